This is an optimization exercise on Yosys and OpenROAD, whose aim is small area, a short achievable clock period and few clock cycles per item, not a production implementation. Where RTL was checked, it was by simulation tests only, not by an equivalence proof against the original. Order is by start time. A run may have started before the one above it ended, and the first run may already hold edits. The series may have gaps, and a smaller design here may also do less where the tests do not look. The RTL of runs 2 to 7, 10 to 13, 18 to 23, 25, 26, 31, 33 to 35, 37, 42, 44, 45, 47, 51, 52, 55, 57 and 59 was laid out without a check of its function. Power figures rest on the tool's default switching activity, not on a simulated workload.

## config.mk

```make
export PLATFORM = sky130hd
export DESIGN_NAME = bch_decoder
export DESIGN_NICKNAME = bch_decoder
export VERILOG_FILES = /design/flow/design.v
export SDC_FILE = /design/flow/constraint.sdc
export NUM_CORES = 4
export LEC_CHECK = 0
export CAP_MARGIN = 20
export CORE_MARGIN = 2
export CORE_UTILIZATION = 40
export SLEW_MARGIN = 20
```

## constraint.sdc

```tcl
create_clock -name core_clock -period 10.0 [get_ports {clk}]
set_input_delay 2.0000 -clock core_clock [delete_from_list [all_inputs] [get_ports {clk}]]
set_output_delay 2.0000 -clock core_clock [all_outputs]
set_load 0.01 [all_outputs]
```

## design.v

```verilog
package bch_pkg;
	typedef enum logic [1:0] {
		CODE_63  = 2'd1,
		CODE_255 = 2'd2
	} code_e;
	typedef enum logic [1:0] {
		SYN_IDLE,
		SYN_LOAD,
		SYN_HOLD
	} syn_state_e;
	typedef enum logic [1:0] {
		BER_IDLE,
		BER_RUN,
		BER_HOLD
	} ber_state_e;
	typedef enum logic [1:0] {
		CHI_IDLE,
		CHI_SEARCH,
		CHI_OUT
	} chien_state_e;
	typedef struct packed {
		code_e                code;
		logic [8-1:0] s1;
		logic [8-1:0] s2;
		logic [8-1:0] s3;
		logic [8-1:0] s4;
	} syn_t;
	typedef struct packed {
		code_e                code;
		logic [8-1:0] lambda0;
		logic [8-1:0] lambda1;
		logic [8-1:0] lambda2;
	} locator_t;
	localparam logic [8-1:0] ALPHA_INV1_63  = 8'h21;
	localparam logic [8-1:0] ALPHA_INV8_63  = 8'h2e;
	localparam logic [8-1:0] ALPHA_INV1_255 = 8'h8e;
	localparam logic [8-1:0] ALPHA_INV8_255 = 8'h83;
	localparam logic [8:0] POLY_63  = 9'h043;
	localparam logic [8:0] POLY_255 = 9'h11d;
	function automatic logic [8-1:0] gf_mul(
		input code_e                code,
		input logic [8-1:0] a,
		input logic [8-1:0] b
	);
		logic [8:0]   sh;
		logic [8-1:0] acc;
		acc = '0;
		sh = {1'b0, a};
		for (int k = 0; k < 8; k++) begin
			if (b[k]) begin
				acc = acc ^ sh[8-1:0];
			end
			sh = sh << 1;
			if (code == 2'd1 && sh[6]) begin
				sh = sh ^ POLY_63;
			end else if (code != 2'd1 && sh[8]) begin
				sh = sh ^ POLY_255;
			end
		end
		gf_mul = acc;
	endfunction
endpackage
module bch_syndrome (
	input                          clk,
	input                          rstn,
	input                          i_set,
	input  bch_pkg::code_e         i_code,
	input  [8-1:0]       i_data,
	output                         o_ready,
	output                         o_syn_valid,
	input                          i_syn_accept,
	output bch_pkg::syn_t          o_syn
);
	bch_pkg::syn_state_e  state_q;
	logic [4:0]           cnt_q;
	logic [4:0]           last_cnt;
	bch_pkg::syn_t        syn_q;
	logic [8-1:0] syn_acc [4];
	assign last_cnt = (syn_q.code == bch_pkg::CODE_63) ? 5'd7 : 5'd31;
	always_comb begin
		logic [8-1:0] bits;
		bits = i_data;
		if (cnt_q == '0) begin
			bits[8-1] = 1'b0;
		end
		syn_acc[0] = syn_q.s1;
		syn_acc[1] = syn_q.s2;
		syn_acc[2] = syn_q.s3;
		syn_acc[3] = syn_q.s4;
		for (int j = 0; j < 4; j++) begin
			for (int b = 8 - 1; b >= 0; b--) begin
				syn_acc[j] = bch_pkg::gf_mul(syn_q.code, syn_acc[j], 8'h02 << j) ^
					{{(8 - 1){1'b0}}, bits[b]};
			end
		end
	end
	always_ff @(posedge clk or negedge rstn) begin
		if (!rstn) begin
			state_q <= bch_pkg::SYN_IDLE;
			cnt_q <= '0;
		end else begin
			case (state_q)
				bch_pkg::SYN_IDLE: begin
					cnt_q <= '0;
					if (i_set) begin
						state_q <= bch_pkg::SYN_LOAD;
					end
				end
				bch_pkg::SYN_LOAD: begin
					cnt_q <= cnt_q + 5'd1;
					if (cnt_q == last_cnt) begin
						state_q <= bch_pkg::SYN_HOLD;
					end
				end
				bch_pkg::SYN_HOLD: begin
					if (i_syn_accept) begin
						state_q <= bch_pkg::SYN_IDLE;
					end
				end
				default: state_q <= bch_pkg::SYN_IDLE;
			endcase
		end
	end
	always_ff @(posedge clk) begin
		if (state_q == bch_pkg::SYN_IDLE && i_set) begin
			syn_q.code <= i_code;
			syn_q.s1 <= '0;
			syn_q.s2 <= '0;
			syn_q.s3 <= '0;
			syn_q.s4 <= '0;
		end else if (state_q == bch_pkg::SYN_LOAD) begin
			syn_q.s1 <= syn_acc[0];
			syn_q.s2 <= syn_acc[1];
			syn_q.s3 <= syn_acc[2];
			syn_q.s4 <= syn_acc[3];
		end
	end
	assign o_ready = (state_q == bch_pkg::SYN_LOAD);
	assign o_syn_valid = (state_q == bch_pkg::SYN_HOLD);
	assign o_syn = syn_q;
endmodule
module bch_berlekamp (
	input                      clk,
	input                      rstn,
	input                      i_syn_valid,
	output                     o_syn_accept,
	input  bch_pkg::syn_t      i_syn,
	output                     o_loc_valid,
	input                      i_loc_accept,
	output bch_pkg::locator_t  o_loc
);
	bch_pkg::ber_state_e  state_q;
	logic signed [3:0]    mu_q;
	bch_pkg::syn_t        syn_q;
	logic [8-1:0] syn [4];
	logic [8-1:0] lam_q [2 + 1];
	logic [8-1:0] lam_rho_q [2 + 1];
	logic [8-1:0] lam_d [2 + 1];
	logic [8-1:0] d_q;
	logic [8-1:0] d_rho_q;
	logic [8-1:0] d_next;
	logic signed [3:0]    l_q;
	logic signed [3:0]    l_rho_q;
	logic signed [3:0]    l_d;
	logic signed [3:0]    rho_q;
	logic                 upd_rho;
	assign syn[0] = syn_q.s1;
	assign syn[1] = syn_q.s2;
	assign syn[2] = syn_q.s3;
	assign syn[3] = syn_q.s4;
	always_comb begin
		int shift;
		int sidx;
		logic signed [3:0] l_alt;
		shift = int'(mu_q - rho_q);
		l_alt = l_rho_q + mu_q - rho_q;
		for (int i = 0; i <= 2; i++) begin
			lam_d[i] = lam_q[i];
			if (d_q != '0) begin
				lam_d[i] = bch_pkg::gf_mul(syn_q.code, d_rho_q, lam_q[i]);
				if (i >= shift) begin
					lam_d[i] = lam_d[i] ^ bch_pkg::gf_mul(syn_q.code, d_q, lam_rho_q[i - shift]);
				end
			end
		end
		l_d = (d_q != '0 && l_alt > l_q) ? l_alt : l_q;
		upd_rho = (d_q != '0) && ((mu_q - l_q) > (rho_q - l_rho_q));
		d_next = '0;
		for (int i = 0; i <= 2; i++) begin
			sidx = int'(mu_q) + 2 - i;
			if (i <= int'(l_d) && sidx >= 1 && sidx <= 4) begin
				d_next = d_next ^ bch_pkg::gf_mul(syn_q.code, lam_d[i], syn[sidx - 1]);
			end
		end
	end
	always_ff @(posedge clk or negedge rstn) begin
		if (!rstn) begin
			state_q <= bch_pkg::BER_IDLE;
			mu_q <= '0;
		end else begin
			case (state_q)
				bch_pkg::BER_IDLE: begin
					mu_q <= '0;
					if (i_syn_valid) begin
						state_q <= bch_pkg::BER_RUN;
					end
				end
				bch_pkg::BER_RUN: begin
					mu_q <= mu_q + 4'sd1;
					if (mu_q == 4'sd3) begin
						state_q <= bch_pkg::BER_HOLD;
					end
				end
				bch_pkg::BER_HOLD: begin
					if (i_loc_accept) begin
						state_q <= bch_pkg::BER_IDLE;
					end
				end
				default: state_q <= bch_pkg::BER_IDLE;
			endcase
		end
	end
	always_ff @(posedge clk) begin
		if (state_q == bch_pkg::BER_IDLE && i_syn_valid) begin
			syn_q <= i_syn;
			for (int i = 0; i <= 2; i++) begin
				lam_q[i] <= (i == 0) ? 8'h01 : 8'h00;
				lam_rho_q[i] <= (i == 0) ? 8'h01 : 8'h00;
			end
			d_q <= i_syn.s1;
			d_rho_q <= 8'h01;
			l_q <= '0;
			l_rho_q <= '0;
			rho_q <= -4'sd1;
		end else if (state_q == bch_pkg::BER_RUN) begin
			for (int i = 0; i <= 2; i++) begin
				lam_q[i] <= lam_d[i];
			end
			l_q <= l_d;
			d_q <= d_next;
			if (upd_rho) begin
				rho_q <= mu_q;
				l_rho_q <= l_q;
				d_rho_q <= d_q;
				for (int i = 0; i <= 2; i++) begin
					lam_rho_q[i] <= lam_q[i];
				end
			end
		end
	end
	assign o_syn_accept = (state_q == bch_pkg::BER_IDLE) && i_syn_valid;
	assign o_loc_valid = (state_q == bch_pkg::BER_HOLD);
	assign o_loc = {syn_q.code, lam_q[0], lam_q[1], lam_q[2]};
endmodule
module bch_chien (
	input                      clk,
	input                      rstn,
	input                      i_loc_valid,
	output                     o_loc_accept,
	input  bch_pkg::locator_t  i_loc,
	output                     o_finish,
	output [8-1:0]    o_odata
);
	bch_pkg::chien_state_e state_q;
	bch_pkg::locator_t     loc_q;
	logic [1:0]            found_q;
	logic [1:0]            found_d;
	logic                  out_idx_q;
	logic [8:0]            base_q;
	logic [8:0]            n_pos;
	logic [8-1:0]  a_inv8;
	logic [8-1:0]  power_q [8];
	logic [8-1:0]  pw_init [8];
	logic [8-1:0] slot_q [2];
	logic [8-1:0] slot_d [2];
	assign n_pos = (loc_q.code == bch_pkg::CODE_63) ? 9'd63 : 9'd255;
	assign a_inv8 = (loc_q.code == bch_pkg::CODE_63) ? bch_pkg::ALPHA_INV8_63 :
		bch_pkg::ALPHA_INV8_255;
	always_comb begin
		logic [8-1:0] p;
		logic [8-1:0] a_inv1;
		a_inv1 = (i_loc.code == bch_pkg::CODE_63) ? bch_pkg::ALPHA_INV1_63 :
			bch_pkg::ALPHA_INV1_255;
		p = 8'h01;
		for (int k = 0; k < 8; k++) begin
			pw_init[k] = p;
			p = bch_pkg::gf_mul(i_loc.code, p, a_inv1);
		end
	end
	always_comb begin
		logic [8-1:0] p2;
		logic [8-1:0] eval;
		logic [8:0]           pos;
		found_d = found_q;
		for (int s = 0; s < 2; s++) begin
			slot_d[s] = slot_q[s];
		end
		for (int k = 0; k < 8; k++) begin
			pos = base_q + 9'(k);
			p2 = bch_pkg::gf_mul(loc_q.code, power_q[k], power_q[k]);
			eval = loc_q.lambda0 ^ bch_pkg::gf_mul(loc_q.code, power_q[k], loc_q.lambda1) ^
				bch_pkg::gf_mul(loc_q.code, p2, loc_q.lambda2);
			if (eval == '0 && pos < n_pos && found_d < 2'(2)) begin
				slot_d[found_d[0]] = pos[8-1:0];
				found_d = found_d + 2'd1;
			end
		end
	end
	always_ff @(posedge clk or negedge rstn) begin
		if (!rstn) begin
			state_q <= bch_pkg::CHI_IDLE;
			found_q <= '0;
			out_idx_q <= 1'b0;
		end else begin
			case (state_q)
				bch_pkg::CHI_IDLE: begin
					found_q <= '0;
					if (i_loc_valid) begin
						state_q <= bch_pkg::CHI_SEARCH;
					end
				end
				bch_pkg::CHI_SEARCH: begin
					found_q <= found_d;
					out_idx_q <= 1'b0;
					if (found_d == 2'(2) || base_q + 8 > n_pos) begin
						state_q <= bch_pkg::CHI_OUT;
					end
				end
				bch_pkg::CHI_OUT: begin
					out_idx_q <= ~out_idx_q;
					if (out_idx_q) begin
						state_q <= bch_pkg::CHI_IDLE;
					end
				end
				default: state_q <= bch_pkg::CHI_IDLE;
			endcase
		end
	end
	always_ff @(posedge clk) begin
		if (state_q == bch_pkg::CHI_IDLE && i_loc_valid) begin
			loc_q <= i_loc;
			base_q <= '0;
			for (int k = 0; k < 8; k++) begin
				power_q[k] <= pw_init[k];
			end
			for (int s = 0; s < 2; s++) begin
				slot_q[s] <= 8'(255);
			end
		end else if (state_q == bch_pkg::CHI_SEARCH) begin
			base_q <= base_q + 8;
			for (int s = 0; s < 2; s++) begin
				slot_q[s] <= slot_d[s];
			end
			for (int k = 0; k < 8; k++) begin
				power_q[k] <= bch_pkg::gf_mul(loc_q.code, power_q[k], a_inv8);
			end
		end
	end
	assign o_loc_accept = (state_q == bch_pkg::CHI_IDLE) && i_loc_valid;
	assign o_finish = (state_q == bch_pkg::CHI_OUT);
	assign o_odata = o_finish ? slot_q[out_idx_q] : '0;
endmodule
module bch_decoder (
	input                      clk,
	input                      rstn,
	input                      i_set,
	input  [1:0]               i_code,
	input  [8-1:0]   i_data,
	output                     o_ready,
	output                     o_finish,
	output [8-1:0]    o_odata
);
	logic              syn_valid;
	logic              syn_accept;
	bch_pkg::syn_t     syn;
	logic              loc_valid;
	logic              loc_accept;
	bch_pkg::locator_t loc;
	bch_syndrome u_syndrome (
		.clk          (clk),
		.rstn         (rstn),
		.i_set        (i_set),
		.i_code       (bch_pkg::code_e'(i_code)),
		.i_data       (i_data),
		.o_ready      (o_ready),
		.o_syn_valid  (syn_valid),
		.i_syn_accept (syn_accept),
		.o_syn        (syn)
	);
	bch_berlekamp u_berlekamp (
		.clk          (clk),
		.rstn         (rstn),
		.i_syn_valid  (syn_valid),
		.o_syn_accept (syn_accept),
		.i_syn        (syn),
		.o_loc_valid  (loc_valid),
		.i_loc_accept (loc_accept),
		.o_loc        (loc)
	);
	bch_chien u_chien (
		.clk          (clk),
		.rstn         (rstn),
		.i_loc_valid  (loc_valid),
		.o_loc_accept (loc_accept),
		.i_loc        (loc),
		.o_finish     (o_finish),
		.o_odata      (o_odata)
	);
endmodule
```

## run.sh

```bash
#!/bin/bash
# synth_recipe.tcl (not shown) runs the flow's synth.tcl, then flattens the netlist and writes it again
# the make line also repeats each setting of config.mk as NAME=value (left out here)
make -C /OpenROAD-flow-scripts/flow DESIGN_CONFIG=/design/flow/config.mk WORK_HOME=/design/flow/orfs CLKGATE_MAP_FILE= SYNTH_SCRIPT=/design/flow/synth_recipe.tcl finish
```

==> results of run 1 <==
## through the flow
step,hold slack (ns),cell area (um^2),setup slack (ns),util (%)
floorplan,0.406,67200,3.36,-
global placement,0.459,68600,1.73,41.1
detailed placement,0.458,68700,1.63,41.1
CTS,0.470,70100,1.57,42.0
global route,0.497,70100,0.851,42.0
finish,0.478,70200,1.39,42.0
## synthesized netlist by cell type, types with 63 or more instances
cell,number,area [um^2]
a31oi_1,63,394
inv_1,117,439
xnor3_1,217,4890
xor2_1,564,4940
dfxtp_1,130,2600
o22ai_1,77,482
nand3_1,223,1120
mux2i_1,187,1870
buf_2,130,651
nor3_1,144,721
a211oi_1,68,510
clkbuf_1,479,1800
nor2_1,794,2980
a21oi_1,484,2420
edfxtp_1,126,3780
o211ai_1,97,728
xnor2_1,1790,15700
buf_1,125,469
o21ai_0,530,2650
a22oi_1,65,488
nand2_1,1539,5780
nand2b_1,81,507
## registers in the layout, indices dropped and copies added (netlist names)
| name | cells |
|---|---|
| u_berlekamp.d_q | 8 |
| u_berlekamp.d_rho_q | 8 |
| u_berlekamp.l_q | 4 |
| u_berlekamp.l_rho_q | 4 |
| u_berlekamp.lam_q | 24 |
| u_berlekamp.lam_rho_q | 24 |
| u_berlekamp.mu_q | 4 |
| u_berlekamp.rho_q | 4 |
| u_berlekamp.state_q | 2 |
| u_berlekamp.syn_q | 34 |
| u_chien.base_q | 6 |
| u_chien.found_q | 2 |
| u_chien.loc_q | 26 |
| u_chien.out_idx_q | 1 |
| u_chien.power_q | 64 |
| u_chien.slot_q | 16 |
| u_chien.state_q | 2 |
| u_syndrome.cnt_q | 5 |
| u_syndrome.state_q | 2 |
| u_syndrome.syn_q | 34 |
## final cells by class
cell class / instances / share of cell area (%)
clock buffer: 48 / 1.56
multi-input combinational: 8081 / 80.4
clock inverter: 26 / 0.481
inverter: 144 / 0.810
antenna: 7 / 0.0250
sequential: 274 / 9.75
tap: 2204 / 3.93
timing repair buffer: 258 / 3.04
## logic make-up (layout without fill, tap and decap cells)
group,Yosys count,in the layout,share of synthesized area (%)
compound gates,1959,1959,18.8
xor+xnor,2622,2622,39.6
fa+ha+maj,56,56,1.11
buf+inv,941,476,6.02
flops,274,274,10.2
mux,210,210,3.17
other cells,0,7,0
simple gates,3234,3234,21.2
## layer usage
metal | GRT usage, % | vias up
li1 | - | 30600
met1 | 42.5 | 32200
met2 | 45.7 | 3922
met3 | 5.46 | 680
met4 | 12.1 | 6
met5 | 0 | -
## worst paths after layout
kind	endpoint	cells past startpoint	slack, ns
max	u_chien.state_q[1]	22	1.39
min	u_berlekamp.l_q[2]	1	0.48
max reg2reg	u_chien.state_q[1]	22	1.39
min reg2reg	u_berlekamp.l_q[2]	1	0.48
max in group asynchronous	u_chien.found_q[1]	2	7.94
min in group asynchronous	u_berlekamp.mu_q[2]	2	1.72
==> metrics.md, run 1 <==
| Metric | Value |
|---|---|
| Outcome | timing/DRC/antenna clean |
| Crit-path most repeated cell | xnor3_1 |
| Syn Nets | 9,364 |
| Die Y-Extent | between 400 and 500 um |
| Vias | 67,500 |
| Die footprint | 171,000 um^2 |
| Crit. Startpoint | u_chien.loc_q[24] |
| CP Data Required Time | 10.52 ns |
| Cell Count, Final, Fillers Out | 11,000 |
| Final Cycle Share | 86.1% |
| GP Congestion | 1.00 |
| Syn_area_per_cell | between 7 and 8 um^2 |
| Hold Crit Class | flip-flop to flip-flop |
| Vias per cell | between 6 and 7 |
| Total GRT Usage | 30.4% |
| Final-layout fill cell count | 17,300 |
| Share of cells above drive strength 1 | 5.40% |
| Critical path's largest stage delay | 0.93 ns |
| Synth async-reset ratio | 6.57% |
| Reg2Reg Launch Point | u_chien.loc_q[24] |
| Hold buffer count at cts | 0 |
| Max Cap Viol | 0 |
| FMAX | 0.116 GHz |
| Met2 WL | 115,000 um |
| Synth Instances | 9,296 |
| Cell family with most CP delay | simple AND/OR/NAND/NOR gates |
| DRC Markers | 0 |
| Wire length on met3 | 29,200 um |
| Multi-input logic area | 56,400 um^2 |
| CP Cell Sequence | nand2b_4 > clkinv_16 > o21a_1 > xor2_1 > xor3_1 > xor3_2 > xnor2_2 > nand2_1 > a21oi_1 > xnor3_1 > xnor2_1 > xnor3_1 > or4_4 > nor4_4 > inv_2 > nand3_1 > a31oi_1 > nor2_1 > nor2_2 > a311o_1 > a222oi_1 > mux2i_1 |
| Sequential area share after synthesis | 10.2% |
| Post-synth cell types | 130 |
| Worst slew pin tran | 1.21 ns |
| CTS Root Buffer Type | clkbuf_16 |
| Yosys Warn Count | 12 |
| Worst setup SP type | flip-flop |
| Register bit total from synthesis | ~270 |
| Post-CTS setup buffers | 0 |
| Largest net degree at the start of global routing | between 200 and 300 |
| I/O Buffers | 22 |
| Number of global-route vias before repair | 62,400 |
| Post-CTS Resized | 0 |
| Primary FF master, synth | dfxtp_1 |
| IO Pins | 23 |
| Commonest non-fill, non-tap cells in the layout | xnor2_1, nand2_1, nor2_1 |
| Top Metal Used | met5 |
| Antenna viol nets, final | 0 |
| Fin. max-slew vios | 0 |
| Initial Util | 40.2% |
| Critical Path AT | between 9 and 10 ns |
| Remaining Overflow, GRT | 0 |
| Setup TNS | 0 ns |
| Skew-Pair Late Insertion Delay | 0.68 ns |
| Antenna violations before repair | 13 |
| Clock buffers created by TritonCTS | 40 |
| RSZ-0062 raised after global routing | false |
| Hpwl dp | 185,000 um |
| DR iter-0 viols | 9,401 |
| Final wirelength | 270,000 um |
| Placed Cells | 11,000 |
| Final worst path period need | 8.61 ns |
| Die width | 414 um |
| Worst Skew | roughly 0.074 ns |
| Slowest CP cell | nor4_4 |
| Final hold vios | 0 |
| Worst Path Max Fanout | 250 |
| Average wire per standard cell | about 24 um |
| Critical Path End Type | flip-flop |
| DRT Pass-1 Iters | 8 |
| Reg clk slew, reported paths | 0.08 ns |
| Setup CP Type | flip-flop to flip-flop |
| H-tree levels | 2 |
| Clk sinks | 274 |
| First-pass GRT wire length | 405,000 um |
| Final nets | just under 9,000 |
| CTS tree | built |
| Area delta synth->final | 4.41% |
| M1 WL | 113,000 um |
| Worst path bufs/invs | 2 |
| Core Area | 167,000 um^2 |
| Post-Syn Area | 67,200 um^2 |
| Max_slew headroom | 18.9% |
| EDFF count, synth | 126 |
| Num rows | 150 |
| Commonest non-fill, non-tap cell in the layout | xnor2_1 |
| Clock Path Buffers | 3 |
| Final setup viols | 0 |
| Hold wc startpoint | u_berlekamp.l_q[2] |
| Reg area | 6840 um^2 |
Testbench counts, summed over its fixed seeds: cycles 15,193, frames 512.
Power of run 1 is not shown: default switching activity piles up to over one toggle a cycle in this logic, so the estimate is an artifact.
==> run 2, diff against run 1 <==
==> design.v (replaced) <==
package bch_pkg;
	localparam logic [63:0] M_A1_63  = 64'h00000a052330180c;  
	localparam logic [63:0] M_D1_63  = 64'h0603201008040201;  
	localparam logic [63:0] M_A3_63  = 64'h0000381c0e072211;  
	localparam logic [63:0] M_D3_63  = 64'h3b0f280518030801;  
	localparam logic [63:0] M_SQ_63  = 64'h0000300c03100401;  
	localparam logic [63:0] M_MB_63  = 64'h0000040201213139;  
	localparam logic [63:0] M_L_63   = 64'h000000201424263a;  
	localparam int          NPOW_63 = 8;  
	localparam logic [63:0] POW_63 = 64'h1f0d2f0911130c01;
	localparam logic [63:0] M_A1_255  = 64'h261387cde8743a1d;  
	localparam logic [63:0] M_D1_255  = 64'h8040201008040201;  
	localparam logic [63:0] M_A3_255  = 64'hc06030180c06038f;  
	localparam logic [63:0] M_D3_255  = 64'h752d26cd3a400801;  
	localparam logic [63:0] M_SQ_255  = 64'h13cd741d40100401;  
	localparam logic [63:0] M_MB_255  = 64'h10080402018e47ad;  
	localparam logic [63:0] M_L_255   = 64'h502400ee2ceae8d6;  
	localparam int          NPOW_255 = 32;  
	localparam logic [255:0] POW_255 = 256'h1b2cf712c3511c8295e3fce649a84f853b810dd9fefd655f5d466a9d8f4c1d01;
	localparam int Q63 = 8;
	function automatic logic [7:0] lin(input logic [7:0] x, input logic [63:0] m);
		lin = '0;
		for (int i = 0; i < 8; i++) begin
			if (x[i]) lin = lin ^ m[8*i +: 8];
		end
	endfunction
	function automatic logic [7:0] div_a(input logic is63, input logic [7:0] u);
		if (is63) div_a = {2'b00, u[0], u[5:1]} ^ {7'd0, u[0]};
		else div_a = {u[0], u[7:1]} ^ {4'd0, u[0], u[0], u[0], 1'b0};
	endfunction
endpackage
module bch_syndrome (
	input                          clk,
	input                          rstn,
	input                          i_set,
	input  [1:0]                   i_code,
	input  [8-1:0]       i_data,
	output                         o_ready,
	output                         o_valid,
	input                          i_take,
	output logic [7:0]             o_s1,
	output logic [7:0]             o_s3,
	output logic                   o_is63
);
	logic [4:0] cnt_q;
	logic       pend_q;
	logic       is63;
	logic       busy;
	logic       take;
	logic       last;
	logic [7:0] bits;
	logic [7:0] s1_d;
	logic [7:0] s3_d;
	assign is63 = (i_code == 2'd1);
	assign busy = (cnt_q != 5'd0);
	assign o_ready = !pend_q || i_take;
	assign take = o_ready && (i_set || busy);
	assign last = (cnt_q == (is63 ? 5'd7 : 5'd31));
	assign o_valid = pend_q;
	always_comb begin
		bits = {i_data[7] & busy, i_data[6:0]};
		if (is63) begin
			s1_d = bch_pkg::lin(bits, bch_pkg::M_D1_63);
			s3_d = bch_pkg::lin(bits, bch_pkg::M_D3_63);
			if (busy) begin
				s1_d = s1_d ^ bch_pkg::lin(o_s1, bch_pkg::M_A1_63);
				s3_d = s3_d ^ bch_pkg::lin(o_s3, bch_pkg::M_A3_63);
			end
		end else begin
			s1_d = bch_pkg::lin(bits, bch_pkg::M_D1_255);
			s3_d = bch_pkg::lin(bits, bch_pkg::M_D3_255);
			if (busy) begin
				s1_d = s1_d ^ bch_pkg::lin(o_s1, bch_pkg::M_A1_255);
				s3_d = s3_d ^ bch_pkg::lin(o_s3, bch_pkg::M_A3_255);
			end
		end
	end
	always_ff @(posedge clk or negedge rstn) begin
		if (!rstn) begin
			cnt_q <= '0;
			pend_q <= 1'b0;
		end else begin
			if (take) begin
				cnt_q <= last ? 5'd0 : cnt_q + 5'd1;
			end
			pend_q <= (take && last) || (pend_q && !i_take);
		end
	end
	always_ff @(posedge clk) begin
		if (take) begin
			o_s1 <= s1_d;
			o_s3 <= s3_d;
			if (last) begin
				o_is63 <= is63;
			end
		end
	end
endmodule
module bch_berlekamp (
	input                          clk,
	input                          rstn,
	input                          i_valid,
	output                         o_take,
	input  [7:0]                   i_s1,
	input  [7:0]                   i_s3,
	input                          i_is63,
	output                         o_finish,
	output [8-1:0]        o_odata
);
	typedef enum logic [2:0] {
		ST_IDLE, ST_A, ST_B, ST_C, ST_E1, ST_E2, ST_O0, ST_O1
	} st_e;
	st_e        st_q;
	logic [2:0] j_q;
	logic       is63_q;
	logic [7:0] z_q;
	logic [7:0] r_q;
	logic [7:0] a_q;
	logic       hit;
	logic [4:0] gi;
	logic       zero;
	logic       found;
	logic [7:0] l;
	logic [7:0] z_step;
	logic [7:0] r_exp;
	logic       a_bit;
	logic       b_last;
	logic [7:0] y;
	logic [8:0] sum;
	logic [7:0] p;
	logic [7:0] p_out;
	logic       load;
	bch_chien u_search (
		.i_z    (z_q),
		.i_is63 (is63_q),
		.o_hit  (hit),
		.o_i    (gi)
	);
	assign zero = (z_q == 8'd0);
	assign found = hit || zero;
	assign l = (bch_pkg::Q63 == 8 || !is63_q) ? {gi, j_q} : {1'b0, gi, j_q[0]};
	always_comb begin
		if (is63_q) begin
			a_bit = a_q[3'd5 - j_q];
			r_exp = bch_pkg::lin(r_q, bch_pkg::M_SQ_63);
			if (a_bit) r_exp = bch_pkg::lin(r_exp, bch_pkg::M_MB_63);
			y = bch_pkg::lin(r_q ^ 8'd1, bch_pkg::M_L_63);
			b_last = (j_q == 3'd5);
		end else begin
			a_bit = a_q[3'd7 - j_q];
			r_exp = bch_pkg::lin(r_q, bch_pkg::M_SQ_255);
			if (a_bit) r_exp = bch_pkg::lin(r_exp, bch_pkg::M_MB_255);
			y = bch_pkg::lin(r_q ^ 8'd1, bch_pkg::M_L_255);
			b_last = (j_q == 3'd7);
		end
		z_step = bch_pkg::div_a(is63_q, z_q);
	end
	always_comb begin
		sum = {1'b0, a_q} + {1'b0, l};
		if (is63_q) begin
			p = (sum >= 9'd63) ? 8'(sum - 9'd63) : sum[7:0];
		end else begin
			p = (sum >= 9'd255) ? 8'(sum - 9'd255) : sum[7:0];
		end
		p_out = zero ? 8'd255 : p;
	end
	assign load = (st_q == ST_IDLE || st_q == ST_O1) && i_valid;
	assign o_take = load;
	always_ff @(posedge clk or negedge rstn) begin
		if (!rstn) begin
			st_q <= ST_IDLE;
		end else begin
			case (st_q)
				ST_IDLE: if (i_valid) st_q <= ST_A;
				ST_A: begin
					if (zero) st_q <= ST_O0;
					else if (hit) st_q <= ST_B;
				end
				ST_B: if (b_last) st_q <= ST_C;
				ST_C: st_q <= ST_E1;
				ST_E1: if (found) st_q <= ST_E2;
				ST_E2: if (found) st_q <= ST_O0;
				ST_O0: st_q <= ST_O1;
				ST_O1: st_q <= i_valid ? ST_A : ST_IDLE;
				default: st_q <= ST_IDLE;
			endcase
		end
	end
	always_ff @(posedge clk) begin
		if (load || st_q == ST_C || (st_q == ST_B ? b_last : found)) begin
			j_q <= '0;
		end else begin
			j_q <= j_q + 3'd1;
		end
		if (load) begin
			is63_q <= i_is63;
		end
		if (st_q == ST_A && hit) begin
			a_q <= l;
		end
		case (st_q)
			ST_A: begin
				if (zero) begin
					z_q <= 8'd255;
				end else if (!hit) begin
					z_q <= z_step;
				end
			end
			ST_C: z_q <= y;
			ST_E1: z_q <= found ? (y ^ 8'd1) : z_step;
			ST_E2: z_q <= found ? p_out : z_step;
			default: ;
		endcase
		case (st_q)
			ST_A: if (zero) r_q <= 8'd255;
			ST_B: r_q <= r_exp;
			ST_E1: if (found) r_q <= p_out;
			default: ;
		endcase
		if (load) begin
			z_q <= i_s1;
			r_q <= i_s3;
		end
	end
	logic lt;
	logic sel_z;
	assign lt = (r_q < z_q);
	assign sel_z = lt ^ (st_q == ST_O0);
	assign o_finish = (st_q == ST_O0) || (st_q == ST_O1);
	assign o_odata = sel_z ? z_q : r_q;
endmodule
module bch_chien (
	input  [7:0]                   i_z,
	input                          i_is63,
	output logic                   o_hit,
	output logic [4:0]             o_i
);
	always_comb begin
		o_hit = 1'b0;
		o_i = '0;
		if (i_is63) begin
			for (int i = 0; i < bch_pkg::NPOW_63; i++) begin
				if (i_z == bch_pkg::POW_63[8*i +: 8]) begin
					o_hit = 1'b1;
					o_i = o_i | 5'(i);
				end
			end
		end else begin
			for (int i = 0; i < bch_pkg::NPOW_255; i++) begin
				if (i_z == bch_pkg::POW_255[8*i +: 8]) begin
					o_hit = 1'b1;
					o_i = o_i | 5'(i);
				end
			end
		end
	end
endmodule
module bch_decoder (
	input                      clk,
	input                      rstn,
	input                      i_set,
	input  [1:0]               i_code,
	input  [8-1:0]   i_data,
	output                     o_ready,
	output                     o_finish,
	output [8-1:0]    o_odata
);
	logic       syn_valid;
	logic       syn_take;
	logic [7:0] s1;
	logic [7:0] s3;
	logic       is63;
	bch_syndrome u_syndrome (
		.clk     (clk),
		.rstn    (rstn),
		.i_set   (i_set),
		.i_code  (i_code),
		.i_data  (i_data),
		.o_ready (o_ready),
		.o_valid (syn_valid),
		.i_take  (syn_take),
		.o_s1    (s1),
		.o_s3    (s3),
		.o_is63  (is63)
	);
	bch_berlekamp u_solver (
		.clk      (clk),
		.rstn     (rstn),
		.i_valid  (syn_valid),
		.o_take   (syn_take),
		.i_s1     (s1),
		.i_s3     (s3),
		.i_is63   (is63),
		.o_finish (o_finish),
		.o_odata  (o_odata)
	);
endmodule
==> metrics.md, run 2 <==
| Metric | Value |
|---|---|
| Clk sinks | 54 |
| R2R setup slack | 4.58 ns |
| Hold Crit Class | flip-flop to flip-flop |
| Setup CP Type | flip-flop to output pin |
| Post-synth cell types | 85 |
| Post-Syn Area | 6140 um^2 |
| Hold endpoint | u_solver.is63_q |
| Syn Nets | 775 |
| IO Pins | 23 |
| CTS tree | built |
| Hold Crit Depth | 0 |
| GR Util met3 | 2.80% |
| Antenna viol nets, final | 0 |
| Critical Path AT | 3.84 ns |
| Setup TNS | 0 ns |
| RR Endpoint | u_solver.r_q[4] |
| Post-synth top area share | 20.5% |
| Critical path's largest stage delay | 0.93 ns |
| Initial Util | 40.7% |
| Most frequent cells after synthesis | xnor2_1, a21oi_1, nand2_1, nor2_1, o21ai_0 |
| Hold buffer count at cts | 0 |
| Hold wc startpoint | u_syndrome.o_is63 |
| Met2 Use GR | ~36% |
| Post-CTS Resized | 0 |
| DRC Markers | 0 |
| Layer with the highest usage | met2 |
| H-tree levels | 2 |
| DR iter-0 viols | 545 |
| Final nets | approximately 760 |
| Slowest CP cell | edfxtp_1 |
| Placement Setup Slack | about 4.6 ns |
| Depth of the most critical reg-to-reg path | 14 |
| FMAX | roughly 0.17 GHz |
| CP Cell Sequence | inv_1 > ha_1 > nor2b_1 > o21ai_0 > a21oi_1 > xor2_1 > mux2_2 > clkdlybuf4s50_1 |
| Critical Path End Type | output pin |
| Remaining Overflow, GRT | 0 |
| Worst setup SP type | flip-flop |
| Skew-Pair Late Insertion Delay | 0.32 ns |
| DRT Pass-1 Iters | 6 |
| Synth async-reset ratio | 16.7% |
| Fin. max-slew vios | 0 |
| Vias per cell | 6.12 |
| Max_slew headroom | 36.7% |
| Top post-synthesis cells by area | edfxtp_1, xnor2_1, ha_1, xor2_1, a21oi_1 |
| Clock buffers created by TritonCTS | 5 |
| Final worst path period need | 5.84 ns |
| Cell family with most CP delay | flip-flops |
| Final hold vios | 0 |
| GP Congestion | 0.925 |
| Antenna violations before repair | 0 |
| Average wire per standard cell | 19.6 um |
| Synth Instances | 732 |
| Design area | roughly 6600 um^2 |
| Final Cycle Share | approximately three fifths |
| Worst slew pin tran | about 0.95 ns |
| Primary FF master, synth | edfxtp_1 |
| RSZ-0062 raised after global routing | false |
| Cell Count, Final, Fillers Out | 901 |
| Dpl cell area | 6390 um^2 |
| Final wirelength | ~18,000 um |
| Sequential area share after synthesis | 25.2% |
| Placed Cells | between 800 and 900 |
| Share of cells above drive strength 1 | 6.59% |
| Die width | about 130 um |
| Area delta synth->final | 6.72% |
| Worst path bufs/invs | 2 |
| Yosys top cell by area | edfxtp_1 |
| Worst Path Max Fanout | 27 |
| Hpwl dp | roughly 13,000 um |
| Number of global-route vias before repair | approximately 5,200 |
| CTS Root Buffer Type | clkbuf_16 |
| Largest net degree at the start of global routing | a little over 40 |
| ANT cells | 0 |
| Dominant cell by count in the synthesized netlist | xnor2_1 |
| CP Data Required Time | 8.00 ns |
| First-pass GRT wire length | 28,100 um |
| Final-layout fill cell count | between 1,000 and 1,500 |
| Commonest non-fill, non-tap cell in the layout | xnor2_1 |
| EDFF count, synth | 42 |
| Reg clk slew, reported paths | 0.07 ns |
| Yosys Warn Count | 3 |
| Syn_area_per_cell | about 8.4 um^2 |
| Vias | 5,516 |
| Clock Path Buffers | 2 |
| Num rows | 45 |
| Max Cap Viol | 0 |
| Final worst slack | about 4.2 ns |
| Global Route met1 Usage | 28.7% |
| Core Area | 15,100 um^2 |
| Register bit total from synthesis | 54 |
| Post-CTS setup buffers | 0 |
| Worst Skew | 0.00700 ns |
| Die Y-Extent | 128 um |
| Outcome | timing/DRC/antenna clean |
| Final setup viols | 0 |
| Reg2Reg Launch Point | u_solver.z_q[4] |
| Total GRT Usage | 21.6% |
| I/O Buffers | 22 |
| Die footprint | 16,400 um^2 |
| Commonest non-fill, non-tap cells in the layout | xnor2_1, a21oi_1, nand2_1, nor2_1, o21ai_0 |
| Crit. Startpoint | u_solver.z_q[4] |
[run 2: changes by cell type after synthesis, sizes merged, moves of 104 or more]
cell | before | now
nand2 | 1542 | 52
xor2 | 574 | 40
clkbuf | 480 | 33
a21oi | 486 | 54
mux2i | 187 | 17
xnor3 | 218 | 0
inv | 124 | 20
buf | 317 | 21
xnor2 | 1799 | 73
nor2 | 800 | 53
o21ai | 574 | 47
nor3 | 147 | 17
dfxtp | 130 | 3
nand3 | 223 | 28
[run 2: how the worst max path moves through the flow]
stage,endpoint,slack [ns],cells after the start
after CTS,o_odata[5],4.23,8
after detailed placement,o_odata[5],4.57,8
after floorplan,u_solver.r_q[1],5.61,20
final,o_odata[5],4.16,8
after global routing,o_odata[5],3.98,8
after global placement,o_odata[1],4.67,8
[run 2: final cells by class]
type	instances	area, um^2	share of cell area, %
multi-input combinational	603	4270	65.2
timing repair buffer	27	258	3.93
clock inverter	2	13.8	0.210
clock buffer	6	150	2.29
inverter	21	78.8	1.20
tap	188	235	3.59
sequential	54	1550	23.6
[run 2: cell families after synthesis]
kind of cell               Yosys count  share of synthesized area [%]
and+or+nand+nor                    232                           20.1
DFF                                 54                           25.2
buffers and inverters               75                           5.36
adders and majority gates           30                           6.23
xor gates and xnor gates           113                           16.2
muxes                               31                           5.70
AOI/OAI and AO/OA                  197                           21.2
[run 2: stage by stage]
step,utilization (%),hold slack (ns)
final,43.4,0.437
after global routing,43.4,0.457
after CTS,43.4,0.441
after detailed placement,42.4,0.424
after global placement,42.4,0.415
after floorplan,-,0.400
[run 2: per-layer routing]
metal | vias up | routed length (um)
met2 | 240 | 8240
met1 | 2580 | 7890
met5 | - | 0
met4 | 0 | 533
li1 | 2651 | -
met3 | 45 | 970
Power of run 2 is not shown: the default activity estimate is doubtful for this run.
==> run 3, diff against run 2 <==
--- a/config.mk
+++ b/config.mk
@@ -6,6 +6,8 @@
 export NUM_CORES = 4
 export LEC_CHECK = 0
+export ABC_CLOCK_PERIOD_IN_PS = 4000
 export CAP_MARGIN = 20
 export CORE_MARGIN = 2
 export CORE_UTILIZATION = 40
+export SETUP_SLACK_MARGIN = 5
 export SLEW_MARGIN = 20
==> metrics.md, run 3 <==
| Metric | Value |
|---|---|
| Outcome | timing/DRC/antenna clean |
| Remaining Overflow, GRT | 0 |
| Vias per cell | 6.17 |
| IO Pins | 23 |
| Yosys top cell by area | edfxtp_1 |
| Worst Skew | 0.00819 ns |
| ANT cells | 0 |
| Commonest non-fill, non-tap cells in the layout | xnor2_1, nand2_1, nor2_1, a21oi_1 |
| DRT Pass-1 Iters | 5 |
| Commonest non-fill, non-tap cell in the layout | xnor2_1 |
| Number of global-route vias before repair | 5,345 |
| Setup CP Type | flip-flop to flip-flop |
| DRC Markers | 0 |
| Adder-cell share of the synthesized area | 6.23% |
| Slowest CP cell | nor4_2 |
| Initial Util | 40.7% |
| Area delta synth->final | 12.2% |
| Critical Path End Type | flip-flop |
| Vias | 5,699 |
| Final Cycle Share | 48.8% |
| Max Cap Viol | 0 |
| DR iter-0 viols | 595 |
| Register bit total from synthesis | 54 |
| Hold buffer count at cts | 0 |
| Simple-gate portion of the synthesized area | 20.1% |
| Post-synth top area share | 20.5% |
| Synth async-reset ratio | about 17% |
| CTS Root Buffer Type | clkbuf_16 |
| Die Y-Extent | 128 um |
| Top post-synthesis cells by area | edfxtp_1, xnor2_1, ha_1, xor2_1, a21oi_1 |
| Depth of the most critical reg-to-reg path | 19 |
| EDFF count, synth | between 40 and 50 |
| Clock buffers created by TritonCTS | 5 |
| Skew-Pair Late Insertion Delay | 0.32 ns |
| Final nets | 777 |
| Antenna violations before repair | 0 |
| Hpwl dp | 13,000 um |
| RSZ-0062 raised after global routing | true |
| Share of cells above drive strength 1 | 12.4% |
| Most frequent cells after synthesis | xnor2_1, a21oi_1, nand2_1, nor2_1, o21ai_0 |
| CTS tree | built |
| Post-Syn Area | 6140 um^2 |
| Critical path's largest stage delay | 0.52 ns |
| Primary FF master, synth | edfxtp_1 |
| Core Area | between 15,000 and 20,000 um^2 |
| Die footprint | around 16,000 um^2 |
| Final-layout fill cell count | roughly 1,500 |
| FMAX | 0.205 GHz |
| Largest family of logic cells by synthesized area | compound AO/OA/AOI/OAI gates |
| Crit-path most repeated cell | a21oi_1 |
| Syn Nets | 775 |
| Final wirelength | 18,200 um |
| Critical Path AT | 4.95 ns |
| CP Data Required Time | 10.07 ns |
| Hold endpoint | u_solver.is63_q |
| Clk sinks | 54 |
| Total GRT Usage | 22.0% |
| Average wire per standard cell | 19.7 um |
| Final setup viols | 0 |
| Fin. max-slew vios | 0 |
| H-tree levels | 2 |
| Setup TNS | 0 ns |
| Post-synth cell types | 85 |
| CP Cell Sequence | buf_4 > ha_2 > and3_1 > nand2_1 > a21oi_1 > a31oi_1 > nor2_1 > nor3_1 > a32oi_2 > ha_1 > a21o_1 > a2bb2oi_1 > nor4b_1 > or2_2 > o21ai_0 > a21oi_1 > nor4_2 > a21oi_1 > a21o_1 |
| Num rows | 45 |
| Hold Crit Class | flip-flop to flip-flop |
| Hold Crit Depth | 0 |
| Dominant cell by count in the synthesized netlist | xnor2_1 |
| Post-synthesis compound-gate area fraction | 21.2% |
| Clock Path Buffers | 2 |
| Synth Instances | 732 |
## run 3: changes by cell type in the layout (fill, tap and decap cells not counted), moves of 3 or more
| cell | previous run | this run |
|---|---|---|
| buf_4 | 5 | 23 |
| clkdlybuf4s50_1 | 22 | 14 |
| dlygate4sd2_1 | 0 | 8 |
| ha_1 | 29 | 24 |
| buf_12 | 0 | 3 |
| ha_4 | 0 | 3 |
## run 3: timing repair
action                                  CTS  global route
endpoints found under the setup margin   13            20
pin swaps                                 1             3
resized for setup                        15            24
setup buffers                            13             9
## run 3: layer usage
metal  up-vias  GRT usage, %  wire (um)
met5         -             0          0
met4         0          7.56        511
met3        32          3.05       1150
met2       256          37.0       8610
met1      2724          29.2       7960
li1       2687             -          -
## run 3: metrics by stage
stage | cell area [um^2] | utilization, % | cells | hold WS, ns | worst slack (ns)
after floorplan | 6140 | - | 732 | 0.400 | 5.61
after global placement | 6390 | 42.4 | 893 | 0.415 | 4.67
after detailed placement | 6390 | 42.4 | 893 | 0.424 | 4.57
after CTS | 6670 | 44.2 | 914 | 0.441 | 5.07
after global routing | 6890 | 45.7 | 923 | 0.457 | 4.94
final | 6890 | 45.7 | 923 | 0.438 | 5.12
## run 3: area by class of cell
cell class	instances	area (um^2)	area share, %
Multi-Input combinational cell	603	4420	64.0
Tap cell	188	235	3.41
Clock inverter	2	13.8	0.200
Sequential cell	54	1550	22.4
Clock buffer	6	150	2.18
Inverter	21	78.8	1.14
Timing Repair Buffer	49	454	6.59
## run 3: worst max-delay path by stage
stage,startpoint,end,depth (start not counted)
3_3_place_gp,u_solver.z_q[4],o_odata[1],8
6_report,u_solver.z_q[1],u_solver.r_q[4],19
2_1_floorplan,u_solver.z_q[1],u_solver.r_q[1],20
3_5_place_dp,u_solver.z_q[4],o_odata[5],8
5_1_grt,u_solver.z_q[1],u_solver.z_q[2],16
4_1_cts,u_solver.z_q[0],u_solver.r_q[1],17
Power of run 3 is not shown: the default activity estimate is doubtful for this run.
==> run 4, diff against run 3 <==
==> design.v (replaced) <==
package bch_pkg;
	localparam logic [63:0] M_A1_63 = 64'h28140a052330180c;  
	localparam logic [63:0] M_R1_63 = 64'h0603201008040201;  
	localparam logic [63:0] M_A3_63 = 64'h092f3c1e0f2c160b;  
	localparam logic [63:0] M_R3_63 = 64'h2e17201008040201;  
	localparam logic [63:0] M_SQ_63 = 64'h00002c0b17100401;  
	localparam logic [63:0] M_LT_63 = 64'h0000141e341c143a;  
	localparam logic [7:0]  L1_63   = 8'h3a;  
	localparam logic [8:0]  M3_63   = 9'h057;
	localparam int          NPOW_63 = 8;  
	localparam logic [63:0] POW_63 = 64'h1f0d2f0911130c01;
	localparam logic [63:0] M_A1_255 = 64'h261387cde8743a1d;  
	localparam logic [63:0] M_R1_255 = 64'h8040201008040201;  
	localparam logic [63:0] M_A3_255 = 64'hfe7f844221abee77;  
	localparam logic [63:0] M_R3_255 = 64'h8040201008040201;  
	localparam logic [63:0] M_SQ_255 = 64'h7f42ab7740100401;  
	localparam logic [63:0] M_LT_255 = 64'hf61002642a242cd6;  
	localparam logic [7:0]  L1_255   = 8'hd6;  
	localparam logic [8:0]  M3_255   = 9'h177;
	localparam int          NPOW_255 = 32;  
	localparam logic [255:0] POW_255 = 256'h1b2cf712c3511c8295e3fce649a84f853b810dd9fefd655f5d466a9d8f4c1d01;
	function automatic logic [7:0] lin(input logic [7:0] x, input logic [63:0] m);
		lin = '0;
		for (int i = 0; i < 8; i++) begin
			if (x[i]) lin = lin ^ m[8*i +: 8];
		end
	endfunction
	function automatic logic [7:0] div_a(input logic is63, input logic [7:0] u);
		if (is63) div_a = {2'b00, u[0], u[5:1]} ^ {7'd0, u[0]};
		else div_a = {u[0], u[7:1]} ^ {4'd0, u[0], u[0], u[0], 1'b0};
	endfunction
	function automatic logic [7:0] div_x3(input logic is63, input logic [7:0] u);
		if (is63) div_x3 = 8'((u[0] ? ({1'b0, u} ^ M3_63) : {1'b0, u}) >> 1);
		else div_x3 = 8'((u[0] ? ({1'b0, u} ^ M3_255) : {1'b0, u}) >> 1);
	endfunction
endpackage
module bch_syndrome (
	input                          clk,
	input                          rstn,
	input                          i_set,
	input  [1:0]                   i_code,
	input  [8-1:0]       i_data,
	output                         o_ready,
	output                         o_valid,
	input                          i_take,
	output logic [7:0]             o_s1,
	output logic [7:0]             o_s3,
	output logic                   o_is63
);
	logic [4:0] cnt_q;
	logic       pend_q;
	logic       busy;
	logic       en;
	logic       last;
	logic [7:0] bits;
	logic [7:0] s1_fb;
	logic [7:0] s3_fb;
	assign busy = (cnt_q != 5'd0);
	assign en = !pend_q || i_take;
	assign o_ready = en;
	assign last = busy && (cnt_q == (o_is63 ? 5'd7 : 5'd31));
	assign o_valid = pend_q;
	always_comb begin
		s1_fb = '0;
		s3_fb = '0;
		if (busy) begin
			if (o_is63) begin
				s1_fb = bch_pkg::lin(o_s1, bch_pkg::M_A1_63);
				s3_fb = bch_pkg::lin(o_s3, bch_pkg::M_A3_63);
			end else begin
				s1_fb = bch_pkg::lin(o_s1, bch_pkg::M_A1_255);
				s3_fb = bch_pkg::lin(o_s3, bch_pkg::M_A3_255);
			end
		end
		bits = {i_data[7] & busy, i_data[6:0]};
	end
	always_ff @(posedge clk or negedge rstn) begin
		if (!rstn) begin
			cnt_q <= '0;
			pend_q <= 1'b0;
		end else begin
			if (en && (i_set || busy)) begin
				cnt_q <= last ? 5'd0 : cnt_q + 5'd1;
			end
			pend_q <= (en && last) || (pend_q && !i_take);
		end
	end
	always_ff @(posedge clk) begin
		if (en) begin
			o_s1 <= s1_fb ^ bits;
			o_s3 <= s3_fb ^ bits;
			if (!busy) begin
				o_is63 <= (i_code == 2'd1);
			end
		end
	end
endmodule
module bch_berlekamp (
	input                          clk,
	input                          rstn,
	input                          i_valid,
	output                         o_take,
	input  [7:0]                   i_s1,
	input  [7:0]                   i_s3,
	input                          i_is63,
	output logic                   o_finish,
	output [8-1:0]        o_odata
);
	typedef enum logic [3:0] {
		ST_IDLE, ST_A, ST_B, ST_C, ST_E1, ST_E2, ST_ADD, ST_SORT, ST_O0, ST_O1
	} st_e;
	st_e        st_q;
	logic [2:0] j_q;
	logic       is63_q;
	logic [7:0] z_q;
	logic [7:0] r_q;
	logic [7:0] a_q;
	logic       sel_q;
	logic       first_q;
	logic       hit;
	logic [4:0] gi;
	logic       zero;
	logic       found;
	logic [7:0] l;
	logic [7:0] z_step;
	logic [7:0] r_sq;
	logic [7:0] r_exp;
	logic       a_bit;
	logic       b_last;
	logic [7:0] y;
	logic [7:0] s1_red;
	logic [7:0] s3_red;
	logic [7:0] add_in;
	logic [8:0] sum;
	logic [7:0] p;
	logic       load;
	bch_chien u_search (
		.i_z    (z_q),
		.i_is63 (is63_q),
		.o_hit  (hit),
		.o_i    (gi)
	);
	assign zero = (z_q == 8'd0);
	assign found = hit || zero;
	assign l = zero ? 8'd255 : {gi, j_q};
	always_comb begin
		if (is63_q) begin
			a_bit = a_q[3'd5 - j_q];
			r_sq = bch_pkg::lin(r_q, bch_pkg::M_SQ_63);
			y = bch_pkg::lin(r_q, bch_pkg::M_LT_63) ^ bch_pkg::L1_63;
			b_last = (j_q == 3'd5);
		end else begin
			a_bit = a_q[3'd7 - j_q];
			r_sq = bch_pkg::lin(r_q, bch_pkg::M_SQ_255);
			y = bch_pkg::lin(r_q, bch_pkg::M_LT_255) ^ bch_pkg::L1_255;
			b_last = (j_q == 3'd7);
		end
		r_exp = a_bit ? bch_pkg::div_x3(is63_q, r_sq) : r_sq;
		z_step = bch_pkg::div_a(is63_q, z_q);
		if (i_is63) begin
			s1_red = bch_pkg::lin(i_s1, bch_pkg::M_R1_63);
			s3_red = bch_pkg::lin(i_s3, bch_pkg::M_R3_63);
		end else begin
			s1_red = i_s1;
			s3_red = i_s3;
		end
	end
	always_comb begin
		add_in = (st_q == ST_E2) ? r_q : z_q;
		sum = {1'b0, a_q} + {1'b0, add_in};
		if (is63_q) begin
			p = (sum >= 9'd63) ? 8'(sum - 9'd63) : sum[7:0];
		end else begin
			p = (sum >= 9'd255) ? 8'(sum - 9'd255) : sum[7:0];
		end
	end
	assign load = (st_q == ST_IDLE || st_q == ST_O1) && i_valid;
	assign o_take = load;
	always_ff @(posedge clk or negedge rstn) begin
		if (!rstn) begin
			st_q <= ST_IDLE;
			o_finish <= 1'b0;
		end else begin
			case (st_q)
				ST_IDLE: if (i_valid) st_q <= ST_A;
				ST_A: begin
					if (zero) st_q <= ST_O0;
					else if (hit) st_q <= ST_B;
				end
				ST_B: if (b_last) st_q <= ST_C;
				ST_C: st_q <= ST_E1;
				ST_E1: if (found) st_q <= ST_E2;
				ST_E2: if (found) st_q <= ST_ADD;
				ST_ADD: st_q <= ST_SORT;
				ST_SORT: st_q <= ST_O0;
				ST_O0: st_q <= ST_O1;
				ST_O1: st_q <= i_valid ? ST_A : ST_IDLE;
				default: st_q <= ST_IDLE;
			endcase
			o_finish <= (st_q == ST_SORT) || (st_q == ST_O0) || (st_q == ST_A && zero);
		end
	end
	always_ff @(posedge clk) begin
		if (load || st_q == ST_C || (st_q == ST_B ? b_last : found)) begin
			j_q <= '0;
		end else begin
			j_q <= j_q + 3'd1;
		end
		first_q <= (st_q == ST_E1);
		if (load) begin
			is63_q <= i_is63;
		end
		if (st_q == ST_A && hit) begin
			a_q <= l;
		end
		case (st_q)
			ST_A: begin
				if (zero) begin
					z_q <= 8'd255;
				end else if (!hit) begin
					z_q <= z_step;
				end
			end
			ST_C: z_q <= y;
			ST_E1: z_q <= found ? (y ^ 8'd1) : z_step;
			ST_E2: z_q <= found ? l : z_step;
			ST_ADD: z_q <= p;
			default: ;
		endcase
		case (st_q)
			ST_A: if (zero) r_q <= 8'd255;
			ST_B: r_q <= r_exp;
			ST_E1: if (found) r_q <= l;
			ST_E2: if (first_q && r_q != 8'd255) r_q <= p;
			default: ;
		endcase
		if (load) begin
			z_q <= s1_red;
			r_q <= s3_red;
		end
		if (st_q == ST_SORT) begin
			sel_q <= !(r_q < z_q);
		end else if (st_q == ST_O0) begin
			sel_q <= !sel_q;
		end
	end
	assign o_odata = sel_q ? z_q : r_q;
endmodule
module bch_chien (
	input  [7:0]                   i_z,
	input                          i_is63,
	output logic                   o_hit,
	output logic [4:0]             o_i
);
	always_comb begin
		o_hit = 1'b0;
		o_i = '0;
		if (i_is63) begin
			for (int i = 0; i < bch_pkg::NPOW_63; i++) begin
				if (i_z == bch_pkg::POW_63[8*i +: 8]) begin
					o_hit = 1'b1;
					o_i = o_i | 5'(i);
				end
			end
		end else begin
			for (int i = 0; i < bch_pkg::NPOW_255; i++) begin
				if (i_z == bch_pkg::POW_255[8*i +: 8]) begin
					o_hit = 1'b1;
					o_i = o_i | 5'(i);
				end
			end
		end
	end
endmodule
module bch_decoder (
	input                      clk,
	input                      rstn,
	input                      i_set,
	input  [1:0]               i_code,
	input  [8-1:0]   i_data,
	output                     o_ready,
	output                     o_finish,
	output [8-1:0]    o_odata
);
	logic       syn_valid;
	logic       syn_take;
	logic [7:0] s1;
	logic [7:0] s3;
	logic       is63;
	bch_syndrome u_syndrome (
		.clk     (clk),
		.rstn    (rstn),
		.i_set   (i_set),
		.i_code  (i_code),
		.i_data  (i_data),
		.o_ready (o_ready),
		.o_valid (syn_valid),
		.i_take  (syn_take),
		.o_s1    (s1),
		.o_s3    (s3),
		.o_is63  (is63)
	);
	bch_berlekamp u_solver (
		.clk      (clk),
		.rstn     (rstn),
		.i_valid  (syn_valid),
		.o_take   (syn_take),
		.i_s1     (s1),
		.i_s3     (s3),
		.i_is63   (is63),
		.o_finish (o_finish),
		.o_odata  (o_odata)
	);
endmodule
--- a/config.mk
+++ b/config.mk
@@ -6,5 +6,5 @@
 export NUM_CORES = 4
 export LEC_CHECK = 0
-export ABC_CLOCK_PERIOD_IN_PS = 4000
+export ABC_CLOCK_PERIOD_IN_PS = 10000
 export CAP_MARGIN = 20
 export CORE_MARGIN = 2
==> metrics.md, run 4 <==
| Metric | Value |
|---|---|
| Outcome | timing/DRC/antenna clean |
| Hold Crit Depth | 1 |
| Number of multi-input logic gates | 653 |
| Clock Path Buffers | 2 |
| H-tree levels | 3 |
| Syn_area_per_cell | 7.99 um^2 |
| Syn Nets | around 850 |
| Final worst path period need | 4.64 ns |
| Critical Path End Type | output pin |
| FMAX | around 0.22 GHz |
| Average wire per standard cell | 20.5 um |
| Multi-input logic area | 4460 um^2 |
| Final wirelength | 20,800 um |
| Non-clock buffers | 37 |
| M1 WL | slightly below 9000 um |
| Largest net degree at the start of global routing | 44 |
| Cell family with most CP delay | buffers and inverters |
| Vias per cell | 6.15 |
| GP Congestion | 0.965 |
| CTS tree | built |
| DR iter-0 viols | between 800 and 900 |
| CP Data Required Time | 8.00 ns |
| Final-layout fill cell count | 1,535 |
| Max_slew headroom | 25.3% |
| Final hold vios | 0 |
| Met2 Use GR | 39.9% |
| Dominant cell by count in the synthesized netlist | xnor2_1 |
| CP Cell Sequence | clkinvlp_4 > nor2_1 > nor4_1 > nor2b_1 > inv_1 > buf_4 > clkdlybuf4s50_1 |
| Critical path's largest stage delay | 0.55 ns |
| DRT Pass-1 Iters | 6 |
| Post-Syn Area | 6420 um^2 |
| Reg area | 1650 um^2 |
| Fin. max-slew vios | 0 |
| Hpwl dp | 15,200 um |
| Non-clock inverters | 33 |
| Synth async-reset ratio | 19.0% |
| Commonest non-fill, non-tap cells in the layout | xnor2_1, nand2_1, nor2_1 |
| I/O Buffers | 22 |
| Slowest CP cell | dfrtp_2 |
| Final Cycle Share | between 40% and 50% |
| Clock-cell share of area | 4.25% |
| EDFF count, synth | 43 |
| Seq/total area | 23.1% |
| Met2 WL | 9380 um |
| Cell Count, Final, Fillers Out | slightly above 1,000 |
| Reg clk slew, reported paths | 0.05 ns |
| Antenna violations before repair | 0 |
| Share of cells above drive strength 1 | about 8.7% |
| Final worst slack | 5.36 ns |
| Worst Path Max Fanout | 18 |
| Placed Cells | 990 |
| Worst Skew | 0.00487 ns |
| Vias | 6,231 |
| Layer with the highest usage | met2 |
| Clk sinks | 58 |
| Critical Path AT | 2.64 ns |
| Top class by area | multi-input gates |
| Register bit total from synthesis | 58 |
| Yosys Warn Count | 3 |
| Final nets | 834 |
| Worst slew pin tran | about 1.1 ns |
| Clock buffers created by TritonCTS | 9 |
| RSZ-0062 raised after global routing | false |
| Max Cap Viol | 0 |
| Top post-synthesis cells by area | edfxtp_1, xnor2_1, ha_1, o21ai_0, nand2_1 |
| Post-synth top area share | ~20% |
| Top Metal Used | met4 |
| Core Area | 15,800 um^2 |
| Worst setup SP type | flip-flop |
| Synth Instances | 803 |
| IO Pins | 23 |
| DRC Markers | 0 |
| GR Util met3 | 3.66% |
| Commonest non-fill, non-tap cell in the layout | xnor2_1 |
| Setup CP Type | flip-flop to output pin |
| Depth of the most critical reg-to-reg path | 16 |
| Sequential cell count | 58 |
| Area delta synth->final | 11.4% |
| Yosys top cell by area | edfxtp_1 |
| Placement Setup Slack | 4.39 ns |
| Antenna viol nets, final | 0 |
| Sequential area share after synthesis | 25.7% |
| Num rows | 46 |
| Setup TNS | 0 ns |
| Non-clock buffers, area share | between 4 and 5% |
| Most frequent cells after synthesis | xnor2_1, nand2_1, nor2_1 |
| Hold Crit Class | flip-flop to flip-flop |
| Global Route met1 Usage | between 30% and 40% |
| Skew-Pair Late Insertion Delay | 0.34 ns |
| Cell depth of the worst setup path | 7 |
| ANT cells | 0 |
| Wire length on met3 | approximately 1600 um |
| Primary FF master, synth | edfxtp_1 |
| First-pass GRT wire length | 32,500 um |
| Die Y-Extent | 131 um |
| Hold WS | 0.534 ns |
| Post-synth cell types | 79 |
| Worst path bufs/invs | 4 |
| Initial Util | 40.7% |
| Die footprint | between 15,000 and 20,000 um^2 |
| # Taps | around 220 |
| Multi-input gate share of total cell area | 62.4% |
-- run 4: changes by cell type in the layout (fill, tap and decap cells not counted), sizes merged, moves of 8 or more --
| cell | before | now |
|---|---|---|
| nand3 | 28 | 16 |
| clkbuf | 6 | 15 |
| xnor2 | 73 | 82 |
| nor2 | 53 | 65 |
| inv | 21 | 30 |
| buf | 27 | 15 |
| dlygate4sd2 | 8 | 0 |
| mux2i | 17 | 7 |
| nand2 | 52 | 81 |
| o21ai | 47 | 62 |
| clkdlybuf4s50 | 14 | 22 |
-- run 4: cell families after synthesis --
| group | count (synthesis) | share of synthesized area [%] |
|---|---|---|
| and+or+nand+nor | 265 | 20.7 |
| buffers and inverters | 93 | 5.67 |
| AOI/OAI and AO/OA | 220 | 22.2 |
| muxes | 22 | 4.07 |
| adders and majority gates | 29 | 5.77 |
| xor gates and xnor gates | 116 | 15.8 |
| DFF | 58 | 25.7 |
-- run 4: per-stage QoR --
stage          utilization [%]  instance area, um^2
2_1_floorplan                -                 6420
4_1_cts                   44.8                 7060
3_3_place_gp              42.7                 6740
5_1_grt                   45.3                 7150
6_report                  45.3                 7150
3_5_place_dp              42.7                 6740
-- run 4: what timing repair did --
action	CTS	global route
gates resized for setup	3	10
endpoints found under the setup margin	16	17
cloned	1	0
setup buffers	0	6
pin swaps	1	1
hold buffers	0	0
-- run 4: final timing paths --
kind                                       start                   to  slack [ns]
min in group asynchronous                   rstn  u_syndrome.cnt_q[4]        2.00
max in group asynchronous                   rstn     u_solver.st_q[2]        7.61
worst max-delay path            u_solver.st_q[0]              o_ready        5.36
worst min register to register   u_solver.j_q[0]      u_solver.j_q[0]        0.53
worst min-delay path             u_solver.j_q[0]      u_solver.j_q[0]        0.53
worst max register to register  u_solver.st_q[1]      u_solver.r_q[4]        5.37
Power of run 4 is not shown: the default activity estimate is doubtful for this run.
==> run 5, diff against run 4 <==
--- a/config.mk
+++ b/config.mk
@@ -6,5 +6,5 @@
 export NUM_CORES = 4
 export LEC_CHECK = 0
-export ABC_CLOCK_PERIOD_IN_PS = 10000
+export ABC_CLOCK_PERIOD_IN_PS = 3000
 export CAP_MARGIN = 20
 export CORE_MARGIN = 2
==> metrics.md, run 5 <==
| Metric | Value |
|---|---|
| Syn_area_per_cell | 7.99 um^2 |
| Reg clk slew, reported paths | 0.05 ns |
| Slowest CP cell | dfrtp_2 |
| Clock buffers created by TritonCTS | 9 |
| Final setup viols | 0 |
| Area delta synth->final | 11.4% |
| Cell family with most CP delay | buffers and inverters |
| Die footprint | about 17,000 um^2 |
| Setup TNS | 0 ns |
| FMAX | about 0.22 GHz |
| Hpwl dp | 15,200 um |
| GP Congestion | approximately 0.97 |
| Die Y-Extent | 131 um |
| Setup CP Type | flip-flop to output pin |
| Number of global-route vias before repair | 5,931 |
| Placement Setup Slack | 4.39 ns |
| Clk sinks | 58 |
| Design area | roughly 7100 um^2 |
| CTS Root Buffer Type | clkbuf_16 |
| Outcome | timing/DRC/antenna clean |
| Critical Path AT | between 2 and 3 ns |
| Worst Path Max Fanout | 18 |
| Cell Count, Final, Fillers Out | 1,013 |
| Total GRT Usage | 25.2% |
| Placed Cells | 990 |
| H-tree levels | 3 |
| Post-synth cell types | 79 |
| Dominant cell by count in the synthesized netlist | xnor2_1 |
| Share of cells above drive strength 1 | 8.66% |
| Util after Layout | 45.3% |
| Vias | 6,231 |
| Post-Syn Area | 6420 um^2 |
| EDFF count, synth | 43 |
| CP Data Required Time | around 8 ns |
| Post-synth top area share | 20.1% |
| Commonest non-fill, non-tap cells in the layout | xnor2_1, nand2_1, nor2_1 |
| DR iter-0 viols | 837 |
| Syn Nets | 845 |
| Initial Util | roughly 41% |
| Final worst slack | 5.36 ns |
| IO Pins | 23 |
| Antenna viol nets, final | 0 |
| I/O Buffers | 22 |
| Largest net degree at the start of global routing | 44 |
| Worst slew pin tran | 1.12 ns |
| Final hold vios | 0 |
| Critical path's largest stage delay | 0.55 ns |
| Max_slew headroom | 25.3% |
| Fin. max-slew vios | 0 |
| Commonest non-fill, non-tap cell in the layout | xnor2_1 |
| Hold WS | around 0.53 ns |
| DRC Markers | 0 |
| Primary FF master, synth | edfxtp_1 |
| Final wirelength | approximately 21,000 um |
| Final Cycle Share | a little under half |
| Critical Path End Type | output pin |
| Hold Crit Class | flip-flop to flip-flop |
| ANT cells | 0 |
| Remaining Overflow, GRT | 0 |
| Worst setup SP type | flip-flop |
| Register bit total from synthesis | 58 |
| Yosys top cell by area | edfxtp_1 |
| Worst path bufs/invs | 4 |
| Yosys Warn Count | 3 |
| R2R setup slack | ~5.4 ns |
| Core Area | around 16,000 um^2 |
| Dpl cell area | about 6700 um^2 |
| Num rows | 46 |
| Skew-Pair Late Insertion Delay | 0.34 ns |
| Die width | 131 um |
| Final-layout fill cell count | 1,535 |
| DRT Pass-1 Iters | 6 |
| Max Cap Viol | 0 |
| Top post-synthesis cells by area | edfxtp_1, xnor2_1, ha_1, o21ai_0, nand2_1 |
| Most frequent cells after synthesis | xnor2_1, nand2_1, nor2_1 |
| Clock Path Buffers | 2 |
| CTS tree | built |
| Worst Skew | approximately 0.0049 ns |
| Synth Instances | 803 |
| Final worst path period need | 4.64 ns |
| Vias per cell | 6.15 |
| Multi-input logic area | between 4000 and 5000 um^2 |
| Synth async-reset ratio | 19.0% |
| First-pass GRT wire length | 32,500 um |
| Sequential area share after synthesis | 25.7% |
| Average wire per standard cell | 20.5 um |
| CP Cell Sequence | clkinvlp_4 > nor2_1 > nor4_1 > nor2b_1 > inv_1 > buf_4 > clkdlybuf4s50_1 |
| RSZ-0062 raised after global routing | false |
| Antenna violations before repair | 0 |
| Reg area | approximately 1700 um^2 |
| Final nets | around 830 |
[run 5: path summary, 6_finish.rpt]
kind | startpoint | end | cells after the start
setup / recovery | u_solver.st_q[0] | o_ready | 7
max in group asynchronous | rstn | u_solver.st_q[2] | 1
setup reg to reg | u_solver.st_q[1] | u_solver.r_q[4] | 16
hold / removal | u_solver.j_q[0] | u_solver.j_q[0] | 1
min in group asynchronous | rstn | u_syndrome.cnt_q[4] | 1
hold reg to reg | u_solver.j_q[0] | u_solver.j_q[0] | 1
[run 5: final cells by class]
class                   count  share of cell area [%]
multi-input cells         653                    62.4
flip-flops and latches     58                    23.1
repair buffers             37                    4.66
clock buffers              15                    4.18
well taps                 216                    3.78
inverters                  33                    1.79
clock inverters             1                  0.0700
[run 5: routing by layer]
layer,track usage [%],up-vias,part of all wire [%]
li1,-,2881,-
met5,0,-,0
met1,33.3,2943,42
met2,39.9,346,45
met3,3.66,61,7.9
met4,13.5,0,4.9
[run 5: repair_timing]
item                       4_1_cts  5_1_grt
pin swaps                        1        1
setup buffers                    0        6
resized for setup                3       10
cloned                           1        0
hold buffers                     0        0
setup endpoints to repair       16       17
[run 5: kinds of logic (layout without fill, tap and decap cells)]
kind of cell | after synthesis | after routing | share of synthesized area, %
DFF | 58 | 58 | 25.7
and+or+nand+nor | 265 | 266 | 20.7
AOI/OAI and AO/OA | 220 | 220 | 22.2
muxes | 22 | 22 | 4.07
adders and majority gates | 29 | 29 | 5.77
buffers and inverters | 93 | 86 | 5.67
xor gates and xnor gates | 116 | 116 | 15.8
[run 5: worst register-to-register path, stage by stage (launching register included)]
cell and delay (ns):
dfrtp_1 0.72, or2_2 0.39, nor2_4 0.08, buf_4 0.17, o21ai_0 0.16, ha_1 0.22
inv_1 0.07, fa_1 0.43, nand2b_1 0.24, a2111oi_2 0.41, a211o_1 0.19, a41oi_1 0.14
a311oi_2 0.36, nor2_1 0.17, o31a_1 0.29, o21ai_0 0.21, a32oi_1 0.13
Power of run 5 is not shown: the default activity estimate is doubtful for this run.
==> run 6, diff against run 5 <==
==> flow/run.sh (new file) <==
#!/bin/bash
# Standard layout, with timing repair aiming for 7 ns of setup slack at the
# 10 ns clock, so the paths are optimised for a shorter achieved period.
set -euo pipefail
bash standard.sh SETUP_SLACK_MARGIN=7 finish > make_finish.log 2>&1
==> standard.sh (new file) <==
#!/bin/bash
# synth_recipe.tcl (not shown) runs the flow's synth.tcl, then flattens the netlist and writes it again
# the make line also repeats each setting of config.mk as NAME=value (left out here)
make -C /OpenROAD-flow-scripts/flow DESIGN_CONFIG=/design/flow/config.mk WORK_HOME=/design/flow/orfs CLKGATE_MAP_FILE= SYNTH_SCRIPT=/design/flow/synth_recipe.tcl "${@:-finish}"
--- a/config.mk
+++ b/config.mk
@@ -6,8 +6,6 @@
 export NUM_CORES = 4
 export LEC_CHECK = 0
-export ABC_CLOCK_PERIOD_IN_PS = 3000
 export CAP_MARGIN = 20
 export CORE_MARGIN = 2
 export CORE_UTILIZATION = 40
-export SETUP_SLACK_MARGIN = 5
 export SLEW_MARGIN = 20
removed: run.sh
==> metrics.md, run 6 <==
| Metric | Value |
|---|---|
| Outcome | timing/DRC/antenna clean |
| Clock Path Buffers | 2 |
| Multi-input logic area | 4920 um^2 |
| Hold Crit Class | flip-flop to flip-flop |
| Antenna viol nets, final | 0 |
| Max_slew headroom | 33.7% |
| I/O Buffers | 22 |
| Dominant cell by count in the synthesized netlist | xnor2_1 |
| Final worst slack | ~6.1 ns |
| Yosys top cell by area | edfxtp_1 |
| Primary FF master, synth | edfxtp_1 |
| Largest family of logic cells by synthesized area | compound AO/OA/AOI/OAI gates |
| Post-synthesis compound-gate area fraction | 22.2% |
| RSZ-0062 raised after global routing | true |
| Critical Path End Type | flip-flop |
| Synth Instances | between 800 and 900 |
| Vias per cell | 6.11 |
| Worst Path Max Fanout | 5 |
| Post-synth top area share | between 20 and 25% |
| Adder-cell share of the synthesized area | 5.77% |
| Skew-Pair Late Insertion Delay | about 0.34 ns |
| Max Cap Viol | 0 |
| Worst path bufs/invs | 4 |
| Reg area | 1650 um^2 |
| Clock buffers created by TritonCTS | 9 |
| Final setup viols | 0 |
| DR iter-0 viols | 871 |
| Slowest CP cell | dfrtp_2 |
| Die Y-Extent | 131 um |
| Top post-synthesis cells by area | edfxtp_1, xnor2_1, ha_1, o21ai_0, nand2_1 |
| Critical path's largest stage delay | about 0.4 ns |
| Final-layout fill cell count | 1,433 |
| Post-synthesis mux area share | 4.07% |
| Syn Nets | around 850 |
| Post-synth cell types | 79 |
| IO Pins | 23 |
| Worst slew pin tran | 0.980 ns |
| CTS Root Buffer Type | clkbuf_16 |
| Total GRT Usage | 27.4% |
| DRC Markers | 0 |
| Final worst path period need | between 3 and 4 ns |
| Antenna violations before repair | 1 |
| Yosys Warn Count | 3 |
| Placement Setup Slack | 5.44 ns |
| Die footprint | about 17,000 um^2 |
| Synth async-reset ratio | 19.0% |
| Number of global-route vias before repair | 6,477 |
| CP Cell Sequence | nand2b_4 > or2_4 > nor2_4 > nand2_1 > o21ai_1 > ha_2 > inv_2 > fa_2 > buf_4 > xor2_2 > nor3_2 > buf_4 > nand3_1 > a311oi_2 > buf_4 > nor2_4 > o31a_1 > o21ai_2 > a31oi_1 |
| Cell family with most CP delay | simple AND/OR/NAND/NOR gates |
| Reg clk slew, reported paths | about 0.050 ns |
| H-tree levels | 3 |
| Largest net degree at the start of global routing | 44 |
| Final hold vios | 0 |
| Sequential area share after synthesis | 25.7% |
| CTS tree | built |
| Average wire per standard cell | between 20 and 25 um |
| Die width | 131 um |
| Num rows | 46 |
| Crit-path most repeated cell | buf_4 |
| CP Data Required Time | 10.07 ns |
| EDFF count, synth | 43 |
| Initial Util | ~40% |
| Share of cells above drive strength 1 | roughly a quarter |
| Vias | 6,701 |
| First-pass GRT wire length | roughly 36,000 um |
| Fin. max-slew vios | 0 |
| Commonest non-fill, non-tap cells in the layout | xnor2_1, nand2_1, buf_4 |
| Post-Syn Area | about 6400 um^2 |
| Hpwl dp | 15,000 um |
| Register bit total from synthesis | 58 |
| Final nets | 916 |
| Post-synthesis xor/xnor area fraction | ~16% |
| Most frequent cells after synthesis | xnor2_1, nand2_1, nor2_1 |
| Simple-gate portion of the synthesized area | 20.7% |
| FMAX | between 0.2 and 0.3 GHz |
| Remaining Overflow, GRT | 0 |
| Commonest non-fill, non-tap cell in the layout | xnor2_1 |
| Critical Path AT | 3.99 ns |
| Clk sinks | 58 |
| GP Congestion | between 0.9 and 1 |
| Final wirelength | 23,000 um |
| Syn_area_per_cell | 7.99 um^2 |
| Hold buffer count at cts | 0 |
| Worst Skew | 0.00520 ns |
| Final Cycle Share | 39.1% |
| Core Area | 15,800 um^2 |
| Area delta synth->final | 29.8% |
| Setup TNS | 0 ns |
| DRT Pass-1 Iters | 6 |
| Worst setup SP type | flip-flop |
| Setup CP Type | flip-flop to flip-flop |
-- run 6: cells by family (layout without fill, tap and decap cells) --
logic type,count (synthesis),in the layout
simple gates,265,267
mux,22,22
compound gates,220,220
flops,58,58
buf+inv,93,167
fa+ha+maj,29,29
xor+xnor,116,116
other cells,0,1
-- run 6: worst paths after layout --
check                                  from               end  slack [ns]  cells after the start
min reg2reg                 u_solver.j_q[0]   u_solver.j_q[0]        0.53                      1
min in group asynchronous              rstn  u_solver.st_q[0]        2.00                      1
min                         u_solver.j_q[0]   u_solver.j_q[0]        0.53                      1
max reg2reg                u_solver.st_q[3]   u_solver.z_q[4]        6.09                     19
max                        u_solver.st_q[3]   u_solver.z_q[4]        6.09                     19
max in group asynchronous              rstn  u_solver.st_q[2]        7.62                      1
-- run 6: what timing repair did --
action	CTS	global route
resized for setup	97	42
pin swaps	36	21
setup buffers	76	16
setup endpoints to repair	56	55
gates cloned	2	0
-- run 6: layer usage --
metal  share of wire (%)  up-vias  global-route usage, %
met5                   0        -                      0
met4                 4.2        0                   11.8
met3                  10       79                   7.21
met2                  45      400                   43.5
met1                  41     3175                   35.3
li1                    -     3047                      -
-- run 6: metrics by stage --
stage,instance area [um^2],instances,hold slack [ns],utilization [%]
2_1_floorplan,6670,803,0.463,-
3_3_place_gp,6860,985,0.498,43.5
3_5_place_dp,6860,985,0.515,43.5
4_1_cts,8010,1079,0.524,50.8
5_1_grt,8320,1095,0.566,52.8
6_report,8330,1096,0.525,52.8
-- run 6: area by class of cell --
| type | count | area share [%] |
|---|---|---|
| Tap cell | 216 | 3.25 |
| Multi-Input combinational cell | 654 | 59.1 |
| Sequential cell | 58 | 19.9 |
| Clock buffer | 15 | 3.10 |
| Clock inverter | 1 | 0.0601 |
| Antenna cell | 1 | 0.0301 |
| Inverter | 33 | 1.76 |
| Timing Repair Buffer | 118 | 12.8 |
Power of run 6 is not shown: the default activity estimate is doubtful for this run.
==> run 7, diff against run 6 <==
==> flow/run.sh (replaced) <==
#!/bin/bash
# Standard layout, with timing repair aiming for 6 ns of setup slack at the
# 10 ns clock, so the paths are optimised for a shorter achieved period.
set -euo pipefail
bash standard.sh SETUP_SLACK_MARGIN=6 finish > make_finish.log 2>&1
==> metrics.md, run 7 <==
| Metric | Value |
|---|---|
| Number of global-route vias before repair | 5,949 |
| Slowest CP cell | dfrtp_2 |
| CTS tree | built |
| Die Y-Extent | 131 um |
| Util after Layout | around half |
| Reg clk slew, reported paths | 0.05 ns |
| Cell Count, Final, Fillers Out | ~1,000 |
| Final worst path period need | 4.09 ns |
| Yosys top cell by area | edfxtp_1 |
| GP Congestion | 0.981 |
| Critical Path End Type | flip-flop |
| Share of cells above drive strength 1 | 16.7% |
| Register bit total from synthesis | 58 |
| CP Cell Sequence | nand2b_4 > or2_4 > nor2_4 > nand2_1 > o21ai_2 > ha_2 > inv_2 > fa_2 > nand2b_4 > a2111oi_4 > a211o_1 > a41oi_2 > a311oi_4 > nor2_4 > o31a_1 > o21ai_2 > a31oi_1 |
| Post-synth cell types | 79 |
| Cell depth of the worst setup path | 17 |
| Core Area | 15,800 um^2 |
| CP Data Required Time | 10.08 ns |
| Final setup viols | 0 |
| Primary FF master, synth | edfxtp_1 |
| Hold buffer count at cts | 0 |
| Clk sinks | 58 |
| Max Cap Viol | 0 |
| Commonest non-fill, non-tap cell in the layout | xnor2_1 |
| Syn_area_per_cell | 7.99 um^2 |
| First-pass GRT wire length | about 33,000 um |
| Clock buffers created by TritonCTS | 9 |
| Syn Nets | 845 |
| Commonest non-fill, non-tap cells in the layout | xnor2_1, nand2_1, nor2_1 |
| Clock Path Buffers | 2 |
| I/O Buffers | 22 |
| Top post-synthesis cells by area | edfxtp_1, xnor2_1, ha_1, o21ai_0, nand2_1 |
| RR Endpoint | u_solver.z_q[4] |
| Die width | 131 um |
| Hpwl dp | 14,900 um |
| DR iter-0 viols | around 770 |
| Critical Path AT | 4.16 ns |
| DRT Pass-1 Iters | 5 |
| Setup CP Type | flip-flop to flip-flop |
| Post-Syn Area | 6420 um^2 |
| Depth of the most critical reg-to-reg path | 17 |
| Hold wc startpoint | u_syndrome.cnt_q[4] |
| Reg2Reg Launch Point | u_solver.st_q[3] |
| Worst slew pin tran | 1.04 ns |
| Crit. Startpoint | u_solver.st_q[3] |
| Num rows | 46 |
| Area delta synth->final | 19.2% |
| R2R setup slack | 5.91 ns |
| Hold Crit Class | flip-flop to flip-flop |
| Critical path's largest stage delay | 0.43 ns |
| CP endpoint | u_solver.z_q[4] |
| Fin. max-slew vios | 0 |
| Dominant cell by count in the synthesized netlist | xnor2_1 |
| Skew-Pair Late Insertion Delay | 0.34 ns |
| Total GRT Usage | 25.3% |
| FMAX | 0.245 GHz |
| Antenna violations before repair | 0 |
| Setup TNS | 0 ns |
| Initial Util | a little over 40% |
| Worst setup SP type | flip-flop |
| Synth async-reset ratio | 19.0% |
| Final wirelength | approximately 22,000 um |
| Die footprint | 17,100 um^2 |
| Final Cycle Share | 40.9% |
| Yosys Warn Count | 3 |
| Placed Cells | about 1,000 |
| Final hold vios | 0 |
| Sequential area share after synthesis | 25.7% |
| Vias | about 6,400 |
| IO Pins | 23 |
| CTS Root Buffer Type | clkbuf_16 |
| Most frequent cells after synthesis | xnor2_1, nand2_1, nor2_1 |
| Largest net degree at the start of global routing | 33 |
| DRC Markers | 0 |
| ANT cells | 0 |
| Worst path bufs/invs | 1 |
| Remaining Overflow, GRT | 0 |
| Final nets | 869 |
| Synth Instances | 803 |
| EDFF count, synth | 43 |
| Vias per cell | 6.14 |
| Cell family with most CP delay | compound AO/OA/AOI/OAI gates |
| Outcome | timing/DRC/antenna clean |
| Antenna viol nets, final | 0 |
| Post-synth top area share | 20.1% |
| Average wire per standard cell | 20.6 um |
| H-tree levels | 3 |
| Worst Path Max Fanout | 6 |
| Max_slew headroom | 29.6% |
| Worst Skew | 0.0106 ns |
| RSZ-0062 raised after global routing | true |
-- run 7: metal layers --
layer | part of all wire [%] | global-route usage, % | vias up
met3 | 8.5 | 4.48 | 61
met5 | 0 | 0 | -
met4 | 3.1 | 9.26 | 0
met1 | 43 | 34.9 | 3082
met2 | 45 | 39.8 | 337
li1 | - | - | 2950
-- run 7: logic make-up (layout without fill, tap and decap cells) --
kind of cell,Yosys count,after routing,share of synthesized area [%]
compound gates,220,220,22.2
flops,58,58,25.7
buf+inv,93,120,5.67
fa+ha+maj,29,29,5.77
xor+xnor,116,116,15.8
mux,22,22,4.07
simple gates,265,267,20.7
-- run 7: how the worst min path moves through the flow --
stage,depth (start not counted),endpoint
6_report,1,u_syndrome.cnt_q[4]
5_1_grt,1,u_solver.j_q[0]
4_1_cts,1,u_syndrome.cnt_q[4]
3_5_place_dp,1,u_syndrome.cnt_q[4]
3_3_place_gp,1,u_syndrome.cnt_q[4]
2_1_floorplan,1,u_solver.j_q[0]
-- run 7: through the flow --
step	setup WS (ns)	instance area [um^2]	hold WS, ns
finish	5.91	7650	0.525
floorplan	5.98	6510	0.463
global placement	5.31	6790	0.502
CTS	5.95	7310	0.522
global route	5.74	7650	0.557
detailed placement	5.17	6790	0.509
-- run 7: layout make-up --
type / count / area, um^2
multi-input cells: 654 / 4700
flip-flops and latches: 58 / 1650
repair buffers: 71 / 602
well taps: 216 / 270
clock inverters: 5 / 53.8
fillers: 1528 / 8120
inverters: 33 / 133
clock buffers: 11 / 243
-- run 7: timing repair --
item                       in CTS  in global routing
cloned                          2                  0
pin swaps                       6                 28
setup endpoints to repair      26                 26
setup buffers                  19                 23
resized for setup              19                 40
Power of run 7 is not shown: the default activity estimate is doubtful for this run.
==> run 8, diff against run 7 <==
--- a/design.v
+++ b/design.v
@@ -20,4 +20,5 @@
 	localparam int          NPOW_255 = 32;  
 	localparam logic [255:0] POW_255 = 256'h1b2cf712c3511c8295e3fce649a84f853b810dd9fefd655f5d466a9d8f4c1d01;
+	localparam int Q63 = 8;
 	function automatic logic [7:0] lin(input logic [7:0] x, input logic [63:0] m);
 		lin = '0;
@@ -107,8 +108,5 @@
 	output [8-1:0]        o_odata
 );
-	typedef enum logic [3:0] {
-		ST_IDLE, ST_A, ST_B, ST_C, ST_E1, ST_E2, ST_ADD, ST_SORT, ST_O0, ST_O1
-	} st_e;
-	st_e        st_q;
+	logic       s_idle, s_a, s_b, s_c, s_e1, s_e2, s_add, s_sort, s_o0, s_o1;
 	logic [2:0] j_q;
 	logic       is63_q;
@@ -132,5 +130,6 @@
 	logic [7:0] s3_red;
 	logic [7:0] add_in;
-	logic [8:0] sum;
+	logic [8:0] sum0;
+	logic [8:0] sum1;
 	logic [7:0] p;
 	logic       load;
@@ -143,5 +142,13 @@
 	assign zero = (z_q == 8'd0);
 	assign found = hit || zero;
-	assign l = zero ? 8'd255 : {gi, j_q};
+	always_comb begin
+		if (zero) begin
+			l = 8'd255;
+		end else if (is63_q && bch_pkg::Q63 == 2) begin
+			l = {2'b00, gi, j_q[0]};
+		end else begin
+			l = {gi, j_q};
+		end
+	end
 	always_comb begin
 		if (is63_q) begin
@@ -167,79 +174,84 @@
 	end
 	always_comb begin
-		add_in = (st_q == ST_E2) ? r_q : z_q;
-		sum = {1'b0, a_q} + {1'b0, add_in};
+		add_in = first_q ? r_q : z_q;
+		sum0 = {1'b0, a_q} + {1'b0, add_in};
+		sum1 = {1'b0, a_q} + {1'b0, add_in} + 9'd1;
 		if (is63_q) begin
-			p = (sum >= 9'd63) ? 8'(sum - 9'd63) : sum[7:0];
+			p = sum1[6] ? {2'b00, sum1[5:0]} : sum0[7:0];
 		end else begin
-			p = (sum >= 9'd255) ? 8'(sum - 9'd255) : sum[7:0];
+			p = sum1[8] ? sum1[7:0] : sum0[7:0];
 		end
 	end
-	assign load = (st_q == ST_IDLE || st_q == ST_O1) && i_valid;
+	assign load = (s_idle || s_o1) && i_valid;
 	assign o_take = load;
 	always_ff @(posedge clk or negedge rstn) begin
 		if (!rstn) begin
-			st_q <= ST_IDLE;
+			s_idle <= 1'b1;
+			s_a <= 1'b0;
+			s_b <= 1'b0;
+			s_c <= 1'b0;
+			s_e1 <= 1'b0;
+			s_e2 <= 1'b0;
+			s_add <= 1'b0;
+			s_sort <= 1'b0;
+			s_o0 <= 1'b0;
+			s_o1 <= 1'b0;
 			o_finish <= 1'b0;
 		end else begin
-			case (st_q)
-				ST_IDLE: if (i_valid) st_q <= ST_A;
-				ST_A: begin
-					if (zero) st_q <= ST_O0;
-					else if (hit) st_q <= ST_B;
-				end
-				ST_B: if (b_last) st_q <= ST_C;
-				ST_C: st_q <= ST_E1;
-				ST_E1: if (found) st_q <= ST_E2;
-				ST_E2: if (found) st_q <= ST_ADD;
-				ST_ADD: st_q <= ST_SORT;
-				ST_SORT: st_q <= ST_O0;
-				ST_O0: st_q <= ST_O1;
-				ST_O1: st_q <= i_valid ? ST_A : ST_IDLE;
-				default: st_q <= ST_IDLE;
-			endcase
-			o_finish <= (st_q == ST_SORT) || (st_q == ST_O0) || (st_q == ST_A && zero);
+			s_idle <= (s_idle || s_o1) && !i_valid;
+			s_a <= load || (s_a && !found);
+			s_b <= (s_a && hit && !zero) || (s_b && !b_last);
+			s_c <= s_b && b_last;
+			s_e1 <= s_c || (s_e1 && !found);
+			s_e2 <= (s_e1 && found) || (s_e2 && !found);
+			s_add <= s_e2 && found;
+			s_sort <= s_add;
+			s_o0 <= s_sort || (s_a && zero);
+			s_o1 <= s_o0;
+			o_finish <= s_sort || (s_a && zero) || s_o0;
 		end
 	end
 	always_ff @(posedge clk) begin
-		if (load || st_q == ST_C || (st_q == ST_B ? b_last : found)) begin
+		if (load || s_c || (s_b ? b_last : found)) begin
 			j_q <= '0;
 		end else begin
 			j_q <= j_q + 3'd1;
 		end
-		first_q <= (st_q == ST_E1);
+		first_q <= s_e1 && found;
 		if (load) begin
 			is63_q <= i_is63;
 		end
-		if (st_q == ST_A && hit) begin
+		if (s_a && hit) begin
 			a_q <= l;
 		end
-		case (st_q)
-			ST_A: begin
-				if (zero) begin
-					z_q <= 8'd255;
-				end else if (!hit) begin
-					z_q <= z_step;
-				end
-			end
-			ST_C: z_q <= y;
-			ST_E1: z_q <= found ? (y ^ 8'd1) : z_step;
-			ST_E2: z_q <= found ? l : z_step;
-			ST_ADD: z_q <= p;
-			default: ;
-		endcase
-		case (st_q)
-			ST_A: if (zero) r_q <= 8'd255;
-			ST_B: r_q <= r_exp;
-			ST_E1: if (found) r_q <= l;
-			ST_E2: if (first_q && r_q != 8'd255) r_q <= p;
-			default: ;
-		endcase
 		if (load) begin
 			z_q <= s1_red;
+		end else if (s_a && zero) begin
+			z_q <= 8'd255;
+		end else if ((s_a || s_e1 || s_e2) && !found) begin
+			z_q <= z_step;
+		end else if (s_c) begin
+			z_q <= y;
+		end else if (s_e1) begin
+			z_q <= y ^ 8'd1;
+		end else if (s_e2) begin
+			z_q <= l;
+		end else if (s_add) begin
+			z_q <= p;
+		end
+		if (load) begin
 			r_q <= s3_red;
+		end else if (s_a && zero) begin
+			r_q <= 8'd255;
+		end else if (s_b) begin
+			r_q <= r_exp;
+		end else if (s_e1 && found) begin
+			r_q <= l;
+		end else if (first_q && r_q != 8'd255) begin
+			r_q <= p;
 		end
-		if (st_q == ST_SORT) begin
+		if (s_sort) begin
 			sel_q <= !(r_q < z_q);
-		end else if (st_q == ST_O0) begin
+		end else if (s_o0) begin
 			sel_q <= !sel_q;
 		end
==> flow/run.sh (replaced) <==
#!/bin/bash
# Standard layout, with timing repair aiming for 7 ns of setup slack at the
# 10 ns clock, so the paths are optimised for a shorter achieved period.
set -euo pipefail
bash standard.sh SETUP_SLACK_MARGIN=7 finish > make_finish.log 2>&1
==> metrics.md, run 8 <==
| Metric | Value |
|---|---|
| Post-synth cell types | 79 |
| Dominant cell by count in the synthesized netlist | xnor2_1 |
| M1 WL | 9000 um |
| Worst setup SP type | flip-flop |
| Final wirelength | approximately 22,000 um |
| EDFF count, synth | between 40 and 50 |
| Area delta synth->final | 25.4% |
| H-tree levels | 3 |
| DRT Pass-1 Iters | 5 |
| Critical Path End Type | flip-flop |
| Final worst path period need | 3.66 ns |
| Commonest non-fill, non-tap cells in the layout | xnor2_1, nand2_1, nor2_1 |
| Yosys Warn Count | 3 |
| Yosys top cell by area | edfxtp_1 |
| Largest family of logic cells by synthesized area | compound AO/OA/AOI/OAI gates |
| CTS tree | built |
| GP Congestion | approximately 1 |
| DR iter-0 viols | around 480 |
| Outcome | timing/DRC/antenna clean |
| Register bit total from synthesis | 64 |
| DRC Markers | 0 |
| Primary FF master, synth | edfxtp_1 |
| Met2 WL | 10,200 um |
| Hold Crit Class | flip-flop to flip-flop |
| Slowest CP cell | edfxtp_1 |
| Worst Skew | 0.00749 ns |
| Util after Layout | 51.0% |
| Final hold vios | 0 |
| Vias | 6,130 |
| Worst Path Max Fanout | 7 |
| Cell family with most CP delay | compound AO/OA/AOI/OAI gates |
| CTS Root Buffer Type | clkbuf_16 |
| Antenna violations before repair | 0 |
| Max_slew headroom | 31.3% |
| Largest net degree at the start of global routing | 34 |
| Num rows | 46 |
| First-pass GRT wire length | 33,600 um |
| Die width | 131 um |
| Number of global-route vias before repair | 6,033 |
| Multi-input logic area | 4740 um^2 |
| Hold WS | 0.377 ns |
| Fin. max-slew vios | 0 |
| Layer with the highest usage | met2 |
| Post-Syn Area | 6440 um^2 |
| Critical Path AT | approximately 3.8 ns |
| Top Metal Used | met4 |
| Most frequent cells after synthesis | xnor2_1, nand2_1, nor2_1 |
| Setup CP Type | flip-flop to flip-flop |
| Average wire per standard cell | 20.9 um |
| Worst slew pin tran | 1.02 ns |
| Placed Cells | about 950 |
| Final nets | 853 |
| Cell Count, Final, Fillers Out | a little over 1,000 |
| Die Y-Extent | ~130 um |
| Top post-synthesis cells by area | edfxtp_1, xnor2_1, dfrtp_1, ha_1, xor2_1 |
| Final setup viols | 0 |
| Wire length on met3 | 1510 um |
| Synth Instances | 764 |
| Vias per cell | just under 6 |
| Max Cap Viol | 0 |
| Final-layout fill cell count | 1,467 |
| Syn Nets | 807 |
| Worst path bufs/invs | 2 |
| Post-synthesis compound-gate area fraction | 20.3% |
| Commonest non-fill, non-tap cell in the layout | xnor2_1 |
| ANT cells | 0 |
| CP Cell Sequence | buf_6 > nand2_2 > o21ai_2 > ha_2 > fa_2 > a211oi_4 > buf_4 > o21ba_4 > nor4_4 > and2_4 > ha_4 > nand2_4 > o21ai_4 > mux2_4 > and3_4 > o31a_1 |
| Clk sinks | 64 |
| CP Data Required Time | just over 10 ns |
| Clock buffers created by TritonCTS | 9 |
| Antenna viol nets, final | 0 |
==> run 8: cell types whose count changed in the layout (fill, tap and decap cells not counted), sizes merged, moves of 5 or more <==
cell,before,now
a21o,9,14
a21oi,56,39
a311oi,5,0
a31oi,9,15
a41oi,1,6
buf,49,78
clkdlybuf4s50,21,12
dfrtp,11,16
mux2i,7,15
nand2,81,71
o21ai,62,48
xnor2,82,76
==> run 8: layout make-up <==
cell class                 instances  area share [%]
clock buffer                       9            2.79
clock inverter                     7            1.07
inverter                          26            1.33
multi-input combinational        617            58.7
sequential                        64            22.3
tap                              216            3.35
timing repair buffer              92            10.4
==> run 8: where the power goes <==
part           switching (W)  total, W  internal (W)
clock               0.000120  0.000336      0.000216
combinational       0.000280  0.000583      0.000304
sequential         0.0000860  0.000459      0.000373
total               0.000486   0.00138      0.000892
==> run 8: stage by stage <==
step	power [W]	worst slack [ns]	cell area, um^2
floorplan	0.000940	6.42	6790
global placement	0.00102	5.68	6930
detailed placement	0.00103	5.54	6930
CTS	0.00138	6.24	7820
global route	0.00147	6.22	8070
finish	0.00138	6.34	8070
==> run 8: repair_timing <==
action                     4_1_cts  5_1_grt
setup buffers                   49       16
resized for setup               76       44
pin swaps                       23       21
gates cloned                     1        0
setup endpoints to repair       61       60
==> run 8: worst paths after layout <==
| check | slack (ns) | cells after the start | end | startpoint |
|---|---|---|---|---|
| setup / recovery | 6.34 | 16 | u_solver.z_q[5] | u_solver.r_q[0] |
| hold / removal | 0.38 | 0 | u_solver.s_o1 | u_solver.s_o0 |
| setup reg to reg | 6.34 | 16 | u_solver.z_q[5] | u_solver.r_q[0] |
| hold reg to reg | 0.38 | 0 | u_solver.s_o1 | u_solver.s_o0 |
| max in group asynchronous | 7.29 | 1 | u_solver.o_finish | rstn |
| min in group asynchronous | 2.16 | 1 | u_solver.s_add | rstn |
Testbench counts for the RTL of run 8, summed over its fixed seeds: cycles 14,717, frames 512.
==> run 9, diff against run 8 <==
==> flow/run.sh (replaced) <==
#!/bin/bash
# Standard layout, with timing repair aiming for 6 ns of setup slack at the
# 10 ns clock, so the paths are optimised for a shorter achieved period.
set -euo pipefail
bash standard.sh SETUP_SLACK_MARGIN=6 finish > make_finish.log 2>&1
==> metrics.md, run 9 <==
| Metric | Value |
|---|---|
| Depth of the most critical reg-to-reg path | 13 |
| CP Data Required Time | 10.08 ns |
| Final-layout fill cell count | between 1,500 and 2,000 |
| Hold Crit Class | flip-flop to flip-flop |
| DRT Pass-1 Iters | 5 |
| R2R setup slack | 6.08 ns |
| Final nets | between 800 and 900 |
| Worst slew pin tran | 1.03 ns |
| CTS tree | built |
| Worst setup SP type | flip-flop |
| Yosys Warn Count | 3 |
| Hold endpoint | u_solver.s_o1 |
| Final worst slack | around 6.1 ns |
| Clk sinks | 64 |
| Antenna viol nets, final | 0 |
| Final Cycle Share | 39.2% |
| Vias | 5,816 |
| Post-synth cell types | 79 |
| Wire length on met3 | around 1400 um |
| RSZ-0062 raised after global routing | true |
| First-pass GRT wire length | 30,400 um |
| Setup CP Type | flip-flop to flip-flop |
| Most frequent cells after synthesis | xnor2_1, nand2_1, nor2_1 |
| Initial Util | 40.7% |
| Number of global-route vias before repair | 5,584 |
| Syn_area_per_cell | 8.43 um^2 |
| M1 WL | 8280 um |
| Primary FF master, synth | edfxtp_1 |
| Leak | 2.81 nW |
| H-tree levels | 3 |
| Reg clk slew, reported paths | 0.06 ns |
| ANT cells | 0 |
| Hold Crit Depth | 0 |
| DR iter-0 viols | 716 |
| Syn Nets | 807 |
| Worst Path Max Fanout | 6 |
| Final wirelength | 19,200 um |
| Top Metal Used | met4 |
| Skew-Pair Late Insertion Delay | ~0.34 ns |
| Hold wc startpoint | u_solver.s_o0 |
| Cell Pwr Density | 186 nW/um^2 |
| DRC Markers | 0 |
| Final worst path period need | a little under 4 ns |
| IO Pins | 23 |
| Commonest non-fill, non-tap cell in the layout | xnor2_1 |
| GR Util met3 | 3.05% |
| Reg area | 1800 um^2 |
| CTS Root Buffer Type | clkbuf_16 |
| Critical Path AT | 4.00 ns |
| Hpwl dp | between 10,000 and 15,000 um |
| Clock Path Buffers | 2 |
| Placement Setup Slack | 5.55 ns |
| Total GRT Usage | 23.0% |
| Final hold vios | 0 |
| Largest net degree at the start of global routing | 43 |
| Setup TNS | 0 ns |
| Register bit total from synthesis | 64 |
| EDFF count, synth | 43 |
| Met2 WL | just under 9000 um |
| Outcome | timing/DRC/antenna clean |
| Reg2Reg Launch Point | u_solver.z_q[0] |
| Yosys top cell by area | edfxtp_1 |
| FMAX | roughly 0.25 GHz |
| Share of cells above drive strength 1 | 12.1% |
| Die Y-Extent | 131 um |
| Global Route met1 Usage | 30.9% |
| Synth Instances | 764 |
| Final setup viols | 0 |
| Average wire per standard cell | 19.3 um |
| Die width | 131 um |
| Clock buffers created by TritonCTS | 9 |
| Met2 Use GR | 38.3% |
| Max_slew headroom | a little under a third |
| Commonest non-fill, non-tap cells in the layout | xnor2_1, nand2_1, nor2_1 |
| Remaining Overflow, GRT | 0 |
| I/O Buffers | 22 |
| Synth async-reset ratio | 26.6% |
| Top post-synthesis cells by area | edfxtp_1, xnor2_1, dfrtp_1, ha_1, xor2_1 |
| CP endpoint | u_solver.z_q[5] |
| Vias per cell | 5.85 |
| Fin. max-slew vios | 0 |
| Multi-input logic area | 4380 um^2 |
| Num rows | 46 |
| Dominant cell by count in the synthesized netlist | xnor2_1 |
| Antenna violations before repair | 0 |
| VDD IR-drop max | between 0.15 and 0.2 mV |
| Max Cap Viol | 0 |
| Sequential area share after synthesis | between 20% and 30% |
| Post-Syn Area | between 6000 and 7000 um^2 |
| Area delta synth->final | 14.4% |
| Core Area | between 15,000 and 20,000 um^2 |
| Post-synth top area share | 20.1% |
| Crit. Startpoint | u_solver.z_q[0] |
| Layer with the highest usage | met2 |
| GP Congestion | between 0.9 and 1 |
| Die footprint | 17,100 um^2 |
| Hold buffer count at cts | 0 |
| Worst Skew | 0.00998 ns |
| Critical Path End Type | flip-flop |
| RR Endpoint | u_solver.z_q[5] |
-- run 9: cell counts after synthesis --
Identical to the previous run, type by type.
-- run 9: critical path, stage by stage, from the launching register on --
cell and delay (ns):
edfxtp_1 0.41, inv_2 0.11, o21ai_0 0.13, ha_2 0.23, fa_2 0.59, ha_4 0.17
o211ai_1 0.14, nor4_4 0.36, nand4_2 0.18, xor2_2 0.24, o21ai_4 0.26, mux2_1 0.39
and3_1 0.18, o31a_1 0.29
-- run 9: cell type report --
cell class | count | area share, %
Sequential cell | 64 | 24.5
Tap cell | 216 | 3.67
Clock buffer | 14 | 3.89
Inverter | 26 | 1.38
Timing Repair Buffer | 57 | 6.66
Clock inverter | 2 | 0.476
Multi-Input combinational cell | 616 | 59.5
-- run 9: repair_timing --
action / in CTS / in global routing
setup buffers: 12 / 15
endpoints found under the setup margin: 18 / 23
gates resized for setup: 8 / 16
pin swaps: 3 / 4
-- run 9: stage by stage --
step / cells / total power (W) / utilization [%] / hold slack (ns) / cell area, um^2
finish: 995 / 0.00137 / 46.5 / 0.386 / 7370
CTS: 980 / 0.00138 / 45.4 / 0.388 / 7190
global route: 995 / 0.00146 / 46.5 / 0.409 / 7370
global placement: 952 / 0.00102 / 42.7 / 0.366 / 6760
detailed placement: 952 / 0.00104 / 42.7 / 0.360 / 6760
floorplan: 764 / 0.000939 / - / 0.346 / 6440
-- run 9: cell families (layout without fill, tap and decap cells) --
family	count (synthesis)	after routing	synth area share [%]
AND/OR/NAND/NOR	247	247	19.6
AO/OA/AOI/OAI	195	195	20.3
XOR/XNOR	114	114	15.7
buffers and inverters	84	99	5.13
adder cells (fa/ha/maj)	30	30	5.95
flip-flops	64	64	27.9
multiplexers	30	30	5.31
-- run 9: power breakdown --
part	internal [W]	switching [W]	leakage, nW
Sequential	0.000373	0.0000820	0.655
Combinational	0.000301	0.000275	2.00
Clock	0.000223	0.000116	0.157
==> run 10, diff against run 9 <==
--- a/design.v
+++ b/design.v
@@ -184,4 +184,14 @@
 	end
 	assign load = (s_idle || s_o1) && i_valid;
+	logic [7:0] z_d;
+	logic [7:0] r_d;
+	always_comb begin
+		z_d = ({8{load}} & s1_red) | ({8{s_c}} & y) | ({8{s_add}} & p);
+		if (s_a) z_d = z_d | (zero ? 8'd255 : z_step);
+		if (s_e1) z_d = z_d | (found ? (y ^ 8'd1) : z_step);
+		if (s_e2) z_d = z_d | (found ? l : z_step);
+		r_d = ({8{load}} & s3_red) | ({8{s_a}}) | ({8{s_b}} & r_exp) | ({8{first_q}} & p);
+		if (s_e1) r_d = l;
+	end
 	assign o_take = load;
 	always_ff @(posedge clk or negedge rstn) begin
@@ -225,29 +235,9 @@
 			a_q <= l;
 		end
-		if (load) begin
-			z_q <= s1_red;
-		end else if (s_a && zero) begin
-			z_q <= 8'd255;
-		end else if ((s_a || s_e1 || s_e2) && !found) begin
-			z_q <= z_step;
-		end else if (s_c) begin
-			z_q <= y;
-		end else if (s_e1) begin
-			z_q <= y ^ 8'd1;
-		end else if (s_e2) begin
-			z_q <= l;
-		end else if (s_add) begin
-			z_q <= p;
+		if (load || s_a || s_c || s_e1 || s_e2 || s_add) begin
+			z_q <= z_d;
 		end
-		if (load) begin
-			r_q <= s3_red;
-		end else if (s_a && zero) begin
-			r_q <= 8'd255;
-		end else if (s_b) begin
-			r_q <= r_exp;
-		end else if (s_e1 && found) begin
-			r_q <= l;
-		end else if (first_q && r_q != 8'd255) begin
-			r_q <= p;
+		if (load || (s_a && zero) || s_b || (s_e1 && found) || (first_q && r_q != 8'd255)) begin
+			r_q <= r_d;
 		end
 		if (s_sort) begin
==> metrics.md, run 10 <==
| Metric | Value |
|---|---|
| Post-synth top area share | 19.4% |
| Worst setup SP type | flip-flop |
| Total GRT Usage | 24.2% |
| Final Cycle Share | 39.4% |
| CP endpoint | o_odata[7] |
| Setup CP Type | flip-flop to output pin |
| Antenna viol nets, final | 0 |
| Max Cap Viol | 0 |
| Clock buffers created by TritonCTS | 9 |
| CTS Root Buffer Type | clkbuf_16 |
| DR iter-0 viols | roughly 790 |
| EDFF count, synth | 43 |
| Most frequent cells after synthesis | xnor2_1, nand2_1, o21ai_0 |
| Hold endpoint | u_solver.s_o1 |
| Fin. max-slew vios | 0 |
| VDD IR-drop max | 0.242 mV |
| Final setup viols | 0 |
| Share of cells above drive strength 1 | between 10% and 20% |
| Crit. Startpoint | u_solver.r_q[7] |
| FMAX | 0.254 GHz |
| Final wirelength | 21,500 um |
| First-pass GRT wire length | 33,200 um |
| Initial Util | 40.5% |
| Post-Syn Area | 6650 um^2 |
| Vias per cell | 6.20 |
| Hold wc startpoint | u_solver.s_o0 |
| Area delta synth->final | 12.1% |
| ANT cells | 0 |
| I/O Buffers | 22 |
| H-tree levels | 3 |
| DRT Pass-1 Iters | 6 |
| Antenna violations before repair | 0 |
| Tot Pwr | 0.00135 W |
| Skew-Pair Late Insertion Delay | 0.34 ns |
| CP Data Required Time | about 8.0 ns |
| Outcome | timing/DRC/antenna clean |
| Critical Path AT | about 1.9 ns |
| Cell Pwr Density | between 150 and 200 nW/um^2 |
| RSZ-0062 raised after global routing | true |
| Yosys Warn Count | 3 |
| Final nets | 816 |
| Primary FF master, synth | edfxtp_1 |
| Reg area | 1800 um^2 |
| Hold Crit Depth | 0 |
| RR Endpoint | u_solver.z_q[2] |
| DRC Markers | 0 |
| Critical Path End Type | output pin |
| IO Pins | 23 |
| Depth of the most critical reg-to-reg path | 13 |
| Largest net degree at the start of global routing | 44 |
| Final hold vios | 0 |
| Worst slew pin tran | 1.11 ns |
| Multi-input logic area | 4530 um^2 |
| Synth async-reset ratio | 26.6% |
| Setup TNS | 0 ns |
| Reg2Reg Launch Point | u_solver.z_q[0] |
| Leak | 2.82 nW |
| Placement Setup Slack | between 5 and 6 ns |
| Cell Count, Final, Fillers Out | 998 |
| Die footprint | 17,700 um^2 |
| Num rows | 47 |
| Final-layout fill cell count | 1,546 |
| Dominant cell by count in the synthesized netlist | xnor2_1 |
| Average wire per standard cell | ~22 um |
| R2R setup slack | roughly 6 ns |
| GP Congestion | 0.958 |
| Number of global-route vias before repair | slightly below 6,000 |
| Synth Instances | 770 |
| Max_slew headroom | between 20% and 30% |
| Worst Path Max Fanout | 11 |
| Commonest non-fill, non-tap cells in the layout | xnor2_1, nand2_1, o21ai_0 |
| Sequential area share after synthesis | between 20% and 30% |
| Clock Path Buffers | 2 |
| Clk sinks | 64 |
| Syn_area_per_cell | 8.64 um^2 |
| CTS tree | built |
| Hpwl dp | 15,200 um |
| Reg clk slew, reported paths | roughly 0.06 ns |
| Final worst slack | 6.06 ns |
| Commonest non-fill, non-tap cell in the layout | xnor2_1 |
| Hold Crit Class | flip-flop to flip-flop |
| Vias | 6,189 |
| Final worst path period need | approximately 4 ns |
| Die width | about 130 um |
| Placed Cells | around 960 |
| Worst Skew | 0.00410 ns |
| Post-synth cell types | 93 |
| Register bit total from synthesis | 64 |
| Yosys top cell by area | edfxtp_1 |
| Syn Nets | 813 |
| Remaining Overflow, GRT | 0 |
| Core Area | around 16,000 um^2 |
| Top post-synthesis cells by area | edfxtp_1, xnor2_1, dfrtp_1, ha_1, xor2_1 |
| Die Y-Extent | 133 um |
[run 10: changes by cell type in the layout (fill, tap and decap cells not counted), sizes merged, moves of 7 or more]
cell | previous run | this run
a221oi | 2 | 9
nand2 | 70 | 78
nand3 | 18 | 32
nand4 | 7 | 15
nor2 | 63 | 35
nor3 | 12 | 19
o2111ai | 2 | 9
o211ai | 11 | 4
[run 10: logic make-up (layout without fill, tap and decap cells)]
group	count (synthesis)	after routing	share of synthesized area, %
compound gates	186	186	19.5
xor+xnor	122	122	16.8
fa+ha+maj	30	30	5.76
buf+inv	88	96	5.74
flops	64	64	27.0
mux	30	30	5.30
simple gates	250	250	19.9
[run 10: final cells by class]
class	count	share of cell area, %
tap	220	3.69
multi-input combinational	618	60.8
sequential	64	24.2
inverter	28	1.41
clock inverter	6	0.923
clock buffer	10	3.07
timing repair buffer	52	5.97
[run 10: through the flow]
step                hold slack [ns]  instance area, um^2  util [%]
global placement              0.362                 6900      42.1
finish                        0.373                 7460      45.5
detailed placement            0.370                 6900      42.1
floorplan                     0.346                 6650         -
global route                  0.384                 7460      45.5
CTS                           0.378                 7330      44.7
[run 10: critical path, cell delays in order (launching register included)]
cell             delay (ns)
edfxtp_1               0.77
mux2_2                 0.28
clkdlybuf4s50_1        0.55
[run 10: power breakdown]
part | switching [W] | internal [W]
clock | 0.000125 | 0.000194
sequential | 0.0000870 | 0.000373
combinational | 0.000272 | 0.000303
total | 0.000484 | 0.000870
[run 10: routing by layer]
layer  global-route usage [%]  vias to the layer above  wire (um)  share of wire [%]
met2                     40.2                      333      10100                 47
met1                     30.6                     2939       8730                 41
met5                        0                        -          0                  0
met3                     3.83                       89       1610                7.5
met4                     12.1                        0       1060                4.9
li1                         -                     2828          -                  -
[run 10: timing repair]
item | CTS | global route
hold endpoints to repair | 0 | 0
pin swaps | 0 | 3
hold buffers | 0 | 0
resized for setup | 10 | 9
endpoints found under the setup margin | 19 | 12
setup buffers | 14 | 12
gates cloned | 0 | 0
==> run 11, diff against run 10 <==
--- a/design.v
+++ b/design.v
@@ -4,5 +4,5 @@
 	localparam logic [63:0] M_A3_63 = 64'h092f3c1e0f2c160b;  
 	localparam logic [63:0] M_R3_63 = 64'h2e17201008040201;  
-	localparam logic [63:0] M_SQ_63 = 64'h00002c0b17100401;  
+	localparam logic [63:0] M_SQ_63 = 64'h00002b121e0b1001;  
 	localparam logic [63:0] M_LT_63 = 64'h0000141e341c143a;  
 	localparam logic [7:0]  L1_63   = 8'h3a;  
@@ -14,5 +14,5 @@
 	localparam logic [63:0] M_A3_255 = 64'hfe7f844221abee77;  
 	localparam logic [63:0] M_R3_255 = 64'h8040201008040201;  
-	localparam logic [63:0] M_SQ_255 = 64'h7f42ab7740100401;  
+	localparam logic [63:0] M_SQ_255 = 64'hcb46918b42771001;  
 	localparam logic [63:0] M_LT_255 = 64'hf61002642a242cd6;  
 	localparam logic [7:0]  L1_255   = 8'hd6;  
@@ -124,5 +124,5 @@
 	logic [7:0] r_sq;
 	logic [7:0] r_exp;
-	logic       a_bit;
+	logic [1:0] a_bits;
 	logic       b_last;
 	logic [7:0] y;
@@ -153,15 +153,16 @@
 	always_comb begin
 		if (is63_q) begin
-			a_bit = a_q[3'd5 - j_q];
+			a_bits = {a_q[3'd5 - {j_q[1:0], 1'b0}], a_q[3'd4 - {j_q[1:0], 1'b0}]};
 			r_sq = bch_pkg::lin(r_q, bch_pkg::M_SQ_63);
 			y = bch_pkg::lin(r_q, bch_pkg::M_LT_63) ^ bch_pkg::L1_63;
-			b_last = (j_q == 3'd5);
+			b_last = (j_q == 3'd2);
 		end else begin
-			a_bit = a_q[3'd7 - j_q];
+			a_bits = {a_q[3'd7 - {j_q[1:0], 1'b0}], a_q[3'd6 - {j_q[1:0], 1'b0}]};
 			r_sq = bch_pkg::lin(r_q, bch_pkg::M_SQ_255);
 			y = bch_pkg::lin(r_q, bch_pkg::M_LT_255) ^ bch_pkg::L1_255;
-			b_last = (j_q == 3'd7);
+			b_last = (j_q == 3'd3);
 		end
-		r_exp = a_bit ? bch_pkg::div_x3(is63_q, r_sq) : r_sq;
+		r_exp = a_bits[0] ? bch_pkg::div_x3(is63_q, r_sq) : r_sq;
+		if (a_bits[1]) r_exp = bch_pkg::div_x3(is63_q, bch_pkg::div_x3(is63_q, r_exp));
 		z_step = bch_pkg::div_a(is63_q, z_q);
 		if (i_is63) begin
==> metrics.md, run 11 <==
| Metric | Value |
|---|---|
| Outcome | timing/DRC/antenna clean |
| Critical path's largest stage delay | 0.68 ns |
| Max Cap Viol | 0 |
| CP Cell Sequence | mux2_2 > clkdlybuf4s50_1 |
| Reg clk slew, reported paths | 0.06 ns |
| Commonest non-fill, non-tap cells in the layout | xnor2_1, nand2_1, nor2_1 |
| Yosys Warn Count | 3 |
| Remaining Overflow, GRT | 0 |
| EDFF count, synth | 43 |
| Util after Layout | a little under half |
| Post-synth cell types | a little over 80 |
| Syn Nets | 794 |
| Fin. max-slew vios | 0 |
| Largest net degree at the start of global routing | 40 |
| Skew-Pair Late Insertion Delay | 0.34 ns |
| Cell family with most CP delay | flip-flops |
| Worst slew pin tran | 1.01 ns |
| First-pass GRT wire length | a little over 30,000 um |
| Most frequent cells after synthesis | xnor2_1, nand2_1, nor2_1 |
| Sequential area share after synthesis | between 20% and 30% |
| Dominant cell by count in the synthesized netlist | xnor2_1 |
| Cell Count, Final, Fillers Out | 980 |
| Placed Cells | 941 |
| M1 WL | slightly above 8000 um |
| Wire length on met3 | 1210 um |
| Cell Pwr Density | 189 nW/um^2 |
| Final worst path period need | around 3.9 ns |
| Max_slew headroom | 32.4% |
| Average wire per standard cell | 20.2 um |
| Commonest non-fill, non-tap cell in the layout | xnor2_1 |
| Number of global-route vias before repair | 5,589 |
| Register bit total from synthesis | 64 |
| Final nets | 800 |
| H-tree levels | 3 |
| Critical Path End Type | output pin |
| Design area | 7200 um^2 |
| Worst Path Max Fanout | 9 |
| Antenna violations before repair | 0 |
| Synth async-reset ratio | 26.6% |
| Placement Setup Slack | 5.62 ns |
| R2R setup slack | 6.19 ns |
| Reg area | 1800 um^2 |
| Total GRT Usage | 23.7% |
| Hold buffer count at cts | 0 |
| Die Y-Extent | 131 um |
| Initial Util | 40.6% |
| Num rows | 46 |
| ANT cells | 0 |
| Syn_area_per_cell | between 8 and 9 um^2 |
| Worst Skew | 0.0103 ns |
| Post-synth top area share | 20.2% |
| RSZ-0062 raised after global routing | true |
| Hold Crit Class | flip-flop to flip-flop |
| IO Pins | 23 |
| Top post-synthesis cells by area | edfxtp_1, xnor2_1, dfrtp_1, ha_1, xor2_1 |
| Post-Syn Area | 6400 um^2 |
| Slowest CP cell | edfxtp_1 |
| Leak | approximately 2.8 nW |
| Antenna viol nets, final | 0 |
| Final wirelength | 19,800 um |
| Critical Path AT | 1.92 ns |
| Final setup viols | 0 |
| Hold WS | approximately 0.37 ns |
| GP Congestion | 0.976 |
| FMAX | approximately 0.26 GHz |
| Final hold vios | 0 |
| Clock Path Buffers | 2 |
| Primary FF master, synth | edfxtp_1 |
| Share of cells above drive strength 1 | 10.6% |
| Dpl cell area | 6680 um^2 |
| Synth Instances | 753 |
| Multi-input logic area | 4280 um^2 |
| CTS tree | built |
| VDD IR-drop max | between 0.2 and 0.25 mV |
| Worst path bufs/invs | 1 |
| Vias | 5,745 |
| Yosys top cell by area | edfxtp_1 |
| Die footprint | 17,000 um^2 |
| Core Area | between 15,000 and 20,000 um^2 |
| Tot Pwr | 0.00136 W |
| Hpwl dp | 14,600 um |
| Setup CP Type | flip-flop to output pin |
| Met2 WL | a little under 10,000 um |
| Area delta synth->final | 12.4% |
| I/O Buffers | 22 |
| Clock buffers created by TritonCTS | 9 |
| CTS Root Buffer Type | clkbuf_16 |
| Clk sinks | 64 |
| Die width | 131 um |
| DRC Markers | 0 |
| Worst setup SP type | flip-flop |
| DR iter-0 viols | 623 |
| Setup TNS | 0 ns |
| Final Cycle Share | 39.2% |
| Vias per cell | approximately 5.9 |
| DRT Pass-1 Iters | 7 |
| Final worst slack | 6.08 ns |
| CP Data Required Time | 8.00 ns |
| Final-layout fill cell count | 1,565 |
| Top Metal Used | met4 |
## run 11: cell types whose count changed after synthesis, sizes merged, moves of 5 or more
cell | before | now
a211oi | 2 | 7
mux2i | 16 | 8
clkbuf | 44 | 34
xnor2 | 82 | 100
nand4 | 15 | 5
nor3 | 19 | 14
o2111ai | 9 | 3
nor2 | 35 | 50
o211ai | 4 | 12
nand3b | 7 | 1
o31ai | 7 | 1
## run 11: power breakdown
group          switching [W]  total, W  internal [W]  leakage [nW]
logic               0.000277  0.000576      0.000299          1.98
clock network       0.000126  0.000327      0.000201         0.157
registers          0.0000821  0.000455      0.000373         0.631
## run 11: cells by family (layout without fill, tap and decap cells)
kind of cell / after synthesis / count (layout) / synth area share (%)
buffers and inverters: 84 / 95 / 5.55
adders and majority gates: 28 / 28 / 5.59
xor gates and xnor gates: 136 / 136 / 18.7
and+or+nand+nor: 243 / 243 / 19.4
muxes: 20 / 20 / 3.71
AOI/OAI and AO/OA: 178 / 178 / 19.0
DFF: 64 / 64 / 28.1
## run 11: per-layer routing
metal	GRT usage (%)	vias up
met5	0	-
met1	30.5	2755
met2	39.2	238
met3	3.26	41
li1	-	2711
met4	12.0	0
## run 11: final timing paths
kind                            startpoint                          to  cells past startpoint
max reg2reg                u_solver.r_q[0]             u_solver.r_q[1]                     15
max in group asynchronous             rstn           u_solver.o_finish                      1
min in group asynchronous             rstn  asynchronous set/reset pin                      1
min reg2reg                  u_solver.s_o0               u_solver.s_o1                      0
max                         u_solver.sel_q                  o_odata[0]                      2
min                          u_solver.s_o0               u_solver.s_o1                      0
## run 11: cell type report
cell class              instances  area share [%]
clock buffers                  11            3.82
well taps                     216            3.75
flip-flops and latches         64            25.0
inverters                      31            1.62
multi-input cells             605            59.4
repair buffers                 48            5.77
clock inverters                 5           0.574
## run 11: what timing repair did
action                     CTS  global route
setup endpoints to repair   14            20
gates resized for setup      3             5
setup buffers                9            14
pin swaps                    1             1
==> run 12, diff against run 11 <==
--- a/design.v
+++ b/design.v
@@ -185,14 +185,4 @@
 	end
 	assign load = (s_idle || s_o1) && i_valid;
-	logic [7:0] z_d;
-	logic [7:0] r_d;
-	always_comb begin
-		z_d = ({8{load}} & s1_red) | ({8{s_c}} & y) | ({8{s_add}} & p);
-		if (s_a) z_d = z_d | (zero ? 8'd255 : z_step);
-		if (s_e1) z_d = z_d | (found ? (y ^ 8'd1) : z_step);
-		if (s_e2) z_d = z_d | (found ? l : z_step);
-		r_d = ({8{load}} & s3_red) | ({8{s_a}}) | ({8{s_b}} & r_exp) | ({8{first_q}} & p);
-		if (s_e1) r_d = l;
-	end
 	assign o_take = load;
 	always_ff @(posedge clk or negedge rstn) begin
@@ -236,9 +226,29 @@
 			a_q <= l;
 		end
-		if (load || s_a || s_c || s_e1 || s_e2 || s_add) begin
-			z_q <= z_d;
+		if (load) begin
+			z_q <= s1_red;
+		end else if (s_a && zero) begin
+			z_q <= 8'd255;
+		end else if ((s_a || s_e1 || s_e2) && !found) begin
+			z_q <= z_step;
+		end else if (s_c) begin
+			z_q <= y;
+		end else if (s_e1) begin
+			z_q <= y ^ 8'd1;
+		end else if (s_e2) begin
+			z_q <= l;
+		end else if (s_add) begin
+			z_q <= p;
 		end
-		if (load || (s_a && zero) || s_b || (s_e1 && found) || (first_q && r_q != 8'd255)) begin
-			r_q <= r_d;
+		if (load) begin
+			r_q <= s3_red;
+		end else if (s_a && zero) begin
+			r_q <= 8'd255;
+		end else if (s_b) begin
+			r_q <= r_exp;
+		end else if (s_e1 && found) begin
+			r_q <= l;
+		end else if (first_q && r_q != 8'd255) begin
+			r_q <= p;
 		end
 		if (s_sort) begin
==> metrics.md, run 12 <==
| Metric | Value |
|---|---|
| Top post-synthesis cells by area | edfxtp_1, xnor2_1, dfrtp_1, ha_1, nand2_1 |
| Commonest non-fill, non-tap cell in the layout | nand2_1 |
| Reg clk slew, reported paths | 0.06 ns |
| Seq pwr share | roughly a third |
| Post-synth top area share | 18.3% |
| Cell Pwr Density | about 170 nW/um^2 |
| GP Congestion | 0.954 |
| Gate power share | 43.9% |
| Largest net degree at the start of global routing | 55 |
| Max Cap Viol | 0 |
| Setup CP Type | flip-flop to flip-flop |
| Worst Path Max Fanout | 7 |
| Antenna viol nets, final | 0 |
| Final hold vios | 0 |
| Power of the sequential group | 0.000461 W |
| Comb. pwr | 0.000601 W |
| Critical path's largest stage delay | roughly 0.43 ns |
| Vias | 6,534 |
| Commonest non-fill, non-tap cells in the layout | nand2_1, xnor2_1, nor2_1 |
| DR iter-0 viols | 632 |
| DRT Pass-1 Iters | 5 |
| Num rows | 48 |
| Wire length on met3 | 1510 um |
| DRC Markers | 0 |
| ANT cells | 0 |
| Primary FF master, synth | edfxtp_1 |
| Design area | approximately 7900 um^2 |
| Share of cells above drive strength 1 | 13.1% |
| Max_slew headroom | 34.9% |
| Worst Skew | ~0.008 ns |
| P_int | ~0.00087 W |
| Tot Pwr | 0.00137 W |
| Critical Path AT | 4.11 ns |
| Hpwl dp | 16,100 um |
| Yosys Warn Count | 3 |
| Final worst slack | 6.08 ns |
| Die footprint | 18,800 um^2 |
| Psw | approximately 0.0005 W |
| Most frequent cells after synthesis | nand2_1, xnor2_1, nor2_1 |
| Total GRT Usage | between 20 and 25% |
| Dpl cell area | 7340 um^2 |
| Final Cycle Share | 39.2% |
| Outcome | timing/DRC/antenna clean |
| CP Data Required Time | 10.19 ns |
| Die Y-Extent | 137 um |
| Top Metal Used | met4 |
| Placed Cells | 1,044 |
| I/O Buffers | 22 |
| Fin. max-slew vios | 0 |
| Switch share | between 30 and 40% |
| EDFF count, synth | 43 |
| Worst setup SP type | flip-flop |
| Average wire per standard cell | 20.7 um |
| Register bit total from synthesis | 64 |
| Final setup viols | 0 |
| Skew-Pair Late Insertion Delay | about 0.35 ns |
| First-pass GRT wire length | 35,400 um |
| Syn_area_per_cell | between 8 and 9 um^2 |
| Sequential area share after synthesis | 25.4% |
| Remaining Overflow, GRT | 0 |
| H-tree levels | 3 |
| Power share of the clock group | around 23% |
| Dominant cell by count in the synthesized netlist | nand2_1 |
| CTS Root Buffer Type | clkbuf_16 |
| Slowest CP cell | edfxtp_1 |
| CTS tree | built |
| VDD IR-drop max | 0.240 mV |
| Initial Util | 40.9% |
| Worst path bufs/invs | 3 |
| Worst slew pin tran | 0.964 ns |
| Setup TNS | 0 ns |
| Util after Layout | 45.9% |
| Area delta synth->final | 12.4% |
| Hold Crit Class | flip-flop to flip-flop |
| Placement Setup Slack | ~5.3 ns |
| Syn Nets | 893 |
| Synth Instances | approximately 850 |
| M1 WL | 10,000 um |
| Antenna violations before repair | 0 |
| Yosys top cell by area | edfxtp_1 |
| Clock buffers created by TritonCTS | 9 |
| Critical Path End Type | flip-flop |
| Leak | 3.09 nW |
| Cell family with most CP delay | compound AO/OA/AOI/OAI gates |
| IO Pins | 23 |
| Clk sinks | 64 |
| Number of global-route vias before repair | 6,162 |
| Synth async-reset ratio | 26.6% |
| Clock distribution power | 0.000308 W |
| Pwr top | combinational logic |
| Met2 WL | 10,300 um |
| Post-synth cell types | 88 |
| Vias per cell | approximately 6.0 |
| Cell Count, Final, Fillers Out | 1,089 |
| Clock Path Buffers | 2 |
| RSZ-0062 raised after global routing | true |
| Hold WS | 0.368 ns |
| FMAX | 0.255 GHz |
| Die width | 137 um |
| Final nets | 900 |
| Post-Syn Area | 7070 um^2 |
| Final worst path period need | 3.92 ns |
## run 12: changes by cell type in the layout (fill, tap and decap cells not counted), sizes merged, moves of 7 or more
| cell | change |
|---|---|
| nand2b | +8 |
| nand3 | -7 |
| nor3 | +8 |
| a211oi | +7 |
| xnor2 | -15 |
| buf | +13 |
| nor2 | +13 |
| nand2 | +9 |
## run 12: final timing paths
| path | start | slack [ns] | depth (start not counted) | endpoint |
|---|---|---|---|---|
| worst max-delay path | u_solver.z_q[0] | 6.08 | 15 | u_solver.z_q[5] |
| worst min-delay path | u_solver.s_o0 | 0.37 | 0 | u_solver.s_o1 |
| worst max register to register | u_solver.z_q[0] | 6.08 | 15 | u_solver.z_q[5] |
| worst min register to register | u_solver.s_o0 | 0.37 | 0 | u_solver.s_o1 |
| max in group asynchronous | rstn | 7.36 | 1 | u_syndrome.cnt_q[3] |
| min in group asynchronous | rstn | 2.13 | 1 | u_solver.s_a |
## run 12: cells by family (layout without fill, tap and decap cells)
group,after synthesis,in the layout,synth area share [%]
buf+inv,95,107,6.05
flops,64,64,25.4
mux,25,25,4.27
simple gates,303,303,21.5
fa+ha+maj,28,28,5.06
xor+xnor,125,125,16.3
compound gates,212,212,21.4
## run 12: what timing repair did
item / 4_1_cts / 5_1_grt
setup endpoints to repair: 18 / 24
gates resized for setup: 8 / 20
hold buffers: 0 / 0
setup buffers: 16 / 13
pin swaps: 0 / 1
## run 12: layer usage
layer / vias up / GRT usage [%]
li1: 3115 / -
met1: 3092 / 34.2
met2: 270 / 38.5
met4: 0 / 9.22
met5: - / 0
met3: 57 / 3.59
## run 12: cell type report
cell class                      instances  area [um^2]
Clock buffer                           11          254
Clock inverter                          5         27.5
Fill cell                            1720         9350
Inverter                               30          113
Multi-Input combinational cell        693         4950
Sequential cell                        64         1800
Tap cell                              225          282
Timing Repair Buffer                   61          517
==> run 13, diff against run 12 <==
--- a/design.v
+++ b/design.v
@@ -35,4 +35,30 @@
 		else div_x3 = 8'((u[0] ? ({1'b0, u} ^ M3_255) : {1'b0, u}) >> 1);
 	endfunction
+	function automatic logic [7:0] add_mod(input logic is63, input logic [7:0] a,
+		input logic [7:0] b);
+		logic [7:0] g, t, gg, tt, gn, tn, c;
+		logic       w;
+		g = a & b;
+		t = a ^ b;
+		gg = g;
+		tt = t;
+		for (int d = 1; d < 8; d = d * 2) begin
+			gn = gg;
+			tn = tt;
+			for (int i = d; i < 8; i++) begin
+				gn[i] = gg[i] | (tt[i] & gg[i-d]);
+				tn[i] = tt[i] & tt[i-d];
+			end
+			gg = gn;
+			tt = tn;
+		end
+		w = is63 ? (gg[5] | tt[5]) : (gg[7] | tt[7]);
+		c[0] = w;
+		for (int i = 1; i < 8; i++) begin
+			c[i] = gg[i-1] | (tt[i-1] & w);
+		end
+		add_mod = t ^ c;
+		if (is63) add_mod[7:6] = 2'b00;
+	endfunction
 endpackage
 module bch_syndrome (
@@ -130,6 +156,4 @@
 	logic [7:0] s3_red;
 	logic [7:0] add_in;
-	logic [8:0] sum0;
-	logic [8:0] sum1;
 	logic [7:0] p;
 	logic       load;
@@ -174,15 +198,17 @@
 		end
 	end
+	assign add_in = first_q ? r_q : z_q;
+	assign p = bch_pkg::add_mod(is63_q, a_q, add_in);
+	assign load = (s_idle || s_o1) && i_valid;
+	logic [7:0] z_d;
+	logic [7:0] r_d;
 	always_comb begin
-		add_in = first_q ? r_q : z_q;
-		sum0 = {1'b0, a_q} + {1'b0, add_in};
-		sum1 = {1'b0, a_q} + {1'b0, add_in} + 9'd1;
-		if (is63_q) begin
-			p = sum1[6] ? {2'b00, sum1[5:0]} : sum0[7:0];
-		end else begin
-			p = sum1[8] ? sum1[7:0] : sum0[7:0];
-		end
+		z_d = ({8{load}} & s1_red) | ({8{s_c}} & y) | ({8{s_add}} & p);
+		if (s_a) z_d = z_d | (zero ? 8'd255 : z_step);
+		if (s_e1) z_d = z_d | (found ? (y ^ 8'd1) : z_step);
+		if (s_e2) z_d = z_d | (found ? l : z_step);
+		r_d = ({8{load}} & s3_red) | ({8{s_a}}) | ({8{s_b}} & r_exp) | ({8{first_q}} & p);
+		if (s_e1) r_d = l;
 	end
-	assign load = (s_idle || s_o1) && i_valid;
 	assign o_take = load;
 	always_ff @(posedge clk or negedge rstn) begin
@@ -226,29 +252,9 @@
 			a_q <= l;
 		end
-		if (load) begin
-			z_q <= s1_red;
-		end else if (s_a && zero) begin
-			z_q <= 8'd255;
-		end else if ((s_a || s_e1 || s_e2) && !found) begin
-			z_q <= z_step;
-		end else if (s_c) begin
-			z_q <= y;
-		end else if (s_e1) begin
-			z_q <= y ^ 8'd1;
-		end else if (s_e2) begin
-			z_q <= l;
-		end else if (s_add) begin
-			z_q <= p;
+		if (load || s_a || s_c || s_e1 || s_e2 || s_add) begin
+			z_q <= z_d;
 		end
-		if (load) begin
-			r_q <= s3_red;
-		end else if (s_a && zero) begin
-			r_q <= 8'd255;
-		end else if (s_b) begin
-			r_q <= r_exp;
-		end else if (s_e1 && found) begin
-			r_q <= l;
-		end else if (first_q && r_q != 8'd255) begin
-			r_q <= p;
+		if (load || (s_a && zero) || s_b || (s_e1 && found) || (first_q && r_q != 8'd255)) begin
+			r_q <= r_d;
 		end
 		if (s_sort) begin
==> metrics.md, run 13 <==
| Metric | Value |
|---|---|
| Dominant cell by count in the synthesized netlist | xnor2_1 |
| Vias | 5,851 |
| ANT cells | 0 |
| Die Y-Extent | roughly 130 um |
| Reg2Reg Launch Point | u_solver.z_q[4] |
| GP Congestion | 0.942 |
| Initial Util | 41.1% |
| Post-Syn Area | between 6000 and 7000 um^2 |
| RSZ-0062 raised after global routing | true |
| CTS Root Buffer Type | clkbuf_16 |
| Commonest non-fill, non-tap cells in the layout | xnor2_1, nand2_1, nor2_1 |
| Vias per cell | ~6.0 |
| Post-CTS Resized | 1 |
| Final hold vios | 0 |
| DRT Pass-1 Iters | 5 |
| Synth Instances | 766 |
| Total GRT Usage | 21.8% |
| Max Cap Viol | 0 |
| Die footprint | 17,400 um^2 |
| IO Pins | 23 |
| Post-CTS setup buffers | 3 |
| Setup CP Type | flip-flop to output pin |
| Commonest non-fill, non-tap cell in the layout | xnor2_1 |
| Hold buffer count at cts | 0 |
| Area delta synth->final | 9.49% |
| Hold wc startpoint | u_solver.s_o0 |
| Cell Pwr Density | 193 nW/um^2 |
| Adder-cell share of the synthesized area | 5.08% |
| VDD IR-drop max | 0.202 mV |
| Synth async-reset ratio | 26.6% |
| Worst slew pin tran | around 1.0 ns |
| Post-synthesis xor/xnor area fraction | a little under a fifth |
| Hpwl dp | 13,800 um |
| Final nets | around 790 |
| Reg clk slew, reported paths | roughly 0.060 ns |
| Clock buffers created by TritonCTS | 9 |
| Largest net degree at the start of global routing | 45 |
| Tot Pwr | ~0.0014 W |
| FMAX | 0.255 GHz |
| Worst setup SP type | flip-flop |
| Die width | between 100 and 150 um |
| Post-synthesis mux area share | 3.86% |
| Setup TNS | 0 ns |
| Hold Crit Class | flip-flop to flip-flop |
| CP Cell Sequence | mux2_2 > clkdlybuf4s50_1 |
| Clk sinks | between 60 and 70 |
| Clock Path Buffers | 2 |
| Critical Path End Type | output pin |
| Fin. max-slew vios | 0 |
| Num rows | 46 |
| First-pass GRT wire length | 30,600 um |
| Post-synth top area share | between 15 and 20% |
| Largest family of logic cells by synthesized area | compound AO/OA/AOI/OAI gates |
| Worst path bufs/invs | 1 |
| EDFF count, synth | 43 |
| Core Area | 15,900 um^2 |
| CP Data Required Time | 8.00 ns |
| Primary FF master, synth | edfxtp_1 |
| Final setup viols | 0 |
| Top post-synthesis cells by area | edfxtp_1, xnor2_1, dfrtp_1, nand2_1, xor2_1 |
| Outcome | timing/DRC/antenna clean |
| Skew-Pair Late Insertion Delay | 0.33 ns |
| Final Cycle Share | 39.2% |
| I/O Buffers | 22 |
| Crit. Startpoint | u_solver.z_q[7] |
| Slowest CP cell | edfxtp_1 |
| Number of global-route vias before repair | 5,594 |
| Remaining Overflow, GRT | 0 |
| Worst Skew | 0.00985 ns |
| Simple-gate portion of the synthesized area | between 10% and 20% |
| Reg area | ~1800 um^2 |
| Multi-input logic area | 4370 um^2 |
| H-tree levels | 3 |
| Yosys top cell by area | edfxtp_1 |
| Share of cells above drive strength 1 | 9.40% |
| Antenna viol nets, final | 0 |
| Worst Path Max Fanout | 18 |
| Critical Path AT | 1.92 ns |
| Leak | around 2.7 nW |
| Final wirelength | about 19,000 um |
| Syn Nets | between 800 and 900 |
| DR iter-0 viols | 847 |
| Final-layout fill cell count | 1,576 |
| DRC Markers | 0 |
| Register bit total from synthesis | 64 |
| CTS tree | built |
| Critical path's largest stage delay | between 0.7 and 0.8 ns |
| Most frequent cells after synthesis | xnor2_1, nand2_1, nor2_1 |
| Syn_area_per_cell | 8.55 um^2 |
| Yosys Warn Count | 3 |
| Post-synthesis compound-gate area fraction | approximately a fifth |
| Post-synth cell types | 96 |
| Final worst path period need | 3.92 ns |
| Antenna violations before repair | 0 |
| Max_slew headroom | between 30% and 40% |
| Sequential area share after synthesis | 27.4% |
| Hold WS | 0.394 ns |
| Average wire per standard cell | 19.9 um |
| Cell family with most CP delay | flip-flops |
## run 13: cell types whose count changed in the layout (fill, tap and decap cells not counted), sizes merged, moves of 6 or more
cell and delta:
buf -27, nor3 -14, nor2 -13, a211oi -11
nand2b -7, a211o -6, a31oi +6, nor4 -6
## run 13: stage by stage
stage	std cells	setup slack (ns)	instance area, um^2	utilization (%)
floorplan	766	6.52	6550	-
global placement	948	5.91	6800	42.6
detailed placement	948	5.84	6800	42.6
CTS	967	5.97	7140	44.8
global route	971	5.91	7170	45.0
finish	971	6.08	7170	45.0
## run 13: layout make-up
cell class | instances | share of cell area [%]
clock buffers | 9 | 3.14
clock inverters | 7 | 1.34
inverters | 27 | 1.41
multi-input cells | 614 | 60.9
flip-flops and latches | 64 | 25.1
well taps | 216 | 3.77
repair buffers | 34 | 4.33
## run 13: routing by layer
metal | part of all wire [%] | GRT usage (%) | vias to the layer above
met4 | 1.4 | 5.19 | 0
met3 | 7.7 | 3.11 | 31
met5 | 0 | 0 | -
li1 | - | - | 2731
met1 | 45 | 31.3 | 2794
met2 | 46 | 34.7 | 295
## run 13: report_power, final
part | internal [W] | switching [W] | total (W)
logic | 0.000301 | 0.000287 | 0.000588
clock network | 0.000218 | 0.000121 | 0.000339
registers | 0.000373 | 0.0000820 | 0.000455
total | 0.000892 | 0.000489 | 0.00138
## run 13: cell families after synthesis
family                   count (synthesis)
AND/OR/NAND/NOR                        248
XOR/XNOR                               128
buffers and inverters                   88
multiplexers                            20
AO/OA/AOI/OAI                          192
adder cells (fa/ha/maj)                 26
flip-flops                              64
## run 13: final timing paths
check	endpoint	slack, ns	cells after the start
min in group asynchronous	u_solver.s_add	2.15	1
hold / removal	u_solver.s_o1	0.39	0
max in group asynchronous	u_solver.s_o1	7.32	1
setup / recovery	o_odata[7]	6.08	2
hold reg to reg	u_solver.s_o1	0.39	0
setup reg to reg	u_solver.z_q[1]	6.14	13
==> run 14, diff against run 13 <==
--- a/design.v
+++ b/design.v
@@ -201,14 +201,4 @@
 	assign p = bch_pkg::add_mod(is63_q, a_q, add_in);
 	assign load = (s_idle || s_o1) && i_valid;
-	logic [7:0] z_d;
-	logic [7:0] r_d;
-	always_comb begin
-		z_d = ({8{load}} & s1_red) | ({8{s_c}} & y) | ({8{s_add}} & p);
-		if (s_a) z_d = z_d | (zero ? 8'd255 : z_step);
-		if (s_e1) z_d = z_d | (found ? (y ^ 8'd1) : z_step);
-		if (s_e2) z_d = z_d | (found ? l : z_step);
-		r_d = ({8{load}} & s3_red) | ({8{s_a}}) | ({8{s_b}} & r_exp) | ({8{first_q}} & p);
-		if (s_e1) r_d = l;
-	end
 	assign o_take = load;
 	always_ff @(posedge clk or negedge rstn) begin
@@ -252,9 +242,29 @@
 			a_q <= l;
 		end
-		if (load || s_a || s_c || s_e1 || s_e2 || s_add) begin
-			z_q <= z_d;
+		if (load) begin
+			z_q <= s1_red;
+		end else if (s_a && zero) begin
+			z_q <= 8'd255;
+		end else if ((s_a || s_e1 || s_e2) && !found) begin
+			z_q <= z_step;
+		end else if (s_c) begin
+			z_q <= y;
+		end else if (s_e1) begin
+			z_q <= y ^ 8'd1;
+		end else if (s_e2) begin
+			z_q <= l;
+		end else if (s_add) begin
+			z_q <= p;
 		end
-		if (load || (s_a && zero) || s_b || (s_e1 && found) || (first_q && r_q != 8'd255)) begin
-			r_q <= r_d;
+		if (load) begin
+			r_q <= s3_red;
+		end else if (s_a && zero) begin
+			r_q <= 8'd255;
+		end else if (s_b) begin
+			r_q <= r_exp;
+		end else if (s_e1 && found) begin
+			r_q <= l;
+		end else if (first_q && r_q != 8'd255) begin
+			r_q <= p;
 		end
 		if (s_sort) begin
==> metrics.md, run 14 <==
| Metric | Value |
|---|---|
| Die footprint | 17,500 um^2 |
| Total GRT Usage | 21.7% |
| DRT Pass-1 Iters | 6 |
| EDFF count, synth | 43 |
| Final hold vios | 0 |
| Seq pwr share | 34.4% |
| Clock Path Buffers | 2 |
| Clock distribution power | between 0.0002 and 0.0003 W |
| Worst Skew | 0.00856 ns |
| Slowest CP cell | edfxtp_1 |
| CTS Root Buffer Type | clkbuf_16 |
| Critical Path End Type | output pin |
| Share of cells above drive strength 1 | 8.28% |
| P_int | between 0.0008 and 0.0009 W |
| Hold buffer count at cts | 0 |
| Post-synth cell types | 91 |
| Clock buffers created by TritonCTS | 9 |
| Sequential area share after synthesis | a little over a quarter |
| Skew-Pair Late Insertion Delay | 0.33 ns |
| Top post-synthesis cells by area | edfxtp_1, xnor2_1, dfrtp_1, xor2_1, ha_1 |
| Commonest non-fill, non-tap cell in the layout | xnor2_1 |
| Initial Util | 41.1% |
| Hold Crit Depth | 0 |
| CP Cell Sequence | inv_1 > o21ai_0 > clkdlybuf4s50_1 |
| FMAX | roughly 0.26 GHz |
| Number of global-route vias before repair | 5,367 |
| Worst slew pin tran | 1.06 ns |
| Critical path's largest stage delay | roughly 0.60 ns |
| Core Area | 16,000 um^2 |
| Power share of the clock group | 21.8% |
| Vias | 5,845 |
| Worst path bufs/invs | 2 |
| Hold wc startpoint | u_solver.s_o0 |
| Synth async-reset ratio | 26.6% |
| Setup CP Type | flip-flop to output pin |
| Power of the sequential group | approximately 0.00046 W |
| DRC Markers | 0 |
| Outcome | timing/DRC/antenna clean |
| RR Endpoint | u_solver.r_q[3] |
| R2R setup slack | 6.25 ns |
| H-tree levels | 3 |
| Dpl cell area | 6820 um^2 |
| Remaining Overflow, GRT | 0 |
| Final wirelength | between 15,000 and 20,000 um |
| Cell Pwr Density | ~180 nW/um^2 |
| Gate power share | 43.8% |
| Final Cycle Share | 38.9% |
| Register bit total from synthesis | between 60 and 70 |
| ANT cells | 0 |
| Commonest non-fill, non-tap cells in the layout | xnor2_1, nand2_1, nor2_1 |
| Final nets | 795 |
| Final-layout fill cell count | 1,595 |
| Largest net degree at the start of global routing | 47 |
| Placed Cells | 950 |
| Max_slew headroom | 28.6% |
| DR iter-0 viols | between 500 and 600 |
| CP Data Required Time | approximately 8 ns |
| Fin. max-slew vios | 0 |
| Switch share | 35.8% |
| Critical Path AT | ~1.9 ns |
| Max Cap Viol | 0 |
| Reg clk slew, reported paths | 0.05 ns |
| Hold Crit Class | flip-flop to flip-flop |
| Multi-input logic area | 4390 um^2 |
| Num rows | 46 |
| RSZ-0062 raised after global routing | false |
| Reg2Reg Launch Point | u_solver.is63_q |
| Yosys Warn Count | 3 |
| Antenna violations before repair | 0 |
| I/O Buffers | 22 |
| Setup TNS | 0 ns |
[run 14: cell types whose count changed after synthesis, moves of 8 or more]
cell / change
nand2_1: -20
nor2_1: +15
a211oi_1: +13
nand3_1: -12
o21ai_0: -11
a21oi_1: +8
a221oi_1: -8
[run 14: logic make-up (layout without fill, tap and decap cells)]
family,count (synthesis),in the layout,share of synthesized area [%]
buffers and inverters,82,81,5.99
XOR/XNOR,129,129,17.4
AO/OA/AOI/OAI,183,183,19.3
AND/OR/NAND/NOR,250,250,19.9
multiplexers,28,28,5.11
flip-flops,64,64,27.3
adder cells (fa/ha/maj),26,26,5.06
[run 14: area by class of cell]
type	instances	area share [%]
clock buffer	12	3.58
clock inverter	4	0.262
inverter	28	1.47
multi-input combinational	616	61.2
sequential	64	25.1
tap	216	3.77
timing repair buffer	37	4.64
[run 14: stage by stage]
step	hold slack [ns]	setup WS [ns]	power, W
2_1_floorplan	0.346	6.76	0.000936
3_3_place_gp	0.369	6.21	0.00102
3_5_place_dp	0.355	6.27	0.00103
4_1_cts	0.376	6.05	0.00133
5_1_grt	0.389	6.03	0.00142
6_report	0.375	6.11	0.00132
[run 14: worst max-delay path by stage]
stage / start / to / slack [ns] / depth (start not counted)
after floorplan: u_solver.z_q[5] / u_solver.z_q[0] / 6.76 / 14
after global routing: u_solver.first_q / u_solver.z_q[0] / 6.03 / 11
final: u_solver.r_q[3] / o_odata[3] / 6.11 / 3
after global placement: u_solver.z_q[7] / u_solver.z_q[0] / 6.21 / 10
after detailed placement: u_solver.z_q[3] / u_solver.z_q[0] / 6.27 / 12
after CTS: u_solver.z_q[2] / o_odata[2] / 6.05 / 2
[run 14: metal layers]
metal  up-vias  wire length [um]  track usage, %
li1       2734                 -               -
met1      2780              8660            30.4
met2       275              8670            33.4
met3        56              1290            3.73
met4         0               722            8.60
met5         -                 0               0
[run 14: what timing repair did]
action	CTS	global route
setup endpoints to repair	1	7
setup buffers	1	10
hold endpoints to repair	0	0
Testbench counts for the RTL of run 14, summed over its fixed seeds: cycles 14,414, frames 512.
==> run 15, diff against run 14 <==
==> flow/run.sh (replaced) <==
#!/bin/bash
# Standard layout, with timing repair aiming for 7 ns of setup slack at the
# 10 ns clock, so the paths are optimised for a shorter achieved period.
set -euo pipefail
bash standard.sh SETUP_SLACK_MARGIN=7 finish > make_finish.log 2>&1
==> metrics.md, run 15 <==
| Metric | Value |
|---|---|
| Worst setup SP type | flip-flop |
| VDD IR-drop max | 0.194 mV |
| DRC Markers | 0 |
| EDFF count, synth | 43 |
| Placed Cells | 949 |
| Setup CP Type | flip-flop to output pin |
| Final-layout fill cell count | 1,446 |
| Reg clk slew, reported paths | around 0.060 ns |
| Final wirelength | ~24,000 um |
| Cell Count, Final, Fillers Out | ~1,100 |
| Total GRT Usage | 25.7% |
| Worst path bufs/invs | 2 |
| Area delta synth->final | 30.2% |
| Setup TNS | 0 ns |
| Cell family with most CP delay | flip-flops |
| Share of cells above drive strength 1 | roughly 28% |
| Placement Setup Slack | ~5.8 ns |
| Post-synth top area share | roughly a fifth |
| Tot Pwr | 0.00140 W |
| Outcome | timing/DRC/antenna clean |
| Critical Path AT | around 1.4 ns |
| CTS Root Buffer Type | clkbuf_16 |
| Num rows | 46 |
| Die footprint | 17,500 um^2 |
| Sequential area share after synthesis | 27.3% |
| Hold buffer count at cts | 0 |
| Antenna violations before repair | 1 |
| Fin. max-slew vios | 0 |
| Reg area | 1800 um^2 |
| Adder-cell share of the synthesized area | 5.06% |
| Critical Path End Type | output pin |
| Clock buffers created by TritonCTS | 9 |
| Multi-input logic area | around 5000 um^2 |
| Top post-synthesis cells by area | edfxtp_1, xnor2_1, dfrtp_1, xor2_1, ha_1 |
| RSZ-0062 raised after global routing | true |
| CP Cell Sequence | buf_6 > mux2_2 > buf_6 |
| Final hold vios | 0 |
| Average wire per standard cell | 22.2 um |
| Initial Util | 41.1% |
| Worst slew pin tran | between 0.9 and 1 ns |
| Remaining Overflow, GRT | 0 |
| Crit-path most repeated cell | buf_6 |
| Yosys Warn Count | 3 |
| Post-synth cell types | 91 |
| Die width | 132 um |
| Synth async-reset ratio | roughly a quarter |
| DRT Pass-1 Iters | 8 |
| I/O Buffers | 22 |
| Clk sinks | 64 |
| Post-synthesis mux area share | 5.11% |
| Number of global-route vias before repair | 6,068 |
| Antenna viol nets, final | 0 |
| FMAX | 0.296 GHz |
| Hold Crit Class | flip-flop to flip-flop |
| Largest family of logic cells by synthesized area | simple AND/OR/NAND/NOR gates |
| First-pass GRT wire length | 35,200 um |
| Die Y-Extent | approximately 130 um |
| Slowest CP cell | edfxtp_1 |
| Post-synthesis xor/xnor area fraction | 17.4% |
| CP Data Required Time | 8.00 ns |
| Dpl cell area | 6840 um^2 |
| DR iter-0 viols | 772 |
| Design area | about 8600 um^2 |
| H-tree levels | 3 |
| Final worst path period need | 3.37 ns |
| Cell Pwr Density | 163 nW/um^2 |
| Final worst slack | 6.63 ns |
| CTS tree | built |
| Util after Layout | 53.6% |
| Syn Nets | 801 |
| Clock Path Buffers | 2 |
==> run 15: timing repair <==
item / CTS / global route
setup buffers: 67 / 28
gates resized for setup: 106 / 60
pin swaps: 15 / 38
setup endpoints to repair: 54 / 54
gates cloned: 5 / 0
==> run 15: cells by family (layout without fill, tap and decap cells) <==
logic type / after synthesis / count (layout)
AND/OR/NAND/NOR: 250 / 252
other: 0 / 1
buffers and inverters: 82 / 166
adder cells (fa/ha/maj): 26 / 26
XOR/XNOR: 129 / 129
multiplexers: 28 / 29
flip-flops: 64 / 64
AO/OA/AOI/OAI: 183 / 183
==> run 15: layer usage <==
| layer | routed length, um | up-vias | GRT usage [%] |
|---|---|---|---|
| li1 | - | 2928 | - |
| met1 | 9450 | 3119 | 33.5 |
| met2 | 11000 | 406 | 41.7 |
| met3 | 1900 | 102 | 3.84 |
| met4 | 1330 | 0 | 12.5 |
| met5 | 0 | - | 0 |
==> run 15: cell type report <==
type | instances | area share, %
multi-input cells | 619 | 57.5
clock inverters | 2 | 0.131
flip-flops and latches | 64 | 21.0
clock buffers | 14 | 3.82
inverters | 28 | 1.27
diodes | 1 | 0.0292
repair buffers | 122 | 13.1
well taps | 216 | 3.15
==> run 15: power breakdown <==
group / internal [W] / switching (W) / total [W] / leakage, nW
clock network: 0.000227 / 0.000124 / 0.000350 / 0.171
registers: 0.000373 / 0.0000849 / 0.000457 / 0.652
logic: 0.000302 / 0.000285 / 0.000587 / 2.50
==> run 15: worst paths after layout <==
path | slack (ns) | depth (start not counted) | end | start
worst min register to register | 0.38 | 0 | u_solver.s_o1 | u_solver.s_o0
max in group asynchronous | 7.42 | 1 | u_solver.s_add | rstn
worst min-delay path | 0.38 | 0 | u_solver.s_o1 | u_solver.s_o0
worst max-delay path | 6.63 | 3 | o_odata[1] | u_solver.sel_q
worst max register to register | 6.74 | 15 | u_solver.z_q[5] | u_solver.r_q[1]
min in group asynchronous | 2.11 | 1 | u_solver.s_sort | rstn
==> run 16, diff against run 15 <==
==> flow/run.sh (replaced) <==
#!/bin/bash
# Standard layout, with timing repair aiming for 6.5 ns of setup slack at the
# 10 ns clock, so the paths are optimised for a shorter achieved period.
set -euo pipefail
bash standard.sh SETUP_SLACK_MARGIN=6.5 finish > make_finish.log 2>&1
==> metrics.md, run 16 <==
| Metric | Value |
|---|---|
| Outcome | timing/DRC/antenna clean |
| Fin. max-slew vios | 0 |
| CTS Root Buffer Type | clkbuf_16 |
| Hold WS | 0.376 ns |
| Commonest non-fill, non-tap cell in the layout | xnor2_1 |
| Register bit total from synthesis | between 60 and 70 |
| Commonest non-fill, non-tap cells in the layout | xnor2_1, nand2_1, nor2_1 |
| Post-synth top area share | 19.6% |
| Number of global-route vias before repair | ~5,600 |
| Yosys Warn Count | 3 |
| CP Data Required Time | 8.00 ns |
| Cell family with most CP delay | buffers and inverters |
| Area delta synth->final | 14.0% |
| GP Congestion | 1.03 |
| Worst path bufs/invs | 2 |
| Hold Crit Class | flip-flop to flip-flop |
| Primary FF master, synth | edfxtp_1 |
| Layer with the highest usage | met2 |
| Die footprint | 17,500 um^2 |
| Clk sinks | 64 |
| I/O Buffers | 22 |
| Tot Pwr | 0.00134 W |
| Most frequent cells after synthesis | xnor2_1, nand2_1, nor2_1 |
| Largest net degree at the start of global routing | 47 |
| Final Cycle Share | 34.7% |
| Synth async-reset ratio | between 20% and 30% |
| Vias per cell | 6.05 |
| Cell Pwr Density | 179 nW/um^2 |
| Design area | 7510 um^2 |
| Setup TNS | 0 ns |
| Critical Path AT | 1.47 ns |
| Worst Path Max Fanout | 5 |
| Antenna violations before repair | 0 |
| Hold buffer count at cts | 0 |
| CTS tree | built |
| IO Pins | 23 |
| ANT cells | 0 |
| Sequential area share after synthesis | a little over a quarter |
| Reg2Reg Launch Point | u_solver.z_q[0] |
| Worst slew pin tran | 1.07 ns |
| DRT Pass-1 Iters | 5 |
| Leak | 2.87 nW |
| Final hold vios | 0 |
| Crit. Startpoint | u_solver.sel_q |
| Total GRT Usage | 23.7% |
| Final setup viols | 0 |
| Worst Skew | 0.00762 ns |
| Final worst path period need | 3.47 ns |
| Die width | 132 um |
| Syn Nets | 801 |
| Critical Path End Type | output pin |
| Final-layout fill cell count | approximately 1,600 |
| Top post-synthesis cells by area | edfxtp_1, xnor2_1, dfrtp_1, xor2_1, ha_1 |
| DRC Markers | 0 |
| CP Cell Sequence | buf_4 > mux2_2 > dlygate4sd2_1 |
| Clock buffers created by TritonCTS | 9 |
| Syn_area_per_cell | 8.64 um^2 |
| Global Route met1 Usage | between 30% and 40% |
| Final nets | roughly 800 |
| VDD IR-drop max | 0.198 mV |
| Skew-Pair Late Insertion Delay | between 0.3 and 0.4 ns |
| Post-Syn Area | around 6600 um^2 |
| Max Cap Viol | 0 |
| Yosys top cell by area | edfxtp_1 |
| First-pass GRT wire length | around 33,000 um |
| Num rows | 46 |
| Setup CP Type | flip-flop to output pin |
| Final wirelength | 21,100 um |
| RSZ-0062 raised after global routing | true |
| Met2 Use GR | 37.2% |
| Synth Instances | 762 |
| Max_slew headroom | between 20% and 30% |
| Cell Count, Final, Fillers Out | 1,003 |
| Dominant cell by count in the synthesized netlist | xnor2_1 |
| Initial Util | 41.1% |
| Core Area | roughly 16,000 um^2 |
| Reg clk slew, reported paths | 0.06 ns |
| Die Y-Extent | 132 um |
| Worst setup SP type | flip-flop |
| Hold wc startpoint | u_solver.s_o0 |
| Share of cells above drive strength 1 | between 10% and 20% |
| Post-synth cell types | 91 |
| GR Util met3 | between 4 and 5% |
| Average wire per standard cell | 21.0 um |
| DR iter-0 viols | roughly 580 |
| Clock Path Buffers | 2 |
| Antenna viol nets, final | 0 |
| Hpwl dp | 14,200 um |
| Vias | 6,066 |
| FMAX | ~0.29 GHz |
| EDFF count, synth | 43 |
| Critical path's largest stage delay | ~0.38 ns |
| Dpl cell area | ~6800 um^2 |
| H-tree levels | 3 |
| Remaining Overflow, GRT | 0 |
| Slowest CP cell | edfxtp_1 |
| Placed Cells | 950 |
run 16: kinds of logic after synthesis:
logic type	after synthesis	share of synthesized area, %
AO/OA/AOI/OAI	183	19.3
XOR/XNOR	129	17.4
adder cells (fa/ha/maj)	26	5.06
buffers and inverters	82	5.99
flip-flops	64	27.3
multiplexers	28	5.11
AND/OR/NAND/NOR	250	19.9
run 16: power by group:
| part | switching (W) | internal, W |
|---|---|---|
| combinational | 0.000289 | 0.000312 |
| sequential | 0.0000834 | 0.000373 |
| clock | 0.000109 | 0.000179 |
run 16: path summary, 6_finish.rpt:
check / to / slack [ns] / depth (start not counted)
min in group asynchronous: asynchronous set/reset pin / 2.13 / 1
hold / removal: u_solver.s_o1 / 0.38 / 0
hold reg to reg: u_solver.s_o1 / 0.38 / 0
setup reg to reg: u_solver.r_q[6] / 6.59 / 10
max in group asynchronous: u_syndrome.cnt_q[4] / 7.38 / 1
setup / recovery: o_odata[6] / 6.53 / 3
run 16: stage by stage:
stage                     setup WS [ns]  util, %
after CTS                          6.35     46.1
after floorplan                    6.76        -
final                              6.53     46.9
after detailed placement           6.27     42.6
after global placement             6.21     42.6
after global routing               6.47     46.9
run 16: metal layers:
layer,vias to the layer above,share of wire (%)
met5,-,0
met4,0,3.4
met3,54,7.3
met2,301,45
met1,2920,44
li1,2791,-
run 16: timing repair:
action / CTS / global route
endpoints found under the setup margin: 25 / 38
resized for setup: 18 / 23
setup buffers: 31 / 4
pin swaps: 0 / 3
gates cloned: 1 / 1
run 16: cell type report:
| class | instances | area, um^2 | area share, % |
|---|---|---|---|
| clock buffers | 12 | 256 | 3.42 |
| clock inverters | 4 | 18.8 | 0.250 |
| inverters | 28 | 105 | 1.40 |
| multi-input cells | 617 | 4500 | 60.0 |
| flip-flops and latches | 64 | 1800 | 24.0 |
| well taps | 216 | 270 | 3.60 |
| repair buffers | 62 | 554 | 7.38 |
==> run 17, diff against run 16 <==
--- a/config.mk
+++ b/config.mk
@@ -8,4 +8,4 @@
 export CAP_MARGIN = 20
 export CORE_MARGIN = 2
-export CORE_UTILIZATION = 40
+export CORE_UTILIZATION = 60
 export SLEW_MARGIN = 20
==> metrics.md, run 17 <==
| Metric | Value |
|---|---|
| Outcome | timing/DRC/antenna clean |
| Wire length on met3 | ~2100 um |
| Die footprint | approximately 12,000 um^2 |
| Final worst path period need | around 3.5 ns |
| Die Y-Extent | 109 um |
| Vias per cell | around 6.6 |
| Util after Layout | between 60% and 70% |
| Global Route met1 Usage | about 46% |
| Slowest CP cell | edfxtp_1 |
| Sequential area share after synthesis | between 20% and 30% |
| Syn_area_per_cell | 8.64 um^2 |
| Cell family with most CP delay | buffers and inverters |
| Final worst slack | between 6 and 7 ns |
| Reg area | 1800 um^2 |
| Yosys top cell by area | edfxtp_1 |
| Worst slew pin tran | between 1 and 1.5 ns |
| Met2 Use GR | between 50% and 60% |
| EDFF count, synth | 43 |
| Setup CP Type | flip-flop to output pin |
| Power share of the clock group | 17.7% |
| Die width | approximately 110 um |
| Layer with the highest usage | met2 |
| Worst Path Max Fanout | 10 |
| Initial Util | 61.0% |
| Average wire per standard cell | between 20 and 25 um |
| Final setup viols | 0 |
| FMAX | 0.287 GHz |
| Setup TNS | 0 ns |
| CP Data Required Time | about 8.0 ns |
| Hpwl dp | 13,800 um |
| GR Util met3 | 8.25% |
| Num rows | 38 |
| Cell depth of the worst setup path | 3 |
| RSZ-0062 raised after global routing | true |
| Synth async-reset ratio | 26.6% |
| Final Cycle Share | a little over a third |
| Reg clk slew, reported paths | 0.08 ns |
| Hold Crit Class | flip-flop to flip-flop |
| CTS tree | built |
| Antenna viol nets, final | 0 |
| Top Metal Used | met4 |
| Final nets | 824 |
| Final hold vios | 0 |
| Clk sinks | 64 |
| Largest net degree at the start of global routing | 47 |
| Critical path's largest stage delay | 0.35 ns |
| Area delta synth->final | 11.5% |
| DRT Pass-1 Iters | 7 |
| Hold WS | 0.410 ns |
| Max Cap Viol | 0 |
| Yosys Warn Count | 3 |
| Number of global-route vias before repair | 5,783 |
| Antenna violations before repair | 1 |
| Top post-synthesis cells by area | edfxtp_1, xnor2_1, dfrtp_1, xor2_1, ha_1 |
| Hold Crit Depth | 0 |
| DR iter-0 viols | 729 |
| Clock Path Buffers | 2 |
| Commonest non-fill, non-tap cell in the layout | xnor2_1 |
| Worst path bufs/invs | 2 |
| Primary FF master, synth | edfxtp_1 |
| Max_slew headroom | 25.8% |
| Synth Instances | about 760 |
| Switch share | 37.9% |
| Most frequent cells after synthesis | xnor2_1, nand2_1, nor2_1 |
| M1 WL | 8180 um |
| Register bit total from synthesis | 64 |
| CP Cell Sequence | buf_6 > mux2_2 > dlygate4sd2_1 |
| Post-Syn Area | between 6000 and 7000 um^2 |
| Design area | roughly 7300 um^2 |
| Dpl cell area | roughly 6700 um^2 |
| DRC Markers | 0 |
| Multi-input logic area | around 4500 um^2 |
| Syn Nets | approximately 800 |
| Skew-Pair Late Insertion Delay | 0.35 ns |
| Depth of the most critical reg-to-reg path | 9 |
| Leak | 2.84 nW |
| GP Congestion | 1.04 |
| Post-synth cell types | 91 |
| Total GRT Usage | approximately 36% |
| IO Pins | 23 |
| Psw | a little under 0.0005 W |
| First-pass GRT wire length | 32,500 um |
| Worst setup SP type | flip-flop |
| Fin. max-slew vios | 0 |
| Seq pwr share | about 36% |
| Share of cells above drive strength 1 | 13.7% |
| I/O Buffers | 22 |
| Cell Pwr Density | ~170 nW/um^2 |
| VDD IR-drop max | about 0.26 mV |
| Critical Path End Type | output pin |
| CTS Root Buffer Type | clkbuf_8 |
| Met2 WL | 9310 um |
| Final-layout fill cell count | about 890 |
| Final wirelength | 20,800 um |
| Core Area | approximately 11,000 um^2 |
| Dominant cell by count in the synthesized netlist | xnor2_1 |
| Post-synth top area share | 19.6% |
| H-tree levels | 3 |
| Placement Setup Slack | 6.12 ns |
| Remaining Overflow, GRT | 0 |
| Clock buffers created by TritonCTS | 9 |
| P_int | 0.000787 W |
## run 17: cell counts after synthesis
Identical to the previous run, type by type.
## run 17: power groups by stage
stage / Combinational (W) / Sequential [W] / Clock [W]
CTS: 0.000591 / 0.000454 / 0.000226
global placement: 0.000565 / 0.000454 / 0
finish: 0.000589 / 0.000455 / 0.000225
detailed placement: 0.000580 / 0.000457 / 0
floorplan: 0.000524 / 0.000412 / 0
global route: 0.000666 / 0.000463 / 0.000238
## run 17: cell families after synthesis
logic type               count (synthesis)  share of synthesized area, %
XOR/XNOR                               129                          17.4
multiplexers                            28                          5.11
adder cells (fa/ha/maj)                 26                          5.06
flip-flops                              64                          27.3
AO/OA/AOI/OAI                          183                          19.3
buffers and inverters                   82                          5.99
AND/OR/NAND/NOR                        250                          19.9
## run 17: stage by stage
stage	instances	total power [W]
floorplan	762	0.000936
global placement	874	0.00102
detailed placement	874	0.00104
CTS	920	0.00127
global route	930	0.00137
finish	931	0.00127
## run 17: path summary, 6_finish.rpt
kind,startpoint,endpoint,slack (ns)
setup reg to reg,u_solver.is63_q,u_solver.r_q[3],6.57
setup / recovery,u_solver.sel_q,o_odata[0],6.51
hold reg to reg,u_solver.s_add,u_solver.s_sort,0.41
min in group asynchronous,rstn,u_solver.s_o0,2.08
max in group asynchronous,rstn,u_syndrome.cnt_q[1],7.45
hold / removal,u_solver.s_add,u_solver.s_sort,0.41
## run 17: what timing repair did
| item | in CTS | in global routing |
|---|---|---|
| setup buffers | 28 | 10 |
| endpoints found under the setup margin | 27 | 39 |
| resized for setup | 20 | 16 |
| pin swaps | 1 | 2 |
| hold buffers | 0 | 0 |
| gates cloned | 2 | 0 |
## run 17: area by class of cell
cell class                 count  area share [%]
sequential                    64            24.5
clock inverter                 4           0.307
tap                          140            2.39
clock buffer                  12            2.40
antenna                        1          0.0341
timing repair buffer          64            7.21
multi-input combinational    618            61.7
inverter                      28            1.43
==> run 18, diff against run 17 <==
--- a/design.v
+++ b/design.v
@@ -71,4 +71,5 @@
 	output                         o_valid,
 	input                          i_take,
+	input                          i_free_next,
 	output logic [7:0]             o_s1,
 	output logic [7:0]             o_s3,
@@ -78,4 +79,6 @@
 	logic       pend_q;
 	logic       busy;
+	logic       rdy_q;
+	logic       pend_d;
 	logic       en;
 	logic       last;
@@ -84,6 +87,7 @@
 	logic [7:0] s3_fb;
 	assign busy = (cnt_q != 5'd0);
-	assign en = !pend_q || i_take;
-	assign o_ready = en;
+	assign en = rdy_q;
+	assign o_ready = rdy_q;
+	assign pend_d = (en && last) || (pend_q && !i_take);
 	assign last = busy && (cnt_q == (o_is63 ? 5'd7 : 5'd31));
 	assign o_valid = pend_q;
@@ -106,9 +110,15 @@
 			cnt_q <= '0;
 			pend_q <= 1'b0;
+			rdy_q <= 1'b1;
 		end else begin
-			if (en && (i_set || busy)) begin
-				cnt_q <= last ? 5'd0 : cnt_q + 5'd1;
+			if (busy) begin
+				if (en) begin
+					cnt_q <= last ? 5'd0 : cnt_q + 5'd1;
+				end
+			end else begin
+				cnt_q <= {4'd0, en && i_set};
 			end
-			pend_q <= (en && last) || (pend_q && !i_take);
+			pend_q <= pend_d;
+			rdy_q <= !pend_d || i_free_next;
 		end
 	end
@@ -128,4 +138,5 @@
 	input                          i_valid,
 	output                         o_take,
+	output                         o_free_next,
 	input  [7:0]                   i_s1,
 	input  [7:0]                   i_s3,
@@ -135,4 +146,5 @@
 );
 	logic       s_idle, s_a, s_b, s_c, s_e1, s_e2, s_add, s_sort, s_o0, s_o1;
+	logic       n_idle, n_a, n_b, n_c, n_e1, n_e2, n_add, n_sort, n_o0, n_o1;
 	logic [2:0] j_q;
 	logic       is63_q;
@@ -140,12 +152,14 @@
 	logic [7:0] r_q;
 	logic [7:0] a_q;
-	logic       sel_q;
 	logic       first_q;
-	logic       hit;
-	logic [4:0] gi;
+	logic       hit_q;
+	logic [4:0] gi_q;
+	logic       hit_n;
+	logic [4:0] gi_n;
 	logic       zero;
 	logic       found;
 	logic [7:0] l;
 	logic [7:0] z_step;
+	logic [7:0] z_srch;
 	logic [7:0] r_sq;
 	logic [7:0] r_exp;
@@ -157,22 +171,10 @@
 	logic [7:0] add_in;
 	logic [7:0] p;
+	logic       lt;
 	logic       load;
-	bch_chien u_search (
-		.i_z    (z_q),
-		.i_is63 (is63_q),
-		.o_hit  (hit),
-		.o_i    (gi)
-	);
+	logic       is63_n;
 	assign zero = (z_q == 8'd0);
-	assign found = hit || zero;
-	always_comb begin
-		if (zero) begin
-			l = 8'd255;
-		end else if (is63_q && bch_pkg::Q63 == 2) begin
-			l = {2'b00, gi, j_q[0]};
-		end else begin
-			l = {gi, j_q};
-		end
-	end
+	assign found = hit_q || zero;
+	assign l = zero ? 8'd255 : {gi_q, j_q};
 	always_comb begin
 		if (is63_q) begin
@@ -200,6 +202,38 @@
 	assign add_in = first_q ? r_q : z_q;
 	assign p = bch_pkg::add_mod(is63_q, a_q, add_in);
+	assign lt = (r_q < z_q);
 	assign load = (s_idle || s_o1) && i_valid;
 	assign o_take = load;
+	always_comb begin
+		n_idle = (s_idle || s_o1) && !i_valid;
+		n_a = load || (s_a && !found);
+		n_b = (s_a && hit_q && !zero) || (s_b && !b_last);
+		n_c = s_b && b_last;
+		n_e1 = s_c || (s_e1 && !found);
+		n_e2 = (s_e1 && found) || (s_e2 && !found);
+		n_add = s_e2 && found;
+		n_sort = s_add;
+		n_o0 = s_sort || (s_a && zero);
+		n_o1 = s_o0;
+	end
+	assign o_free_next = n_idle || n_o1;
+	assign is63_n = load ? i_is63 : is63_q;
+	always_comb begin
+		if (load) begin
+			z_srch = s1_red;
+		end else if (s_c) begin
+			z_srch = y;
+		end else if (s_e1 && found) begin
+			z_srch = y ^ 8'd1;
+		end else begin
+			z_srch = z_step;
+		end
+	end
+	bch_chien u_search (
+		.i_z    (z_srch),
+		.i_is63 (is63_n),
+		.o_hit  (hit_n),
+		.o_i    (gi_n)
+	);
 	always_ff @(posedge clk or negedge rstn) begin
 		if (!rstn) begin
@@ -216,18 +250,20 @@
 			o_finish <= 1'b0;
 		end else begin
-			s_idle <= (s_idle || s_o1) && !i_valid;
-			s_a <= load || (s_a && !found);
-			s_b <= (s_a && hit && !zero) || (s_b && !b_last);
-			s_c <= s_b && b_last;
-			s_e1 <= s_c || (s_e1 && !found);
-			s_e2 <= (s_e1 && found) || (s_e2 && !found);
-			s_add <= s_e2 && found;
-			s_sort <= s_add;
-			s_o0 <= s_sort || (s_a && zero);
-			s_o1 <= s_o0;
-			o_finish <= s_sort || (s_a && zero) || s_o0;
+			s_idle <= n_idle;
+			s_a <= n_a;
+			s_b <= n_b;
+			s_c <= n_c;
+			s_e1 <= n_e1;
+			s_e2 <= n_e2;
+			s_add <= n_add;
+			s_sort <= n_sort;
+			s_o0 <= n_o0;
+			s_o1 <= n_o1;
+			o_finish <= n_o0 || n_o1;
 		end
 	end
 	always_ff @(posedge clk) begin
+		hit_q <= hit_n;
+		gi_q <= gi_n;
 		if (load || s_c || (s_b ? b_last : found)) begin
 			j_q <= '0;
@@ -236,24 +272,24 @@
 		end
 		first_q <= s_e1 && found;
-		if (load) begin
-			is63_q <= i_is63;
-		end
-		if (s_a && hit) begin
+		is63_q <= is63_n;
+		if (s_a && hit_q) begin
 			a_q <= l;
 		end
 		if (load) begin
 			z_q <= s1_red;
-		end else if (s_a && zero) begin
-			z_q <= 8'd255;
-		end else if ((s_a || s_e1 || s_e2) && !found) begin
-			z_q <= z_step;
+		end else if (s_a) begin
+			z_q <= zero ? 8'd255 : z_step;
 		end else if (s_c) begin
 			z_q <= y;
 		end else if (s_e1) begin
-			z_q <= y ^ 8'd1;
+			z_q <= found ? (y ^ 8'd1) : z_step;
 		end else if (s_e2) begin
-			z_q <= l;
+			z_q <= found ? l : z_step;
 		end else if (s_add) begin
 			z_q <= p;
+		end else if (s_sort) begin
+			if (lt) z_q <= r_q;
+		end else if (s_o0) begin
+			z_q <= r_q;
 		end
 		if (load) begin
@@ -267,12 +303,9 @@
 		end else if (first_q && r_q != 8'd255) begin
 			r_q <= p;
-		end
-		if (s_sort) begin
-			sel_q <= !(r_q < z_q);
-		end else if (s_o0) begin
-			sel_q <= !sel_q;
+		end else if (s_sort && lt) begin
+			r_q <= z_q;
 		end
 	end
-	assign o_odata = sel_q ? z_q : r_q;
+	assign o_odata = z_q;
 endmodule
 module bch_chien (
@@ -314,4 +347,5 @@
 	logic       syn_valid;
 	logic       syn_take;
+	logic       free_next;
 	logic [7:0] s1;
 	logic [7:0] s3;
@@ -326,4 +360,5 @@
 		.o_valid (syn_valid),
 		.i_take  (syn_take),
+		.i_free_next (free_next),
 		.o_s1    (s1),
 		.o_s3    (s3),
@@ -335,4 +370,5 @@
 		.i_valid  (syn_valid),
 		.o_take   (syn_take),
+		.o_free_next (free_next),
 		.i_s1     (s1),
 		.i_s3     (s3),
--- a/config.mk
+++ b/config.mk
@@ -8,4 +8,4 @@
 export CAP_MARGIN = 20
 export CORE_MARGIN = 2
-export CORE_UTILIZATION = 60
+export CORE_UTILIZATION = 40
 export SLEW_MARGIN = 20
==> metrics.md, run 18 <==
| Metric | Value |
|---|---|
| Outcome | timing/DRC/antenna clean |
| Post-CTS Resized | 26 |
| Clock Path Buffers | 2 |
| RR Endpoint | u_solver.gi_q[1] |
| RSZ-0062 raised after global routing | true |
| Antenna viol nets, final | 0 |
| Final wirelength | ~22,000 um |
| Largest net degree at the start of global routing | 32 |
| Number of global-route vias before repair | about 6,000 |
| Clk sinks | 70 |
| Gate power share | roughly two fifths |
| Post-CTS setup buffers | 17 |
| Max Cap Viol | 0 |
| Die footprint | 18,100 um^2 |
| Initial Util | 41.0% |
| Primary FF master, synth | edfxtp_1 |
| Post-Syn Area | between 6000 and 7000 um^2 |
| GP Congestion | 1.02 |
| Reg clk slew, reported paths | 0.06 ns |
| GR Util met3 | 2.63% |
| Crit. Startpoint | u_solver.z_q[5] |
| DRC Markers | 0 |
| Power share of the clock group | 24.9% |
| Critical Path AT | 3.83 ns |
| H-tree levels | 3 |
| Setup CP Type | flip-flop to flip-flop |
| P_int | 0.000843 W |
| Leak | 3.23 nW |
| CP endpoint | u_solver.gi_q[1] |
| Hold wc startpoint | u_solver.s_o0 |
| Wire length on met3 | 1540 um |
| Final worst path period need | 3.65 ns |
| Met2 Use GR | between 30% and 40% |
| Hold buffer count at cts | 0 |
| Area delta synth->final | 20.3% |
| CP Data Required Time | 10.18 ns |
| Remaining Overflow, GRT | 0 |
| Sequential area share after synthesis | around 28% |
| CTS tree | built |
| Clock buffers created by TritonCTS | 9 |
| Register bit total from synthesis | 70 |
| Reg2Reg Launch Point | u_solver.z_q[5] |
| Yosys Warn Count | 3 |
| Total GRT Usage | 24.0% |
| Top post-synthesis cells by area | edfxtp_1, xnor2_1, dfrtp_1, xor2_1, nand2_1 |
| Hold endpoint | u_solver.s_o1 |
| Hpwl dp | 15,500 um |
| Setup TNS | 0 ns |
| Average wire per standard cell | ~20 um |
| Post-synth top area share | 18.0% |
| Global Route met1 Usage | 33.8% |
| Met2 WL | 9990 um |
| Vias | about 6,600 |
| Antenna violations before repair | 0 |
| CTS Root Buffer Type | clkbuf_16 |
| Yosys top cell by area | edfxtp_1 |
| Fin. max-slew vios | 0 |
| Cell Pwr Density | roughly 160 nW/um^2 |
| Tot Pwr | 0.00133 W |
| ANT cells | 0 |
| Core Area | 16,600 um^2 |
| Top Metal Used | met4 |
| Hold Crit Class | flip-flop to flip-flop |
| Syn Nets | 855 |
| Commonest non-fill, non-tap cell in the layout | nand2_1 |
| Most frequent cells after synthesis | nand2_1, nor2_1, xnor2_1 |
| Final Cycle Share | 36.5% |
| Worst setup SP type | flip-flop |
| Dominant cell by count in the synthesized netlist | nand2_1 |
| M1 WL | between 9000 and 10,000 um |
| Layer with the highest usage | met2 |
| Die Y-Extent | roughly 130 um |
| EDFF count, synth | 41 |
| IO Pins | 23 |
| Num rows | 47 |
| Depth of the most critical reg-to-reg path | 11 |
| FMAX | 0.274 GHz |
| Skew-Pair Late Insertion Delay | between 0.3 and 0.4 ns |
| Critical Path End Type | flip-flop |
| Synth Instances | 819 |
| Post-synth cell types | 93 |
| Hold Crit Depth | 0 |
| Share of cells above drive strength 1 | between 10% and 20% |
| Switch share | ~37% |
| Final nets | about 900 |
| Psw | 0.000484 W |
| Commonest non-fill, non-tap cells in the layout | nand2_1, xnor2_1, nor2_1 |
| Die width | approximately 130 um |
| Final-layout fill cell count | about 1,600 |
| Worst Skew | 0.0101 ns |
| Max_slew headroom | about 47% |
| Worst Path Max Fanout | 8 |
| VDD IR-drop max | 0.163 mV |
| Final setup viols | 0 |
| DR iter-0 viols | 740 |
| Syn_area_per_cell | between 8 and 9 um^2 |
| R2R setup slack | 6.35 ns |
| DRT Pass-1 Iters | 7 |
| Final hold vios | 0 |
| Vias per cell | 6.02 |
| I/O Buffers | 22 |
| Worst slew pin tran | about 0.8 ns |
| Seq pwr share | about a third |
| Synth async-reset ratio | between 20 and 30% |
| First-pass GRT wire length | 34,000 um |
==> run 18: changes by cell type after synthesis, sizes merged, moves of 10 or more <==
cell	previous run	this run
a21oi	42	64
buf	25	15
nand2	66	92
xnor2	88	75
o21ai	39	59
==> run 18: cell families after synthesis <==
logic type | synth area share [%]
buffers and inverters | 5.12
flip-flops | 27.9
multiplexers | 4.09
AND/OR/NAND/NOR | 19.1
XOR/XNOR | 17.1
adder cells (fa/ha/maj) | 4.33
AO/OA/AOI/OAI | 22.3
==> run 18: worst max-delay path, cell delays in order, from the launching register on <==
cell and delay, ns:
edfxtp_1 0.51, buf_4 0.20, or4b_4 0.56, o21ai_4 0.19, mux2_2 0.38, a21o_1 0.32, nand2_1 0.28, nor4_1 0.10
o21ai_0 0.33, nand4_1 0.16, nor4bb_2 0.35, mux2i_1 0.12
==> run 18: power groups by stage <==
stage	Combinational (W)	Clock, W	Sequential, W
final	0.000547	0.000331	0.000449
after global routing	0.000612	0.000347	0.000458
after CTS	0.000551	0.000334	0.000449
after detailed placement	0.000542	0	0.000456
after global placement	0.000538	0	0.000456
after floorplan	0.000496	0	0.000406
==> run 18: metrics by stage <==
stage	instance area, um^2	util (%)	setup WS, ns	hold WS [ns]	cells
floorplan	6820	-	6.55	0.352	819
global placement	7150	43.0	6.02	0.386	1017
global route	8200	49.3	6.21	0.414	1091
detailed placement	7150	43.0	5.96	0.396	1017
CTS	7670	46.1	6.50	0.409	1050
finish	8200	49.3	6.35	0.411	1091
==> run 18: layout make-up <==
| type | count | area, um^2 | share of cell area (%) |
|---|---|---|---|
| Clock buffer | 12 | 279 | 3.40 |
| Timing Repair Buffer | 88 | 733 | 8.94 |
| Sequential cell | 70 | 1910 | 23.3 |
| Inverter | 27 | 110 | 1.34 |
| Multi-Input combinational cell | 670 | 4860 | 59.3 |
| Clock inverter | 4 | 32.5 | 0.397 |
| Tap cell | 220 | 275 | 3.36 |
==> run 19, diff against run 18 <==
==> flow/run.sh (replaced) <==
#!/bin/bash
# Standard layout, with timing repair aiming for 7 ns of setup slack at the
# 10 ns clock, so the paths are optimised for a shorter achieved period.
set -euo pipefail
bash standard.sh SETUP_SLACK_MARGIN=7 finish > make_finish.log 2>&1
==> metrics.md, run 19 <==
| Metric | Value |
|---|---|
| Worst setup SP type | flip-flop |
| Number of global-route vias before repair | 6,403 |
| Placed Cells | 1,016 |
| Top Metal Used | met4 |
| Max Cap Viol | 0 |
| Hold endpoint | u_solver.s_o1 |
| Area delta synth->final | 31.0% |
| Reg area | 1920 um^2 |
| Worst slew pin tran | 0.858 ns |
| Average wire per standard cell | around 21 um |
| RR Endpoint | u_solver.gi_q[2] |
| Dominant cell by count in the synthesized netlist | nand2_1 |
| Cell Count, Final, Fillers Out | approximately 1,100 |
| Synth Instances | 819 |
| Die footprint | 18,100 um^2 |
| Vias per cell | 5.95 |
| Commonest non-fill, non-tap cells in the layout | buf_4, nand2_1, xnor2_1 |
| Critical Path End Type | flip-flop |
| H-tree levels | 3 |
| Tot Pwr | around 0.0013 W |
| Cell depth of the worst setup path | 15 |
| Clock Path Buffers | 2 |
| IO Pins | 23 |
| R2R setup slack | 6.60 ns |
| Final-layout fill cell count | approximately 1,500 |
| Initial Util | around two fifths |
| VDD IR-drop max | 0.135 mV |
| Final hold vios | 0 |
| FMAX | 0.294 GHz |
| Worst path bufs/invs | 3 |
| Sequential area share after synthesis | 27.9% |
| Primary FF master, synth | edfxtp_1 |
| Reg clk slew, reported paths | 0.06 ns |
| Clk sinks | 70 |
| Critical path's largest stage delay | 0.53 ns |
| Synth async-reset ratio | 25.7% |
| Worst Path Max Fanout | 6 |
| CTS tree | built |
| DRC Markers | 0 |
| Num rows | 47 |
| Largest net degree at the start of global routing | 32 |
| CTS Root Buffer Type | clkbuf_16 |
| GP Congestion | 0.991 |
| Post-synth top area share | 18.0% |
| Fin. max-slew vios | 0 |
| Cell Pwr Density | 149 nW/um^2 |
| I/O Buffers | 22 |
| Setup CP Type | flip-flop to flip-flop |
| ANT cells | 0 |
| Hold Crit Depth | 0 |
| Reg2Reg Launch Point | u_solver.z_q[1] |
| Final setup viols | 0 |
| Die Y-Extent | 135 um |
| Final nets | 950 |
| Critical Path AT | approximately 3.6 ns |
| M1 WL | 9870 um |
| Hpwl dp | 15,600 um |
| First-pass GRT wire length | around 36,000 um |
| Util after Layout | 53.7% |
| Outcome | timing/DRC/antenna clean |
| Crit. Startpoint | u_solver.z_q[1] |
| Final worst path period need | 3.40 ns |
| Syn_area_per_cell | 8.33 um^2 |
| Total GRT Usage | 25.6% |
| Wire length on met3 | 1830 um |
| Syn Nets | 855 |
| Multi-input logic area | 5170 um^2 |
| Antenna viol nets, final | 0 |
| Post-Syn Area | 6820 um^2 |
| Setup TNS | 0 ns |
| Vias | 6,781 |
| Top post-synthesis cells by area | edfxtp_1, xnor2_1, dfrtp_1, xor2_1, nand2_1 |
| EDFF count, synth | a little over 40 |
| Skew-Pair Late Insertion Delay | 0.34 ns |
| Cell family with most CP delay | simple AND/OR/NAND/NOR gates |
| Final wirelength | about 24,000 um |
| Post-synth cell types | 93 |
| Core Area | approximately 17,000 um^2 |
| Worst Skew | 0.00671 ns |
| Hold buffer count at cts | 0 |
| Commonest non-fill, non-tap cell in the layout | buf_4 |
| RSZ-0062 raised after global routing | true |
| Yosys top cell by area | edfxtp_1 |
| DR iter-0 viols | 689 |
| Slowest CP cell | or4_4 |
| Antenna violations before repair | 0 |
| Final worst slack | 6.60 ns |
| Met2 WL | roughly 11,000 um |
| Remaining Overflow, GRT | 0 |
| Final Cycle Share | 34.0% |
| Depth of the most critical reg-to-reg path | 15 |
| Crit-path most repeated cell | nor3_1 |
| Register bit total from synthesis | 70 |
| Clock buffers created by TritonCTS | 9 |
| Placement Setup Slack | 6.29 ns |
| Share of cells above drive strength 1 | 29.7% |
| Most frequent cells after synthesis | nand2_1, nor2_1, xnor2_1 |
| CP Data Required Time | 10.20 ns |
| Max_slew headroom | 42.6% |
| DRT Pass-1 Iters | 5 |
| Hold Crit Class | flip-flop to flip-flop |
| Yosys Warn Count | 3 |
## run 19: cell count changes in the layout (fill, tap and decap cells not counted), sizes merged
cell and change:
clkinv +1, dlymetal6s2s -1, inv -2, buf +56, clkbuf +1, clkdlybuf4s50 -8, bufinv +2, clkinvlp -1
## run 19: power by group
part / leakage, nW / internal (W) / switching, W
sequential: 0.699 / 0.000372 / 0.0000783
clock: 0.148 / 0.000218 / 0.000123
combinational: 2.69 / 0.000269 / 0.000273
total: 3.54 / 0.000860 / 0.000475
## run 19: routing by layer
metal,vias to the layer above,track usage (%)
li1,3132,-
met1,3204,35.2
met2,357,39.8
met3,88,3.60
met4,0,12.1
met5,-,0
## run 19: layout make-up
class                   instances  share of cell area (%)
well taps                     220                    3.08
flip-flops and latches         70                    21.5
clock buffers                  12                    2.65
multi-input cells             670                    57.9
repair buffers                136                    12.8
clock inverters                 4                   0.812
inverters                      27                    1.25
## run 19: logic make-up after synthesis
kind of cell	synth area share [%]
compound gates	22.3
flops	27.9
fa+ha+maj	4.33
buf+inv	5.12
xor+xnor	17.1
mux	4.09
simple gates	19.1
## run 19: how the worst max path moves through the flow
stage	end	slack (ns)
floorplan	u_solver.hit_q	6.81
global placement	u_solver.gi_q[1]	6.19
detailed placement	u_solver.gi_q[2]	6.29
CTS	u_solver.gi_q[1]	6.74
global route	u_solver.z_q[0]	6.49
finish	u_solver.gi_q[2]	6.60
## run 19: metrics by stage
| stage | area [um^2] | hold slack (ns) |
|---|---|---|
| final | 8930 | 0.407 |
| after global routing | 8930 | 0.418 |
| after CTS | 8380 | 0.405 |
| after detailed placement | 7180 | 0.394 |
| after global placement | 7180 | 0.387 |
| after floorplan | 6870 | 0.352 |
## run 19: timing repair
action	CTS	global route
gates resized for setup	129	70
cloned	0	2
setup endpoints to repair	48	46
setup buffers	74	31
pin swaps	37	43
==> run 20, diff against run 19 <==
--- a/design.v
+++ b/design.v
@@ -154,4 +154,5 @@
 	logic       first_q;
 	logic       hit_q;
+	logic       zero_q;
 	logic [4:0] gi_q;
 	logic       hit_n;
@@ -174,5 +175,5 @@
 	logic       load;
 	logic       is63_n;
-	assign zero = (z_q == 8'd0);
+	assign zero = zero_q;
 	assign found = hit_q || zero;
 	assign l = zero ? 8'd255 : {gi_q, j_q};
@@ -265,4 +266,5 @@
 	always_ff @(posedge clk) begin
 		hit_q <= hit_n;
+		zero_q <= (z_srch == 8'd0);
 		gi_q <= gi_n;
 		if (load || s_c || (s_b ? b_last : found)) begin
==> metrics.md, run 20 <==
| Metric | Value |
|---|---|
| Final Cycle Share | roughly a third |
| Worst slew pin tran | 1.08 ns |
| Global Route met1 Usage | 35.3% |
| Depth of the most critical reg-to-reg path | 19 |
| IO Pins | 23 |
| CTS tree | built |
| Cell Pwr Density | 144 nW/um^2 |
| RSZ-0062 raised after global routing | true |
| Hold endpoint | u_solver.j_q[0] |
| Num rows | 49 |
| Die width | 139 um |
| Reg2Reg Launch Point | u_solver.z_q[0] |
| Tot Pwr | 0.00136 W |
| R2R setup slack | 6.48 ns |
| Post-Syn Area | 7250 um^2 |
| FMAX | between 0.2 and 0.3 GHz |
| Cell depth of the worst setup path | 19 |
| Max_slew headroom | 27.7% |
| Final worst path period need | 3.52 ns |
| EDFF count, synth | 41 |
| DR iter-0 viols | 1,088 |
| Area delta synth->final | 29.5% |
| Yosys top cell by area | edfxtp_1 |
| Most frequent cells after synthesis | nor2_1, nand2_1, xnor2_1 |
| Max Cap Viol | 0 |
| Worst Path Max Fanout | 7 |
| ANT cells | 0 |
| Final nets | ~1,000 |
| Commonest non-fill, non-tap cell in the layout | buf_4 |
| Final hold vios | 0 |
| Syn_area_per_cell | roughly 8.3 um^2 |
| CP endpoint | u_solver.hit_q |
| Largest net degree at the start of global routing | 36 |
| First-pass GRT wire length | 40,000 um |
| Dominant cell by count in the synthesized netlist | nor2_1 |
| Commonest non-fill, non-tap cells in the layout | buf_4, nand2_1, nor2_1 |
| Die footprint | 19,200 um^2 |
| Clock Path Buffers | 2 |
| DRC Markers | 0 |
| Number of global-route vias before repair | 7,088 |
| GP Congestion | 1.00 |
| Leak | ~3.7 nW |
| Setup TNS | 0 ns |
| Outcome | timing/DRC/antenna clean |
| Hold Crit Class | flip-flop to flip-flop |
| Skew-Pair Late Insertion Delay | between 0.3 and 0.4 ns |
| Synth async-reset ratio | ~25% |
| Hold wc startpoint | u_solver.j_q[0] |
| CTS Root Buffer Type | clkbuf_16 |
| Final setup viols | 0 |
| Slowest CP cell | mux4_2 |
| Register bit total from synthesis | 71 |
| Vias | 7,583 |
| Initial Util | 40.5% |
| Post-synth top area share | 17.0% |
| Remaining Overflow, GRT | 0 |
| GR Util met3 | 5.52% |
| Layer with the highest usage | met2 |
| Post-CTS Resized | 120 |
| Met2 Use GR | approximately two fifths |
| Hold Crit Depth | 1 |
| Antenna viol nets, final | 0 |
| Crit. Startpoint | u_solver.z_q[0] |
| Yosys Warn Count | 3 |
| Average wire per standard cell | roughly 22 um |
| Total GRT Usage | 26.2% |
| Sequential area share after synthesis | 26.5% |
| Share of cells above drive strength 1 | 27.3% |
| Top post-synthesis cells by area | edfxtp_1, xnor2_1, dfrtp_1, xor2_1, nor2_1 |
| Die Y-Extent | 139 um |
| Hpwl dp | 17,500 um |
run 20: cell count changes after synthesis, sizes merged, moves of 6 or more:
| cell | delta |
|---|---|
| a211oi | +8 |
| a21oi | -18 |
| buf | +12 |
| mux2i | -10 |
| nand2 | -11 |
| nor2 | +9 |
| nor3 | +6 |
| o211ai | +8 |
| or2 | +9 |
| or3 | +8 |
| xnor2 | -8 |
run 20: worst register-to-register path, delay by kind of cell, from the launching register on:
kind,cells,cell delay [ns]
muxes,1,0.51
buffers and inverters,12,1.30
DFF,1,0.40
AOI/OAI and AO/OA,6,1.16
run 20: cell type report:
class	count	area [um^2]
fillers	1626	8510
multi-input cells	715	5430
flip-flops and latches	71	1940
repair buffers	144	1320
well taps	229	287
clock buffers	12	279
inverters	29	111
clock inverters	4	30.0
run 20: power breakdown:
group | total [W] | switching [W] | internal [W] | leakage, nW
Combinational | 0.000561 | 0.000289 | 0.000271 | 2.87
Clock | 0.000336 | 0.000136 | 0.000200 | 0.154
Sequential | 0.000461 | 0.0000843 | 0.000376 | 0.708
run 20: stage by stage:
step                instances  setup slack [ns]  cell area (um^2)  utilization (%)  hold WS (ns)
floorplan                 876              6.78              7290                -         0.388
global placement         1072              6.01              7560             42.2         0.476
detailed placement       1072              6.12              7560             42.2         0.480
CTS                      1190              6.60              9090             50.8         0.465
global route             1204              6.41              9400             52.5         0.504
finish                   1204              6.48              9400             52.5         0.486
run 20: cell families (layout without fill, tap and decap cells):
family	count (synthesis)	after routing	synth area share, %
compound gates	259	259	24.9
simple gates	301	302	20.5
buf+inv	91	189	5.36
xor+xnor	117	117	16.0
flops	71	71	26.5
fa+ha+maj	22	22	3.90
mux	15	15	2.83
run 20: routing by layer:
| metal | wire [um] | up-vias |
|---|---|---|
| met2 | 11800 | 499 |
| met1 | 10400 | 3581 |
| li1 | - | 3394 |
| met4 | 1290 | 0 |
| met5 | 0 | - |
| met3 | 2570 | 109 |
==> run 21, diff against run 20 <==
==> flow/run.sh (replaced) <==
#!/bin/bash
# Standard layout, with timing repair aiming for 6.5 ns of setup slack at the
# 10 ns clock, so the paths are optimised for a shorter achieved period.
set -euo pipefail
bash standard.sh SETUP_SLACK_MARGIN=6.5 finish > make_finish.log 2>&1
==> metrics.md, run 21 <==
| Metric | Value |
|---|---|
| Worst Skew | 0.0107 ns |
| Power share of the clock group | 24.7% |
| Worst setup SP type | flip-flop |
| Comb. pwr | 0.000555 W |
| Remaining Overflow, GRT | 0 |
| Critical path's largest stage delay | ~0.60 ns |
| Worst slew pin tran | 0.806 ns |
| Reg2Reg Launch Point | u_solver.z_q[1] |
| DRC Markers | 0 |
| Area delta synth->final | 14.2% |
| Reg clk slew, reported paths | 0.05 ns |
| Total GRT Usage | 23.3% |
| I/O Buffers | 22 |
| Sequential area share after synthesis | a little over a quarter |
| Pwr top | combinational logic |
| CP Data Required Time | 8.00 ns |
| Hold wc startpoint | u_solver.s_o0 |
| Yosys top cell by area | edfxtp_1 |
| Syn_area_per_cell | 8.28 um^2 |
| Die Y-Extent | ~140 um |
| Primary FF master, synth | edfxtp_1 |
| Final worst path period need | between 3 and 4 ns |
| VDD IR-drop max | 0.192 mV |
| Critical Path End Type | output pin |
| Hpwl dp | 16,600 um |
| CTS tree | built |
| Post-synth cell types | 97 |
| Number of global-route vias before repair | 6,332 |
| Worst path bufs/invs | 1 |
| First-pass GRT wire length | between 30,000 and 40,000 um |
| Num rows | 49 |
| Cell Pwr Density | 163 nW/um^2 |
| IO Pins | 23 |
| Cell Count, Final, Fillers Out | 1,123 |
| P_int | 0.000856 W |
| Antenna violations before repair | 0 |
| GP Congestion | 0.960 |
| Outcome | timing/DRC/antenna clean |
| RSZ-0062 raised after global routing | false |
| Synth Instances | 876 |
| Top post-synthesis cells by area | edfxtp_1, xnor2_1, dfrtp_1, xor2_1, nor2_1 |
| Skew-Pair Late Insertion Delay | 0.35 ns |
| DRT Pass-1 Iters | 6 |
| Crit. Startpoint | u_solver.z_q[4] |
| Hold Crit Class | flip-flop to flip-flop |
| Core Area | 17,900 um^2 |
| Max_slew headroom | 46.1% |
| FMAX | roughly 0.29 GHz |
| Commonest non-fill, non-tap cells in the layout | nor2_1, nand2_1, xnor2_1 |
| Final wirelength | 23,100 um |
| Hold WS | 0.445 ns |
| Share of cells above drive strength 1 | between 10% and 20% |
| Power of the sequential group | 0.000459 W |
| Hold buffer count at cts | 0 |
| Psw | ~0.0005 W |
| DR iter-0 viols | 751 |
| Critical Path AT | 1.48 ns |
| Clock Path Buffers | 2 |
| Largest net degree at the start of global routing | between 40 and 50 |
| Setup CP Type | flip-flop to output pin |
| CP Cell Sequence | clkdlybuf4s50_1 |
| Final hold vios | 0 |
| Max Cap Viol | 0 |
| Vias | 6,942 |
| Gate power share | 41.2% |
| Die width | approximately 140 um |
| EDFF count, synth | 41 |
| Dominant cell by count in the synthesized netlist | nor2_1 |
| Register bit total from synthesis | 71 |
| Post-Syn Area | 7250 um^2 |
| Clock distribution power | 0.000333 W |
| Syn Nets | 911 |
| Most frequent cells after synthesis | nor2_1, nand2_1, xnor2_1 |
| Final nets | 924 |
| Setup TNS | 0 ns |
| Worst Path Max Fanout | 4 |
| Average wire per standard cell | just over 20 um |
| Antenna viol nets, final | 0 |
| Clk sinks | 71 |
| Final setup viols | 0 |
| Slowest CP cell | clkdlybuf4s50_1 |
| Seq pwr share | 34.1% |
| Final-layout fill cell count | between 1,500 and 2,000 |
| ANT cells | 0 |
| Leak | 3.21 nW |
| Commonest non-fill, non-tap cell in the layout | nor2_1 |
| Die footprint | roughly 19,000 um^2 |
| Post-synth top area share | 17.0% |
| Yosys Warn Count | 3 |
| Fin. max-slew vios | 0 |
| Cell family with most CP delay | buffers and inverters |
| Initial Util | between 40 and 50% |
| Final Cycle Share | 34.8% |
| Placed Cells | about 1,100 |
| CTS Root Buffer Type | clkbuf_16 |
| Vias per cell | approximately 6.2 |
| H-tree levels | 3 |
| Clock buffers created by TritonCTS | 9 |
| Switch share | 36.5% |
| Synth async-reset ratio | 25.4% |
run 21: through the flow:
stage	util, %	cell area (um^2)	setup WS (ns)	power (W)
2_1_floorplan	-	7260	6.50	0.000908
5_1_grt	46.3	8280	6.48	0.00144
3_5_place_dp	42.2	7550	6.04	0.00101
3_3_place_gp	42.2	7550	6.08	0.00101
6_report	46.3	8280	6.52	0.00135
4_1_cts	44.9	8040	6.46	0.00135
run 21: path summary, 6_finish.rpt:
| kind | end | slack (ns) | depth (start not counted) |
|---|---|---|---|
| max | o_odata[4] | 6.52 | 1 |
| min | u_solver.s_o1 | 0.45 | 0 |
| max reg2reg | u_solver.z_q[1] | 6.60 | 17 |
| min reg2reg | u_solver.s_o1 | 0.45 | 0 |
| max in group asynchronous | u_solver.s_e1 | 7.31 | 1 |
| min in group asynchronous | u_syndrome.cnt_q[0] | 2.12 | 1 |
run 21: cell type report:
class                           count  area [um^2]  area share (%)
Multi-Input combinational cell    714         5050            61.0
Sequential cell                    71         1930            23.4
Timing Repair Buffer               64          583            7.04
Inverter                           29          111            1.34
Clock buffer                       12          258            3.11
Tap cell                          229          287            3.46
Clock inverter                      4         53.8           0.650
run 21: kinds of logic (layout without fill, tap and decap cells):
family | after synthesis | in the layout | share of synthesized area (%)
simple gates | 301 | 301 | 20.5
mux | 15 | 15 | 2.83
flops | 71 | 71 | 26.5
xor+xnor | 117 | 117 | 16.0
buf+inv | 91 | 109 | 5.36
fa+ha+maj | 22 | 22 | 3.90
compound gates | 259 | 259 | 24.9
run 21: routing by layer:
| metal | up-vias | track usage, % | wire [um] |
|---|---|---|---|
| li1 | 3230 | - | - |
| met4 | 0 | 6.96 | 530 |
| met3 | 49 | 3.94 | 1860 |
| met5 | - | 0 | 0 |
| met1 | 3334 | 32.9 | 10100 |
| met2 | 329 | 36.9 | 10600 |
run 21: repair_timing:
action	CTS	global route
pin swaps	2	6
setup buffers	17	17
cloned	0	0
setup endpoints to repair	19	16
gates resized for setup	10	24
==> run 22, diff against run 21 <==
--- a/design.v
+++ b/design.v
@@ -153,4 +153,5 @@
 	logic [7:0] a_q;
 	logic       first_q;
+	logic       valid_q;
 	logic       hit_q;
 	logic       zero_q;
@@ -162,5 +163,5 @@
 	logic [7:0] l;
 	logic [7:0] z_step;
-	logic [7:0] z_srch;
+	logic       srch;
 	logic [7:0] r_sq;
 	logic [7:0] r_exp;
@@ -176,5 +177,5 @@
 	logic       is63_n;
 	assign zero = zero_q;
-	assign found = hit_q || zero;
+	assign found = valid_q && (hit_q || zero);
 	assign l = zero ? 8'd255 : {gi_q, j_q};
 	always_comb begin
@@ -209,5 +210,5 @@
 		n_idle = (s_idle || s_o1) && !i_valid;
 		n_a = load || (s_a && !found);
-		n_b = (s_a && hit_q && !zero) || (s_b && !b_last);
+		n_b = (s_a && found && !zero) || (s_b && !b_last);
 		n_c = s_b && b_last;
 		n_e1 = s_c || (s_e1 && !found);
@@ -215,23 +216,12 @@
 		n_add = s_e2 && found;
 		n_sort = s_add;
-		n_o0 = s_sort || (s_a && zero);
+		n_o0 = s_sort || (s_a && found && zero);
 		n_o1 = s_o0;
 	end
 	assign o_free_next = n_idle || n_o1;
 	assign is63_n = load ? i_is63 : is63_q;
-	always_comb begin
-		if (load) begin
-			z_srch = s1_red;
-		end else if (s_c) begin
-			z_srch = y;
-		end else if (s_e1 && found) begin
-			z_srch = y ^ 8'd1;
-		end else begin
-			z_srch = z_step;
-		end
-	end
 	bch_chien u_search (
-		.i_z    (z_srch),
-		.i_is63 (is63_n),
+		.i_z    (z_q),
+		.i_is63 (is63_q),
 		.o_hit  (hit_n),
 		.o_i    (gi_n)
@@ -266,8 +256,10 @@
 	always_ff @(posedge clk) begin
 		hit_q <= hit_n;
-		zero_q <= (z_srch == 8'd0);
+		zero_q <= (z_q == 8'd0);
 		gi_q <= gi_n;
-		if (load || s_c || (s_b ? b_last : found)) begin
-			j_q <= '0;
+		if (load || s_c || (s_e1 && found)) begin
+			j_q <= 3'd7;
+		end else if (s_a && found) begin
+			j_q <= 3'd0;
 		end else begin
 			j_q <= j_q + 3'd1;
@@ -275,11 +267,12 @@
 		first_q <= s_e1 && found;
 		is63_q <= is63_n;
-		if (s_a && hit_q) begin
+		if (s_a && found) begin
 			a_q <= l;
 		end
+		valid_q <= (s_a || s_e1 || s_e2) && !found;
 		if (load) begin
 			z_q <= s1_red;
 		end else if (s_a) begin
-			z_q <= zero ? 8'd255 : z_step;
+			z_q <= (found && zero) ? 8'd255 : z_step;
 		end else if (s_c) begin
 			z_q <= y;
@@ -297,5 +290,5 @@
 		if (load) begin
 			r_q <= s3_red;
-		end else if (s_a && zero) begin
+		end else if (s_a && found && zero) begin
 			r_q <= 8'd255;
 		end else if (s_b) begin
==> metrics.md, run 22 <==
| Metric | Value |
|---|---|
| Outcome | timing/DRC/antenna clean |
| Reg clk slew, reported paths | 0.05 ns |
| GP Congestion | 0.966 |
| Clock buffers created by TritonCTS | 9 |
| Die footprint | 18,000 um^2 |
| Syn_area_per_cell | 8.16 um^2 |
| Worst slew pin tran | 0.891 ns |
| CTS Root Buffer Type | clkbuf_16 |
| Total GRT Usage | between 20% and 30% |
| Synth async-reset ratio | about a quarter |
| Final-layout fill cell count | 1,623 |
| Hpwl dp | between 10,000 and 15,000 um |
| Primary FF master, synth | edfxtp_1 |
| Commonest non-fill, non-tap cell in the layout | nand2_1 |
| Yosys top cell by area | edfxtp_1 |
| Most frequent cells after synthesis | nand2_1, xnor2_1, nor2_1, o21ai_0, a21oi_1 |
| Largest net degree at the start of global routing | 43 |
| Num rows | 47 |
| Worst Path Max Fanout | 3 |
| ANT cells | 0 |
| Number of global-route vias before repair | 5,905 |
| Placement Setup Slack | 5.86 ns |
| Commonest non-fill, non-tap cells in the layout | nand2_1, xnor2_1, nor2_1 |
| Final worst slack | between 6 and 7 ns |
| Area delta synth->final | 15.6% |
| Setup CP Type | flip-flop to output pin |
| Synth Instances | 831 |
| Die Y-Extent | 134 um |
| Hold Crit Class | flip-flop to flip-flop |
| Remaining Overflow, GRT | 0 |
| I/O Buffers | 22 |
| R2R setup slack | 6.46 ns |
| Final hold vios | 0 |
| Final worst path period need | around 3.6 ns |
| DR iter-0 viols | 795 |
| First-pass GRT wire length | 32,800 um |
| Die width | 134 um |
| H-tree levels | 3 |
| Final wirelength | 21,200 um |
| Yosys Warn Count | 3 |
| Cell Count, Final, Fillers Out | around 1,100 |
| Register bit total from synthesis | 72 |
| Setup TNS | 0 ns |
| Leak | 3.05 nW |
| Antenna viol nets, final | 0 |
| Tot Pwr | 0.00129 W |
| EDFF count, synth | 42 |
| Average wire per standard cell | 19.6 um |
| Post-synth top area share | between 10% and 20% |
| Vias per cell | 5.94 |
| DRT Pass-1 Iters | 6 |
| Sequential area share after synthesis | 28.8% |
| Placed Cells | 1,016 |
| Top post-synthesis cells by area | edfxtp_1, xnor2_1, xor2_1, dfrtp_1, ha_1 |
| Final nets | 900 |
| Clock Path Buffers | 2 |
| Post-synth cell types | approximately 70 |
| Dominant cell by count in the synthesized netlist | nand2_1 |
| Hold WS | 0.427 ns |
| VDD IR-drop max | around 0.22 mV |
| Antenna violations before repair | 0 |
| Final Cycle Share | around 36% |
| Critical Path AT | approximately 1.6 ns |
| Skew-Pair Late Insertion Delay | 0.34 ns |
| CTS tree | built |
| Post-Syn Area | 6780 um^2 |
| DRC Markers | 0 |
| Dpl cell area | between 7000 and 8000 um^2 |
| RSZ-0062 raised after global routing | true |
| Cell Pwr Density | 165 nW/um^2 |
| Worst setup SP type | flip-flop |
| Util after Layout | 47.2% |
| Max_slew headroom | 40.4% |
| Initial Util | 40.9% |
| Final setup viols | 0 |
| Syn Nets | 870 |
| Vias | 6,453 |
| Fin. max-slew vios | 0 |
| Core Area | 16,600 um^2 |
| FMAX | 0.279 GHz |
| Design area | 7840 um^2 |
| Critical Path End Type | output pin |
| IO Pins | 23 |
| Max Cap Viol | 0 |
| Share of cells above drive strength 1 | between 10% and 20% |
| Clk sinks | 72 |
| Worst Skew | 0.0117 ns |
| CP Data Required Time | 8.00 ns |
[run 22: path summary, 6_finish.rpt]
check | startpoint | to | depth (start not counted)
min in group asynchronous | rstn | u_solver.s_e1 | 1
worst min-delay path | u_solver.s_o0 | u_solver.s_o1 | 0
worst max-delay path | u_solver.z_q[2] | o_odata[2] | 3
worst min register to register | u_solver.s_o0 | u_solver.s_o1 | 0
worst max register to register | u_solver.r_q[7] | u_solver.z_q[1] | 16
max in group asynchronous | rstn | u_solver.s_o0 | 1
[run 22: layer usage]
layer  track usage, %  vias up  part of all wire [%]
met5                0        -                     0
met4             10.8        0                   4.8
met3             5.67       80                   9.5
met2             35.6      384                    43
met1             31.4     2938                    42
li1                 -     3051                     -
[run 22: cell type report]
cell class              instances  area, um^2  area share (%)
clock inverters                 2        15.0           0.192
multi-input cells             663        4500            57.4
clock buffers                  14         254            3.24
well taps                     220         275            3.51
inverters                      31         128            1.63
flip-flops and latches         72        1960            25.0
repair buffers                 84         708            9.04
[run 22: report_power, final]
part | total (W) | leakage [nW] | switching, W | internal (W)
combinational | 0.000543 | 2.20 | 0.000276 | 0.000267
clock | 0.000300 | 0.131 | 0.000124 | 0.000176
sequential | 0.000452 | 0.714 | 0.0000707 | 0.000382
total | 0.00129 | 3.05 | 0.000470 | 0.000825
[run 22: critical path, stage by stage (launching register included)]
cell             delay, ns
edfxtp_1              0.46
buf_4                 0.18
buf_4                 0.13
clkdlybuf4s50_1       0.47
[run 22: cells by family after synthesis]
family / after synthesis / synth area share (%)
xor gates and xnor gates: 129 / 17.2
and+or+nand+nor: 256 / 18.1
adders and majority gates: 26 / 4.91
AOI/OAI and AO/OA: 230 / 21.4
buffers and inverters: 96 / 5.76
muxes: 22 / 3.88
DFF: 72 / 28.8
[run 22: repair_timing]
item | 4_1_cts | 5_1_grt
gates resized for setup | 6 | 15
setup buffers | 18 | 36
setup endpoints to repair | 18 | 12
pin swaps | 0 | 3
hold buffers | 0 | 0
==> run 23, diff against run 22 <==
==> flow/run.sh (replaced) <==
#!/bin/bash
# Standard layout, with timing repair aiming for 7 ns of setup slack at the
# 10 ns clock, so the paths are optimised for a shorter achieved period.
set -euo pipefail
bash standard.sh SETUP_SLACK_MARGIN=7 finish > make_finish.log 2>&1
==> metrics.md, run 23 <==
| Metric | Value |
|---|---|
| Outcome | timing/DRC/antenna clean |
| Average wire per standard cell | 21.1 um |
| Commonest non-fill, non-tap cells in the layout | nand2_1, buf_4, xnor2_1 |
| Vias | 6,866 |
| Hold buffer count at cts | 0 |
| Slowest CP cell | edfxtp_1 |
| Multi-input logic area | 4790 um^2 |
| Final Cycle Share | 34.1% |
| EDFF count, synth | 42 |
| Clk sinks | 72 |
| Final-layout fill cell count | 1,529 |
| Hold Crit Class | flip-flop to flip-flop |
| Worst path bufs/invs | 1 |
| Final worst path period need | roughly 3.4 ns |
| Sequential area share after synthesis | 28.8% |
| Cell Pwr Density | 155 nW/um^2 |
| CTS tree | built |
| Syn Nets | 870 |
| Tot Pwr | around 0.0013 W |
| Share of cells above drive strength 1 | between 20% and 30% |
| Post-Syn Area | 6780 um^2 |
| Final worst slack | ~6.6 ns |
| Worst Skew | 0.00611 ns |
| Area delta synth->final | 24.8% |
| Critical path's largest stage delay | between 0.4 and 0.5 ns |
| Primary FF master, synth | edfxtp_1 |
| Largest net degree at the start of global routing | 43 |
| Final setup viols | 0 |
| H-tree levels | 3 |
| Dpl cell area | 7080 um^2 |
| Fin. max-slew vios | 0 |
| CP Cell Sequence | nand2_1 > o21ai_2 > ha_2 > buf_4 > o21a_4 > nor3_4 > or2_4 > fa_2 > xnor2_2 > mux2i_1 > nor2_1 > a31oi_1 > o22ai_1 > a221oi_1 > a311oi_1 > a21o_1 |
| Register bit total from synthesis | 72 |
| DRT Pass-1 Iters | 8 |
| Worst setup SP type | flip-flop |
| First-pass GRT wire length | 35,400 um |
| Worst slew pin tran | approximately 0.9 ns |
| FMAX | 0.294 GHz |
| Commonest non-fill, non-tap cell in the layout | nand2_1 |
| Max_slew headroom | between 40% and 50% |
| CP Data Required Time | just over 10 ns |
| Dominant cell by count in the synthesized netlist | nand2_1 |
| IO Pins | 23 |
| Clock Path Buffers | 2 |
| Worst Path Max Fanout | 3 |
| R2R setup slack | 6.59 ns |
| Reg area | 1960 um^2 |
| Most frequent cells after synthesis | nand2_1, xnor2_1, nor2_1, o21ai_0, a21oi_1 |
| Final hold vios | 0 |
| Leak | around 3.3 nW |
| Critical Path End Type | flip-flop |
| Final wirelength | 23,500 um |
| Synth Instances | 831 |
| Syn_area_per_cell | 8.16 um^2 |
| Yosys Warn Count | 3 |
| Cell Count, Final, Fillers Out | 1,118 |
| Antenna violations before repair | 0 |
| Skew-Pair Late Insertion Delay | 0.35 ns |
| Setup CP Type | flip-flop to flip-flop |
| Die Y-Extent | 134 um |
| DRC Markers | 0 |
| Die footprint | 18,000 um^2 |
| Num rows | 47 |
| Reg clk slew, reported paths | 0.06 ns |
| Antenna viol nets, final | 0 |
| Top post-synthesis cells by area | edfxtp_1, xnor2_1, xor2_1, dfrtp_1, ha_1 |
| Final nets | 932 |
| Die width | 134 um |
| Setup TNS | 0 ns |
| Util after Layout | 51.0% |
| RSZ-0062 raised after global routing | true |
| Max Cap Viol | 0 |
| Hold WS | 0.432 ns |
| Core Area | 16,600 um^2 |
| Synth async-reset ratio | around 25% |
| VDD IR-drop max | 0.169 mV |
| Remaining Overflow, GRT | 0 |
| CTS Root Buffer Type | clkbuf_16 |
| I/O Buffers | 22 |
| Post-synth cell types | between 70 and 80 |
| Placement Setup Slack | 5.86 ns |
| Cell family with most CP delay | compound AO/OA/AOI/OAI gates |
| Vias per cell | 6.14 |
| Hpwl dp | approximately 15,000 um |
| Number of global-route vias before repair | 6,307 |
| GP Congestion | slightly below 1 |
| Yosys top cell by area | edfxtp_1 |
| Total GRT Usage | 25.3% |
| DR iter-0 viols | 1,061 |
| Critical Path AT | 3.51 ns |
| Initial Util | about two fifths |
| Placed Cells | 1,015 |
| Design area | 8460 um^2 |
| Clock buffers created by TritonCTS | 9 |
| ANT cells | 0 |
| Post-synth top area share | between 10% and 20% |
[run 23: final cells by class]
cell class / count / share of cell area, %
well taps: 220 / 3.25
clock buffers: 10 / 2.71
multi-input cells: 664 / 56.7
repair buffers: 115 / 12.1
flip-flops and latches: 72 / 23.2
inverters: 31 / 1.52
clock inverters: 6 / 0.503
[run 23: kinds of logic (layout without fill, tap and decap cells)]
group | Yosys count | count (layout) | synth area share (%)
and+or+nand+nor | 256 | 256 | 18.1
AOI/OAI and AO/OA | 230 | 230 | 21.4
xor gates and xnor gates | 129 | 129 | 17.2
buffers and inverters | 96 | 162 | 5.76
DFF | 72 | 72 | 28.8
adders and majority gates | 26 | 26 | 4.91
muxes | 22 | 23 | 3.88
[run 23: where the power goes]
part / switching [W] / leakage [nW] / internal (W) / total, W
Clock: 0.000140 / 0.129 / 0.000169 / 0.000308
Sequential: 0.0000716 / 0.715 / 0.000381 / 0.000453
Combinational: 0.000278 / 2.48 / 0.000268 / 0.000546
[run 23: per-layer routing]
metal / wire length, um / vias up / part of all wire [%] / GRT usage, %
met4: 1270 / 0 / 5.4 / 10.6
met5: 0 / - / 0 / 0
met3: 2230 / 118 / 9.5 / 4.57
met1: 9380 / 3169 / 40 / 33.2
met2: 10700 / 463 / 45 / 41.1
li1: - / 3116 / - / -
[run 23: path summary, 6_finish.rpt]
kind                                 startpoint                  end  depth (start not counted)
worst min-delay path              u_solver.s_o0        u_solver.s_o1                          0
worst max-delay path            u_solver.r_q[6]      u_solver.z_q[1]                         16
worst min register to register    u_solver.s_o0        u_solver.s_o1                          0
min in group asynchronous                  rstn         u_solver.s_b                          1
worst max register to register  u_solver.r_q[6]      u_solver.z_q[1]                         16
max in group asynchronous                  rstn  u_syndrome.cnt_q[2]                          1
[run 23: what timing repair did]
| action | CTS | global route |
|---|---|---|
| gates cloned | 2 | 1 |
| endpoints found under the setup margin | 43 | 31 |
| pin swaps | 12 | 19 |
| gates resized for setup | 80 | 59 |
| setup buffers | 60 | 24 |
==> run 24, diff against run 23 <==
==> design.v: back to that of run 14 <==
==> flow/run.sh (replaced) <==
#!/bin/bash
# Standard layout, with timing repair aiming for 6.5 ns of setup slack at the
# 10 ns clock, so the paths are optimised for a shorter achieved period.
set -euo pipefail
bash standard.sh SETUP_SLACK_MARGIN=6.5 finish > make_finish.log 2>&1
--- a/config.mk
+++ b/config.mk
@@ -10,2 +10,3 @@
 export CORE_UTILIZATION = 40
 export SLEW_MARGIN = 20
+export TNS_END_PERCENT = 10
==> metrics.md, run 24 <==
| Metric | Value |
|---|---|
| Outcome | timing/DRC/antenna clean |
| Commonest non-fill, non-tap cells in the layout | xnor2_1, nand2_1, nor2_1 |
| Post-synth top area share | 19.6% |
| Antenna viol nets, final | 0 |
| Seq pwr share | 34.3% |
| Core Area | 16,000 um^2 |
| Most frequent cells after synthesis | xnor2_1, nand2_1, nor2_1 |
| Critical Path End Type | output pin |
| Initial Util | about two fifths |
| Clk sinks | 64 |
| Critical Path AT | 1.69 ns |
| Number of global-route vias before repair | 5,515 |
| Final worst path period need | 3.69 ns |
| Post-Syn Area | between 6000 and 7000 um^2 |
| Antenna violations before repair | 0 |
| Worst slew pin tran | around 1.0 ns |
| Synth Instances | 762 |
| Max Cap Viol | 0 |
| Depth of the most critical reg-to-reg path | 10 |
| I/O Buffers | 22 |
| Sequential area share after synthesis | 27.3% |
| EDFF count, synth | 43 |
| H-tree levels | 3 |
| Post-synthesis xor/xnor area fraction | 17.4% |
| Syn_area_per_cell | around 8.6 um^2 |
| CTS Root Buffer Type | clkbuf_16 |
| Placed Cells | 950 |
| Yosys top cell by area | edfxtp_1 |
| Final Cycle Share | between 30% and 40% |
| Final hold vios | 0 |
| Primary FF master, synth | edfxtp_1 |
| Final nets | 819 |
| Switch share | a little over a third |
| Die Y-Extent | 132 um |
| Simple-gate portion of the synthesized area | 19.9% |
| IO Pins | 23 |
| Worst Path Max Fanout | 8 |
| Syn Nets | 801 |
| Synth async-reset ratio | 26.6% |
| Worst setup SP type | flip-flop |
| CP endpoint | o_odata[1] |
| Dominant cell by count in the synthesized netlist | xnor2_1 |
| Num rows | 46 |
| Register bit total from synthesis | 64 |
| Largest family of logic cells by synthesized area | simple AND/OR/NAND/NOR gates |
| Setup CP Type | flip-flop to output pin |
| DRT Pass-1 Iters | 6 |
| Cell Count, Final, Fillers Out | 1,001 |
| Reg clk slew, reported paths | 0.05 ns |
| VDD IR-drop max | 0.196 mV |
| Psw | 0.000474 W |
| Hold buffer count at cts | 0 |
| Average wire per standard cell | 20.8 um |
| R2R setup slack | 6.58 ns |
| Vias per cell | 6.06 |
| Share of cells above drive strength 1 | 12.4% |
| Post-synthesis mux area share | 5.11% |
| ANT cells | 0 |
| Crit. Startpoint | u_solver.r_q[1] |
| Clock Path Buffers | 2 |
| Die footprint | 17,500 um^2 |
| Cell Pwr Density | 178 nW/um^2 |
| Gate power share | 44.1% |
| Hold endpoint | u_solver.s_o1 |
| Top post-synthesis cells by area | edfxtp_1, xnor2_1, dfrtp_1, xor2_1, ha_1 |
| Final setup viols | 0 |
| Hold Crit Depth | 0 |
| Power share of the clock group | 21.6% |
| Post-synth cell types | 91 |
| RSZ-0062 raised after global routing | true |
| Clock buffers created by TritonCTS | 9 |
| Fin. max-slew vios | 0 |
| Die width | ~130 um |
| Hpwl dp | 14,200 um |
| Post-synthesis compound-gate area fraction | 19.3% |
| RR Endpoint | u_solver.r_q[6] |
| Vias | between 6,000 and 7,000 |
| FMAX | around 0.27 GHz |
| Hold Crit Class | flip-flop to flip-flop |
| Worst Skew | 0.00835 ns |
| Final wirelength | between 20,000 and 25,000 um |
| Skew-Pair Late Insertion Delay | 0.33 ns |
| Remaining Overflow, GRT | 0 |
| CTS tree | built |
| DR iter-0 viols | 619 |
| Commonest non-fill, non-tap cell in the layout | xnor2_1 |
| Total GRT Usage | a little under a quarter |
| Largest net degree at the start of global routing | 47 |
| Adder-cell share of the synthesized area | 5.06% |
| Max_slew headroom | between 20% and 30% |
| Reg2Reg Launch Point | u_solver.z_q[0] |
| Setup TNS | 0 ns |
| DRC Markers | 0 |
| Leak | 2.85 nW |
| P_int | ~0.00085 W |
| CP Data Required Time | about 8.0 ns |
| Yosys Warn Count | 3 |
| Hold wc startpoint | u_solver.s_o0 |
| Area delta synth->final | 13.2% |
| GP Congestion | 1.03 |
| First-pass GRT wire length | ~32,000 um |
run 24: layout make-up:
type,count,area [um^2]
well taps,216,270
clock buffers,12,256
fillers,1578,8550
clock inverters,4,18.8
flip-flops and latches,64,1800
inverters,28,105
multi-input cells,617,4480
repair buffers,60,522
run 24: kinds of logic (layout without fill, tap and decap cells):
group | Yosys count | count (layout)
compound gates | 183 | 183
xor+xnor | 129 | 129
fa+ha+maj | 26 | 26
buf+inv | 82 | 104
flops | 64 | 64
mux | 28 | 29
simple gates | 250 | 250
run 24: routing by layer:
metal,GRT usage [%],up-vias,share of wire (%)
met2,35.3,315,46
met3,3.96,63,7.3
met5,0,-,0
met4,8.48,0,3.6
met1,31.9,2899,44
li1,-,2793,-
run 24: power groups by stage:
| stage | Clock [W] | Sequential [W] | Combinational, W |
|---|---|---|---|
| final | 0.000287 | 0.000456 | 0.000585 |
| after floorplan | 0 | 0.000412 | 0.000524 |
| after global placement | 0 | 0.000456 | 0.000566 |
| after detailed placement | 0 | 0.000459 | 0.000576 |
| after CTS | 0.000292 | 0.000454 | 0.000589 |
| after global routing | 0.000305 | 0.000464 | 0.000653 |
run 24: critical path, stage by stage (launching register included):
cell and delay, ns:
edfxtp_1 0.54, mux2_2 0.34, clkdlybuf4s50_1 0.48
run 24: per-stage QoR:
step | cell area [um^2] | total power [W] | worst slack [ns] | utilization, % | hold WS (ns)
2_1_floorplan | 6580 | 0.000936 | 6.76 | - | 0.346
3_3_place_gp | 6820 | 0.00102 | 6.21 | 42.6 | 0.369
3_5_place_dp | 6820 | 0.00103 | 6.27 | 42.6 | 0.355
4_1_cts | 7260 | 0.00134 | 6.27 | 45.3 | 0.376
5_1_grt | 7450 | 0.00142 | 6.27 | 46.6 | 0.389
6_report | 7450 | 0.00133 | 6.31 | 46.6 | 0.376
run 24: repair_timing:
action,in CTS,in global routing
pin swaps,0,1
resized for setup,6,21
gates cloned,0,1
setup endpoints to repair,25,40
setup buffers,21,13
Testbench counts for the RTL of run 24, summed over its fixed seeds: cycles 14,414, frames 512.
==> run 25, diff against run 24 <==
--- a/design.v
+++ b/design.v
@@ -71,4 +71,5 @@
 	output                         o_valid,
 	input                          i_take,
+	input                          i_free_next,
 	output logic [7:0]             o_s1,
 	output logic [7:0]             o_s3,
@@ -78,4 +79,6 @@
 	logic       pend_q;
 	logic       busy;
+	logic       rdy_q;
+	logic       pend_d;
 	logic       en;
 	logic       last;
@@ -84,6 +87,7 @@
 	logic [7:0] s3_fb;
 	assign busy = (cnt_q != 5'd0);
-	assign en = !pend_q || i_take;
-	assign o_ready = en;
+	assign en = rdy_q;
+	assign o_ready = rdy_q;
+	assign pend_d = (en && last) || (pend_q && !i_take);
 	assign last = busy && (cnt_q == (o_is63 ? 5'd7 : 5'd31));
 	assign o_valid = pend_q;
@@ -106,9 +110,15 @@
 			cnt_q <= '0;
 			pend_q <= 1'b0;
+			rdy_q <= 1'b1;
 		end else begin
-			if (en && (i_set || busy)) begin
-				cnt_q <= last ? 5'd0 : cnt_q + 5'd1;
+			if (busy) begin
+				if (en) begin
+					cnt_q <= last ? 5'd0 : cnt_q + 5'd1;
+				end
+			end else begin
+				cnt_q <= {4'd0, en && i_set};
 			end
-			pend_q <= (en && last) || (pend_q && !i_take);
+			pend_q <= pend_d;
+			rdy_q <= !pend_d || i_free_next;
 		end
 	end
@@ -128,4 +138,5 @@
 	input                          i_valid,
 	output                         o_take,
+	output                         o_free_next,
 	input  [7:0]                   i_s1,
 	input  [7:0]                   i_s3,
@@ -135,4 +146,5 @@
 );
 	logic       s_idle, s_a, s_b, s_c, s_e1, s_e2, s_add, s_sort, s_o0, s_o1;
+	logic       n_idle, n_a, n_b, n_c, n_e1, n_e2, n_add, n_sort, n_o0, n_o1;
 	logic [2:0] j_q;
 	logic       is63_q;
@@ -140,12 +152,16 @@
 	logic [7:0] r_q;
 	logic [7:0] a_q;
-	logic       sel_q;
 	logic       first_q;
-	logic       hit;
-	logic [4:0] gi;
+	logic       valid_q;
+	logic       hit_q;
+	logic       zero_q;
+	logic [4:0] gi_q;
+	logic       hit_n;
+	logic [4:0] gi_n;
 	logic       zero;
 	logic       found;
 	logic [7:0] l;
 	logic [7:0] z_step;
+	logic       srch;
 	logic [7:0] r_sq;
 	logic [7:0] r_exp;
@@ -157,22 +173,10 @@
 	logic [7:0] add_in;
 	logic [7:0] p;
+	logic       lt;
 	logic       load;
-	bch_chien u_search (
-		.i_z    (z_q),
-		.i_is63 (is63_q),
-		.o_hit  (hit),
-		.o_i    (gi)
-	);
-	assign zero = (z_q == 8'd0);
-	assign found = hit || zero;
-	always_comb begin
-		if (zero) begin
-			l = 8'd255;
-		end else if (is63_q && bch_pkg::Q63 == 2) begin
-			l = {2'b00, gi, j_q[0]};
-		end else begin
-			l = {gi, j_q};
-		end
-	end
+	logic       is63_n;
+	assign zero = zero_q;
+	assign found = valid_q && (hit_q || zero);
+	assign l = zero ? 8'd255 : {gi_q, j_q};
 	always_comb begin
 		if (is63_q) begin
@@ -200,6 +204,27 @@
 	assign add_in = first_q ? r_q : z_q;
 	assign p = bch_pkg::add_mod(is63_q, a_q, add_in);
+	assign lt = (r_q < z_q);
 	assign load = (s_idle || s_o1) && i_valid;
 	assign o_take = load;
+	always_comb begin
+		n_idle = (s_idle || s_o1) && !i_valid;
+		n_a = load || (s_a && !found);
+		n_b = (s_a && found && !zero) || (s_b && !b_last);
+		n_c = s_b && b_last;
+		n_e1 = s_c || (s_e1 && !found);
+		n_e2 = (s_e1 && found) || (s_e2 && !found);
+		n_add = s_e2 && found;
+		n_sort = s_add;
+		n_o0 = s_sort || (s_a && found && zero);
+		n_o1 = s_o0;
+	end
+	assign o_free_next = n_idle || n_o1;
+	assign is63_n = load ? i_is63 : is63_q;
+	bch_chien u_search (
+		.i_z    (z_q),
+		.i_is63 (is63_q),
+		.o_hit  (hit_n),
+		.o_i    (gi_n)
+	);
 	always_ff @(posedge clk or negedge rstn) begin
 		if (!rstn) begin
@@ -216,63 +241,64 @@
 			o_finish <= 1'b0;
 		end else begin
-			s_idle <= (s_idle || s_o1) && !i_valid;
-			s_a <= load || (s_a && !found);
-			s_b <= (s_a && hit && !zero) || (s_b && !b_last);
-			s_c <= s_b && b_last;
-			s_e1 <= s_c || (s_e1 && !found);
-			s_e2 <= (s_e1 && found) || (s_e2 && !found);
-			s_add <= s_e2 && found;
-			s_sort <= s_add;
-			s_o0 <= s_sort || (s_a && zero);
-			s_o1 <= s_o0;
-			o_finish <= s_sort || (s_a && zero) || s_o0;
+			s_idle <= n_idle;
+			s_a <= n_a;
+			s_b <= n_b;
+			s_c <= n_c;
+			s_e1 <= n_e1;
+			s_e2 <= n_e2;
+			s_add <= n_add;
+			s_sort <= n_sort;
+			s_o0 <= n_o0;
+			s_o1 <= n_o1;
+			o_finish <= n_o0 || n_o1;
 		end
 	end
 	always_ff @(posedge clk) begin
-		if (load || s_c || (s_b ? b_last : found)) begin
-			j_q <= '0;
+		hit_q <= hit_n;
+		zero_q <= (z_q == 8'd0);
+		gi_q <= gi_n;
+		if (load || s_c || (s_e1 && found)) begin
+			j_q <= 3'd7;
+		end else if (s_a && found) begin
+			j_q <= 3'd0;
 		end else begin
 			j_q <= j_q + 3'd1;
 		end
 		first_q <= s_e1 && found;
-		if (load) begin
-			is63_q <= i_is63;
-		end
-		if (s_a && hit) begin
+		is63_q <= is63_n;
+		if (s_a && found) begin
 			a_q <= l;
 		end
-		if (load) begin
-			z_q <= s1_red;
-		end else if (s_a && zero) begin
-			z_q <= 8'd255;
-		end else if ((s_a || s_e1 || s_e2) && !found) begin
-			z_q <= z_step;
+		valid_q <= (s_a || s_e1 || s_e2) && !found;
+		if (s_add) begin
+			z_q <= p;
+		end else if (s_e2) begin
+			z_q <= found ? l : z_step;
+		end else if (s_e1) begin
+			z_q <= found ? (y ^ 8'd1) : z_step;
+		end else if (s_a) begin
+			z_q <= (found && zero) ? 8'd255 : z_step;
 		end else if (s_c) begin
 			z_q <= y;
-		end else if (s_e1) begin
-			z_q <= y ^ 8'd1;
-		end else if (s_e2) begin
-			z_q <= l;
-		end else if (s_add) begin
-			z_q <= p;
+		end else if (s_o0 || (s_sort && lt)) begin
+			z_q <= r_q;
+		end else if (load) begin
+			z_q <= s1_red;
 		end
-		if (load) begin
-			r_q <= s3_red;
-		end else if (s_a && zero) begin
-			r_q <= 8'd255;
-		end else if (s_b) begin
-			r_q <= r_exp;
+		if (first_q && r_q != 8'd255) begin
+			r_q <= p;
 		end else if (s_e1 && found) begin
 			r_q <= l;
-		end else if (first_q && r_q != 8'd255) begin
-			r_q <= p;
-		end
-		if (s_sort) begin
-			sel_q <= !(r_q < z_q);
-		end else if (s_o0) begin
-			sel_q <= !sel_q;
+		end else if (s_b) begin
+			r_q <= r_exp;
+		end else if (s_sort && lt) begin
+			r_q <= z_q;
+		end else if (s_a && found && zero) begin
+			r_q <= 8'd255;
+		end else if (load) begin
+			r_q <= s3_red;
 		end
 	end
-	assign o_odata = sel_q ? z_q : r_q;
+	assign o_odata = z_q;
 endmodule
 module bch_chien (
@@ -314,4 +340,5 @@
 	logic       syn_valid;
 	logic       syn_take;
+	logic       free_next;
 	logic [7:0] s1;
 	logic [7:0] s3;
@@ -326,4 +353,5 @@
 		.o_valid (syn_valid),
 		.i_take  (syn_take),
+		.i_free_next (free_next),
 		.o_s1    (s1),
 		.o_s3    (s3),
@@ -335,4 +363,5 @@
 		.i_valid  (syn_valid),
 		.o_take   (syn_take),
+		.o_free_next (free_next),
 		.i_s1     (s1),
 		.i_s3     (s3),
--- a/config.mk
+++ b/config.mk
@@ -10,3 +10,2 @@
 export CORE_UTILIZATION = 40
 export SLEW_MARGIN = 20
-export TNS_END_PERCENT = 10
==> metrics.md, run 25 <==
| Metric | Value |
|---|---|
| Skew-Pair Late Insertion Delay | 0.34 ns |
| Area delta synth->final | 12.8% |
| Final worst path period need | approximately 3.6 ns |
| Final wirelength | about 21,000 um |
| Vias | 6,311 |
| Reg2Reg Launch Point | u_solver.z_q[0] |
| Hold wc startpoint | u_syndrome.pend_q |
| Final setup viols | 0 |
| Remaining Overflow, GRT | 0 |
| IO Pins | 23 |
| Cell Pwr Density | 186 nW/um^2 |
| Post-synth top area share | 18.2% |
| ANT cells | 0 |
| Final worst slack | 6.44 ns |
| Post-Syn Area | slightly below 7000 um^2 |
| VDD IR-drop max | about 0.18 mV |
| Max_slew headroom | 38.8% |
| CP Data Required Time | around 8 ns |
| Crit. Startpoint | u_syndrome.rdy_q |
| DRT Pass-1 Iters | 5 |
| I/O Buffers | 22 |
| Outcome | timing/DRC/antenna clean |
| Post-synthesis mux area share | 5.16% |
| Num rows | 48 |
| Clock buffers created by TritonCTS | 9 |
| Reg clk slew, reported paths | 0.06 ns |
| Antenna viol nets, final | 0 |
| Fin. max-slew vios | 0 |
| CTS tree | built |
| Syn_area_per_cell | 8.25 um^2 |
| Register bit total from synthesis | between 70 and 80 |
| Antenna violations before repair | 0 |
| Worst Skew | 0.00582 ns |
| Clock Path Buffers | 2 |
| RSZ-0062 raised after global routing | true |
| Die footprint | between 15,000 and 20,000 um^2 |
| Share of cells above drive strength 1 | 10.2% |
| Dominant cell by count in the synthesized netlist | nand2_1 |
| First-pass GRT wire length | around 33,000 um |
| Hpwl dp | 14,700 um |
| Vias per cell | 5.82 |
| GP Congestion | 0.971 |
| DR iter-0 viols | 623 |
| Core Area | about 17,000 um^2 |
| H-tree levels | 3 |
| Worst Path Max Fanout | 7 |
| Post-synth cell types | between 70 and 80 |
| Final nets | 893 |
| Max Cap Viol | 0 |
| Slowest CP cell | dfstp_4 |
| Primary FF master, synth | edfxtp_1 |
| Clk sinks | 72 |
| Critical Path End Type | output pin |
| Largest net degree at the start of global routing | 47 |
| Adder-cell share of the synthesized area | 4.80% |
| Setup CP Type | flip-flop to output pin |
| Final hold vios | 0 |
| Top post-synthesis cells by area | edfxtp_1, xnor2_1, xor2_1, dfrtp_1, nand2_1 |
| Post-synthesis compound-gate area fraction | between 20 and 25% |
| Initial Util | 40.5% |
| Worst setup SP type | flip-flop |
| Die width | 136 um |
| Hold buffer count at cts | 0 |
| Leak | 3.06 nW |
| Hold Crit Class | flip-flop to flip-flop |
| Yosys top cell by area | edfxtp_1 |
| Sequential area share after synthesis | 28.2% |
| Largest family of logic cells by synthesized area | compound AO/OA/AOI/OAI gates |
| Setup TNS | 0 ns |
| Syn Nets | a little under 900 |
| Post-synthesis xor/xnor area fraction | between 10% and 20% |
| FMAX | 0.281 GHz |
| Worst slew pin tran | 0.915 ns |
| DRC Markers | 0 |
| Tot Pwr | 0.00146 W |
| Average wire per standard cell | 19.4 um |
| Most frequent cells after synthesis | nand2_1, xnor2_1, nor2_1 |
| Yosys Warn Count | 3 |
| Placement Setup Slack | 6.10 ns |
| Critical path's largest stage delay | 0.67 ns |
| CTS Root Buffer Type | clkbuf_16 |
| Worst path bufs/invs | 1 |
| Synth Instances | 841 |
| Commonest non-fill, non-tap cell in the layout | nand2_1 |
| Total GRT Usage | between 20% and 30% |
| Util after Layout | a little under half |
| Commonest non-fill, non-tap cells in the layout | nand2_1, xnor2_1, nor2_1 |
| Critical Path AT | 1.56 ns |
| Synth async-reset ratio | 25.0% |
| Cell family with most CP delay | flip-flops |
| CP Cell Sequence | clkdlybuf4s50_1 |
| Simple-gate portion of the synthesized area | a little under a fifth |
| Die Y-Extent | 136 um |
| EDFF count, synth | 42 |
| Final Cycle Share | 35.6% |
| Number of global-route vias before repair | 5,818 |
[run 25: cell count changes after synthesis, sizes merged, moves of 9 or more]
cell    delta
o21ai     +30
nand2     +25
xor2      +12
a211oi    -11
clkbuf    +11
mux2i     +11
nor2      +11
a21oi     +10
xnor2      -9
[run 25: report_power, final]
group          switching, W  internal, W
Combinational      0.000327     0.000325
Clock              0.000130     0.000209
Sequential        0.0000672     0.000397
Total              0.000525     0.000932
[run 25: cell families (layout without fill, tap and decap cells)]
logic type | after synthesis | after routing
xor+xnor | 133 | 133
fa+ha+maj | 26 | 26
simple gates | 274 | 274
flops | 72 | 72
buf+inv | 86 | 104
compound gates | 219 | 219
mux | 31 | 31
[run 25: layout make-up]
class | instances | area, um^2
multi-input combinational | 683 | 4650
clock buffer | 12 | 258
tap | 225 | 282
inverter | 29 | 109
sequential | 72 | 1960
fill | 1685 | 9290
clock inverter | 4 | 52.6
timing repair buffer | 59 | 513
[run 25: metrics by stage]
stage               area [um^2]  hold WS [ns]  instances
floorplan                  6940         0.388        841
global placement           7270         0.426       1041
detailed placement         7270         0.431       1041
CTS                        7690         0.439       1071
global route               7820         0.477       1084
finish                     7820         0.441       1084
[run 25: routing by layer]
layer / GRT usage, % / vias up / part of all wire (%)
met3: 3.63 / 44 / 7.7
met2: 37.1 / 299 / 46
met1: 32.0 / 2949 / 43
met4: 8.45 / 0 / 3.0
met5: 0 / - / 0
li1: - / 3019 / -
[run 25: what timing repair did]
item / CTS / global route
setup buffers: 14 / 13
setup endpoints to repair: 28 / 7
gates resized for setup: 3 / 7
[run 25: final timing paths]
check,end,slack (ns),depth (start not counted)
max,o_ready,6.44,1
min,u_solver.s_idle,0.44,1
max reg2reg,u_solver.r_q[1],6.69,12
min reg2reg,u_solver.s_idle,0.44,1
max in group asynchronous,u_solver.o_finish,7.26,1
min in group asynchronous,u_solver.s_c,2.17,1
==> run 26, diff against run 25 <==
==> flow/run.sh (replaced) <==
#!/bin/bash
# Standard layout, with timing repair aiming for 7 ns of setup slack at the
# 10 ns clock, so the paths are optimised for a shorter achieved period.
set -euo pipefail
bash standard.sh SETUP_SLACK_MARGIN=7 finish > make_finish.log 2>&1
==> metrics.md, run 26 <==
| Metric | Value |
|---|---|
| Remaining Overflow, GRT | 0 |
| Antenna violations before repair | 0 |
| Syn_area_per_cell | 8.25 um^2 |
| Core Area | 17,100 um^2 |
| VDD IR-drop max | around 0.18 mV |
| Power share of the clock group | 24.0% |
| Number of global-route vias before repair | ~6,200 |
| Hold Crit Class | flip-flop to flip-flop |
| Clock buffers created by TritonCTS | 9 |
| Die Y-Extent | ~140 um |
| Post-synth top area share | 18.2% |
| Reg clk slew, reported paths | 0.06 ns |
| Placement Setup Slack | 6.08 ns |
| Final worst path period need | 3.12 ns |
| Switch share | between 30% and 40% |
| Clock distribution power | 0.000355 W |
| Hold WS | 0.438 ns |
| Crit-path most repeated cell | buf_6 |
| RSZ-0062 raised after global routing | true |
| Primary FF master, synth | edfxtp_1 |
| EDFF count, synth | 42 |
| Hold Crit Depth | 1 |
| DR iter-0 viols | 745 |
| Hpwl dp | ~15,000 um |
| I/O Buffers | 22 |
| Clock Path Buffers | 2 |
| Synth async-reset ratio | 25.0% |
| Vias per cell | just under 6 |
| Worst slew pin tran | 0.762 ns |
| Sequential area share after synthesis | 28.2% |
| Commonest non-fill, non-tap cells in the layout | nand2_1, nor2_1, xnor2_1 |
| Final worst slack | 6.88 ns |
| Largest net degree at the start of global routing | 39 |
| Reg area | approximately 2000 um^2 |
| Setup CP Type | flip-flop to output pin |
| Seq pwr share | 31.4% |
| Critical path's largest stage delay | 0.42 ns |
| Multi-input logic area | 4770 um^2 |
| Depth of the most critical reg-to-reg path | 13 |
| Dominant cell by count in the synthesized netlist | nand2_1 |
| Worst path bufs/invs | 3 |
| Critical Path AT | 1.12 ns |
| Gate power share | roughly 45% |
| Design area | 8260 um^2 |
| Leak | between 3 and 4 nW |
| Cell Pwr Density | around 180 nW/um^2 |
| Worst Path Max Fanout | 2 |
| Num rows | 48 |
| Dpl cell area | 7270 um^2 |
| Share of cells above drive strength 1 | between 10% and 20% |
| Pwr top | combinational logic |
| Max Cap Viol | 0 |
| ANT cells | 0 |
| Die width | 136 um |
| Psw | 0.000535 W |
| CP Cell Sequence | buf_6 > buf_6 > buf_6 |
| Worst Skew | approximately 0.0075 ns |
| FMAX | about 0.32 GHz |
| CP Data Required Time | 8.00 ns |
| Die footprint | 18,400 um^2 |
| Final wirelength | 22,300 um |
| Slowest CP cell | edfxtp_1 |
| Power of the sequential group | 0.000465 W |
| CTS tree | built |
| Most frequent cells after synthesis | nand2_1, xnor2_1, nor2_1 |
| First-pass GRT wire length | 34,500 um |
| Average wire per standard cell | 20.0 um |
| Hold buffer count at cts | 0 |
| DRT Pass-1 Iters | 6 |
| Area delta synth->final | 19.1% |
| Commonest non-fill, non-tap cell in the layout | nand2_1 |
| Antenna viol nets, final | 0 |
| Tot Pwr | 0.00148 W |
| Util after Layout | 48.3% |
| Yosys Warn Count | 3 |
| Final setup viols | 0 |
| Syn Nets | approximately 900 |
| Top post-synthesis cells by area | edfxtp_1, xnor2_1, xor2_1, dfrtp_1, nand2_1 |
| Vias | ~6,600 |
| Yosys top cell by area | edfxtp_1 |
| IO Pins | 23 |
| Fin. max-slew vios | 0 |
| Post-Syn Area | ~6900 um^2 |
| Final hold vios | 0 |
| GP Congestion | 0.938 |
| Skew-Pair Late Insertion Delay | 0.34 ns |
| Final nets | 923 |
| Cell family with most CP delay | flip-flops |
| Register bit total from synthesis | between 70 and 80 |
| Critical Path End Type | output pin |
| Cell Count, Final, Fillers Out | about 1,100 |
| Outcome | timing/DRC/antenna clean |
| Comb. pwr | 0.000662 W |
| Clk sinks | 72 |
| CTS Root Buffer Type | clkbuf_16 |
| Synth Instances | 841 |
| Initial Util | 40.5% |
| H-tree levels | 3 |
| Setup TNS | 0 ns |
| P_int | 0.000947 W |
| Final Cycle Share | a little under a third |
| Worst setup SP type | flip-flop |
| Cell depth of the worst setup path | 3 |
| Placed Cells | 1,041 |
| Final-layout fill cell count | 1,664 |
| Total GRT Usage | 24.3% |
| Post-synth cell types | 79 |
| Max_slew headroom | 48.2% |
| DRC Markers | 0 |
[run 26: cell types whose count changed in the layout (fill, tap and decap cells not counted), moves of 3 or more]
cell	change
mux2i_1	-3
inv_6	+4
o21ai_1	+4
o21ai_0	-9
inv_2	+5
mux2i_2	+3
o21ai_2	+5
buf_6	+15
inv_1	-9
clkdlybuf4s50_1	-11
buf_4	+20
[run 26: worst paths after layout]
check,startpoint,to,slack [ns]
min reg2reg,u_syndrome.pend_q,u_solver.s_idle,0.44
min in group asynchronous,rstn,asynchronous set/reset pin,1.62
max in group asynchronous,rstn,u_solver.s_idle,8.01
min,u_syndrome.pend_q,u_solver.s_idle,0.44
max,u_solver.z_q[5],o_odata[5],6.88
max reg2reg,u_solver.z_q[5],u_solver.r_q[0],6.95
[run 26: what timing repair did]
item | in CTS | in global routing
endpoints found under the hold margin | 0 | 0
resized for setup | 69 | 45
cloned | 1 | 0
endpoints found under the setup margin | 42 | 39
setup buffers | 42 | 14
pin swaps | 9 | 19
[run 26: layout make-up]
class,count,area share (%)
tap,225,3.41
clock inverter,7,1.11
multi-input combinational,683,57.8
timing repair buffer,89,9.66
sequential,72,23.8
inverter,29,1.53
clock buffer,9,2.73
[run 26: cells by family (layout without fill, tap and decap cells)]
group           after synthesis  after routing  share of synthesized area [%]
compound gates              219            219                           20.1
xor+xnor                    133            133                           18.3
fa+ha+maj                    26             26                           4.80
buf+inv                      86            134                           5.21
flops                        72             72                           28.2
mux                          31             31                           5.16
simple gates                274            274                           18.2
[run 26: metal layers]
| layer | vias up | track usage (%) | wire, um |
|---|---|---|---|
| li1 | 3076 | - | - |
| met1 | 3111 | 32.8 | 9600 |
| met2 | 323 | 37.1 | 9670 |
| met3 | 87 | 5.16 | 1820 |
| met4 | 0 | 10.9 | 1180 |
| met5 | - | 0 | 0 |
==> run 27, diff against run 26 <==
--- a/design.v
+++ b/design.v
@@ -145,6 +145,6 @@
 	output [8-1:0]        o_odata
 );
-	logic       s_idle, s_a, s_b, s_c, s_e1, s_e2, s_add, s_sort, s_o0, s_o1;
-	logic       n_idle, n_a, n_b, n_c, n_e1, n_e2, n_add, n_sort, n_o0, n_o1;
+	logic       s_idle, s_a, s_b, s_c, s_e1, s_e2, s_sort, s_o0, s_o1;
+	logic       n_idle, n_a, n_b, n_c, n_e1, n_e2, n_sort, n_o0, n_o1;
 	logic [2:0] j_q;
 	logic       is63_q;
@@ -152,5 +152,4 @@
 	logic [7:0] r_q;
 	logic [7:0] a_q;
-	logic       first_q;
 	logic       valid_q;
 	logic       hit_q;
@@ -171,5 +170,4 @@
 	logic [7:0] s1_red;
 	logic [7:0] s3_red;
-	logic [7:0] add_in;
 	logic [7:0] p;
 	logic       lt;
@@ -202,6 +200,5 @@
 		end
 	end
-	assign add_in = first_q ? r_q : z_q;
-	assign p = bch_pkg::add_mod(is63_q, a_q, add_in);
+	assign p = zero ? 8'd255 : bch_pkg::add_mod(is63_q, a_q, {gi_q, j_q});
 	assign lt = (r_q < z_q);
 	assign load = (s_idle || s_o1) && i_valid;
@@ -214,6 +211,5 @@
 		n_e1 = s_c || (s_e1 && !found);
 		n_e2 = (s_e1 && found) || (s_e2 && !found);
-		n_add = s_e2 && found;
-		n_sort = s_add;
+		n_sort = s_e2 && found;
 		n_o0 = s_sort || (s_a && found && zero);
 		n_o1 = s_o0;
@@ -235,5 +231,4 @@
 			s_e1 <= 1'b0;
 			s_e2 <= 1'b0;
-			s_add <= 1'b0;
 			s_sort <= 1'b0;
 			s_o0 <= 1'b0;
@@ -247,5 +242,4 @@
 			s_e1 <= n_e1;
 			s_e2 <= n_e2;
-			s_add <= n_add;
 			s_sort <= n_sort;
 			s_o0 <= n_o0;
@@ -265,5 +259,4 @@
 			j_q <= j_q + 3'd1;
 		end
-		first_q <= s_e1 && found;
 		is63_q <= is63_n;
 		if (s_a && found) begin
@@ -271,8 +264,6 @@
 		end
 		valid_q <= (s_a || s_e1 || s_e2) && !found;
-		if (s_add) begin
-			z_q <= p;
-		end else if (s_e2) begin
-			z_q <= found ? l : z_step;
+		if (s_e2) begin
+			z_q <= found ? p : z_step;
 		end else if (s_e1) begin
 			z_q <= found ? (y ^ 8'd1) : z_step;
@@ -286,8 +277,6 @@
 			z_q <= s1_red;
 		end
-		if (first_q && r_q != 8'd255) begin
+		if (s_e1 && found) begin
 			r_q <= p;
-		end else if (s_e1 && found) begin
-			r_q <= l;
 		end else if (s_b) begin
 			r_q <= r_exp;
==> flow/run.sh (replaced) <==
#!/bin/bash
# Standard layout, with timing repair aiming for 6.5 ns of setup slack at the
# 10 ns clock, so the paths are optimised for a shorter achieved period.
set -euo pipefail
bash standard.sh SETUP_SLACK_MARGIN=6.5 finish > make_finish.log 2>&1
==> metrics.md, run 27 <==
| Metric | Value |
|---|---|
| FMAX | between 0.2 and 0.3 GHz |
| Final Cycle Share | between 30% and 40% |
| Reg clk slew, reported paths | 0.06 ns |
| Max Cap Viol | 0 |
| Dpl cell area | 6600 um^2 |
| Layer with the highest usage | met2 |
| Final worst path period need | roughly 3.5 ns |
| Antenna viol nets, final | 0 |
| Max_slew headroom | 47.4% |
| GP Congestion | slightly below 1 |
| Hold buffer count at cts | 0 |
| First-pass GRT wire length | 29,700 um |
| Largest net degree at the start of global routing | between 40 and 50 |
| Post-synth cell types | approximately 70 |
| Commonest non-fill, non-tap cell in the layout | nand2_1 |
| EDFF count, synth | 42 |
| Worst slew pin tran | between 0.7 and 0.8 ns |
| Cell Count, Final, Fillers Out | 959 |
| Worst Path Max Fanout | 3 |
| Global Route met1 Usage | 29.1% |
| Area delta synth->final | 12.0% |
| Cell family with most CP delay | flip-flops |
| Skew-Pair Late Insertion Delay | 0.35 ns |
| Wire length on met3 | 1340 um |
| DRT Pass-1 Iters | 7 |
| GR Util met3 | 4.42% |
| Average wire per standard cell | between 15 and 20 um |
| Commonest non-fill, non-tap cells in the layout | nand2_1, xnor2_1, nor2_1 |
| Top post-synthesis cells by area | edfxtp_1, xnor2_1, xor2_1, dfrtp_1, nand2_1 |
| Antenna violations before repair | 0 |
| Share of cells above drive strength 1 | 8.82% |
| Worst Skew | slightly below 0.009 ns |
| Die Y-Extent | 129 um |
| Synth Instances | 744 |
| Hold Crit Class | flip-flop to flip-flop |
| Primary FF master, synth | edfxtp_1 |
| DRC Markers | 0 |
| Setup CP Type | flip-flop to output pin |
| Post-Syn Area | 6300 um^2 |
| M1 WL | 7710 um |
| Final setup viols | 0 |
| Leak | 2.73 nW |
| Total GRT Usage | 23.0% |
| Synth async-reset ratio | about a quarter |
| Design area | about 7000 um^2 |
| RSZ-0062 raised after global routing | true |
| Slowest CP cell | dfstp_4 |
| Sequential area share after synthesis | 30.3% |
| Hpwl dp | 13,400 um |
| Final wirelength | 18,700 um |
| Clock buffers created by TritonCTS | 9 |
| Yosys top cell by area | edfxtp_1 |
| Syn Nets | 780 |
| Fin. max-slew vios | 0 |
| CP Data Required Time | 8.00 ns |
| Post-CTS Resized | 2 |
| Post-synth top area share | roughly 20% |
| Die width | around 130 um |
| CP Cell Sequence | clkdlybuf4s50_1 |
| Core Area | 15,300 um^2 |
| Remaining Overflow, GRT | 0 |
| Number of global-route vias before repair | about 5,400 |
| Initial Util | 41.1% |
| Final nets | 779 |
| Vias | 5,654 |
| Clk sinks | 70 |
| Syn_area_per_cell | roughly 8.5 um^2 |
| CTS tree | built |
| Num rows | 45 |
| CTS Root Buffer Type | clkbuf_16 |
| Worst path bufs/invs | 1 |
| Outcome | timing/DRC/antenna clean |
| Top Metal Used | met4 |
| H-tree levels | 3 |
| Yosys Warn Count | 3 |
| Clock Path Buffers | 2 |
| Final hold vios | 0 |
| Critical Path End Type | output pin |
| Met2 Use GR | 38.0% |
| ANT cells | 0 |
| Placed Cells | 930 |
| Most frequent cells after synthesis | nand2_1, xnor2_1, nor2_1 |
| Post-CTS setup buffers | 10 |
| VDD IR-drop max | 0.215 mV |
| Vias per cell | roughly 6 |
| IO Pins | 23 |
| Met2 WL | 8980 um |
| Critical Path AT | roughly 1.5 ns |
| Cell Pwr Density | 208 nW/um^2 |
| Setup TNS | 0 ns |
| I/O Buffers | 22 |
| Die footprint | between 15,000 and 20,000 um^2 |
| DR iter-0 viols | 718 |
| Placement Setup Slack | between 6 and 7 ns |
| Register bit total from synthesis | 70 |
| Worst setup SP type | flip-flop |
| Final worst slack | approximately 6.5 ns |
| Dominant cell by count in the synthesized netlist | nand2_1 |
| Critical path's largest stage delay | 0.63 ns |
## run 27: changes by cell type after synthesis, moves of 7 or more
| cell | delta |
|---|---|
| nor2_1 | -13 |
| nand2_1 | -17 |
| xnor2_1 | -10 |
| o21ai_0 | -24 |
| mux2i_1 | -7 |
| nand3_1 | -7 |
| inv_1 | -9 |
| a21oi_1 | -14 |
## run 27: kinds of logic after synthesis
family	after synthesis	share of synthesized area [%]
and+or+nand+nor	249	18.9
adders and majority gates	23	4.69
muxes	23	4.15
xor gates and xnor gates	122	18.1
AOI/OAI and AO/OA	184	19.0
DFF	70	30.3
buffers and inverters	73	4.75
## run 27: where the power goes
| group | total, W | switching (W) | internal, W |
|---|---|---|---|
| sequential | 0.000461 | 0.0000719 | 0.000389 |
| clock | 0.000344 | 0.000127 | 0.000217 |
| combinational | 0.000660 | 0.000335 | 0.000325 |
| total | 0.00146 | 0.000534 | 0.000930 |
## run 27: through the flow
stage,utilization (%),hold slack (ns),total power [W]
3_5_place_dp,43.1,0.426,0.00112
4_1_cts,45.7,0.435,0.00148
5_1_grt,46.0,0.450,0.00156
6_report,46.0,0.428,0.00146
3_3_place_gp,43.1,0.417,0.00111
2_1_floorplan,-,0.396,0.000994
## run 27: worst paths after layout
kind / depth (start not counted) / end / from / slack [ns]
max in group asynchronous: 1 / asynchronous set/reset pin / rstn / 7.40
min: 1 / u_solver.s_idle / u_syndrome.pend_q / 0.43
min reg2reg: 1 / u_solver.s_idle / u_syndrome.pend_q / 0.43
min in group asynchronous: 1 / u_solver.s_c / rstn / 2.11
max reg2reg: 11 / u_solver.z_q[1] / u_solver.j_q[0] / 6.66
max: 1 / o_ready / u_syndrome.rdy_q / 6.50
## run 27: layout make-up
class / instances / area [um^2]
repair buffers: 40 / 359
multi-input cells: 601 / 4120
clock inverters: 7 / 87.6
well taps: 211 / 264
fillers: 1510 / 8260
inverters: 21 / 78.8
clock buffers: 9 / 225
flip-flops and latches: 70 / 1910
Testbench counts for the RTL of run 27, summed over its fixed seeds: cycles 14,575, frames 512.
==> run 28, diff against run 27 <==
==> flow/run.sh (replaced) <==
#!/bin/bash
# Standard layout, with timing repair aiming for 7.25 ns of setup slack at the
# 10 ns clock, so the paths are optimised for a shorter achieved period.
set -euo pipefail
bash standard.sh SETUP_SLACK_MARGIN=7.25 finish > make_finish.log 2>&1
==> metrics.md, run 28 <==
| Metric | Value |
|---|---|
| Cell Count, Final, Fillers Out | between 1,000 and 1,500 |
| CP Cell Sequence | buf_6 |
| Skew-Pair Late Insertion Delay | around 0.35 ns |
| DR iter-0 viols | 834 |
| Post-synth cell types | 68 |
| Yosys top cell by area | edfxtp_1 |
| Worst path bufs/invs | 1 |
| Average wire per standard cell | 20.9 um |
| R2R setup slack | 7.05 ns |
| Number of global-route vias before repair | 5,982 |
| Share of cells above drive strength 1 | 24.6% |
| VDD IR-drop max | 0.233 mV |
| Critical Path AT | 1.10 ns |
| DRT Pass-1 Iters | 5 |
| Final worst path period need | about 3.1 ns |
| Critical Path End Type | output pin |
| Most frequent cells after synthesis | nand2_1, xnor2_1, nor2_1 |
| Worst Path Max Fanout | 2 |
| Total GRT Usage | 25.6% |
| Syn Nets | 780 |
| Final-layout fill cell count | 1,386 |
| Reg2Reg Launch Point | u_solver.a_q[0] |
| Cell depth of the worst setup path | 1 |
| Worst Skew | 0.00699 ns |
| Cell family with most CP delay | flip-flops |
| CTS tree | built |
| Slowest CP cell | dfstp_4 |
| Antenna violations before repair | 0 |
| Hold Crit Class | flip-flop to flip-flop |
| Vias | 6,120 |
| Final worst slack | 6.90 ns |
| GP Congestion | 0.929 |
| Synth Instances | 744 |
| Setup CP Type | flip-flop to output pin |
| ANT cells | 0 |
| Hold Crit Depth | 1 |
| Post-Syn Area | 6300 um^2 |
| RSZ-0062 raised after global routing | true |
| Outcome | timing/DRC/antenna clean |
| Hold endpoint | u_solver.s_idle |
| Initial Util | around two fifths |
| Reg clk slew, reported paths | ~0.070 ns |
| Largest net degree at the start of global routing | 35 |
| Placement Setup Slack | 5.87 ns |
| Yosys Warn Count | 3 |
| Hold buffer count at cts | 0 |
| H-tree levels | 3 |
| Clock Path Buffers | 2 |
| Clk sinks | 70 |
| Final Cycle Share | 31.0% |
| CTS Root Buffer Type | clkbuf_16 |
| Final setup viols | 0 |
| Worst setup SP type | flip-flop |
| Critical path's largest stage delay | 0.65 ns |
| Commonest non-fill, non-tap cells in the layout | nand2_1, buf_4, xnor2_1 |
| Hold wc startpoint | u_syndrome.pend_q |
| Remaining Overflow, GRT | 0 |
| Leak | 3.18 nW |
| RR Endpoint | u_solver.z_q[1] |
| Num rows | 45 |
| I/O Buffers | 22 |
| Die Y-Extent | 129 um |
| Die width | ~130 um |
| Sequential area share after synthesis | a little under a third |
| Synth async-reset ratio | 24.3% |
| Final wirelength | between 20,000 and 25,000 um |
| Hpwl dp | 13,400 um |
| Core Area | 15,300 um^2 |
| Dpl cell area | around 6600 um^2 |
| Final hold vios | 0 |
| CP Data Required Time | 8.00 ns |
| Util after Layout | 52.7% |
| Dominant cell by count in the synthesized netlist | nand2_1 |
| Final nets | 847 |
| Setup TNS | 0 ns |
| Worst slew pin tran | between 0.9 and 1 ns |
| Max Cap Viol | 0 |
| Design area | 8070 um^2 |
| IO Pins | 23 |
| Primary FF master, synth | edfxtp_1 |
| Placed Cells | approximately 930 |
| Antenna viol nets, final | 0 |
| Fin. max-slew vios | 0 |
| Max_slew headroom | 39.4% |
| Vias per cell | 5.96 |
| Syn_area_per_cell | about 8.5 um^2 |
| EDFF count, synth | 42 |
| Top post-synthesis cells by area | edfxtp_1, xnor2_1, xor2_1, dfrtp_1, nand2_1 |
| FMAX | 0.322 GHz |
| Hold WS | about 0.45 ns |
| Tot Pwr | 0.00145 W |
| Area delta synth->final | 28.2% |
| First-pass GRT wire length | 32,700 um |
| Cell Pwr Density | 180 nW/um^2 |
| Post-synth top area share | 20.0% |
| Die footprint | 16,800 um^2 |
| Clock buffers created by TritonCTS | 9 |
| Depth of the most critical reg-to-reg path | 11 |
| Register bit total from synthesis | 70 |
| DRC Markers | 0 |
run 28: cell counts after synthesis:
No cell type changed its count.
run 28: power breakdown:
| part | leakage, nW | internal (W) | switching (W) |
|---|---|---|---|
| clock network | 0.149 | 0.000189 | 0.000148 |
| registers | 0.709 | 0.000389 | 0.0000726 |
| logic | 2.33 | 0.000328 | 0.000322 |
| total | 3.18 | 0.000906 | 0.000543 |
run 28: repair_timing:
item | CTS | global route
setup buffers | 60 | 20
gates cloned | 2 | 0
pin swaps | 13 | 35
setup endpoints to repair | 61 | 35
hold endpoints to repair | 0 | 0
resized for setup | 92 | 52
run 28: worst max-delay path by stage:
stage / from / end / slack (ns)
3_3_place_gp: u_solver.z_q[6] / u_solver.z_q[4] / 5.91
2_1_floorplan: u_solver.z_q[5] / u_solver.z_q[2] / 7.27
5_1_grt: u_syndrome.rdy_q / o_ready / 6.87
4_1_cts: u_syndrome.rdy_q / o_ready / 6.87
3_5_place_dp: u_solver.z_q[6] / u_solver.z_q[2] / 5.87
6_report: u_syndrome.rdy_q / o_ready / 6.90
run 28: cells by family after synthesis:
| family | synth area share (%) |
|---|---|
| and+or+nand+nor | 18.9 |
| AOI/OAI and AO/OA | 19.0 |
| xor gates and xnor gates | 18.1 |
| buffers and inverters | 4.75 |
| DFF | 30.3 |
| muxes | 4.15 |
| adders and majority gates | 4.69 |
run 28: cell type report:
class | count | area, um^2 | area share, %
clock buffer | 10 | 250 | 3.10
clock inverter | 6 | 56.3 | 0.698
inverter | 21 | 82.6 | 1.02
multi-input combinational | 601 | 4570 | 56.6
sequential | 70 | 1920 | 23.8
tap | 211 | 264 | 3.27
timing repair buffer | 108 | 928 | 11.5
run 28: routing by layer:
metal	track usage, %	vias up	share of wire, %
met2	44.2	343	49
met3	5.53	92	7.4
li1	-	2787	-
met4	13.7	0	5.4
met5	0	-	0
met1	29.7	2898	38
==> run 29, diff against run 28 <==
==> flow/run.sh (replaced) <==
#!/bin/bash
# Standard layout, with timing repair aiming for 7.5 ns of setup slack at the
# 10 ns clock, so the paths are optimised for a shorter achieved period.
set -euo pipefail
bash standard.sh SETUP_SLACK_MARGIN=7.5 finish > make_finish.log 2>&1
==> metrics.md, run 29 <==
| Metric | Value |
|---|---|
| Most frequent cells after synthesis | nand2_1, xnor2_1, nor2_1 |
| Num rows | 45 |
| Hold WS | 0.434 ns |
| Reg area | 1920 um^2 |
| Critical Path AT | 1.09 ns |
| Initial Util | 41.1% |
| Placement Setup Slack | 5.99 ns |
| Vias | 6,236 |
| Hold endpoint | u_solver.s_idle |
| DRT Pass-1 Iters | 6 |
| Worst Skew | 0.00948 ns |
| VDD IR-drop max | around 0.19 mV |
| Slowest CP cell | dfstp_4 |
| CTS tree | built |
| Depth of the most critical reg-to-reg path | 11 |
| Top post-synthesis cells by area | edfxtp_1, xnor2_1, xor2_1, dfrtp_1, nand2_1 |
| IO Pins | 23 |
| Reg2Reg Launch Point | u_solver.a_q[5] |
| Total GRT Usage | 26.2% |
| Cell family with most CP delay | flip-flops |
| Worst path bufs/invs | 1 |
| Final worst slack | between 6 and 7 ns |
| Syn_area_per_cell | 8.46 um^2 |
| Die width | approximately 130 um |
| Max Cap Viol | 0 |
| Register bit total from synthesis | 70 |
| Commonest non-fill, non-tap cells in the layout | buf_4, nand2_1, xnor2_1 |
| Final hold vios | 0 |
| I/O Buffers | 22 |
| Post-Syn Area | 6300 um^2 |
| Post-CTS Resized | 132 |
| Max_slew headroom | ~43% |
| FMAX | 0.324 GHz |
| Synth async-reset ratio | 24.3% |
| H-tree levels | 3 |
| Antenna viol nets, final | 0 |
| Yosys Warn Count | 3 |
| Hold Crit Class | flip-flop to flip-flop |
| Clock Path Buffers | 2 |
| Commonest non-fill, non-tap cell in the layout | buf_4 |
| Area delta synth->final | 34.6% |
| Final nets | 864 |
| Outcome | timing/DRC/antenna clean |
| Switch share | 38.2% |
| Hpwl dp | around 14,000 um |
| Worst setup SP type | flip-flop |
| Die footprint | 16,800 um^2 |
| Util after Layout | about 55% |
| Final-layout fill cell count | about 1,400 |
| Final wirelength | 21,700 um |
| EDFF count, synth | 42 |
| Power share of the clock group | approximately a fifth |
| Clk sinks | 70 |
| Hold wc startpoint | u_syndrome.pend_q |
| Design area | approximately 8500 um^2 |
| Synth Instances | 744 |
| Share of cells above drive strength 1 | 30.4% |
| DR iter-0 viols | 761 |
| First-pass GRT wire length | 33,600 um |
| Post-CTS setup buffers | 75 |
| Cell Pwr Density | between 150 and 200 nW/um^2 |
| GP Congestion | 0.939 |
| Worst slew pin tran | 0.851 ns |
| Placed Cells | 929 |
| RR Endpoint | u_solver.z_q[1] |
| Vias per cell | 5.97 |
| Fin. max-slew vios | 0 |
| R2R setup slack | ~7 ns |
| CP Data Required Time | 8.00 ns |
| CP Cell Sequence | buf_6 |
| Final Cycle Share | 30.9% |
| Setup CP Type | flip-flop to output pin |
| Worst Path Max Fanout | 2 |
| Psw | 0.000550 W |
| Hold buffer count at cts | 0 |
| P_int | 0.000891 W |
| Antenna violations before repair | 0 |
| DRC Markers | 0 |
| Post-synth top area share | 20.0% |
| Gate power share | 46.6% |
| ANT cells | 0 |
| Final worst path period need | just over 3 ns |
| Seq pwr share | 32.1% |
| Largest net degree at the start of global routing | 39 |
| CTS Root Buffer Type | clkbuf_16 |
| Critical Path End Type | output pin |
| Multi-input logic area | 4800 um^2 |
| RSZ-0062 raised after global routing | true |
| Dpl cell area | 6750 um^2 |
| Average wire per standard cell | 20.8 um |
| Skew-Pair Late Insertion Delay | 0.35 ns |
| Tot Pwr | 0.00144 W |
| Yosys top cell by area | edfxtp_1 |
| Dominant cell by count in the synthesized netlist | nand2_1 |
| Hold Crit Depth | 1 |
| Reg clk slew, reported paths | 0.06 ns |
| Final setup viols | 0 |
| Sequential area share after synthesis | between 30 and 40% |
| Post-synth cell types | slightly below 70 |
| Die Y-Extent | between 100 and 150 um |
| Core Area | roughly 15,000 um^2 |
| Cell depth of the worst setup path | 1 |
-- run 29: worst max path at each step --
| stage | slack [ns] | end | startpoint |
|---|---|---|---|
| floorplan | 7.30 | o_ready | u_syndrome.rdy_q |
| global route | 6.88 | o_ready | u_syndrome.rdy_q |
| global placement | 6.03 | u_solver.z_q[6] | u_solver.z_q[6] |
| detailed placement | 5.99 | u_solver.z_q[2] | u_solver.z_q[6] |
| finish | 6.91 | o_ready | u_syndrome.rdy_q |
| CTS | 6.89 | o_ready | u_syndrome.rdy_q |
-- run 29: power by group through the flow --
stage | Clock (W) | Sequential, W | Combinational [W]
after floorplan | 0 | 0.000425 | 0.000572
after global placement | 0 | 0.000469 | 0.000652
after detailed placement | 0 | 0.000470 | 0.000654
after CTS | 0.000314 | 0.000462 | 0.000665
after global routing | 0.000328 | 0.000468 | 0.000754
final | 0.000307 | 0.000462 | 0.000671
-- run 29: worst register-to-register path, stage by stage, from the launching register on --
cell	delay [ns]
edfxtp_1	0.44
ha_4	0.29
a21o_4	0.25
a31oi_4	0.17
nand2b_4	0.17
a21oi_1	0.07
or2_4	0.26
fa_2	0.38
xor2_4	0.19
nor3_2	0.12
a211oi_1	0.07
a21o_1	0.19
-- run 29: layout make-up --
cell class / instances / share of cell area [%]
Tap cell: 211 / 3.12
Clock inverter: 7 / 0.620
Inverter: 21 / 1.12
Clock buffer: 9 / 2.66
Timing Repair Buffer: 125 / 13.2
Sequential cell: 70 / 22.6
Multi-Input combinational cell: 601 / 56.6
-- run 29: cells by family after synthesis --
group	after synthesis	synth area share, %
compound gates	184	19.0
xor+xnor	122	18.1
fa+ha+maj	23	4.69
buf+inv	73	4.75
flops	70	30.3
mux	23	4.15
simple gates	249	18.9
-- run 29: per-layer routing --
metal | global-route usage, % | wire, um | up-vias
met5 | 0 | 0 | -
met4 | 13.2 | 1190 | 0
met3 | 5.12 | 1600 | 93
met2 | 43.5 | 10500 | 345
met1 | 32.5 | 8410 | 2973
li1 | - | - | 2825
==> run 30, diff against run 29 <==
==> flow/run.sh (replaced) <==
#!/bin/bash
# Standard layout, with timing repair aiming for 7 ns of setup slack at the
# 10 ns clock, so the paths are optimised for a shorter achieved period.
set -euo pipefail
bash standard.sh SETUP_SLACK_MARGIN=7 finish > make_finish.log 2>&1
==> metrics.md, run 30 <==
| Metric | Value |
|---|---|
| Primary FF master, synth | edfxtp_1 |
| Commonest non-fill, non-tap cell in the layout | nand2_1 |
| Reg2Reg Launch Point | u_solver.a_q[0] |
| Die Y-Extent | 129 um |
| FMAX | 0.326 GHz |
| Number of global-route vias before repair | 5,805 |
| Post-synth cell types | 68 |
| CP Cell Sequence | buf_6 |
| Vias | 5,886 |
| Die width | 129 um |
| Hold buffer count at cts | 0 |
| DRT Pass-1 Iters | 6 |
| Post-CTS Resized | 56 |
| Util after Layout | 48.4% |
| Core Area | approximately 15,000 um^2 |
| Final worst path period need | around 3 ns |
| Critical path's largest stage delay | a little over 0.6 ns |
| Placed Cells | 930 |
| Max_slew headroom | a little under half |
| Yosys Warn Count | 3 |
| Outcome | timing/DRC/antenna clean |
| Worst path bufs/invs | 1 |
| Setup TNS | 0 ns |
| Psw | 0.000539 W |
| Skew-Pair Late Insertion Delay | 0.35 ns |
| Synth Instances | between 700 and 800 |
| DRC Markers | 0 |
| Synth async-reset ratio | about 24% |
| Vias per cell | 5.94 |
| Cell Pwr Density | around 190 nW/um^2 |
| RSZ-0062 raised after global routing | true |
| First-pass GRT wire length | ~32,000 um |
| Post-Syn Area | 6300 um^2 |
| DR iter-0 viols | 815 |
| Slowest CP cell | dfstp_4 |
| CP Data Required Time | 8.00 ns |
| CP endpoint | o_ready |
| R2R setup slack | ~7.0 ns |
| Worst Path Max Fanout | 2 |
| Final Cycle Share | 30.7% |
| P_int | 0.000882 W |
| Largest net degree at the start of global routing | 42 |
| Reg clk slew, reported paths | 0.06 ns |
| Cell Count, Final, Fillers Out | 991 |
| Syn_area_per_cell | 8.46 um^2 |
| GP Congestion | around 0.95 |
| Worst Skew | around 0.0037 ns |
| Placement Setup Slack | 6.25 ns |
| Worst slew pin tran | 0.779 ns |
| Average wire per standard cell | roughly 20 um |
| Hold Crit Class | flip-flop to flip-flop |
| Final nets | 811 |
| Syn Nets | 780 |
| ANT cells | 0 |
| Final hold vios | 0 |
| Share of cells above drive strength 1 | 16.3% |
| Yosys top cell by area | edfxtp_1 |
| Clk sinks | 70 |
| Commonest non-fill, non-tap cells in the layout | nand2_1, xnor2_1, nor2_1 |
| EDFF count, synth | 42 |
| RR Endpoint | u_solver.z_q[7] |
| Clock buffers created by TritonCTS | 9 |
| Post-synth top area share | 20.0% |
| Final-layout fill cell count | 1,467 |
| IO Pins | 23 |
| Total GRT Usage | around 25% |
| Power share of the clock group | around a fifth |
| Final worst slack | 6.93 ns |
| Fin. max-slew vios | 0 |
| Critical Path AT | 1.07 ns |
| Hpwl dp | 13,500 um |
| H-tree levels | 3 |
| Top post-synthesis cells by area | edfxtp_1, xnor2_1, xor2_1, dfrtp_1, nand2_1 |
| Register bit total from synthesis | 70 |
| Setup CP Type | flip-flop to output pin |
| Switch share | 37.9% |
| Post-CTS setup buffers | 24 |
| Final setup viols | 0 |
| Depth of the most critical reg-to-reg path | 10 |
| I/O Buffers | 22 |
| Max Cap Viol | 0 |
| Leak | ~2.9 nW |
| Clock Path Buffers | 2 |
| Antenna violations before repair | 0 |
| Final wirelength | 20,100 um |
| Initial Util | 41.1% |
| CTS tree | built |
| Gate power share | 46.2% |
| Seq pwr share | 32.4% |
| Cell depth of the worst setup path | 1 |
| Crit. Startpoint | u_syndrome.rdy_q |
| Critical Path End Type | output pin |
| Die footprint | 16,800 um^2 |
| Remaining Overflow, GRT | 0 |
| Antenna viol nets, final | 0 |
| Cell family with most CP delay | flip-flops |
| Most frequent cells after synthesis | nand2_1, xnor2_1, nor2_1 |
| Num rows | 45 |
| Hold Crit Depth | 1 |
| CTS Root Buffer Type | clkbuf_16 |
| VDD IR-drop max | 0.205 mV |
| Sequential area share after synthesis | 30.3% |
| Dominant cell by count in the synthesized netlist | nand2_1 |
| Worst setup SP type | flip-flop |
| Area delta synth->final | 17.7% |
==> run 30: worst min-delay path by stage <==
stage,from,endpoint,slack (ns)
2_1_floorplan,u_syndrome.pend_q,u_solver.s_idle,0.40
5_1_grt,u_syndrome.pend_q,u_solver.s_idle,0.46
4_1_cts,u_syndrome.pend_q,u_solver.s_idle,0.44
3_3_place_gp,u_syndrome.pend_q,u_solver.s_idle,0.42
3_5_place_dp,u_syndrome.pend_q,u_solver.s_idle,0.43
6_report,u_syndrome.pend_q,u_solver.s_idle,0.43
==> run 30: area by class of cell <==
type	instances	area (um^2)	share of cell area (%)
Inverter	21	78.8	1.06
Multi-Input combinational cell	601	4300	58.0
Clock buffer	9	225	3.04
Sequential cell	70	1910	25.8
Tap cell	211	264	3.56
Clock inverter	7	48.8	0.658
Timing Repair Buffer	72	586	7.90
==> run 30: logic make-up after synthesis <==
logic type / count (synthesis) / synth area share [%]
xor+xnor: 122 / 18.1
buf+inv: 73 / 4.75
flops: 70 / 30.3
mux: 23 / 4.15
compound gates: 184 / 19.0
simple gates: 249 / 18.9
fa+ha+maj: 23 / 4.69
==> run 30: metal layers <==
layer,GRT usage [%],wire (um),up-vias
met1,30.9,8170,2812
met4,9.87,679,0
met2,41.8,9870,289
li1,-,-,2727
met5,0,0,-
met3,4.25,1380,58
==> run 30: stage by stage <==
| stage | instance area (um^2) | power (W) | hold slack, ns |
|---|---|---|---|
| finish | 7410 | 0.00142 | 0.435 |
| global route | 7410 | 0.00153 | 0.461 |
| CTS | 7140 | 0.00143 | 0.438 |
| detailed placement | 6610 | 0.00112 | 0.430 |
| global placement | 6610 | 0.00110 | 0.418 |
| floorplan | 6300 | 0.000994 | 0.396 |
==> run 30: power by group through the flow <==
stage	logic, W	clock network, W	registers [W]
after CTS	0.000662	0.000305	0.000462
final	0.000657	0.000303	0.000461
after global placement	0.000636	0	0.000468
after global routing	0.000740	0.000315	0.000472
after detailed placement	0.000651	0	0.000469
after floorplan	0.000569	0	0.000425
==> run 31, diff against run 30 <==
--- a/design.v
+++ b/design.v
@@ -179,10 +179,10 @@
 	always_comb begin
 		if (is63_q) begin
-			a_bits = {a_q[3'd5 - {j_q[1:0], 1'b0}], a_q[3'd4 - {j_q[1:0], 1'b0}]};
+			a_bits = s_a ? gi_q[2:1] : {a_q[3'd5 - {j_q[1:0], 1'b0}], a_q[3'd4 - {j_q[1:0], 1'b0}]};
 			r_sq = bch_pkg::lin(r_q, bch_pkg::M_SQ_63);
 			y = bch_pkg::lin(r_q, bch_pkg::M_LT_63) ^ bch_pkg::L1_63;
 			b_last = (j_q == 3'd2);
 		end else begin
-			a_bits = {a_q[3'd7 - {j_q[1:0], 1'b0}], a_q[3'd6 - {j_q[1:0], 1'b0}]};
+			a_bits = s_a ? gi_q[4:3] : {a_q[3'd7 - {j_q[1:0], 1'b0}], a_q[3'd6 - {j_q[1:0], 1'b0}]};
 			r_sq = bch_pkg::lin(r_q, bch_pkg::M_SQ_255);
 			y = bch_pkg::lin(r_q, bch_pkg::M_LT_255) ^ bch_pkg::L1_255;
@@ -255,5 +255,5 @@
 			j_q <= 3'd7;
 		end else if (s_a && found) begin
-			j_q <= 3'd0;
+			j_q <= 3'd1;
 		end else begin
 			j_q <= j_q + 3'd1;
@@ -279,5 +279,5 @@
 		if (s_e1 && found) begin
 			r_q <= p;
-		end else if (s_b) begin
+		end else if (s_b || (s_a && found && !zero)) begin
 			r_q <= r_exp;
 		end else if (s_sort && lt) begin
==> metrics.md, run 31 <==
| Metric | Value |
|---|---|
| Yosys top cell by area | edfxtp_1 |
| Number of global-route vias before repair | approximately 5,900 |
| Clock Path Buffers | 2 |
| DRT Pass-1 Iters | 5 |
| VDD IR-drop max | around 0.20 mV |
| CP Data Required Time | ~8 ns |
| CTS tree | built |
| Post-CTS Resized | 54 |
| Hold Crit Class | flip-flop to flip-flop |
| Worst Skew | just under 0.008 ns |
| Primary FF master, synth | edfxtp_1 |
| Worst setup SP type | flip-flop |
| Cell family with most CP delay | flip-flops |
| Largest net degree at the start of global routing | 39 |
| Num rows | 46 |
| Critical Path AT | 1.09 ns |
| I/O Buffers | 22 |
| Final nets | 858 |
| Critical path's largest stage delay | 0.65 ns |
| Core Area | 15,800 um^2 |
| CTS Root Buffer Type | clkbuf_16 |
| EDFF count, synth | 42 |
| Post-synthesis xor/xnor area fraction | 17.7% |
| Final setup viols | 0 |
| Total GRT Usage | 24.6% |
| Setup TNS | 0 ns |
| Design area | a little under 8000 um^2 |
| Die width | 131 um |
| DRC Markers | 0 |
| IO Pins | 23 |
| Post-CTS setup buffers | 41 |
| Hold wc startpoint | u_syndrome.pend_q |
| Syn_area_per_cell | 8.43 um^2 |
| Reg clk slew, reported paths | around 0.06 ns |
| Commonest non-fill, non-tap cell in the layout | nand2_1 |
| Die footprint | between 15,000 and 20,000 um^2 |
| M1 WL | 8510 um |
| Vias | 6,191 |
| Syn Nets | about 800 |
| Dominant cell by count in the synthesized netlist | nand2_1 |
| Fin. max-slew vios | 0 |
| Cell Pwr Density | 188 nW/um^2 |
| GP Congestion | 0.971 |
| Critical Path End Type | output pin |
| Clock buffers created by TritonCTS | 9 |
| FMAX | 0.324 GHz |
| Crit. Startpoint | u_syndrome.rdy_q |
| Worst path bufs/invs | 1 |
| ANT cells | 0 |
| Largest family of logic cells by synthesized area | simple AND/OR/NAND/NOR gates |
| Worst slew pin tran | roughly 0.84 ns |
| H-tree levels | 3 |
| Outcome | timing/DRC/antenna clean |
| First-pass GRT wire length | 32,300 um |
| Post-synthesis compound-gate area fraction | 19.2% |
| CP endpoint | o_ready |
| Final hold vios | 0 |
| Worst Path Max Fanout | 2 |
| Setup CP Type | flip-flop to output pin |
| Antenna violations before repair | 0 |
| Top post-synthesis cells by area | edfxtp_1, xnor2_1, xor2_1, dfrtp_1, nand2_1 |
| Reg2Reg Launch Point | u_solver.z_q[6] |
| Commonest non-fill, non-tap cells in the layout | nand2_1, nor2_1, buf_4 |
| Area delta synth->final | 21.7% |
| Final wirelength | 21,100 um |
| Yosys Warn Count | 3 |
| Depth of the most critical reg-to-reg path | 13 |
| CP Cell Sequence | buf_6 |
| Cell depth of the worst setup path | 1 |
| Top Metal Used | met4 |
| Synth Instances | 763 |
| Share of cells above drive strength 1 | 20.1% |
| Die Y-Extent | 131 um |
| Vias per cell | about 5.9 |
| Leak | 3.08 nW |
| RR Endpoint | u_solver.z_q[0] |
| Sequential area share after synthesis | 29.7% |
| Average wire per standard cell | approximately 20 um |
| Synth async-reset ratio | about a quarter |
| Skew-Pair Late Insertion Delay | between 0.3 and 0.4 ns |
| Adder-cell share of the synthesized area | 4.59% |
| RSZ-0062 raised after global routing | true |
| Wire length on met3 | approximately 1600 um |
| Post-synth cell types | 76 |
| Final Cycle Share | roughly 31% |
| Initial Util | 40.6% |
| Max_slew headroom | 44.1% |
| R2R setup slack | 6.99 ns |
| Met2 WL | 10,200 um |
| Clk sinks | 70 |
| Register bit total from synthesis | 70 |
| Post-synth top area share | 19.6% |
| Post-synthesis mux area share | 4.63% |
| Max Cap Viol | 0 |
| Antenna viol nets, final | 0 |
| Final worst path period need | 3.09 ns |
| Slowest CP cell | dfstp_4 |
| Hpwl dp | 13,900 um |
| Hold buffer count at cts | 0 |
| Remaining Overflow, GRT | 0 |
| Simple-gate portion of the synthesized area | between 10% and 20% |
| Dpl cell area | approximately 6700 um^2 |
| DR iter-0 viols | 580 |
| Most frequent cells after synthesis | nand2_1, nor2_1, xnor2_1 |
| Post-Syn Area | 6430 um^2 |
-- run 31: cell types whose count changed in the layout (fill, tap and decap cells not counted), moves of 6 or more --
cell      before  now
xor2_1        43   50
o21ai_1        3   11
nand3_1       14   23
buf_4         47   71
a311oi_1       7    1
a21oi_1       38   29
nor2_1        63   72
-- run 31: final cells by class --
| cell class | instances | area, um^2 |
|---|---|---|
| Multi-Input combinational cell | 619 | 4420 |
| Clock inverter | 5 | 61.3 |
| Sequential cell | 70 | 1920 |
| Timing Repair Buffer | 99 | 785 |
| Fill cell | 1458 | 8000 |
| Tap cell | 216 | 270 |
| Inverter | 23 | 97.6 |
| Clock buffer | 11 | 275 |
-- run 31: how the worst min path moves through the flow --
stage / cells after the start / end
2_1_floorplan: 0 / u_solver.s_o1
3_5_place_dp: 1 / u_solver.s_idle
6_report: 1 / u_solver.s_idle
4_1_cts: 1 / u_solver.s_idle
5_1_grt: 1 / u_solver.s_idle
3_3_place_gp: 1 / u_solver.s_idle
-- run 31: power by group --
part           leakage (nW)  switching, W  internal [W]  total [W]
combinational          2.20      0.000322      0.000322   0.000645
sequential            0.710     0.0000776      0.000387   0.000465
clock                 0.166      0.000134      0.000225   0.000359
total                  3.08      0.000534      0.000934    0.00147
-- run 31: metrics by stage --
stage	cells	worst slack [ns]	power, W	hold WS, ns	utilization [%]
floorplan	763	7.04	0.000978	0.390	-
global placement	954	5.92	0.00108	0.411	42.6
detailed placement	954	5.87	0.00109	0.416	42.6
CTS	1011	6.90	0.00146	0.428	47.0
global route	1043	6.88	0.00155	0.465	49.4
finish	1043	6.91	0.00147	0.425	49.4
-- run 31: layer usage --
layer,track usage (%),up-vias
met4,10.5,0
met2,40.9,337
li1,-,2839
met5,0,-
met1,32.3,2947
met3,3.22,68
==> run 32, diff against run 31 <==
--- a/design.v
+++ b/design.v
@@ -179,10 +179,10 @@
 	always_comb begin
 		if (is63_q) begin
-			a_bits = s_a ? gi_q[2:1] : {a_q[3'd5 - {j_q[1:0], 1'b0}], a_q[3'd4 - {j_q[1:0], 1'b0}]};
+			a_bits = {a_q[3'd5 - {j_q[1:0], 1'b0}], a_q[3'd4 - {j_q[1:0], 1'b0}]};
 			r_sq = bch_pkg::lin(r_q, bch_pkg::M_SQ_63);
 			y = bch_pkg::lin(r_q, bch_pkg::M_LT_63) ^ bch_pkg::L1_63;
 			b_last = (j_q == 3'd2);
 		end else begin
-			a_bits = s_a ? gi_q[4:3] : {a_q[3'd7 - {j_q[1:0], 1'b0}], a_q[3'd6 - {j_q[1:0], 1'b0}]};
+			a_bits = {a_q[3'd7 - {j_q[1:0], 1'b0}], a_q[3'd6 - {j_q[1:0], 1'b0}]};
 			r_sq = bch_pkg::lin(r_q, bch_pkg::M_SQ_255);
 			y = bch_pkg::lin(r_q, bch_pkg::M_LT_255) ^ bch_pkg::L1_255;
@@ -255,5 +255,5 @@
 			j_q <= 3'd7;
 		end else if (s_a && found) begin
-			j_q <= 3'd1;
+			j_q <= 3'd0;
 		end else begin
 			j_q <= j_q + 3'd1;
@@ -279,5 +279,5 @@
 		if (s_e1 && found) begin
 			r_q <= p;
-		end else if (s_b || (s_a && found && !zero)) begin
+		end else if (s_b) begin
 			r_q <= r_exp;
 		end else if (s_sort && lt) begin
--- a/config.mk
+++ b/config.mk
@@ -8,4 +8,5 @@
 export CAP_MARGIN = 20
 export CORE_MARGIN = 2
-export CORE_UTILIZATION = 40
+export CORE_UTILIZATION = 55
+export CTS_BUF_LIST = sky130_fd_sc_hd__clkbuf_2 sky130_fd_sc_hd__clkbuf_4 sky130_fd_sc_hd__clkbuf_8
 export SLEW_MARGIN = 20
==> metrics.md, run 32 <==
| Metric | Value |
|---|---|
| Final Cycle Share | 31.2% |
| Leak | 2.88 nW |
| Syn_area_per_cell | 8.46 um^2 |
| Critical path's largest stage delay | 0.65 ns |
| Vias per cell | 6.47 |
| Final worst path period need | 3.12 ns |
| Post-Syn Area | 6300 um^2 |
| Tot Pwr | 0.00144 W |
| Final worst slack | ~6.9 ns |
| CP Data Required Time | 8.00 ns |
| Vias | approximately 5,900 |
| Worst slew pin tran | 0.851 ns |
| Final hold vios | 0 |
| Commonest non-fill, non-tap cells in the layout | nand2_1, xnor2_1, nor2_1 |
| Critical Path AT | 1.12 ns |
| Slowest CP cell | dfstp_4 |
| H-tree levels | 3 |
| Placed Cells | around 860 |
| Cell Pwr Density | 197 nW/um^2 |
| Worst path bufs/invs | 1 |
| Fin. max-slew vios | 0 |
| Critical Path End Type | output pin |
| Core Area | 11,300 um^2 |
| Post-synth top area share | around 20% |
| Initial Util | 55.9% |
| EDFF count, synth | 42 |
| Average wire per standard cell | 21.4 um |
| Clock Path Buffers | 2 |
| VDD IR-drop max | 0.246 mV |
| Total GRT Usage | 31.3% |
| Final wirelength | approximately 20,000 um |
| I/O Buffers | 22 |
| CP Cell Sequence | buf_6 |
| First-pass GRT wire length | 30,500 um |
| Skew-Pair Late Insertion Delay | 0.37 ns |
| Final-layout fill cell count | 938 |
| CTS tree | built |
| Placement Setup Slack | a little over 6 ns |
| Antenna viol nets, final | 0 |
| Yosys Warn Count | 3 |
| Share of cells above drive strength 1 | between 15 and 20% |
| Num rows | 39 |
| Cell family with most CP delay | flip-flops |
| Hold buffer count at cts | 0 |
| DRC Markers | 0 |
| Top post-synthesis cells by area | edfxtp_1, xnor2_1, xor2_1, dfrtp_1, nand2_1 |
| Hold Crit Class | flip-flop to flip-flop |
| Hpwl dp | 13,200 um |
| Yosys top cell by area | edfxtp_1 |
| Outcome | timing/DRC/antenna clean |
| GP Congestion | 0.942 |
| Antenna violations before repair | 0 |
| Die Y-Extent | 111 um |
| FMAX | approximately 0.32 GHz |
| RSZ-0062 raised after global routing | true |
| Hold WS | 0.438 ns |
| Synth Instances | 744 |
| Setup TNS | 0 ns |
| Post-synth cell types | between 60 and 70 |
| Multi-input logic area | approximately 4300 um^2 |
| R2R setup slack | 7.00 ns |
| Post-CTS setup buffers | 23 |
| Most frequent cells after synthesis | nand2_1, xnor2_1, nor2_1 |
| Number of global-route vias before repair | roughly 5,700 |
| Remaining Overflow, GRT | 0 |
| Synth async-reset ratio | between 20% and 30% |
| Setup CP Type | flip-flop to output pin |
| Largest net degree at the start of global routing | 42 |
| Die width | 111 um |
| Reg clk slew, reported paths | about 0.08 ns |
| Max Cap Viol | 0 |
| CTS Root Buffer Type | clkbuf_8 |
| Worst Skew | 0.00780 ns |
| Reg area | 1920 um^2 |
| Primary FF master, synth | edfxtp_1 |
| DR iter-0 viols | 820 |
| IO Pins | 23 |
| Commonest non-fill, non-tap cell in the layout | nand2_1 |
| Max_slew headroom | 43.1% |
| Final setup viols | 0 |
| ANT cells | 0 |
| Clock buffers created by TritonCTS | 9 |
| Clk sinks | 70 |
| Worst setup SP type | flip-flop |
| Sequential area share after synthesis | 30.3% |
| Cell Count, Final, Fillers Out | 916 |
| DRT Pass-1 Iters | 6 |
| Worst Path Max Fanout | 2 |
| Post-CTS Resized | 59 |
| Final nets | 804 |
| Register bit total from synthesis | 70 |
| Dominant cell by count in the synthesized netlist | nand2_1 |
| Syn Nets | 780 |
| Die footprint | 12,300 um^2 |
| Area delta synth->final | 15.6% |
==> run 32: cell types whose count changed after synthesis, sizes merged, moves of 6 or more <==
| cell | change |
|---|---|
| a21oi | +6 |
| o21ai | -14 |
| nand3 | -10 |
| nor2 | -9 |
==> run 32: worst paths after layout <==
path,start,end,depth (start not counted)
hold / removal,u_syndrome.pend_q,u_solver.s_idle,1
min in group asynchronous,rstn,u_solver.s_e1,1
hold reg to reg,u_syndrome.pend_q,u_solver.s_idle,1
setup reg to reg,u_solver.a_q[5],u_solver.z_q[1],11
setup / recovery,u_syndrome.rdy_q,o_ready,1
max in group asynchronous,rstn,u_solver.s_o0,1
==> run 32: where the power goes <==
part | internal (W) | total, W | switching, W
logic | 0.000325 | 0.000654 | 0.000329
clock network | 0.000205 | 0.000322 | 0.000117
registers | 0.000388 | 0.000460 | 0.0000719
total | 0.000918 | 0.00144 | 0.000518
==> run 32: kinds of logic after synthesis <==
logic type      Yosys count  synth area share, %
mux                      23                 4.15
simple gates            249                 18.9
flops                    70                 30.3
xor+xnor                122                 18.1
buf+inv                  73                 4.75
compound gates          184                 19.0
fa+ha+maj                23                 4.69
==> run 32: cell type report <==
| type | instances | share of cell area [%] |
|---|---|---|
| multi-input cells | 601 | 58.8 |
| clock buffers | 11 | 2.08 |
| clock inverters | 5 | 1.77 |
| well taps | 143 | 2.46 |
| inverters | 21 | 1.19 |
| repair buffers | 65 | 7.41 |
| flip-flops and latches | 70 | 26.3 |
==> run 32: stage by stage <==
| step | cell area [um^2] | util (%) |
|---|---|---|
| floorplan | 6300 | - |
| global placement | 6530 | 57.9 |
| detailed placement | 6530 | 57.9 |
| CTS | 7050 | 62.5 |
| global route | 7280 | 64.6 |
| finish | 7280 | 64.6 |
==> run 32: metal layers <==
layer / vias up / wire length [um] / global-route usage, %
met5: - / 0 / 0
met4: 0 / 1030 / 17.5
met3: 87 / 1390 / 4.70
met2: 326 / 9580 / 52.1
met1: 2814 / 7630 / 39.0
li1: 2700 / - / -
Testbench counts for the RTL of run 32, summed over its fixed seeds: cycles 14,575, frames 512.
==> run 33, diff against run 32 <==
--- a/design.v
+++ b/design.v
@@ -274,6 +274,10 @@
 		end else if (s_o0 || (s_sort && lt)) begin
 			z_q <= r_q;
+		end else if (s_sort) begin
+			z_q <= z_q;
 		end else if (load) begin
 			z_q <= s1_red;
+		end else begin
+			z_q <= z_step;
 		end
 		if (s_e1 && found) begin
--- a/config.mk
+++ b/config.mk
@@ -8,5 +8,5 @@
 export CAP_MARGIN = 20
 export CORE_MARGIN = 2
-export CORE_UTILIZATION = 55
+export CORE_UTILIZATION = 40
 export CTS_BUF_LIST = sky130_fd_sc_hd__clkbuf_2 sky130_fd_sc_hd__clkbuf_4 sky130_fd_sc_hd__clkbuf_8
 export SLEW_MARGIN = 20
==> metrics.md, run 33 <==
| Metric | Value |
|---|---|
| Final-layout fill cell count | 1,693 |
| Psw | about 0.00050 W |
| Die Y-Extent | 133 um |
| Post-synthesis mux area share | 4.60% |
| Met2 Use GR | 36.4% |
| Share of cells above drive strength 1 | approximately 15% |
| Tot Pwr | 0.00128 W |
| Setup CP Type | flip-flop to output pin |
| Hpwl dp | 13,700 um |
| Critical Path AT | 1.09 ns |
| Cell Pwr Density | approximately 170 nW/um^2 |
| Top post-synthesis cells by area | edfxtp_1, xnor2_1, xor2_1, dfrtp_1, nand2_1 |
| Largest net degree at the start of global routing | 41 |
| IO Pins | 23 |
| GR Util met3 | 4.22% |
| Worst Path Max Fanout | 2 |
| Area delta synth->final | 13.8% |
| Comb. pwr | 0.000603 W |
| Leak | 2.94 nW |
| Fin. max-slew vios | 0 |
| Synth Instances | 801 |
| Power share of the clock group | 17.1% |
| I/O Buffers | 22 |
| Core Area | approximately 16,000 um^2 |
| Dominant cell by count in the synthesized netlist | nand2_1 |
| Register bit total from synthesis | 70 |
| Power of the sequential group | 0.000455 W |
| Sequential area share after synthesis | 28.6% |
| FMAX | 0.324 GHz |
| Clock buffers created by TritonCTS | 9 |
| Num rows | 47 |
| Critical path's largest stage delay | 0.62 ns |
| Number of global-route vias before repair | 5,854 |
| Post-synthesis compound-gate area fraction | 19.7% |
| Final Cycle Share | 30.9% |
| Setup TNS | 0 ns |
| Design area | 7590 um^2 |
| Reg clk slew, reported paths | 0.08 ns |
| Most frequent cells after synthesis | nand2_1, nor2_1, xnor2_1 |
| Final wirelength | 20,300 um |
| Slowest CP cell | dfstp_4 |
| GP Congestion | 0.932 |
| VDD IR-drop max | about 0.22 mV |
| DR iter-0 viols | 873 |
| RSZ-0062 raised after global routing | true |
| Antenna violations before repair | 0 |
| Largest family of logic cells by synthesized area | compound AO/OA/AOI/OAI gates |
| Syn Nets | 837 |
| Max Cap Viol | 0 |
| CP Data Required Time | ~8.0 ns |
| Cell Count, Final, Fillers Out | around 1,100 |
| Clock Path Buffers | 2 |
| Die width | 133 um |
| CP Cell Sequence | buf_6 |
| Final setup viols | 0 |
| Post-Syn Area | 6670 um^2 |
| Clk sinks | 70 |
| Remaining Overflow, GRT | 0 |
| Pwr top | combinational logic |
| Yosys Warn Count | 3 |
| DRT Pass-1 Iters | 6 |
| Hold buffer count at cts | 0 |
| Global Route met1 Usage | 31.4% |
| EDFF count, synth | 42 |
| Post-synth top area share | 18.9% |
| Simple-gate portion of the synthesized area | 19.4% |
| Final nets | 862 |
| Worst Skew | 0.0176 ns |
| P_int | between 0.0007 and 0.0008 W |
| Vias per cell | slightly below 6 |
| Post-synthesis xor/xnor area fraction | 16.9% |
| Layer with the highest usage | met2 |
| First-pass GRT wire length | 32,200 um |
| Worst slew pin tran | 1.17 ns |
| Commonest non-fill, non-tap cells in the layout | nand2_1, nor2_1, xnor2_1 |
| Syn_area_per_cell | 8.33 um^2 |
| Seq pwr share | 35.7% |
| Total GRT Usage | 23.1% |
| Initial Util | 40.5% |
| Commonest non-fill, non-tap cell in the layout | nand2_1 |
| Final hold vios | 0 |
| DRC Markers | 0 |
| Post-synth cell types | 79 |
| Placed Cells | 989 |
| CTS Root Buffer Type | clkbuf_8 |
| Primary FF master, synth | edfxtp_1 |
| Worst path bufs/invs | 1 |
| Max_slew headroom | 21.6% |
| Outcome | timing/DRC/antenna clean |
| Cell family with most CP delay | flip-flops |
| Critical Path End Type | output pin |
| Average wire per standard cell | 19.4 um |
| Synth async-reset ratio | roughly 24% |
| Gate power share | ~47% |
| Hold Crit Class | flip-flop to flip-flop |
| Adder-cell share of the synthesized area | 4.43% |
| H-tree levels | 3 |
| Worst setup SP type | flip-flop |
| Dpl cell area | 6890 um^2 |
| Final worst path period need | about 3 ns |
| Hold WS | between 0.4 and 0.5 ns |
| Switch share | 39.5% |
[run 33: cells by family (layout without fill, tap and decap cells)]
logic type,after synthesis,count (layout)
xor+xnor,121,121
flops,70,70
simple gates,273,274
buf+inv,84,112
mux,24,25
compound gates,206,206
fa+ha+maj,23,23
[run 33: layout make-up]
class	instances	area, um^2	share of cell area [%]
inverters	25	101	1.34
multi-input cells	649	4540	59.9
clock inverters	6	45.0	0.594
flip-flops and latches	70	1920	25.3
well taps	220	275	3.63
repair buffers	71	572	7.54
clock buffers	10	131	1.73
[run 33: worst reg2reg max path, cell delays in order (launching register included)]
cell and delay (ns):
edfxtp_1 0.41, buf_12 0.21, xor2_4 0.33, mux4_2 0.70
nand2_1 0.10, o21ai_0 0.10, xnor2_1 0.26, xnor2_1 0.12
a211oi_2 0.31, o22ai_1 0.13
[run 33: per-layer routing]
metal / routed length (um) / vias up
met5: 0 / -
met4: 840 / 0
met2: 9180 / 323
met1: 8700 / 2913
met3: 1610 / 78
li1: - / 2918
[run 33: final timing paths]
check | cells after the start | start | slack (ns) | end
max | 1 | u_syndrome.rdy_q | 6.91 | o_ready
min | 1 | u_syndrome.pend_q | 0.44 | u_solver.s_idle
max reg2reg | 9 | u_solver.is63_q | 7.06 | u_solver.r_q[5]
min reg2reg | 1 | u_syndrome.pend_q | 0.44 | u_solver.s_idle
max in group asynchronous | 1 | rstn | 7.41 | u_solver.s_c
min in group asynchronous | 1 | rstn | 2.08 | u_solver.s_sort
[run 33: timing repair]
action | CTS | global route
resized for setup | 57 | 20
setup buffers | 28 | 15
setup endpoints to repair | 32 | 21
cloned | 1 | 1
endpoints found under the hold margin | 0 | 0
[run 33: stage by stage]
stage	worst slack [ns]	util (%)
after floorplan	7.00	-
after global placement	6.40	41.8
after detailed placement	6.38	41.8
after CTS	6.87	44.6
after global routing	6.87	46.1
final	6.91	46.1
==> run 34, diff against run 33 <==
--- a/design.v
+++ b/design.v
@@ -162,5 +162,5 @@
 	logic [7:0] l;
 	logic [7:0] z_step;
-	logic       srch;
+	logic [7:0] z_cmp;
 	logic [7:0] r_sq;
 	logic [7:0] r_exp;
@@ -217,7 +217,8 @@
 	assign o_free_next = n_idle || n_o1;
 	assign is63_n = load ? i_is63 : is63_q;
+	assign z_cmp = load ? s1_red : z_q;
 	bch_chien u_search (
-		.i_z    (z_q),
-		.i_is63 (is63_q),
+		.i_z    (z_cmp),
+		.i_is63 (is63_n),
 		.o_hit  (hit_n),
 		.o_i    (gi_n)
@@ -250,7 +251,9 @@
 	always_ff @(posedge clk) begin
 		hit_q <= hit_n;
-		zero_q <= (z_q == 8'd0);
+		zero_q <= (z_cmp == 8'd0);
 		gi_q <= gi_n;
-		if (load || s_c || (s_e1 && found)) begin
+		if (load) begin
+			j_q <= 3'd0;
+		end else if (s_c || (s_e1 && found)) begin
 			j_q <= 3'd7;
 		end else if (s_a && found) begin
@@ -263,5 +266,5 @@
 			a_q <= l;
 		end
-		valid_q <= (s_a || s_e1 || s_e2) && !found;
+		valid_q <= load || ((s_a || s_e1 || s_e2) && !found);
 		if (s_e2) begin
 			z_q <= found ? p : z_step;
@@ -274,10 +277,6 @@
 		end else if (s_o0 || (s_sort && lt)) begin
 			z_q <= r_q;
-		end else if (s_sort) begin
-			z_q <= z_q;
 		end else if (load) begin
-			z_q <= s1_red;
-		end else begin
-			z_q <= z_step;
+			z_q <= bch_pkg::div_a(i_is63, s1_red);
 		end
 		if (s_e1 && found) begin
==> metrics.md, run 34 <==
| Metric | Value |
|---|---|
| Num rows | 47 |
| Share of cells above drive strength 1 | 19.0% |
| Switch share | 41.8% |
| Dpl cell area | 7080 um^2 |
| Die width | 134 um |
| RR Endpoint | u_solver.r_q[1] |
| Reg2Reg Launch Point | u_solver.r_q[2] |
| RSZ-0062 raised after global routing | true |
| Cell family with most CP delay | flip-flops |
| Area delta synth->final | 19.5% |
| Psw | 0.000629 W |
| Die footprint | 18,000 um^2 |
| Die Y-Extent | 134 um |
| Setup CP Type | flip-flop to output pin |
| Hold endpoint | u_solver.s_idle |
| Critical path's largest stage delay | 0.66 ns |
| ANT cells | 0 |
| Critical Path AT | around 1.1 ns |
| Register bit total from synthesis | 70 |
| CTS Root Buffer Type | clkbuf_8 |
| Syn Nets | 866 |
| Final Cycle Share | 31.3% |
| GP Congestion | between 0.9 and 1 |
| Max Cap Viol | 0 |
| Final worst path period need | 3.13 ns |
| Placement Setup Slack | 6.45 ns |
| Clock Path Buffers | 2 |
| CTS tree | built |
| DRT Pass-1 Iters | 5 |
| Largest net degree at the start of global routing | 40 |
| Total GRT Usage | between 20 and 25% |
| Placed Cells | 1,028 |
| Commonest non-fill, non-tap cells in the layout | nand2_1, nor2_1, xnor2_1 |
| Worst slew pin tran | 0.882 ns |
| Synth Instances | 834 |
| Post-Syn Area | 6760 um^2 |
| Antenna viol nets, final | 0 |
| Gate power share | 54.1% |
| I/O Buffers | 22 |
| Power share of the clock group | 14.4% |
| Core Area | 16,600 um^2 |
| Setup TNS | 0 ns |
| Worst setup SP type | flip-flop |
| Remaining Overflow, GRT | 0 |
| Cell Pwr Density | between 150 and 200 nW/um^2 |
| Fin. max-slew vios | 0 |
| Number of global-route vias before repair | 5,895 |
| Final worst slack | 6.87 ns |
| Commonest non-fill, non-tap cell in the layout | nand2_1 |
| Reg clk slew, reported paths | 0.08 ns |
| Util after Layout | a little under 50% |
| Final nets | ~900 |
| Primary FF master, synth | edfxtp_1 |
| VDD IR-drop max | ~0.18 mV |
| Yosys top cell by area | edfxtp_1 |
| Post-synth top area share | 18.2% |
| Cell Count, Final, Fillers Out | 1,108 |
| Depth of the most critical reg-to-reg path | 9 |
| Hold Crit Depth | 1 |
| Critical Path End Type | output pin |
| Final hold vios | 0 |
| CP Cell Sequence | buf_6 |
| Clock buffers created by TritonCTS | 9 |
| Hold WS | between 0.4 and 0.5 ns |
| First-pass GRT wire length | 32,700 um |
| IO Pins | 23 |
| DRC Markers | 0 |
| Seq pwr share | 31.5% |
| Clk sinks | 70 |
| Vias | 6,409 |
| R2R setup slack | ~7 ns |
| Outcome | timing/DRC/antenna clean |
| Design area | 8080 um^2 |
| Dominant cell by count in the synthesized netlist | nand2_1 |
| Worst Skew | 0.0145 ns |
| FMAX | 0.320 GHz |
| Syn_area_per_cell | 8.11 um^2 |
| Final wirelength | ~21,000 um |
| Antenna violations before repair | 0 |
| Worst path bufs/invs | 1 |
| DR iter-0 viols | 694 |
| Most frequent cells after synthesis | nand2_1, nor2_1, xnor2_1 |
| Worst Path Max Fanout | 2 |
| P_int | between 0.0008 and 0.0009 W |
| Post-synth cell types | 76 |
| Sequential area share after synthesis | 28.1% |
| Hold wc startpoint | u_syndrome.pend_q |
| Hold Crit Class | flip-flop to flip-flop |
| Final setup viols | 0 |
| Max_slew headroom | 41.1% |
| Leak | 3.22 nW |
| Vias per cell | 5.78 |
| CP Data Required Time | 8.00 ns |
| EDFF count, synth | 41 |
| Top post-synthesis cells by area | edfxtp_1, xnor2_1, xor2_1, dfrtp_1, nand2_1 |
| H-tree levels | 3 |
| Average wire per standard cell | around 19 um |
| Yosys Warn Count | 3 |
| Tot Pwr | 0.00150 W |
| Slowest CP cell | dfstp_4 |
| Hpwl dp | ~14,000 um |
| Synth async-reset ratio | 24.3% |
| Initial Util | 40.8% |
| Skew-Pair Late Insertion Delay | 0.36 ns |
[run 34: power by group through the flow]
stage               registers, W  logic, W  clock network [W]
detailed placement      0.000489  0.000752                  0
floorplan               0.000415  0.000667                  0
finish                  0.000474  0.000813           0.000216
global placement        0.000490  0.000752                  0
CTS                     0.000475  0.000791           0.000220
global route            0.000481  0.000902           0.000229
[run 34: cell type report]
cell class              count  area, um^2
multi-input cells         682        4830
fillers                  1616        8500
inverters                  28         115
repair buffers             92         764
clock inverters             5        35.0
clock buffers              11         145
flip-flops and latches     70        1910
well taps                 220         275
[run 34: metal layers]
metal	track usage [%]	vias to the layer above	share of wire [%]
met2	37.5	253	47
met5	0	-	0
met1	32.8	3050	45
met3	2.34	41	6.0
li1	-	3065	-
met4	6.84	0	2.2
[run 34: kinds of logic (layout without fill, tap and decap cells)]
logic type                 Yosys count  after routing  synth area share [%]
muxes                               31             31                  5.40
and+or+nand+nor                    277            277                  19.1
AOI/OAI and AO/OA                  225            225                  20.9
xor gates and xnor gates           130            130                  17.9
adders and majority gates           19             19                  3.63
buffers and inverters               82            136                  5.00
DFF                                 70             70                  28.1
[run 34: how the worst max path moves through the flow]
stage                           from               to  slack, ns  cells after the start
floorplan            u_solver.j_q[0]  u_solver.r_q[3]       7.05                     11
global placement    u_syndrome.rdy_q          o_ready       6.45                      1
detailed placement  u_syndrome.rdy_q          o_ready       6.45                      1
CTS                 u_syndrome.rdy_q          o_ready       6.87                      1
global route         u_solver.r_q[2]  u_solver.r_q[1]       6.85                      9
finish              u_syndrome.rdy_q          o_ready       6.87                      1
[run 34: what timing repair did]
item	CTS	global route
pin swaps	3	10
setup buffers	36	27
gates resized for setup	72	41
hold buffers	0	0
endpoints found under the setup margin	37	19
gates cloned	1	0
hold endpoints to repair	0	0
==> run 35, diff against run 34 <==
==> flow/run.sh (replaced) <==
#!/bin/bash
# Standard layout, with timing repair aiming for 6.8 ns of setup slack at the
# 10 ns clock, so the paths are optimised for a shorter achieved period.
set -euo pipefail
bash standard.sh SETUP_SLACK_MARGIN=6.8 finish > make_finish.log 2>&1
==> metrics.md, run 35 <==
| Metric | Value |
|---|---|
| Hold WS | 0.511 ns |
| Synth async-reset ratio | 24.3% |
| Setup TNS | 0 ns |
| Total GRT Usage | about 23% |
| Initial Util | approximately two fifths |
| Post-synth cell types | 76 |
| Core Area | approximately 17,000 um^2 |
| R2R setup slack | 6.90 ns |
| Worst slew pin tran | 0.873 ns |
| Yosys Warn Count | 3 |
| Syn Nets | a little under 900 |
| Critical Path AT | approximately 1.2 ns |
| Fin. max-slew vios | 0 |
| Synth Instances | approximately 830 |
| Cell family with most CP delay | flip-flops |
| Slowest CP cell | dfstp_4 |
| Depth of the most critical reg-to-reg path | 9 |
| Max_slew headroom | a little over two fifths |
| Num rows | 47 |
| Vias per cell | 5.85 |
| Seq pwr share | 30.9% |
| Final hold vios | 0 |
| Syn_area_per_cell | 8.11 um^2 |
| Post-Syn Area | 6760 um^2 |
| Commonest non-fill, non-tap cells in the layout | nand2_1, nor2_1, xnor2_1 |
| Antenna viol nets, final | 0 |
| Commonest non-fill, non-tap cell in the layout | nand2_1 |
| CTS tree | built |
| Clk sinks | 70 |
| Final-layout fill cell count | about 1,700 |
| Worst Path Max Fanout | 2 |
| ANT cells | 0 |
| VDD IR-drop max | 0.197 mV |
| Remaining Overflow, GRT | 0 |
| Clock buffers created by TritonCTS | 9 |
| Area delta synth->final | 15.7% |
| Post-synth top area share | 18.2% |
| Die width | 134 um |
| Outcome | timing/DRC/antenna clean |
| Leak | slightly above 3 nW |
| Vias | 6,354 |
| CP Cell Sequence | clkbuf_2 |
| DRT Pass-1 Iters | 6 |
| Final wirelength | ~21,000 um |
| Psw | about 0.00063 W |
| RSZ-0062 raised after global routing | true |
| Final Cycle Share | 31.5% |
| Reg clk slew, reported paths | 0.08 ns |
| Hold wc startpoint | u_syndrome.pend_q |
| Dominant cell by count in the synthesized netlist | nand2_1 |
| DR iter-0 viols | 694 |
| Power share of the clock group | 18.6% |
| Setup CP Type | flip-flop to output pin |
| DRC Markers | 0 |
| Sequential area share after synthesis | 28.1% |
| Reg area | ~1900 um^2 |
| EDFF count, synth | 41 |
| Worst Skew | 0.0162 ns |
| Hpwl dp | 14,300 um |
| H-tree levels | 3 |
| Critical path's largest stage delay | about 0.64 ns |
| First-pass GRT wire length | between 30,000 and 40,000 um |
| CP Data Required Time | roughly 8.0 ns |
| Most frequent cells after synthesis | nand2_1, nor2_1, xnor2_1 |
| Average wire per standard cell | 19.0 um |
| Yosys top cell by area | edfxtp_1 |
| Largest net degree at the start of global routing | 40 |
| Die footprint | 18,000 um^2 |
| Max Cap Viol | 0 |
| Hold Crit Depth | 1 |
| Primary FF master, synth | edfxtp_1 |
| Hold buffer count at cts | 0 |
| Die Y-Extent | 134 um |
| Share of cells above drive strength 1 | 13.0% |
| Register bit total from synthesis | 70 |
| GP Congestion | 0.953 |
| Final nets | 894 |
| Multi-input logic area | 4660 um^2 |
| Critical Path End Type | output pin |
| IO Pins | 23 |
| Hold endpoint | u_solver.s_idle |
| Util after Layout | 47.2% |
| Gate power share | 50.5% |
| Final setup viols | 0 |
| Worst setup SP type | flip-flop |
| P_int | 0.000927 W |
| Number of global-route vias before repair | about 5,800 |
| CTS Root Buffer Type | clkbuf_8 |
| Switch share | 40.4% |
| Cell Pwr Density | a little under 200 nW/um^2 |
| Top post-synthesis cells by area | edfxtp_1, xnor2_1, xor2_1, dfrtp_1, nand2_1 |
| Final worst path period need | 3.15 ns |
| Hold Crit Class | flip-flop to flip-flop |
| Worst path bufs/invs | 1 |
| Skew-Pair Late Insertion Delay | 0.38 ns |
| RR Endpoint | u_solver.hit_q |
| I/O Buffers | 22 |
| Crit. Startpoint | u_syndrome.rdy_q |
| Reg2Reg Launch Point | u_syndrome.o_s1[6] |
| Antenna violations before repair | 0 |
| Clock Path Buffers | 2 |
| FMAX | 0.318 GHz |
run 35: how the worst max path moves through the flow:
stage                                  to  depth (start not counted)
after global routing       u_solver.hit_q                          9
final                             o_ready                          1
after floorplan           u_solver.r_q[3]                         11
after detailed placement          o_ready                          1
after global placement            o_ready                          1
after CTS                         o_ready                          1
run 35: cell type report:
cell class	instances	area share, %
Inverter	28	1.45
Multi-Input combinational cell	682	59.6
Clock inverter	7	1.55
Sequential cell	70	24.4
Tap cell	220	3.52
Timing Repair Buffer	71	7.94
Clock buffer	9	1.58
run 35: cell families after synthesis:
kind of cell	share of synthesized area (%)
AO/OA/AOI/OAI	20.9
XOR/XNOR	17.9
adder cells (fa/ha/maj)	3.63
buffers and inverters	5.00
flip-flops	28.1
multiplexers	5.40
AND/OR/NAND/NOR	19.1
run 35: stage by stage:
stage	setup slack [ns]	power [W]	std cells	cell area, um^2
after global routing	6.73	0.00166	1087	7830
after global placement	6.46	0.00124	1027	7070
after floorplan	7.00	0.00108	834	6760
after CTS	6.70	0.00154	1061	7480
final	6.85	0.00156	1087	7830
after detailed placement	6.45	0.00124	1027	7070
run 35: repair_timing:
item | 4_1_cts | 5_1_grt
pin swaps | 0 | 4
setup buffers | 18 | 25
cloned | 0 | 1
gates resized for setup | 19 | 28
setup endpoints to repair | 28 | 17
run 35: power by group through the flow:
stage                     Clock (W)  Combinational [W]  Sequential [W]
after floorplan                   0           0.000667        0.000415
after global placement            0           0.000752        0.000491
after detailed placement          0           0.000752        0.000491
after CTS                  0.000294           0.000763        0.000483
after global routing       0.000306           0.000870        0.000488
final                      0.000290           0.000785        0.000480
run 35: per-layer routing:
layer / up-vias / part of all wire [%] / GRT usage [%]
li1: 3016 / - / -
met1: 3023 / 45 / 32.9
met2: 276 / 45 / 34.9
met3: 39 / 7.4 / 3.40
met4: 0 / 2.6 / 8.13
met5: - / 0 / 0
==> run 36, diff against run 35 <==
--- a/design.v
+++ b/design.v
@@ -162,5 +162,5 @@
 	logic [7:0] l;
 	logic [7:0] z_step;
-	logic [7:0] z_cmp;
+	logic       srch;
 	logic [7:0] r_sq;
 	logic [7:0] r_exp;
@@ -217,8 +217,7 @@
 	assign o_free_next = n_idle || n_o1;
 	assign is63_n = load ? i_is63 : is63_q;
-	assign z_cmp = load ? s1_red : z_q;
 	bch_chien u_search (
-		.i_z    (z_cmp),
-		.i_is63 (is63_n),
+		.i_z    (z_q),
+		.i_is63 (is63_q),
 		.o_hit  (hit_n),
 		.o_i    (gi_n)
@@ -251,9 +250,7 @@
 	always_ff @(posedge clk) begin
 		hit_q <= hit_n;
-		zero_q <= (z_cmp == 8'd0);
+		zero_q <= (z_q == 8'd0);
 		gi_q <= gi_n;
-		if (load) begin
-			j_q <= 3'd0;
-		end else if (s_c || (s_e1 && found)) begin
+		if (load || s_c || (s_e1 && found)) begin
 			j_q <= 3'd7;
 		end else if (s_a && found) begin
@@ -266,5 +263,5 @@
 			a_q <= l;
 		end
-		valid_q <= load || ((s_a || s_e1 || s_e2) && !found);
+		valid_q <= (s_a || s_e1 || s_e2) && !found;
 		if (s_e2) begin
 			z_q <= found ? p : z_step;
@@ -278,5 +275,5 @@
 			z_q <= r_q;
 		end else if (load) begin
-			z_q <= bch_pkg::div_a(i_is63, s1_red);
+			z_q <= s1_red;
 		end
 		if (s_e1 && found) begin
==> flow/run.sh (replaced) <==
#!/bin/bash
# Standard layout, with timing repair aiming for 7 ns of setup slack at the
# 10 ns clock, so the paths are optimised for a shorter achieved period.
set -euo pipefail
bash standard.sh SETUP_SLACK_MARGIN=7 finish > make_finish.log 2>&1
==> metrics.md, run 36 <==
| Metric | Value |
|---|---|
| Critical Path End Type | output pin |
| Total GRT Usage | 24.5% |
| Dpl cell area | approximately 6600 um^2 |
| Worst Path Max Fanout | 2 |
| R2R setup slack | slightly below 7 ns |
| Die width | around 130 um |
| Reg2Reg Launch Point | u_solver.a_q[0] |
| Number of global-route vias before repair | about 5,800 |
| Max_slew headroom | 47.2% |
| Clock Path Buffers | 2 |
| Hpwl dp | 13,500 um |
| Num rows | 45 |
| Hold Crit Class | flip-flop to flip-flop |
| Antenna violations before repair | 0 |
| CP endpoint | o_ready |
| Clk sinks | 70 |
| Syn_area_per_cell | ~8.5 um^2 |
| Syn Nets | 780 |
| Commonest non-fill, non-tap cell in the layout | nand2_1 |
| Yosys Warn Count | 3 |
| GR Util met3 | 4.13% |
| Global Route met1 Usage | a little under a third |
| Primary FF master, synth | edfxtp_1 |
| Initial Util | 41.1% |
| Cell depth of the worst setup path | 1 |
| Layer with the highest usage | met2 |
| DRT Pass-1 Iters | 5 |
| H-tree levels | 3 |
| Remaining Overflow, GRT | 0 |
| Largest net degree at the start of global routing | 42 |
| IO Pins | 23 |
| Final wirelength | 20,000 um |
| Average wire per standard cell | around 20 um |
| Commonest non-fill, non-tap cells in the layout | nand2_1, xnor2_1, nor2_1 |
| Antenna viol nets, final | 0 |
| VDD IR-drop max | 0.204 mV |
| Synth async-reset ratio | 24.3% |
| CTS Root Buffer Type | clkbuf_8 |
| Vias per cell | 5.90 |
| RSZ-0062 raised after global routing | true |
| Cell family with most CP delay | flip-flops |
| Max Cap Viol | 0 |
| Depth of the most critical reg-to-reg path | 10 |
| ANT cells | 0 |
| Vias | 5,844 |
| Critical Path AT | about 1.1 ns |
| Outcome | timing/DRC/antenna clean |
| Top post-synthesis cells by area | edfxtp_1, xnor2_1, xor2_1, dfrtp_1, nand2_1 |
| Share of cells above drive strength 1 | 16.3% |
| Slowest CP cell | dfstp_4 |
| Leak | between 2 and 3 nW |
| Final nets | 810 |
| Critical path's largest stage delay | around 0.64 ns |
| CTS tree | built |
| Sequential area share after synthesis | 30.3% |
| GP Congestion | 0.946 |
| Most frequent cells after synthesis | nand2_1, xnor2_1, nor2_1 |
| Setup TNS | 0 ns |
| Final hold vios | 0 |
| Final setup viols | 0 |
| EDFF count, synth | 42 |
| Synth Instances | roughly 740 |
| Final Cycle Share | 31.2% |
| Register bit total from synthesis | 70 |
| Fin. max-slew vios | 0 |
| Hold buffer count at cts | 0 |
| Post-synth top area share | 20.0% |
| Setup CP Type | flip-flop to output pin |
| CP Cell Sequence | buf_6 |
| Skew-Pair Late Insertion Delay | 0.39 ns |
| RR Endpoint | u_solver.z_q[7] |
| Hold endpoint | u_solver.s_idle |
| Placement Setup Slack | 6.25 ns |
| Clock buffers created by TritonCTS | 9 |
| Final worst slack | around 7 ns |
| DRC Markers | 0 |
| First-pass GRT wire length | 31,700 um |
| Yosys top cell by area | edfxtp_1 |
| Dominant cell by count in the synthesized netlist | nand2_1 |
| Reg clk slew, reported paths | 0.08 ns |
| Worst setup SP type | flip-flop |
| CP Data Required Time | 8.00 ns |
| Worst Skew | 0.0143 ns |
| DR iter-0 viols | roughly 730 |
| Worst path bufs/invs | 1 |
| FMAX | 0.321 GHz |
| Cell Pwr Density | 183 nW/um^2 |
| Post-Syn Area | between 6000 and 7000 um^2 |
| Met2 Use GR | 42.0% |
| Hold wc startpoint | u_syndrome.pend_q |
| Worst slew pin tran | 0.790 ns |
| Final worst path period need | slightly above 3 ns |
| Die footprint | approximately 17,000 um^2 |
| Design area | 7310 um^2 |
| Core Area | 15,300 um^2 |
| I/O Buffers | 22 |
| Post-synth cell types | just under 70 |
| Hold Crit Depth | 1 |
| Die Y-Extent | between 100 and 150 um |
| Crit. Startpoint | u_syndrome.rdy_q |
| Area delta synth->final | 16.1% |
[run 36: changes by cell type after synthesis, sizes merged, moves of 5 or more]
cell | before | now
a31oi | 8 | 15
nor2 | 84 | 64
nor3 | 14 | 23
a21oi | 60 | 38
o21ai | 69 | 47
xnor2 | 76 | 71
nand2 | 91 | 74
clkbuf | 43 | 37
inv | 28 | 18
[run 36: what timing repair did]
action / in CTS / in global routing
endpoints found under the setup margin: 42 / 23
setup buffers: 26 / 18
pin swaps: 3 / 1
gates resized for setup: 62 / 18
[run 36: power by group]
| group | switching [W] | internal (W) |
|---|---|---|
| combinational | 0.000335 | 0.000325 |
| sequential | 0.0000721 | 0.000388 |
| clock | 0.000126 | 0.0000902 |
| total | 0.000533 | 0.000803 |
[run 36: area by class of cell]
| cell class | instances | area [um^2] |
|---|---|---|
| timing repair buffer | 71 | 561 |
| clock buffer | 9 | 124 |
| clock inverter | 7 | 48.8 |
| inverter | 21 | 78.8 |
| sequential | 70 | 1910 |
| tap | 211 | 264 |
| fill | 1490 | 8010 |
| multi-input combinational | 601 | 4320 |
[run 36: metrics by stage]
step                instances  utilization [%]  hold slack [ns]  power [W]
floorplan                 744                -            0.396   0.000994
global placement          930             43.2            0.418    0.00110
detailed placement        930             43.2            0.430    0.00112
CTS                       972             46.0            0.440    0.00134
global route              990             47.7            0.463    0.00144
finish                    990             47.7            0.444    0.00134
[run 36: routing by layer]
| layer | part of all wire (%) | routed length [um] | up-vias |
|---|---|---|---|
| li1 | - | - | 2706 |
| met4 | 3.2 | 634 | 0 |
| met1 | 41 | 8240 | 2823 |
| met2 | 50 | 9920 | 256 |
| met3 | 6.1 | 1230 | 59 |
| met5 | 0 | 0 | - |
[run 36: kinds of logic after synthesis]
family	share of synthesized area, %
buffers and inverters	4.75
adder cells (fa/ha/maj)	4.69
flip-flops	30.3
AND/OR/NAND/NOR	18.9
AO/OA/AOI/OAI	19.0
multiplexers	4.15
XOR/XNOR	18.1
Testbench counts for the RTL of run 36, summed over its fixed seeds: cycles 14,575, frames 512.
==> run 37, diff against run 36 <==
--- a/design.v
+++ b/design.v
@@ -162,5 +162,5 @@
 	logic [7:0] l;
 	logic [7:0] z_step;
-	logic       srch;
+	logic [7:0] z_cmp;
 	logic [7:0] r_sq;
 	logic [7:0] r_exp;
@@ -179,10 +179,10 @@
 	always_comb begin
 		if (is63_q) begin
-			a_bits = {a_q[3'd5 - {j_q[1:0], 1'b0}], a_q[3'd4 - {j_q[1:0], 1'b0}]};
+			a_bits = s_a ? gi_q[2:1] : {a_q[3'd5 - {j_q[1:0], 1'b0}], a_q[3'd4 - {j_q[1:0], 1'b0}]};
 			r_sq = bch_pkg::lin(r_q, bch_pkg::M_SQ_63);
 			y = bch_pkg::lin(r_q, bch_pkg::M_LT_63) ^ bch_pkg::L1_63;
 			b_last = (j_q == 3'd2);
 		end else begin
-			a_bits = {a_q[3'd7 - {j_q[1:0], 1'b0}], a_q[3'd6 - {j_q[1:0], 1'b0}]};
+			a_bits = s_a ? gi_q[4:3] : {a_q[3'd7 - {j_q[1:0], 1'b0}], a_q[3'd6 - {j_q[1:0], 1'b0}]};
 			r_sq = bch_pkg::lin(r_q, bch_pkg::M_SQ_255);
 			y = bch_pkg::lin(r_q, bch_pkg::M_LT_255) ^ bch_pkg::L1_255;
@@ -217,7 +217,8 @@
 	assign o_free_next = n_idle || n_o1;
 	assign is63_n = load ? i_is63 : is63_q;
+	assign z_cmp = load ? s1_red : z_q;
 	bch_chien u_search (
-		.i_z    (z_q),
-		.i_is63 (is63_q),
+		.i_z    (z_cmp),
+		.i_is63 (is63_n),
 		.o_hit  (hit_n),
 		.o_i    (gi_n)
@@ -250,10 +251,12 @@
 	always_ff @(posedge clk) begin
 		hit_q <= hit_n;
-		zero_q <= (z_q == 8'd0);
+		zero_q <= (z_cmp == 8'd0);
 		gi_q <= gi_n;
-		if (load || s_c || (s_e1 && found)) begin
+		if (load) begin
+			j_q <= 3'd0;
+		end else if (s_c || (s_e1 && found)) begin
 			j_q <= 3'd7;
 		end else if (s_a && found) begin
-			j_q <= 3'd0;
+			j_q <= 3'd1;
 		end else begin
 			j_q <= j_q + 3'd1;
@@ -263,5 +266,5 @@
 			a_q <= l;
 		end
-		valid_q <= (s_a || s_e1 || s_e2) && !found;
+		valid_q <= load || ((s_a || s_e1 || s_e2) && !found);
 		if (s_e2) begin
 			z_q <= found ? p : z_step;
@@ -275,9 +278,9 @@
 			z_q <= r_q;
 		end else if (load) begin
-			z_q <= s1_red;
+			z_q <= bch_pkg::div_a(i_is63, s1_red);
 		end
 		if (s_e1 && found) begin
 			r_q <= p;
-		end else if (s_b) begin
+		end else if (s_b || (s_a && found && !zero)) begin
 			r_q <= r_exp;
 		end else if (s_sort && lt) begin
==> metrics.md, run 37 <==
| Metric | Value |
|---|---|
| Outcome | timing/DRC/antenna clean |
| GR Util met3 | 4.00% |
| Total GRT Usage | 22.6% |
| Final Cycle Share | 30.9% |
| Remaining Overflow, GRT | 0 |
| Synth Instances | 844 |
| Hpwl dp | approximately 15,000 um |
| Register bit total from synthesis | 70 |
| Layer with the highest usage | met2 |
| Yosys Warn Count | 3 |
| Clock Path Buffers | 2 |
| Core Area | 17,300 um^2 |
| Setup CP Type | flip-flop to output pin |
| Post-synthesis compound-gate area fraction | 21.8% |
| DRC Markers | 0 |
| Hold Crit Class | flip-flop to flip-flop |
| FMAX | between 0.3 and 0.4 GHz |
| Hold wc startpoint | u_solver.s_sort |
| Primary FF master, synth | edfxtp_1 |
| CTS Root Buffer Type | clkbuf_8 |
| Final worst path period need | 3.09 ns |
| Initial Util | 40.9% |
| Antenna viol nets, final | 0 |
| Final setup viols | 0 |
| Post-synth top area share | 17.4% |
| CP Cell Sequence | buf_6 |
| Skew-Pair Late Insertion Delay | 0.37 ns |
| Final-layout fill cell count | 1,706 |
| Largest family of logic cells by synthesized area | compound AO/OA/AOI/OAI gates |
| EDFF count, synth | 41 |
| Reg area | 1910 um^2 |
| CTS tree | built |
| Leak | 3.02 nW |
| DRT Pass-1 Iters | 6 |
| Worst Path Max Fanout | 2 |
| Crit. Startpoint | u_syndrome.rdy_q |
| Clock buffers created by TritonCTS | 9 |
| Syn Nets | 876 |
| Most frequent cells after synthesis | nand2_1, xnor2_1, nor2_1 |
| Area delta synth->final | 11.0% |
| Worst path bufs/invs | 1 |
| Number of global-route vias before repair | 6,056 |
| RSZ-0062 raised after global routing | true |
| Slowest CP cell | dfstp_4 |
| Hold buffer count at cts | 0 |
| Die width | 137 um |
| I/O Buffers | 22 |
| H-tree levels | 3 |
| Syn_area_per_cell | roughly 8.4 um^2 |
| Final hold vios | 0 |
| Util after Layout | between 40% and 50% |
| CP Data Required Time | about 8 ns |
| Dominant cell by count in the synthesized netlist | nand2_1 |
| Reg2Reg Launch Point | u_solver.a_q[5] |
| Vias per cell | between 5 and 6 |
| Reg clk slew, reported paths | 0.09 ns |
| Cell family with most CP delay | flip-flops |
| Synth async-reset ratio | 24.3% |
| Final nets | around 880 |
| Critical Path End Type | output pin |
| GP Congestion | 0.943 |
| Fin. max-slew vios | 0 |
| Num rows | between 40 and 50 |
| Yosys top cell by area | edfxtp_1 |
| Average wire per standard cell | 19.3 um |
| Antenna violations before repair | 1 |
| Sequential area share after synthesis | 26.9% |
| Commonest non-fill, non-tap cells in the layout | nand2_1, xnor2_1, nor2_1 |
| Met2 Use GR | a little over a third |
| Die Y-Extent | 137 um |
| Worst setup SP type | flip-flop |
| Final wirelength | 20,800 um |
| Worst Skew | roughly 0.016 ns |
| Critical path's largest stage delay | 0.63 ns |
| Die footprint | 18,800 um^2 |
| Max_slew headroom | 40.6% |
| Worst slew pin tran | between 0.8 and 0.9 ns |
| Simple-gate portion of the synthesized area | between 10% and 20% |
| VDD IR-drop max | 0.239 mV |
| Critical Path AT | 1.09 ns |
| Max Cap Viol | 0 |
| Post-synthesis mux area share | 6.72% |
| Post-Syn Area | 7070 um^2 |
| Top post-synthesis cells by area | edfxtp_1, xnor2_1, xor2_1, dfrtp_1, nand2_1 |
| Setup TNS | 0 ns |
| Vias | 6,413 |
| Clk sinks | 70 |
| Post-synth cell types | 93 |
| Adder-cell share of the synthesized area | 3.47% |
| ANT cells | 0 |
| First-pass GRT wire length | 32,800 um |
| DR iter-0 viols | 479 |
| Commonest non-fill, non-tap cell in the layout | nand2_1 |
| Multi-input logic area | 4890 um^2 |
| Global Route met1 Usage | approximately 32% |
| Post-synthesis xor/xnor area fraction | 16.9% |
| Cell Pwr Density | between 150 and 200 nW/um^2 |
| IO Pins | 23 |
| Largest net degree at the start of global routing | 44 |
| Share of cells above drive strength 1 | 15.8% |
run 37: final timing paths:
| check | end | slack [ns] | cells past startpoint |
|---|---|---|---|
| min reg2reg | u_solver.s_o0 | 0.52 | 1 |
| min in group asynchronous | u_solver.s_sort | 2.12 | 1 |
| max reg2reg | u_solver.z_q[1] | 7.13 | 10 |
| max in group asynchronous | asynchronous set/reset pin | 7.32 | 1 |
| min | u_solver.s_o0 | 0.52 | 1 |
| max | o_ready | 6.91 | 1 |
run 37: layer usage:
metal | routed length, um | share of wire (%)
met5 | 13 | 0.062
met3 | 1330 | 6.4
met4 | 420 | 2.0
met2 | 9400 | 45
met1 | 9690 | 46
run 37: cell type report:
type	instances	area share [%]
Inverter	25	1.26
Clock inverter	7	1.24
Sequential cell	70	24.3
Multi-Input combinational cell	688	62.3
Timing Repair Buffer	56	5.67
Tap cell	225	3.59
Clock buffer	9	1.58
run 37: cell families after synthesis:
| logic type | after synthesis |
|---|---|
| simple gates | 276 |
| buf+inv | 86 |
| mux | 38 |
| fa+ha+maj | 19 |
| flops | 70 |
| xor+xnor | 132 |
| compound gates | 223 |
run 37: what timing repair did:
action / 4_1_cts / 5_1_grt
pin swaps: 0 / 2
setup endpoints to repair: 29 / 33
resized for setup: 46 / 28
setup buffers: 11 / 15
run 37: through the flow:
step                      power (W)  cells  hold slack (ns)  worst slack (ns)  instance area [um^2]
final                       0.00151   1080            0.523              6.91                  7850
after global placement      0.00122   1038            0.474              6.48                  7330
after floorplan             0.00109    844            0.390              7.29                  7070
after detailed placement    0.00123   1038            0.473              6.49                  7330
after global routing        0.00163   1080            0.542              6.87                  7850
after CTS                   0.00149   1065            0.486              6.76                  7630
run 37: where the power goes:
part | internal (W) | switching, W | total, W
logic | 0.000377 | 0.000380 | 0.000757
registers | 0.000390 | 0.0000960 | 0.000486
clock network | 0.000141 | 0.000122 | 0.000263
total | 0.000908 | 0.000598 | 0.00151
==> run 38, diff against run 37 <==
--- a/design.v
+++ b/design.v
@@ -162,5 +162,5 @@
 	logic [7:0] l;
 	logic [7:0] z_step;
-	logic [7:0] z_cmp;
+	logic       srch;
 	logic [7:0] r_sq;
 	logic [7:0] r_exp;
@@ -179,10 +179,10 @@
 	always_comb begin
 		if (is63_q) begin
-			a_bits = s_a ? gi_q[2:1] : {a_q[3'd5 - {j_q[1:0], 1'b0}], a_q[3'd4 - {j_q[1:0], 1'b0}]};
+			a_bits = {a_q[3'd5 - {j_q[1:0], 1'b0}], a_q[3'd4 - {j_q[1:0], 1'b0}]};
 			r_sq = bch_pkg::lin(r_q, bch_pkg::M_SQ_63);
 			y = bch_pkg::lin(r_q, bch_pkg::M_LT_63) ^ bch_pkg::L1_63;
 			b_last = (j_q == 3'd2);
 		end else begin
-			a_bits = s_a ? gi_q[4:3] : {a_q[3'd7 - {j_q[1:0], 1'b0}], a_q[3'd6 - {j_q[1:0], 1'b0}]};
+			a_bits = {a_q[3'd7 - {j_q[1:0], 1'b0}], a_q[3'd6 - {j_q[1:0], 1'b0}]};
 			r_sq = bch_pkg::lin(r_q, bch_pkg::M_SQ_255);
 			y = bch_pkg::lin(r_q, bch_pkg::M_LT_255) ^ bch_pkg::L1_255;
@@ -217,8 +217,7 @@
 	assign o_free_next = n_idle || n_o1;
 	assign is63_n = load ? i_is63 : is63_q;
-	assign z_cmp = load ? s1_red : z_q;
 	bch_chien u_search (
-		.i_z    (z_cmp),
-		.i_is63 (is63_n),
+		.i_z    (z_q),
+		.i_is63 (is63_q),
 		.o_hit  (hit_n),
 		.o_i    (gi_n)
@@ -251,12 +250,10 @@
 	always_ff @(posedge clk) begin
 		hit_q <= hit_n;
-		zero_q <= (z_cmp == 8'd0);
+		zero_q <= (z_q == 8'd0);
 		gi_q <= gi_n;
-		if (load) begin
-			j_q <= 3'd0;
-		end else if (s_c || (s_e1 && found)) begin
+		if (load || s_c || (s_e1 && found)) begin
 			j_q <= 3'd7;
 		end else if (s_a && found) begin
-			j_q <= 3'd1;
+			j_q <= 3'd0;
 		end else begin
 			j_q <= j_q + 3'd1;
@@ -266,5 +263,5 @@
 			a_q <= l;
 		end
-		valid_q <= load || ((s_a || s_e1 || s_e2) && !found);
+		valid_q <= (s_a || s_e1 || s_e2) && !found;
 		if (s_e2) begin
 			z_q <= found ? p : z_step;
@@ -278,9 +275,9 @@
 			z_q <= r_q;
 		end else if (load) begin
-			z_q <= bch_pkg::div_a(i_is63, s1_red);
+			z_q <= s1_red;
 		end
 		if (s_e1 && found) begin
 			r_q <= p;
-		end else if (s_b || (s_a && found && !zero)) begin
+		end else if (s_b) begin
 			r_q <= r_exp;
 		end else if (s_sort && lt) begin
--- a/config.mk
+++ b/config.mk
@@ -10,3 +10,5 @@
 export CORE_UTILIZATION = 40
 export CTS_BUF_LIST = sky130_fd_sc_hd__clkbuf_2 sky130_fd_sc_hd__clkbuf_4 sky130_fd_sc_hd__clkbuf_8
+export CTS_CLUSTER_DIAMETER = 200
+export CTS_CLUSTER_SIZE = 30
 export SLEW_MARGIN = 20
==> metrics.md, run 38 <==
| Metric | Value |
|---|---|
| Outcome | timing/DRC/antenna clean |
| Die width | 129 um |
| Critical Path End Type | output pin |
| Psw | between 0.0005 and 0.0006 W |
| CP Data Required Time | 8.00 ns |
| Commonest non-fill, non-tap cell in the layout | nand2_1 |
| Area delta synth->final | 16.1% |
| Hpwl dp | between 10,000 and 15,000 um |
| Leak | 2.87 nW |
| Placed Cells | 930 |
| First-pass GRT wire length | around 32,000 um |
| Number of global-route vias before repair | between 5,000 and 6,000 |
| Final wirelength | 20,000 um |
| Skew-Pair Late Insertion Delay | a little under 0.4 ns |
| Comb. pwr | between 0.0006 and 0.0007 W |
| Cell depth of the worst setup path | 1 |
| Most frequent cells after synthesis | nand2_1, xnor2_1, nor2_1 |
| Syn Nets | 780 |
| Fin. max-slew vios | 0 |
| FMAX | between 0.3 and 0.4 GHz |
| Max Cap Viol | 0 |
| Multi-input logic area | about 4300 um^2 |
| CTS tree | built |
| Max_slew headroom | 47.2% |
| Share of cells above drive strength 1 | 16.3% |
| DRT Pass-1 Iters | 5 |
| Worst path bufs/invs | 1 |
| Die footprint | 16,800 um^2 |
| Post-synth top area share | 20.0% |
| Clock distribution power | approximately 0.00022 W |
| Cell Pwr Density | roughly 180 nW/um^2 |
| Yosys Warn Count | 3 |
| DR iter-0 viols | ~730 |
| Met2 WL | just under 10,000 um |
| Commonest non-fill, non-tap cells in the layout | nand2_1, xnor2_1, nor2_1 |
| Syn_area_per_cell | 8.46 um^2 |
| Clock buffers created by TritonCTS | 9 |
| Hold buffer count at cts | 0 |
| Clock Path Buffers | 2 |
| Synth async-reset ratio | around a quarter |
| Yosys top cell by area | edfxtp_1 |
| Top post-synthesis cells by area | edfxtp_1, xnor2_1, xor2_1, dfrtp_1, nand2_1 |
| Remaining Overflow, GRT | 0 |
| Num rows | between 40 and 50 |
| Sequential area share after synthesis | between 30% and 40% |
| Util after Layout | between 40% and 50% |
| Final worst slack | just under 7 ns |
| RSZ-0062 raised after global routing | true |
| Worst Path Max Fanout | 2 |
| Wire length on met3 | 1230 um |
| EDFF count, synth | 42 |
| DRC Markers | 0 |
| Antenna viol nets, final | 0 |
| Worst Skew | 0.0143 ns |
| Core Area | 15,300 um^2 |
| Hold Crit Class | flip-flop to flip-flop |
| Critical Path AT | roughly 1.1 ns |
| Post-synth cell types | 68 |
| Final worst path period need | 3.12 ns |
| Placement Setup Slack | 6.25 ns |
| VDD IR-drop max | 0.204 mV |
| Vias per cell | approximately 5.9 |
| I/O Buffers | 22 |
| Power share of the clock group | ~16% |
| Clk sinks | 70 |
| Final hold vios | 0 |
| GP Congestion | 0.946 |
| Vias | 5,844 |
| Cell family with most CP delay | flip-flops |
| Total GRT Usage | 24.5% |
| Gate power share | approximately 49% |
| M1 WL | 8240 um |
| Seq pwr share | 34.5% |
| Worst setup SP type | flip-flop |
| Antenna violations before repair | 0 |
| Final setup viols | 0 |
| Worst slew pin tran | 0.790 ns |
| Cell Count, Final, Fillers Out | 990 |
| Hold WS | 0.444 ns |
| Pwr top | combinational logic |
| Synth Instances | 744 |
| Top Metal Used | met4 |
| Dpl cell area | 6610 um^2 |
| ANT cells | 0 |
| IO Pins | 23 |
| Register bit total from synthesis | 70 |
| Power of the sequential group | 0.000461 W |
| Setup CP Type | flip-flop to output pin |
| Reg clk slew, reported paths | approximately 0.08 ns |
| Critical path's largest stage delay | around 0.64 ns |
| CP Cell Sequence | buf_6 |
| Hold Crit Depth | 1 |
| CTS Root Buffer Type | clkbuf_8 |
| Die Y-Extent | roughly 130 um |
| Final-layout fill cell count | 1,490 |
| Largest net degree at the start of global routing | 42 |
| Setup TNS | 0 ns |
| Dominant cell by count in the synthesized netlist | nand2_1 |
| Slowest CP cell | dfstp_4 |
| Reg area | ~1900 um^2 |
| Final nets | 810 |
| Average wire per standard cell | around 20 um |
[run 38: cell types whose count changed after synthesis, moves of 6 or more]
cell,previous run,this run
a21oi_1,51,38
nor2_1,72,63
xnor2_1,82,68
buf_2,15,5
a22oi_1,7,0
nor3_1,16,23
nand2_1,91,74
clkbuf_1,31,37
mux2_2,11,2
[run 38: cell families (layout without fill, tap and decap cells)]
family | after synthesis | in the layout | share of synthesized area (%)
AND/OR/NAND/NOR | 249 | 249 | 18.9
AO/OA/AOI/OAI | 184 | 184 | 19.0
XOR/XNOR | 122 | 122 | 18.1
buffers and inverters | 73 | 108 | 4.75
flip-flops | 70 | 70 | 30.3
adder cells (fa/ha/maj) | 23 | 23 | 4.69
multiplexers | 23 | 23 | 4.15
[run 38: metal layers]
metal  track usage, %  vias to the layer above
li1                 -                     2706
met1             31.1                     2823
met2             42.0                      256
met3             4.13                       59
met4             9.23                        0
met5                0                        -
[run 38: timing repair]
| item | 4_1_cts | 5_1_grt |
|---|---|---|
| setup buffers | 26 | 18 |
| endpoints found under the setup margin | 42 | 23 |
| pin swaps | 3 | 1 |
| cloned | 0 | 0 |
| endpoints found under the hold margin | 0 | 0 |
| gates resized for setup | 62 | 18 |
[run 38: worst paths after layout]
kind,end,startpoint,slack [ns]
setup / recovery,o_ready,u_syndrome.rdy_q,6.88
hold / removal,u_solver.s_idle,u_syndrome.pend_q,0.44
setup reg to reg,u_solver.z_q[7],u_solver.a_q[0],6.95
hold reg to reg,u_solver.s_idle,u_syndrome.pend_q,0.44
max in group asynchronous,u_syndrome.cnt_q[4],rstn,7.44
min in group asynchronous,u_syndrome.cnt_q[1],rstn,2.07
[run 38: area by class of cell]
cell class | count | share of cell area (%)
clock buffer | 9 | 1.70
clock inverter | 7 | 0.668
inverter | 21 | 1.08
multi-input combinational | 601 | 59.1
sequential | 70 | 26.2
tap | 211 | 3.61
timing repair buffer | 71 | 7.67
Testbench counts for the RTL of run 38, summed over its fixed seeds: cycles 14,575, frames 512.
==> run 39, diff against run 38 <==
--- a/config.mk
+++ b/config.mk
@@ -11,4 +11,4 @@
 export CTS_BUF_LIST = sky130_fd_sc_hd__clkbuf_2 sky130_fd_sc_hd__clkbuf_4 sky130_fd_sc_hd__clkbuf_8
 export CTS_CLUSTER_DIAMETER = 200
-export CTS_CLUSTER_SIZE = 30
+export CTS_CLUSTER_SIZE = 60
 export SLEW_MARGIN = 20
==> metrics.md, run 39 <==
| Metric | Value |
|---|---|
| Outcome | timing/DRC/antenna clean |
| Critical Path End Type | output pin |
| Die footprint | roughly 17,000 um^2 |
| Critical path's largest stage delay | 0.64 ns |
| Placed Cells | 930 |
| Worst Path Max Fanout | 2 |
| Skew-Pair Late Insertion Delay | 0.39 ns |
| Final Cycle Share | 31.2% |
| Final nets | 810 |
| Util after Layout | a little under half |
| EDFF count, synth | 42 |
| Num rows | 45 |
| Antenna violations before repair | 0 |
| Clk sinks | 70 |
| Post-CTS setup buffers | 26 |
| Fin. max-slew vios | 0 |
| Setup TNS | 0 ns |
| Final wirelength | about 20,000 um |
| Setup CP Type | flip-flop to output pin |
| Hold buffer count at cts | 0 |
| Switch share | 39.9% |
| GP Congestion | 0.946 |
| Post-synthesis compound-gate area fraction | 19.0% |
| Share of cells above drive strength 1 | around 16% |
| Simple-gate portion of the synthesized area | 18.9% |
| Post-synth top area share | 20.0% |
| Area delta synth->final | 16.1% |
| Remaining Overflow, GRT | 0 |
| Total GRT Usage | 24.5% |
| Post-synthesis mux area share | 4.15% |
| IO Pins | 23 |
| Most frequent cells after synthesis | nand2_1, xnor2_1, nor2_1 |
| Hold Crit Class | flip-flop to flip-flop |
| VDD IR-drop max | between 0.2 and 0.25 mV |
| Post-CTS Resized | 62 |
| I/O Buffers | 22 |
| Antenna viol nets, final | 0 |
| Max_slew headroom | 47.2% |
| Worst path bufs/invs | 1 |
| Average wire per standard cell | 20.2 um |
| Commonest non-fill, non-tap cell in the layout | nand2_1 |
| Largest net degree at the start of global routing | 42 |
| Cell Count, Final, Fillers Out | 990 |
| Reg clk slew, reported paths | 0.08 ns |
| RSZ-0062 raised after global routing | true |
| Depth of the most critical reg-to-reg path | 10 |
| Hold endpoint | u_solver.s_idle |
| Primary FF master, synth | edfxtp_1 |
| Worst slew pin tran | 0.790 ns |
| Cell Pwr Density | 183 nW/um^2 |
| P_int | around 0.0008 W |
| CTS tree | built |
| Sequential area share after synthesis | ~30% |
| Final worst slack | 6.88 ns |
| Yosys Warn Count | 3 |
| Cell family with most CP delay | flip-flops |
| Power share of the clock group | 16.2% |
| Number of global-route vias before repair | 5,807 |
| Worst Skew | 0.0143 ns |
| Critical Path AT | about 1.1 ns |
| RR Endpoint | u_solver.z_q[7] |
| H-tree levels | 3 |
| Max Cap Viol | 0 |
| Final hold vios | 0 |
| Psw | between 0.0005 and 0.0006 W |
| Final worst path period need | 3.12 ns |
| Gate power share | 49.4% |
| Yosys top cell by area | edfxtp_1 |
| Hold Crit Depth | 1 |
| DR iter-0 viols | between 700 and 800 |
| Commonest non-fill, non-tap cells in the layout | nand2_1, xnor2_1, nor2_1 |
| Hpwl dp | 13,500 um |
| CTS Root Buffer Type | clkbuf_8 |
| Adder-cell share of the synthesized area | 4.69% |
| CP Data Required Time | 8.00 ns |
| DRC Markers | 0 |
| Vias per cell | 5.90 |
| Die width | 129 um |
| Vias | roughly 6,000 |
| First-pass GRT wire length | 31,700 um |
| Register bit total from synthesis | 70 |
| Post-synthesis xor/xnor area fraction | 18.1% |
| Clock buffers created by TritonCTS | 9 |
| Initial Util | 41.1% |
| Reg2Reg Launch Point | u_solver.a_q[0] |
| Seq pwr share | 34.5% |
| Hold wc startpoint | u_syndrome.pend_q |
| Clock Path Buffers | 2 |
| CP Cell Sequence | buf_6 |
| R2R setup slack | around 7.0 ns |
| Final setup viols | 0 |
| Slowest CP cell | dfstp_4 |
| Largest family of logic cells by synthesized area | compound AO/OA/AOI/OAI gates |
| ANT cells | 0 |
| Synth async-reset ratio | between 20 and 25% |
| Placement Setup Slack | around 6.3 ns |
| Crit. Startpoint | u_syndrome.rdy_q |
| Post-synth cell types | 68 |
| Syn Nets | 780 |
| Synth Instances | 744 |
| Syn_area_per_cell | approximately 8.5 um^2 |
| Leak | between 2 and 3 nW |
run 39: logic make-up (layout without fill, tap and decap cells):
group | count (synthesis) | count (layout)
muxes | 23 | 23
and+or+nand+nor | 249 | 249
adders and majority gates | 23 | 23
DFF | 70 | 70
xor gates and xnor gates | 122 | 122
buffers and inverters | 73 | 108
AOI/OAI and AO/OA | 184 | 184
run 39: layout make-up:
| type | count | area [um^2] |
|---|---|---|
| clock buffer | 9 | 124 |
| clock inverter | 7 | 48.8 |
| fill | 1490 | 8010 |
| inverter | 21 | 78.8 |
| multi-input combinational | 601 | 4320 |
| sequential | 70 | 1910 |
| tap | 211 | 264 |
| timing repair buffer | 71 | 561 |
run 39: worst max-delay path by stage:
stage                           end  cells after the start
CTS                         o_ready                      1
floorplan           u_solver.z_q[1]                     11
global placement    u_solver.z_q[1]                      7
finish                      o_ready                      1
detailed placement  u_solver.z_q[0]                      7
global route                o_ready                      1
run 39: routing by layer:
| layer | track usage, % | part of all wire [%] |
|---|---|---|
| met1 | 31.1 | 41 |
| met2 | 42.0 | 50 |
| met3 | 4.13 | 6.1 |
| met4 | 9.23 | 3.2 |
| met5 | 0 | 0 |
run 39: power by group through the flow:
stage                     registers [W]  clock network (W)  logic [W]
after floorplan                0.000425                  0   0.000569
after global placement         0.000468                  0   0.000636
after detailed placement       0.000469                  0   0.000651
after CTS                      0.000461           0.000218   0.000662
after global routing           0.000471           0.000227   0.000741
final                          0.000461           0.000216   0.000660
run 39: stage by stage:
step | hold WS [ns] | power, W | area, um^2
finish | 0.444 | 0.00134 | 7310
global route | 0.463 | 0.00144 | 7310
CTS | 0.440 | 0.00134 | 7050
detailed placement | 0.430 | 0.00112 | 6610
global placement | 0.418 | 0.00110 | 6610
floorplan | 0.396 | 0.000994 | 6300
==> run 40, diff against run 39 <==
==> flow/run.sh (replaced) <==
#!/bin/bash
# Standard layout, with timing repair aiming for 7.1 ns of setup slack at the
# 10 ns clock, so the paths are optimised for a shorter achieved period.
set -euo pipefail
bash standard.sh SETUP_SLACK_MARGIN=7.1 finish > make_finish.log 2>&1
--- a/config.mk
+++ b/config.mk
@@ -10,5 +10,3 @@
 export CORE_UTILIZATION = 40
 export CTS_BUF_LIST = sky130_fd_sc_hd__clkbuf_2 sky130_fd_sc_hd__clkbuf_4 sky130_fd_sc_hd__clkbuf_8
-export CTS_CLUSTER_DIAMETER = 200
-export CTS_CLUSTER_SIZE = 60
 export SLEW_MARGIN = 20
==> metrics.md, run 40 <==
| Metric | Value |
|---|---|
| Hpwl dp | 13,400 um |
| Post-Syn Area | 6300 um^2 |
| Cell Pwr Density | 181 nW/um^2 |
| Worst Skew | 0.0158 ns |
| Final Cycle Share | 31.0% |
| DRT Pass-1 Iters | 5 |
| Remaining Overflow, GRT | 0 |
| Yosys Warn Count | 3 |
| Worst slew pin tran | roughly 0.88 ns |
| Fin. max-slew vios | 0 |
| GP Congestion | between 0.9 and 1 |
| Seq pwr share | between 30% and 40% |
| Worst Path Max Fanout | 2 |
| Dpl cell area | between 6000 and 7000 um^2 |
| Final wirelength | 20,700 um |
| CTS tree | built |
| Gate power share | between 40% and 50% |
| Util after Layout | 50.7% |
| Critical Path End Type | output pin |
| Outcome | timing/DRC/antenna clean |
| Switch share | 37.0% |
| Tot Pwr | 0.00140 W |
| Clock buffers created by TritonCTS | 9 |
| Setup CP Type | flip-flop to output pin |
| Slowest CP cell | dfstp_4 |
| H-tree levels | 3 |
| Placement Setup Slack | 5.82 ns |
| Post-synth cell types | 68 |
| Area delta synth->final | 23.2% |
| I/O Buffers | 22 |
| Depth of the most critical reg-to-reg path | 11 |
| Worst setup SP type | flip-flop |
| FMAX | 0.323 GHz |
| Vias per cell | 5.89 |
| Final worst slack | 6.90 ns |
| Initial Util | 41.1% |
| RR Endpoint | u_solver.z_q[1] |
| Clk sinks | 70 |
| Reg2Reg Launch Point | u_solver.a_q[0] |
| First-pass GRT wire length | 31,300 um |
| Antenna violations before repair | 0 |
| CP Cell Sequence | buf_6 |
| Final hold vios | 0 |
| Synth Instances | 744 |
| Power of the sequential group | 0.000459 W |
| Cell family with most CP delay | flip-flops |
| Leak | 3.07 nW |
| Commonest non-fill, non-tap cell in the layout | nand2_1 |
| EDFF count, synth | 42 |
| Max_slew headroom | 41.0% |
| Critical path's largest stage delay | 0.63 ns |
| P_int | 0.000882 W |
| DR iter-0 viols | 702 |
| Syn Nets | 780 |
| CTS Root Buffer Type | clkbuf_8 |
| VDD IR-drop max | 0.170 mV |
| Sequential area share after synthesis | 30.3% |
| Number of global-route vias before repair | 5,853 |
| Max Cap Viol | 0 |
| Yosys top cell by area | edfxtp_1 |
| Num rows | 45 |
| CP Data Required Time | 8.00 ns |
| Core Area | 15,300 um^2 |
| Commonest non-fill, non-tap cells in the layout | nand2_1, buf_4, xnor2_1 |
| Die footprint | 16,800 um^2 |
| Share of cells above drive strength 1 | 21.4% |
| CP endpoint | o_ready |
| Reg clk slew, reported paths | 0.08 ns |
| IO Pins | 23 |
| Cell Count, Final, Fillers Out | 1,018 |
| Final nets | between 800 and 900 |
| Largest net degree at the start of global routing | 42 |
| Placed Cells | 929 |
| Most frequent cells after synthesis | nand2_1, xnor2_1, nor2_1 |
| Comb. pwr | 0.000653 W |
| Hold WS | 0.442 ns |
| Skew-Pair Late Insertion Delay | 0.37 ns |
| Critical Path AT | 1.10 ns |
| Cell depth of the worst setup path | 1 |
| Psw | roughly 0.00052 W |
| Vias | roughly 6,000 |
| Top post-synthesis cells by area | edfxtp_1, xnor2_1, xor2_1, dfrtp_1, nand2_1 |
| Die width | 129 um |
| Register bit total from synthesis | 70 |
| Worst path bufs/invs | 1 |
| Dominant cell by count in the synthesized netlist | nand2_1 |
| Crit. Startpoint | u_syndrome.rdy_q |
| Setup TNS | 0 ns |
| Total GRT Usage | between 20% and 30% |
| Synth async-reset ratio | 24.3% |
| RSZ-0062 raised after global routing | true |
| R2R setup slack | 7.02 ns |
| Final worst path period need | 3.10 ns |
| Power share of the clock group | 20.6% |
| Syn_area_per_cell | 8.46 um^2 |
| Antenna viol nets, final | 0 |
| Clock Path Buffers | 2 |
| Final-layout fill cell count | around 1,500 |
| Design area | 7760 um^2 |
| Hold Crit Class | flip-flop to flip-flop |
| Average wire per standard cell | slightly above 20 um |
| Post-synth top area share | 20.0% |
run 40: worst min-delay path by stage:
stage	slack [ns]	to	from	cells past startpoint
2_1_floorplan	0.40	u_solver.s_idle	u_syndrome.pend_q	1
3_3_place_gp	0.41	u_solver.s_idle	u_syndrome.pend_q	1
3_5_place_dp	0.43	u_solver.s_idle	u_syndrome.pend_q	1
4_1_cts	0.44	u_solver.s_idle	u_syndrome.pend_q	1
5_1_grt	0.47	u_solver.s_idle	u_syndrome.pend_q	1
6_report	0.44	u_solver.s_idle	u_syndrome.pend_q	1
run 40: metal layers:
metal / wire length (um) / GRT usage (%)
met1: 8540 / 29.8
met2: 10100 / 42.2
met3: 1200 / 4.75
met4: 836 / 8.29
met5: 0 / 0
run 40: what timing repair did:
action                                  4_1_cts  5_1_grt
pin swaps                                    10        2
setup buffers                                52       19
endpoints found under the setup margin       42       26
hold buffers                                  0        0
gates resized for setup                      73       33
hold endpoints to repair                      0        0
gates cloned                                  0        2
run 40: cell type report:
class | instances | area (um^2) | share of cell area (%)
Inverter | 21 | 78.8 | 1.02
Timing Repair Buffer | 99 | 812 | 10.5
Clock inverter | 6 | 110 | 1.42
Sequential cell | 70 | 1920 | 24.7
Multi-Input combinational cell | 601 | 4440 | 57.3
Tap cell | 211 | 264 | 3.40
Clock buffer | 10 | 131 | 1.69
run 40: cells by family after synthesis:
group	Yosys count	synth area share [%]
flip-flops	70	30.3
adder cells (fa/ha/maj)	23	4.69
buffers and inverters	73	4.75
AO/OA/AOI/OAI	184	19.0
AND/OR/NAND/NOR	249	18.9
XOR/XNOR	122	18.1
multiplexers	23	4.15
run 40: worst register-to-register path, delay by kind of cell (launching register included):
| family | cells | cell delay, ns |
|---|---|---|
| compound gates | 6 | 1.03 |
| flops | 1 | 0.44 |
| xor+xnor | 1 | 0.20 |
| fa+ha+maj | 2 | 0.67 |
| simple gates | 2 | 0.41 |
==> run 41, diff against run 40 <==
==> flow/run.sh (replaced) <==
#!/bin/bash
# Standard layout, with timing repair aiming for 6.9 ns of setup slack at the
# 10 ns clock, so the paths are optimised for a shorter achieved period.
set -euo pipefail
bash standard.sh SETUP_SLACK_MARGIN=6.9 finish > make_finish.log 2>&1
==> metrics.md, run 41 <==
| Metric | Value |
|---|---|
| Num rows | 45 |
| Sequential area share after synthesis | 30.3% |
| Final worst path period need | 3.10 ns |
| Global Route met1 Usage | 29.4% |
| Largest family of logic cells by synthesized area | compound AO/OA/AOI/OAI gates |
| Dpl cell area | approximately 6600 um^2 |
| Simple-gate portion of the synthesized area | 18.9% |
| Antenna viol nets, final | 0 |
| Die footprint | 16,800 um^2 |
| Initial Util | between 40% and 50% |
| Post-synthesis mux area share | ~4.2% |
| Hpwl dp | 13,400 um |
| Final wirelength | between 15,000 and 20,000 um |
| Register bit total from synthesis | 70 |
| GR Util met3 | a little over 5% |
| Post-synth top area share | 20.0% |
| Dominant cell by count in the synthesized netlist | nand2_1 |
| Commonest non-fill, non-tap cells in the layout | nand2_1, xnor2_1, nor2_1 |
| Synth async-reset ratio | about a quarter |
| Gate power share | ~48% |
| Critical Path End Type | output pin |
| Post-synthesis compound-gate area fraction | between 10% and 20% |
| Synth Instances | 744 |
| Clk sinks | 70 |
| DRT Pass-1 Iters | 8 |
| Clock distribution power | 0.000256 W |
| Cell family with most CP delay | flip-flops |
| Remaining Overflow, GRT | 0 |
| Max_slew headroom | between 40 and 50% |
| Total GRT Usage | 23.5% |
| Met2 WL | 9250 um |
| CTS Root Buffer Type | clkbuf_8 |
| Yosys top cell by area | edfxtp_1 |
| First-pass GRT wire length | 30,500 um |
| Worst path bufs/invs | 1 |
| Top post-synthesis cells by area | edfxtp_1, xnor2_1, xor2_1, dfrtp_1, nand2_1 |
| Design area | 7350 um^2 |
| RSZ-0062 raised after global routing | true |
| DRC Markers | 0 |
| Share of cells above drive strength 1 | between 10% and 20% |
| Core Area | about 15,000 um^2 |
| Final nets | 814 |
| Adder-cell share of the synthesized area | 4.69% |
| Post-synthesis xor/xnor area fraction | 18.1% |
| Critical Path AT | around 1.1 ns |
| Worst slew pin tran | 0.790 ns |
| EDFF count, synth | 42 |
| Post-Syn Area | 6300 um^2 |
| Reg clk slew, reported paths | approximately 0.08 ns |
| Yosys Warn Count | 3 |
| Clock buffers created by TritonCTS | 9 |
| Switch share | 38.2% |
| Layer with the highest usage | met2 |
| Vias per cell | 5.82 |
| Hold buffer count at cts | 0 |
| Wire length on met3 | 1280 um |
| Skew-Pair Late Insertion Delay | 0.37 ns |
| Final-layout fill cell count | roughly 1,500 |
| Slowest CP cell | dfstp_4 |
| H-tree levels | 3 |
| P_int | 0.000852 W |
| Commonest non-fill, non-tap cell in the layout | nand2_1 |
| GP Congestion | 0.968 |
| IO Pins | 23 |
| VDD IR-drop max | 0.219 mV |
| Outcome | timing/DRC/antenna clean |
| Die width | approximately 130 um |
| Critical path's largest stage delay | around 0.63 ns |
| Worst setup SP type | flip-flop |
| Clock Path Buffers | 2 |
| CTS tree | built |
| Final Cycle Share | 31.0% |
| Syn_area_per_cell | 8.46 um^2 |
| Setup TNS | 0 ns |
| Worst Path Max Fanout | 2 |
| Die Y-Extent | 129 um |
| Cell Pwr Density | roughly 190 nW/um^2 |
| Number of global-route vias before repair | around 5,600 |
| Hold Crit Class | flip-flop to flip-flop |
| FMAX | 0.323 GHz |
| Leak | 2.90 nW |
| Seq pwr share | 33.4% |
| Largest net degree at the start of global routing | 42 |
| Vias | 5,786 |
| Worst Skew | 0.0116 ns |
| Final setup viols | 0 |
| Power share of the clock group | 18.6% |
| Antenna violations before repair | 0 |
| Most frequent cells after synthesis | nand2_1, xnor2_1, nor2_1 |
| Syn Nets | 780 |
| Met2 Use GR | 39.8% |
| Post-synth cell types | between 60 and 70 |
| Average wire per standard cell | 19.4 um |
| Fin. max-slew vios | 0 |
| Setup CP Type | flip-flop to output pin |
| CP Data Required Time | 8.00 ns |
| ANT cells | 0 |
| Area delta synth->final | 16.8% |
| Power of the sequential group | 0.000461 W |
| Comb. pwr | around 0.00066 W |
| Max Cap Viol | 0 |
| M1 WL | 8030 um |
## run 41: cell type report
cell class / instances / area, um^2 / area share [%]
Clock buffer: 9 / 124 / 1.69
Clock inverter: 7 / 87.6 / 1.19
Inverter: 21 / 82.6 / 1.12
Multi-Input combinational cell: 601 / 4240 / 57.7
Sequential cell: 70 / 1920 / 26.1
Tap cell: 211 / 264 / 3.59
Timing Repair Buffer: 75 / 634 / 8.63
## run 41: worst paths after layout
check | from | end | slack, ns | cells past startpoint
min | u_syndrome.pend_q | u_solver.s_idle | 0.43 | 1
max | u_syndrome.rdy_q | o_ready | 6.90 | 1
max reg2reg | u_solver.is63_q | u_solver.r_q[4] | 6.99 | 8
min in group asynchronous | rstn | u_solver.s_c | 2.09 | 1
min reg2reg | u_syndrome.pend_q | u_solver.s_idle | 0.43 | 1
max in group asynchronous | rstn | u_syndrome.cnt_q[2] | 7.42 | 1
## run 41: logic make-up (layout without fill, tap and decap cells)
group / after synthesis / in the layout
AOI/OAI and AO/OA: 184 / 184
and+or+nand+nor: 249 / 249
DFF: 70 / 70
buffers and inverters: 73 / 112
xor gates and xnor gates: 122 / 122
adders and majority gates: 23 / 23
muxes: 23 / 23
## run 41: what timing repair did
| item | 4_1_cts | 5_1_grt |
|---|---|---|
| resized for setup | 33 | 18 |
| setup buffers | 26 | 22 |
| endpoints found under the setup margin | 33 | 27 |
| pin swaps | 2 | 4 |
| hold endpoints to repair | 0 | 0 |
## run 41: metrics by stage
stage          hold WS (ns)  util, %  worst slack [ns]  power [W]  instances
2_1_floorplan         0.396        -              6.94   0.000994        744
3_3_place_gp          0.417     43.1              6.19    0.00111        930
3_5_place_dp          0.426     43.1              6.22    0.00112        930
4_1_cts               0.438     46.5              6.73    0.00139        972
5_1_grt               0.454     48.0              6.88    0.00147        994
6_report              0.433     48.0              6.90    0.00138        994
==> run 42, diff against run 41 <==
--- a/design.v
+++ b/design.v
@@ -297,21 +297,26 @@
 	output logic [4:0]             o_i
 );
+	logic [15:0] hi;
+	logic [15:0] lo;
+	logic [bch_pkg::NPOW_255-1:0] m255;
+	logic [bch_pkg::NPOW_63-1:0]  m63;
 	always_comb begin
-		o_hit = 1'b0;
+		for (int v = 0; v < 16; v++) begin
+			hi[v] = (i_z[7:4] == 4'(v));
+			lo[v] = (i_z[3:0] == 4'(v));
+		end
+		for (int i = 0; i < bch_pkg::NPOW_255; i++) begin
+			m255[i] = hi[bch_pkg::POW_255[8*i+4 +: 4]] && lo[bch_pkg::POW_255[8*i +: 4]] && !i_is63;
+		end
+		for (int i = 0; i < bch_pkg::NPOW_63; i++) begin
+			m63[i] = hi[bch_pkg::POW_63[8*i+4 +: 4]] && lo[bch_pkg::POW_63[8*i +: 4]] && i_is63;
+		end
+		o_hit = (|m255) || (|m63);
 		o_i = '0;
-		if (i_is63) begin
-			for (int i = 0; i < bch_pkg::NPOW_63; i++) begin
-				if (i_z == bch_pkg::POW_63[8*i +: 8]) begin
-					o_hit = 1'b1;
-					o_i = o_i | 5'(i);
-				end
-			end
-		end else begin
-			for (int i = 0; i < bch_pkg::NPOW_255; i++) begin
-				if (i_z == bch_pkg::POW_255[8*i +: 8]) begin
-					o_hit = 1'b1;
-					o_i = o_i | 5'(i);
-				end
-			end
+		for (int i = 0; i < bch_pkg::NPOW_255; i++) begin
+			if (m255[i]) o_i = o_i | 5'(i);
+		end
+		for (int i = 0; i < bch_pkg::NPOW_63; i++) begin
+			if (m63[i]) o_i = o_i | 5'(i);
 		end
 	end
==> flow/run.sh (replaced) <==
#!/bin/bash
# Standard layout, with timing repair aiming for 7 ns of setup slack at the
# 10 ns clock, so the paths are optimised for a shorter achieved period.
set -euo pipefail
bash standard.sh SETUP_SLACK_MARGIN=7 finish > make_finish.log 2>&1
==> metrics.md, run 42 <==
| Metric | Value |
|---|---|
| Clock Path Buffers | 2 |
| Met2 Use GR | 37.7% |
| Final wirelength | between 20,000 and 25,000 um |
| Cell Count, Final, Fillers Out | roughly 1,000 |
| Layer with the highest usage | met2 |
| Critical path's largest stage delay | 0.65 ns |
| Area delta synth->final | 15.8% |
| Reg2Reg Launch Point | u_solver.z_q[2] |
| IO Pins | 23 |
| Placed Cells | 979 |
| Skew-Pair Late Insertion Delay | 0.37 ns |
| Max Cap Viol | 0 |
| Psw | between 0.0005 and 0.0006 W |
| I/O Buffers | 22 |
| Syn_area_per_cell | 8.39 um^2 |
| CTS tree | built |
| Yosys top cell by area | edfxtp_1 |
| FMAX | 0.320 GHz |
| Max_slew headroom | 29.3% |
| Commonest non-fill, non-tap cells in the layout | nand2_1, xnor2_1, nor2_1 |
| Cell Pwr Density | roughly 180 nW/um^2 |
| First-pass GRT wire length | 31,400 um |
| Top post-synthesis cells by area | edfxtp_1, xnor2_1, xor2_1, dfrtp_1, nand2_1 |
| Antenna viol nets, final | 0 |
| H-tree levels | 3 |
| Share of cells above drive strength 1 | 16.5% |
| Outcome | timing/DRC/antenna clean |
| Vias | 6,063 |
| Total GRT Usage | 22.8% |
| M1 WL | 8380 um |
| Clk sinks | 70 |
| Hold WS | 0.434 ns |
| Seq pwr share | approximately 34% |
| Setup CP Type | flip-flop to output pin |
| Clock buffers created by TritonCTS | 9 |
| Antenna violations before repair | 0 |
| Number of global-route vias before repair | 5,705 |
| Design area | 7660 um^2 |
| Hpwl dp | 13,700 um |
| GR Util met3 | 4.33% |
| Dominant cell by count in the synthesized netlist | nand2_1 |
| Final-layout fill cell count | 1,624 |
| Final worst slack | 6.87 ns |
| Final worst path period need | ~3.1 ns |
| Final nets | 855 |
| Reg clk slew, reported paths | 0.09 ns |
| CP Cell Sequence | buf_6 |
| Primary FF master, synth | edfxtp_1 |
| Worst setup SP type | flip-flop |
| GP Congestion | around 1 |
| Switch share | 39.3% |
| Critical Path End Type | output pin |
| Die Y-Extent | 133 um |
| Final Cycle Share | roughly 31% |
| Wire length on met3 | about 1300 um |
| Vias per cell | 5.81 |
| Sequential area share after synthesis | 28.9% |
| Critical Path AT | 1.13 ns |
| Synth Instances | 788 |
| CTS Root Buffer Type | clkbuf_8 |
| DRT Pass-1 Iters | 5 |
| Cell depth of the worst setup path | 1 |
| R2R setup slack | roughly 7.0 ns |
| Fin. max-slew vios | 0 |
| Hold Crit Class | flip-flop to flip-flop |
| Top Metal Used | met4 |
| Post-synth top area share | around a fifth |
| Final setup viols | 0 |
| DRC Markers | 0 |
| Depth of the most critical reg-to-reg path | 12 |
| Core Area | between 15,000 and 20,000 um^2 |
| P_int | 0.000822 W |
| Most frequent cells after synthesis | nand2_1, xnor2_1, nor2_1 |
| RSZ-0062 raised after global routing | true |
| Crit. Startpoint | u_syndrome.rdy_q |
| Gate power share | 49.3% |
| Num rows | between 40 and 50 |
| Post-synth cell types | 75 |
| Largest net degree at the start of global routing | 56 |
| Util after Layout | 46.9% |
| Yosys Warn Count | 3 |
| Met2 WL | around 9600 um |
| Setup TNS | 0 ns |
| Cell family with most CP delay | flip-flops |
| Worst path bufs/invs | 1 |
| Worst Skew | 0.0137 ns |
| Dpl cell area | approximately 6900 um^2 |
| Average wire per standard cell | between 15 and 20 um |
| Slowest CP cell | dfstp_4 |
| Leak | 3.15 nW |
| Die width | 133 um |
| VDD IR-drop max | just over 0.2 mV |
| Worst Path Max Fanout | 2 |
| Hold Crit Depth | 1 |
| Hold wc startpoint | u_syndrome.pend_q |
| Placement Setup Slack | 6.26 ns |
| ANT cells | 0 |
| Remaining Overflow, GRT | 0 |
| Hold buffer count at cts | 0 |
| Global Route met1 Usage | 29.1% |
| Final hold vios | 0 |
| Post-Syn Area | 6610 um^2 |
[run 42: changes by cell type in the layout (fill, tap and decap cells not counted), sizes merged, moves of 7 or more]
cell and change:
inv +11, nor2b +7, o21ai +10, xor2 +8, nand2 +14, buf +7
a311oi -7
[run 42: final timing paths]
check,to
worst max-delay path,o_ready
worst min-delay path,u_solver.s_idle
worst max register to register,u_solver.z_q[6]
worst min register to register,u_solver.s_idle
max in group asynchronous,u_solver.s_b
min in group asynchronous,u_syndrome.cnt_q[0]
[run 42: layout make-up]
class	instances	area [um^2]	share of cell area, %
inverter	29	113	1.47
timing repair buffer	76	679	8.87
tap	220	275	3.59
multi-input combinational	633	4490	58.6
clock inverter	5	40.0	0.523
clock buffer	11	145	1.89
sequential	70	1920	25.0
[run 42: worst register-to-register path, delay by kind of cell (launching register included)]
kind	cells	cell delay, ns
buf+inv	4	0.53
simple gates	2	0.25
compound gates	4	0.93
fa+ha+maj	1	0.28
mux	1	0.33
flops	1	0.44
[run 42: power by group through the flow]
stage,sequential [W],clock [W],combinational (W)
2_1_floorplan,0.000426,0,0.000573
3_5_place_dp,0.000466,0,0.000657
6_report,0.000459,0.000227,0.000667
5_1_grt,0.000465,0.000243,0.000747
4_1_cts,0.000458,0.000232,0.000669
3_3_place_gp,0.000463,0,0.000651
[run 42: logic make-up after synthesis]
family / after synthesis / synth area share, %
xor gates and xnor gates: 129 / 18.7
and+or+nand+nor: 265 / 19.1
AOI/OAI and AO/OA: 189 / 18.8
buffers and inverters: 85 / 5.34
adders and majority gates: 23 / 4.47
muxes: 27 / 4.81
DFF: 70 / 28.9
[run 42: repair_timing]
action | CTS | global route
pin swaps | 1 | 2
cloned | 1 | 0
setup buffers | 22 | 26
endpoints found under the setup margin | 42 | 31
gates resized for setup | 51 | 36
==> run 43, diff against run 42 <==
--- a/design.v
+++ b/design.v
@@ -4,5 +4,5 @@
 	localparam logic [63:0] M_A3_63 = 64'h092f3c1e0f2c160b;  
 	localparam logic [63:0] M_R3_63 = 64'h2e17201008040201;  
-	localparam logic [63:0] M_SQ_63 = 64'h00002b121e0b1001;  
+	localparam logic [63:0] M_SQ_63 = 64'h00002c0b17100401;  
 	localparam logic [63:0] M_LT_63 = 64'h0000141e341c143a;  
 	localparam logic [7:0]  L1_63   = 8'h3a;  
@@ -14,5 +14,5 @@
 	localparam logic [63:0] M_A3_255 = 64'hfe7f844221abee77;  
 	localparam logic [63:0] M_R3_255 = 64'h8040201008040201;  
-	localparam logic [63:0] M_SQ_255 = 64'hcb46918b42771001;  
+	localparam logic [63:0] M_SQ_255 = 64'h7f42ab7740100401;  
 	localparam logic [63:0] M_LT_255 = 64'hf61002642a242cd6;  
 	localparam logic [7:0]  L1_255   = 8'hd6;  
@@ -165,5 +165,5 @@
 	logic [7:0] r_sq;
 	logic [7:0] r_exp;
-	logic [1:0] a_bits;
+	logic       a_bit;
 	logic       b_last;
 	logic [7:0] y;
@@ -179,16 +179,15 @@
 	always_comb begin
 		if (is63_q) begin
-			a_bits = {a_q[3'd5 - {j_q[1:0], 1'b0}], a_q[3'd4 - {j_q[1:0], 1'b0}]};
+			a_bit = a_q[3'd5 - j_q];
 			r_sq = bch_pkg::lin(r_q, bch_pkg::M_SQ_63);
 			y = bch_pkg::lin(r_q, bch_pkg::M_LT_63) ^ bch_pkg::L1_63;
-			b_last = (j_q == 3'd2);
+			b_last = (j_q == 3'd5);
 		end else begin
-			a_bits = {a_q[3'd7 - {j_q[1:0], 1'b0}], a_q[3'd6 - {j_q[1:0], 1'b0}]};
+			a_bit = a_q[3'd7 - j_q];
 			r_sq = bch_pkg::lin(r_q, bch_pkg::M_SQ_255);
 			y = bch_pkg::lin(r_q, bch_pkg::M_LT_255) ^ bch_pkg::L1_255;
-			b_last = (j_q == 3'd3);
+			b_last = (j_q == 3'd7);
 		end
-		r_exp = a_bits[0] ? bch_pkg::div_x3(is63_q, r_sq) : r_sq;
-		if (a_bits[1]) r_exp = bch_pkg::div_x3(is63_q, bch_pkg::div_x3(is63_q, r_exp));
+		r_exp = a_bit ? bch_pkg::div_x3(is63_q, r_sq) : r_sq;
 		z_step = bch_pkg::div_a(is63_q, z_q);
 		if (i_is63) begin
==> metrics.md, run 43 <==
| Metric | Value |
|---|---|
| Skew-Pair Late Insertion Delay | 0.37 ns |
| Synth async-reset ratio | 24.3% |
| IO Pins | 23 |
| Final worst slack | 6.88 ns |
| Num rows | 45 |
| Yosys top cell by area | edfxtp_1 |
| Share of cells above drive strength 1 | 9.74% |
| Hold WS | about 0.43 ns |
| CP Cell Sequence | buf_6 |
| Slowest CP cell | dfstp_4 |
| Vias per cell | 5.99 |
| Primary FF master, synth | edfxtp_1 |
| Hold endpoint | u_solver.s_idle |
| R2R setup slack | 7.06 ns |
| DRC Markers | 0 |
| Number of global-route vias before repair | 5,447 |
| Worst Path Max Fanout | 2 |
| Placement Setup Slack | 6.45 ns |
| Cell Count, Final, Fillers Out | 917 |
| Clk sinks | 70 |
| Max Cap Viol | 0 |
| Clock Path Buffers | 2 |
| Worst path bufs/invs | 1 |
| Leak | 2.72 nW |
| Largest net degree at the start of global routing | 47 |
| CTS Root Buffer Type | clkbuf_8 |
| Outcome | timing/DRC/antenna clean |
| Die width | 128 um |
| Setup CP Type | flip-flop to output pin |
| Final nets | about 760 |
| Commonest non-fill, non-tap cells in the layout | nor2_1, nand2_1, xnor2_1 |
| Reg2Reg Launch Point | u_solver.z_q[1] |
| Final hold vios | 0 |
| Cell depth of the worst setup path | 1 |
| Syn Nets | ~760 |
| First-pass GRT wire length | 29,300 um |
| Dominant cell by count in the synthesized netlist | nor2_1 |
| Register bit total from synthesis | 70 |
| Remaining Overflow, GRT | 0 |
| Initial Util | ~41% |
| Yosys Warn Count | 3 |
| Cell Pwr Density | 212 nW/um^2 |
| Dpl cell area | 6410 um^2 |
| Setup TNS | 0 ns |
| I/O Buffers | 22 |
| DRT Pass-1 Iters | 7 |
| Area delta synth->final | 10.1% |
| Antenna violations before repair | 0 |
| EDFF count, synth | 42 |
| GR Util met3 | 4.17% |
| Critical path's largest stage delay | about 0.65 ns |
| CP Data Required Time | 8.00 ns |
| DR iter-0 viols | 496 |
| Vias | 5,490 |
| Synth Instances | 723 |
| GP Congestion | 0.980 |
| Final worst path period need | 3.12 ns |
| Antenna viol nets, final | 0 |
| Global Route met1 Usage | a little under 30% |
| Cell family with most CP delay | flip-flops |
| Met2 Use GR | 38.6% |
| Fin. max-slew vios | 0 |
| Final Cycle Share | 31.2% |
| Most frequent cells after synthesis | nor2_1, nand2_1, xnor2_1 |
| Critical Path AT | ~1.1 ns |
| Hpwl dp | 13,200 um |
| Critical Path End Type | output pin |
| Depth of the most critical reg-to-reg path | 11 |
| Worst Skew | 0.0127 ns |
| Post-Syn Area | 6120 um^2 |
| Design area | 6740 um^2 |
| Tot Pwr | 0.00143 W |
| RSZ-0062 raised after global routing | true |
| Core Area | 15,100 um^2 |
| Final-layout fill cell count | 1,500 |
| Placed Cells | 889 |
| Syn_area_per_cell | roughly 8.5 um^2 |
| Layer with the highest usage | met2 |
| Post-synth top area share | 20.6% |
| Average wire per standard cell | around 20 um |
| CTS tree | built |
| FMAX | 0.321 GHz |
| Final wirelength | 18,500 um |
| Hold Crit Depth | 1 |
| Hold wc startpoint | u_syndrome.pend_q |
| Reg clk slew, reported paths | 0.08 ns |
| Worst slew pin tran | 1.08 ns |
| Top post-synthesis cells by area | edfxtp_1, xnor2_1, xor2_1, dfrtp_1, ha_1 |
| Clock buffers created by TritonCTS | 9 |
| Max_slew headroom | between 20 and 30% |
| VDD IR-drop max | 0.196 mV |
| Hold Crit Class | flip-flop to flip-flop |
| Final setup viols | 0 |
| Worst setup SP type | flip-flop |
| Util after Layout | 44.7% |
| H-tree levels | 3 |
| Die Y-Extent | around 130 um |
| Post-synth cell types | 75 |
| Die footprint | 16,300 um^2 |
| RR Endpoint | u_solver.r_q[7] |
| Total GRT Usage | 23.2% |
| ANT cells | 0 |
| Sequential area share after synthesis | between 30% and 40% |
[run 43: cell types whose count changed in the layout (fill, tap and decap cells not counted), moves of 4 or more]
cell	before	now
buf_4	44	15
a21oi_1	38	33
buf_6	9	4
nor2_1	61	67
a311o_1	5	0
o211ai_1	9	3
nand2b_1	9	15
and3_1	10	6
xnor2_1	64	56
ha_1	19	24
a211oi_1	3	7
o21ai_0	52	45
nand2_1	87	67
[run 43: how the worst max path moves through the flow]
stage | startpoint | to | slack (ns)
3_3_place_gp | u_syndrome.rdy_q | o_ready | 6.48
4_1_cts | u_syndrome.rdy_q | o_ready | 6.82
5_1_grt | u_syndrome.rdy_q | o_ready | 6.84
2_1_floorplan | u_syndrome.rdy_q | o_ready | 7.29
3_5_place_dp | u_syndrome.rdy_q | o_ready | 6.45
6_report | u_syndrome.rdy_q | o_ready | 6.88
[run 43: layout make-up]
type	instances	area, um^2	share of cell area [%]
clock inverter	6	92.6	1.37
timing repair buffer	39	323	4.79
sequential	70	1910	28.4
clock buffer	10	131	1.95
inverter	24	97.6	1.45
multi-input combinational	580	3950	58.5
tap	188	235	3.49
[run 43: repair_timing]
item	4_1_cts	5_1_grt
hold endpoints to repair	0	0
gates cloned	0	0
endpoints found under the setup margin	37	32
resized for setup	42	10
hold buffers	0	0
setup buffers	12	0
[run 43: report_power, final]
group	switching [W]	internal, W
sequential	0.0000819	0.000415
clock	0.000120	0.000145
combinational	0.000339	0.000330
[run 43: kinds of logic (layout without fill, tap and decap cells)]
family,count (synthesis),in the layout,synth area share (%)
muxes,24,24,4.17
and+or+nand+nor,256,256,20.3
xor gates and xnor gates,112,112,16.6
buffers and inverters,73,79,4.93
adders and majority gates,25,25,5.24
DFF,70,70,31.2
AOI/OAI and AO/OA,163,163,17.6
[run 43: metal layers]
metal / share of wire [%] / vias to the layer above
li1: - / 2569
met1: 42 / 2595
met2: 47 / 262
met3: 6.5 / 64
met4: 4.6 / 0
met5: 0 / -
Testbench counts for the RTL of run 43, summed over its fixed seeds: cycles 14,902, frames 512.
==> run 44, diff against run 43 <==
--- a/design.v
+++ b/design.v
@@ -79,5 +79,5 @@
 	logic       pend_q;
 	logic       busy;
-	logic       rdy_q;
+	logic       nrdy_q;
 	logic       pend_d;
 	logic       en;
@@ -87,6 +87,6 @@
 	logic [7:0] s3_fb;
 	assign busy = (cnt_q != 5'd0);
-	assign en = rdy_q;
-	assign o_ready = rdy_q;
+	assign en = !nrdy_q;
+	assign o_ready = !nrdy_q;
 	assign pend_d = (en && last) || (pend_q && !i_take);
 	assign last = busy && (cnt_q == (o_is63 ? 5'd7 : 5'd31));
@@ -110,5 +110,5 @@
 			cnt_q <= '0;
 			pend_q <= 1'b0;
-			rdy_q <= 1'b1;
+			nrdy_q <= 1'b0;
 		end else begin
 			if (busy) begin
@@ -120,5 +120,5 @@
 			end
 			pend_q <= pend_d;
-			rdy_q <= !pend_d || i_free_next;
+			nrdy_q <= pend_d && !i_free_next;
 		end
 	end
==> metrics.md, run 44 <==
| Metric | Value |
|---|---|
| Outcome | timing/DRC/antenna clean |
| Adder-cell share of the synthesized area | under 10% |
| Register bit total from synthesis | 70 |
| Post-synth cell types | 78 |
| Final setup viols | 0 |
| CP Cell Sequence | buf_4 > inv_1 > ha_1 > and4_1 > nor4_2 > buf_4 > mux2_2 > a21oi_1 > o21ai_1 |
| DRC Markers | 0 |
| Reg clk slew, reported paths | 0.09 ns |
| Final worst path period need | 3.12 ns |
| H-tree levels | 3 |
| Vias per cell | 6.10 |
| Final Cycle Share | 31.2% |
| Syn Nets | 773 |
| Worst slew pin tran | 0.848 ns |
| Hold endpoint | u_solver.s_idle |
| Vias | 5,695 |
| CP Data Required Time | 10.13 ns |
| ANT cells | 0 |
| Die width | ~130 um |
| Simple-gate portion of the synthesized area | 20.6% |
| DRT Pass-1 Iters | 7 |
| Skew-Pair Late Insertion Delay | between 0.3 and 0.4 ns |
| Clock Path Buffers | 2 |
| Synth Instances | between 700 and 800 |
| Clock buffers created by TritonCTS | 9 |
| Slowest CP cell | nor4_2 |
| Post-Syn Area | ~6200 um^2 |
| FMAX | 0.321 GHz |
| Top post-synthesis cells by area | edfxtp_1, xnor2_1, dfrtp_1, xor2_1, nand2_1 |
| Remaining Overflow, GRT | 0 |
| Synth async-reset ratio | 24.3% |
| Yosys Warn Count | 3 |
| Commonest non-fill, non-tap cell in the layout | nand2_1 |
| Leak | 2.64 nW |
| Util after Layout | 45.0% |
| Tot Pwr | approximately 0.0015 W |
| Critical path's largest stage delay | 0.46 ns |
| Max Cap Viol | 0 |
| Hold Crit Depth | 1 |
| Depth of the most critical reg-to-reg path | 9 |
| Area delta synth->final | 10.3% |
| Worst setup SP type | flip-flop |
| Largest family of logic cells by synthesized area | simple AND/OR/NAND/NOR gates |
| Post-synth top area share | 20.4% |
| Commonest non-fill, non-tap cells in the layout | nand2_1, xnor2_1, nor2_1 |
| Final worst slack | 6.88 ns |
| Worst Path Max Fanout | 15 |
| R2R setup slack | 6.88 ns |
| Largest net degree at the start of global routing | 45 |
| Antenna viol nets, final | 0 |
| Critical Path AT | 3.25 ns |
| Max_slew headroom | 43.4% |
| Fin. max-slew vios | 0 |
| Most frequent cells after synthesis | nand2_1, xnor2_1, nor2_1 |
| Initial Util | between 40% and 50% |
| Primary FF master, synth | edfxtp_1 |
| Antenna violations before repair | 0 |
| Placement Setup Slack | 6.33 ns |
| Hpwl dp | 13,700 um |
| Hold wc startpoint | u_syndrome.pend_q |
| CTS Root Buffer Type | clkbuf_8 |
| Final nets | 779 |
| First-pass GRT wire length | 29,900 um |
| Post-synthesis xor/xnor area fraction | 16.1% |
| Sequential area share after synthesis | between 30% and 40% |
| Post-synthesis mux area share | under 10% |
| Syn_area_per_cell | 8.42 um^2 |
| Average wire per standard cell | 20.3 um |
| Setup TNS | 0 ns |
| CTS tree | built |
| Hold Crit Class | flip-flop to flip-flop |
==> run 44: layer usage <==
metal / GRT usage (%) / up-vias / wire length, um / share of wire [%]
met5: 0 / - / 0 / 0
met4: 10.8 / 0 / 843 / 4.5
met3: 4.45 / 63 / 1150 / 6.1
met2: 39.6 / 284 / 8940 / 47
met1: 29.2 / 2702 / 7990 / 42
li1: - / 2646 / - / -
==> run 44: kinds of logic (layout without fill, tap and decap cells) <==
family                   count (synthesis)  count (layout)
AND/OR/NAND/NOR                        261             261
buffers and inverters                   77              88
AO/OA/AOI/OAI                          164             164
XOR/XNOR                               112             112
flip-flops                              70              70
multiplexers                            26              26
adder cells (fa/ha/maj)                 25              25
==> run 44: timing repair <==
item                       CTS  global route
setup endpoints to repair   38            19
resized for setup           44             4
pin swaps                    1             1
setup buffers               12             2
==> run 44: metrics by stage <==
stage	hold WS [ns]	std cells	area [um^2]
floorplan	0.395	735	6190
global placement	0.409	904	6500
detailed placement	0.415	904	6510
CTS	0.428	932	6790
global route	0.463	934	6820
finish	0.429	934	6820
==> run 44: power breakdown <==
| group | total, W | internal [W] | leakage, nW | switching, W |
|---|---|---|---|---|
| Sequential | 0.000496 | 0.000412 | 0.690 | 0.0000845 |
| Combinational | 0.000700 | 0.000355 | 1.83 | 0.000345 |
| Clock | 0.000273 | 0.000144 | 0.112 | 0.000128 |
| Total | 0.00147 | 0.000911 | 2.64 | 0.000557 |
==> run 44: layout make-up <==
cell class / count / area [um^2]
fill: 1443 / 8320
multi-input combinational: 588 / 4010
sequential: 70 / 1910
timing repair buffer: 42 / 327
tap: 188 / 235
clock buffer: 9 / 124
inverter: 30 / 116
clock inverter: 7 / 105
==> run 44: critical path, delay by kind of cell (launching register included) <==
family | cells | cell delay (ns)
multiplexers | 1 | 0.35
adder cells (fa/ha/maj) | 1 | 0.34
buffers and inverters | 3 | 0.70
flip-flops | 1 | 0.45
AND/OR/NAND/NOR | 2 | 0.72
AO/OA/AOI/OAI | 2 | 0.31
==> run 45, diff against run 44 <==
==> flow/run.sh (replaced) <==
#!/bin/bash
# Standard layout, with timing repair aiming for 7.1 ns of setup slack at the
# 10 ns clock, so the paths are optimised for a shorter achieved period.
set -euo pipefail
bash standard.sh SETUP_SLACK_MARGIN=7.1 finish > make_finish.log 2>&1
==> metrics.md, run 45 <==
| Metric | Value |
|---|---|
| Final worst slack | 6.95 ns |
| Hold Crit Depth | 1 |
| Placement Setup Slack | ~6.5 ns |
| DRC Markers | 0 |
| Worst Path Max Fanout | 2 |
| Outcome | timing/DRC/antenna clean |
| Register bit total from synthesis | 70 |
| Leak | 2.67 nW |
| Slowest CP cell | edfxtp_1 |
| Post-Syn Area | between 6000 and 7000 um^2 |
| ANT cells | 0 |
| Skew-Pair Late Insertion Delay | 0.37 ns |
| Num rows | 45 |
| Largest net degree at the start of global routing | 35 |
| Post-synth cell types | 78 |
| Critical path's largest stage delay | 0.49 ns |
| Critical Path AT | 1.05 ns |
| GP Congestion | approximately 0.96 |
| Hold wc startpoint | u_syndrome.pend_q |
| FMAX | 0.328 GHz |
| Critical Path End Type | output pin |
| Number of global-route vias before repair | 5,495 |
| IO Pins | 23 |
| Final worst path period need | about 3.0 ns |
| Yosys Warn Count | 3 |
| Primary FF master, synth | edfxtp_1 |
| Worst setup SP type | flip-flop |
| Hold Crit Class | flip-flop to flip-flop |
| Post-synth top area share | 20.4% |
| Commonest non-fill, non-tap cells in the layout | nand2_1, xnor2_1, nor2_1 |
| Util after Layout | a little under half |
| Antenna violations before repair | 0 |
| I/O Buffers | 22 |
| CP Data Required Time | approximately 8.0 ns |
| Crit. Startpoint | u_solver.z_q[2] |
| EDFF count, synth | between 40 and 50 |
| Final nets | between 700 and 800 |
| VDD IR-drop max | 0.222 mV |
| Core Area | 15,100 um^2 |
| Clk sinks | 70 |
| Max Cap Viol | 0 |
| Vias | 5,680 |
| Antenna viol nets, final | 0 |
| Final Cycle Share | 30.5% |
| Die Y-Extent | between 100 and 150 um |
| Total GRT Usage | 23.9% |
| CTS Root Buffer Type | clkbuf_8 |
| Cell family with most CP delay | flip-flops |
| Sequential area share after synthesis | 30.8% |
| Die footprint | about 16,000 um^2 |
| CTS tree | built |
| Depth of the most critical reg-to-reg path | 10 |
| Setup TNS | 0 ns |
| Area delta synth->final | 11.2% |
| Worst slew pin tran | roughly 0.9 ns |
| Remaining Overflow, GRT | 0 |
| Top post-synthesis cells by area | edfxtp_1, xnor2_1, dfrtp_1, xor2_1, nand2_1 |
| Cell depth of the worst setup path | 1 |
| Clock buffers created by TritonCTS | 9 |
| Initial Util | 40.9% |
| Final setup viols | 0 |
| DRT Pass-1 Iters | 5 |
| Syn Nets | 773 |
| Synth async-reset ratio | about a quarter |
| Vias per cell | 6.01 |
| Synth Instances | 735 |
| First-pass GRT wire length | ~30,000 um |
| Average wire per standard cell | 20.3 um |
| Worst Skew | between 0.008 and 0.009 ns |
| CP Cell Sequence | buf_2 |
| Worst path bufs/invs | 1 |
| Syn_area_per_cell | between 8 and 9 um^2 |
| Die width | 128 um |
| Max_slew headroom | 40.6% |
| RSZ-0062 raised after global routing | true |
| Final hold vios | 0 |
| Reg2Reg Launch Point | u_solver.z_q[2] |
| H-tree levels | 3 |
| Dominant cell by count in the synthesized netlist | nand2_1 |
| Most frequent cells after synthesis | nand2_1, xnor2_1, nor2_1 |
| DR iter-0 viols | 646 |
| Final wirelength | 19,200 um |
| Fin. max-slew vios | 0 |
| Yosys top cell by area | edfxtp_1 |
| Setup CP Type | flip-flop to output pin |
| Commonest non-fill, non-tap cell in the layout | nand2_1 |
| Cell Pwr Density | 205 nW/um^2 |
| Reg clk slew, reported paths | 0.08 ns |
| Share of cells above drive strength 1 | 11.9% |
| Hpwl dp | 13,600 um |
| Clock Path Buffers | 2 |
run 45: cell counts after synthesis:
Identical to the previous run, type by type.
run 45: worst paths after layout:
| kind | to | slack, ns |
|---|---|---|
| worst min-delay path | u_solver.s_idle | 0.44 |
| min in group asynchronous | u_syndrome.cnt_q[2] | 2.08 |
| max in group asynchronous | u_syndrome.nrdy_q | 7.40 |
| worst max-delay path | o_odata[2] | 6.95 |
| worst min register to register | u_solver.s_idle | 0.44 |
| worst max register to register | u_solver.z_q[3] | 7.08 |
run 45: repair_timing:
action | CTS | global route
hold buffers | 0 | 0
pin swaps | 1 | 1
gates resized for setup | 46 | 8
setup buffers | 17 | 8
endpoints found under the setup margin | 38 | 31
run 45: metrics by stage:
step,instance area [um^2],hold WS (ns),instances,total power [W]
6_report,6880,0.437,945,0.00141
5_1_grt,6880,0.473,945,0.00152
4_1_cts,6780,0.432,937,0.00141
3_5_place_dp,6500,0.416,904,0.00119
3_3_place_gp,6500,0.409,904,0.00117
2_1_floorplan,6190,0.395,735,0.00106
run 45: logic make-up after synthesis:
logic type / synth area share [%]
AO/OA/AOI/OAI: 17.7
XOR/XNOR: 16.1
adder cells (fa/ha/maj): 5.18
buffers and inverters: 5.12
flip-flops: 30.8
multiplexers: 4.49
AND/OR/NAND/NOR: 20.6
run 45: per-layer routing:
layer | vias up | global-route usage (%) | part of all wire, %
met5 | - | 0 | 0
met4 | 0 | 10.3 | 4.1
met2 | 259 | 40.0 | 48
met3 | 66 | 4.32 | 6.0
met1 | 2695 | 30.4 | 42
li1 | 2660 | - | -
run 45: area by class of cell:
class                   count  area (um^2)
clock buffers              11          139
clock inverters             5         33.8
fillers                  1474         8260
inverters                  30          116
multi-input cells         588         4030
flip-flops and latches     70         1910
well taps                 188          235
repair buffers             53          415
run 45: where the power goes:
group	internal (W)	switching, W	leakage [nW]
clock	0.0000964	0.000120	0.0914
sequential	0.000412	0.0000848	0.690
combinational	0.000357	0.000340	1.89
==> run 46, diff against run 45 <==
--- a/design.v
+++ b/design.v
@@ -79,5 +79,5 @@
 	logic       pend_q;
 	logic       busy;
-	logic       nrdy_q;
+	logic       rdy_q;
 	logic       pend_d;
 	logic       en;
@@ -87,6 +87,6 @@
 	logic [7:0] s3_fb;
 	assign busy = (cnt_q != 5'd0);
-	assign en = !nrdy_q;
-	assign o_ready = !nrdy_q;
+	assign en = rdy_q;
+	assign o_ready = rdy_q;
 	assign pend_d = (en && last) || (pend_q && !i_take);
 	assign last = busy && (cnt_q == (o_is63 ? 5'd7 : 5'd31));
@@ -110,5 +110,5 @@
 			cnt_q <= '0;
 			pend_q <= 1'b0;
-			nrdy_q <= 1'b0;
+			rdy_q <= 1'b1;
 		end else begin
 			if (busy) begin
@@ -120,5 +120,5 @@
 			end
 			pend_q <= pend_d;
-			nrdy_q <= pend_d && !i_free_next;
+			rdy_q <= !pend_d || i_free_next;
 		end
 	end
@@ -263,12 +263,10 @@
 		end
 		valid_q <= (s_a || s_e1 || s_e2) && !found;
-		if (s_e2) begin
-			z_q <= found ? p : z_step;
-		end else if (s_e1) begin
-			z_q <= found ? (y ^ 8'd1) : z_step;
-		end else if (s_a) begin
-			z_q <= (found && zero) ? 8'd255 : z_step;
-		end else if (s_c) begin
-			z_q <= y;
+		if (found && (s_a || s_e2)) begin
+			z_q <= p;
+		end else if (s_c || (s_e1 && found)) begin
+			z_q <= y ^ {7'd0, s_e1};
+		end else if (s_a || s_e1 || s_e2) begin
+			z_q <= z_step;
 		end else if (s_o0 || (s_sort && lt)) begin
 			z_q <= r_q;
@@ -276,5 +274,5 @@
 			z_q <= s1_red;
 		end
-		if (s_e1 && found) begin
+		if (found && (s_e1 || (s_a && zero))) begin
 			r_q <= p;
 		end else if (s_b) begin
@@ -282,6 +280,4 @@
 		end else if (s_sort && lt) begin
 			r_q <= z_q;
-		end else if (s_a && found && zero) begin
-			r_q <= 8'd255;
 		end else if (load) begin
 			r_q <= s3_red;
==> flow/run.sh (replaced) <==
#!/bin/bash
# Standard layout, with timing repair aiming for 7 ns of setup slack at the
# 10 ns clock, so the paths are optimised for a shorter achieved period.
set -euo pipefail
bash standard.sh SETUP_SLACK_MARGIN=7 finish > make_finish.log 2>&1
==> metrics.md, run 46 <==
| Metric | Value |
|---|---|
| Remaining Overflow, GRT | 0 |
| Slowest CP cell | dfstp_4 |
| Hold Crit Depth | 0 |
| Clock Path Buffers | 2 |
| Final nets | 736 |
| P_int | between 0.0008 and 0.0009 W |
| Total GRT Usage | 21.4% |
| Adder-cell share of the synthesized area | 5.50% |
| Setup TNS | 0 ns |
| RR Endpoint | u_solver.z_q[3] |
| Power share of the clock group | 17.4% |
| DR iter-0 viols | 468 |
| Worst Path Max Fanout | 2 |
| Die width | 125 um |
| Placement Setup Slack | 6.49 ns |
| CP Data Required Time | about 8.0 ns |
| Antenna viol nets, final | 0 |
| Commonest non-fill, non-tap cell in the layout | nand2_1 |
| Worst slew pin tran | 1.10 ns |
| Post-Syn Area | 5830 um^2 |
| Synth async-reset ratio | 24.3% |
| Hold endpoint | u_solver.s_o1 |
| H-tree levels | 3 |
| Sequential cell count | 70 |
| Average wire per standard cell | 18.7 um |
| Post-synthesis xor/xnor area fraction | 16.9% |
| Seq pwr share | 36.2% |
| Register bit total from synthesis | 70 |
| Critical path's largest stage delay | 0.65 ns |
| Seq/total area | 29.6% |
| Commonest non-fill, non-tap cells in the layout | nand2_1, nor2_1, xnor2_1 |
| Area delta synth->final | 10.8% |
| CTS Root Buffer Type | clkbuf_8 |
| Hpwl dp | 11,900 um |
| Sequential area share after synthesis | around a third |
| Largest net degree at the start of global routing | 45 |
| GP Congestion | 0.940 |
| Top class by area | multi-input gates |
| RSZ-0062 raised after global routing | true |
| IO Pins | 23 |
| Dpl cell area | slightly above 6000 um^2 |
| Non-clock buffers, area share | 5.58% |
| Num rows | 44 |
| Dominant cell by count in the synthesized netlist | nand2_1 |
| Final Cycle Share | 31.2% |
| Reg2Reg Launch Point | u_solver.z_q[3] |
| Most frequent cells after synthesis | nand2_1, nor2_1, xnor2_1 |
| FMAX | 0.321 GHz |
| Leak | 2.62 nW |
| Reg area | 1910 um^2 |
| Gate power share | a little under half |
| Cell depth of the worst setup path | 1 |
| Syn_area_per_cell | 8.50 um^2 |
| Number of global-route vias before repair | about 5,000 |
| Cell Pwr Density | 215 nW/um^2 |
| Clock buffer count | 10 |
| Final setup viols | 0 |
| Final hold vios | 0 |
| Die footprint | between 15,000 and 20,000 um^2 |
| Outcome | timing/DRC/antenna clean |
| Hold wc startpoint | u_solver.s_o0 |
| First-pass GRT wire length | 26,600 um |
| Depth of the most critical reg-to-reg path | 11 |
| Syn Nets | 723 |
| Design area | 6460 um^2 |
| Top post-synthesis cells by area | edfxtp_1, xnor2_1, xor2_1, dfrtp_1, ha_1 |
| Non-clock inverters | 21 |
| Yosys Warn Count | 3 |
| Max_slew headroom | between 20% and 30% |
| Antenna violations before repair | 0 |
| Max Cap Viol | 0 |
==> run 46: cell count changes after synthesis, moves of 4 or more <==
cell	previous run	this run
nor2b_1	20	12
mux2i_1	21	13
a221oi_1	6	1
nand3_1	28	18
xnor2_1	67	59
inv_1	30	19
nor2_1	54	65
o211ai_1	15	10
a21oi_1	28	40
nand2_1	89	70
or2_2	6	11
xor2_1	43	50
a211o_1	1	5
==> run 46: power by group through the flow <==
stage                     Combinational [W]  Sequential, W  Clock [W]
after global placement             0.000601       0.000521          0
final                              0.000643       0.000503   0.000242
after global routing               0.000725       0.000511   0.000260
after detailed placement           0.000611       0.000523          0
after floorplan                    0.000554       0.000465          0
after CTS                          0.000645       0.000502   0.000248
==> run 46: worst max-delay path by stage <==
stage                     start  slack [ns]      end
2_1_floorplan  u_syndrome.rdy_q        7.29  o_ready
3_3_place_gp   u_syndrome.rdy_q        6.48  o_ready
3_5_place_dp   u_syndrome.rdy_q        6.49  o_ready
4_1_cts        u_syndrome.rdy_q        6.85  o_ready
5_1_grt        u_syndrome.rdy_q        6.84  o_ready
6_report       u_syndrome.rdy_q        6.88  o_ready
==> run 46: stage by stage <==
stage	utilization [%]	hold slack [ns]
2_1_floorplan	-	0.395
3_3_place_gp	42.5	0.419
3_5_place_dp	42.5	0.434
4_1_cts	44.4	0.444
5_1_grt	44.9	0.481
6_report	44.9	0.440
==> run 46: per-layer routing <==
metal,vias to the layer above,global-route usage (%),wire [um]
li1,2456,-,-
met1,2452,27.9,7060
met2,239,34.6,7680
met3,51,4.60,1230
met4,0,8.39,631
met5,-,0,0
==> run 46: cell families after synthesis <==
kind of cell	count (synthesis)
and+or+nand+nor	237
xor gates and xnor gates	110
adders and majority gates	25
DFF	70
buffers and inverters	65
AOI/OAI and AO/OA	161
muxes	17
==> run 46: timing repair <==
item,CTS,global route
pin swaps,1,3
setup endpoints to repair,33,40
endpoints found under the hold margin,0,0
setup buffers,12,8
gates resized for setup,43,8
Testbench counts for the RTL of run 46, summed over its fixed seeds: cycles 14,902, frames 512.
==> run 47, diff against run 46 <==
--- a/design.v
+++ b/design.v
@@ -179,10 +179,10 @@
 	always_comb begin
 		if (is63_q) begin
-			a_bit = a_q[3'd5 - j_q];
+			a_bit = s_a ? gi_q[2] : a_q[3'd5 - j_q];
 			r_sq = bch_pkg::lin(r_q, bch_pkg::M_SQ_63);
 			y = bch_pkg::lin(r_q, bch_pkg::M_LT_63) ^ bch_pkg::L1_63;
 			b_last = (j_q == 3'd5);
 		end else begin
-			a_bit = a_q[3'd7 - j_q];
+			a_bit = s_a ? gi_q[4] : a_q[3'd7 - j_q];
 			r_sq = bch_pkg::lin(r_q, bch_pkg::M_SQ_255);
 			y = bch_pkg::lin(r_q, bch_pkg::M_LT_255) ^ bch_pkg::L1_255;
@@ -254,5 +254,5 @@
 			j_q <= 3'd7;
 		end else if (s_a && found) begin
-			j_q <= 3'd0;
+			j_q <= 3'd1;
 		end else begin
 			j_q <= j_q + 3'd1;
@@ -276,5 +276,5 @@
 		if (found && (s_e1 || (s_a && zero))) begin
 			r_q <= p;
-		end else if (s_b) begin
+		end else if (s_b || (s_a && found)) begin
 			r_q <= r_exp;
 		end else if (s_sort && lt) begin
==> metrics.md, run 47 <==
| Metric | Value |
|---|---|
| Initial Util | 41.1% |
| CP Data Required Time | 8.00 ns |
| Commonest non-fill, non-tap cell in the layout | nand2_1 |
| Psw | 0.000532 W |
| Total GRT Usage | 22.5% |
| Gate power share | 48.6% |
| H-tree levels | 3 |
| Critical Path End Type | output pin |
| Die width | 126 um |
| Critical Path AT | 1.08 ns |
| Antenna violations before repair | 0 |
| IO Pins | 23 |
| Global Route met1 Usage | 29.3% |
| Power of the sequential group | 0.000500 W |
| Worst path bufs/invs | 1 |
| Final Cycle Share | 30.8% |
| Syn Nets | between 700 and 800 |
| R2R setup slack | around 7.1 ns |
| Primary FF master, synth | edfxtp_1 |
| Post-Syn Area | 6000 um^2 |
| ANT cells | 0 |
| Hold Crit Class | flip-flop to flip-flop |
| Share of cells above drive strength 1 | 12.3% |
| Fin. max-slew vios | 0 |
| Hpwl dp | 12,700 um |
| Hold endpoint | u_solver.s_o1 |
| Commonest non-fill, non-tap cells in the layout | nand2_1, xnor2_1, o21ai_0 |
| Layer with the highest usage | met2 |
| DRT Pass-1 Iters | 6 |
| DRC Markers | 0 |
| Largest net degree at the start of global routing | 38 |
| Yosys top cell by area | edfxtp_1 |
| Pwr top | combinational logic |
| Post-synth top area share | 21.0% |
| Seq pwr share | 34.9% |
| Outcome | timing/DRC/antenna clean |
| Slowest CP cell | dfstp_4 |
| Dominant cell by count in the synthesized netlist | nand2_1 |
| CTS Root Buffer Type | clkbuf_8 |
| Final worst path period need | 3.08 ns |
| Average wire per standard cell | 19.8 um |
| Synth Instances | 701 |
| Vias per cell | ~6 |
| Top post-synthesis cells by area | edfxtp_1, xnor2_1, dfrtp_1, xor2_1, ha_1 |
| CP Cell Sequence | buf_6 |
| Num rows | 44 |
| Antenna viol nets, final | 0 |
| Cell family with most CP delay | flip-flops |
| EDFF count, synth | between 40 and 50 |
| Synth async-reset ratio | 24.3% |
| Depth of the most critical reg-to-reg path | 10 |
| Critical path's largest stage delay | 0.63 ns |
| Hold buffer count at cts | 0 |
| Placed Cells | roughly 870 |
| First-pass GRT wire length | 28,500 um |
| CTS tree | built |
| P_int | 0.000900 W |
| I/O Buffers | 22 |
| Post-synth cell types | 71 |
| Max Cap Viol | 0 |
| Syn_area_per_cell | 8.56 um^2 |
| Cell depth of the worst setup path | 1 |
| Max_slew headroom | ~20% |
| Clock Path Buffers | 2 |
| DR iter-0 viols | slightly below 700 |
| Worst Path Max Fanout | 2 |
| FMAX | between 0.3 and 0.4 GHz |
| Setup CP Type | flip-flop to output pin |
| Setup TNS | 0 ns |
| Worst Skew | 0.0131 ns |
| Die Y-Extent | between 100 and 150 um |
| Most frequent cells after synthesis | nand2_1, xnor2_1, o21ai_0 |
| Leak | 2.71 nW |
| Area delta synth->final | 11.4% |
| RSZ-0062 raised after global routing | true |
| Crit. Startpoint | u_syndrome.rdy_q |
| Core Area | 14,600 um^2 |
| Met2 Use GR | 36.4% |
| Reg2Reg Launch Point | u_solver.z_q[5] |
| Final nets | 751 |
| Switch share | 37.2% |
| Final setup viols | 0 |
| Final-layout fill cell count | 1,416 |
| Final hold vios | 0 |
| Number of global-route vias before repair | 5,305 |
| VDD IR-drop max | between 0.15 and 0.2 mV |
| GP Congestion | 0.913 |
| Remaining Overflow, GRT | 0 |
| GR Util met3 | 4.13% |
| Sequential area share after synthesis | approximately a third |
| Register bit total from synthesis | 70 |
| Power share of the clock group | 16.5% |
| Hold Crit Depth | 0 |
| CP endpoint | o_ready |
| RR Endpoint | u_solver.z_q[0] |
| Clock distribution power | 0.000236 W |
| Worst slew pin tran | 1.16 ns |
| Worst setup SP type | flip-flop |
| Cell Count, Final, Fillers Out | 902 |
| Comb. pwr | 0.000697 W |
| Die footprint | 16,000 um^2 |
| Hold wc startpoint | u_solver.s_o0 |
| Reg clk slew, reported paths | 0.07 ns |
| Yosys Warn Count | 3 |
| Cell Pwr Density | 214 nW/um^2 |
| Clock buffers created by TritonCTS | 9 |
| Skew-Pair Late Insertion Delay | between 0.3 and 0.4 ns |
| Vias | 5,415 |
| Clk sinks | 70 |
| Final wirelength | 17,800 um |
-- run 47: what timing repair did --
item                                    in CTS  in global routing
hold endpoints to repair                     0                  0
cloned                                       0                  0
pin swaps                                    0                  2
endpoints found under the setup margin      42                 38
gates resized for setup                     47                 19
setup buffers                               12                  2
-- run 47: stage by stage --
| step | util (%) | power [W] | instance area [um^2] | setup slack [ns] | hold WS, ns |
|---|---|---|---|---|---|
| 2_1_floorplan | - | 0.00105 | 6000 | 7.13 | 0.374 |
| 3_3_place_gp | 43.3 | 0.00115 | 6320 | 6.50 | 0.406 |
| 3_5_place_dp | 43.3 | 0.00118 | 6320 | 6.44 | 0.410 |
| 4_1_cts | 45.2 | 0.00144 | 6600 | 6.87 | 0.432 |
| 5_1_grt | 45.8 | 0.00154 | 6680 | 6.88 | 0.452 |
| 6_report | 45.8 | 0.00143 | 6680 | 6.92 | 0.434 |
-- run 47: kinds of logic (layout without fill, tap and decap cells) --
kind of cell               after synthesis  count (layout)  synth area share [%]
and+or+nand+nor                        251             251                  20.4
muxes                                   26              26                  4.98
AOI/OAI and AO/OA                      161             161                  17.3
adders and majority gates               25              25                  5.34
DFF                                     70              70                  31.8
xor gates and xnor gates               105             105                  15.8
buffers and inverters                   63              80                  4.32
-- run 47: cell type report --
cell class	count	area, um^2	area share (%)
repair buffers	41	320	4.79
multi-input cells	568	3920	58.7
clock inverters	2	33.8	0.506
inverters	23	90.1	1.35
well taps	184	230	3.45
clock buffers	14	168	2.51
flip-flops and latches	70	1920	28.7
-- run 47: per-layer routing --
layer,share of wire (%),vias up
met1,42,2569
li1,-,2524
met3,6.8,58
met5,0,-
met4,4.3,0
met2,47,264
==> run 48, diff against run 47 <==
--- a/design.v
+++ b/design.v
@@ -179,10 +179,10 @@
 	always_comb begin
 		if (is63_q) begin
-			a_bit = s_a ? gi_q[2] : a_q[3'd5 - j_q];
+			a_bit = a_q[3'd5 - j_q];
 			r_sq = bch_pkg::lin(r_q, bch_pkg::M_SQ_63);
 			y = bch_pkg::lin(r_q, bch_pkg::M_LT_63) ^ bch_pkg::L1_63;
 			b_last = (j_q == 3'd5);
 		end else begin
-			a_bit = s_a ? gi_q[4] : a_q[3'd7 - j_q];
+			a_bit = a_q[3'd7 - j_q];
 			r_sq = bch_pkg::lin(r_q, bch_pkg::M_SQ_255);
 			y = bch_pkg::lin(r_q, bch_pkg::M_LT_255) ^ bch_pkg::L1_255;
@@ -254,5 +254,5 @@
 			j_q <= 3'd7;
 		end else if (s_a && found) begin
-			j_q <= 3'd1;
+			j_q <= 3'd0;
 		end else begin
 			j_q <= j_q + 3'd1;
@@ -276,5 +276,5 @@
 		if (found && (s_e1 || (s_a && zero))) begin
 			r_q <= p;
-		end else if (s_b || (s_a && found)) begin
+		end else if (s_b) begin
 			r_q <= r_exp;
 		end else if (s_sort && lt) begin
==> flow/run.sh (replaced) <==
#!/bin/bash
# Standard layout, with timing repair aiming for 6.9 ns of setup slack at the
# 10 ns clock, so the paths are optimised for a shorter achieved period.
set -euo pipefail
bash standard.sh SETUP_SLACK_MARGIN=6.9 finish > make_finish.log 2>&1
==> metrics.md, run 48 <==
| Metric | Value |
|---|---|
| Clk sinks | 70 |
| Power of the sequential group | between 0.0005 and 0.0006 W |
| Core Area | between 10,000 and 15,000 um^2 |
| P_int | 0.000855 W |
| Vias | approximately 5,200 |
| Vias per cell | around 5.9 |
| DRT Pass-1 Iters | 8 |
| Average wire per standard cell | 18.7 um |
| Setup CP Type | flip-flop to output pin |
| Clock distribution power | 0.000243 W |
| Antenna viol nets, final | 0 |
| Max Cap Viol | 0 |
| Post-Syn Area | 5830 um^2 |
| Final nets | 731 |
| Hpwl dp | 11,900 um |
| Layer with the highest usage | met2 |
| DR iter-0 viols | 422 |
| Post-synth cell types | 65 |
| Final worst path period need | 3.12 ns |
| Placement Setup Slack | 6.49 ns |
| Hold Crit Class | flip-flop to flip-flop |
| Synth Instances | slightly below 700 |
| Reg clk slew, reported paths | 0.08 ns |
| Synth async-reset ratio | between 20 and 25% |
| Number of global-route vias before repair | approximately 5,000 |
| Dominant cell by count in the synthesized netlist | nand2_1 |
| Critical Path AT | about 1.1 ns |
| Outcome | timing/DRC/antenna clean |
| Post-synth top area share | 21.6% |
| Leak | between 2 and 3 nW |
| M1 WL | 7080 um |
| Worst slew pin tran | ~1.1 ns |
| Dpl cell area | 6110 um^2 |
| Top Metal Used | met4 |
| Critical Path End Type | output pin |
| Final wirelength | 16,500 um |
| Post-synthesis xor/xnor area fraction | 16.9% |
| H-tree levels | 3 |
| I/O Buffers | 22 |
| Worst path bufs/invs | 1 |
| FMAX | 0.320 GHz |
| Share of cells above drive strength 1 | 9.74% |
| Pwr top | combinational logic |
| RSZ-0062 raised after global routing | true |
| Global Route met1 Usage | between 20% and 30% |
| Comb. pwr | ~0.00065 W |
| Clock Path Buffers | 2 |
| Reg area | 1910 um^2 |
| Most frequent cells after synthesis | nand2_1, nor2_1, xnor2_1 |
| Seq pwr share | between 30% and 40% |
| Clock buffers created by TritonCTS | 9 |
| Top post-synthesis cells by area | edfxtp_1, xnor2_1, xor2_1, dfrtp_1, ha_1 |
| CP Data Required Time | around 8.0 ns |
| CTS tree | built |
| Syn Nets | 723 |
| Syn_area_per_cell | between 8 and 9 um^2 |
| CTS Root Buffer Type | clkbuf_8 |
| Max_slew headroom | 29.1% |
| Largest family of logic cells by synthesized area | simple AND/OR/NAND/NOR gates |
| Sequential area share after synthesis | around a third |
| Worst Skew | 0.00855 ns |
| DRC Markers | 0 |
| Post-synthesis mux area share | under 10% |
| Final setup viols | 0 |
| Final Cycle Share | 31.2% |
| First-pass GRT wire length | 26,500 um |
| Remaining Overflow, GRT | 0 |
| Cell Pwr Density | ~220 nW/um^2 |
| Die width | between 100 and 150 um |
| Simple-gate portion of the synthesized area | 19.2% |
| ANT cells | 0 |
| Adder-cell share of the synthesized area | 5.50% |
| Register bit total from synthesis | 70 |
| IO Pins | 23 |
| GP Congestion | 0.940 |
| Switch share | 38.5% |
| Num rows | 44 |
| Yosys Warn Count | 3 |
| EDFF count, synth | between 40 and 50 |
| Power share of the clock group | 17.4% |
| Util after Layout | 44.6% |
| Antenna violations before repair | 0 |
| Met2 WL | approximately 7500 um |
| Die Y-Extent | 125 um |
| Post-synthesis compound-gate area fraction | 17.7% |
| Area delta synth->final | 10.0% |
| VDD IR-drop max | 0.226 mV |
| Multi-input logic area | between 3000 and 4000 um^2 |
| Slowest CP cell | dfstp_4 |
| Wire length on met3 | around 1300 um |
| Final-layout fill cell count | 1,402 |
| Final worst slack | roughly 6.9 ns |
| Design area | 6410 um^2 |
| GR Util met3 | 4.60% |
| Psw | 0.000536 W |
| Placed Cells | 851 |
| Die footprint | 15,500 um^2 |
| Worst Path Max Fanout | 2 |
| Final hold vios | 0 |
| Primary FF master, synth | edfxtp_1 |
| Commonest non-fill, non-tap cell in the layout | nand2_1 |
| Yosys top cell by area | edfxtp_1 |
## run 48: cell types whose count changed after synthesis, moves of 6 or more
cell / previous run / this run
o21ai_0: 57 / 43
a21oi_1: 29 / 40
nor2_1: 54 / 65
xor2_1: 41 / 50
nor3_1: 24 / 16
nand2b_1: 15 / 8
nand3_1: 25 / 18
a21o_1: 12 / 6
mux2i_1: 19 / 13
## run 48: path summary, 6_finish.rpt
path | start | endpoint | slack [ns] | cells after the start
max | u_syndrome.rdy_q | o_ready | 6.88 | 1
min | u_solver.s_o0 | u_solver.s_o1 | 0.44 | 0
max reg2reg | u_solver.z_q[3] | u_solver.z_q[3] | 7.03 | 10
min reg2reg | u_solver.s_o0 | u_solver.s_o1 | 0.44 | 0
max in group asynchronous | rstn | u_syndrome.cnt_q[2] | 7.39 | 1
min in group asynchronous | rstn | asynchronous set/reset pin | 2.10 | 1
## run 48: repair_timing
action	4_1_cts	5_1_grt
endpoints found under the setup margin	26	24
pin swaps	1	1
setup buffers	12	3
gates resized for setup	27	10
hold buffers	0	0
## run 48: logic make-up (layout without fill, tap and decap cells)
group,after synthesis,count (layout)
buffers and inverters,65,78
multiplexers,17,17
AO/OA/AOI/OAI,161,161
XOR/XNOR,110,110
AND/OR/NAND/NOR,237,237
flip-flops,70,70
adder cells (fa/ha/maj),25,25
## run 48: per-stage QoR
step                      hold slack [ns]  power, W
after floorplan                     0.395   0.00102
after global placement              0.419   0.00112
after detailed placement            0.434   0.00113
after CTS                           0.444   0.00139
after global routing                0.481   0.00150
final                               0.440   0.00139
## run 48: cell type report
cell class / count / share of cell area (%)
Inverter: 21 / 1.29
Timing Repair Buffer: 41 / 5.19
Sequential cell: 70 / 29.9
Tap cell: 184 / 3.59
Clock buffer: 10 / 2.05
Clock inverter: 6 / 1.11
Multi-Input combinational cell: 550 / 56.9
Testbench counts for the RTL of run 48, summed over its fixed seeds: cycles 14,902, frames 512.
==> run 49, diff against run 48 <==
==> flow/run.sh (replaced) <==
#!/bin/bash
# Standard layout, with timing repair aiming for 7.1 ns of setup slack at the
# 10 ns clock, so the paths are optimised for a shorter achieved period.
set -euo pipefail
bash standard.sh SETUP_SLACK_MARGIN=7.1 finish > make_finish.log 2>&1
==> metrics.md, run 49 <==
| Metric | Value |
|---|---|
| Post-synth cell types | 65 |
| Synth async-reset ratio | 24.3% |
| Skew-Pair Late Insertion Delay | 0.37 ns |
| Cell Pwr Density | 210 nW/um^2 |
| Core Area | 14,400 um^2 |
| Clock Path Buffers | 2 |
| Setup TNS | 0 ns |
| Tot Pwr | 0.00139 W |
| Commonest non-fill, non-tap cells in the layout | nand2_1, nor2_1, xnor2_1 |
| EDFF count, synth | 42 |
| Worst setup SP type | flip-flop |
| Setup CP Type | flip-flop to output pin |
| DRT Pass-1 Iters | 6 |
| Worst slew pin tran | 1.07 ns |
| Hpwl dp | 11,900 um |
| Placement Setup Slack | 6.49 ns |
| Post-Syn Area | 5830 um^2 |
| CP Data Required Time | 8.00 ns |
| Critical Path End Type | output pin |
| Outcome | timing/DRC/antenna clean |
| CP endpoint | o_ready |
| Hold wc startpoint | u_syndrome.pend_q |
| FMAX | between 0.3 and 0.4 GHz |
| Antenna viol nets, final | 0 |
| Remaining Overflow, GRT | 0 |
| DR iter-0 viols | between 300 and 400 |
| First-pass GRT wire length | between 20,000 and 30,000 um |
| H-tree levels | 3 |
| Cell family with most CP delay | flip-flops |
| Register bit total from synthesis | 70 |
| Syn_area_per_cell | 8.50 um^2 |
| Yosys top cell by area | edfxtp_1 |
| Primary FF master, synth | edfxtp_1 |
| Final Cycle Share | between 30% and 40% |
| IO Pins | 23 |
| ANT cells | 0 |
| RSZ-0062 raised after global routing | true |
| Final wirelength | roughly 17,000 um |
| Final setup viols | 0 |
| Fin. max-slew vios | 0 |
| Initial Util | 40.5% |
| Sequential area share after synthesis | roughly a third |
| Worst Path Max Fanout | 2 |
| Critical path's largest stage delay | between 0.6 and 0.7 ns |
| Leak | 2.65 nW |
| Final worst path period need | 3.12 ns |
| Die Y-Extent | 125 um |
| Vias per cell | approximately 5.9 |
| Worst Skew | 0.00899 ns |
| Max Cap Viol | 0 |
| RR Endpoint | u_solver.z_q[3] |
| Area delta synth->final | 13.3% |
| Syn Nets | 723 |
| Max_slew headroom | around 28% |
| Num rows | 44 |
| Slowest CP cell | dfstp_4 |
| Post-synth top area share | 21.6% |
| Clock buffers created by TritonCTS | 9 |
| Vias | 5,280 |
| Hold buffer count at cts | 0 |
| Hold Crit Class | flip-flop to flip-flop |
| Worst path bufs/invs | 1 |
| Dominant cell by count in the synthesized netlist | nand2_1 |
| Share of cells above drive strength 1 | a little over an eighth |
| Hold WS | approximately 0.44 ns |
| Clk sinks | 70 |
| Largest net degree at the start of global routing | 45 |
| Average wire per standard cell | 19.1 um |
| Die footprint | 15,500 um^2 |
| I/O Buffers | 22 |
| Final worst slack | 6.88 ns |
| VDD IR-drop max | 0.225 mV |
| Synth Instances | 685 |
| Cell depth of the worst setup path | 1 |
| GP Congestion | 0.940 |
| CTS tree | built |
| Yosys Warn Count | 3 |
| Die width | 125 um |
| Top post-synthesis cells by area | edfxtp_1, xnor2_1, xor2_1, dfrtp_1, ha_1 |
| R2R setup slack | 7.14 ns |
| CP Cell Sequence | buf_6 |
| Critical Path AT | approximately 1.1 ns |
| Reg clk slew, reported paths | 0.08 ns |
| Final nets | between 700 and 800 |
| Commonest non-fill, non-tap cell in the layout | nand2_1 |
| Total GRT Usage | 21.4% |
| Final hold vios | 0 |
| Most frequent cells after synthesis | nand2_1, nor2_1, xnor2_1 |
| Reg2Reg Launch Point | u_solver.z_q[3] |
| CTS Root Buffer Type | clkbuf_8 |
| Number of global-route vias before repair | 4,975 |
| DRC Markers | 0 |
| Crit. Startpoint | u_syndrome.rdy_q |
| Antenna violations before repair | 0 |
| Depth of the most critical reg-to-reg path | 11 |
run 49: power breakdown:
group | leakage, nW | internal (W) | switching [W]
combinational | 1.86 | 0.000321 | 0.000322
sequential | 0.698 | 0.000414 | 0.0000891
clock | 0.0965 | 0.000120 | 0.000122
run 49: per-stage QoR:
| step | instances | cell area, um^2 | util (%) |
|---|---|---|---|
| 6_report | 894 | 6600 | 45.9 |
| 5_1_grt | 894 | 6600 | 45.9 |
| 4_1_cts | 881 | 6390 | 44.5 |
| 3_5_place_dp | 851 | 6110 | 42.5 |
| 3_3_place_gp | 851 | 6110 | 42.5 |
| 2_1_floorplan | 685 | 5830 | - |
run 49: logic make-up (layout without fill, tap and decap cells):
family          after synthesis  in the layout  share of synthesized area [%]
mux                          17             18                           3.20
compound gates              161            161                           17.7
xor+xnor                    110            110                           16.9
flops                        70             70                           32.8
simple gates                237            237                           19.2
fa+ha+maj                    25             25                           5.50
buf+inv                      65             89                           4.81
run 49: worst min-delay path by stage:
stage / to / slack [ns] / depth (start not counted)
2_1_floorplan: u_solver.s_o1 / 0.40 / 0
6_report: u_solver.s_idle / 0.44 / 1
3_5_place_dp: u_solver.s_o1 / 0.43 / 0
4_1_cts: u_solver.s_o1 / 0.44 / 0
5_1_grt: u_solver.s_o1 / 0.48 / 0
3_3_place_gp: u_solver.s_idle / 0.42 / 1
run 49: layer usage:
metal	part of all wire (%)	track usage, %
met4	3.7	8.39
met2	47	34.7
met5	0	0
met1	42	27.9
met3	7.6	4.60
run 49: timing repair:
| action | CTS | global route |
|---|---|---|
| pin swaps | 2 | 6 |
| endpoints found under the setup margin | 38 | 31 |
| gates cloned | 0 | 1 |
| resized for setup | 47 | 20 |
| setup buffers | 14 | 12 |
run 49: layout make-up:
type | instances | area (um^2)
repair buffers | 52 | 409
well taps | 184 | 230
clock inverters | 6 | 71.3
multi-input cells | 551 | 3760
fillers | 1389 | 7770
inverters | 21 | 82.6
flip-flops and latches | 70 | 1920
clock buffers | 10 | 131
==> run 50, diff against run 49 <==
==> flow/run.sh (replaced) <==
#!/bin/bash
# Standard layout, with timing repair aiming for 7 ns of setup slack at the
# 10 ns clock (so the paths are optimised for a shorter achieved period), and
# a one-level clock tree: the design has about 70 flip-flops.
set -euo pipefail
bash standard.sh SETUP_SLACK_MARGIN=7 \
	"CTS_ARGS=-buf_list sky130_fd_sc_hd__clkbuf_16 -root_buf sky130_fd_sc_hd__clkbuf_16 -sink_clustering_enable -sink_clustering_size 80 -sink_clustering_max_diameter 1000 -repair_clock_nets -dont_use_dummy_load" \
	finish > make_finish.log 2>&1
==> metrics.md, run 50 <==
| Metric | Value |
|---|---|
| Hold buffer count at cts | 0 |
| Syn Nets | 723 |
| GP Congestion | between 0.9 and 1 |
| VDD IR-drop max | between 0.2 and 0.25 mV |
| Final-layout fill cell count | between 1,000 and 1,500 |
| Post-synthesis mux area share | 3.20% |
| Synth async-reset ratio | 24.3% |
| Final worst path period need | 3.09 ns |
| IO Pins | 23 |
| Dominant cell by count in the synthesized netlist | nand2_1 |
| H-tree levels | 3 |
| Worst setup SP type | flip-flop |
| CP Cell Sequence | buf_6 |
| Hpwl dp | 11,900 um |
| Critical Path End Type | output pin |
| Post-synth cell types | 65 |
| Post-Syn Area | a little under 6000 um^2 |
| Max_slew headroom | 26.1% |
| Outcome | timing/DRC/antenna clean |
| Largest net degree at the start of global routing | 45 |
| Num rows | 44 |
| Yosys Warn Count | 3 |
| Skew-Pair Late Insertion Delay | 0.34 ns |
| Register bit total from synthesis | 70 |
| Die Y-Extent | 125 um |
| Final Cycle Share | 30.9% |
| Worst path bufs/invs | 1 |
| Clock Path Buffers | 2 |
| Final hold vios | 0 |
| Tot Pwr | 0.00141 W |
| Leak | between 2 and 3 nW |
| Final worst slack | around 7 ns |
| Cell Count, Final, Fillers Out | 879 |
| Slowest CP cell | dfstp_4 |
| Post-synthesis compound-gate area fraction | 17.7% |
| Final nets | between 700 and 800 |
| Dpl cell area | 6110 um^2 |
| Initial Util | 40.5% |
| Hold WS | 0.428 ns |
| Worst slew pin tran | 1.10 ns |
| Fin. max-slew vios | 0 |
| Yosys top cell by area | edfxtp_1 |
| Vias | 5,217 |
| Core Area | 14,400 um^2 |
| I/O Buffers | 22 |
| RSZ-0062 raised after global routing | true |
| Adder-cell share of the synthesized area | between 5 and 6% |
| Synth Instances | 685 |
| Cell Pwr Density | roughly 220 nW/um^2 |
| FMAX | 0.324 GHz |
| Top post-synthesis cells by area | edfxtp_1, xnor2_1, xor2_1, dfrtp_1, ha_1 |
| ANT cells | 0 |
| Total GRT Usage | 21.5% |
| Die footprint | about 16,000 um^2 |
| Util after Layout | 45.1% |
| Die width | ~120 um |
| Post-synthesis xor/xnor area fraction | around 17% |
| Commonest non-fill, non-tap cells in the layout | nand2_1, nor2_1, xnor2_1 |
| Antenna viol nets, final | 0 |
| Design area | 6480 um^2 |
| Final setup viols | 0 |
| Placed Cells | 851 |
| Share of cells above drive strength 1 | 10.1% |
| Hold Crit Class | flip-flop to flip-flop |
| Worst Path Max Fanout | 2 |
| Average wire per standard cell | 18.9 um |
| Critical path's largest stage delay | 0.64 ns |
| Antenna violations before repair | 0 |
| Max Cap Viol | 0 |
| Vias per cell | 5.94 |
| CTS Root Buffer Type | clkbuf_16 |
| Most frequent cells after synthesis | nand2_1, nor2_1, xnor2_1 |
| DR iter-0 viols | around 440 |
| EDFF count, synth | 42 |
| Number of global-route vias before repair | a little under 5,000 |
| Clk sinks | 70 |
| Clock buffers created by TritonCTS | 9 |
| Commonest non-fill, non-tap cell in the layout | nand2_1 |
| Sequential area share after synthesis | 32.8% |
| Placement Setup Slack | approximately 6.5 ns |
| Primary FF master, synth | edfxtp_1 |
| Remaining Overflow, GRT | 0 |
| Simple-gate portion of the synthesized area | 19.2% |
| Critical Path AT | 1.09 ns |
| Reg clk slew, reported paths | 0.06 ns |
| Cell family with most CP delay | flip-flops |
| Largest family of logic cells by synthesized area | simple AND/OR/NAND/NOR gates |
| Syn_area_per_cell | about 8.5 um^2 |
| Area delta synth->final | 11.3% |
| CTS tree | built |
| Setup TNS | 0 ns |
| Post-synth top area share | 21.6% |
| First-pass GRT wire length | 26,700 um |
| Worst Skew | around 0.012 ns |
| DRC Markers | 0 |
| DRT Pass-1 Iters | 5 |
| CP Data Required Time | about 8.0 ns |
| Setup CP Type | flip-flop to output pin |
| Final wirelength | 16,700 um |
==> run 50: cell counts after synthesis <==
Identical to the previous run, type by type.
==> run 50: worst paths after layout <==
check / endpoint / startpoint / slack (ns) / cells after the start
worst max register to register: u_solver.z_q[3] / u_solver.z_q[2] / 7.11 / 10
worst min-delay path: u_solver.s_o1 / u_solver.s_o0 / 0.43 / 0
min in group asynchronous: u_syndrome.cnt_q[0] / rstn / 2.14 / 1
max in group asynchronous: u_solver.s_o0 / rstn / 7.34 / 1
worst max-delay path: o_ready / u_syndrome.rdy_q / 6.91 / 1
worst min register to register: u_solver.s_o1 / u_solver.s_o0 / 0.43 / 0
==> run 50: logic make-up after synthesis <==
family,Yosys count
flops,70
simple gates,237
buf+inv,65
mux,17
compound gates,161
fa+ha+maj,25
xor+xnor,110
==> run 50: cell type report <==
| class | count | area, um^2 | area share, % |
|---|---|---|---|
| inverters | 21 | 82.6 | 1.27 |
| clock buffers | 9 | 225 | 3.47 |
| repair buffers | 45 | 362 | 5.58 |
| multi-input cells | 550 | 3670 | 56.6 |
| well taps | 184 | 230 | 3.55 |
| flip-flops and latches | 70 | 1910 | 29.5 |
==> run 50: where the power goes <==
group	internal [W]	leakage, nW	switching [W]
logic	0.000321	1.82	0.000323
registers	0.000416	0.698	0.0000888
clock network	0.000157	0.111	0.000108
total	0.000894	2.63	0.000520
==> run 50: what timing repair did <==
item	in CTS	in global routing
resized for setup	40	11
gates cloned	0	0
pin swaps	1	3
endpoints found under the setup margin	33	35
setup buffers	12	7
==> run 50: layer usage <==
metal  up-vias  GRT usage (%)  routed length [um]
met5         -              0                   0
met4         0           7.80                 550
met3        50           4.08                1220
met2       268           35.2                7820
met1      2443           28.3                7070
li1       2456              -                   -
==> run 51, diff against run 50 <==
--- a/design.v
+++ b/design.v
@@ -179,10 +179,10 @@
 	always_comb begin
 		if (is63_q) begin
-			a_bit = a_q[3'd5 - j_q];
+			a_bit = s_a ? gi_q[2] : a_q[3'd5 - j_q];
 			r_sq = bch_pkg::lin(r_q, bch_pkg::M_SQ_63);
 			y = bch_pkg::lin(r_q, bch_pkg::M_LT_63) ^ bch_pkg::L1_63;
 			b_last = (j_q == 3'd5);
 		end else begin
-			a_bit = a_q[3'd7 - j_q];
+			a_bit = s_a ? gi_q[4] : a_q[3'd7 - j_q];
 			r_sq = bch_pkg::lin(r_q, bch_pkg::M_SQ_255);
 			y = bch_pkg::lin(r_q, bch_pkg::M_LT_255) ^ bch_pkg::L1_255;
@@ -254,5 +254,5 @@
 			j_q <= 3'd7;
 		end else if (s_a && found) begin
-			j_q <= 3'd0;
+			j_q <= 3'd1;
 		end else begin
 			j_q <= j_q + 3'd1;
@@ -276,5 +276,5 @@
 		if (found && (s_e1 || (s_a && zero))) begin
 			r_q <= p;
-		end else if (s_b) begin
+		end else if (s_b || (s_a && found)) begin
 			r_q <= r_exp;
 		end else if (s_sort && lt) begin
==> flow/run.sh (replaced) <==
#!/bin/bash
# Standard layout, with timing repair aiming for 7 ns of setup slack at the
# 10 ns clock (so the paths are optimised for a shorter achieved period), and
# a small clock tree: the design has about 70 flip-flops.
set -euo pipefail
bash standard.sh SETUP_SLACK_MARGIN=7 \
	"CTS_ARGS=-buf_list sky130_fd_sc_hd__clkbuf_8 -repair_clock_nets -dont_use_dummy_load" \
	finish > make_finish.log 2>&1
==> metrics.md, run 51 <==
| Metric | Value |
|---|---|
| Antenna violations before repair | 0 |
| Setup TNS | 0 ns |
| FMAX | 0.325 GHz |
| Syn Nets | 739 |
| Final Cycle Share | 30.8% |
| Sequential area share after synthesis | about a third |
| GR Util met3 | under 10% |
| Synth async-reset ratio | between 20% and 30% |
| Hpwl dp | 12,700 um |
| Design area | between 6000 and 7000 um^2 |
| Synth Instances | 701 |
| Final worst slack | between 6 and 7 ns |
| Worst Path Max Fanout | 2 |
| RSZ-0062 raised after global routing | true |
| Clk sinks | 70 |
| CTS Root Buffer Type | clkbuf_8 |
| Met2 Use GR | about 36% |
| Yosys top cell by area | edfxtp_1 |
| Worst slew pin tran | 1.15 ns |
| Top post-synthesis cells by area | edfxtp_1, xnor2_1, dfrtp_1, xor2_1, ha_1 |
| Cell family with most CP delay | flip-flops |
| Util after Layout | approximately 45% |
| Vias | 5,392 |
| Critical Path End Type | output pin |
| Fin. max-slew vios | 0 |
| Critical Path AT | around 1.1 ns |
| Leak | about 2.7 nW |
| Average wire per standard cell | 19.8 um |
| Dominant cell by count in the synthesized netlist | nand2_1 |
| GP Congestion | approximately 0.9 |
| Skew-Pair Late Insertion Delay | 0.36 ns |
| Die footprint | 16,000 um^2 |
| Most frequent cells after synthesis | nand2_1, xnor2_1, o21ai_0 |
| Clock Path Buffers | 2 |
| Number of global-route vias before repair | ~5,300 |
| Commonest non-fill, non-tap cells in the layout | nand2_1, xnor2_1, o21ai_0 |
| Cell Pwr Density | 207 nW/um^2 |
| Post-Syn Area | 6000 um^2 |
| IO Pins | 23 |
| Cell Count, Final, Fillers Out | roughly 900 |
| Clock buffers created by TritonCTS | 9 |
| Max Cap Viol | 0 |
| DRC Markers | 0 |
| VDD IR-drop max | 0.183 mV |
| H-tree levels | 3 |
| Register bit total from synthesis | 70 |
| Critical path's largest stage delay | roughly 0.63 ns |
| Setup CP Type | flip-flop to output pin |
| Commonest non-fill, non-tap cell in the layout | nand2_1 |
| EDFF count, synth | 42 |
| Global Route met1 Usage | 29.3% |
| Hold Crit Class | flip-flop to flip-flop |
| Outcome | timing/DRC/antenna clean |
| Num rows | 44 |
| Share of cells above drive strength 1 | 11.4% |
| Primary FF master, synth | edfxtp_1 |
| Hold WS | 0.436 ns |
| Final wirelength | roughly 18,000 um |
| DR iter-0 viols | 755 |
| Dpl cell area | roughly 6300 um^2 |
| Post-synth cell types | 71 |
| First-pass GRT wire length | 28,400 um |
| Yosys Warn Count | 3 |
| Post-synth top area share | 21.0% |
| Tot Pwr | around 0.0014 W |
| Final setup viols | 0 |
| R2R setup slack | 7.12 ns |
| CTS tree | built |
| Die Y-Extent | 126 um |
| Final hold vios | 0 |
| Core Area | ~15,000 um^2 |
| Layer with the highest usage | met2 |
| Worst Skew | 0.0153 ns |
| I/O Buffers | 22 |
| Remaining Overflow, GRT | 0 |
| Reg clk slew, reported paths | roughly 0.070 ns |
| CP Data Required Time | ~8 ns |
| ANT cells | 0 |
| Die width | about 130 um |
| Worst setup SP type | flip-flop |
| Largest net degree at the start of global routing | 38 |
| Worst path bufs/invs | 1 |
| Final worst path period need | 3.08 ns |
| Antenna viol nets, final | 0 |
| Area delta synth->final | 10.1% |
| Initial Util | about two fifths |
| Slowest CP cell | dfstp_4 |
| Syn_area_per_cell | approximately 8.6 um^2 |
| CP Cell Sequence | buf_6 |
| Placed Cells | between 800 and 900 |
| Vias per cell | 6.02 |
| Final nets | 751 |
| Max_slew headroom | 21.3% |
| Total GRT Usage | about 22% |
| Placement Setup Slack | roughly 6.4 ns |
| DRT Pass-1 Iters | 6 |
run 51: changes by cell type in the layout (fill, tap and decap cells not counted), moves of 6 or more:
| cell | change |
|---|---|
| a21o_1 | +7 |
| a21oi_1 | -11 |
| clkbuf_16 | -9 |
| clkbuf_8 | +9 |
| mux2i_1 | +6 |
| nand2b_1 | +7 |
| nand3_1 | +8 |
| nor2_1 | -13 |
| nor3_1 | +7 |
| o21ai_0 | +14 |
| xor2_1 | -9 |
run 51: layout make-up:
| class | instances | area, um^2 |
|---|---|---|
| inverters | 23 | 90.1 |
| clock buffers | 9 | 124 |
| repair buffers | 41 | 320 |
| flip-flops and latches | 70 | 1920 |
| multi-input cells | 568 | 3920 |
| well taps | 184 | 230 |
| fillers | 1418 | 7990 |
run 51: cells by family after synthesis:
kind of cell	share of synthesized area, %
xor gates and xnor gates	15.8
DFF	31.8
and+or+nand+nor	20.4
AOI/OAI and AO/OA	17.3
muxes	4.98
adders and majority gates	5.34
buffers and inverters	4.32
run 51: where the power goes:
part	total, W	switching (W)	internal [W]
Clock	0.000174	0.0000937	0.0000801
Sequential	0.000500	0.0000855	0.000415
Combinational	0.000696	0.000342	0.000353
run 51: layer usage:
metal	vias up	part of all wire [%]	routed length (um)
li1	2522	-	-
met1	2545	43	7580
met2	263	46	8230
met3	62	6.2	1110
met4	0	4.6	811
met5	-	0	0
run 51: timing repair:
item	in CTS	in global routing
setup buffers	12	2
hold buffers	0	0
hold endpoints to repair	0	0
gates cloned	0	0
setup endpoints to repair	42	36
pin swaps	0	2
gates resized for setup	47	19
run 51: worst paths after layout:
check                                      start                  end  cells after the start
worst max-delay path            u_syndrome.rdy_q              o_ready                      1
worst min-delay path               u_solver.s_o0        u_solver.s_o1                      0
worst max register to register   u_solver.z_q[5]      u_solver.z_q[0]                     10
worst min register to register     u_solver.s_o0        u_solver.s_o1                      0
max in group asynchronous                   rstn  u_syndrome.cnt_q[3]                      1
min in group asynchronous                   rstn         u_solver.s_b                      1
==> run 52, diff against run 51 <==
==> flow/run.sh (replaced) <==
#!/bin/bash
# Standard layout, with timing repair aiming for 6.9 ns of setup slack at the
# 10 ns clock (so the paths are optimised for a shorter achieved period), and
# a small clock tree: the design has about 70 flip-flops.
set -euo pipefail
bash standard.sh SETUP_SLACK_MARGIN=6.9 \
	"CTS_ARGS=-buf_list sky130_fd_sc_hd__clkbuf_8 -repair_clock_nets -dont_use_dummy_load" \
	finish > make_finish.log 2>&1
==> metrics.md, run 52 <==
| Metric | Value |
|---|---|
| CP Data Required Time | 8.00 ns |
| Worst slew pin tran | about 0.97 ns |
| Reg clk slew, reported paths | 0.07 ns |
| Wire length on met3 | 1240 um |
| Initial Util | 41.1% |
| CTS tree | built |
| Clock Path Buffers | 2 |
| Antenna violations before repair | 0 |
| Power share of the clock group | 12.8% |
| FMAX | between 0.3 and 0.4 GHz |
| Post-synth cell types | 71 |
| Hold buffer count at cts | 0 |
| Switch share | 38.1% |
| Commonest non-fill, non-tap cells in the layout | nand2_1, xnor2_1, o21ai_0 |
| Setup CP Type | flip-flop to output pin |
| Post-CTS setup buffers | 11 |
| M1 WL | 7540 um |
| Synth Instances | 701 |
| Share of cells above drive strength 1 | a little under a tenth |
| Outcome | timing/DRC/antenna clean |
| Slowest CP cell | dfstp_4 |
| I/O Buffers | 22 |
| Top post-synthesis cells by area | edfxtp_1, xnor2_1, dfrtp_1, xor2_1, ha_1 |
| Fin. max-slew vios | 0 |
| Synth async-reset ratio | between 20% and 30% |
| Critical path's largest stage delay | between 0.6 and 0.7 ns |
| Die Y-Extent | 126 um |
| Die width | 126 um |
| Remaining Overflow, GRT | 0 |
| Clk sinks | 70 |
| EDFF count, synth | 42 |
| Cell family with most CP delay | flip-flops |
| Die footprint | 16,000 um^2 |
| Core Area | 14,600 um^2 |
| Number of global-route vias before repair | 5,275 |
| Final nets | 750 |
| Hold WS | ~0.44 ns |
| Met2 WL | 8220 um |
| Max_slew headroom | around a third |
| Final-layout fill cell count | 1,424 |
| Leak | 2.67 nW |
| Multi-input logic area | 3880 um^2 |
| DR iter-0 viols | roughly 700 |
| Worst Path Max Fanout | 2 |
| First-pass GRT wire length | approximately 28,000 um |
| CP Cell Sequence | buf_6 |
| Num rows | 44 |
| Gate power share | 50.7% |
| Area delta synth->final | 9.72% |
| Critical Path AT | 1.08 ns |
| Commonest non-fill, non-tap cell in the layout | nand2_1 |
| VDD IR-drop max | 0.183 mV |
| Critical Path End Type | output pin |
| Post-synth top area share | 21.0% |
| RSZ-0062 raised after global routing | true |
| Vias per cell | 6.04 |
| Yosys Warn Count | 3 |
| Syn Nets | 739 |
| Post-CTS Resized | 22 |
| Worst setup SP type | flip-flop |
| DRC Markers | 0 |
| Util after Layout | between 40% and 50% |
| Yosys top cell by area | edfxtp_1 |
| Final hold vios | 0 |
| Most frequent cells after synthesis | nand2_1, xnor2_1, o21ai_0 |
| Psw | 0.000522 W |
| Dominant cell by count in the synthesized netlist | nand2_1 |
| Primary FF master, synth | edfxtp_1 |
| Total GRT Usage | between 20% and 30% |
| Clock buffers created by TritonCTS | 9 |
| Final wirelength | 17,800 um |
| DRT Pass-1 Iters | 7 |
| GP Congestion | 0.913 |
| Worst path bufs/invs | 1 |
| Top Metal Used | met4 |
| IO Pins | 23 |
| Reg area | 1920 um^2 |
| CTS Root Buffer Type | clkbuf_8 |
| Final Cycle Share | 30.8% |
| Skew-Pair Late Insertion Delay | between 0.3 and 0.4 ns |
| H-tree levels | 3 |
| Hpwl dp | 12,700 um |
| Worst Skew | between 0.01 and 0.015 ns |
| Final worst path period need | 3.08 ns |
| Setup TNS | 0 ns |
| Post-Syn Area | 6000 um^2 |
| Cell Pwr Density | 208 nW/um^2 |
| Largest net degree at the start of global routing | 38 |
| Antenna viol nets, final | 0 |
| Register bit total from synthesis | 70 |
| Average wire per standard cell | 19.9 um |
| P_int | 0.000848 W |
| Sequential area share after synthesis | between 30% and 40% |
| Seq pwr share | between 30% and 40% |
| ANT cells | 0 |
| Vias | 5,398 |
| Syn_area_per_cell | roughly 8.6 um^2 |
| Hold Crit Class | flip-flop to flip-flop |
| Final setup viols | 0 |
| Max Cap Viol | 0 |
[run 52: cell counts after synthesis]
Identical to the previous run, type by type.
[run 52: final timing paths]
check | to | startpoint | slack (ns) | depth (start not counted)
max | o_ready | u_syndrome.rdy_q | 6.92 | 1
min | u_solver.s_o1 | u_solver.s_o0 | 0.44 | 0
max reg2reg | u_solver.z_q[1] | u_solver.a_q[1] | 7.06 | 13
min reg2reg | u_solver.s_o1 | u_solver.s_o0 | 0.44 | 0
max in group asynchronous | u_syndrome.cnt_q[3] | rstn | 7.46 | 1
min in group asynchronous | u_solver.s_b | rstn | 2.07 | 1
[run 52: area by class of cell]
type	count	share of cell area (%)
sequential	70	29.1
tap	184	3.50
timing repair buffer	40	5.32
multi-input combinational	568	58.9
clock buffer	9	1.88
inverter	23	1.31
[run 52: power by group through the flow]
stage | logic (W) | clock network, W | registers [W]
2_1_floorplan | 0.000577 | 0 | 0.000469
3_3_place_gp | 0.000636 | 0 | 0.000518
3_5_place_dp | 0.000659 | 0 | 0.000524
4_1_cts | 0.000696 | 0.000182 | 0.000500
5_1_grt | 0.000780 | 0.000192 | 0.000509
6_report | 0.000695 | 0.000175 | 0.000500
[run 52: layer usage]
metal | GRT usage (%) | vias up
li1 | - | 2514
met1 | 29.2 | 2532
met2 | 36.2 | 280
met3 | 4.13 | 72
met4 | 10.1 | 0
met5 | 0 | -
[run 52: through the flow]
step,worst slack (ns),area (um^2),power [W],cells
5_1_grt,6.88,6580,0.00148,894
3_5_place_dp,6.44,6320,0.00118,872
4_1_cts,6.73,6550,0.00138,892
6_report,6.92,6580,0.00137,894
3_3_place_gp,6.50,6320,0.00115,872
2_1_floorplan,7.13,6000,0.00105,701
[run 52: cells by family after synthesis]
family,count (synthesis),synth area share (%)
simple gates,251,20.4
flops,70,31.8
fa+ha+maj,25,5.34
xor+xnor,105,15.8
compound gates,161,17.3
mux,26,4.98
buf+inv,63,4.32
==> run 53, diff against run 52 <==
--- a/design.v
+++ b/design.v
@@ -179,10 +179,10 @@
 	always_comb begin
 		if (is63_q) begin
-			a_bit = s_a ? gi_q[2] : a_q[3'd5 - j_q];
+			a_bit = a_q[3'd5 - j_q];
 			r_sq = bch_pkg::lin(r_q, bch_pkg::M_SQ_63);
 			y = bch_pkg::lin(r_q, bch_pkg::M_LT_63) ^ bch_pkg::L1_63;
 			b_last = (j_q == 3'd5);
 		end else begin
-			a_bit = s_a ? gi_q[4] : a_q[3'd7 - j_q];
+			a_bit = a_q[3'd7 - j_q];
 			r_sq = bch_pkg::lin(r_q, bch_pkg::M_SQ_255);
 			y = bch_pkg::lin(r_q, bch_pkg::M_LT_255) ^ bch_pkg::L1_255;
@@ -254,5 +254,5 @@
 			j_q <= 3'd7;
 		end else if (s_a && found) begin
-			j_q <= 3'd1;
+			j_q <= 3'd0;
 		end else begin
 			j_q <= j_q + 3'd1;
@@ -276,5 +276,5 @@
 		if (found && (s_e1 || (s_a && zero))) begin
 			r_q <= p;
-		end else if (s_b || (s_a && found)) begin
+		end else if (s_b) begin
 			r_q <= r_exp;
 		end else if (s_sort && lt) begin
==> flow/run.sh (replaced) <==
#!/bin/bash
# Standard layout, with timing repair aiming for 7 ns of setup slack at the
# 10 ns clock (so the paths are optimised for a shorter achieved period), and
# a small clock tree: the design has about 70 flip-flops.
set -euo pipefail
bash standard.sh SETUP_SLACK_MARGIN=7 \
	"CTS_ARGS=-buf_list sky130_fd_sc_hd__clkbuf_8 -repair_clock_nets -dont_use_dummy_load" \
	finish > make_finish.log 2>&1
==> metrics.md, run 53 <==
| Metric | Value |
|---|---|
| Share of cells above drive strength 1 | 10.3% |
| FMAX | 0.320 GHz |
| ANT cells | 0 |
| Max_slew headroom | 29.2% |
| Final-layout fill cell count | 1,419 |
| Hold WS | between 0.4 and 0.5 ns |
| Largest net degree at the start of global routing | 45 |
| Seq pwr share | a little under two fifths |
| Vias | 5,157 |
| Worst setup SP type | flip-flop |
| IO Pins | 23 |
| Top post-synthesis cells by area | edfxtp_1, xnor2_1, xor2_1, dfrtp_1, ha_1 |
| Final hold vios | 0 |
| Num rows | between 40 and 50 |
| Number of global-route vias before repair | slightly below 5,000 |
| Die footprint | 15,500 um^2 |
| CP Cell Sequence | buf_6 |
| Commonest non-fill, non-tap cell in the layout | nand2_1 |
| P_int | 0.000816 W |
| Dominant cell by count in the synthesized netlist | nand2_1 |
| VDD IR-drop max | 0.225 mV |
| Util after Layout | 44.5% |
| Outcome | timing/DRC/antenna clean |
| Worst Path Max Fanout | 2 |
| Power share of the clock group | between 10% and 20% |
| Final wirelength | 16,700 um |
| First-pass GRT wire length | 26,600 um |
| Most frequent cells after synthesis | nand2_1, nor2_1, xnor2_1 |
| Critical Path End Type | output pin |
| Reg area | 1910 um^2 |
| Die width | roughly 120 um |
| Skew-Pair Late Insertion Delay | 0.37 ns |
| Synth async-reset ratio | 24.3% |
| Critical Path AT | 1.13 ns |
| Setup CP Type | flip-flop to output pin |
| CTS Root Buffer Type | clkbuf_8 |
| DRT Pass-1 Iters | 5 |
| Hold Crit Class | flip-flop to flip-flop |
| H-tree levels | 3 |
| Design area | 6390 um^2 |
| Synth Instances | 685 |
| Final nets | 736 |
| Die Y-Extent | 125 um |
| Cell Count, Final, Fillers Out | 880 |
| EDFF count, synth | 42 |
| Post-Syn Area | 5830 um^2 |
| Psw | between 0.0005 and 0.0006 W |
| Final setup viols | 0 |
| Antenna violations before repair | 0 |
| Commonest non-fill, non-tap cells in the layout | nand2_1, nor2_1, xnor2_1 |
| Final Cycle Share | 31.3% |
| Worst slew pin tran | 1.05 ns |
| Critical path's largest stage delay | ~0.65 ns |
| GP Congestion | between 0.9 and 1 |
| CP Data Required Time | ~8 ns |
| Dpl cell area | between 6000 and 7000 um^2 |
| Multi-input logic area | around 3700 um^2 |
| Worst path bufs/invs | 1 |
| CTS tree | built |
| Tot Pwr | between 0.001 and 0.0015 W |
| DRC Markers | 0 |
| Yosys top cell by area | edfxtp_1 |
| Max Cap Viol | 0 |
| Average wire per standard cell | between 15 and 20 um |
| Switch share | 38.5% |
| Post-synth cell types | 65 |
| Fin. max-slew vios | 0 |
| Area delta synth->final | 9.64% |
| Vias per cell | 5.86 |
| Placement Setup Slack | ~6.5 ns |
| Slowest CP cell | dfstp_4 |
| Antenna viol nets, final | 0 |
| Register bit total from synthesis | 70 |
| Syn_area_per_cell | around 8.5 um^2 |
| Syn Nets | 723 |
| Hpwl dp | 11,900 um |
| Final worst path period need | 3.13 ns |
| RSZ-0062 raised after global routing | true |
| Core Area | 14,400 um^2 |
| Post-synth top area share | 21.6% |
| DR iter-0 viols | 479 |
| Placed Cells | between 800 and 900 |
| Total GRT Usage | 21.4% |
| Initial Util | 40.5% |
| Setup TNS | 0 ns |
| Yosys Warn Count | 3 |
| Sequential area share after synthesis | between 30% and 40% |
| Gate power share | between 40% and 50% |
| Reg clk slew, reported paths | 0.08 ns |
| Final worst slack | 6.87 ns |
| I/O Buffers | 22 |
| Cell family with most CP delay | flip-flops |
| Remaining Overflow, GRT | 0 |
| Hold buffer count at cts | 0 |
| Clk sinks | 70 |
| Clock buffers created by TritonCTS | 9 |
| Worst Skew | 0.0188 ns |
| Leak | 2.59 nW |
| Clock Path Buffers | 2 |
| Cell Pwr Density | 208 nW/um^2 |
| Primary FF master, synth | edfxtp_1 |
-- run 53: cells by family (layout without fill, tap and decap cells) --
family          Yosys count  in the layout  synth area share (%)
compound gates          161            162                  17.7
xor+xnor                110            110                  16.9
fa+ha+maj                25             25                  5.50
buf+inv                  65             75                  4.81
flops                    70             70                  32.8
mux                      17             17                  3.20
simple gates            237            237                  19.2
-- run 53: area by class of cell --
cell class | instances | share of cell area, %
Timing Repair Buffer | 45 | 5.58
Multi-Input combinational cell | 551 | 57.6
Inverter | 21 | 1.29
Sequential cell | 70 | 30.0
Tap cell | 184 | 3.60
Clock buffer | 9 | 1.94
-- run 53: power by group through the flow --
| stage | Sequential (W) | Clock [W] | Combinational [W] |
|---|---|---|---|
| after floorplan | 0.000465 | 0 | 0.000554 |
| after global placement | 0.000521 | 0 | 0.000601 |
| after detailed placement | 0.000523 | 0 | 0.000611 |
| after CTS | 0.000502 | 0.000186 | 0.000645 |
| after global routing | 0.000511 | 0.000198 | 0.000724 |
| final | 0.000504 | 0.000181 | 0.000643 |
-- run 53: what timing repair did --
action                                  in CTS  in global routing
endpoints found under the setup margin      33                 39
cloned                                       0                  1
pin swaps                                    1                  3
resized for setup                           44                  9
setup buffers                               12                  7
-- run 53: path summary, 6_finish.rpt --
path                                  start                   to  slack, ns  depth (start not counted)
setup / recovery           u_syndrome.rdy_q              o_ready       6.87                          1
hold / removal                u_solver.s_o0        u_solver.s_o1       0.42                          0
setup reg to reg            u_solver.z_q[2]      u_solver.z_q[3]       7.10                         10
hold reg to reg               u_solver.s_o0        u_solver.s_o1       0.42                          0
max in group asynchronous              rstn        u_solver.s_o0       7.39                          1
min in group asynchronous              rstn  u_syndrome.cnt_q[0]       2.09                          1
-- run 53: routing by layer --
layer  global-route usage, %  wire [um]  vias to the layer above
met5                       0          0                        -
met4                    8.46        613                        0
met3                    4.38       1120                       57
met1                    28.1       7200                     2415
met2                    34.6       7730                      233
li1                        -          -                     2452
Testbench counts for the RTL of run 53, summed over its fixed seeds: cycles 14,902, frames 512.
==> run 54, diff against run 53 <==
--- a/config.mk
+++ b/config.mk
@@ -8,5 +8,4 @@
 export CAP_MARGIN = 20
 export CORE_MARGIN = 2
-export CORE_UTILIZATION = 40
-export CTS_BUF_LIST = sky130_fd_sc_hd__clkbuf_2 sky130_fd_sc_hd__clkbuf_4 sky130_fd_sc_hd__clkbuf_8
+export CORE_UTILIZATION = 30
 export SLEW_MARGIN = 20
==> metrics.md, run 54 <==
| Metric | Value |
|---|---|
| Outcome | timing/DRC/antenna clean |
| Setup TNS | 0 ns |
| Commonest non-fill, non-tap cells in the layout | nand2_1, nor2_1, xnor2_1 |
| Worst setup SP type | flip-flop |
| Max Cap Viol | 0 |
| Cell depth of the worst setup path | 1 |
| Critical Path End Type | output pin |
| Setup CP Type | flip-flop to output pin |
| Sequential area share after synthesis | 32.8% |
| Register bit total from synthesis | 70 |
| Final hold vios | 0 |
| Critical Path AT | ~1.1 ns |
| Clock Path Buffers | 2 |
| GP Congestion | 0.951 |
| Hpwl dp | ~12,000 um |
| Die footprint | 20,500 um^2 |
| Syn_area_per_cell | 8.50 um^2 |
| Fin. max-slew vios | 0 |
| Gate power share | 48.5% |
| Post-Syn Area | 5830 um^2 |
| Skew-Pair Late Insertion Delay | roughly 0.37 ns |
| Clock buffers created by TritonCTS | 9 |
| Leak | 2.57 nW |
| VDD IR-drop max | 0.175 mV |
| Share of cells above drive strength 1 | 9.81% |
| Remaining Overflow, GRT | 0 |
| Final Cycle Share | 31.2% |
| Power share of the clock group | 13.7% |
| Vias | 5,076 |
| Worst path bufs/invs | 1 |
| EDFF count, synth | 42 |
| CP Cell Sequence | buf_6 |
| CTS Root Buffer Type | clkbuf_8 |
| Critical path's largest stage delay | 0.65 ns |
| Cell family with most CP delay | flip-flops |
| Antenna violations before repair | 0 |
| H-tree levels | 3 |
| Total GRT Usage | approximately 17% |
| Largest family of logic cells by synthesized area | simple AND/OR/NAND/NOR gates |
| Yosys top cell by area | edfxtp_1 |
| Clk sinks | 70 |
| Antenna viol nets, final | 0 |
| Depth of the most critical reg-to-reg path | 8 |
| Dpl cell area | a little over 6000 um^2 |
| Worst Skew | 0.0269 ns |
| Cell Pwr Density | 206 nW/um^2 |
| Post-synthesis compound-gate area fraction | 17.7% |
| Hold endpoint | u_solver.s_idle |
| Crit. Startpoint | u_syndrome.rdy_q |
| Post-synthesis xor/xnor area fraction | between 10% and 20% |
| Reg clk slew, reported paths | approximately 0.080 ns |
| Syn Nets | slightly above 700 |
| Psw | roughly 0.00051 W |
| Num rows | 50 |
| Average wire per standard cell | 17.5 um |
| Primary FF master, synth | edfxtp_1 |
| Hold wc startpoint | u_syndrome.pend_q |
| RR Endpoint | u_solver.r_q[2] |
| CP Data Required Time | 8.00 ns |
| DR iter-0 viols | 510 |
| Core Area | 18,900 um^2 |
| Post-synth cell types | 65 |
| FMAX | 0.320 GHz |
| Post-synth top area share | a little over a fifth |
| First-pass GRT wire length | between 20,000 and 30,000 um |
| Slowest CP cell | dfstp_4 |
| Final wirelength | ~17,000 um |
| Final worst path period need | 3.12 ns |
| Worst Path Max Fanout | 2 |
| Synth async-reset ratio | between 20 and 25% |
| Vias per cell | 5.33 |
| Hold Crit Class | flip-flop to flip-flop |
| Switch share | between 30% and 40% |
| Number of global-route vias before repair | between 4,000 and 5,000 |
| Reg2Reg Launch Point | u_solver.z_q[3] |
| Area delta synth->final | 11.0% |
| Yosys Warn Count | 3 |
| DRC Markers | 0 |
| Design area | 6470 um^2 |
| CTS tree | built |
| IO Pins | 23 |
| Simple-gate portion of the synthesized area | 19.2% |
| Final setup viols | 0 |
| Max_slew headroom | between 20% and 30% |
| RSZ-0062 raised after global routing | true |
| Seq pwr share | 37.8% |
| I/O Buffers | 22 |
| P_int | roughly 0.0008 W |
| Dominant cell by count in the synthesized netlist | nand2_1 |
| Top post-synthesis cells by area | edfxtp_1, xnor2_1, xor2_1, dfrtp_1, ha_1 |
| ANT cells | 0 |
| R2R setup slack | 7.13 ns |
| DRT Pass-1 Iters | 5 |
| Worst slew pin tran | 1.12 ns |
| Final nets | 733 |
| Hold Crit Depth | 1 |
| Commonest non-fill, non-tap cell in the layout | nand2_1 |
| Synth Instances | approximately 690 |
| Die width | 143 um |
| Final-layout fill cell count | approximately 2,000 |
| Initial Util | 30.8% |
| Largest net degree at the start of global routing | between 40 and 50 |
-- run 54: cell types whose count changed in the layout (fill, tap and decap cells not counted), sizes merged --
cell    delta
a22oi      -1
buf        -3
clkbuf     +1
-- run 54: cells by family after synthesis --
group	Yosys count
xor+xnor	110
mux	17
compound gates	161
flops	70
simple gates	237
fa+ha+maj	25
buf+inv	65
-- run 54: layout make-up --
type	count	area [um^2]	area share (%)
tap	260	325	5.03
multi-input combinational	550	3660	56.6
timing repair buffer	43	358	5.53
sequential	70	1910	29.6
inverter	21	82.6	1.28
clock buffer	9	124	1.92
-- run 54: routing by layer --
layer | global-route usage (%) | share of wire, % | vias to the layer above
li1 | - | - | 2443
met1 | 22.5 | 45 | 2393
met2 | 26.3 | 45 | 205
met3 | 3.07 | 6.8 | 35
met4 | 6.50 | 2.9 | 0
met5 | 0 | 0 | -
-- run 54: power groups by stage --
| stage | Combinational (W) | Clock, W | Sequential [W] |
|---|---|---|---|
| after floorplan | 0.000554 | 0 | 0.000465 |
| after detailed placement | 0.000610 | 0 | 0.000526 |
| after CTS | 0.000646 | 0.000188 | 0.000504 |
| after global placement | 0.000602 | 0 | 0.000525 |
| after global routing | 0.000725 | 0.000202 | 0.000513 |
| final | 0.000645 | 0.000182 | 0.000504 |
-- run 54: through the flow --
stage          hold slack (ns)  worst slack [ns]  util [%]  std cells  power, W
4_1_cts                  0.435              6.85      33.8        947   0.00134
6_report                 0.435              6.88      34.2        953   0.00133
5_1_grt                  0.479              6.84      34.2        953   0.00144
3_3_place_gp             0.429              6.45      32.8        926   0.00113
2_1_floorplan            0.395              7.29         -        685   0.00102
3_5_place_dp             0.424              6.45      32.8        926   0.00114
-- run 54: what timing repair did --
item,CTS,global route
pin swaps,1,3
endpoints found under the setup margin,35,22
gates resized for setup,42,7
hold endpoints to repair,0,0
setup buffers,12,5
hold buffers,0,0
==> run 55, diff against run 54 <==
--- a/design.v
+++ b/design.v
@@ -79,5 +79,5 @@
 	logic       pend_q;
 	logic       busy;
-	logic       rdy_q;
+	logic       nrdy_q;
 	logic       pend_d;
 	logic       en;
@@ -87,6 +87,6 @@
 	logic [7:0] s3_fb;
 	assign busy = (cnt_q != 5'd0);
-	assign en = rdy_q;
-	assign o_ready = rdy_q;
+	assign en = !nrdy_q;
+	assign o_ready = !nrdy_q;
 	assign pend_d = (en && last) || (pend_q && !i_take);
 	assign last = busy && (cnt_q == (o_is63 ? 5'd7 : 5'd31));
@@ -110,5 +110,5 @@
 			cnt_q <= '0;
 			pend_q <= 1'b0;
-			rdy_q <= 1'b1;
+			nrdy_q <= 1'b0;
 		end else begin
 			if (busy) begin
@@ -120,5 +120,5 @@
 			end
 			pend_q <= pend_d;
-			rdy_q <= !pend_d || i_free_next;
+			nrdy_q <= pend_d && !i_free_next;
 		end
 	end
--- a/config.mk
+++ b/config.mk
@@ -8,4 +8,5 @@
 export CAP_MARGIN = 20
 export CORE_MARGIN = 2
-export CORE_UTILIZATION = 30
+export CORE_UTILIZATION = 40
+export CTS_BUF_LIST = sky130_fd_sc_hd__clkbuf_2 sky130_fd_sc_hd__clkbuf_4 sky130_fd_sc_hd__clkbuf_8
 export SLEW_MARGIN = 20
==> metrics.md, run 55 <==
| Metric | Value |
|---|---|
| Primary FF master, synth | edfxtp_1 |
| CP endpoint | o_odata[0] |
| I/O Buffers | 22 |
| Hold wc startpoint | u_syndrome.pend_q |
| Largest net degree at the start of global routing | 55 |
| Vias | 5,318 |
| Yosys top cell by area | edfxtp_1 |
| Antenna viol nets, final | 0 |
| Synth Instances | 693 |
| DRT Pass-1 Iters | 5 |
| Cell depth of the worst setup path | 1 |
| Worst Skew | 0.0182 ns |
| Hold Crit Class | flip-flop to flip-flop |
| Setup TNS | 0 ns |
| R2R setup slack | 7.15 ns |
| Initial Util | between 40% and 50% |
| CP Cell Sequence | buf_2 |
| CTS Root Buffer Type | clkbuf_8 |
| Fin. max-slew vios | 0 |
| Max_slew headroom | ~30% |
| Final-layout fill cell count | roughly 1,500 |
| Most frequent cells after synthesis | xnor2_1, nand2_1, nor2_1 |
| Final nets | 740 |
| Post-synth cell types | 86 |
| Syn_area_per_cell | 8.76 um^2 |
| IO Pins | 23 |
| Max Cap Viol | 0 |
| Syn Nets | approximately 730 |
| Hpwl dp | 12,400 um |
| Worst path bufs/invs | 1 |
| DR iter-0 viols | 767 |
| First-pass GRT wire length | 27,600 um |
| Synth async-reset ratio | 24.3% |
| Final Cycle Share | 30.4% |
| Commonest non-fill, non-tap cells in the layout | xnor2_1, nand2_1, nor2_1 |
| Slowest CP cell | edfxtp_1 |
| Yosys Warn Count | 3 |
| Commonest non-fill, non-tap cell in the layout | xnor2_1 |
| Register bit total from synthesis | 70 |
| Die footprint | approximately 16,000 um^2 |
| FMAX | 0.329 GHz |
| Final hold vios | 0 |
| Skew-Pair Late Insertion Delay | 0.37 ns |
| Worst slew pin tran | 1.05 ns |
| CTS tree | built |
| Core Area | 15,000 um^2 |
| Cell family with most CP delay | flip-flops |
| Reg clk slew, reported paths | 0.07 ns |
| Remaining Overflow, GRT | 0 |
| ANT cells | 0 |
| Crit. Startpoint | u_solver.z_q[0] |
| Die Y-Extent | 127 um |
| Worst Path Max Fanout | 2 |
| Number of global-route vias before repair | 5,087 |
| Final setup viols | 0 |
| Reg2Reg Launch Point | u_solver.z_q[4] |
| Setup CP Type | flip-flop to output pin |
| Num rows | 45 |
| Util after Layout | 43.9% |
| Hold buffer count at cts | 0 |
| Clock Path Buffers | 2 |
| Final worst slack | 6.96 ns |
| Placement Setup Slack | 6.35 ns |
| Cell Count, Final, Fillers Out | 888 |
| Average wire per standard cell | 19.4 um |
| Total GRT Usage | a little over a fifth |
| Cell Pwr Density | 210 nW/um^2 |
| Design area | 6600 um^2 |
| Clock buffers created by TritonCTS | 9 |
| Hold WS | roughly 0.42 ns |
| EDFF count, synth | 42 |
| Vias per cell | 5.99 |
| Post-Syn Area | about 6100 um^2 |
| Worst setup SP type | flip-flop |
| Clk sinks | 70 |
| Critical Path End Type | output pin |
| CP Data Required Time | 8.00 ns |
| GP Congestion | 0.939 |
| Die width | between 100 and 150 um |
| Final wirelength | 17,200 um |
| Top post-synthesis cells by area | edfxtp_1, xnor2_1, dfrtp_1, ha_1, nand2_1 |
| Critical path's largest stage delay | 0.49 ns |
| RR Endpoint | u_solver.z_q[2] |
| Leak | 2.66 nW |
| Outcome | timing/DRC/antenna clean |
| DRC Markers | 0 |
| Area delta synth->final | 8.72% |
| Critical Path AT | around 1.0 ns |
| H-tree levels | 3 |
| VDD IR-drop max | 0.214 mV |
| RSZ-0062 raised after global routing | true |
| Placed Cells | 863 |
| Depth of the most critical reg-to-reg path | 10 |
| Dominant cell by count in the synthesized netlist | xnor2_1 |
| Antenna violations before repair | 0 |
| Tot Pwr | 0.00139 W |
| Sequential area share after synthesis | 31.4% |
| Final worst path period need | 3.04 ns |
| Share of cells above drive strength 1 | a little over a tenth |
| Post-synth top area share | between 20% and 30% |
| Dpl cell area | 6350 um^2 |
-- run 55: cell count changes after synthesis, moves of 5 or more --
cell	change
a21oi_1	-5
buf_1	+5
clkbuf_1	-6
mux2i_1	+10
nand3_1	+7
nor2_1	-13
o211ai_1	-7
xnor2_1	+14
xor2_1	-20
-- run 55: routing by layer --
metal	vias up	global-route usage (%)	part of all wire (%)
met3	45	4.27	7.8
met5	-	0	0
li1	2496	-	-
met2	290	36.0	47
met1	2487	29.3	43
met4	0	5.82	2.6
-- run 55: logic make-up after synthesis --
family          count (synthesis)  share of synthesized area, %
compound gates                159                          18.0
xor+xnor                      106                          15.9
fa+ha+maj                      25                          5.28
buf+inv                        65                          4.78
flops                          70                          31.4
mux                            27                          4.78
simple gates                  241                          19.8
-- run 55: worst min-delay path by stage --
| stage | to | slack (ns) | cells after the start |
|---|---|---|---|
| after floorplan | u_solver.s_idle | 0.40 | 1 |
| after global placement | u_solver.s_idle | 0.41 | 1 |
| after detailed placement | u_solver.s_idle | 0.43 | 1 |
| after CTS | u_solver.s_idle | 0.43 | 1 |
| after global routing | u_solver.s_idle | 0.47 | 1 |
| final | u_solver.s_idle | 0.42 | 1 |
-- run 55: final cells by class --
class,instances,area (um^2),share of cell area [%]
tap,188,235,3.56
multi-input combinational,558,3900,59.0
clock buffer,9,124,1.88
inverter,21,90.1,1.36
sequential,70,1910,28.9
timing repair buffer,42,344,5.21
-- run 55: timing repair --
item,CTS,global route
gates resized for setup,40,9
pin swaps,0,1
setup buffers,11,5
endpoints found under the setup margin,42,27
-- run 55: power by group --
group          internal (W)  total, W  leakage, nW  switching [W]
Clock             0.0000802  0.000179       0.0647      0.0000985
Combinational      0.000365  0.000699         1.89       0.000334
Sequential         0.000412  0.000509        0.702      0.0000969
Total              0.000857   0.00139         2.66       0.000529
==> run 56, diff against run 55 <==
--- a/design.v
+++ b/design.v
@@ -79,5 +79,5 @@
 	logic       pend_q;
 	logic       busy;
-	logic       nrdy_q;
+	logic       rdy_q;
 	logic       pend_d;
 	logic       en;
@@ -87,6 +87,6 @@
 	logic [7:0] s3_fb;
 	assign busy = (cnt_q != 5'd0);
-	assign en = !nrdy_q;
-	assign o_ready = !nrdy_q;
+	assign en = rdy_q;
+	assign o_ready = rdy_q;
 	assign pend_d = (en && last) || (pend_q && !i_take);
 	assign last = busy && (cnt_q == (o_is63 ? 5'd7 : 5'd31));
@@ -110,5 +110,5 @@
 			cnt_q <= '0;
 			pend_q <= 1'b0;
-			nrdy_q <= 1'b0;
+			rdy_q <= 1'b1;
 		end else begin
 			if (busy) begin
@@ -120,5 +120,5 @@
 			end
 			pend_q <= pend_d;
-			nrdy_q <= pend_d && !i_free_next;
+			rdy_q <= !pend_d || i_free_next;
 		end
 	end
--- a/config.mk
+++ b/config.mk
@@ -8,5 +8,4 @@
 export CAP_MARGIN = 20
 export CORE_MARGIN = 2
-export CORE_UTILIZATION = 40
-export CTS_BUF_LIST = sky130_fd_sc_hd__clkbuf_2 sky130_fd_sc_hd__clkbuf_4 sky130_fd_sc_hd__clkbuf_8
+export CORE_UTILIZATION = 60
 export SLEW_MARGIN = 20
==> metrics.md, run 56 <==
| Metric | Value |
|---|---|
| Outcome | timing/DRC/antenna clean |
| Worst Skew | 0.0267 ns |
| Multi-input logic area | 3670 um^2 |
| Sequential area share after synthesis | 32.8% |
| Wire length on met3 | 1230 um |
| Final worst path period need | 3.10 ns |
| Die footprint | 10,500 um^2 |
| Cell Pwr Density | 212 nW/um^2 |
| Leak | ~2.5 nW |
| Post-synth top area share | a little over a fifth |
| Non-clock inverters | 21 |
| EDFF count, synth | 42 |
| Setup TNS | 0 ns |
| Depth of the most critical reg-to-reg path | 10 |
| Clock buffers created by TritonCTS | 9 |
| Final nets | ~730 |
| Top post-synthesis cells by area | edfxtp_1, xnor2_1, xor2_1, dfrtp_1, ha_1 |
| I/O Buffers | 22 |
| Reg2Reg Launch Point | u_solver.z_q[3] |
| Clk sinks | 70 |
| Primary FF master, synth | edfxtp_1 |
| Final setup viols | 0 |
| Synth async-reset ratio | roughly 24% |
| Number of global-route vias before repair | around 5,000 |
| Num rows | 35 |
| DR iter-0 viols | roughly 480 |
| Final hold vios | 0 |
| Worst path bufs/invs | 1 |
| Reg area | 1910 um^2 |
| # Taps | 129 |
| Syn_area_per_cell | ~8.5 um^2 |
| Syn Nets | 723 |
| Max_slew headroom | 25.8% |
| VDD IR-drop max | ~0.22 mV |
| Max Cap Viol | 0 |
| Util after Layout | 67.1% |
| Share of cells above drive strength 1 | 9.01% |
| Met2 WL | 7510 um |
| Hold wc startpoint | u_solver.s_o0 |
| Slowest CP cell | dfstp_4 |
| RR Endpoint | u_solver.z_q[3] |
| DRC Markers | 0 |
| Skew-Pair Late Insertion Delay | 0.36 ns |
| Setup CP Type | flip-flop to output pin |
| Cell family with most CP delay | flip-flops |
| Critical Path AT | between 1 and 1.5 ns |
| R2R setup slack | between 7 and 8 ns |
| Seq/total area | between 30% and 40% |
| Hpwl dp | 11,400 um |
| First-pass GRT wire length | 25,300 um |
| Multi-input gate share of total cell area | 58.6% |
| CTS tree | built |
| Remaining Overflow, GRT | 0 |
| FMAX | 0.323 GHz |
| Core Area | 9330 um^2 |
| Dominant cell by count in the synthesized netlist | nand2_1 |
| Post-Syn Area | 5830 um^2 |
| Non-clock buffers | 38 |
| IO Pins | 23 |
| M1 WL | 6280 um |
| CP Cell Sequence | buf_6 |
| CP Data Required Time | 8.00 ns |
| H-tree levels | 3 |
| Final Cycle Share | between 30% and 40% |
| Initial Util | around 62% |
| Hold endpoint | u_solver.s_o1 |
| ANT cells | 0 |
| Worst slew pin tran | 1.10 ns |
| DRT Pass-1 Iters | 6 |
| Worst setup SP type | flip-flop |
| Commonest non-fill, non-tap cells in the layout | nand2_1, nor2_1, xnor2_1 |
| Antenna violations before repair | 0 |
| Register bit total from synthesis | 70 |
| Vias | 5,210 |
| Die Y-Extent | 103 um |
| Clock buffer count | 9 |
| Die width | 103 um |
| Reg clk slew, reported paths | roughly 0.07 ns |
| Most frequent cells after synthesis | nand2_1, nor2_1, xnor2_1 |
| Hold buffer count at cts | 0 |
| Worst Path Max Fanout | 2 |
| RSZ-0062 raised after global routing | true |
| Clock-cell share of area | 1.98% |
| Top class by area | multi-input gates |
| Hold Crit Class | flip-flop to flip-flop |
| Fin. max-slew vios | 0 |
| Final-layout fill cell count | roughly 790 |
| Hold WS | around 0.42 ns |
| Critical Path End Type | output pin |
| Average wire per standard cell | 19.3 um |
| Yosys Warn Count | 3 |
| Commonest non-fill, non-tap cell in the layout | nand2_1 |
| Non-clock buffers, area share | between 4 and 5% |
| Critical path's largest stage delay | 0.65 ns |
| Area delta synth->final | 7.50% |
| Final wirelength | 15,700 um |
| GP Congestion | 0.953 |
| Number of multi-input logic gates | 550 |
| CTS Root Buffer Type | clkbuf_8 |
| Vias per cell | 6.38 |
| Largest net degree at the start of global routing | 45 |
| Post-synth cell types | 65 |
-- run 56: changes by cell type in the layout (fill, tap and decap cells not counted), sizes merged, moves of 5 or more --
cell / change
nor2: +14
xnor2: -14
xor2: +20
buf: -8
a21oi: +5
o211ai: +6
mux2i: -10
nand3: -8
-- run 56: through the flow --
| stage | power [W] | cell area [um^2] | setup WS [ns] | std cells |
|---|---|---|---|---|
| floorplan | 0.00102 | 5830 | 7.29 | 685 |
| global placement | 0.00111 | 6040 | 6.51 | 796 |
| detailed placement | 0.00113 | 6040 | 6.50 | 796 |
| CTS | 0.00133 | 6240 | 6.87 | 817 |
| global route | 0.00142 | 6260 | 6.87 | 817 |
| finish | 0.00133 | 6260 | 6.90 | 817 |
-- run 56: logic make-up (layout without fill, tap and decap cells) --
logic type	after synthesis	count (layout)	share of synthesized area, %
mux	17	17	3.20
xor+xnor	110	110	16.9
buf+inv	65	68	4.81
flops	70	70	32.8
fa+ha+maj	25	25	5.50
simple gates	237	237	19.2
compound gates	161	161	17.7
-- run 56: power by group --
part           leakage, nW  internal, W  switching [W]
clock network       0.0647    0.0000804      0.0000975
logic                 1.78     0.000323       0.000327
registers            0.698     0.000415      0.0000868
total                 2.55     0.000818       0.000511
-- run 56: repair_timing --
item,CTS,global route
gates resized for setup,31,13
pin swaps,1,1
setup buffers,12,0
hold endpoints to repair,0,0
endpoints found under the setup margin,32,23
-- run 56: how the worst max path moves through the flow --
stage	to	from	cells past startpoint	slack, ns
after detailed placement	o_ready	u_syndrome.rdy_q	1	6.50
after floorplan	o_ready	u_syndrome.rdy_q	0	7.29
final	o_ready	u_syndrome.rdy_q	1	6.90
after CTS	o_ready	u_syndrome.rdy_q	1	6.87
after global placement	o_ready	u_syndrome.rdy_q	1	6.51
after global routing	o_ready	u_syndrome.rdy_q	1	6.87
-- run 56: layer usage --
layer	global-route usage (%)	vias to the layer above
li1	-	2431
met1	40.5	2433
met2	52.2	278
met3	4.95	68
met4	13.6	0
met5	0	-
Testbench counts for the RTL of run 56, summed over its fixed seeds: cycles 14,902, frames 512.
==> run 57, diff against run 56 <==
--- a/design.v
+++ b/design.v
@@ -79,5 +79,5 @@
 	logic       pend_q;
 	logic       busy;
-	logic       rdy_q;
+	logic       nrdy_q;
 	logic       pend_d;
 	logic       en;
@@ -87,6 +87,6 @@
 	logic [7:0] s3_fb;
 	assign busy = (cnt_q != 5'd0);
-	assign en = rdy_q;
-	assign o_ready = rdy_q;
+	assign en = !nrdy_q;
+	assign o_ready = !nrdy_q;
 	assign pend_d = (en && last) || (pend_q && !i_take);
 	assign last = busy && (cnt_q == (o_is63 ? 5'd7 : 5'd31));
@@ -110,5 +110,5 @@
 			cnt_q <= '0;
 			pend_q <= 1'b0;
-			rdy_q <= 1'b1;
+			nrdy_q <= 1'b0;
 		end else begin
 			if (busy) begin
@@ -120,5 +120,5 @@
 			end
 			pend_q <= pend_d;
-			rdy_q <= !pend_d || i_free_next;
+			nrdy_q <= pend_d && !i_free_next;
 		end
 	end
==> metrics.md, run 57 <==
| Metric | Value |
|---|---|
| Sequential area share after synthesis | 31.4% |
| EDFF count, synth | 42 |
| Crit-path most repeated cell | buf_6 |
| Clock-cell share of area | 1.88% |
| Dominant cell by count in the synthesized netlist | xnor2_1 |
| Final hold vios | 0 |
| Yosys Warn Count | 3 |
| Reg2Reg Launch Point | u_solver.z_q[4] |
| Syn_area_per_cell | between 8 and 9 um^2 |
| Total GRT Usage | a little under a third |
| Register bit total from synthesis | 70 |
| Final nets | around 750 |
| Non-clock inverters | 21 |
| Antenna violations before repair | 0 |
| Critical Path AT | 1.00 ns |
| Depth of the most critical reg-to-reg path | 9 |
| Setup CP Type | flip-flop to output pin |
| Commonest non-fill, non-tap cell in the layout | xnor2_1 |
| CP endpoint | o_odata[5] |
| Core Area | 9820 um^2 |
| M1 WL | 6690 um |
| Area delta synth->final | 8.51% |
| RR Endpoint | u_solver.z_q[2] |
| Top class by area | multi-input gates |
| Clock buffer count | 9 |
| Cell Pwr Density | roughly 210 nW/um^2 |
| First-pass GRT wire length | 26,700 um |
| VDD IR-drop max | 0.268 mV |
| Crit. Startpoint | u_solver.z_q[5] |
| Top Metal Used | met4 |
| Final wirelength | ~17,000 um |
| Hold WS | 0.431 ns |
| Wire length on met3 | 1260 um |
| Max Cap Viol | 0 |
| Util after Layout | between 60% and 70% |
| R2R setup slack | 7.08 ns |
| Post-Syn Area | between 6000 and 7000 um^2 |
| Worst Path Max Fanout | 2 |
| Outcome | timing/DRC/antenna clean |
| Skew-Pair Late Insertion Delay | 0.35 ns |
| Tot Pwr | 0.00138 W |
| I/O Buffers | 22 |
| H-tree levels | 3 |
| DR iter-0 viols | 577 |
| Final worst path period need | roughly 3 ns |
| Sequential cell count | 70 |
| Fin. max-slew vios | 0 |
| Initial Util | between 60 and 70% |
| Vias per cell | between 6 and 7 |
| Yosys top cell by area | edfxtp_1 |
| Share of cells above drive strength 1 | 11.8% |
| Synth Instances | 693 |
| FMAX | 0.334 GHz |
| Cell Count, Final, Fillers Out | 838 |
| Non-clock buffers, area share | 5.77% |
| Top post-synthesis cells by area | edfxtp_1, xnor2_1, dfrtp_1, ha_1, nand2_1 |
| Die Y-Extent | 105 um |
| Synth async-reset ratio | 24.3% |
| Seq/total area | 29.0% |
| Die footprint | 10,900 um^2 |
| Critical Path End Type | output pin |
| Met2 WL | approximately 8000 um |
| CTS tree | built |
| Antenna viol nets, final | 0 |
| Reg area | 1910 um^2 |
| Final-layout fill cell count | between 800 and 900 |
| Final Cycle Share | 30.0% |
| Average wire per standard cell | 20.0 um |
| Hold Crit Class | flip-flop to flip-flop |
| Placed Cells | 806 |
| # Taps | around 130 |
| Post-synth cell types | between 80 and 90 |
| CTS Root Buffer Type | clkbuf_8 |
| Number of global-route vias before repair | 5,202 |
| RSZ-0062 raised after global routing | false |
| Num rows | 36 |
| DRC Markers | 0 |
| Reg clk slew, reported paths | around 0.07 ns |
| Die width | 105 um |
| Clock Path Buffers | 2 |
| Worst Skew | roughly 0.026 ns |
| Vias | 5,419 |
| Placement Setup Slack | ~6.3 ns |
| Clock buffers created by TritonCTS | 9 |
| Multi-input gate share of total cell area | 59.5% |
| Post-synth top area share | 20.8% |
| DRT Pass-1 Iters | 6 |
| Final setup viols | 0 |
| Commonest non-fill, non-tap cells in the layout | xnor2_1, nand2_1, nor2_1 |
| Slowest CP cell | edfxtp_1 |
| Non-clock buffers | 47 |
| Critical path's largest stage delay | ~0.41 ns |
| Design area | between 6000 and 7000 um^2 |
| Hold buffer count at cts | 0 |
| Worst slew pin tran | ~0.94 ns |
| Largest net degree at the start of global routing | 44 |
| Number of multi-input logic gates | between 500 and 600 |
| GP Congestion | 1.01 |
| Multi-input logic area | 3920 um^2 |
| Syn Nets | 731 |
| Setup TNS | 0 ns |
| CP Data Required Time | 8.00 ns |
## run 57: cell types whose count changed after synthesis, sizes merged, moves of 5 or more
cell / change
nand3: +8
a21oi: -5
mux2i: +10
nor2: -14
o211ai: -6
xnor2: +14
clkbuf: -5
buf: +5
xor2: -20
## run 57: cell families (layout without fill, tap and decap cells)
family                     count (synthesis)  count (layout)  synth area share [%]
muxes                                     27              27                  4.78
adders and majority gates                 25              25                  5.28
buffers and inverters                     65              77                  4.78
AOI/OAI and AO/OA                        159             159                  18.0
and+or+nand+nor                          241             241                  19.8
DFF                                       70              70                  31.4
xor gates and xnor gates                 106             106                  15.9
## run 57: critical path, delay by kind of cell, from the launching register on
kind                   cells  cell delay, ns
buffers and inverters      2            0.25
flip-flops                 1            0.41
## run 57: worst min path at each step
| stage | slack (ns) | startpoint | cells after the start | end |
|---|---|---|---|---|
| floorplan | 0.40 | u_syndrome.pend_q | 1 | u_solver.s_idle |
| global placement | 0.41 | u_syndrome.pend_q | 1 | u_solver.s_idle |
| detailed placement | 0.42 | u_syndrome.pend_q | 1 | u_solver.s_idle |
| CTS | 0.43 | u_syndrome.pend_q | 1 | u_solver.s_idle |
| global route | 0.46 | u_syndrome.pend_q | 1 | u_solver.s_idle |
| finish | 0.43 | u_syndrome.pend_q | 1 | u_solver.s_idle |
## run 57: power by group
group | leakage [nW] | switching, W | internal, W
clock network | 0.0647 | 0.0000989 | 0.0000804
logic | 1.93 | 0.000337 | 0.000364
registers | 0.702 | 0.0000903 | 0.000412
total | 2.69 | 0.000526 | 0.000856
## run 57: repair_timing
| action | CTS | global route |
|---|---|---|
| resized for setup | 42 | 9 |
| setup endpoints to repair | 42 | 25 |
| cloned | 0 | 0 |
| pin swaps | 1 | 1 |
| setup buffers | 13 | 9 |
## run 57: routing by layer
layer / up-vias / GRT usage (%)
met2: 296 / 51.4
met1: 2541 / 38.5
met3: 71 / 4.37
met4: 0 / 16.4
li1: 2511 / -
met5: - / 0
==> run 58, diff against run 57 <==
--- a/design.v
+++ b/design.v
@@ -79,5 +79,5 @@
 	logic       pend_q;
 	logic       busy;
-	logic       nrdy_q;
+	logic       rdy_q;
 	logic       pend_d;
 	logic       en;
@@ -87,6 +87,6 @@
 	logic [7:0] s3_fb;
 	assign busy = (cnt_q != 5'd0);
-	assign en = !nrdy_q;
-	assign o_ready = !nrdy_q;
+	assign en = rdy_q;
+	assign o_ready = rdy_q;
 	assign pend_d = (en && last) || (pend_q && !i_take);
 	assign last = busy && (cnt_q == (o_is63 ? 5'd7 : 5'd31));
@@ -110,5 +110,5 @@
 			cnt_q <= '0;
 			pend_q <= 1'b0;
-			nrdy_q <= 1'b0;
+			rdy_q <= 1'b1;
 		end else begin
 			if (busy) begin
@@ -120,5 +120,5 @@
 			end
 			pend_q <= pend_d;
-			nrdy_q <= pend_d && !i_free_next;
+			rdy_q <= !pend_d || i_free_next;
 		end
 	end
--- a/config.mk
+++ b/config.mk
@@ -8,4 +8,4 @@
 export CAP_MARGIN = 20
 export CORE_MARGIN = 2
-export CORE_UTILIZATION = 60
+export CORE_UTILIZATION = 75
 export SLEW_MARGIN = 20
==> metrics.md, run 58 <==
| Metric | Value |
|---|---|
| Outcome | timing/DRC/antenna clean |
| Skew-Pair Late Insertion Delay | 0.36 ns |
| CP Cell Sequence | buf_6 |
| Register bit total from synthesis | 70 |
| Dpl cell area | about 6000 um^2 |
| Worst setup SP type | flip-flop |
| Cell depth of the worst setup path | 1 |
| R2R setup slack | between 7 and 8 ns |
| Critical path's largest stage delay | ~0.65 ns |
| Synth Instances | a little under 700 |
| ANT cells | 0 |
| Slowest CP cell | dfstp_4 |
| Synth async-reset ratio | 24.3% |
| Worst Path Max Fanout | 2 |
| Final-layout fill cell count | about 430 |
| Placed Cells | 768 |
| Reg area | 1910 um^2 |
| Pwr top | combinational logic |
| GP Congestion | 0.991 |
| FMAX | between 0.3 and 0.4 GHz |
| CTS tree | built |
| IO Pins | 23 |
| Power of the sequential group | 0.000508 W |
| Yosys top cell by area | edfxtp_1 |
| Final wirelength | about 18,000 um |
| DRT Pass-1 Iters | 9 |
| Multi-input logic area | 3680 um^2 |
| Final hold vios | 0 |
| Yosys Warn Count | 3 |
| Total GRT Usage | 42.1% |
| Vias per cell | just over 7 |
| Num rows | 32 |
| Largest net degree at the start of global routing | 45 |
| Max Cap Viol | 0 |
| Crit. Startpoint | u_syndrome.rdy_q |
| Switch share | about two fifths |
| Vias | 5,642 |
| VDD IR-drop max | 0.278 mV |
| Final worst path period need | 3.11 ns |
| Cell Pwr Density | approximately 220 nW/um^2 |
| Cell family with most CP delay | flip-flops |
| RSZ-0062 raised after global routing | true |
| Comb. pwr | 0.000694 W |
| CTS Root Buffer Type | clkbuf_8 |
| Final Cycle Share | a little over 30% |
| Clock distribution power | ~0.00019 W |
| Area delta synth->final | 7.65% |
| Util after Layout | 82.4% |
| Antenna viol nets, final | 0 |
| Clock buffers created by TritonCTS | 9 |
| Die footprint | 8490 um^2 |
| Initial Util | between 70% and 80% |
| Fin. max-slew vios | 0 |
| Average wire per standard cell | 22.1 um |
| Worst Skew | around 0.025 ns |
| DR iter-0 viols | 645 |
| Critical Path End Type | output pin |
| Core Area | roughly 7600 um^2 |
| Antenna violations before repair | 0 |
| Die width | ~92 um |
| Worst slew pin tran | between 1 and 1.5 ns |
| Cell Count, Final, Fillers Out | 795 |
| Critical Path AT | 1.11 ns |
| Reg2Reg Launch Point | u_solver.z_q[3] |
| Leak | 2.57 nW |
| Final setup viols | 0 |
| Number of global-route vias before repair | around 5,400 |
| Setup CP Type | flip-flop to output pin |
| Top post-synthesis cells by area | edfxtp_1, xnor2_1, xor2_1, dfrtp_1, ha_1 |
| Gate power share | 50.0% |
| Dominant cell by count in the synthesized netlist | nand2_1 |
| Post-synth cell types | between 60 and 70 |
| Post-Syn Area | 5830 um^2 |
| CP Data Required Time | 8.00 ns |
| Final nets | 733 |
| Depth of the most critical reg-to-reg path | 10 |
| I/O Buffers | 22 |
| Tot Pwr | 0.00139 W |
| Setup TNS | 0 ns |
| Remaining Overflow, GRT | 0 |
| CP endpoint | o_ready |
| Syn Nets | 723 |
| Reg clk slew, reported paths | 0.08 ns |
| Primary FF master, synth | edfxtp_1 |
| Hold wc startpoint | u_solver.s_o0 |
| Hold Crit Class | flip-flop to flip-flop |
| Commonest non-fill, non-tap cell in the layout | nand2_1 |
| Share of cells above drive strength 1 | 10.1% |
| RR Endpoint | u_solver.r_q[6] |
| Clk sinks | 70 |
| Syn_area_per_cell | around 8.5 um^2 |
| DRC Markers | 0 |
| Commonest non-fill, non-tap cells in the layout | nand2_1, nor2_1, xnor2_1 |
| H-tree levels | 3 |
| Post-synth top area share | between 20% and 30% |
| Die Y-Extent | 92.1 um |
| P_int | 0.000819 W |
| Power share of the clock group | 13.3% |
| Max_slew headroom | 18.6% |
| EDFF count, synth | 42 |
| Design area | approximately 6300 um^2 |
| Clock Path Buffers | 2 |
| Psw | 0.000568 W |
| Worst path bufs/invs | 1 |
| First-pass GRT wire length | 27,700 um |
| Most frequent cells after synthesis | nand2_1, nor2_1, xnor2_1 |
| Seq pwr share | 36.6% |
| Hpwl dp | 12,100 um |
| Sequential area share after synthesis | 32.8% |
[run 58: logic make-up after synthesis]
logic type | Yosys count | synth area share [%]
flops | 70 | 32.8
buf+inv | 65 | 4.81
xor+xnor | 110 | 16.9
simple gates | 237 | 19.2
compound gates | 161 | 17.7
mux | 17 | 3.20
fa+ha+maj | 25 | 5.50
[run 58: cell type report]
class	instances	share of cell area, %
inverter	21	1.26
sequential	70	30.5
multi-input combinational	550	58.7
tap	102	2.04
clock buffer	9	1.98
timing repair buffer	43	5.53
[run 58: how the worst min path moves through the flow]
stage	endpoint	slack, ns	cells after the start
final	u_solver.s_o1	0.47	0
after global routing	u_solver.s_o1	0.48	0
after CTS	u_solver.s_o1	0.46	0
after detailed placement	u_solver.s_o1	0.43	0
after global placement	u_solver.s_idle	0.42	1
after floorplan	u_solver.s_o1	0.40	0
[run 58: layer usage]
metal	GRT usage (%)	share of wire (%)	vias up	wire (um)
li1	-	-	2443	-
met1	49.8	35	2576	6150
met2	70.6	47	475	8300
met3	8.63	11	148	1860
met4	24.9	7.2	0	1270
met5	0	0	-	0
[run 58: repair_timing]
action,CTS,global route
hold buffers,0,0
resized for setup,31,17
setup buffers,14,4
pin swaps,1,2
endpoints found under the setup margin,34,35
[run 58: stage by stage]
step	hold WS [ns]	worst slack [ns]
2_1_floorplan	0.395	7.29
3_3_place_gp	0.415	6.53
4_1_cts	0.456	6.88
3_5_place_dp	0.433	6.51
6_report	0.469	6.89
5_1_grt	0.479	6.88
[run 58: worst register-to-register path, cell delays in order (launching register included)]
cell and delay (ns):
edfxtp_1 0.43, buf_4 0.20, inv_1 0.28, ha_1 0.30, o21a_1 0.10, a21oi_1 0.21, o21ai_1 0.17, a21o_2 0.38
nor2_1 0.36, o31ai_1 0.15, a22oi_1 0.26
Testbench counts for the RTL of run 58, summed over its fixed seeds: cycles 14,902, frames 512.
==> run 59, diff against run 58 <==
--- a/design.v
+++ b/design.v
@@ -179,10 +179,10 @@
 	always_comb begin
 		if (is63_q) begin
-			a_bit = a_q[3'd5 - j_q];
+			a_bit = s_a ? gi_q[2] : a_q[3'd5 - j_q];
 			r_sq = bch_pkg::lin(r_q, bch_pkg::M_SQ_63);
 			y = bch_pkg::lin(r_q, bch_pkg::M_LT_63) ^ bch_pkg::L1_63;
 			b_last = (j_q == 3'd5);
 		end else begin
-			a_bit = a_q[3'd7 - j_q];
+			a_bit = s_a ? gi_q[4] : a_q[3'd7 - j_q];
 			r_sq = bch_pkg::lin(r_q, bch_pkg::M_SQ_255);
 			y = bch_pkg::lin(r_q, bch_pkg::M_LT_255) ^ bch_pkg::L1_255;
@@ -254,5 +254,5 @@
 			j_q <= 3'd7;
 		end else if (s_a && found) begin
-			j_q <= 3'd0;
+			j_q <= 3'd1;
 		end else begin
 			j_q <= j_q + 3'd1;
@@ -276,5 +276,5 @@
 		if (found && (s_e1 || (s_a && zero))) begin
 			r_q <= p;
-		end else if (s_b) begin
+		end else if (s_b || (s_a && found)) begin
 			r_q <= r_exp;
 		end else if (s_sort && lt) begin
--- a/config.mk
+++ b/config.mk
@@ -8,4 +8,4 @@
 export CAP_MARGIN = 20
 export CORE_MARGIN = 2
-export CORE_UTILIZATION = 75
+export CORE_UTILIZATION = 60
 export SLEW_MARGIN = 20
==> metrics.md, run 59 <==
| Metric | Value |
|---|---|
| Outcome | timing/DRC/antenna clean |
| Synth async-reset ratio | around 24% |
| Reg2Reg Launch Point | u_solver.z_q[6] |
| Die Y-Extent | 104 um |
| Critical Path AT | 1.09 ns |
| Clk sinks | 70 |
| CP Data Required Time | about 8 ns |
| Syn Nets | between 700 and 800 |
| Clock buffers created by TritonCTS | 9 |
| Remaining Overflow, GRT | 0 |
| RR Endpoint | u_solver.z_q[0] |
| Worst Skew | 0.0232 ns |
| Total GRT Usage | 32.2% |
| Max_slew headroom | 39.1% |
| Number of global-route vias before repair | between 5,000 and 6,000 |
| Syn_area_per_cell | approximately 8.6 um^2 |
| Crit. Startpoint | u_syndrome.rdy_q |
| Max Cap Viol | 0 |
| VDD IR-drop max | 0.226 mV |
| M1 WL | 6990 um |
| Yosys top cell by area | edfxtp_1 |
| Clock Path Buffers | 2 |
| Primary FF master, synth | edfxtp_1 |
| Hpwl dp | 12,000 um |
| Hold endpoint | u_solver.s_o1 |
| Cell Pwr Density | between 200 and 250 nW/um^2 |
| Post-CTS Resized | between 40 and 50 |
| Leak | 2.69 nW |
| Worst setup SP type | flip-flop |
| Hold buffer count at cts | 0 |
| CTS Root Buffer Type | clkbuf_8 |
| Num rows | 36 |
| Layer with the highest usage | met2 |
| Vias per cell | 6.39 |
| Skew-Pair Late Insertion Delay | 0.35 ns |
| Critical path's largest stage delay | 0.63 ns |
| Reg clk slew, reported paths | 0.08 ns |
| Top Metal Used | met4 |
| Final setup viols | 0 |
| CP Cell Sequence | buf_6 |
| Hold Crit Class | flip-flop to flip-flop |
| Fin. max-slew vios | 0 |
| Slowest CP cell | dfstp_4 |
| Setup TNS | 0 ns |
| GR Util met3 | 5.95% |
| Final wirelength | 17,300 um |
| Most frequent cells after synthesis | nand2_1, xnor2_1, o21ai_0 |
| Worst path bufs/invs | 1 |
| Vias | 5,441 |
| Final Cycle Share | 30.9% |
| Synth Instances | 701 |
| Post-Syn Area | approximately 6000 um^2 |
| Depth of the most critical reg-to-reg path | 9 |
| Hold Crit Depth | 0 |
| Average wire per standard cell | 20.3 um |
| Final hold vios | 0 |
| Die width | just over 100 um |
| FMAX | 0.324 GHz |
| ANT cells | 0 |
| IO Pins | 23 |
| Yosys Warn Count | 3 |
| I/O Buffers | 22 |
| Worst slew pin tran | 0.891 ns |
| Final nets | 758 |
| Post-synth cell types | 71 |
| Area delta synth->final | 10.1% |
| Wire length on met3 | 1450 um |
| Commonest non-fill, non-tap cell in the layout | nand2_1 |
| Die footprint | 10,800 um^2 |
| Post-CTS setup buffers | 14 |
| Cell family with most CP delay | flip-flops |
| Setup CP Type | flip-flop to output pin |
| Initial Util | 61.7% |
| Critical Path End Type | output pin |
| Core Area | 9730 um^2 |
| Largest net degree at the start of global routing | 39 |
| Placement Setup Slack | 6.51 ns |
| GP Congestion | 0.985 |
| Antenna violations before repair | 0 |
| Met2 WL | 8030 um |
| H-tree levels | 3 |
| DRC Markers | 0 |
| Hold wc startpoint | u_solver.s_o0 |
| R2R setup slack | 7.12 ns |
| DRT Pass-1 Iters | 5 |
| Final worst path period need | slightly above 3 ns |
| Share of cells above drive strength 1 | 12.1% |
| EDFF count, synth | 42 |
| Sequential area share after synthesis | 31.8% |
| First-pass GRT wire length | 27,700 um |
| Worst Path Max Fanout | 2 |
| CTS tree | built |
| Post-synth top area share | 21.0% |
| Final-layout fill cell count | 825 |
| Register bit total from synthesis | 70 |
| RSZ-0062 raised after global routing | true |
| Antenna viol nets, final | 0 |
| Top post-synthesis cells by area | edfxtp_1, xnor2_1, dfrtp_1, xor2_1, ha_1 |
| Met2 Use GR | about half |
| Dominant cell by count in the synthesized netlist | nand2_1 |
| DR iter-0 viols | 592 |
| Global Route met1 Usage | 41.6% |
-- run 59: cell count changes in the layout (fill, tap and decap cells not counted), sizes merged, moves of 7 or more --
cell,change
a21oi,-11
nor3,+8
nor2,-12
o21ai,+11
xor2,-9
nand2b,+7
nand3,+7
buf,+7
-- run 59: where the power goes --
group	total (W)	internal [W]	switching, W
Combinational	0.000679	0.000353	0.000327
Sequential	0.000497	0.000414	0.0000828
Clock	0.000179	0.0000803	0.0000985
Total	0.00135	0.000847	0.000508
-- run 59: worst max-delay path by stage --
stage                                  to  cells past startpoint
after global placement            o_ready                      1
after detailed placement          o_ready                      1
after floorplan           u_solver.z_q[0]                     11
after global routing              o_ready                      1
after CTS                         o_ready                      1
final                             o_ready                      1
-- run 59: through the flow --
stage / area, um^2 / util, % / total power [W] / instances / hold WS (ns)
floorplan: 6000 / - / 0.00105 / 701 / 0.374
global placement: 6260 / 64.3 / 0.00114 / 821 / 0.407
detailed placement: 6260 / 64.3 / 0.00116 / 821 / 0.421
CTS: 6500 / 66.8 / 0.00135 / 844 / 0.441
global route: 6600 / 67.9 / 0.00147 / 851 / 0.459
finish: 6600 / 67.9 / 0.00135 / 851 / 0.435
-- run 59: layout make-up --
class	instances	area, um^2	area share (%)
Timing Repair Buffer	48	383	5.80
Sequential cell	70	1920	29.1
Inverter	23	93.8	1.42
Multi-Input combinational cell	568	3920	59.3
Clock buffer	9	124	1.88
Tap cell	133	166	2.52
-- run 59: kinds of logic after synthesis --
kind of cell	count (synthesis)	synth area share, %
AOI/OAI and AO/OA	161	17.3
xor gates and xnor gates	105	15.8
adders and majority gates	25	5.34
buffers and inverters	63	4.32
DFF	70	31.8
muxes	26	4.98
and+or+nand+nor	251	20.4
-- run 59: worst register-to-register path: stages (launching register included) --
cell and delay (ns):
edfxtp_1 0.40, buf_4 0.26, inv_1 0.11, ha_1 0.33, nand4_1 0.15, o2111ai_1 0.39, o21a_2 0.35, mux2_2 0.36
a21oi_1 0.20, a311oi_1 0.08
==> run 60, diff against run 59 <==
--- a/design.v
+++ b/design.v
@@ -90,5 +90,5 @@
 	assign o_ready = rdy_q;
 	assign pend_d = (en && last) || (pend_q && !i_take);
-	assign last = busy && (cnt_q == (o_is63 ? 5'd7 : 5'd31));
+	assign last = busy && (cnt_q == (o_is63 ? 5'd11 : 5'd16));
 	assign o_valid = pend_q;
 	always_comb begin
@@ -114,5 +114,5 @@
 			if (busy) begin
 				if (en) begin
-					cnt_q <= last ? 5'd0 : cnt_q + 5'd1;
+					cnt_q <= last ? 5'd0 : {cnt_q[3:0], cnt_q[4] ^ cnt_q[2]};
 				end
 			end else begin
@@ -142,5 +142,5 @@
 	input  [7:0]                   i_s3,
 	input                          i_is63,
-	output logic                   o_finish,
+	output                         o_finish,
 	output [8-1:0]        o_odata
 );
@@ -152,5 +152,4 @@
 	logic [7:0] r_q;
 	logic [7:0] a_q;
-	logic       valid_q;
 	logic       hit_q;
 	logic       zero_q;
@@ -175,14 +174,14 @@
 	logic       is63_n;
 	assign zero = zero_q;
-	assign found = valid_q && (hit_q || zero);
+	assign found = hit_q || zero;
 	assign l = zero ? 8'd255 : {gi_q, j_q};
 	always_comb begin
 		if (is63_q) begin
-			a_bit = s_a ? gi_q[2] : a_q[3'd5 - j_q];
+			a_bit = a_q[3'd5 - j_q];
 			r_sq = bch_pkg::lin(r_q, bch_pkg::M_SQ_63);
 			y = bch_pkg::lin(r_q, bch_pkg::M_LT_63) ^ bch_pkg::L1_63;
 			b_last = (j_q == 3'd5);
 		end else begin
-			a_bit = s_a ? gi_q[4] : a_q[3'd7 - j_q];
+			a_bit = a_q[3'd7 - j_q];
 			r_sq = bch_pkg::lin(r_q, bch_pkg::M_SQ_255);
 			y = bch_pkg::lin(r_q, bch_pkg::M_LT_255) ^ bch_pkg::L1_255;
@@ -216,4 +215,5 @@
 	assign o_free_next = n_idle || n_o1;
 	assign is63_n = load ? i_is63 : is63_q;
+	assign srch = (s_a || s_e1 || s_e2) && !found;
 	bch_chien u_search (
 		.i_z    (z_q),
@@ -233,5 +233,4 @@
 			s_o0 <= 1'b0;
 			s_o1 <= 1'b0;
-			o_finish <= 1'b0;
 		end else begin
 			s_idle <= n_idle;
@@ -244,15 +243,14 @@
 			s_o0 <= n_o0;
 			s_o1 <= n_o1;
-			o_finish <= n_o0 || n_o1;
 		end
 	end
 	always_ff @(posedge clk) begin
-		hit_q <= hit_n;
-		zero_q <= (z_q == 8'd0);
+		hit_q <= hit_n && srch;
+		zero_q <= (z_q == 8'd0) && srch;
 		gi_q <= gi_n;
 		if (load || s_c || (s_e1 && found)) begin
 			j_q <= 3'd7;
 		end else if (s_a && found) begin
-			j_q <= 3'd1;
+			j_q <= 3'd0;
 		end else begin
 			j_q <= j_q + 3'd1;
@@ -262,5 +260,4 @@
 			a_q <= l;
 		end
-		valid_q <= (s_a || s_e1 || s_e2) && !found;
 		if (found && (s_a || s_e2)) begin
 			z_q <= p;
@@ -276,5 +273,5 @@
 		if (found && (s_e1 || (s_a && zero))) begin
 			r_q <= p;
-		end else if (s_b || (s_a && found)) begin
+		end else if (s_b) begin
 			r_q <= r_exp;
 		end else if (s_sort && lt) begin
@@ -285,4 +282,5 @@
 	end
 	assign o_odata = z_q;
+	assign o_finish = s_o0 || s_o1;
 endmodule
 module bch_chien (
==> metrics.md, run 60 <==
| Metric | Value |
|---|---|
| Hold WS | 0.450 ns |
| Number of global-route vias before repair | 4,802 |
| Vias per cell | between 6 and 7 |
| Dominant cell by count in the synthesized netlist | xnor2_1 |
| Leak | ~2.4 nW |
| RSZ-0062 raised after global routing | true |
| Vias | 5,067 |
| Worst Skew | 0.0222 ns |
| Sequential area share after synthesis | 32.6% |
| Final worst slack | between 6 and 7 ns |
| RR Endpoint | u_solver.r_q[0] |
| Util after Layout | between 60 and 70% |
| Post-synth top area share | 22.1% |
| Antenna viol nets, final | 0 |
| Final hold vios | 0 |
| First-pass GRT wire length | 24,600 um |
| Clock buffers created by TritonCTS | 9 |
| VDD IR-drop max | between 0.2 and 0.3 mV |
| Clock Path Buffers | 2 |
| Critical Path AT | about 1.1 ns |
| Gate power share | roughly half |
| CP Data Required Time | 8.00 ns |
| Reg2Reg Launch Point | u_solver.a_q[3] |
| CP Cell Sequence | or2_4 > buf_6 |
| Setup CP Type | flip-flop to output pin |
| Final worst path period need | a little over 3 ns |
| Hold buffer count at cts | 0 |
| Switch share | a little under two fifths |
| Remaining Overflow, GRT | 0 |
| Commonest non-fill, non-tap cells in the layout | xnor2_1, nand2_1, nor2_1 |
| Outcome | timing/DRC/antenna clean |
| Max_slew headroom | 46.1% |
| Setup TNS | 0 ns |
| Syn_area_per_cell | 8.73 um^2 |
| I/O Buffers | 22 |
| R2R setup slack | 7.05 ns |
| DRT Pass-1 Iters | 5 |
| Die Y-Extent | 102 um |
| Seq pwr share | 36.7% |
| Design area | 6180 um^2 |
| Most frequent cells after synthesis | xnor2_1, nand2_1, nor2_1 |
| ANT cells | 0 |
| Cell Pwr Density | 197 nW/um^2 |
| Die footprint | just over 10,000 um^2 |
| Average wire per standard cell | 19.8 um |
| DR iter-0 viols | 393 |
| Placement Setup Slack | 6.49 ns |
| Yosys Warn Count | 3 |
| Hold Crit Class | flip-flop to flip-flop |
| Worst slew pin tran | 0.799 ns |
| EDFF count, synth | 42 |
| Worst setup SP type | flip-flop |
| H-tree levels | 3 |
| Synth async-reset ratio | 23.5% |
| Final Cycle Share | between 30 and 40% |
| GP Congestion | ~0.96 |
| Tot Pwr | about 0.0012 W |
| Die width | 102 um |
| IO Pins | 23 |
| FMAX | about 0.32 GHz |
| Num rows | 35 |
| Final-layout fill cell count | 785 |
| Yosys top cell by area | edfxtp_1 |
| Area delta synth->final | 8.05% |
| CTS Root Buffer Type | clkbuf_8 |
| Cell Count, Final, Fillers Out | 789 |
| Final setup viols | 0 |
| Psw | 0.000454 W |
| Share of cells above drive strength 1 | 10.3% |
| Post-Syn Area | 5720 um^2 |
| Final nets | roughly 700 |
| Dpl cell area | just under 6000 um^2 |
| Max Cap Viol | 0 |
| Depth of the most critical reg-to-reg path | 9 |
| Core Area | 9240 um^2 |
| Fin. max-slew vios | 0 |
| Hold wc startpoint | u_syndrome.pend_q |
| Power share of the clock group | 14.5% |
| Post-CTS Resized | 39 |
| Slowest CP cell | dfrtp_1 |
| Top post-synthesis cells by area | edfxtp_1, xnor2_1, xor2_1, dfrtp_1, ha_1 |
| Cell family with most CP delay | flip-flops |
| Antenna violations before repair | 0 |
| Critical path's largest stage delay | about 0.40 ns |
| Reg clk slew, reported paths | 0.07 ns |
| Post-CTS setup buffers | 12 |
| Primary FF master, synth | edfxtp_1 |
| Largest net degree at the start of global routing | 39 |
| Post-synth cell types | 68 |
| Skew-Pair Late Insertion Delay | between 0.3 and 0.4 ns |
| Hpwl dp | 11,300 um |
| Worst Path Max Fanout | 2 |
| Hold endpoint | u_solver.s_idle |
| CTS tree | built |
| DRC Markers | 0 |
| Commonest non-fill, non-tap cell in the layout | xnor2_1 |
| Worst path bufs/invs | 1 |
| Register bit total from synthesis | 68 |
| Critical Path End Type | output pin |
| Synth Instances | 655 |
| P_int | 0.000762 W |
| Syn Nets | 691 |
==> run 60: cell types whose count changed after synthesis, moves of 6 or more <==
cell,before,now
nand2_1,70,60
o21ai_0,57,37
nand4_1,11,4
a21oi_1,29,38
nor4_1,2,8
nand3_1,25,12
nand2b_1,15,9
a21o_1,12,6
buf_2,12,6
==> run 60: power by group through the flow <==
| stage | combinational [W] | sequential, W | clock [W] |
|---|---|---|---|
| floorplan | 0.000520 | 0.000408 | 0 |
| global route | 0.000653 | 0.000453 | 0.000187 |
| global placement | 0.000565 | 0.000451 | 0 |
| finish | 0.000593 | 0.000446 | 0.000177 |
| CTS | 0.000590 | 0.000445 | 0.000179 |
| detailed placement | 0.000579 | 0.000452 | 0 |
==> run 60: how the worst max path moves through the flow <==
stage / from / endpoint / slack [ns] / cells after the start
after detailed placement: u_syndrome.rdy_q / o_ready / 6.49 / 1
after floorplan: u_syndrome.rdy_q / o_ready / 7.28 / 0
final: u_solver.s_o0 / o_finish / 6.90 / 2
after global placement: u_syndrome.rdy_q / o_ready / 6.50 / 1
after global routing: u_solver.s_o0 / o_finish / 6.87 / 2
after CTS: u_solver.s_o0 / o_finish / 6.90 / 2
==> run 60: routing by layer <==
metal	vias up	GRT usage [%]	routed length (um)
met5	-	0	0
met4	0	15.4	760
met3	76	5.11	1210
met2	312	50.8	7380
met1	2347	39.9	6280
li1	2332	-	-
==> run 60: layout make-up <==
type	instances	area, um^2	area share, %
multi-input cells	524	3630	58.7
flip-flops and latches	68	1870	30.3
repair buffers	39	315	5.10
well taps	129	161	2.61
clock buffers	9	124	2.00
inverters	20	78.8	1.28
==> run 60: cell families (layout without fill, tap and decap cells) <==
logic type	Yosys count	count (layout)	synth area share (%)
adder cells (fa/ha/maj)	23	23	5.16
buffers and inverters	63	68	4.53
flip-flops	68	68	32.6
XOR/XNOR	111	111	17.1
AO/OA/AOI/OAI	147	147	16.7
AND/OR/NAND/NOR	216	216	18.4
multiplexers	27	27	5.47
Testbench counts for the RTL of run 60, summed over its fixed seeds: cycles 14,902, frames 512.
==> run 61, diff against run 60 <==
==> flow/run.sh (replaced) <==
#!/bin/bash
# Standard layout, with timing repair aiming for 6.9 ns of setup slack at the
# 10 ns clock (so the paths are optimised for a shorter achieved period), and
# a small clock tree: the design has about 70 flip-flops.
set -euo pipefail
bash standard.sh SETUP_SLACK_MARGIN=6.9 \
	"CTS_ARGS=-buf_list sky130_fd_sc_hd__clkbuf_8 -repair_clock_nets -dont_use_dummy_load" \
	finish > make_finish.log 2>&1
==> metrics.md, run 61 <==
| Metric | Value |
|---|---|
| Outcome | timing/DRC/antenna clean |
| Vias per cell | ~6.4 |
| Power share of the clock group | roughly 14% |
| Leak | 2.43 nW |
| DR iter-0 viols | around 420 |
| Cell Pwr Density | 197 nW/um^2 |
| CP Data Required Time | 8.00 ns |
| Hold Crit Class | flip-flop to flip-flop |
| Max Cap Viol | 0 |
| Primary FF master, synth | edfxtp_1 |
| Yosys Warn Count | 3 |
| Gate power share | 48.7% |
| Final Cycle Share | 31.0% |
| RR Endpoint | u_solver.z_q[6] |
| Register bit total from synthesis | 68 |
| Dpl cell area | 5940 um^2 |
| Average wire per standard cell | 19.8 um |
| Antenna violations before repair | 0 |
| Total GRT Usage | 31.0% |
| Area delta synth->final | 7.83% |
| Placement Setup Slack | 6.49 ns |
| Worst Skew | ~0.021 ns |
| Tot Pwr | ~0.0012 W |
| Hold WS | 0.451 ns |
| IO Pins | 23 |
| Depth of the most critical reg-to-reg path | 10 |
| DRT Pass-1 Iters | 5 |
| GP Congestion | slightly below 1 |
| VDD IR-drop max | 0.277 mV |
| Reg clk slew, reported paths | approximately 0.070 ns |
| Skew-Pair Late Insertion Delay | 0.35 ns |
| Hold endpoint | u_solver.s_idle |
| Sequential area share after synthesis | 32.6% |
| Final nets | 695 |
| Fin. max-slew vios | 0 |
| Final setup viols | 0 |
| EDFF count, synth | 42 |
| DRC Markers | 0 |
| Hold wc startpoint | u_syndrome.pend_q |
| Commonest non-fill, non-tap cell in the layout | xnor2_1 |
| Reg2Reg Launch Point | u_solver.z_q[2] |
| R2R setup slack | approximately 7 ns |
| RSZ-0062 raised after global routing | true |
| Cell Count, Final, Fillers Out | 786 |
| Die footprint | 10,300 um^2 |
| ANT cells | 0 |
| Design area | 6170 um^2 |
| Clk sinks | 68 |
| Share of cells above drive strength 1 | 8.98% |
| Initial Util | slightly above 60% |
| Worst slew pin tran | about 0.80 ns |
| Critical Path AT | 1.10 ns |
| Dominant cell by count in the synthesized netlist | xnor2_1 |
| Clock buffers created by TritonCTS | 9 |
| Largest net degree at the start of global routing | 39 |
| Commonest non-fill, non-tap cells in the layout | xnor2_1, nand2_1, nor2_1 |
| Max_slew headroom | 46.9% |
| Synth Instances | 655 |
| Util after Layout | 66.7% |
| Final wirelength | around 16,000 um |
| Post-synth cell types | 68 |
| Post-synth top area share | 22.1% |
| Top post-synthesis cells by area | edfxtp_1, xnor2_1, xor2_1, dfrtp_1, ha_1 |
| Placed Cells | 765 |
| Syn_area_per_cell | 8.73 um^2 |
| Final worst path period need | roughly 3.1 ns |
| CTS Root Buffer Type | clkbuf_8 |
| Syn Nets | 691 |
| Die Y-Extent | between 100 and 150 um |
| P_int | 0.000762 W |
| Setup TNS | 0 ns |
| Num rows | 35 |
| CTS tree | built |
| FMAX | 0.323 GHz |
| Most frequent cells after synthesis | xnor2_1, nand2_1, nor2_1 |
| First-pass GRT wire length | between 20,000 and 25,000 um |
| Psw | roughly 0.00045 W |
| Synth async-reset ratio | 23.5% |
| Final worst slack | between 6 and 7 ns |
| Seq pwr share | between 30% and 40% |
| Post-Syn Area | about 5700 um^2 |
| Core Area | slightly above 9000 um^2 |
| Hpwl dp | ~11,000 um |
| Yosys top cell by area | edfxtp_1 |
| Antenna viol nets, final | 0 |
| Switch share | a little under two fifths |
| Worst Path Max Fanout | 2 |
| Final hold vios | 0 |
| Die width | 102 um |
| I/O Buffers | 22 |
| Setup CP Type | flip-flop to output pin |
| Vias | 5,048 |
| Remaining Overflow, GRT | 0 |
| Clock Path Buffers | 2 |
| H-tree levels | 3 |
| Number of global-route vias before repair | 4,800 |
| Hold Crit Depth | 1 |
| Critical Path End Type | output pin |
| Worst setup SP type | flip-flop |
[run 61: power groups by stage]
stage          Combinational [W]  Clock, W  Sequential (W)
6_report                0.000592  0.000177        0.000446
2_1_floorplan           0.000520         0        0.000408
3_3_place_gp            0.000565         0        0.000451
4_1_cts                 0.000590  0.000179        0.000445
5_1_grt                 0.000653  0.000187        0.000453
3_5_place_dp            0.000579         0        0.000452
[run 61: how the worst max path moves through the flow]
stage	from	to	slack, ns	cells past startpoint
2_1_floorplan	u_syndrome.rdy_q	o_ready	7.28	0
6_report	u_solver.s_o0	o_finish	6.90	2
3_3_place_gp	u_syndrome.rdy_q	o_ready	6.50	1
4_1_cts	u_syndrome.rdy_q	o_ready	6.76	1
3_5_place_dp	u_syndrome.rdy_q	o_ready	6.49	1
5_1_grt	u_solver.s_o0	o_finish	6.87	2
[run 61: critical path, cell delays in order, from the launching register on]
cell and delay (ns):
dfrtp_1 0.40, or2_4 0.23, buf_6 0.12
[run 61: final cells by class]
type,count,area [um^2]
well taps,129,161
clock buffers,9,124
flip-flops and latches,68,1870
fillers,777,3070
inverters,20,78.8
multi-input cells,524,3630
repair buffers,36,307
[run 61: per-layer routing]
layer  GRT usage, %  up-vias  share of wire (%)
li1               -     2332                  -
met1           39.9     2360                 40
met2           50.7      283                 47
met3           5.04       73                7.5
met4           15.5        0                4.9
met5              0        -                  0
[run 61: repair_timing]
| action | 4_1_cts | 5_1_grt |
|---|---|---|
| setup buffers | 12 | 0 |
| gates resized for setup | 22 | 9 |
| pin swaps | 1 | 0 |
| setup endpoints to repair | 38 | 16 |
| hold buffers | 0 | 0 |
[run 61: kinds of logic after synthesis]
kind of cell	Yosys count	synth area share, %
AND/OR/NAND/NOR	216	18.4
AO/OA/AOI/OAI	147	16.7
XOR/XNOR	111	17.1
flip-flops	68	32.6
buffers and inverters	63	4.53
multiplexers	27	5.47
adder cells (fa/ha/maj)	23	5.16
==> run 62, diff against run 61 <==
==> flow/run.sh (replaced) <==
#!/bin/bash
# Standard layout, with timing repair aiming for 7 ns of setup slack at the
# 10 ns clock (so the paths are optimised for a shorter achieved period), and
# a small clock tree: the design has about 70 flip-flops.
set -euo pipefail
bash standard.sh SETUP_SLACK_MARGIN=7 \
	"CTS_ARGS=-buf_list sky130_fd_sc_hd__clkbuf_8 -repair_clock_nets -dont_use_dummy_load" \
	finish > make_finish.log 2>&1
--- a/config.mk
+++ b/config.mk
@@ -8,4 +8,4 @@
 export CAP_MARGIN = 20
 export CORE_MARGIN = 2
-export CORE_UTILIZATION = 60
+export CORE_UTILIZATION = 65
 export SLEW_MARGIN = 20
==> metrics.md, run 62 <==
| Metric | Value |
|---|---|
| GP Congestion | 1.05 |
| Yosys top cell by area | edfxtp_1 |
| EDFF count, synth | 42 |
| CP Data Required Time | 8.00 ns |
| M1 WL | 6060 um |
| Clock buffers created by TritonCTS | 9 |
| Antenna viol nets, final | 0 |
| CTS Root Buffer Type | clkbuf_8 |
| Final-layout fill cell count | 693 |
| Commonest non-fill, non-tap cell in the layout | xnor2_1 |
| Outcome | timing/DRC/antenna clean |
| ANT cells | 0 |
| Global Route met1 Usage | 41.2% |
| Die width | around 98 um |
| Syn Nets | 691 |
| Simple-gate portion of the synthesized area | 18.4% |
| Synth Instances | 655 |
| DR iter-0 viols | around 550 |
| Die Y-Extent | 97.8 um |
| Final hold vios | 0 |
| Remaining Overflow, GRT | 0 |
| Final nets | 695 |
| RSZ-0062 raised after global routing | true |
| Top post-synthesis cells by area | edfxtp_1, xnor2_1, xor2_1, dfrtp_1, ha_1 |
| Multi-input logic area | 3630 um^2 |
| Antenna violations before repair | 0 |
| Yosys Warn Count | 3 |
| Post-synthesis mux area share | 5.47% |
| Vias | 5,103 |
| Total GRT Usage | 32.5% |
| Final setup viols | 0 |
| Final Cycle Share | 30.9% |
| Reg area | approximately 1900 um^2 |
| Largest net degree at the start of global routing | 39 |
| Final wirelength | around 16,000 um |
| First-pass GRT wire length | ~25,000 um |
| Post-synthesis xor/xnor area fraction | 17.1% |
| Util after Layout | ~70% |
| GR Util met3 | around 5.7% |
| Adder-cell share of the synthesized area | 5.16% |
| Die footprint | 9560 um^2 |
| Max_slew headroom | 40.8% |
| Placement Setup Slack | 6.49 ns |
| Final worst path period need | 3.09 ns |
| Post-Syn Area | 5720 um^2 |
| Gate power share | 48.6% |
| CTS tree | built |
| Dominant cell by count in the synthesized netlist | xnor2_1 |
| Setup TNS | 0 ns |
| VDD IR-drop max | 0.299 mV |
| Met2 WL | 7470 um |
| Register bit total from synthesis | 68 |
| Post-synthesis compound-gate area fraction | around 17% |
| Setup CP Type | flip-flop to output pin |
| Worst setup SP type | flip-flop |
| Largest family of logic cells by synthesized area | simple AND/OR/NAND/NOR gates |
| Hpwl dp | roughly 11,000 um |
| H-tree levels | 3 |
| Primary FF master, synth | edfxtp_1 |
| Clock Path Buffers | 2 |
| Top Metal Used | met4 |
| Worst Path Max Fanout | 2 |
| Design area | approximately 6100 um^2 |
| Average wire per standard cell | 20.4 um |
| Vias per cell | 6.67 |
| Num rows | 34 |
| DRT Pass-1 Iters | 5 |
| IO Pins | 23 |
| Met2 Use GR | 55.1% |
| Cell Pwr Density | 197 nW/um^2 |
| Leak | roughly 2.4 nW |
| Worst Skew | 0.0205 ns |
| Area delta synth->final | 7.18% |
| Core Area | approximately 8600 um^2 |
| Critical Path End Type | output pin |
| P_int | 0.000762 W |
| Final worst slack | ~7 ns |
| Commonest non-fill, non-tap cells in the layout | xnor2_1, nand2_1, nor2_1 |
| Reg clk slew, reported paths | 0.07 ns |
| DRC Markers | 0 |
| Most frequent cells after synthesis | xnor2_1, nand2_1, nor2_1 |
| Clk sinks | 68 |
| Post-synth cell types | 68 |
| Power share of the clock group | 14.3% |
| Critical Path AT | 1.09 ns |
| Fin. max-slew vios | 0 |
| Synth async-reset ratio | a little under a quarter |
| Layer with the highest usage | met2 |
| I/O Buffers | 22 |
| Sequential area share after synthesis | 32.6% |
| Psw | 0.000445 W |
| Worst slew pin tran | just under 0.9 ns |
| Skew-Pair Late Insertion Delay | about 0.34 ns |
| Share of cells above drive strength 1 | 9.89% |
| Post-synth top area share | around 22% |
| Number of global-route vias before repair | 4,839 |
| Syn_area_per_cell | between 8 and 9 um^2 |
| Seq pwr share | a little under two fifths |
| Dpl cell area | 5910 um^2 |
| Max Cap Viol | 0 |
| Wire length on met3 | 1340 um |
| FMAX | 0.324 GHz |
| Initial Util | 66.2% |
| Hold Crit Class | flip-flop to flip-flop |
| Switch share | 36.9% |
## run 62: changes by cell type in the layout (fill, tap and decap cells not counted), moves of 2 or more
cell | previous run | this run
buf_2 | 2 | 5
clkbuf_2 | 1 | 3
clkdlybuf4s15_1 | 2 | 0
dlygate4sd2_1 | 4 | 0
## run 62: metrics by stage
| step | hold slack [ns] | total power [W] | std cells |
|---|---|---|---|
| after detailed placement | 0.428 | 0.00103 | 745 |
| after global routing | 0.453 | 0.00129 | 765 |
| final | 0.440 | 0.00121 | 765 |
| after floorplan | 0.389 | 0.000928 | 655 |
| after CTS | 0.440 | 0.00120 | 765 |
| after global placement | 0.412 | 0.00100 | 745 |
## run 62: layout make-up
class	count	area share (%)
sequential	68	30.5
inverter	20	1.29
timing repair buffer	36	4.70
multi-input combinational	524	59.3
tap	108	2.20
clock buffer	9	2.02
## run 62: path summary, 6_finish.rpt
kind	start	slack (ns)	endpoint	cells after the start
worst max-delay path	u_solver.s_o1	6.91	o_finish	2
worst min-delay path	u_syndrome.pend_q	0.44	u_solver.s_idle	1
worst max register to register	u_solver.z_q[3]	7.08	u_solver.z_q[4]	9
worst min register to register	u_syndrome.pend_q	0.44	u_solver.s_idle	1
max in group asynchronous	rstn	7.47	u_solver.s_sort	1
min in group asynchronous	rstn	2.08	u_solver.s_o1	1
## run 62: timing repair
action                                  in CTS  in global routing
endpoints found under the setup margin      41                 37
endpoints found under the hold margin        0                  0
cloned                                       0                  0
setup buffers                               11                  0
pin swaps                                    1                  2
gates resized for setup                     39                 10
hold buffers                                 0                  0
## run 62: worst max-delay path: stages, from the launching register on
cell and delay, ns:
dfrtp_1 0.38, or2_4 0.25, buf_6 0.12
## run 62: power groups by stage
stage	registers, W	logic, W	clock network [W]
floorplan	0.000408	0.000520	0
global placement	0.000451	0.000553	0
detailed placement	0.000454	0.000575	0
CTS	0.000446	0.000585	0.000173
global route	0.000452	0.000654	0.000185
finish	0.000448	0.000586	0.000172

## afterwards: timing with drivers on the ports
The flow's constraints put no driver on any port. The routed layouts listed below were extracted and timed again, unchanged, in two steps. Step 1: set_driving_cell puts a clkbuf_16 on clk and a buf_2 on each other input, an assumption about the parent block. Step 2, shift: input delay + t, output delay - t, t = (earliest + latest rising clock arrival at the registers) / 2. This alone moves slack from input paths to output paths. a / b / c = no drivers / after step 1 / after step 2; a / b = the first two.
| run | shift t [ns] | setup WS [ns] | worst hold slack (ns) | worst setup path after step 2 | clock arrival spread, ns |
|---|---|---|---|---|---|
| run 1 | 0.709 | 1.388 / 1.388 / 1.388 | 0.478 / 0.478 / 0.478 | register to register | 0.075 / 0.075 |
| run 2 | 0.347 | 4.158 / 4.123 / 4.470 | 0.437 / 0.437 / 0.437 | register to output | 0.007 / 0.007 |
| run 3 | 0.347 | 5.121 / 5.093 / 5.121 | 0.438 / 0.438 / 0.438 | register to register | 0.008 / 0.008 |
| run 4 | 0.381 | 5.364 / 5.324 / 5.366 | 0.534 / 0.534 / 0.534 | register to register | 0.005 / 0.005 |
| run 5 | 0.381 | 5.364 / 5.324 / 5.366 | 0.534 / 0.534 / 0.534 | register to register | 0.005 / 0.005 |
| run 6 | 0.380 | 6.088 / 6.088 / 6.088 | 0.525 / 0.525 / 0.525 | register to register | 0.005 / 0.006 |
| run 7 | 0.380 | 5.912 / 5.912 / 5.912 | 0.525 / 0.525 / 0.525 | register to register | 0.011 / 0.011 |
| run 8 | 0.370 | 6.344 / 6.344 / 6.344 | 0.377 / 0.377 / 0.377 | register to register | 0.007 / 0.008 |
| run 9 | 0.369 | 6.078 / 6.078 / 6.078 | 0.386 / 0.386 / 0.386 | register to register | 0.010 / 0.010 |
| run 10 | 0.377 | 6.057 / 6.018 / 6.065 | 0.373 / 0.373 / 0.373 | register to register | 0.004 / 0.004 |
| run 11 | 0.369 | 6.080 / 6.046 / 6.185 | 0.375 / 0.375 / 0.375 | register to register | 0.010 / 0.011 |
| run 12 | 0.380 | 6.077 / 6.070 / 6.077 | 0.368 / 0.368 / 0.368 | register to register | 0.008 / 0.008 |
| run 13 | 0.362 | 6.079 / 6.045 / 6.139 | 0.394 / 0.394 / 0.394 | register to register | 0.009 / 0.010 |
| run 14 | 0.366 | 6.112 / 6.074 / 6.254 | 0.375 / 0.375 / 0.375 | register to register | 0.009 / 0.009 |
| run 15 | 0.365 | 6.626 / 6.591 / 6.745 | 0.378 / 0.378 / 0.378 | register to register | 0.009 / 0.009 |
| run 16 | 0.365 | 6.527 / 6.488 / 6.586 | 0.376 / 0.376 / 0.376 | register to register | 0.007 / 0.008 |
| run 17 | 0.384 | 6.511 / 6.476 / 6.575 | 0.410 / 0.410 / 0.410 | register to register | 0.009 / 0.009 |
| run 18 | 0.364 | 6.354 / 6.354 / 6.354 | 0.411 / 0.411 / 0.411 | register to register | 0.010 / 0.010 |
| run 19 | 0.372 | 6.603 / 6.603 / 6.603 | 0.407 / 0.407 / 0.407 | register to register | 0.007 / 0.007 |
| run 20 | 0.387 | 6.476 / 6.476 / 6.476 | 0.486 / 0.486 / 0.486 | register to register | 0.012 / 0.013 |
| run 21 | 0.383 | 6.516 / 6.472 / 6.596 | 0.445 / 0.445 / 0.445 | register to register | 0.012 / 0.012 |
| run 22 | 0.384 | 6.418 / 6.374 / 6.462 | 0.427 / 0.427 / 0.427 | register to register | 0.012 / 0.013 |
| run 23 | 0.394 | 6.595 / 6.595 / 6.595 | 0.432 / 0.432 / 0.432 | register to register | 0.006 / 0.007 |
| run 24 | 0.364 | 6.308 / 6.270 / 6.578 | 0.376 / 0.376 / 0.376 | register to register | 0.009 / 0.009 |
| run 25 | 0.377 | 6.442 / 6.403 / 6.694 | 0.441 / 0.441 / 0.441 | register to register | 0.006 / 0.006 |
| run 26 | 0.373 | 6.875 / 6.835 / 6.827 | 0.438 / 0.438 / 0.438 | input to register | 0.008 / 0.008 |
| run 27 | 0.387 | 6.498 / 6.455 / 6.660 | 0.428 / 0.428 / 0.428 | register to register | 0.011 / 0.011 |
| run 28 | 0.391 | 6.895 / 6.853 / 7.048 | 0.452 / 0.452 / 0.452 | input to register | 0.008 / 0.008 |
| run 29 | 0.386 | 6.909 / 6.869 / 7.175 | 0.434 / 0.434 / 0.434 | input to register | 0.012 / 0.011 |
| run 30 | 0.382 | 6.932 / 6.894 / 6.874 | 0.435 / 0.435 / 0.435 | input to register | 0.004 / 0.004 |
| run 31 | 0.379 | 6.912 / 6.871 / 6.832 | 0.425 / 0.425 / 0.425 | input to register | 0.009 / 0.009 |
| run 32 | 0.398 | 6.876 / 6.841 / 6.834 | 0.438 / 0.438 / 0.438 | input to register | 0.008 / 0.008 |
| run 33 | 0.406 | 6.914 / 6.873 / 6.866 | 0.442 / 0.442 / 0.442 | input to register | 0.018 / 0.018 |
| run 34 | 0.399 | 6.875 / 6.834 / 6.883 | 0.475 / 0.475 / 0.475 | input to register | 0.015 / 0.015 |
| run 35 | 0.409 | 6.853 / 6.816 / 6.870 | 0.511 / 0.511 / 0.511 | input to register | 0.016 / 0.016 |
| run 36 | 0.414 | 6.884 / 6.848 / 6.865 | 0.444 / 0.444 / 0.444 | input to register | 0.014 / 0.014 |
| run 37 | 0.402 | 6.911 / 6.874 / 6.879 | 0.523 / 0.523 / 0.523 | input to register | 0.016 / 0.017 |
| run 38 | 0.414 | 6.884 / 6.848 / 6.865 | 0.444 / 0.444 / 0.444 | input to register | 0.014 / 0.014 |
| run 39 | 0.414 | 6.884 / 6.848 / 6.865 | 0.444 / 0.444 / 0.444 | input to register | 0.014 / 0.014 |
| run 40 | 0.403 | 6.902 / 6.865 / 6.844 | 0.442 / 0.442 / 0.442 | input to register | 0.016 / 0.016 |
| run 41 | 0.402 | 6.904 / 6.868 / 6.846 | 0.433 / 0.433 / 0.433 | input to register | 0.013 / 0.012 |
| run 42 | 0.407 | 6.872 / 6.834 / 6.792 | 0.434 / 0.434 / 0.434 | input, reset recovery | 0.017 / 0.017 |
| run 43 | 0.403 | 6.882 / 6.842 / 6.905 | 0.431 / 0.431 / 0.431 | input to register | 0.016 / 0.016 |
| run 44 | 0.402 | 6.882 / 6.882 / 6.881 | 0.429 / 0.429 / 0.429 | input to register | 0.016 / 0.016 |
| run 45 | 0.405 | 6.952 / 6.914 / 6.893 | 0.437 / 0.437 / 0.437 | input to register | 0.009 / 0.009 |
| run 46 | 0.401 | 6.880 / 6.847 / 6.911 | 0.440 / 0.440 / 0.440 | input to register | 0.009 / 0.009 |
| run 47 | 0.392 | 6.919 / 6.883 / 6.877 | 0.434 / 0.434 / 0.434 | input to register | 0.013 / 0.013 |
| run 48 | 0.406 | 6.877 / 6.844 / 6.910 | 0.440 / 0.440 / 0.440 | input to register | 0.009 / 0.009 |
| run 49 | 0.399 | 6.880 / 6.847 / 6.909 | 0.442 / 0.442 / 0.442 | input to register | 0.009 / 0.010 |
| run 50 | 0.374 | 6.911 / 6.870 / 6.905 | 0.428 / 0.428 / 0.428 | input to register | 0.014 / 0.013 |
| run 51 | 0.387 | 6.922 / 6.886 / 6.866 | 0.436 / 0.436 / 0.436 | input to register | 0.015 / 0.015 |
| run 52 | 0.391 | 6.917 / 6.882 / 6.867 | 0.436 / 0.436 / 0.436 | input to register | 0.015 / 0.014 |
| run 53 | 0.398 | 6.871 / 6.837 / 6.915 | 0.420 / 0.420 / 0.420 | input to register | 0.020 / 0.019 |
| run 54 | 0.397 | 6.877 / 6.840 / 6.911 | 0.435 / 0.435 / 0.435 | input to register | 0.027 / 0.027 |
| run 55 | 0.391 | 6.957 / 6.923 / 6.860 | 0.425 / 0.425 / 0.425 | input to register | 0.018 / 0.018 |
| run 56 | 0.379 | 6.900 / 6.865 / 6.887 | 0.419 / 0.419 / 0.419 | input to register | 0.027 / 0.027 |
| run 57 | 0.378 | 7.005 / 6.969 / 6.853 | 0.431 / 0.431 / 0.431 | input to register | 0.026 / 0.026 |
| run 58 | 0.382 | 6.889 / 6.854 / 6.851 | 0.469 / 0.469 / 0.469 | input to register | 0.026 / 0.026 |
| run 59 | 0.378 | 6.914 / 6.879 / 6.806 | 0.435 / 0.435 / 0.435 | input to register | 0.023 / 0.023 |
| run 60 | 0.374 | 6.904 / 6.871 / 6.895 | 0.450 / 0.450 / 0.450 | input to register | 0.022 / 0.022 |
| run 61 | 0.372 | 6.901 / 6.869 / 6.886 | 0.451 / 0.451 / 0.451 | input to register | 0.021 / 0.021 |
| run 62 | 0.369 | 6.914 / 6.881 / 6.870 | 0.440 / 0.440 / 0.440 | input to register | 0.022 / 0.022 |
After both steps setup and hold are still met in every run listed. For run 57, which loses most, drivers alone change the setup slack by -0.036 ns; drivers and shift together by -0.152 ns. Setup slack includes reset recovery checks.
